From an optimization exercise on the open Yosys and OpenROAD flow, aimed at small area, a short achievable clock period and few clock cycles per item; shortcuts taken in it are not production practice. At most, simulation tests tie the RTL to the original design; equivalence was not proved. Runs are listed by start time; runs that overlapped did not see each other's results, and the first one shown may already differ from the original design. The series may have gaps, and a smaller design here may also do less where the tests do not look. For runs 5 to 9, 12 to 17, 19 to 22, 27, 31 to 33 and 36, only the layout was checked, not whether the RTL still works. Power is estimated from default activity; no workload was simulated.

==> flow/design.v <==
package pe_pkg;
    localparam int DATA_W = 16;
    localparam int CFG_W = 8;
    localparam int SPAD_DEPTH = 12;
    localparam int SPAD_AW = 4;
    localparam int IN_FIFO_DEPTH = 4;
    localparam int OUT_FIFO_DEPTH = 6;
endpackage
module sync_fifo #(
    parameter int DEPTH = 4
) (
    input  logic                      clk,
    input  logic                      rstn,
    input  logic                      write_en,
    input  logic [pe_pkg::DATA_W-1:0] write_data,
    input  logic                      read_en,
    output logic [pe_pkg::DATA_W-1:0] read_data,
    output logic                      full,
    output logic                      empty
);
    logic [pe_pkg::DATA_W-1:0] mem [DEPTH];
    logic [$clog2(DEPTH)-1:0]   wr_ptr;
    logic [$clog2(DEPTH)-1:0]   rd_ptr;
    logic [$clog2(DEPTH+1)-1:0] count;
    logic                       do_write;
    logic                       do_read;
    assign do_write = write_en && !full;
    assign do_read  = read_en && !empty;
    assign full  = (count == DEPTH);
    assign empty = (count == 0);
    assign read_data = mem[rd_ptr];
    always_ff @(posedge clk) begin
        if (!rstn) begin
            wr_ptr <= '0;
            rd_ptr <= '0;
            count  <= '0;
        end else begin
            if (do_write) begin
                if (wr_ptr == DEPTH - 1)
                    wr_ptr <= '0;
                else
                    wr_ptr <= wr_ptr + 1'b1;
            end
            if (do_read) begin
                if (rd_ptr == DEPTH - 1)
                    rd_ptr <= '0;
                else
                    rd_ptr <= rd_ptr + 1'b1;
            end
            case ({do_write, do_read})
                2'b10:   count <= count + 1'b1;
                2'b01:   count <= count - 1'b1;
                default: count <= count;
            endcase
        end
    end
    always_ff @(posedge clk) begin
        if (do_write)
            mem[wr_ptr] <= write_data;
    end
endmodule
module operand_spad (
    input  logic                       clk,
    input  logic                       rstn,
    input  logic [pe_pkg::CFG_W-1:0]   filter_size,
    input  logic                       fifo_empty,
    input  logic [pe_pkg::DATA_W-1:0]  fifo_data,
    output logic                       fifo_read,
    input  logic                       consume,
    input  logic [pe_pkg::SPAD_AW-1:0] rd_addr,
    output logic [pe_pkg::DATA_W-1:0]  rd_data,
    output logic                       loaded
);
    logic [pe_pkg::DATA_W-1:0]  regs [pe_pkg::SPAD_DEPTH];
    logic [pe_pkg::CFG_W-1:0]   wr_cnt;
    logic [pe_pkg::SPAD_AW-1:0] wr_addr;
    assign wr_addr = wr_cnt[pe_pkg::SPAD_AW-1:0];
    assign fifo_read = !fifo_empty && (wr_cnt < filter_size);
    assign loaded = (wr_cnt == filter_size) && (filter_size != '0);
    always_ff @(posedge clk) begin
        if (!rstn) begin
            wr_cnt <= '0;
        end else if (consume) begin
            wr_cnt <= '0;
        end else if (fifo_read) begin
            wr_cnt <= wr_cnt + 1'b1;
        end
    end
    always_ff @(posedge clk) begin
        if (fifo_read)
            regs[wr_addr] <= fifo_data;
    end
    assign rd_data = regs[rd_addr];
endmodule
module mac_pipeline (
    input  logic                      clk,
    input  logic                      rstn,
    input  logic                      in_valid,
    input  logic                      first,
    input  logic                      last,
    input  logic [pe_pkg::DATA_W-1:0] iact,
    input  logic [pe_pkg::DATA_W-1:0] weight,
    input  logic [pe_pkg::DATA_W-1:0] psum_in,
    output logic                      out_valid,
    output logic [pe_pkg::DATA_W-1:0] out_psum
);
    logic [pe_pkg::DATA_W-1:0] op_a;
    logic [pe_pkg::DATA_W-1:0] op_b;
    logic [pe_pkg::DATA_W-1:0] s1_psum;
    logic              s1_valid;
    logic              s1_first;
    logic              s1_last;
    logic              s1_skip;
    logic [pe_pkg::DATA_W-1:0] prod;
    logic [pe_pkg::DATA_W-1:0] addend;
    logic [pe_pkg::DATA_W-1:0] acc;
    logic              nonzero;
    assign nonzero = (iact != '0) && (weight != '0);
    always_ff @(posedge clk) begin
        if (!rstn)
            s1_valid <= 1'b0;
        else
            s1_valid <= in_valid;
    end
    always_ff @(posedge clk) begin
        if (in_valid && nonzero) begin
            op_a <= iact;
            op_b <= weight;
        end
        if (in_valid) begin
            s1_first <= first;
            s1_last  <= last;
            s1_skip  <= !nonzero;
        end
        if (in_valid && first)
            s1_psum <= psum_in;
    end
    assign prod = op_a * op_b;
    assign addend = s1_skip ? '0 : prod;
    always_ff @(posedge clk) begin
        if (s1_valid) begin
            if (s1_first)
                acc <= s1_psum + addend;
            else
                acc <= acc + addend;
        end
    end
    always_ff @(posedge clk) begin
        if (!rstn)
            out_valid <= 1'b0;
        else
            out_valid <= s1_valid && s1_last;
    end
    assign out_psum = acc;
endmodule
module pe_controller (
    input  logic                       clk,
    input  logic                       rstn,
    input  logic [pe_pkg::CFG_W-1:0]   filter_size,
    input  logic                       iact_loaded,
    input  logic                       weight_loaded,
    input  logic                       psum_empty,
    input  logic                       out_full,
    output logic [pe_pkg::SPAD_AW-1:0] rd_addr,
    output logic                       in_valid,
    output logic                       first,
    output logic                       last,
    output logic                       psum_pop,
    output logic                       consume
);
    logic               issuing;
    logic [pe_pkg::SPAD_AW-1:0] cnt;
    logic [1:0]         pend;
    logic               start;
    logic [pe_pkg::CFG_W-1:0]   last_idx;
    assign start = !issuing && iact_loaded && weight_loaded && !psum_empty
                   && !out_full && (pend == 2'b00);
    assign in_valid = start || issuing;
    assign first    = start;
    assign rd_addr  = cnt;
    assign last_idx = filter_size - 1'b1;
    assign last     = in_valid && ({{(pe_pkg::CFG_W - pe_pkg::SPAD_AW){1'b0}}, cnt} == last_idx);
    assign psum_pop = last;
    always_ff @(posedge clk) begin
        if (!rstn) begin
            issuing <= 1'b0;
            cnt     <= '0;
            pend    <= 2'b00;
            consume <= 1'b0;
        end else begin
            pend    <= {pend[0], last};
            consume <= last;
            if (last) begin
                issuing <= 1'b0;
                cnt     <= '0;
            end else if (in_valid) begin
                issuing <= 1'b1;
                cnt     <= cnt + 1'b1;
            end
        end
    end
endmodule
module pe_top (
    input  logic                      clk,
    input  logic                      rstn,
    input  logic [pe_pkg::CFG_W-1:0]  filter_size,
    input  logic                      iact_write_en,
    input  logic [pe_pkg::DATA_W-1:0] data_iact_in,
    output logic                      iact_ready,
    input  logic                      weight_write_en,
    input  logic [pe_pkg::DATA_W-1:0] data_weight_in,
    output logic                      weight_ready,
    input  logic                      psum_write_en,
    input  logic [pe_pkg::DATA_W-1:0] data_psum_in,
    output logic                      psum_ready,
    input  logic                      psum_read_en,
    output logic [pe_pkg::DATA_W-1:0] data_psum_out,
    output logic                      psum_out_valid
);
    logic [pe_pkg::DATA_W-1:0]  iact_head;
    logic               iact_full;
    logic               iact_empty;
    logic               iact_pop;
    logic               iact_loaded;
    logic [pe_pkg::DATA_W-1:0]  iact_rd;
    logic [pe_pkg::DATA_W-1:0]  weight_head;
    logic               weight_full;
    logic               weight_empty;
    logic               weight_pop;
    logic               weight_loaded;
    logic [pe_pkg::DATA_W-1:0]  weight_rd;
    logic [pe_pkg::DATA_W-1:0]  psum_head;
    logic               psum_in_full;
    logic               psum_in_empty;
    logic               psum_pop;
    logic               psum_out_full;
    logic               psum_out_empty;
    logic [pe_pkg::SPAD_AW-1:0] rd_addr;
    logic               consume;
    logic               in_valid;
    logic               first;
    logic               last;
    logic               mac_valid;
    logic [pe_pkg::DATA_W-1:0]  mac_psum;
    assign iact_ready     = !iact_full;
    assign weight_ready   = !weight_full;
    assign psum_ready     = !psum_in_full;
    assign psum_out_valid = !psum_out_empty;
    sync_fifo #(.DEPTH(pe_pkg::IN_FIFO_DEPTH)) iact_fifo (
        .clk        (clk),
        .rstn       (rstn),
        .write_en   (iact_write_en),
        .write_data (data_iact_in),
        .read_en    (iact_pop),
        .read_data  (iact_head),
        .full       (iact_full),
        .empty      (iact_empty)
    );
    sync_fifo #(.DEPTH(pe_pkg::IN_FIFO_DEPTH)) weight_fifo (
        .clk        (clk),
        .rstn       (rstn),
        .write_en   (weight_write_en),
        .write_data (data_weight_in),
        .read_en    (weight_pop),
        .read_data  (weight_head),
        .full       (weight_full),
        .empty      (weight_empty)
    );
    sync_fifo #(.DEPTH(pe_pkg::IN_FIFO_DEPTH)) psum_in_fifo (
        .clk        (clk),
        .rstn       (rstn),
        .write_en   (psum_write_en),
        .write_data (data_psum_in),
        .read_en    (psum_pop),
        .read_data  (psum_head),
        .full       (psum_in_full),
        .empty      (psum_in_empty)
    );
    operand_spad iact_spad (
        .clk         (clk),
        .rstn        (rstn),
        .filter_size (filter_size),
        .fifo_empty  (iact_empty),
        .fifo_data   (iact_head),
        .fifo_read   (iact_pop),
        .consume     (consume),
        .rd_addr     (rd_addr),
        .rd_data     (iact_rd),
        .loaded      (iact_loaded)
    );
    operand_spad weight_spad (
        .clk         (clk),
        .rstn        (rstn),
        .filter_size (filter_size),
        .fifo_empty  (weight_empty),
        .fifo_data   (weight_head),
        .fifo_read   (weight_pop),
        .consume     (consume),
        .rd_addr     (rd_addr),
        .rd_data     (weight_rd),
        .loaded      (weight_loaded)
    );
    pe_controller ctrl (
        .clk           (clk),
        .rstn          (rstn),
        .filter_size   (filter_size),
        .iact_loaded   (iact_loaded),
        .weight_loaded (weight_loaded),
        .psum_empty    (psum_in_empty),
        .out_full      (psum_out_full),
        .rd_addr       (rd_addr),
        .in_valid      (in_valid),
        .first         (first),
        .last          (last),
        .psum_pop      (psum_pop),
        .consume       (consume)
    );
    mac_pipeline mac (
        .clk       (clk),
        .rstn      (rstn),
        .in_valid  (in_valid),
        .first     (first),
        .last      (last),
        .iact      (iact_rd),
        .weight    (weight_rd),
        .psum_in   (psum_head),
        .out_valid (mac_valid),
        .out_psum  (mac_psum)
    );
    sync_fifo #(.DEPTH(pe_pkg::OUT_FIFO_DEPTH)) psum_out_fifo (
        .clk        (clk),
        .rstn       (rstn),
        .write_en   (mac_valid),
        .write_data (mac_psum),
        .read_en    (psum_read_en),
        .read_data  (data_psum_out),
        .full       (psum_out_full),
        .empty      (psum_out_empty)
    );
endmodule
==> flow/run.sh <==
#!/bin/bash
# synth_recipe.tcl (not shown) runs the flow's synth.tcl, then flattens the netlist and writes it again
# the make line also repeats each setting of config.mk as NAME=value (left out here)
make -C /OpenROAD-flow-scripts/flow DESIGN_CONFIG=/design/flow/config.mk WORK_HOME=/design/flow/orfs CLKGATE_MAP_FILE= SYNTH_SCRIPT=/design/flow/synth_recipe.tcl finish
==> flow/config.mk <==
export PLATFORM = sky130hd
export DESIGN_NAME = pe_top
export DESIGN_NICKNAME = pe_top
export VERILOG_FILES = /design/flow/design.v
export SDC_FILE = /design/flow/constraint.sdc
export NUM_CORES = 4
export LEC_CHECK = 0
export CAP_MARGIN = 20
export CORE_MARGIN = 2
export CORE_UTILIZATION = 40
export SLEW_MARGIN = 20
==> flow/constraint.sdc <==
create_clock -name core_clock -period 7.0 [get_ports {clk}]
set_input_delay 1.4000 -clock core_clock [delete_from_list [all_inputs] [get_ports {clk}]]
set_output_delay 1.4000 -clock core_clock [all_outputs]
set_load 0.01 [all_outputs]
==> reports/qor.txt, run 1 <==
TIMING
-----------------------------------------------------------------------------------------
Highest achievable clock rate ..............................................    154.0 MHz
Worst Hold Slack ...........................................................    0.4744 ns
Remaining max-slew budget at the tightest pin ..............................       0.2608
Setup repair after global routing missed its margin ........................           no
Minimum period implied by the final worst setup slack ......................     6.495 ns
Number of endpoints failing setup at the final stage .......................            0
Setup TNS ..................................................................         0 ns
Post-route fraction of the period consumed by the critical path ............       0.9278
Final hold vios ............................................................            0
Clock tree skew after final layout .........................................   0.02011 ns
Slew at the pin with the worst max-slew slack ..............................     1.108 ns
Max-slew violation count ...................................................            0

POWER AND IR DROP
-----------------------------------------------------------------------------------------
Net switching power figure .................................................   0.003044 W
Leakage power of the design ................................................     13.83 nW
Clock network power share ..................................................        0.363
Comb pwr share .............................................................        0.131
Maximum vdd drop ...........................................................     237.1 uV
Flop pwr share .............................................................        0.506
Sw frac ....................................................................       0.2496
Power per unit of standard cell area ....................................... 298.5 nW/um^2
Internal cell power ........................................................   0.009150 W

ROUTING
-----------------------------------------------------------------------------------------
Vias after detailed routing ................................................        17820
Number of iterations in the first detailed-routing pass ....................            5
Via density per instance ...................................................        5.113
Post-route DRC violation count .............................................            0
Per-cell routed wire length ................................................     20.31 um
Wire length after detailed routing .........................................     70790 um
Antenna-violating nets left ................................................            0
Initial DRC count ..........................................................         1076

CRITICAL PATH
-----------------------------------------------------------------------------------------
Worst setup path class .....................................................   reg -> reg
Data required time of the worst path .......................................      7.39 ns
Critical path capture point type ...........................................    flip-flop
Crit-path max FO ...........................................................           12
Worst Path Arrival .........................................................      6.88 ns
Type of element launching the critical path ................................    flip-flop

GLOBAL ROUTE
-----------------------------------------------------------------------------------------
GR Layer Usage met3 ........................................................      0.02349
Wire length of the first global-routing pass ...............................    110000 um
GRT Resource Usage Total ...................................................       0.1577
Antenna violations before repair ...........................................            0
Via count of the first global-routing pass .................................        18960
Met1 demand-to-capacity share in global routing ............................       0.2008
GRT Max-Usage Layer ........................................................         met2
Sum of overflow across all layers after global routing .....................            0
Largest net degree at the start of global routing ..........................           65
Global-route track usage on met2 ...........................................       0.2769

LOGIC SYNTHESIS
-----------------------------------------------------------------------------------------
Top cells by area, synth ................................................... sky130_fd_sc_hd__edfxtp_1 (62%), sky130_fd_sc_hd__mux4_2 (10%), sky130_fd_sc_hd__fa_1 (4.8%), sky130_fd_sc_hd__ha_1 (3.9%), sky130_fd_sc_hd__dfxtp_1 (3.7%)
Sequential fraction of the synthesis area ..................................       0.6586
Most common flop cell mapped by yosys ...................................... sky130_fd_sc_hd__edfxtp_1
Most common cell in the netlist ............................................ sky130_fd_sc_hd__edfxtp_1
Post-synthesis instance area ...............................................   35700 um^2
Library cell occupying the most area in the post-synthesis netlist ......... sky130_fd_sc_hd__edfxtp_1
Total of flip-flops plus latches after synthesis ...........................          805
Area fraction of the dominant cell type after synthesis ....................       0.6216
Synthesis Warnings .........................................................            5
Number of instances in the synthesized netlist .............................         2124
Number of flops mapped to enable cells by yosys ............................          739
Mean cell area of the mapped netlist .......................................   16.81 um^2
Count of distinct cell types in the synthesized netlist ....................           64
Most frequent cells after synthesis ........................................ sky130_fd_sc_hd__edfxtp_1 (739), sky130_fd_sc_hd__mux4_2 (160), sky130_fd_sc_hd__inv_1 (156)
Post-synth net total .......................................................         2381
Proportion of register bits with asynchronous set or reset after synthesis .            0

CELLS AND AREA
-----------------------------------------------------------------------------------------
Post-Layout Cell Count .....................................................         3485
Filler instances ...........................................................         7585
Area added between synthesis and finish ....................................       14.42%
Final layout net count .....................................................         2511
# diodes ...................................................................            0
Share of cells above drive strength 1 ......................................       0.1651

CTS
-----------------------------------------------------------------------------------------
Insertion delay of the later-clocked pin in the worst-skew pair ............      0.64 ns
Number of clock sinks ......................................................          805
CTS H-Tree Depth ...........................................................            3
Post-CTS Repair Setup Buffers ..............................................            0
Clock tree from TritonCTS ..................................................        built
Worst-case clock buffer depth ..............................................            3
TritonCTS buffer count .....................................................           84
Clock transition at path regs ..............................................      0.06 ns
Post-cts gate resize count .................................................            0
CTS root buf ............................................................... sky130_fd_sc_hd__clkbuf_16
# hold bufs at CTS .........................................................            0

DIE
-----------------------------------------------------------------------------------------
Height of the die ..........................................................     302.7 um
FP Rows ....................................................................          109
Effective utilization at floorplan .........................................       0.4040
Width of the die ...........................................................     302.7 um
Full die area ..............................................................   91650 um^2
Number of top-level design ports ...........................................           82
Placeable core area ........................................................   88370 um^2

PLACEMENT
-----------------------------------------------------------------------------------------
Final weighted congestion in routability-driven placement ..................       0.8522
Placed cell count ..........................................................         3333
Detailed-placement wirelength estimate .....................................     46650 um
Port Buffer Count ..........................................................           81

MIN PATH
-----------------------------------------------------------------------------------------
Class of the most critical hold timing path ................................   reg -> reg

RUN STATUS
-----------------------------------------------------------------------------------------
Outcome .................................................................... finished clean

RUN
-----------------------------------------------------------------------------------------
Max cap viols ..............................................................            0

## sequential cells by signal, summed over array words and instances (netlist names), 3 cells and up, named ones only
register              cells
ctrl.cnt                  4
iact_fifo.count           3
iact_fifo.mem            64
iact_spad.regs          192
iact_spad.wr_cnt          8
mac.acc                  16
mac.op_a                 16
mac.op_b                 16
mac.s1_psum              16
psum_in_fifo.count        3
psum_in_fifo.mem         64
psum_out_fifo.count       3
psum_out_fifo.mem        96
psum_out_fifo.rd_ptr      3
psum_out_fifo.wr_ptr      3
weight_fifo.count         3
weight_fifo.mem          64
weight_spad.regs        192
weight_spad.wr_cnt        8
## area by class of cell
type                       instances  area [um^2]  area share
clock buffer                     109         2287     0.05599
tap                             1165         1458     0.03569
multi-input combinational       1081        11330      0.2775
sequential                       805        23530      0.5760
timing repair buffer             125         1154     0.02824
clock inverter                    43        498.0     0.01219
inverter                         157        589.3     0.01443
## kinds of logic (layout without fill, tap and decap cells)
group / Yosys count / after routing / share of synthesized area
AO/OA/AOI/OAI: 140 / 140 / 0.02513
multiplexers: 234 / 234 / 0.1223
flip-flops: 805 / 805 / 0.6586
XOR/XNOR: 80 / 80 / 0.02001
adder cells (fa/ha/maj): 195 / 195 / 0.08622
AND/OR/NAND/NOR: 432 / 432 / 0.06165
buffers and inverters: 238 / 434 / 0.02604
## critical path, cell delays in order, from the launching register on
cell and delay, ns:
sky130_fd_sc_hd__edfxtp_1 0.55, sky130_fd_sc_hd__and2_1 0.25, sky130_fd_sc_hd__fa_1 0.54, sky130_fd_sc_hd__inv_1 0.05, sky130_fd_sc_hd__fa_1 0.46, sky130_fd_sc_hd__fa_1 0.52
sky130_fd_sc_hd__fa_1 0.56, sky130_fd_sc_hd__inv_1 0.05, sky130_fd_sc_hd__fa_1 0.47, sky130_fd_sc_hd__inv_1 0.05, sky130_fd_sc_hd__fa_1 0.48, sky130_fd_sc_hd__inv_1 0.04
sky130_fd_sc_hd__ha_1 0.33, sky130_fd_sc_hd__and2_1 0.18, sky130_fd_sc_hd__a31oi_1 0.13, sky130_fd_sc_hd__o21ai_1 0.10, sky130_fd_sc_hd__nor2_1 0.12, sky130_fd_sc_hd__xor2_1 0.16
sky130_fd_sc_hd__nor2_1 0.08, sky130_fd_sc_hd__ha_1 0.40, sky130_fd_sc_hd__nand3_1 0.10, sky130_fd_sc_hd__o2111ai_1 0.28, sky130_fd_sc_hd__a21o_1 0.16, sky130_fd_sc_hd__a21oi_1 0.07
sky130_fd_sc_hd__xnor2_1 0.13
## placed cells by master (no fill, tap or decap), drive strengths merged, types with 7 or more instances in the layout
cell           instances
edfxtp               739
mux4                 160
inv                  159
nand2                124
ha                   110
clkbuf               109
and2                  92
fa                    85
nor2                  84
clkdlybuf4s50         81
dfxtp                 66
mux2i                 56
o21ai                 50
xnor2                 49
buf                   44
a21oi                 38
xor2                  30
clkinv                26
nor3                  24
nor2b                 21
and3                  20
mux2                  18
nand4                 16
nand3                 14
nor4                  11
a21o                  10
o21a                   9
nand2b                 8
clkinvlp               8
or3                    7
bufinv                 7
## per-layer routing
layer	vias up	wire (um)	share of wire
met5	-	0	0
met4	0	1676	0.024
met3	112	2351	0.033
met2	295	36370	0.51
met1	9183	30390	0.43
li1	8228	-	-
## per-stage QoR
step                cell area [um^2]  total power (W)    util  setup WS, ns
finish                         40850          0.01219  0.4622        0.5055
global route                   40850          0.01268  0.4622       0.08710
CTS                            40850          0.01235  0.4622        0.4832
detailed placement             38060         0.007910  0.4307        0.4548
global placement               38060         0.007804  0.4307        0.5959
floorplan                      35700         0.007218       -        0.9123
## path summary, 6_finish.rpt
kind,startpoint,to,slack [ns],cells after the start
hold reg to reg,mac.s1_last,mac.out_valid,0.47,1
setup reg to reg,mac.op_b[4],mac.acc[15],0.51,24
hold / removal,mac.s1_last,mac.out_valid,0.47,1
setup / recovery,mac.op_b[4],mac.acc[15],0.51,24
## power by group through the flow
stage	combinational [W]	clock, W	sequential, W
after floorplan	0.00105	0	0.00616
after global placement	0.00154	0	0.00626
after detailed placement	0.00163	0	0.00628
after CTS	0.00163	0.00454	0.00618
after global routing	0.00176	0.00471	0.00622
final	0.00160	0.00442	0.00618
Testbench counts, summed over its fixed seeds: cycles 38,786, rows 2,394.
==> run 2, diff against run 1 <==
==> flow/design.v (replaced) <==
package pe_pkg;
    localparam int DATA_W = 16;
    localparam int CFG_W = 8;
    localparam int SPAD_DEPTH = 12;
    localparam int SPAD_AW = 4;
    localparam int IN_FIFO_DEPTH = 4;
    localparam int OUT_FIFO_DEPTH = 6;
endpackage
module mac_tree (
    input  logic [15:0] a,
    input  logic [15:0] b,
    input  logic [15:0] x0,
    input  logic [15:0] x1,
    output logic [15:0] s,
    output logic [15:0] c
);
    logic [15:0] pp [16];
    always_comb begin
        for (int i = 0; i < 16; i++)
            pp[i] = a & {16{b[i]}};
    end
    wire t1 = pp[0][11] ^ pp[1][10];
    wire t2 = pp[0][11] & pp[1][10];
    wire t3 = pp[0][12] ^ pp[1][11] ^ pp[2][10];
    wire t4 = (pp[0][12] & pp[1][11]) | (pp[0][12] & pp[2][10]) | (pp[1][11] & pp[2][10]);
    wire t5 = pp[3][9] ^ pp[4][8];
    wire t6 = pp[3][9] & pp[4][8];
    wire t7 = pp[0][13] ^ pp[1][12] ^ pp[2][11];
    wire t8 = (pp[0][13] & pp[1][12]) | (pp[0][13] & pp[2][11]) | (pp[1][12] & pp[2][11]);
    wire t9 = pp[3][10] ^ pp[4][9] ^ pp[5][8];
    wire t10 = (pp[3][10] & pp[4][9]) | (pp[3][10] & pp[5][8]) | (pp[4][9] & pp[5][8]);
    wire t11 = pp[6][7] ^ pp[7][6];
    wire t12 = pp[6][7] & pp[7][6];
    wire t13 = pp[0][14] ^ pp[1][13] ^ pp[2][12];
    wire t14 = (pp[0][14] & pp[1][13]) | (pp[0][14] & pp[2][12]) | (pp[1][13] & pp[2][12]);
    wire t15 = pp[3][11] ^ pp[4][10] ^ pp[5][9];
    wire t16 = (pp[3][11] & pp[4][10]) | (pp[3][11] & pp[5][9]) | (pp[4][10] & pp[5][9]);
    wire t17 = pp[6][8] ^ pp[7][7] ^ pp[8][6];
    wire t18 = (pp[6][8] & pp[7][7]) | (pp[6][8] & pp[8][6]) | (pp[7][7] & pp[8][6]);
    wire t19 = pp[9][5] ^ pp[10][4];
    wire t20 = pp[9][5] & pp[10][4];
    wire t21 = pp[0][15] ^ pp[1][14] ^ pp[2][13];
    wire t22 = pp[3][12] ^ pp[4][11] ^ pp[5][10];
    wire t23 = pp[6][9] ^ pp[7][8] ^ pp[8][7];
    wire t24 = pp[9][6] ^ pp[10][5] ^ pp[11][4];
    wire t25 = pp[12][3] ^ pp[13][2];
    wire t26 = pp[0][7] ^ pp[1][6];
    wire t27 = pp[0][7] & pp[1][6];
    wire t28 = pp[0][8] ^ pp[1][7] ^ pp[2][6];
    wire t29 = (pp[0][8] & pp[1][7]) | (pp[0][8] & pp[2][6]) | (pp[1][7] & pp[2][6]);
    wire t30 = pp[3][5] ^ pp[4][4];
    wire t31 = pp[3][5] & pp[4][4];
    wire t32 = pp[0][9] ^ pp[1][8] ^ pp[2][7];
    wire t33 = (pp[0][9] & pp[1][8]) | (pp[0][9] & pp[2][7]) | (pp[1][8] & pp[2][7]);
    wire t34 = pp[3][6] ^ pp[4][5] ^ pp[5][4];
    wire t35 = (pp[3][6] & pp[4][5]) | (pp[3][6] & pp[5][4]) | (pp[4][5] & pp[5][4]);
    wire t36 = pp[6][3] ^ pp[7][2];
    wire t37 = pp[6][3] & pp[7][2];
    wire t38 = pp[0][10] ^ pp[1][9] ^ pp[2][8];
    wire t39 = (pp[0][10] & pp[1][9]) | (pp[0][10] & pp[2][8]) | (pp[1][9] & pp[2][8]);
    wire t40 = pp[3][7] ^ pp[4][6] ^ pp[5][5];
    wire t41 = (pp[3][7] & pp[4][6]) | (pp[3][7] & pp[5][5]) | (pp[4][6] & pp[5][5]);
    wire t42 = pp[6][4] ^ pp[7][3] ^ pp[8][2];
    wire t43 = (pp[6][4] & pp[7][3]) | (pp[6][4] & pp[8][2]) | (pp[7][3] & pp[8][2]);
    wire t44 = pp[9][1] ^ pp[10][0];
    wire t45 = pp[9][1] & pp[10][0];
    wire t46 = pp[2][9] ^ pp[3][8] ^ pp[4][7];
    wire t47 = (pp[2][9] & pp[3][8]) | (pp[2][9] & pp[4][7]) | (pp[3][8] & pp[4][7]);
    wire t48 = pp[5][6] ^ pp[6][5] ^ pp[7][4];
    wire t49 = (pp[5][6] & pp[6][5]) | (pp[5][6] & pp[7][4]) | (pp[6][5] & pp[7][4]);
    wire t50 = pp[8][3] ^ pp[9][2] ^ pp[10][1];
    wire t51 = (pp[8][3] & pp[9][2]) | (pp[8][3] & pp[10][1]) | (pp[9][2] & pp[10][1]);
    wire t52 = pp[11][0] ^ x0[11] ^ x1[11];
    wire t53 = (pp[11][0] & x0[11]) | (pp[11][0] & x1[11]) | (x0[11] & x1[11]);
    wire t54 = pp[5][7] ^ pp[6][6] ^ pp[7][5];
    wire t55 = (pp[5][7] & pp[6][6]) | (pp[5][7] & pp[7][5]) | (pp[6][6] & pp[7][5]);
    wire t56 = pp[8][4] ^ pp[9][3] ^ pp[10][2];
    wire t57 = (pp[8][4] & pp[9][3]) | (pp[8][4] & pp[10][2]) | (pp[9][3] & pp[10][2]);
    wire t58 = pp[11][1] ^ pp[12][0] ^ x0[12];
    wire t59 = (pp[11][1] & pp[12][0]) | (pp[11][1] & x0[12]) | (pp[12][0] & x0[12]);
    wire t60 = x1[12] ^ t3 ^ t5;
    wire t61 = (x1[12] & t3) | (x1[12] & t5) | (t3 & t5);
    wire t62 = pp[8][5] ^ pp[9][4] ^ pp[10][3];
    wire t63 = (pp[8][5] & pp[9][4]) | (pp[8][5] & pp[10][3]) | (pp[9][4] & pp[10][3]);
    wire t64 = pp[11][2] ^ pp[12][1] ^ pp[13][0];
    wire t65 = (pp[11][2] & pp[12][1]) | (pp[11][2] & pp[13][0]) | (pp[12][1] & pp[13][0]);
    wire t66 = x0[13] ^ x1[13] ^ t7;
    wire t67 = (x0[13] & x1[13]) | (x0[13] & t7) | (x1[13] & t7);
    wire t68 = t9 ^ t11 ^ t4;
    wire t69 = (t9 & t11) | (t9 & t4) | (t11 & t4);
    wire t70 = pp[11][3] ^ pp[12][2] ^ pp[13][1];
    wire t71 = (pp[11][3] & pp[12][2]) | (pp[11][3] & pp[13][1]) | (pp[12][2] & pp[13][1]);
    wire t72 = pp[14][0] ^ x0[14] ^ x1[14];
    wire t73 = (pp[14][0] & x0[14]) | (pp[14][0] & x1[14]) | (x0[14] & x1[14]);
    wire t74 = t13 ^ t15 ^ t17;
    wire t75 = (t13 & t15) | (t13 & t17) | (t15 & t17);
    wire t76 = t19 ^ t8 ^ t10;
    wire t77 = (t19 & t8) | (t19 & t10) | (t8 & t10);
    wire t78 = pp[14][1] ^ pp[15][0] ^ x0[15];
    wire t79 = x1[15] ^ t21 ^ t22;
    wire t80 = t23 ^ t24 ^ t25;
    wire t81 = t14 ^ t16 ^ t18;
    wire t82 = pp[0][4] ^ pp[1][3];
    wire t83 = pp[0][4] & pp[1][3];
    wire t84 = pp[0][5] ^ pp[1][4] ^ pp[2][3];
    wire t85 = (pp[0][5] & pp[1][4]) | (pp[0][5] & pp[2][3]) | (pp[1][4] & pp[2][3]);
    wire t86 = pp[3][2] ^ pp[4][1];
    wire t87 = pp[3][2] & pp[4][1];
    wire t88 = pp[0][6] ^ pp[1][5] ^ pp[2][4];
    wire t89 = (pp[0][6] & pp[1][5]) | (pp[0][6] & pp[2][4]) | (pp[1][5] & pp[2][4]);
    wire t90 = pp[3][3] ^ pp[4][2] ^ pp[5][1];
    wire t91 = (pp[3][3] & pp[4][2]) | (pp[3][3] & pp[5][1]) | (pp[4][2] & pp[5][1]);
    wire t92 = pp[6][0] ^ x0[6];
    wire t93 = pp[6][0] & x0[6];
    wire t94 = pp[2][5] ^ pp[3][4] ^ pp[4][3];
    wire t95 = (pp[2][5] & pp[3][4]) | (pp[2][5] & pp[4][3]) | (pp[3][4] & pp[4][3]);
    wire t96 = pp[5][2] ^ pp[6][1] ^ pp[7][0];
    wire t97 = (pp[5][2] & pp[6][1]) | (pp[5][2] & pp[7][0]) | (pp[6][1] & pp[7][0]);
    wire t98 = x0[7] ^ x1[7] ^ t26;
    wire t99 = (x0[7] & x1[7]) | (x0[7] & t26) | (x1[7] & t26);
    wire t100 = pp[5][3] ^ pp[6][2] ^ pp[7][1];
    wire t101 = (pp[5][3] & pp[6][2]) | (pp[5][3] & pp[7][1]) | (pp[6][2] & pp[7][1]);
    wire t102 = pp[8][0] ^ x0[8] ^ x1[8];
    wire t103 = (pp[8][0] & x0[8]) | (pp[8][0] & x1[8]) | (x0[8] & x1[8]);
    wire t104 = t28 ^ t30 ^ t27;
    wire t105 = (t28 & t30) | (t28 & t27) | (t30 & t27);
    wire t106 = pp[8][1] ^ pp[9][0] ^ x0[9];
    wire t107 = (pp[8][1] & pp[9][0]) | (pp[8][1] & x0[9]) | (pp[9][0] & x0[9]);
    wire t108 = x1[9] ^ t32 ^ t34;
    wire t109 = (x1[9] & t32) | (x1[9] & t34) | (t32 & t34);
    wire t110 = t36 ^ t29 ^ t31;
    wire t111 = (t36 & t29) | (t36 & t31) | (t29 & t31);
    wire t112 = x0[10] ^ x1[10] ^ t38;
    wire t113 = (x0[10] & x1[10]) | (x0[10] & t38) | (x1[10] & t38);
    wire t114 = t40 ^ t42 ^ t44;
    wire t115 = (t40 & t42) | (t40 & t44) | (t42 & t44);
    wire t116 = t33 ^ t35 ^ t37;
    wire t117 = (t33 & t35) | (t33 & t37) | (t35 & t37);
    wire t118 = t1 ^ t46 ^ t48;
    wire t119 = (t1 & t46) | (t1 & t48) | (t46 & t48);
    wire t120 = t50 ^ t52 ^ t39;
    wire t121 = (t50 & t52) | (t50 & t39) | (t52 & t39);
    wire t122 = t41 ^ t43 ^ t45;
    wire t123 = (t41 & t43) | (t41 & t45) | (t43 & t45);
    wire t124 = t2 ^ t54 ^ t56;
    wire t125 = (t2 & t54) | (t2 & t56) | (t54 & t56);
    wire t126 = t58 ^ t60 ^ t47;
    wire t127 = (t58 & t60) | (t58 & t47) | (t60 & t47);
    wire t128 = t49 ^ t51 ^ t53;
    wire t129 = (t49 & t51) | (t49 & t53) | (t51 & t53);
    wire t130 = t6 ^ t62 ^ t64;
    wire t131 = (t6 & t62) | (t6 & t64) | (t62 & t64);
    wire t132 = t66 ^ t68 ^ t55;
    wire t133 = (t66 & t68) | (t66 & t55) | (t68 & t55);
    wire t134 = t57 ^ t59 ^ t61;
    wire t135 = (t57 & t59) | (t57 & t61) | (t59 & t61);
    wire t136 = t12 ^ t70 ^ t72;
    wire t137 = (t12 & t70) | (t12 & t72) | (t70 & t72);
    wire t138 = t74 ^ t76 ^ t63;
    wire t139 = (t74 & t76) | (t74 & t63) | (t76 & t63);
    wire t140 = t65 ^ t67 ^ t69;
    wire t141 = (t65 & t67) | (t65 & t69) | (t67 & t69);
    wire t142 = t20 ^ t78 ^ t79;
    wire t143 = t80 ^ t81 ^ t71;
    wire t144 = t73 ^ t75 ^ t77;
    wire t145 = pp[0][2] ^ pp[1][1];
    wire t146 = pp[0][2] & pp[1][1];
    wire t147 = pp[0][3] ^ pp[1][2] ^ pp[2][1];
    wire t148 = (pp[0][3] & pp[1][2]) | (pp[0][3] & pp[2][1]) | (pp[1][2] & pp[2][1]);
    wire t149 = pp[3][0] ^ x0[3];
    wire t150 = pp[3][0] & x0[3];
    wire t151 = pp[2][2] ^ pp[3][1] ^ pp[4][0];
    wire t152 = (pp[2][2] & pp[3][1]) | (pp[2][2] & pp[4][0]) | (pp[3][1] & pp[4][0]);
    wire t153 = x0[4] ^ x1[4] ^ t82;
    wire t154 = (x0[4] & x1[4]) | (x0[4] & t82) | (x1[4] & t82);
    wire t155 = pp[5][0] ^ x0[5] ^ x1[5];
    wire t156 = (pp[5][0] & x0[5]) | (pp[5][0] & x1[5]) | (x0[5] & x1[5]);
    wire t157 = t84 ^ t86 ^ t83;
    wire t158 = (t84 & t86) | (t84 & t83) | (t86 & t83);
    wire t159 = x1[6] ^ t88 ^ t90;
    wire t160 = (x1[6] & t88) | (x1[6] & t90) | (t88 & t90);
    wire t161 = t92 ^ t85 ^ t87;
    wire t162 = (t92 & t85) | (t92 & t87) | (t85 & t87);
    wire t163 = t94 ^ t96 ^ t98;
    wire t164 = (t94 & t96) | (t94 & t98) | (t96 & t98);
    wire t165 = t89 ^ t91 ^ t93;
    wire t166 = (t89 & t91) | (t89 & t93) | (t91 & t93);
    wire t167 = t100 ^ t102 ^ t104;
    wire t168 = (t100 & t102) | (t100 & t104) | (t102 & t104);
    wire t169 = t95 ^ t97 ^ t99;
    wire t170 = (t95 & t97) | (t95 & t99) | (t97 & t99);
    wire t171 = t106 ^ t108 ^ t110;
    wire t172 = (t106 & t108) | (t106 & t110) | (t108 & t110);
    wire t173 = t101 ^ t103 ^ t105;
    wire t174 = (t101 & t103) | (t101 & t105) | (t103 & t105);
    wire t175 = t112 ^ t114 ^ t116;
    wire t176 = (t112 & t114) | (t112 & t116) | (t114 & t116);
    wire t177 = t107 ^ t109 ^ t111;
    wire t178 = (t107 & t109) | (t107 & t111) | (t109 & t111);
    wire t179 = t118 ^ t120 ^ t122;
    wire t180 = (t118 & t120) | (t118 & t122) | (t120 & t122);
    wire t181 = t113 ^ t115 ^ t117;
    wire t182 = (t113 & t115) | (t113 & t117) | (t115 & t117);
    wire t183 = t124 ^ t126 ^ t128;
    wire t184 = (t124 & t126) | (t124 & t128) | (t126 & t128);
    wire t185 = t119 ^ t121 ^ t123;
    wire t186 = (t119 & t121) | (t119 & t123) | (t121 & t123);
    wire t187 = t130 ^ t132 ^ t134;
    wire t188 = (t130 & t132) | (t130 & t134) | (t132 & t134);
    wire t189 = t125 ^ t127 ^ t129;
    wire t190 = (t125 & t127) | (t125 & t129) | (t127 & t129);
    wire t191 = t136 ^ t138 ^ t140;
    wire t192 = (t136 & t138) | (t136 & t140) | (t138 & t140);
    wire t193 = t131 ^ t133 ^ t135;
    wire t194 = (t131 & t133) | (t131 & t135) | (t133 & t135);
    wire t195 = t142 ^ t143 ^ t144;
    wire t196 = t137 ^ t139 ^ t141;
    wire t197 = pp[0][1] ^ pp[1][0];
    wire t198 = pp[0][1] & pp[1][0];
    wire t199 = pp[2][0] ^ x0[2] ^ x1[2];
    wire t200 = (pp[2][0] & x0[2]) | (pp[2][0] & x1[2]) | (x0[2] & x1[2]);
    wire t201 = x1[3] ^ t147 ^ t149;
    wire t202 = (x1[3] & t147) | (x1[3] & t149) | (t147 & t149);
    wire t203 = t151 ^ t153 ^ t148;
    wire t204 = (t151 & t153) | (t151 & t148) | (t153 & t148);
    wire t205 = t155 ^ t157 ^ t152;
    wire t206 = (t155 & t157) | (t155 & t152) | (t157 & t152);
    wire t207 = t159 ^ t161 ^ t156;
    wire t208 = (t159 & t161) | (t159 & t156) | (t161 & t156);
    wire t209 = t163 ^ t165 ^ t160;
    wire t210 = (t163 & t165) | (t163 & t160) | (t165 & t160);
    wire t211 = t167 ^ t169 ^ t164;
    wire t212 = (t167 & t169) | (t167 & t164) | (t169 & t164);
    wire t213 = t171 ^ t173 ^ t168;
    wire t214 = (t171 & t173) | (t171 & t168) | (t173 & t168);
    wire t215 = t175 ^ t177 ^ t172;
    wire t216 = (t175 & t177) | (t175 & t172) | (t177 & t172);
    wire t217 = t179 ^ t181 ^ t176;
    wire t218 = (t179 & t181) | (t179 & t176) | (t181 & t176);
    wire t219 = t183 ^ t185 ^ t180;
    wire t220 = (t183 & t185) | (t183 & t180) | (t185 & t180);
    wire t221 = t187 ^ t189 ^ t184;
    wire t222 = (t187 & t189) | (t187 & t184) | (t189 & t184);
    wire t223 = t191 ^ t193 ^ t188;
    wire t224 = (t191 & t193) | (t191 & t188) | (t193 & t188);
    wire t225 = t195 ^ t196 ^ t192;
    wire t226 = pp[0][0] ^ x0[0];
    wire t227 = pp[0][0] & x0[0];
    wire t228 = x0[1] ^ x1[1] ^ t197;
    wire t229 = (x0[1] & x1[1]) | (x0[1] & t197) | (x1[1] & t197);
    wire t230 = t145 ^ t199 ^ t198;
    wire t231 = (t145 & t199) | (t145 & t198) | (t199 & t198);
    wire t232 = t146 ^ t201 ^ t200;
    wire t233 = (t146 & t201) | (t146 & t200) | (t201 & t200);
    wire t234 = t150 ^ t203 ^ t202;
    wire t235 = (t150 & t203) | (t150 & t202) | (t203 & t202);
    wire t236 = t154 ^ t205 ^ t204;
    wire t237 = (t154 & t205) | (t154 & t204) | (t205 & t204);
    wire t238 = t158 ^ t207 ^ t206;
    wire t239 = (t158 & t207) | (t158 & t206) | (t207 & t206);
    wire t240 = t162 ^ t209 ^ t208;
    wire t241 = (t162 & t209) | (t162 & t208) | (t209 & t208);
    wire t242 = t166 ^ t211 ^ t210;
    wire t243 = (t166 & t211) | (t166 & t210) | (t211 & t210);
    wire t244 = t170 ^ t213 ^ t212;
    wire t245 = (t170 & t213) | (t170 & t212) | (t213 & t212);
    wire t246 = t174 ^ t215 ^ t214;
    wire t247 = (t174 & t215) | (t174 & t214) | (t215 & t214);
    wire t248 = t178 ^ t217 ^ t216;
    wire t249 = (t178 & t217) | (t178 & t216) | (t217 & t216);
    wire t250 = t182 ^ t219 ^ t218;
    wire t251 = (t182 & t219) | (t182 & t218) | (t219 & t218);
    wire t252 = t186 ^ t221 ^ t220;
    wire t253 = (t186 & t221) | (t186 & t220) | (t221 & t220);
    wire t254 = t190 ^ t223 ^ t222;
    wire t255 = (t190 & t223) | (t190 & t222) | (t223 & t222);
    wire t256 = t194 ^ t225 ^ t224;
    assign s[0] = x1[0];
    assign c[0] = t226;
    assign s[1] = t228;
    assign c[1] = t227;
    assign s[2] = t230;
    assign c[2] = t229;
    assign s[3] = t232;
    assign c[3] = t231;
    assign s[4] = t234;
    assign c[4] = t233;
    assign s[5] = t236;
    assign c[5] = t235;
    assign s[6] = t238;
    assign c[6] = t237;
    assign s[7] = t240;
    assign c[7] = t239;
    assign s[8] = t242;
    assign c[8] = t241;
    assign s[9] = t244;
    assign c[9] = t243;
    assign s[10] = t246;
    assign c[10] = t245;
    assign s[11] = t248;
    assign c[11] = t247;
    assign s[12] = t250;
    assign c[12] = t249;
    assign s[13] = t252;
    assign c[13] = t251;
    assign s[14] = t254;
    assign c[14] = t253;
    assign s[15] = t256;
    assign c[15] = t255;
endmodule
module pe_top (
    input  logic                      clk,
    input  logic                      rstn,
    input  logic [pe_pkg::CFG_W-1:0]  filter_size,
    input  logic                      iact_write_en,
    input  logic [pe_pkg::DATA_W-1:0] data_iact_in,
    output logic                      iact_ready,
    input  logic                      weight_write_en,
    input  logic [pe_pkg::DATA_W-1:0] data_weight_in,
    output logic                      weight_ready,
    input  logic                      psum_write_en,
    input  logic [pe_pkg::DATA_W-1:0] data_psum_in,
    output logic                      psum_ready,
    input  logic                      psum_read_en,
    output logic [pe_pkg::DATA_W-1:0] data_psum_out,
    output logic                      psum_out_valid
);
    logic [15:0] a_r, b_r, p_r;
    logic        va, vb, vp;
    logic        first_r;      
    logic [3:0]  rem;          
    logic        acc_full;     
    logic        out_v;        
    logic        last;
    logic        fire;
    logic        move;
    logic [3:0]  fs_m1;
    logic [15:0] acc_s, acc_c;
    logic [15:0] nxt_s, nxt_c;
    logic [15:0] out_r;
    assign last  = (rem == 4'd0);
    assign fire  = va && vb && (vp || !first_r) && !(acc_full && out_v);
    assign move  = acc_full && !out_v;
    assign fs_m1 = filter_size[3:0] - 4'd1;
    assign iact_ready     = !va || fire;
    assign weight_ready   = !vb || fire;
    assign psum_ready     = !vp || (fire && first_r);
    assign psum_out_valid = out_v;
    assign data_psum_out  = out_r;
    always_ff @(posedge clk) begin
        if (iact_ready)   a_r <= data_iact_in;
        if (weight_ready) b_r <= data_weight_in;
        if (psum_ready)   p_r <= data_psum_in;
    end
    always_ff @(posedge clk) begin
        if (!rstn) begin
            va       <= 1'b0;
            vb       <= 1'b0;
            vp       <= 1'b0;
            first_r  <= 1'b1;
            acc_full <= 1'b0;
            out_v    <= 1'b0;
        end else begin
            if (iact_ready)   va <= iact_write_en;
            if (weight_ready) vb <= weight_write_en;
            if (psum_ready)   vp <= psum_write_en;
            if (fire)
                first_r <= last;
            if (fire && last)
                acc_full <= 1'b1;
            else if (move)
                acc_full <= 1'b0;
            if (move)
                out_v <= 1'b1;
            else if (psum_read_en)
                out_v <= 1'b0;
        end
    end
    always_ff @(posedge clk) begin
        if (fire ? last : first_r)
            rem <= fs_m1;
        else if (fire)
            rem <= rem - 4'd1;
    end
    mac_tree tree (
        .a  (a_r),
        .b  (b_r),
        .x0 (first_r ? p_r : acc_s),
        .x1 (first_r ? 16'd0 : acc_c),
        .s  (nxt_s),
        .c  (nxt_c)
    );
    always_ff @(posedge clk) begin
        if (fire) begin
            acc_s <= nxt_s;
            acc_c <= nxt_c;
        end
    end
    always_ff @(posedge clk) begin
        if (move)
            out_r <= acc_s + acc_c;
    end
endmodule
==> run 2 against run 1 <==
Still clean on timing, DRC and antenna. Count of clock-buffer cells in the layout shrank 98. Synthesized area shrank 78%. Sequential share of layout area shrank 24 points. Critical path depth shrank 19. Hold slack gained 0.030 ns. First-iteration DRC count shrank 79%. Sequential power shrank 86%. Critical path type is now reg -> out. Critical endpoint is now psum_ready. Largest power group is now combinational logic. Highest routed layer unchanged.
==> reports/qor.txt, run 2 <==
CRITICAL PATH
-----------------------------------------------------------------------------------------
Worst Path Arrival .........................................................      3.44 ns
Data required time of the worst path .......................................      5.60 ns
Critical path capture point type ........................................... primary output
Type of element launching the critical path ................................    flip-flop
Critical path launch point .................................................      first_r
Startpoint of the lowest-slack register-to-register path ...................       b_r[0]
Crit-path max FO ...........................................................           37
Worst setup path class .....................................................   reg -> out

POWER AND IR DROP
-----------------------------------------------------------------------------------------
Clock network power share ..................................................        0.212
Comb pwr share .............................................................        0.438
Internal cell power ........................................................   0.001671 W
Power per unit of standard cell area ....................................... 270.9 nW/um^2
Net switching power figure .................................................  0.0008671 W
Post-route total power .....................................................   0.002538 W
Maximum vdd drop ...........................................................     153.6 uV
Flop pwr share .............................................................        0.351
Sw frac ....................................................................       0.3416
Leakage power of the design ................................................     3.778 nW

CTS
-----------------------------------------------------------------------------------------
Number of clock sinks ......................................................          106
Clock tree from TritonCTS ..................................................        built
Post-cts gate resize count .................................................            0
CTS H-Tree Depth ...........................................................            3
CTS root buf ............................................................... sky130_fd_sc_hd__clkbuf_16
TritonCTS buffer count .....................................................            9
Post-CTS Repair Setup Buffers ..............................................            0
# hold bufs at CTS .........................................................            0
Clock transition at path regs ..............................................      0.07 ns
Insertion delay of the later-clocked pin in the worst-skew pair ............      0.36 ns
Worst-case clock buffer depth ..............................................            2

GLOBAL ROUTE
-----------------------------------------------------------------------------------------
Sum of overflow across all layers after global routing .....................            0
Largest net degree at the start of global routing ..........................           38
Antenna violations before repair ...........................................            0
Wire length of the first global-routing pass ...............................     27950 um
GRT Resource Usage Total ...................................................       0.1687
Via count of the first global-routing pass .................................         5476

TIMING
-----------------------------------------------------------------------------------------
Remaining max-slew budget at the tightest pin ..............................       0.3357
Worst Hold Slack ...........................................................    0.5042 ns
Final hold vios ............................................................            0
Highest achievable clock rate ..............................................    206.8 MHz
Number of endpoints failing setup at the final stage .......................            0
Max-slew violation count ...................................................            0
Slew at the pin with the worst max-slew slack ..............................    0.9940 ns
Setup repair after global routing missed its margin ........................           no
Setup TNS ..................................................................         0 ns
Clock tree skew after final layout .........................................  0.007914 ns
Post-route fraction of the period consumed by the critical path ............       0.6908
Minimum period implied by the final worst setup slack ......................     4.836 ns

LOGIC SYNTHESIS
-----------------------------------------------------------------------------------------
Post-synthesis instance area ...............................................    8005 um^2
Top cells by area, synth ................................................... sky130_fd_sc_hd__edfxtp_1 (38%), sky130_fd_sc_hd__fa_1 (27%), sky130_fd_sc_hd__and2_1 (5.9%), sky130_fd_sc_hd__inv_1 (5.2%), sky130_fd_sc_hd__ha_1 (4.8%)
Number of instances in the synthesized netlist .............................          667
Most common flop cell mapped by yosys ...................................... sky130_fd_sc_hd__edfxtp_1
Post-synth net total .......................................................          866
Most frequent cells after synthesis ........................................ sky130_fd_sc_hd__inv_1 (110), sky130_fd_sc_hd__fa_1 (106), sky130_fd_sc_hd__edfxtp_1 (100)
Library cell occupying the most area in the post-synthesis netlist ......... sky130_fd_sc_hd__edfxtp_1
Area fraction of the dominant cell type after synthesis ....................       0.3751
Mean cell area of the mapped netlist .......................................   12.00 um^2
Count of distinct cell types in the synthesized netlist ....................           43
Synthesis Warnings .........................................................            3
Most common cell in the netlist ............................................ sky130_fd_sc_hd__inv_1
Proportion of register bits with asynchronous set or reset after synthesis .            0
Total of flip-flops plus latches after synthesis ...........................          106
Number of flops mapped to enable cells by yosys ............................          100
Sequential fraction of the synthesis area ..................................       0.3901

CELLS AND AREA
-----------------------------------------------------------------------------------------
Leading cell type in the layout, fill and taps excluded .................... sky130_fd_sc_hd__inv_1
Area added between synthesis and finish ....................................       17.07%
Share of cells above drive strength 1 ......................................      0.04155
Most frequent cells in the layout .......................................... sky130_fd_sc_hd__inv_1 (110), sky130_fd_sc_hd__fa_1 (106), sky130_fd_sc_hd__edfxtp_1 (100)
Final design utilization ...................................................       0.4799
# diodes ...................................................................            0
Final layout net count .....................................................          940

DIE
-----------------------------------------------------------------------------------------
Number of top-level design ports ...........................................           82
Height of the die ..........................................................     145.5 um
Width of the die ...........................................................     145.5 um
Effective utilization at floorplan .........................................       0.4100
FP Rows ....................................................................           51
Placeable core area ........................................................   19530 um^2
Full die area ..............................................................   21160 um^2

ROUTING
-----------------------------------------------------------------------------------------
Initial DRC count ..........................................................          228
Wire length after detailed routing .........................................     16580 um
Post-route DRC violation count .............................................            0
Via density per instance ...................................................        4.794
Per-cell routed wire length ................................................     16.40 um
Number of iterations in the first detailed-routing pass ....................            4
Vias after detailed routing ................................................         4847
Antenna-violating nets left ................................................            0

PLACEMENT
-----------------------------------------------------------------------------------------
Port Buffer Count ..........................................................           77
Final weighted congestion in routability-driven placement ..................       0.8621
Detailed-placement wirelength estimate .....................................     12940 um

RUN
-----------------------------------------------------------------------------------------
Max cap viols ..............................................................            0

MIN PATH
-----------------------------------------------------------------------------------------
Startpoint of the lowest-slack hold path ...................................     acc_full
Class of the most critical hold timing path ................................   reg -> reg

RUN STATUS
-----------------------------------------------------------------------------------------
Outcome .................................................................... finished clean

## run 2: changes by cell type in the layout (fill, tap and decap cells not counted), sizes merged, moves of 24 or more
cell and change:
a21oi -27, nor2 -77, mux2i -44, xor2 -24
mux4 -160, clkinv -24, buf -40, o21ai -48
ha -79, clkbuf -98, nand2 -46, inv -47
edfxtp -639, dfxtp -60
## run 2: logic make-up (layout without fill, tap and decap cells)
| logic type | Yosys count | in the layout | synth area share |
|---|---|---|---|
| and+or+nand+nor | 187 | 187 | 0.1193 |
| adders and majority gates | 137 | 137 | 0.3135 |
| buffers and inverters | 129 | 208 | 0.06143 |
| DFF | 106 | 106 | 0.3901 |
| xor gates and xnor gates | 45 | 45 | 0.04923 |
| AOI/OAI and AO/OA | 43 | 43 | 0.03861 |
| muxes | 20 | 20 | 0.02782 |
## run 2: power groups by stage
stage	clock (W)	sequential, W	combinational (W)
2_1_floorplan	0	0.000870	0.000863
3_3_place_gp	0	0.000902	0.00108
3_5_place_dp	0	0.000904	0.00112
4_1_cts	0.000551	0.000890	0.00114
5_1_grt	0.000576	0.000896	0.00130
6_report	0.000538	0.000890	0.00111
## run 2: metrics by stage
stage	setup WS, ns	cells	cell area, um^2
finish	2.164	1011	9371
global route	1.900	1011	9371
CTS	2.074	1011	9371
detailed placement	2.334	995	9062
global placement	2.353	995	9062
floorplan	2.683	667	8005
## run 2: worst paths after layout
check | slack [ns] | endpoint | cells past startpoint
worst max-delay path | 2.16 | psum_ready | 5
worst max register to register | 2.33 | acc_s[15] | 13
worst min-delay path | 0.50 | out_v | 1
worst min register to register | 0.50 | out_v | 1
## run 2: layout make-up
class                   count  area [um^2]
fillers                  1774        10150
inverters                 111        416.7
flip-flops and latches    106         3123
clock buffers              11        232.7
repair buffers             81        800.8
well taps                 265        331.6
multi-input cells         432         4390
clock inverters             5        76.32
## run 2: worst max-delay path: stages (launching register included)
cell and delay [ns]:
sky130_fd_sc_hd__dfxtp_1 0.32, sky130_fd_sc_hd__inv_2 0.25, sky130_fd_sc_hd__o2111a_2 0.88, sky130_fd_sc_hd__nand2_1 0.15
sky130_fd_sc_hd__nand2_1 0.77, sky130_fd_sc_hd__clkdlybuf4s50_1 0.70
## run 2: layer usage
| layer | up-vias | GRT usage | share of wire |
|---|---|---|---|
| li1 | 2264 | - | - |
| met5 | - | 0 | 0 |
| met3 | 29 | 0.03197 | 0.047 |
| met1 | 2420 | 0.2168 | 0.44 |
| met4 | 0 | 0.06863 | 0.030 |
| met2 | 134 | 0.2825 | 0.48 |
Testbench counts for the RTL of run 2, summed over its fixed seeds: cycles 18,356, rows 2,394.
==> run 3, diff against run 2 <==
--- a/flow/config.mk
+++ b/flow/config.mk
@@ -10,2 +10,3 @@
 export CORE_UTILIZATION = 40
+export SETUP_SLACK_MARGIN = 2.5
 export SLEW_MARGIN = 20
==> run 3 against run 2 <==
Cell area rose by 1.8%. Non-clock buffer count rose by 17. Combinational power rose by 5%. Largest power group unchanged. Highest routed layer unchanged.
==> reports/qor.txt, run 3 <==
CTS
-----------------------------------------------------------------------------------------
Insertion delay of the later-clocked pin in the worst-skew pair ............      0.36 ns
TritonCTS buffer count .....................................................            9
Clock tree from TritonCTS ..................................................        built
# hold bufs at CTS .........................................................            0
CTS H-Tree Depth ...........................................................            3
Clock transition at path regs ..............................................      0.07 ns
Worst-case clock buffer depth ..............................................            2
Number of clock sinks ......................................................          106
CTS root buf ............................................................... sky130_fd_sc_hd__clkbuf_16

GLOBAL ROUTE
-----------------------------------------------------------------------------------------
GRT Resource Usage Total ...................................................       0.1739
Antenna violations before repair ...........................................            0
Via count of the first global-routing pass .................................         5473
Wire length of the first global-routing pass ...............................     28700 um
Sum of overflow across all layers after global routing .....................            0
Largest net degree at the start of global routing ..........................           26

CELLS AND AREA
-----------------------------------------------------------------------------------------
Final layout net count .....................................................          958
Post-Layout Cell Count .....................................................         1029
Most frequent cells in the layout .......................................... sky130_fd_sc_hd__inv_1 (110), sky130_fd_sc_hd__fa_1 (104), sky130_fd_sc_hd__edfxtp_1 (100)
Area added between synthesis and finish ....................................       19.21%
Final standard cell area without fillers ...................................    9543 um^2
Share of cells above drive strength 1 ......................................      0.07199
Leading cell type in the layout, fill and taps excluded .................... sky130_fd_sc_hd__inv_1
Filler instances ...........................................................         1750
# diodes ...................................................................            0

CRITICAL PATH
-----------------------------------------------------------------------------------------
Type of element launching the critical path ................................    flip-flop
Standard cell with the maximum stage delay on the critical path ............ sky130_fd_sc_hd__fa_1
Critical path capture point type ...........................................    flip-flop
Flop-to-flop setup slack ...................................................      2.65 ns
Cell family with the largest share of critical-path delay ..................  adder cells
Worst setup path class .....................................................   reg -> reg
Endpoint of the worst register-to-register path ............................    acc_s[15]
Worst Path Arrival .........................................................      4.45 ns
Startpoint of the lowest-slack register-to-register path ...................      a_r[10]
Most repeated library cell on the critical path ............................ sky130_fd_sc_hd__fa_1
Series of cell instances along the critical path ........................... and2_1, fa_1, inv_1, fa_1, fa_1, fa_1, fa_2, xor2_2, xnor2_2, xnor2_2, xnor2_1, xnor2_1, xnor2_1
Crit-path max FO ...........................................................            5
Longest individual stage delay on the worst path ...........................      0.53 ns
Buf/Inv on CP ..............................................................            1
Count of cells along the worst register-to-register path ...................           13
Data required time of the worst path .......................................      7.10 ns

MIN PATH
-----------------------------------------------------------------------------------------
Startpoint of the lowest-slack hold path ...................................     acc_full
Class of the most critical hold timing path ................................   reg -> reg
Cell depth of the worst hold path ..........................................            1
Hold EP ....................................................................        out_v

ROUTING
-----------------------------------------------------------------------------------------
Initial DRC count ..........................................................          260
Antenna-violating nets left ................................................            0
Per-cell routed wire length ................................................     16.66 um
Vias after detailed routing ................................................         4954
Via density per instance ...................................................        4.814
Number of iterations in the first detailed-routing pass ....................            4
Post-route DRC violation count .............................................            0
Wire length after detailed routing .........................................     17140 um

LOGIC SYNTHESIS
-----------------------------------------------------------------------------------------
Number of flops mapped to enable cells by yosys ............................          100
Number of instances in the synthesized netlist .............................          667
Post-synth net total .......................................................          866
Most frequent cells after synthesis ........................................ sky130_fd_sc_hd__inv_1 (110), sky130_fd_sc_hd__fa_1 (106), sky130_fd_sc_hd__edfxtp_1 (100)
Top cells by area, synth ................................................... sky130_fd_sc_hd__edfxtp_1 (38%), sky130_fd_sc_hd__fa_1 (27%), sky130_fd_sc_hd__and2_1 (5.9%), sky130_fd_sc_hd__inv_1 (5.2%), sky130_fd_sc_hd__ha_1 (4.8%)
Synthesis Warnings .........................................................            3
Area fraction of the dominant cell type after synthesis ....................       0.3751
Sequential fraction of the synthesis area ..................................       0.3901
Total of flip-flops plus latches after synthesis ...........................          106
Most common flop cell mapped by yosys ...................................... sky130_fd_sc_hd__edfxtp_1
Mean cell area of the mapped netlist .......................................   12.00 um^2
Post-synthesis instance area ...............................................    8005 um^2
Most common cell in the netlist ............................................ sky130_fd_sc_hd__inv_1
Library cell occupying the most area in the post-synthesis netlist ......... sky130_fd_sc_hd__edfxtp_1
Proportion of register bits with asynchronous set or reset after synthesis .            0
Count of distinct cell types in the synthesized netlist ....................           43

DIE
-----------------------------------------------------------------------------------------
Height of the die ..........................................................     145.5 um
Full die area ..............................................................   21160 um^2
Placeable core area ........................................................   19530 um^2
Number of top-level design ports ...........................................           82
FP Rows ....................................................................           51
Width of the die ...........................................................     145.5 um
Effective utilization at floorplan .........................................       0.4100

POWER AND IR DROP
-----------------------------------------------------------------------------------------
Power per unit of standard cell area ....................................... 271.5 nW/um^2
Maximum vdd drop ...........................................................     157.0 uV
Post-route total power .....................................................   0.002591 W
Leakage power of the design ................................................     3.878 nW

PLACEMENT
-----------------------------------------------------------------------------------------
Port Buffer Count ..........................................................           77
Detailed-placement wirelength estimate .....................................     12940 um
Final weighted congestion in routability-driven placement ..................       0.8621
Instance area after placement ..............................................    9062 um^2
Placed cell count ..........................................................          995

TIMING
-----------------------------------------------------------------------------------------
Minimum period implied by the final worst setup slack ......................     4.348 ns
Final hold vios ............................................................            0
Post-route fraction of the period consumed by the critical path ............       0.6211
Setup TNS ..................................................................         0 ns
Clock tree skew after final layout .........................................  0.007615 ns
Number of endpoints failing setup at the final stage .......................            0
Remaining max-slew budget at the tightest pin ..............................       0.4219
Highest achievable clock rate ..............................................    230.0 MHz
Max-slew violation count ...................................................            0
Slew at the pin with the worst max-slew slack ..............................    0.8672 ns
Setup repair after global routing missed its margin ........................           no

RUN STATUS
-----------------------------------------------------------------------------------------
Outcome .................................................................... finished clean

RUN
-----------------------------------------------------------------------------------------
Max cap viols ..............................................................            0

[run 3: changes by cell type in the layout (fill, tap and decap cells not counted)]
cell                       previous run  this run
sky130_fd_sc_hd__and2_1              76        75
sky130_fd_sc_hd__o2111a_1             0         1
sky130_fd_sc_hd__xor2_2               0         1
sky130_fd_sc_hd__buf_4                4        21
sky130_fd_sc_hd__nand2_1             78        77
sky130_fd_sc_hd__xnor2_2              0         2
sky130_fd_sc_hd__fa_1               106       104
sky130_fd_sc_hd__and2_4               0         1
sky130_fd_sc_hd__xnor2_1             39        37
sky130_fd_sc_hd__fa_2                 0         2
sky130_fd_sc_hd__xor2_1               6         5
sky130_fd_sc_hd__nand2_2              0         1
[run 3: timing repair]
action | CTS | global route
pin swaps | 0 | 5
gates cloned | 1 | 0
setup buffers | 12 | 5
gates resized for setup | 1 | 6
setup endpoints to repair | 2 | 1
[run 3: how the worst max path moves through the flow]
stage	startpoint	endpoint	slack (ns)	cells past startpoint
after floorplan	b_r[3]	acc_s[15]	2.68	14
after global placement	b_r[0]	acc_s[15]	2.35	13
after detailed placement	b_r[0]	acc_s[15]	2.33	13
after CTS	a_r[10]	acc_s[15]	2.56	13
after global routing	a_r[10]	acc_s[15]	2.46	13
final	a_r[10]	acc_s[15]	2.65	13
[run 3: kinds of logic after synthesis]
kind of cell	count (synthesis)	synth area share
DFF	106	0.3901
xor gates and xnor gates	45	0.04923
and+or+nand+nor	187	0.1193
AOI/OAI and AO/OA	43	0.03861
muxes	20	0.02782
adders and majority gates	137	0.3135
buffers and inverters	129	0.06143
[run 3: area by class of cell]
class                      count  area, um^2  area share
timing repair buffer          98       928.4     0.09729
inverter                     111       416.7     0.04366
multi-input combinational    433        4434      0.4647
sequential                   106        3123      0.3273
clock buffer                  11       232.7     0.02439
tap                          265       331.6     0.03474
clock inverter                 5       76.32    0.007998
[run 3: report_power, final]
part	leakage [nW]	internal, W	total (W)	switching, W
registers	1.01	0.000838	0.000882	0.0000432
clock network	0.149	0.000313	0.000535	0.000223
logic	2.72	0.000554	0.00117	0.000620
total	3.88	0.00171	0.00259	0.000886
[run 3: routing by layer]
| metal | vias up | routed length (um) | track usage |
|---|---|---|---|
| met5 | - | 0 | 0 |
| met3 | 21 | 916 | 0.03135 |
| li1 | 2303 | - | - |
| met1 | 2490 | 7383 | 0.2311 |
| met2 | 140 | 8491 | 0.2903 |
| met4 | 0 | 348 | 0.05784 |
[run 3: stage by stage]
step | utilization | setup WS, ns | hold WS [ns]
2_1_floorplan | - | 2.683 | 0.4677
3_3_place_gp | 0.4641 | 2.353 | 0.4880
3_5_place_dp | 0.4641 | 2.334 | 0.4903
4_1_cts | 0.4853 | 2.559 | 0.5083
5_1_grt | 0.4887 | 2.457 | 0.5342
6_report | 0.4887 | 2.652 | 0.5054
==> run 4, diff against run 3 <==
--- a/flow/config.mk
+++ b/flow/config.mk
@@ -10,3 +10,3 @@
 export CORE_UTILIZATION = 40
-export SETUP_SLACK_MARGIN = 2.5
+export SETUP_SLACK_MARGIN = 3.5
 export SLEW_MARGIN = 20
==> run 4 against run 3 <==
Sequential cell count unchanged. First-iteration DRC count increased by 11%. Synthesized cell count unchanged. Wire length increased by 7.3%. Non-clock buffer count increased by 39. Utilization increased by 2.6 points. Power increased by 1.5%.
==> reports/qor.txt, run 4 <==
RUN
-----------------------------------------------------------------------------------------
Max cap viols ..............................................................            0

GLOBAL ROUTE
-----------------------------------------------------------------------------------------
GRT Resource Usage Total ...................................................       0.1824
Via count of the first global-routing pass .................................         5597
Wire length of the first global-routing pass ...............................     29530 um
Largest net degree at the start of global routing ..........................           20
Sum of overflow across all layers after global routing .....................            0
Antenna violations before repair ...........................................            0

POWER AND IR DROP
-----------------------------------------------------------------------------------------
Sw frac ....................................................................       0.3496
Flop pwr share .............................................................        0.331
Clock network power share ..................................................        0.204
Net switching power figure .................................................  0.0009193 W
Maximum vdd drop ...........................................................     130.0 uV
Comb pwr share .............................................................        0.465
Internal cell power ........................................................   0.001710 W
Leakage power of the design ................................................     4.097 nW
Power per unit of standard cell area ....................................... 261.8 nW/um^2

TIMING
-----------------------------------------------------------------------------------------
Worst Hold Slack ...........................................................    0.5201 ns
Final hold vios ............................................................            0
Highest achievable clock rate ..............................................    240.7 MHz
Slew at the pin with the worst max-slew slack ..............................    0.9145 ns
Clock tree skew after final layout .........................................  0.008953 ns
Post-route fraction of the period consumed by the critical path ............       0.5936
Setup TNS ..................................................................         0 ns
Number of endpoints failing setup at the final stage .......................            0
Minimum period implied by the final worst setup slack ......................     4.155 ns
Max-slew violation count ...................................................            0
Remaining max-slew budget at the tightest pin ..............................       0.3903
Setup repair after global routing missed its margin ........................          yes

CRITICAL PATH
-----------------------------------------------------------------------------------------
Type of element launching the critical path ................................    flip-flop
Critical path capture point type ...........................................    flip-flop
Most repeated library cell on the critical path ............................ sky130_fd_sc_hd__xnor2_1
Series of cell instances along the critical path ........................... and2_4, fa_1, inv_1, fa_1, fa_1, fa_1, fa_2, xor2_1, xnor2_1, xnor2_1, xnor2_1, xnor2_1, xnor2_1
Worst setup path class .....................................................   reg -> reg
Worst Path Arrival .........................................................      4.27 ns
Crit-path max FO ...........................................................            4
Data required time of the worst path .......................................      7.12 ns
Longest individual stage delay on the worst path ...........................      0.51 ns
Standard cell with the maximum stage delay on the critical path ............ sky130_fd_sc_hd__fa_1

CTS
-----------------------------------------------------------------------------------------
Clock transition at path regs ..............................................      0.08 ns
Number of clock sinks ......................................................          106
# hold bufs at CTS .........................................................            0
TritonCTS buffer count .....................................................            9
Worst-case clock buffer depth ..............................................            2
Clock tree from TritonCTS ..................................................        built
Insertion delay of the later-clocked pin in the worst-skew pair ............      0.37 ns
CTS root buf ............................................................... sky130_fd_sc_hd__clkbuf_16
CTS H-Tree Depth ...........................................................            3

CELLS AND AREA
-----------------------------------------------------------------------------------------
Most frequent cells in the layout .......................................... sky130_fd_sc_hd__edfxtp_1 (100), sky130_fd_sc_hd__inv_1 (96), sky130_fd_sc_hd__fa_1 (92)
Final layout net count .....................................................          997
Filler instances ...........................................................         1725
Area added between synthesis and finish ....................................       25.46%
Leading cell type in the layout, fill and taps excluded .................... sky130_fd_sc_hd__edfxtp_1
# diodes ...................................................................            0
Final design utilization ...................................................       0.5144
Post-Layout Cell Count .....................................................         1068
Share of cells above drive strength 1 ......................................       0.1743

LOGIC SYNTHESIS
-----------------------------------------------------------------------------------------
Post-synthesis instance area ...............................................    8005 um^2
Synthesis Warnings .........................................................            3
Proportion of register bits with asynchronous set or reset after synthesis .            0
Number of flops mapped to enable cells by yosys ............................          100
Library cell occupying the most area in the post-synthesis netlist ......... sky130_fd_sc_hd__edfxtp_1
Number of instances in the synthesized netlist .............................          667
Total of flip-flops plus latches after synthesis ...........................          106
Mean cell area of the mapped netlist .......................................   12.00 um^2
Area fraction of the dominant cell type after synthesis ....................       0.3751
Most common cell in the netlist ............................................ sky130_fd_sc_hd__inv_1
Most common flop cell mapped by yosys ...................................... sky130_fd_sc_hd__edfxtp_1
Post-synth net total .......................................................          866
Top cells by area, synth ................................................... sky130_fd_sc_hd__edfxtp_1 (38%), sky130_fd_sc_hd__fa_1 (27%), sky130_fd_sc_hd__and2_1 (5.9%), sky130_fd_sc_hd__inv_1 (5.2%), sky130_fd_sc_hd__ha_1 (4.8%)
Most frequent cells after synthesis ........................................ sky130_fd_sc_hd__inv_1 (110), sky130_fd_sc_hd__fa_1 (106), sky130_fd_sc_hd__edfxtp_1 (100)
Sequential fraction of the synthesis area ..................................       0.3901
Count of distinct cell types in the synthesized netlist ....................           43

DIE
-----------------------------------------------------------------------------------------
Placeable core area ........................................................   19530 um^2
Number of top-level design ports ...........................................           82
Width of the die ...........................................................     145.5 um
Full die area ..............................................................   21160 um^2
FP Rows ....................................................................           51
Effective utilization at floorplan .........................................       0.4100
Height of the die ..........................................................     145.5 um

ROUTING
-----------------------------------------------------------------------------------------
Vias after detailed routing ................................................         5143
Number of iterations in the first detailed-routing pass ....................            6
Post-route DRC violation count .............................................            0
Wire length after detailed routing .........................................     18400 um
Antenna-violating nets left ................................................            0
Initial DRC count ..........................................................          288
Per-cell routed wire length ................................................     17.22 um
Via density per instance ...................................................        4.816

PLACEMENT
-----------------------------------------------------------------------------------------
Placed cell count ..........................................................          995
Final weighted congestion in routability-driven placement ..................       0.8525
Detailed-placement wirelength estimate .....................................     13030 um
Port Buffer Count ..........................................................           77

RUN STATUS
-----------------------------------------------------------------------------------------
Outcome .................................................................... finished clean

MIN PATH
-----------------------------------------------------------------------------------------
Class of the most critical hold timing path ................................   reg -> reg

## run 4: metal layers
layer,track usage,vias to the layer above,routed length [um],share of wire
met5,0,-,0,0
met4,0.06912,0,427,0.023
met3,0.03762,25,855,0.046
met2,0.3085,133,9093,0.49
met1,0.2321,2605,8019,0.44
li1,-,2380,-,-
## run 4: cells by family after synthesis
logic type      after synthesis  synth area share
simple gates                187            0.1193
mux                          20           0.02782
compound gates               43           0.03861
fa+ha+maj                   137            0.3135
flops                       106            0.3901
buf+inv                     129           0.06143
xor+xnor                     45           0.04923
## run 4: final cells by class
| type | instances | area (um^2) | share of cell area |
|---|---|---|---|
| sequential | 106 | 3126 | 0.3112 |
| tap | 265 | 331.6 | 0.03301 |
| timing repair buffer | 137 | 1324 | 0.1318 |
| multi-input combinational | 433 | 4529 | 0.4510 |
| inverter | 111 | 419.2 | 0.04173 |
| clock inverter | 7 | 88.84 | 0.008845 |
| clock buffer | 9 | 225.2 | 0.02242 |
## run 4: critical path: cells and delay by family, from the launching register on
family                     cells  cell delay [ns]
DFF                            1             0.50
and+or+nand+nor                1             0.20
adders and majority gates      5             2.27
xor gates and xnor gates       6             0.89
buffers and inverters          1             0.06
## run 4: stage by stage
| stage | total power, W | area [um^2] | worst slack (ns) |
|---|---|---|---|
| after global placement | 0.001984 | 9082 | 2.524 |
| after floorplan | 0.001745 | 8103 | 2.945 |
| after detailed placement | 0.002034 | 9082 | 2.457 |
| final | 0.002630 | 10040 | 2.845 |
| after CTS | 0.002613 | 9824 | 2.827 |
| after global routing | 0.002846 | 10040 | 2.748 |
## run 4: worst paths after layout
kind         startpoint         to  slack, ns  cells after the start
max              b_r[4]  acc_s[15]       2.84                     13
max reg2reg      b_r[4]  acc_s[15]       2.84                     13
min            acc_full      out_v       0.52                      1
min reg2reg    acc_full      out_v       0.52                      1
## run 4: power groups by stage
stage | Clock (W) | Combinational [W] | Sequential, W
global placement | 0 | 0.00108 | 0.000902
detailed placement | 0 | 0.00113 | 0.000904
global route | 0.000570 | 0.00140 | 0.000876
CTS | 0.000547 | 0.00119 | 0.000874
finish | 0.000536 | 0.00122 | 0.000872
floorplan | 0 | 0.000875 | 0.000870
## run 4: timing repair
action,4_1_cts,5_1_grt
gates cloned,2,0
endpoints found under the setup margin,20,20
pin swaps,15,23
setup buffers,39,16
gates resized for setup,30,36
==> run 5, diff against run 4 <==
==> flow/design.v (replaced) <==
package pe_pkg;
    localparam int DATA_W = 16;
    localparam int CFG_W = 8;
    localparam int SPAD_DEPTH = 12;
    localparam int SPAD_AW = 4;
    localparam int IN_FIFO_DEPTH = 4;
    localparam int OUT_FIFO_DEPTH = 6;
endpackage
module booth_tree (
    input  logic [15:0] a,
    input  logic [7:0]  neg,
    input  logic [7:0]  one,
    input  logic [7:0]  two,
    output logic [15:0] s,
    output logic [15:0] c
);
    logic [16:0] a2;
    assign a2 = {a, 1'b0};
    logic [15:0] pp0;
    assign pp0 = (({16{one[0]}} & a[15:0]) | ({16{two[0]}} & a2[15:0])) ^ {16{neg[0]}};
    logic [13:0] pp1;
    assign pp1 = (({14{one[1]}} & a[13:0]) | ({14{two[1]}} & a2[13:0])) ^ {14{neg[1]}};
    logic [11:0] pp2;
    assign pp2 = (({12{one[2]}} & a[11:0]) | ({12{two[2]}} & a2[11:0])) ^ {12{neg[2]}};
    logic [9:0] pp3;
    assign pp3 = (({10{one[3]}} & a[9:0]) | ({10{two[3]}} & a2[9:0])) ^ {10{neg[3]}};
    logic [7:0] pp4;
    assign pp4 = (({8{one[4]}} & a[7:0]) | ({8{two[4]}} & a2[7:0])) ^ {8{neg[4]}};
    logic [5:0] pp5;
    assign pp5 = (({6{one[5]}} & a[5:0]) | ({6{two[5]}} & a2[5:0])) ^ {6{neg[5]}};
    logic [3:0] pp6;
    assign pp6 = (({4{one[6]}} & a[3:0]) | ({4{two[6]}} & a2[3:0])) ^ {4{neg[6]}};
    logic [1:0] pp7;
    assign pp7 = (({2{one[7]}} & a[1:0]) | ({2{two[7]}} & a2[1:0])) ^ {2{neg[7]}};
    wire t1 = neg[1] ^ pp0[2];
    wire t2 = neg[1] & pp0[2];
    wire t3 = pp0[3] ^ pp1[1];
    wire t4 = pp0[3] & pp1[1];
    wire t5 = neg[2] ^ pp0[4] ^ pp1[2];
    wire t6 = (neg[2] & pp0[4]) | (neg[2] & pp1[2]) | (pp0[4] & pp1[2]);
    wire t7 = pp2[0] ^ t4;
    wire t8 = pp2[0] & t4;
    wire t9 = pp0[5] ^ pp1[3] ^ pp2[1];
    wire t10 = (pp0[5] & pp1[3]) | (pp0[5] & pp2[1]) | (pp1[3] & pp2[1]);
    wire t11 = t6 ^ t8;
    wire t12 = t6 & t8;
    wire t13 = neg[3] ^ pp0[6] ^ pp1[4];
    wire t14 = (neg[3] & pp0[6]) | (neg[3] & pp1[4]) | (pp0[6] & pp1[4]);
    wire t15 = pp2[2] ^ pp3[0] ^ t10;
    wire t16 = (pp2[2] & pp3[0]) | (pp2[2] & t10) | (pp3[0] & t10);
    wire t17 = t13 ^ t12;
    wire t18 = t13 & t12;
    wire t19 = pp0[7] ^ pp1[5] ^ pp2[3];
    wire t20 = (pp0[7] & pp1[5]) | (pp0[7] & pp2[3]) | (pp1[5] & pp2[3]);
    wire t21 = pp3[1] ^ t14 ^ t19;
    wire t22 = (pp3[1] & t14) | (pp3[1] & t19) | (t14 & t19);
    wire t23 = t16 ^ t18;
    wire t24 = t16 & t18;
    wire t25 = neg[4] ^ pp0[8] ^ pp1[6];
    wire t26 = (neg[4] & pp0[8]) | (neg[4] & pp1[6]) | (pp0[8] & pp1[6]);
    wire t27 = pp2[4] ^ pp3[2] ^ pp4[0];
    wire t28 = (pp2[4] & pp3[2]) | (pp2[4] & pp4[0]) | (pp3[2] & pp4[0]);
    wire t29 = t20 ^ t25 ^ t27;
    wire t30 = (t20 & t25) | (t20 & t27) | (t25 & t27);
    wire t31 = t22 ^ t29;
    wire t32 = t22 & t29;
    wire t33 = pp0[9] ^ pp1[7] ^ pp2[5];
    wire t34 = (pp0[9] & pp1[7]) | (pp0[9] & pp2[5]) | (pp1[7] & pp2[5]);
    wire t35 = pp3[3] ^ pp4[1] ^ t26;
    wire t36 = (pp3[3] & pp4[1]) | (pp3[3] & t26) | (pp4[1] & t26);
    wire t37 = t28 ^ t33 ^ t30;
    wire t38 = (t28 & t33) | (t28 & t30) | (t33 & t30);
    wire t39 = t35 ^ t32;
    wire t40 = t35 & t32;
    wire t41 = neg[5] ^ pp0[10] ^ pp1[8];
    wire t42 = (neg[5] & pp0[10]) | (neg[5] & pp1[8]) | (pp0[10] & pp1[8]);
    wire t43 = pp2[6] ^ pp3[4] ^ pp4[2];
    wire t44 = (pp2[6] & pp3[4]) | (pp2[6] & pp4[2]) | (pp3[4] & pp4[2]);
    wire t45 = pp5[0] ^ t34 ^ t41;
    wire t46 = (pp5[0] & t34) | (pp5[0] & t41) | (t34 & t41);
    wire t47 = t43 ^ t36 ^ t45;
    wire t48 = (t43 & t36) | (t43 & t45) | (t36 & t45);
    wire t49 = t38 ^ t40;
    wire t50 = t38 & t40;
    wire t51 = pp0[11] ^ pp1[9] ^ pp2[7];
    wire t52 = (pp0[11] & pp1[9]) | (pp0[11] & pp2[7]) | (pp1[9] & pp2[7]);
    wire t53 = pp3[5] ^ pp4[3] ^ pp5[1];
    wire t54 = (pp3[5] & pp4[3]) | (pp3[5] & pp5[1]) | (pp4[3] & pp5[1]);
    wire t55 = t42 ^ t44 ^ t51;
    wire t56 = (t42 & t44) | (t42 & t51) | (t44 & t51);
    wire t57 = t53 ^ t46 ^ t55;
    wire t58 = (t53 & t46) | (t53 & t55) | (t46 & t55);
    wire t59 = t48 ^ t57;
    wire t60 = t48 & t57;
    wire t61 = neg[6] ^ pp0[12] ^ pp1[10];
    wire t62 = (neg[6] & pp0[12]) | (neg[6] & pp1[10]) | (pp0[12] & pp1[10]);
    wire t63 = pp2[8] ^ pp3[6] ^ pp4[4];
    wire t64 = (pp2[8] & pp3[6]) | (pp2[8] & pp4[4]) | (pp3[6] & pp4[4]);
    wire t65 = pp5[2] ^ pp6[0] ^ t52;
    wire t66 = (pp5[2] & pp6[0]) | (pp5[2] & t52) | (pp6[0] & t52);
    wire t67 = t54 ^ t61 ^ t63;
    wire t68 = (t54 & t61) | (t54 & t63) | (t61 & t63);
    wire t69 = t56 ^ t65 ^ t67;
    wire t70 = (t56 & t65) | (t56 & t67) | (t65 & t67);
    wire t71 = t58 ^ t69;
    wire t72 = t58 & t69;
    wire t73 = pp0[13] ^ pp1[11] ^ pp2[9];
    wire t74 = (pp0[13] & pp1[11]) | (pp0[13] & pp2[9]) | (pp1[11] & pp2[9]);
    wire t75 = pp3[7] ^ pp4[5] ^ pp5[3];
    wire t76 = (pp3[7] & pp4[5]) | (pp3[7] & pp5[3]) | (pp4[5] & pp5[3]);
    wire t77 = pp6[1] ^ t62 ^ t64;
    wire t78 = (pp6[1] & t62) | (pp6[1] & t64) | (t62 & t64);
    wire t79 = t73 ^ t75 ^ t66;
    wire t80 = (t73 & t75) | (t73 & t66) | (t75 & t66);
    wire t81 = t68 ^ t77 ^ t79;
    wire t82 = (t68 & t77) | (t68 & t79) | (t77 & t79);
    wire t83 = t70 ^ t72;
    wire t84 = t70 & t72;
    wire t85 = neg[7] ^ pp0[14] ^ pp1[12];
    wire t86 = (neg[7] & pp0[14]) | (neg[7] & pp1[12]) | (pp0[14] & pp1[12]);
    wire t87 = pp2[10] ^ pp3[8] ^ pp4[6];
    wire t88 = (pp2[10] & pp3[8]) | (pp2[10] & pp4[6]) | (pp3[8] & pp4[6]);
    wire t89 = pp5[4] ^ pp6[2] ^ pp7[0];
    wire t90 = (pp5[4] & pp6[2]) | (pp5[4] & pp7[0]) | (pp6[2] & pp7[0]);
    wire t91 = t74 ^ t76 ^ t85;
    wire t92 = (t74 & t76) | (t74 & t85) | (t76 & t85);
    wire t93 = t87 ^ t89 ^ t78;
    wire t94 = (t87 & t89) | (t87 & t78) | (t89 & t78);
    wire t95 = t91 ^ t80 ^ t93;
    wire t96 = (t91 & t80) | (t91 & t93) | (t80 & t93);
    wire t97 = t82 ^ t95;
    wire t98 = t82 & t95;
    wire t99 = pp0[15] ^ pp1[13];
    wire t100 = pp2[11] ^ pp3[9];
    wire t101 = pp4[7] ^ pp5[5];
    wire t102 = pp6[3] ^ pp7[1];
    wire t103 = t99 ^ t100;
    wire t104 = t101 ^ t102;
    wire t105 = t103 ^ t104;
    wire t106 = t86 ^ t88;
    wire t107 = t90 ^ t105;
    wire t108 = t106 ^ t107;
    wire t109 = t108 ^ t92;
    wire t110 = t109 ^ t94;
    wire t111 = t110 ^ t96;
    assign s[0] = neg[0];
    assign c[0] = pp0[0];
    assign s[1] = pp0[1];
    assign c[1] = 1'b0;
    assign s[2] = pp1[0];
    assign c[2] = t1;
    assign s[3] = t2;
    assign c[3] = t3;
    assign s[4] = t5;
    assign c[4] = t7;
    assign s[5] = t9;
    assign c[5] = t11;
    assign s[6] = t15;
    assign c[6] = t17;
    assign s[7] = t21;
    assign c[7] = t23;
    assign s[8] = t24;
    assign c[8] = t31;
    assign s[9] = t37;
    assign c[9] = t39;
    assign s[10] = t47;
    assign c[10] = t49;
    assign s[11] = t50;
    assign c[11] = t59;
    assign s[12] = t60;
    assign c[12] = t71;
    assign s[13] = t81;
    assign c[13] = t83;
    assign s[14] = t84;
    assign c[14] = t97;
    assign s[15] = t111;
    assign c[15] = t98;
endmodule
module pe_top (
    input  logic                      clk,
    input  logic                      rstn,
    input  logic [pe_pkg::CFG_W-1:0]  filter_size,
    input  logic                      iact_write_en,
    input  logic [pe_pkg::DATA_W-1:0] data_iact_in,
    output logic                      iact_ready,
    input  logic                      weight_write_en,
    input  logic [pe_pkg::DATA_W-1:0] data_weight_in,
    output logic                      weight_ready,
    input  logic                      psum_write_en,
    input  logic [pe_pkg::DATA_W-1:0] data_psum_in,
    output logic                      psum_ready,
    input  logic                      psum_read_en,
    output logic [pe_pkg::DATA_W-1:0] data_psum_out,
    output logic                      psum_out_valid
);
    logic [15:0] a_r, p_r;
    logic [7:0]  neg_r, one_r, two_r;    
    logic        va, vb, vp;
    logic [16:0] w_ext;
    logic [7:0]  w_neg, w_one, w_two;
    assign w_ext = {data_weight_in, 1'b0};
    always_comb begin
        for (int k = 0; k < 8; k++) begin
            w_neg[k] = w_ext[2*k+2];
            w_one[k] = w_ext[2*k+1] ^ w_ext[2*k];
            w_two[k] = (w_ext[2*k+2] & ~w_ext[2*k+1] & ~w_ext[2*k])
                     | (~w_ext[2*k+2] & w_ext[2*k+1] & w_ext[2*k]);
        end
    end
    logic        first_r;      
    logic [3:0]  rem;          
    logic        last_r;       
    logic        v2;           
    logic        first2;       
    logic        last2;        
    logic        out_v;        
    logic        en_r;         
    logic        fire;
    logic        take_p;
    assign fire   = va && vb && en_r;
    assign take_p = v2 && first2;
    assign iact_ready   = !va || fire;
    assign weight_ready = !vb || fire;
    assign psum_ready   = !vp || take_p;
    always_ff @(posedge clk) begin
        if (iact_ready)   a_r <= data_iact_in;
        if (weight_ready) begin
            neg_r <= w_neg;
            one_r <= w_one;
            two_r <= w_two;
        end
        if (psum_ready)   p_r <= data_psum_in;
    end
    logic        va_n, vb_n, vp_n, first_n, last_n, out_v_n, en_n;
    logic [3:0]  rem_n;
    logic [3:0]  fs_m1;
    assign fs_m1   = filter_size[3:0] - 4'd1;
    assign va_n    = iact_ready   ? iact_write_en   : va;
    assign vb_n    = weight_ready ? weight_write_en : vb;
    assign vp_n    = psum_ready   ? psum_write_en   : vp;
    assign first_n = fire ? last_r : first_r;
    assign rem_n   = first_n ? fs_m1 : (fire ? rem - 4'd1 : rem);
    assign last_n  = (rem_n == 4'd0);
    assign out_v_n = (v2 && last2) || (out_v && !psum_read_en);
    assign en_n    = (!first_n || (vp_n && !(fire && first_r)))
                     && (!last_n || (!out_v_n && !(fire && last_r)));
    always_ff @(posedge clk) begin
        if (!rstn) begin
            va      <= 1'b0;
            vb      <= 1'b0;
            vp      <= 1'b0;
            first_r <= 1'b1;
            v2      <= 1'b0;
            out_v   <= 1'b0;
            en_r    <= 1'b0;
        end else begin
            va      <= va_n;
            vb      <= vb_n;
            vp      <= vp_n;
            first_r <= first_n;
            v2      <= fire;
            out_v   <= out_v_n;
            en_r    <= en_n;
        end
    end
    always_ff @(posedge clk) begin
        rem    <= rem_n;
        last_r <= last_n;
    end
    logic [15:0] prod_s, prod_c;
    logic [15:0] ps, pc;
    booth_tree tree (
        .a   (a_r),
        .neg (neg_r),
        .one (one_r),
        .two (two_r),
        .s   (prod_s),
        .c   (prod_c)
    );
    always_ff @(posedge clk) begin
        ps <= prod_s;
        pc <= prod_c;
        if (fire) begin
            first2 <= first_r;
            last2  <= last_r;
        end
    end
    logic [15:0] acc, out_r;
    logic [15:0] base, sum;
    logic [15:0] cs_s, cs_c;
    assign base = first2 ? p_r : acc;
    assign cs_s = base ^ ps ^ pc;
    assign cs_c = {(base[14:0] & ps[14:0]) | (base[14:0] & pc[14:0]) | (ps[14:0] & pc[14:0]), 1'b0};
    assign sum  = cs_s + cs_c;
    always_ff @(posedge clk) begin
        if (v2)
            acc <= sum;
        if (v2 && last2)
            out_r <= sum;
    end
    assign psum_out_valid = out_v;
    assign data_psum_out  = out_r;
endmodule
--- a/flow/config.mk
+++ b/flow/config.mk
@@ -10,3 +10,2 @@
 export CORE_UTILIZATION = 40
-export SETUP_SLACK_MARGIN = 3.5
 export SLEW_MARGIN = 20
==> run 5 against run 4 <==
Hold slack better by 0.0014 ns. Worst setup slack got worse by 0.15 ns. Utilization is 1.9 points lower. Clock power increased by 75%. Via count shrank 6.1%. Sequential power increased by about 40%. Highest routed layer unchanged.
==> reports/qor.txt, run 5 <==
CELLS AND AREA
-----------------------------------------------------------------------------------------
Final design utilization ...................................................       0.4958
Share of cells above drive strength 1 ......................................      0.07649
Most frequent cells in the layout .......................................... sky130_fd_sc_hd__edfxtp_1 (90), sky130_fd_sc_hd__clkdlybuf4s50_1 (77), sky130_fd_sc_hd__xnor2_1 (68)
Leading cell type in the layout, fill and taps excluded .................... sky130_fd_sc_hd__edfxtp_1
Area added between synthesis and finish ....................................       20.72%
Filler instances ...........................................................         1709
Area taken by multi-input logic gates ......................................    3854 um^2
Final standard cell area without fillers ...................................    9368 um^2
# diodes ...................................................................            0
Final layout net count .....................................................          836
Register cell area after layout ............................................    3563 um^2

ROUTING
-----------------------------------------------------------------------------------------
Vias after detailed routing ................................................         4831
Per-cell routed wire length ................................................     15.50 um
Number of iterations in the first detailed-routing pass ....................            5
Post-route DRC violation count .............................................            0
Wire length after detailed routing .........................................     14970 um
Initial DRC count ..........................................................          302
Via density per instance ...................................................        5.001
Antenna-violating nets left ................................................            0

DIE
-----------------------------------------------------------------------------------------
Height of the die ..........................................................     143.3 um
FP Rows ....................................................................           50
Width of the die ...........................................................     143.3 um
Number of top-level design ports ...........................................           82
Effective utilization at floorplan .........................................       0.4107
Placeable core area ........................................................   18890 um^2
Full die area ..............................................................   20530 um^2

LOGIC SYNTHESIS
-----------------------------------------------------------------------------------------
Top cells by area, synth ................................................... sky130_fd_sc_hd__edfxtp_1 (35%), sky130_fd_sc_hd__fa_1 (13%), sky130_fd_sc_hd__dfxtp_1 (11%), sky130_fd_sc_hd__xnor2_1 (7.7%), sky130_fd_sc_hd__a22oi_1 (6.2%)
Synthesis Warnings .........................................................            1
Adder and majority cell fraction of the synthesized area ...................       0.1799
Sequential fraction of the synthesis area ..................................       0.4592
Multiplexer share of the synthesized area ..................................      0.02402
Main combinational cell family by area after synthesis .....................  adder cells
Total of flip-flops plus latches after synthesis ...........................          133
Proportion of register bits with asynchronous set or reset after synthesis .            0
Most common flop cell mapped by yosys ...................................... sky130_fd_sc_hd__edfxtp_1
Most common cell in the netlist ............................................ sky130_fd_sc_hd__edfxtp_1
Count of distinct cell types in the synthesized netlist ....................           52
Library cell occupying the most area in the post-synthesis netlist ......... sky130_fd_sc_hd__edfxtp_1
Area fraction of the dominant cell type after synthesis ....................       0.3483
Most frequent cells after synthesis ........................................ sky130_fd_sc_hd__edfxtp_1 (90), sky130_fd_sc_hd__xnor2_1 (68), sky130_fd_sc_hd__a22oi_1 (64)
Area fraction in and, or, nand and nor cells after synthesis ...............      0.04821
Post-synthesis instance area ...............................................    7760 um^2
Number of flops mapped to enable cells by yosys ............................           90
Number of instances in the synthesized netlist .............................          629
Compound-cell area share of the yosys netlist ..............................       0.1259
Post-synth net total .......................................................          772
Post-synthesis share of cell area spent on xor and xnor gates ..............       0.1185
Mean cell area of the mapped netlist .......................................   12.34 um^2

CRITICAL PATH
-----------------------------------------------------------------------------------------
Crit-path max FO ...........................................................           17
Type of element launching the critical path ................................    flip-flop
Critical path capture point type ........................................... primary output
Worst Path Arrival .........................................................      2.91 ns
Data required time of the worst path .......................................      5.60 ns
Worst setup path class .....................................................   reg -> out

PLACEMENT
-----------------------------------------------------------------------------------------
Final weighted congestion in routability-driven placement ..................       0.8752
Port Buffer Count ..........................................................           77
Pre-CTS worst setup slack ..................................................     2.916 ns
Instance area after placement ..............................................    8731 um^2
Detailed-placement wirelength estimate .....................................     11300 um

TIMING
-----------------------------------------------------------------------------------------
Highest achievable clock rate ..............................................    232.2 MHz
Minimum period implied by the final worst setup slack ......................     4.306 ns
Setup TNS ..................................................................         0 ns
Worst setup margin .........................................................     2.694 ns
Clock tree skew after final layout .........................................  0.006921 ns
Max-slew violation count ...................................................            0
Setup repair after global routing missed its margin ........................           no
Slew at the pin with the worst max-slew slack ..............................    0.9558 ns
Final hold vios ............................................................            0
Remaining max-slew budget at the tightest pin ..............................       0.3628
Number of endpoints failing setup at the final stage .......................            0
Post-route fraction of the period consumed by the critical path ............       0.6151

RUN
-----------------------------------------------------------------------------------------
Max cap viols ..............................................................            0

POWER AND IR DROP
-----------------------------------------------------------------------------------------
Leakage power of the design ................................................     3.590 nW
Power per unit of standard cell area ....................................... 417.0 nW/um^2
Maximum vdd drop ...........................................................     174.9 uV

GLOBAL ROUTE
-----------------------------------------------------------------------------------------
Via count of the first global-routing pass .................................         4957
Wire length of the first global-routing pass ...............................     24360 um
Antenna violations before repair ...........................................            0
Sum of overflow across all layers after global routing .....................            0
Largest net degree at the start of global routing ..........................           26
GRT Resource Usage Total ...................................................       0.1530

CTS
-----------------------------------------------------------------------------------------
CTS root buf ............................................................... sky130_fd_sc_hd__clkbuf_16
Clock transition at path regs ..............................................      0.06 ns
TritonCTS buffer count .....................................................           17
Number of clock sinks ......................................................          133
# hold bufs at CTS .........................................................            0
CTS H-Tree Depth ...........................................................            4
Post-CTS Repair Setup Buffers ..............................................            0
Post-cts gate resize count .................................................            0
Clock tree from TritonCTS ..................................................        built
Insertion delay of the later-clocked pin in the worst-skew pair ............      0.41 ns
Worst-case clock buffer depth ..............................................            2

MIN PATH
-----------------------------------------------------------------------------------------
Class of the most critical hold timing path ................................   reg -> reg

RUN STATUS
-----------------------------------------------------------------------------------------
Outcome .................................................................... finished clean

run 5: cell count changes after synthesis, moves of 29 or more:
cell | previous run | this run
sky130_fd_sc_hd__xnor2_1 | 39 | 68
sky130_fd_sc_hd__a22oi_1 | 0 | 64
sky130_fd_sc_hd__nand2_1 | 78 | 22
sky130_fd_sc_hd__dfxtp_1 | 6 | 43
sky130_fd_sc_hd__fa_1 | 106 | 51
sky130_fd_sc_hd__inv_1 | 110 | 54
sky130_fd_sc_hd__and2_1 | 76 | 3
sky130_fd_sc_hd__xor2_1 | 6 | 37
run 5: cell families (layout without fill, tap and decap cells):
group	Yosys count	after routing
AOI/OAI and AO/OA	133	133
adders and majority gates	81	81
xor gates and xnor gates	105	105
buffers and inverters	89	166
DFF	133	133
and+or+nand+nor	71	71
muxes	17	17
run 5: per-stage QoR:
stage,power [W],instances,hold slack (ns)
after floorplan,0.002619,629,0.3427
after global routing,0.004247,966,0.5565
after CTS,0.003962,966,0.5210
after global placement,0.002964,934,0.4955
final,0.003906,966,0.5215
after detailed placement,0.003005,934,0.5127
run 5: final cells by class:
cell class / count / area share
multi-input cells: 407 / 0.4114
well taps: 260 / 0.03473
repair buffers: 78 / 0.08308
clock inverters: 10 / 0.01496
flip-flops and latches: 133 / 0.3804
clock buffers: 22 / 0.05303
inverters: 56 / 0.02244
run 5: power by group:
group / internal [W] / switching, W / leakage [nW]
Clock: 0.000614 / 0.000326 / 0.315
Combinational: 0.000815 / 0.000931 / 2.04
Sequential: 0.00111 / 0.000109 / 1.24
Total: 0.00254 / 0.00137 / 3.59
run 5: per-layer routing:
layer  up-vias  GRT usage  routed length, um
met3        19    0.03119                736
met5         -          0                  0
met4         0    0.07276                294
met2       143     0.2554               7203
li1       2343          -                  -
met1      2326     0.1906               6740
run 5: final timing paths:
kind                            cells past startpoint  slack [ns]    endpoint   start
worst max-delay path                                3        2.69  psum_ready  first2
worst min-delay path                                2        0.52      rem[0]  rem[0]
worst max register to register                      9        2.92   out_r[15]  first2
worst min register to register                      2        0.52      rem[0]  rem[0]
run 5: worst max-delay path, cell delays in order, from the launching register on:
cell and delay [ns]:
sky130_fd_sc_hd__edfxtp_1 0.85, sky130_fd_sc_hd__a21boi_0 0.35, sky130_fd_sc_hd__inv_1 0.62, sky130_fd_sc_hd__clkdlybuf4s50_1 0.66
==> run 6, diff against run 5 <==
--- a/flow/config.mk
+++ b/flow/config.mk
@@ -10,2 +10,3 @@
 export CORE_UTILIZATION = 40
+export SETUP_SLACK_MARGIN = 3.8
 export SLEW_MARGIN = 20
==> run 6 against run 5 <==
Still clean. Hold slack gained 0.023 ns. Die area is the same. Clock skew grew 0.010 ns. Sequential power is essentially flat. Non-clock buffer count grew 66. Via count grew 8.0%. Critical endpoint is now ps[15].
==> reports/qor.txt, run 6 <==
CELLS AND AREA
-----------------------------------------------------------------------------------------
Share of cells above drive strength 1 ......................................       0.2073
Leading cell type in the layout, fill and taps excluded .................... sky130_fd_sc_hd__edfxtp_1
Most frequent cells in the layout .......................................... sky130_fd_sc_hd__edfxtp_1 (90), sky130_fd_sc_hd__clkdlybuf4s50_1 (76), sky130_fd_sc_hd__xnor2_1 (66)
Final layout net count .....................................................          902
Post-Layout Cell Count .....................................................         1032
Final standard cell area without fillers ...................................   10190 um^2
# diodes ...................................................................            0
Filler instances ...........................................................         1599
Area added between synthesis and finish ....................................       31.36%

ROUTING
-----------------------------------------------------------------------------------------
Via density per instance ...................................................        5.055
Vias after detailed routing ................................................         5217
Number of iterations in the first detailed-routing pass ....................            5
Post-route DRC violation count .............................................            0
Antenna-violating nets left ................................................            0
Per-cell routed wire length ................................................     16.36 um
Wire length after detailed routing .........................................     16880 um
Initial DRC count ..........................................................          281

CRITICAL PATH
-----------------------------------------------------------------------------------------
Critical path capture point type ...........................................    flip-flop
Critical Path End ..........................................................       ps[15]
Series of cell instances along the critical path ........................... a22oi_2, xor2_1, fa_2, fa_2, fa_1, fa_2, xnor2_2, xnor2_1, xnor2_1, xnor2_1, xnor2_1
Most repeated library cell on the critical path ............................ sky130_fd_sc_hd__xnor2_1
Buf/Inv on CP ..............................................................            0
Critical path launch point .................................................       a_r[3]
Flop-to-flop setup slack ...................................................      3.64 ns
Cell family with the largest share of critical-path delay ..................  adder cells
Startpoint of the lowest-slack register-to-register path ...................       a_r[3]
Longest individual stage delay on the worst path ...........................      0.54 ns
Count of cells along the worst register-to-register path ...................           11
Endpoint of the worst register-to-register path ............................       ps[15]
Data required time of the worst path .......................................      7.31 ns
Standard cell with the maximum stage delay on the critical path ............ sky130_fd_sc_hd__edfxtp_1
Type of element launching the critical path ................................    flip-flop
Worst Path Arrival .........................................................      3.66 ns
Depth of the critical timing path with buffers and inverters included ......           11
Crit-path max FO ...........................................................            3
Worst setup path class .....................................................   reg -> reg

CTS
-----------------------------------------------------------------------------------------
Insertion delay of the later-clocked pin in the worst-skew pair ............      0.42 ns
# hold bufs at CTS .........................................................            0
TritonCTS buffer count .....................................................           17
Clock tree from TritonCTS ..................................................        built
Number of clock sinks ......................................................          133
Clock transition at path regs ..............................................      0.06 ns
CTS root buf ............................................................... sky130_fd_sc_hd__clkbuf_16
CTS H-Tree Depth ...........................................................            4
Worst-case clock buffer depth ..............................................            2

GLOBAL ROUTE
-----------------------------------------------------------------------------------------
Via count of the first global-routing pass .................................         5385
Antenna violations before repair ...........................................            0
Largest net degree at the start of global routing ..........................           26
Sum of overflow across all layers after global routing .....................            0
Wire length of the first global-routing pass ...............................     26930 um
GRT Resource Usage Total ...................................................       0.1715

PLACEMENT
-----------------------------------------------------------------------------------------
Pre-CTS worst setup slack ..................................................     3.020 ns
Instance area after placement ..............................................    8757 um^2
Detailed-placement wirelength estimate .....................................     11240 um
Placed cell count ..........................................................          934
Port Buffer Count ..........................................................           77
Final weighted congestion in routability-driven placement ..................       0.8946

RUN STATUS
-----------------------------------------------------------------------------------------
Outcome .................................................................... finished clean

TIMING
-----------------------------------------------------------------------------------------
Max-slew violation count ...................................................            0
Final hold vios ............................................................            0
Minimum period implied by the final worst setup slack ......................     3.356 ns
Highest achievable clock rate ..............................................    298.0 MHz
Remaining max-slew budget at the tightest pin ..............................       0.4420
Post-route fraction of the period consumed by the critical path ............       0.4795
Number of endpoints failing setup at the final stage .......................            0
Worst setup margin .........................................................     3.644 ns
Slew at the pin with the worst max-slew slack ..............................    0.8369 ns
Setup repair after global routing missed its margin ........................          yes
Clock tree skew after final layout .........................................   0.01718 ns
Setup TNS ..................................................................         0 ns

LOGIC SYNTHESIS
-----------------------------------------------------------------------------------------
Post-synthesis instance area ...............................................    7760 um^2
Number of instances in the synthesized netlist .............................          629
Number of flops mapped to enable cells by yosys ............................           90
Sequential fraction of the synthesis area ..................................       0.4592
Most common cell in the netlist ............................................ sky130_fd_sc_hd__edfxtp_1
Total of flip-flops plus latches after synthesis ...........................          133
Count of distinct cell types in the synthesized netlist ....................           52
Area fraction of the dominant cell type after synthesis ....................       0.3483
Synthesis Warnings .........................................................            1
Post-synth net total .......................................................          772
Proportion of register bits with asynchronous set or reset after synthesis .            0
Top cells by area, synth ................................................... sky130_fd_sc_hd__edfxtp_1 (35%), sky130_fd_sc_hd__fa_1 (13%), sky130_fd_sc_hd__dfxtp_1 (11%), sky130_fd_sc_hd__xnor2_1 (7.7%), sky130_fd_sc_hd__a22oi_1 (6.2%)
Most frequent cells after synthesis ........................................ sky130_fd_sc_hd__edfxtp_1 (90), sky130_fd_sc_hd__xnor2_1 (68), sky130_fd_sc_hd__a22oi_1 (64)
Mean cell area of the mapped netlist .......................................   12.34 um^2
Library cell occupying the most area in the post-synthesis netlist ......... sky130_fd_sc_hd__edfxtp_1
Most common flop cell mapped by yosys ...................................... sky130_fd_sc_hd__edfxtp_1

DIE
-----------------------------------------------------------------------------------------
Placeable core area ........................................................   18890 um^2
Full die area ..............................................................   20530 um^2
Width of the die ...........................................................     143.3 um
FP Rows ....................................................................           50
Number of top-level design ports ...........................................           82
Effective utilization at floorplan .........................................       0.4107
Height of the die ..........................................................     143.3 um

MIN PATH
-----------------------------------------------------------------------------------------
Class of the most critical hold timing path ................................   reg -> reg
Cell depth of the worst hold path ..........................................            0
Startpoint of the lowest-slack hold path ...................................       last_r

POWER AND IR DROP
-----------------------------------------------------------------------------------------
Power per unit of standard cell area ....................................... 417.5 nW/um^2
Leakage power of the design ................................................     3.960 nW
Maximum vdd drop ...........................................................     190.4 uV

RUN
-----------------------------------------------------------------------------------------
Max cap viols ..............................................................            0

==> run 6: kinds of logic after synthesis <==
group,Yosys count,synth area share
muxes,17,0.02402
buffers and inverters,89,0.04418
adders and majority gates,81,0.1799
AOI/OAI and AO/OA,133,0.1259
xor gates and xnor gates,105,0.1185
DFF,133,0.4592
and+or+nand+nor,71,0.04821
==> run 6: final cells by class <==
class / instances / area, um^2 / area share
Clock buffer: 24 / 536.8 / 0.05266
Clock inverter: 8 / 130.1 / 0.01277
Inverter: 56 / 210.2 / 0.02062
Multi-Input combinational cell: 407 / 4099 / 0.4021
Sequential cell: 133 / 3571 / 0.3503
Tap cell: 260 / 325.3 / 0.03191
Timing Repair Buffer: 144 / 1321 / 0.1296
==> run 6: routing by layer <==
metal  track usage  wire (um)
met4       0.07121        408
met1        0.2155       7551
met3       0.03789        749
met2        0.2868       8172
met5             0          0
==> run 6: power breakdown <==
part           internal (W)  leakage, nW  switching [W]
registers           0.00111         1.24      0.0000770
clock network      0.000648        0.326       0.000328
logic              0.000991         2.40        0.00110
==> run 6: timing repair <==
action | CTS | global route
gates cloned | 0 | 0
setup endpoints to repair | 27 | 20
setup buffers | 62 | 4
pin swaps | 10 | 21
gates resized for setup | 31 | 28
==> run 6: how the worst min path moves through the flow <==
| stage | end | slack, ns |
|---|---|---|
| 2_1_floorplan | ps[0] | 0.34 |
| 3_3_place_gp | rem[0] | 0.50 |
| 3_5_place_dp | rem[0] | 0.53 |
| 4_1_cts | last2 | 0.54 |
| 5_1_grt | last2 | 0.55 |
| 6_report | last2 | 0.54 |
==> run 6: per-stage QoR <==
stage	total power (W)	hold slack, ns	util
final	0.004256	0.5446	0.5395
after floorplan	0.002646	0.3427	-
after detailed placement	0.003028	0.5299	0.4635
after global placement	0.002990	0.4990	0.4635
after global routing	0.004612	0.5534	0.5395
after CTS	0.004148	0.5405	0.5306
==> run 7, diff against run 6 <==
--- a/flow/design.v
+++ b/flow/design.v
@@ -13,2 +13,3 @@
     input  logic [7:0]  two,
+    input  logic [15:0] x,
     output logic [15:0] s,
@@ -34,30 +35,30 @@
     assign pp7 = (({2{one[7]}} & a[1:0]) | ({2{two[7]}} & a2[1:0])) ^ {2{neg[7]}};
-    wire t1 = neg[1] ^ pp0[2];
-    wire t2 = neg[1] & pp0[2];
-    wire t3 = pp0[3] ^ pp1[1];
-    wire t4 = pp0[3] & pp1[1];
-    wire t5 = neg[2] ^ pp0[4] ^ pp1[2];
-    wire t6 = (neg[2] & pp0[4]) | (neg[2] & pp1[2]) | (pp0[4] & pp1[2]);
-    wire t7 = pp2[0] ^ t4;
-    wire t8 = pp2[0] & t4;
-    wire t9 = pp0[5] ^ pp1[3] ^ pp2[1];
-    wire t10 = (pp0[5] & pp1[3]) | (pp0[5] & pp2[1]) | (pp1[3] & pp2[1]);
+    wire t1 = neg[0] ^ x[0];
+    wire t2 = neg[0] & x[0];
+    wire t3 = x[1] ^ t2;
+    wire t4 = x[1] & t2;
+    wire t5 = neg[1] ^ x[2] ^ pp0[2];
+    wire t6 = (neg[1] & x[2]) | (neg[1] & pp0[2]) | (x[2] & pp0[2]);
+    wire t7 = pp1[0] ^ t4;
+    wire t8 = pp1[0] & t4;
+    wire t9 = x[3] ^ pp0[3] ^ pp1[1];
+    wire t10 = (x[3] & pp0[3]) | (x[3] & pp1[1]) | (pp0[3] & pp1[1]);
     wire t11 = t6 ^ t8;
     wire t12 = t6 & t8;
-    wire t13 = neg[3] ^ pp0[6] ^ pp1[4];
-    wire t14 = (neg[3] & pp0[6]) | (neg[3] & pp1[4]) | (pp0[6] & pp1[4]);
-    wire t15 = pp2[2] ^ pp3[0] ^ t10;
-    wire t16 = (pp2[2] & pp3[0]) | (pp2[2] & t10) | (pp3[0] & t10);
+    wire t13 = neg[2] ^ x[4] ^ pp0[4];
+    wire t14 = (neg[2] & x[4]) | (neg[2] & pp0[4]) | (x[4] & pp0[4]);
+    wire t15 = pp1[2] ^ pp2[0] ^ t10;
+    wire t16 = (pp1[2] & pp2[0]) | (pp1[2] & t10) | (pp2[0] & t10);
     wire t17 = t13 ^ t12;
     wire t18 = t13 & t12;
-    wire t19 = pp0[7] ^ pp1[5] ^ pp2[3];
-    wire t20 = (pp0[7] & pp1[5]) | (pp0[7] & pp2[3]) | (pp1[5] & pp2[3]);
-    wire t21 = pp3[1] ^ t14 ^ t19;
-    wire t22 = (pp3[1] & t14) | (pp3[1] & t19) | (t14 & t19);
+    wire t19 = x[5] ^ pp0[5] ^ pp1[3];
+    wire t20 = (x[5] & pp0[5]) | (x[5] & pp1[3]) | (pp0[5] & pp1[3]);
+    wire t21 = pp2[1] ^ t14 ^ t19;
+    wire t22 = (pp2[1] & t14) | (pp2[1] & t19) | (t14 & t19);
     wire t23 = t16 ^ t18;
     wire t24 = t16 & t18;
-    wire t25 = neg[4] ^ pp0[8] ^ pp1[6];
-    wire t26 = (neg[4] & pp0[8]) | (neg[4] & pp1[6]) | (pp0[8] & pp1[6]);
-    wire t27 = pp2[4] ^ pp3[2] ^ pp4[0];
-    wire t28 = (pp2[4] & pp3[2]) | (pp2[4] & pp4[0]) | (pp3[2] & pp4[0]);
+    wire t25 = neg[3] ^ x[6] ^ pp0[6];
+    wire t26 = (neg[3] & x[6]) | (neg[3] & pp0[6]) | (x[6] & pp0[6]);
+    wire t27 = pp1[4] ^ pp2[2] ^ pp3[0];
+    wire t28 = (pp1[4] & pp2[2]) | (pp1[4] & pp3[0]) | (pp2[2] & pp3[0]);
     wire t29 = t20 ^ t25 ^ t27;
@@ -66,6 +67,6 @@
     wire t32 = t22 & t29;
-    wire t33 = pp0[9] ^ pp1[7] ^ pp2[5];
-    wire t34 = (pp0[9] & pp1[7]) | (pp0[9] & pp2[5]) | (pp1[7] & pp2[5]);
-    wire t35 = pp3[3] ^ pp4[1] ^ t26;
-    wire t36 = (pp3[3] & pp4[1]) | (pp3[3] & t26) | (pp4[1] & t26);
+    wire t33 = x[7] ^ pp0[7] ^ pp1[5];
+    wire t34 = (x[7] & pp0[7]) | (x[7] & pp1[5]) | (pp0[7] & pp1[5]);
+    wire t35 = pp2[3] ^ pp3[1] ^ t26;
+    wire t36 = (pp2[3] & pp3[1]) | (pp2[3] & t26) | (pp3[1] & t26);
     wire t37 = t28 ^ t33 ^ t30;
@@ -74,8 +75,8 @@
     wire t40 = t35 & t32;
-    wire t41 = neg[5] ^ pp0[10] ^ pp1[8];
-    wire t42 = (neg[5] & pp0[10]) | (neg[5] & pp1[8]) | (pp0[10] & pp1[8]);
-    wire t43 = pp2[6] ^ pp3[4] ^ pp4[2];
-    wire t44 = (pp2[6] & pp3[4]) | (pp2[6] & pp4[2]) | (pp3[4] & pp4[2]);
-    wire t45 = pp5[0] ^ t34 ^ t41;
-    wire t46 = (pp5[0] & t34) | (pp5[0] & t41) | (t34 & t41);
+    wire t41 = neg[4] ^ x[8] ^ pp0[8];
+    wire t42 = (neg[4] & x[8]) | (neg[4] & pp0[8]) | (x[8] & pp0[8]);
+    wire t43 = pp1[6] ^ pp2[4] ^ pp3[2];
+    wire t44 = (pp1[6] & pp2[4]) | (pp1[6] & pp3[2]) | (pp2[4] & pp3[2]);
+    wire t45 = pp4[0] ^ t34 ^ t41;
+    wire t46 = (pp4[0] & t34) | (pp4[0] & t41) | (t34 & t41);
     wire t47 = t43 ^ t36 ^ t45;
@@ -84,6 +85,6 @@
     wire t50 = t38 & t40;
-    wire t51 = pp0[11] ^ pp1[9] ^ pp2[7];
-    wire t52 = (pp0[11] & pp1[9]) | (pp0[11] & pp2[7]) | (pp1[9] & pp2[7]);
-    wire t53 = pp3[5] ^ pp4[3] ^ pp5[1];
-    wire t54 = (pp3[5] & pp4[3]) | (pp3[5] & pp5[1]) | (pp4[3] & pp5[1]);
+    wire t51 = x[9] ^ pp0[9] ^ pp1[7];
+    wire t52 = (x[9] & pp0[9]) | (x[9] & pp1[7]) | (pp0[9] & pp1[7]);
+    wire t53 = pp2[5] ^ pp3[3] ^ pp4[1];
+    wire t54 = (pp2[5] & pp3[3]) | (pp2[5] & pp4[1]) | (pp3[3] & pp4[1]);
     wire t55 = t42 ^ t44 ^ t51;
@@ -94,8 +95,8 @@
     wire t60 = t48 & t57;
-    wire t61 = neg[6] ^ pp0[12] ^ pp1[10];
-    wire t62 = (neg[6] & pp0[12]) | (neg[6] & pp1[10]) | (pp0[12] & pp1[10]);
-    wire t63 = pp2[8] ^ pp3[6] ^ pp4[4];
-    wire t64 = (pp2[8] & pp3[6]) | (pp2[8] & pp4[4]) | (pp3[6] & pp4[4]);
-    wire t65 = pp5[2] ^ pp6[0] ^ t52;
-    wire t66 = (pp5[2] & pp6[0]) | (pp5[2] & t52) | (pp6[0] & t52);
+    wire t61 = neg[5] ^ x[10] ^ pp0[10];
+    wire t62 = (neg[5] & x[10]) | (neg[5] & pp0[10]) | (x[10] & pp0[10]);
+    wire t63 = pp1[8] ^ pp2[6] ^ pp3[4];
+    wire t64 = (pp1[8] & pp2[6]) | (pp1[8] & pp3[4]) | (pp2[6] & pp3[4]);
+    wire t65 = pp4[2] ^ pp5[0] ^ t52;
+    wire t66 = (pp4[2] & pp5[0]) | (pp4[2] & t52) | (pp5[0] & t52);
     wire t67 = t54 ^ t61 ^ t63;
@@ -106,8 +107,8 @@
     wire t72 = t58 & t69;
-    wire t73 = pp0[13] ^ pp1[11] ^ pp2[9];
-    wire t74 = (pp0[13] & pp1[11]) | (pp0[13] & pp2[9]) | (pp1[11] & pp2[9]);
-    wire t75 = pp3[7] ^ pp4[5] ^ pp5[3];
-    wire t76 = (pp3[7] & pp4[5]) | (pp3[7] & pp5[3]) | (pp4[5] & pp5[3]);
-    wire t77 = pp6[1] ^ t62 ^ t64;
-    wire t78 = (pp6[1] & t62) | (pp6[1] & t64) | (t62 & t64);
+    wire t73 = x[11] ^ pp0[11] ^ pp1[9];
+    wire t74 = (x[11] & pp0[11]) | (x[11] & pp1[9]) | (pp0[11] & pp1[9]);
+    wire t75 = pp2[7] ^ pp3[5] ^ pp4[3];
+    wire t76 = (pp2[7] & pp3[5]) | (pp2[7] & pp4[3]) | (pp3[5] & pp4[3]);
+    wire t77 = pp5[1] ^ t62 ^ t64;
+    wire t78 = (pp5[1] & t62) | (pp5[1] & t64) | (t62 & t64);
     wire t79 = t73 ^ t75 ^ t66;
@@ -118,8 +119,8 @@
     wire t84 = t70 & t72;
-    wire t85 = neg[7] ^ pp0[14] ^ pp1[12];
-    wire t86 = (neg[7] & pp0[14]) | (neg[7] & pp1[12]) | (pp0[14] & pp1[12]);
-    wire t87 = pp2[10] ^ pp3[8] ^ pp4[6];
-    wire t88 = (pp2[10] & pp3[8]) | (pp2[10] & pp4[6]) | (pp3[8] & pp4[6]);
-    wire t89 = pp5[4] ^ pp6[2] ^ pp7[0];
-    wire t90 = (pp5[4] & pp6[2]) | (pp5[4] & pp7[0]) | (pp6[2] & pp7[0]);
+    wire t85 = neg[6] ^ x[12] ^ pp0[12];
+    wire t86 = (neg[6] & x[12]) | (neg[6] & pp0[12]) | (x[12] & pp0[12]);
+    wire t87 = pp1[10] ^ pp2[8] ^ pp3[6];
+    wire t88 = (pp1[10] & pp2[8]) | (pp1[10] & pp3[6]) | (pp2[8] & pp3[6]);
+    wire t89 = pp4[4] ^ pp5[2] ^ pp6[0];
+    wire t90 = (pp4[4] & pp5[2]) | (pp4[4] & pp6[0]) | (pp5[2] & pp6[0]);
     wire t91 = t74 ^ t76 ^ t85;
@@ -132,47 +133,79 @@
     wire t98 = t82 & t95;
-    wire t99 = pp0[15] ^ pp1[13];
-    wire t100 = pp2[11] ^ pp3[9];
-    wire t101 = pp4[7] ^ pp5[5];
-    wire t102 = pp6[3] ^ pp7[1];
-    wire t103 = t99 ^ t100;
-    wire t104 = t101 ^ t102;
-    wire t105 = t103 ^ t104;
-    wire t106 = t86 ^ t88;
-    wire t107 = t90 ^ t105;
-    wire t108 = t106 ^ t107;
-    wire t109 = t108 ^ t92;
-    wire t110 = t109 ^ t94;
-    wire t111 = t110 ^ t96;
-    assign s[0] = neg[0];
-    assign c[0] = pp0[0];
+    wire t99 = x[13] ^ pp0[13] ^ pp1[11];
+    wire t100 = (x[13] & pp0[13]) | (x[13] & pp1[11]) | (pp0[13] & pp1[11]);
+    wire t101 = pp2[9] ^ pp3[7] ^ pp4[5];
+    wire t102 = (pp2[9] & pp3[7]) | (pp2[9] & pp4[5]) | (pp3[7] & pp4[5]);
+    wire t103 = pp5[3] ^ pp6[1] ^ t86;
+    wire t104 = (pp5[3] & pp6[1]) | (pp5[3] & t86) | (pp6[1] & t86);
+    wire t105 = t88 ^ t90 ^ t99;
+    wire t106 = (t88 & t90) | (t88 & t99) | (t90 & t99);
+    wire t107 = t101 ^ t92 ^ t103;
+    wire t108 = (t101 & t92) | (t101 & t103) | (t92 & t103);
+    wire t109 = t105 ^ t94 ^ t107;
+    wire t110 = (t105 & t94) | (t105 & t107) | (t94 & t107);
+    wire t111 = t96 ^ t109;
+    wire t112 = t96 & t109;
+    wire t113 = neg[7] ^ x[14] ^ pp0[14];
+    wire t114 = (neg[7] & x[14]) | (neg[7] & pp0[14]) | (x[14] & pp0[14]);
+    wire t115 = pp1[12] ^ pp2[10] ^ pp3[8];
+    wire t116 = (pp1[12] & pp2[10]) | (pp1[12] & pp3[8]) | (pp2[10] & pp3[8]);
+    wire t117 = pp4[6] ^ pp5[4] ^ pp6[2];
+    wire t118 = (pp4[6] & pp5[4]) | (pp4[6] & pp6[2]) | (pp5[4] & pp6[2]);
+    wire t119 = pp7[0] ^ t100 ^ t102;
+    wire t120 = (pp7[0] & t100) | (pp7[0] & t102) | (t100 & t102);
+    wire t121 = t113 ^ t115 ^ t117;
+    wire t122 = (t113 & t115) | (t113 & t117) | (t115 & t117);
+    wire t123 = t104 ^ t106 ^ t119;
+    wire t124 = (t104 & t106) | (t104 & t119) | (t106 & t119);
+    wire t125 = t121 ^ t108 ^ t123;
+    wire t126 = (t121 & t108) | (t121 & t123) | (t108 & t123);
+    wire t127 = t110 ^ t125;
+    wire t128 = t110 & t125;
+    wire t129 = x[15] ^ pp0[15];
+    wire t130 = pp1[13] ^ pp2[11];
+    wire t131 = pp3[9] ^ pp4[7];
+    wire t132 = pp5[5] ^ pp6[3];
+    wire t133 = pp7[1] ^ t129;
+    wire t134 = t130 ^ t131;
+    wire t135 = t132 ^ t133;
+    wire t136 = t134 ^ t114;
+    wire t137 = t116 ^ t118;
+    wire t138 = t135 ^ t136;
+    wire t139 = t137 ^ t138;
+    wire t140 = t120 ^ t122;
+    wire t141 = t139 ^ t140;
+    wire t142 = t141 ^ t124;
+    wire t143 = t142 ^ t126;
+    assign s[0] = pp0[0];
+    assign c[0] = t1;
     assign s[1] = pp0[1];
-    assign c[1] = 1'b0;
-    assign s[2] = pp1[0];
-    assign c[2] = t1;
-    assign s[3] = t2;
-    assign c[3] = t3;
-    assign s[4] = t5;
-    assign c[4] = t7;
-    assign s[5] = t9;
-    assign c[5] = t11;
-    assign s[6] = t15;
-    assign c[6] = t17;
-    assign s[7] = t21;
-    assign c[7] = t23;
-    assign s[8] = t24;
-    assign c[8] = t31;
-    assign s[9] = t37;
-    assign c[9] = t39;
-    assign s[10] = t47;
-    assign c[10] = t49;
-    assign s[11] = t50;
-    assign c[11] = t59;
-    assign s[12] = t60;
-    assign c[12] = t71;
-    assign s[13] = t81;
-    assign c[13] = t83;
-    assign s[14] = t84;
-    assign c[14] = t97;
-    assign s[15] = t111;
-    assign c[15] = t98;
+    assign c[1] = t3;
+    assign s[2] = t5;
+    assign c[2] = t7;
+    assign s[3] = t9;
+    assign c[3] = t11;
+    assign s[4] = t15;
+    assign c[4] = t17;
+    assign s[5] = t21;
+    assign c[5] = t23;
+    assign s[6] = t24;
+    assign c[6] = t31;
+    assign s[7] = t37;
+    assign c[7] = t39;
+    assign s[8] = t47;
+    assign c[8] = t49;
+    assign s[9] = t50;
+    assign c[9] = t59;
+    assign s[10] = t60;
+    assign c[10] = t71;
+    assign s[11] = t81;
+    assign c[11] = t83;
+    assign s[12] = t84;
+    assign c[12] = t97;
+    assign s[13] = t98;
+    assign c[13] = t111;
+    assign s[14] = t112;
+    assign c[14] = t127;
+    assign s[15] = t143;
+    assign c[15] = t128;
 endmodule
@@ -217,9 +250,8 @@
     logic        en_r;         
+    logic        prdy_r;       
     logic        fire;
-    logic        take_p;
     assign fire   = va && vb && en_r;
-    assign take_p = v2 && first2;
     assign iact_ready   = !va || fire;
     assign weight_ready = !vb || fire;
-    assign psum_ready   = !vp || take_p;
+    assign psum_ready   = prdy_r;
     always_ff @(posedge clk) begin
@@ -255,2 +287,3 @@
             en_r    <= 1'b0;
+            prdy_r  <= 1'b1;
         end else begin
@@ -263,2 +296,3 @@
             en_r    <= en_n;
+            prdy_r  <= !vp_n || (fire && first_r);
         end
@@ -276,2 +310,3 @@
         .two (two_r),
+        .x   (first_r ? p_r : 16'd0),
         .s   (prod_s),
@@ -288,10 +323,11 @@
     logic [15:0] acc, out_r;
-    logic [15:0] base, sum;
+    logic [15:0] sum;
     logic [15:0] cs_s, cs_c;
-    assign base = first2 ? p_r : acc;
-    assign cs_s = base ^ ps ^ pc;
-    assign cs_c = {(base[14:0] & ps[14:0]) | (base[14:0] & pc[14:0]) | (ps[14:0] & pc[14:0]), 1'b0};
+    assign cs_s = acc ^ ps ^ pc;
+    assign cs_c = {(acc[14:0] & ps[14:0]) | (acc[14:0] & pc[14:0]) | (ps[14:0] & pc[14:0]), 1'b0};
     assign sum  = cs_s + cs_c;
     always_ff @(posedge clk) begin
-        if (v2)
+        if (!rstn || (v2 && last2))
+            acc <= '0;
+        else if (v2)
             acc <= sum;
--- a/flow/config.mk
+++ b/flow/config.mk
@@ -10,3 +10,3 @@
 export CORE_UTILIZATION = 40
-export SETUP_SLACK_MARGIN = 3.8
+export SETUP_SLACK_MARGIN = 4.2
 export SLEW_MARGIN = 20
==> run 7 against run 6 <==
Synthesized area rose by 4.1%. Hold slack lost 0.063 ns. Final cell count is 8.4% higher. Sequential power down 8%. Register-to-register slack got worse by 0.08 ns. Critical endpoint unchanged.
==> reports/qor.txt, run 7 <==
RUN STATUS
-----------------------------------------------------------------------------------------
Outcome .................................................................... finished clean

CRITICAL PATH
-----------------------------------------------------------------------------------------
Cell family with the largest share of critical-path delay ..................  adder cells
Worst Path Arrival .........................................................      3.79 ns
Standard cell with the maximum stage delay on the critical path ............ sky130_fd_sc_hd__fa_2
Critical path capture point type ...........................................    flip-flop
Count of cells along the worst register-to-register path ...................           13
Type of element launching the critical path ................................    flip-flop
Depth of the critical timing path with buffers and inverters included ......           13
Crit-path max FO ...........................................................            4
Buf/Inv on CP ..............................................................            2
Longest individual stage delay on the worst path ...........................      0.55 ns
Most repeated library cell on the critical path ............................ sky130_fd_sc_hd__xnor2_1
Worst setup path class .....................................................   reg -> reg
Data required time of the worst path .......................................      7.36 ns
Series of cell instances along the critical path ........................... a22oi_2, xor2_2, fa_2, inv_2, fa_2, inv_2, fa_1, fa_2, xnor2_2, xnor2_1, xnor2_1, xnor2_1, xnor2_1

CELLS AND AREA
-----------------------------------------------------------------------------------------
Area added between synthesis and finish ....................................       31.56%
Filler instances ...........................................................         1697
Most frequent cells in the layout .......................................... sky130_fd_sc_hd__edfxtp_1 (73), sky130_fd_sc_hd__clkdlybuf4s50_1 (71), sky130_fd_sc_hd__xnor2_1 (69)
Leading cell type in the layout, fill and taps excluded .................... sky130_fd_sc_hd__edfxtp_1
Register cell area after layout ............................................    3420 um^2
Final layout net count .....................................................          999
# diodes ...................................................................            0
Area taken by multi-input logic gates ......................................    4686 um^2
Post-Layout Cell Count .....................................................         1119
Share of cells above drive strength 1 ......................................       0.2354

PLACEMENT
-----------------------------------------------------------------------------------------
Placed cell count ..........................................................         1018
Port Buffer Count ..........................................................           77
Final weighted congestion in routability-driven placement ..................       0.8714
Detailed-placement wirelength estimate .....................................     12510 um

LOGIC SYNTHESIS
-----------------------------------------------------------------------------------------
Top cells by area, synth ................................................... sky130_fd_sc_hd__edfxtp_1 (27%), sky130_fd_sc_hd__fa_1 (16%), sky130_fd_sc_hd__dfxtp_1 (15%), sky130_fd_sc_hd__xnor2_1 (8.0%), sky130_fd_sc_hd__a22oi_1 (6.0%)
Area fraction of the dominant cell type after synthesis ....................       0.2713
Most frequent cells after synthesis ........................................ sky130_fd_sc_hd__xnor2_1 (74), sky130_fd_sc_hd__edfxtp_1 (73), sky130_fd_sc_hd__inv_1 (71)
Post-synth net total .......................................................          866
Main combinational cell family by area after synthesis .....................  adder cells
Number of flops mapped to enable cells by yosys ............................           73
Sequential fraction of the synthesis area ..................................       0.4224
Multiplexer share of the synthesized area ..................................      0.01115
Adder and majority cell fraction of the synthesized area ...................       0.2090
Most common cell in the netlist ............................................ sky130_fd_sc_hd__xnor2_1
Number of instances in the synthesized netlist .............................          708
Count of distinct cell types in the synthesized netlist ....................           48
Most common flop cell mapped by yosys ...................................... sky130_fd_sc_hd__edfxtp_1
Post-synthesis instance area ...............................................    8080 um^2
Area fraction in and, or, nand and nor cells after synthesis ...............      0.07711
Proportion of register bits with asynchronous set or reset after synthesis .            0
Synthesis Warnings .........................................................            1
Library cell occupying the most area in the post-synthesis netlist ......... sky130_fd_sc_hd__edfxtp_1
Compound-cell area share of the yosys netlist ..............................       0.1106
Mean cell area of the mapped netlist .......................................   11.41 um^2
Post-synthesis share of cell area spent on xor and xnor gates ..............       0.1181
Total of flip-flops plus latches after synthesis ...........................          134

TIMING
-----------------------------------------------------------------------------------------
Setup repair after global routing missed its margin ........................          yes
Remaining max-slew budget at the tightest pin ..............................       0.3867
Clock tree skew after final layout .........................................   0.01623 ns
Slew at the pin with the worst max-slew slack ..............................    0.9187 ns
Max-slew violation count ...................................................            0
Number of endpoints failing setup at the final stage .......................            0
Final hold vios ............................................................            0
Minimum period implied by the final worst setup slack ......................     3.432 ns
Highest achievable clock rate ..............................................    291.4 MHz
Setup TNS ..................................................................         0 ns
Post-route fraction of the period consumed by the critical path ............       0.4903

CTS
-----------------------------------------------------------------------------------------
CTS H-Tree Depth ...........................................................            4
TritonCTS buffer count .....................................................           17
Insertion delay of the later-clocked pin in the worst-skew pair ............      0.43 ns
Clock transition at path regs ..............................................      0.06 ns
# hold bufs at CTS .........................................................            0
Clock tree from TritonCTS ..................................................        built
Worst-case clock buffer depth ..............................................            2
Number of clock sinks ......................................................          134
CTS root buf ............................................................... sky130_fd_sc_hd__clkbuf_16

GLOBAL ROUTE
-----------------------------------------------------------------------------------------
Met1 demand-to-capacity share in global routing ............................       0.2138
Largest net degree at the start of global routing ..........................           23
GRT Resource Usage Total ...................................................       0.1751
GRT Max-Usage Layer ........................................................         met2
GR Layer Usage met3 ........................................................      0.03406
Wire length of the first global-routing pass ...............................     29210 um
Global-route track usage on met2 ...........................................       0.3068
Antenna violations before repair ...........................................            0
Sum of overflow across all layers after global routing .....................            0
Via count of the first global-routing pass .................................         5694

ROUTING
-----------------------------------------------------------------------------------------
Per-cell routed wire length ................................................     15.83 um
Post-route DRC violation count .............................................            0
Antenna-violating nets left ................................................            0
Number of iterations in the first detailed-routing pass ....................            5
Initial DRC count ..........................................................          282
Wire length after detailed routing .........................................     17710 um
Via density per instance ...................................................        4.910
Vias after detailed routing ................................................         5494

DIE
-----------------------------------------------------------------------------------------
Number of top-level design ports ...........................................           82
Width of the die ...........................................................     146.1 um
Height of the die ..........................................................     146.1 um
FP Rows ....................................................................           51
Full die area ..............................................................   21350 um^2
Placeable core area ........................................................   19650 um^2
Effective utilization at floorplan .........................................       0.4111

POWER AND IR DROP
-----------------------------------------------------------------------------------------
Leakage power of the design ................................................     4.242 nW
Maximum vdd drop ...........................................................     193.6 uV
Power per unit of standard cell area ....................................... 373.1 nW/um^2

MIN PATH
-----------------------------------------------------------------------------------------
Class of the most critical hold timing path ................................   reg -> reg
Cell depth of the worst hold path ..........................................            2

RUN
-----------------------------------------------------------------------------------------
Max cap viols ..............................................................            0

-- run 7: cell types whose count changed in the layout (fill, tap and decap cells not counted), moves of 12 or more --
cell,before,now
sky130_fd_sc_hd__mux2_2,12,0
sky130_fd_sc_hd__nand2_1,21,38
sky130_fd_sc_hd__dfxtp_1,39,58
sky130_fd_sc_hd__edfxtp_1,90,73
sky130_fd_sc_hd__fa_2,7,19
sky130_fd_sc_hd__nor2_1,10,23
-- run 7: logic make-up (layout without fill, tap and decap cells) --
kind of cell | after synthesis | after routing
adder cells (fa/ha/maj) | 96 | 96
XOR/XNOR | 109 | 109
AND/OR/NAND/NOR | 124 | 125
flip-flops | 134 | 134
buffers and inverters | 110 | 255
multiplexers | 9 | 9
AO/OA/AOI/OAI | 126 | 126
-- run 7: path summary, 6_finish.rpt --
kind / from / endpoint / slack (ns)
max: two_r[0] / ps[15] / 3.57
min: acc[10] / acc[10] / 0.48
max reg2reg: two_r[0] / ps[15] / 3.57
min reg2reg: acc[10] / acc[10] / 0.48
-- run 7: per-stage QoR --
| stage | hold WS, ns | power, W | area, um^2 | util | worst slack, ns |
|---|---|---|---|---|---|
| detailed placement | 0.4756 | 0.002849 | 9121 | 0.4641 | 3.034 |
| floorplan | 0.4542 | 0.002464 | 8228 | - | 3.574 |
| global placement | 0.4662 | 0.002792 | 9121 | 0.4641 | 3.065 |
| global route | 0.5087 | 0.004339 | 10630 | 0.5409 | 3.369 |
| finish | 0.4812 | 0.003966 | 10630 | 0.5409 | 3.568 |
| CTS | 0.4870 | 0.003819 | 10360 | 0.5272 | 3.534 |
-- run 7: metal layers --
layer	share of wire	up-vias	routed length, um
met4	0.024	0	433
met1	0.42	2642	7494
li1	-	2663	-
met2	0.51	162	9085
met5	0	-	0
met3	0.040	27	700
-- run 7: cell type report --
class | instances | area share
clock inverters | 14 | 0.009298
clock buffers | 18 | 0.04131
flip-flops and latches | 134 | 0.3217
repair buffers | 147 | 0.1284
multi-input cells | 465 | 0.4408
well taps | 265 | 0.03119
inverters | 76 | 0.02731
-- run 7: what timing repair did --
| item | CTS | global route |
|---|---|---|
| setup endpoints to repair | 29 | 29 |
| setup buffers | 59 | 9 |
| cloned | 1 | 0 |
| pin swaps | 37 | 41 |
| gates resized for setup | 63 | 52 |
-- run 7: worst register-to-register path, stage by stage, from the launching register on --
cell and delay, ns:
sky130_fd_sc_hd__edfxtp_1 0.46, sky130_fd_sc_hd__a22oi_2 0.26, sky130_fd_sc_hd__xor2_2 0.13, sky130_fd_sc_hd__fa_2 0.55, sky130_fd_sc_hd__inv_2 0.04, sky130_fd_sc_hd__fa_2 0.33
sky130_fd_sc_hd__inv_2 0.06, sky130_fd_sc_hd__fa_1 0.42, sky130_fd_sc_hd__fa_2 0.38, sky130_fd_sc_hd__xnor2_2 0.17, sky130_fd_sc_hd__xnor2_1 0.14, sky130_fd_sc_hd__xnor2_1 0.15
sky130_fd_sc_hd__xnor2_1 0.16, sky130_fd_sc_hd__xnor2_1 0.13
-- run 7: power breakdown --
| part | leakage [nW] | internal, W | switching, W |
|---|---|---|---|
| logic | 2.75 | 0.000982 | 0.00107 |
| registers | 1.23 | 0.00103 | 0.0000777 |
| clock network | 0.260 | 0.000463 | 0.000352 |
==> run 8, diff against run 7 <==
--- a/flow/config.mk
+++ b/flow/config.mk
@@ -10,3 +10,3 @@
 export CORE_UTILIZATION = 40
-export SETUP_SLACK_MARGIN = 4.2
+export SETUP_SLACK_MARGIN = 3.8
 export SLEW_MARGIN = 20
==> run 8 against run 7 <==
Still clean. Utilization shrank 0.80 points. Cell area shrank 1.5%. Power shrank 0.97%. Die area is the same. Critical path depth is the same. Final cell count shrank 0.98%. Clock power grew 9.6%.
==> reports/qor.txt, run 8 <==
LOGIC SYNTHESIS
-----------------------------------------------------------------------------------------
Synthesis Warnings .........................................................            1
Top cells by area, synth ................................................... sky130_fd_sc_hd__edfxtp_1 (27%), sky130_fd_sc_hd__fa_1 (16%), sky130_fd_sc_hd__dfxtp_1 (15%), sky130_fd_sc_hd__xnor2_1 (8.0%), sky130_fd_sc_hd__a22oi_1 (6.0%)
Count of distinct cell types in the synthesized netlist ....................           48
Post-synth net total .......................................................          866
Compound-cell area share of the yosys netlist ..............................       0.1106
Multiplexer share of the synthesized area ..................................      0.01115
Adder and majority cell fraction of the synthesized area ...................       0.2090
Number of instances in the synthesized netlist .............................          708
Most common flop cell mapped by yosys ...................................... sky130_fd_sc_hd__edfxtp_1
Sequential fraction of the synthesis area ..................................       0.4224
Library cell occupying the most area in the post-synthesis netlist ......... sky130_fd_sc_hd__edfxtp_1
Number of flops mapped to enable cells by yosys ............................           73
Total of flip-flops plus latches after synthesis ...........................          134
Most common cell in the netlist ............................................ sky130_fd_sc_hd__xnor2_1
Post-synthesis instance area ...............................................    8080 um^2
Post-synthesis share of cell area spent on xor and xnor gates ..............       0.1181
Area fraction of the dominant cell type after synthesis ....................       0.2713
Proportion of register bits with asynchronous set or reset after synthesis .            0
Most frequent cells after synthesis ........................................ sky130_fd_sc_hd__xnor2_1 (74), sky130_fd_sc_hd__edfxtp_1 (73), sky130_fd_sc_hd__inv_1 (71)
Main combinational cell family by area after synthesis .....................  adder cells
Area fraction in and, or, nand and nor cells after synthesis ...............      0.07711
Mean cell area of the mapped netlist .......................................   11.41 um^2

POWER AND IR DROP
-----------------------------------------------------------------------------------------
Comb pwr share .............................................................        0.492
Post-route total power .....................................................   0.003927 W
Flop pwr share .............................................................        0.281
Internal cell power ........................................................   0.002500 W
Net switching power figure .................................................   0.001427 W
Maximum vdd drop ...........................................................     200.9 uV
Sw frac ....................................................................       0.3634
Clock network power share ..................................................        0.227
Leakage power of the design ................................................     4.205 nW
Power per unit of standard cell area ....................................... 375.0 nW/um^2

CTS
-----------------------------------------------------------------------------------------
# hold bufs at CTS .........................................................            0
Number of clock sinks ......................................................          134
CTS H-Tree Depth ...........................................................            4
Insertion delay of the later-clocked pin in the worst-skew pair ............      0.42 ns
CTS root buf ............................................................... sky130_fd_sc_hd__clkbuf_16
Clock tree from TritonCTS ..................................................        built
Worst-case clock buffer depth ..............................................            2
Clock transition at path regs ..............................................      0.06 ns
TritonCTS buffer count .....................................................           17

ROUTING
-----------------------------------------------------------------------------------------
Antenna-violating nets left ................................................            0
Via density per instance ...................................................        4.864
Per-cell routed wire length ................................................     15.66 um
Vias after detailed routing ................................................         5389
Wire length after detailed routing .........................................     17350 um
Initial DRC count ..........................................................          231
Number of iterations in the first detailed-routing pass ....................            5
Post-route DRC violation count .............................................            0

CRITICAL PATH
-----------------------------------------------------------------------------------------
Flop-to-flop setup slack ...................................................      3.50 ns
Critical path launch point .................................................     one_r[2]
Worst Path Arrival .........................................................      3.84 ns
Worst setup path class .....................................................   reg -> reg
Data required time of the worst path .......................................      7.35 ns
Crit-path max FO ...........................................................            3
Endpoint of the worst register-to-register path ............................       ps[15]
Count of cells along the worst register-to-register path ...................           13
Type of element launching the critical path ................................    flip-flop
Critical Path End ..........................................................       ps[15]
Startpoint of the lowest-slack register-to-register path ...................     one_r[2]
Critical path capture point type ...........................................    flip-flop

TIMING
-----------------------------------------------------------------------------------------
Number of endpoints failing setup at the final stage .......................            0
Post-route fraction of the period consumed by the critical path ............       0.4996
Remaining max-slew budget at the tightest pin ..............................       0.3643
Minimum period implied by the final worst setup slack ......................     3.497 ns
Worst setup margin .........................................................     3.503 ns
Max-slew violation count ...................................................            0
Setup repair after global routing missed its margin ........................          yes
Slew at the pin with the worst max-slew slack ..............................    0.9523 ns
Highest achievable clock rate ..............................................    286.0 MHz
Final hold vios ............................................................            0
Clock tree skew after final layout .........................................   0.01162 ns
Setup TNS ..................................................................         0 ns

GLOBAL ROUTE
-----------------------------------------------------------------------------------------
Via count of the first global-routing pass .................................         5746
Sum of overflow across all layers after global routing .....................            0
GRT Resource Usage Total ...................................................       0.1700
Wire length of the first global-routing pass ...............................     28520 um
Largest net degree at the start of global routing ..........................           26
Antenna violations before repair ...........................................            0

CELLS AND AREA
-----------------------------------------------------------------------------------------
Register cell area after layout ............................................    3416 um^2
Leading cell type in the layout, fill and taps excluded .................... sky130_fd_sc_hd__clkdlybuf4s50_1
# diodes ...................................................................            0
Area taken by multi-input logic gates ......................................    4571 um^2
Area added between synthesis and finish ....................................       29.62%
Share of cells above drive strength 1 ......................................       0.2005
Final design utilization ...................................................       0.5329
Most frequent cells in the layout .......................................... sky130_fd_sc_hd__clkdlybuf4s50_1 (77), sky130_fd_sc_hd__edfxtp_1 (73), sky130_fd_sc_hd__xnor2_1 (69)
Final layout net count .....................................................          988
Filler instances ...........................................................         1789

DIE
-----------------------------------------------------------------------------------------
Number of top-level design ports ...........................................           82
Full die area ..............................................................   21350 um^2
Placeable core area ........................................................   19650 um^2
FP Rows ....................................................................           51
Effective utilization at floorplan .........................................       0.4111
Width of the die ...........................................................     146.1 um
Height of the die ..........................................................     146.1 um

MIN PATH
-----------------------------------------------------------------------------------------
Cell depth of the worst hold path ..........................................            2
Class of the most critical hold timing path ................................   reg -> reg

PLACEMENT
-----------------------------------------------------------------------------------------
Pre-CTS worst setup slack ..................................................     2.992 ns
Detailed-placement wirelength estimate .....................................     12450 um
Port Buffer Count ..........................................................           77
Final weighted congestion in routability-driven placement ..................       0.8580

RUN
-----------------------------------------------------------------------------------------
Max cap viols ..............................................................            0

RUN STATUS
-----------------------------------------------------------------------------------------
Outcome .................................................................... finished clean

==> run 8: cell counts after synthesis <==
Identical to the previous run, type by type.
==> run 8: worst min path at each step <==
stage / slack, ns / start / end
global placement: 0.47 / acc[10] / acc[10]
detailed placement: 0.48 / acc[12] / acc[12]
CTS: 0.49 / acc[13] / acc[13]
floorplan: 0.45 / acc[12] / acc[12]
finish: 0.48 / acc[13] / acc[13]
global route: 0.51 / acc[12] / acc[12]
==> run 8: layer usage <==
metal / global-route usage / vias up / wire length (um)
met5: 0 / - / 0
met4: 0.06699 / 0 / 463
met3: 0.03656 / 27 / 611
met2: 0.2974 / 123 / 8734
met1: 0.2052 / 2600 / 7539
li1: - / 2639 / -
==> run 8: kinds of logic (layout without fill, tap and decap cells) <==
kind of cell	count (synthesis)	count (layout)
multiplexers	9	9
adder cells (fa/ha/maj)	96	96
AND/OR/NAND/NOR	124	124
XOR/XNOR	109	109
flip-flops	134	134
buffers and inverters	110	245
AO/OA/AOI/OAI	126	126
==> run 8: cell type report <==
class                   instances  share of cell area
well taps                     265             0.03166
clock inverters                10            0.008362
multi-input cells             464              0.4364
clock buffers                  22             0.04946
flip-flops and latches        134              0.3261
repair buffers                137              0.1205
inverters                      76             0.02748
==> run 8: power by group through the flow <==
stage	Sequential [W]	Clock [W]	Combinational, W
2_1_floorplan	0.00110	0	0.00137
3_3_place_gp	0.00115	0	0.00164
3_5_place_dp	0.00115	0	0.00169
4_1_cts	0.00111	0.000915	0.00186
5_1_grt	0.00112	0.000950	0.00224
6_report	0.00110	0.000893	0.00193
==> run 8: what timing repair did <==
item                       4_1_cts  5_1_grt
setup buffers                   52        6
pin swaps                       26       20
gates resized for setup         47       25
setup endpoints to repair       13       14
==> run 8: critical path: stages (launching register included) <==
cell                       delay (ns)
sky130_fd_sc_hd__edfxtp_1        0.44
sky130_fd_sc_hd__buf_4           0.17
sky130_fd_sc_hd__a22oi_1         0.21
sky130_fd_sc_hd__xnor2_1         0.11
sky130_fd_sc_hd__fa_1            0.46
sky130_fd_sc_hd__fa_2            0.40
sky130_fd_sc_hd__inv_2           0.06
sky130_fd_sc_hd__fa_1            0.42
sky130_fd_sc_hd__fa_2            0.38
sky130_fd_sc_hd__xnor2_2         0.17
sky130_fd_sc_hd__xnor2_1         0.15
sky130_fd_sc_hd__xnor2_1         0.16
sky130_fd_sc_hd__xnor2_1         0.17
sky130_fd_sc_hd__xnor2_1         0.14
==> run 8: stage by stage <==
stage,instances,area (um^2),hold WS (ns)
floorplan,708,8212,0.4542
global placement,1018,9114,0.4673
detailed placement,1018,9114,0.4774
CTS,1102,10320,0.4899
global route,1108,10470,0.5072
finish,1108,10470,0.4820
==> run 9, diff against run 8 <==
--- a/flow/design.v
+++ b/flow/design.v
@@ -14,4 +14,3 @@
     input  logic [15:0] x,
-    output logic [15:0] s,
-    output logic [15:0] c
+    output logic [37:0] pv
 );
@@ -83,129 +82,223 @@
     wire t48 = (t43 & t36) | (t43 & t45) | (t36 & t45);
-    wire t49 = t38 ^ t40;
-    wire t50 = t38 & t40;
-    wire t51 = x[9] ^ pp0[9] ^ pp1[7];
-    wire t52 = (x[9] & pp0[9]) | (x[9] & pp1[7]) | (pp0[9] & pp1[7]);
-    wire t53 = pp2[5] ^ pp3[3] ^ pp4[1];
-    wire t54 = (pp2[5] & pp3[3]) | (pp2[5] & pp4[1]) | (pp3[3] & pp4[1]);
-    wire t55 = t42 ^ t44 ^ t51;
-    wire t56 = (t42 & t44) | (t42 & t51) | (t44 & t51);
-    wire t57 = t53 ^ t46 ^ t55;
-    wire t58 = (t53 & t46) | (t53 & t55) | (t46 & t55);
-    wire t59 = t48 ^ t57;
-    wire t60 = t48 & t57;
-    wire t61 = neg[5] ^ x[10] ^ pp0[10];
-    wire t62 = (neg[5] & x[10]) | (neg[5] & pp0[10]) | (x[10] & pp0[10]);
-    wire t63 = pp1[8] ^ pp2[6] ^ pp3[4];
-    wire t64 = (pp1[8] & pp2[6]) | (pp1[8] & pp3[4]) | (pp2[6] & pp3[4]);
-    wire t65 = pp4[2] ^ pp5[0] ^ t52;
-    wire t66 = (pp4[2] & pp5[0]) | (pp4[2] & t52) | (pp5[0] & t52);
-    wire t67 = t54 ^ t61 ^ t63;
-    wire t68 = (t54 & t61) | (t54 & t63) | (t61 & t63);
-    wire t69 = t56 ^ t65 ^ t67;
-    wire t70 = (t56 & t65) | (t56 & t67) | (t65 & t67);
-    wire t71 = t58 ^ t69;
-    wire t72 = t58 & t69;
-    wire t73 = x[11] ^ pp0[11] ^ pp1[9];
-    wire t74 = (x[11] & pp0[11]) | (x[11] & pp1[9]) | (pp0[11] & pp1[9]);
-    wire t75 = pp2[7] ^ pp3[5] ^ pp4[3];
-    wire t76 = (pp2[7] & pp3[5]) | (pp2[7] & pp4[3]) | (pp3[5] & pp4[3]);
-    wire t77 = pp5[1] ^ t62 ^ t64;
-    wire t78 = (pp5[1] & t62) | (pp5[1] & t64) | (t62 & t64);
-    wire t79 = t73 ^ t75 ^ t66;
-    wire t80 = (t73 & t75) | (t73 & t66) | (t75 & t66);
-    wire t81 = t68 ^ t77 ^ t79;
-    wire t82 = (t68 & t77) | (t68 & t79) | (t77 & t79);
-    wire t83 = t70 ^ t72;
-    wire t84 = t70 & t72;
-    wire t85 = neg[6] ^ x[12] ^ pp0[12];
-    wire t86 = (neg[6] & x[12]) | (neg[6] & pp0[12]) | (x[12] & pp0[12]);
-    wire t87 = pp1[10] ^ pp2[8] ^ pp3[6];
-    wire t88 = (pp1[10] & pp2[8]) | (pp1[10] & pp3[6]) | (pp2[8] & pp3[6]);
-    wire t89 = pp4[4] ^ pp5[2] ^ pp6[0];
-    wire t90 = (pp4[4] & pp5[2]) | (pp4[4] & pp6[0]) | (pp5[2] & pp6[0]);
-    wire t91 = t74 ^ t76 ^ t85;
-    wire t92 = (t74 & t76) | (t74 & t85) | (t76 & t85);
-    wire t93 = t87 ^ t89 ^ t78;
-    wire t94 = (t87 & t89) | (t87 & t78) | (t89 & t78);
-    wire t95 = t91 ^ t80 ^ t93;
-    wire t96 = (t91 & t80) | (t91 & t93) | (t80 & t93);
-    wire t97 = t82 ^ t95;
-    wire t98 = t82 & t95;
-    wire t99 = x[13] ^ pp0[13] ^ pp1[11];
-    wire t100 = (x[13] & pp0[13]) | (x[13] & pp1[11]) | (pp0[13] & pp1[11]);
-    wire t101 = pp2[9] ^ pp3[7] ^ pp4[5];
-    wire t102 = (pp2[9] & pp3[7]) | (pp2[9] & pp4[5]) | (pp3[7] & pp4[5]);
-    wire t103 = pp5[3] ^ pp6[1] ^ t86;
-    wire t104 = (pp5[3] & pp6[1]) | (pp5[3] & t86) | (pp6[1] & t86);
-    wire t105 = t88 ^ t90 ^ t99;
-    wire t106 = (t88 & t90) | (t88 & t99) | (t90 & t99);
-    wire t107 = t101 ^ t92 ^ t103;
-    wire t108 = (t101 & t92) | (t101 & t103) | (t92 & t103);
-    wire t109 = t105 ^ t94 ^ t107;
-    wire t110 = (t105 & t94) | (t105 & t107) | (t94 & t107);
-    wire t111 = t96 ^ t109;
-    wire t112 = t96 & t109;
-    wire t113 = neg[7] ^ x[14] ^ pp0[14];
-    wire t114 = (neg[7] & x[14]) | (neg[7] & pp0[14]) | (x[14] & pp0[14]);
-    wire t115 = pp1[12] ^ pp2[10] ^ pp3[8];
-    wire t116 = (pp1[12] & pp2[10]) | (pp1[12] & pp3[8]) | (pp2[10] & pp3[8]);
-    wire t117 = pp4[6] ^ pp5[4] ^ pp6[2];
-    wire t118 = (pp4[6] & pp5[4]) | (pp4[6] & pp6[2]) | (pp5[4] & pp6[2]);
-    wire t119 = pp7[0] ^ t100 ^ t102;
-    wire t120 = (pp7[0] & t100) | (pp7[0] & t102) | (t100 & t102);
-    wire t121 = t113 ^ t115 ^ t117;
-    wire t122 = (t113 & t115) | (t113 & t117) | (t115 & t117);
-    wire t123 = t104 ^ t106 ^ t119;
-    wire t124 = (t104 & t106) | (t104 & t119) | (t106 & t119);
-    wire t125 = t121 ^ t108 ^ t123;
-    wire t126 = (t121 & t108) | (t121 & t123) | (t108 & t123);
-    wire t127 = t110 ^ t125;
-    wire t128 = t110 & t125;
-    wire t129 = x[15] ^ pp0[15];
-    wire t130 = pp1[13] ^ pp2[11];
-    wire t131 = pp3[9] ^ pp4[7];
-    wire t132 = pp5[5] ^ pp6[3];
-    wire t133 = pp7[1] ^ t129;
-    wire t134 = t130 ^ t131;
-    wire t135 = t132 ^ t133;
-    wire t136 = t134 ^ t114;
-    wire t137 = t116 ^ t118;
-    wire t138 = t135 ^ t136;
-    wire t139 = t137 ^ t138;
-    wire t140 = t120 ^ t122;
-    wire t141 = t139 ^ t140;
-    wire t142 = t141 ^ t124;
-    wire t143 = t142 ^ t126;
-    assign s[0] = pp0[0];
-    assign c[0] = t1;
-    assign s[1] = pp0[1];
-    assign c[1] = t3;
-    assign s[2] = t5;
-    assign c[2] = t7;
-    assign s[3] = t9;
-    assign c[3] = t11;
-    assign s[4] = t15;
-    assign c[4] = t17;
-    assign s[5] = t21;
-    assign c[5] = t23;
-    assign s[6] = t24;
-    assign c[6] = t31;
-    assign s[7] = t37;
-    assign c[7] = t39;
-    assign s[8] = t47;
-    assign c[8] = t49;
-    assign s[9] = t50;
-    assign c[9] = t59;
-    assign s[10] = t60;
-    assign c[10] = t71;
-    assign s[11] = t81;
-    assign c[11] = t83;
-    assign s[12] = t84;
-    assign c[12] = t97;
-    assign s[13] = t98;
-    assign c[13] = t111;
-    assign s[14] = t112;
-    assign c[14] = t127;
-    assign s[15] = t143;
-    assign c[15] = t128;
+    wire t49 = x[9] ^ pp0[9] ^ pp1[7];
+    wire t50 = (x[9] & pp0[9]) | (x[9] & pp1[7]) | (pp0[9] & pp1[7]);
+    wire t51 = pp2[5] ^ pp3[3] ^ pp4[1];
+    wire t52 = (pp2[5] & pp3[3]) | (pp2[5] & pp4[1]) | (pp3[3] & pp4[1]);
+    wire t53 = t42 ^ t44 ^ t49;
+    wire t54 = (t42 & t44) | (t42 & t49) | (t44 & t49);
+    wire t55 = t51 ^ t46 ^ t53;
+    wire t56 = (t51 & t46) | (t51 & t53) | (t46 & t53);
+    wire t57 = neg[5] ^ x[10] ^ pp0[10];
+    wire t58 = (neg[5] & x[10]) | (neg[5] & pp0[10]) | (x[10] & pp0[10]);
+    wire t59 = pp1[8] ^ pp2[6] ^ pp3[4];
+    wire t60 = (pp1[8] & pp2[6]) | (pp1[8] & pp3[4]) | (pp2[6] & pp3[4]);
+    wire t61 = pp4[2] ^ pp5[0] ^ t50;
+    wire t62 = (pp4[2] & pp5[0]) | (pp4[2] & t50) | (pp5[0] & t50);
+    wire t63 = t52 ^ t57 ^ t59;
+    wire t64 = (t52 & t57) | (t52 & t59) | (t57 & t59);
+    wire t65 = t54 ^ t61 ^ t63;
+    wire t66 = (t54 & t61) | (t54 & t63) | (t61 & t63);
+    wire t67 = x[11] ^ pp0[11] ^ pp1[9];
+    wire t68 = (x[11] & pp0[11]) | (x[11] & pp1[9]) | (pp0[11] & pp1[9]);
+    wire t69 = pp2[7] ^ pp3[5] ^ pp4[3];
+    wire t70 = (pp2[7] & pp3[5]) | (pp2[7] & pp4[3]) | (pp3[5] & pp4[3]);
+    wire t71 = pp5[1] ^ t58 ^ t60;
+    wire t72 = (pp5[1] & t58) | (pp5[1] & t60) | (t58 & t60);
+    wire t73 = t67 ^ t69 ^ t62;
+    wire t74 = (t67 & t69) | (t67 & t62) | (t69 & t62);
+    wire t75 = neg[6] ^ x[12] ^ pp0[12];
+    wire t76 = (neg[6] & x[12]) | (neg[6] & pp0[12]) | (x[12] & pp0[12]);
+    wire t77 = pp1[10] ^ pp2[8] ^ pp3[6];
+    wire t78 = (pp1[10] & pp2[8]) | (pp1[10] & pp3[6]) | (pp2[8] & pp3[6]);
+    wire t79 = pp4[4] ^ pp5[2] ^ pp6[0];
+    wire t80 = (pp4[4] & pp5[2]) | (pp4[4] & pp6[0]) | (pp5[2] & pp6[0]);
+    wire t81 = t68 ^ t70 ^ t75;
+    wire t82 = (t68 & t70) | (t68 & t75) | (t70 & t75);
+    wire t83 = t77 ^ t79 ^ t72;
+    wire t84 = (t77 & t79) | (t77 & t72) | (t79 & t72);
+    wire t85 = t81 ^ t74;
+    wire t86 = t81 & t74;
+    wire t87 = x[13] ^ pp0[13] ^ pp1[11];
+    wire t88 = (x[13] & pp0[13]) | (x[13] & pp1[11]) | (pp0[13] & pp1[11]);
+    wire t89 = pp2[9] ^ pp3[7] ^ pp4[5];
+    wire t90 = (pp2[9] & pp3[7]) | (pp2[9] & pp4[5]) | (pp3[7] & pp4[5]);
+    wire t91 = pp5[3] ^ pp6[1] ^ t76;
+    wire t92 = (pp5[3] & pp6[1]) | (pp5[3] & t76) | (pp6[1] & t76);
+    wire t93 = t78 ^ t80 ^ t87;
+    wire t94 = (t78 & t80) | (t78 & t87) | (t80 & t87);
+    wire t95 = t89 ^ t82 ^ t91;
+    wire t96 = (t89 & t82) | (t89 & t91) | (t82 & t91);
+    wire t97 = neg[7] ^ x[14] ^ pp0[14];
+    wire t98 = (neg[7] & x[14]) | (neg[7] & pp0[14]) | (x[14] & pp0[14]);
+    wire t99 = pp1[12] ^ pp2[10] ^ pp3[8];
+    wire t100 = (pp1[12] & pp2[10]) | (pp1[12] & pp3[8]) | (pp2[10] & pp3[8]);
+    wire t101 = pp4[6] ^ pp5[4] ^ pp6[2];
+    wire t102 = (pp4[6] & pp5[4]) | (pp4[6] & pp6[2]) | (pp5[4] & pp6[2]);
+    wire t103 = pp7[0] ^ t88 ^ t90;
+    wire t104 = (pp7[0] & t88) | (pp7[0] & t90) | (t88 & t90);
+    wire t105 = t97 ^ t99 ^ t101;
+    wire t106 = (t97 & t99) | (t97 & t101) | (t99 & t101);
+    wire t107 = t92 ^ t94 ^ t103;
+    wire t108 = (t92 & t94) | (t92 & t103) | (t94 & t103);
+    wire t109 = x[15] ^ pp0[15];
+    wire t110 = pp1[13] ^ pp2[11];
+    wire t111 = pp3[9] ^ pp4[7];
+    wire t112 = pp5[5] ^ pp6[3];
+    wire t113 = pp7[1] ^ t109;
+    wire t114 = t110 ^ t111;
+    wire t115 = t112 ^ t113;
+    wire t116 = t114 ^ t98;
+    wire t117 = t100 ^ t102;
+    wire t118 = t115 ^ t116;
+    wire t119 = t117 ^ t118;
+    wire t120 = t104 ^ t106;
+    wire t121 = t119 ^ t120;
+    assign pv[0] = pp0[0];
+    assign pv[1] = t1;
+    assign pv[2] = pp0[1];
+    assign pv[3] = t3;
+    assign pv[4] = t5;
+    assign pv[5] = t7;
+    assign pv[6] = t9;
+    assign pv[7] = t11;
+    assign pv[8] = t15;
+    assign pv[9] = t17;
+    assign pv[10] = t21;
+    assign pv[11] = t23;
+    assign pv[12] = t24;
+    assign pv[13] = t31;
+    assign pv[14] = t37;
+    assign pv[15] = t39;
+    assign pv[16] = t38;
+    assign pv[17] = t40;
+    assign pv[18] = t47;
+    assign pv[19] = t48;
+    assign pv[20] = t55;
+    assign pv[21] = t56;
+    assign pv[22] = t65;
+    assign pv[23] = t64;
+    assign pv[24] = t71;
+    assign pv[25] = t73;
+    assign pv[26] = t66;
+    assign pv[27] = t83;
+    assign pv[28] = t85;
+    assign pv[29] = t93;
+    assign pv[30] = t84;
+    assign pv[31] = t95;
+    assign pv[32] = t86;
+    assign pv[33] = t105;
+    assign pv[34] = t96;
+    assign pv[35] = t107;
+    assign pv[36] = t121;
+    assign pv[37] = t108;
+endmodule
+module acc_tree (
+    input  logic [15:0] acc,
+    input  logic [37:0] pv,
+    output logic [15:0] s,
+    output logic [15:0] c
+);
+    wire u122 = acc[0] ^ pv[0];
+    wire u123 = acc[0] & pv[0];
+    wire u124 = acc[1] ^ pv[2] ^ pv[3];
+    wire u125 = (acc[1] & pv[2]) | (acc[1] & pv[3]) | (pv[2] & pv[3]);
+    wire u126 = acc[2] ^ pv[4] ^ pv[5];
+    wire u127 = (acc[2] & pv[4]) | (acc[2] & pv[5]) | (pv[4] & pv[5]);
+    wire u128 = acc[3] ^ pv[6] ^ pv[7];
+    wire u129 = (acc[3] & pv[6]) | (acc[3] & pv[7]) | (pv[6] & pv[7]);
+    wire u130 = acc[4] ^ pv[8] ^ pv[9];
+    wire u131 = (acc[4] & pv[8]) | (acc[4] & pv[9]) | (pv[8] & pv[9]);
+    wire u132 = acc[5] ^ pv[10] ^ pv[11];
+    wire u133 = (acc[5] & pv[10]) | (acc[5] & pv[11]) | (pv[10] & pv[11]);
+    wire u134 = acc[6] ^ pv[12] ^ pv[13];
+    wire u135 = (acc[6] & pv[12]) | (acc[6] & pv[13]) | (pv[12] & pv[13]);
+    wire u136 = acc[7] ^ pv[14] ^ pv[15];
+    wire u137 = (acc[7] & pv[14]) | (acc[7] & pv[15]) | (pv[14] & pv[15]);
+    wire u138 = acc[8] ^ pv[16] ^ pv[17];
+    wire u139 = (acc[8] & pv[16]) | (acc[8] & pv[17]) | (pv[16] & pv[17]);
+    wire u140 = pv[18] ^ u137;
+    wire u141 = pv[18] & u137;
+    wire u142 = acc[9] ^ pv[19] ^ pv[20];
+    wire u143 = (acc[9] & pv[19]) | (acc[9] & pv[20]) | (pv[19] & pv[20]);
+    wire u144 = u139 ^ u142;
+    wire u145 = u139 & u142;
+    wire u146 = acc[10] ^ pv[21] ^ pv[22];
+    wire u147 = (acc[10] & pv[21]) | (acc[10] & pv[22]) | (pv[21] & pv[22]);
+    wire u148 = u143 ^ u146;
+    wire u149 = u143 & u146;
+    wire u150 = acc[11] ^ pv[23] ^ pv[24];
+    wire u151 = (acc[11] & pv[23]) | (acc[11] & pv[24]) | (pv[23] & pv[24]);
+    wire u152 = pv[25] ^ pv[26] ^ u147;
+    wire u153 = (pv[25] & pv[26]) | (pv[25] & u147) | (pv[26] & u147);
+    wire u154 = u150 ^ u149;
+    wire u155 = u150 & u149;
+    wire u156 = acc[12] ^ pv[27] ^ pv[28];
+    wire u157 = (acc[12] & pv[27]) | (acc[12] & pv[28]) | (pv[27] & pv[28]);
+    wire u158 = u151 ^ u156 ^ u153;
+    wire u159 = (u151 & u156) | (u151 & u153) | (u156 & u153);
+    wire u160 = acc[13] ^ pv[29] ^ pv[30];
+    wire u161 = (acc[13] & pv[29]) | (acc[13] & pv[30]) | (pv[29] & pv[30]);
+    wire u162 = pv[31] ^ pv[32] ^ u157;
+    wire u163 = (pv[31] & pv[32]) | (pv[31] & u157) | (pv[32] & u157);
+    wire u164 = u160 ^ u162;
+    wire u165 = u160 & u162;
+    wire u166 = acc[14] ^ pv[33] ^ pv[34];
+    wire u167 = (acc[14] & pv[33]) | (acc[14] & pv[34]) | (pv[33] & pv[34]);
+    wire u168 = pv[35] ^ u161 ^ u166;
+    wire u169 = (pv[35] & u161) | (pv[35] & u166) | (u161 & u166);
+    wire u170 = u163 ^ u168;
+    wire u171 = u163 & u168;
+    wire u172 = acc[15] ^ pv[36];
+    wire u173 = pv[37] ^ u172;
+    wire u174 = u173 ^ u167;
+    wire u175 = u174 ^ u169;
+    assign s[0] = pv[1];
+    assign c[0] = u122;
+    assign s[1] = u123;
+    assign c[1] = u124;
+    assign s[2] = u125;
+    assign c[2] = u126;
+    assign s[3] = u127;
+    assign c[3] = u128;
+    assign s[4] = u129;
+    assign c[4] = u130;
+    assign s[5] = u131;
+    assign c[5] = u132;
+    assign s[6] = u133;
+    assign c[6] = u134;
+    assign s[7] = u135;
+    assign c[7] = u136;
+    assign s[8] = u138;
+    assign c[8] = u140;
+    assign s[9] = u141;
+    assign c[9] = u144;
+    assign s[10] = u145;
+    assign c[10] = u148;
+    assign s[11] = u152;
+    assign c[11] = u154;
+    assign s[12] = u155;
+    assign c[12] = u158;
+    assign s[13] = u164;
+    assign c[13] = u159;
+    assign s[14] = u165;
+    assign c[14] = u170;
+    assign s[15] = u175;
+    assign c[15] = u171;
+endmodule
+module mac_core (
+    input  logic        clk,
+    input  logic [15:0] a,
+    input  logic [7:0]  neg,
+    input  logic [7:0]  one,
+    input  logic [7:0]  two,
+    input  logic [15:0] x,
+    input  logic [15:0] acc,
+    output logic [15:0] s,
+    output logic [15:0] c
+);
+    logic [37:0] pv, pv_r;
+    booth_tree t1 (.a(a), .neg(neg), .one(one), .two(two), .x(x), .pv(pv));
+    always_ff @(posedge clk)
+        pv_r <= pv;
+    acc_tree t2 (.acc(acc), .pv(pv_r), .s(s), .c(c));
 endmodule
@@ -303,5 +396,7 @@
     end
-    logic [15:0] prod_s, prod_c;
-    logic [15:0] ps, pc;
-    booth_tree tree (
+    logic [15:0] acc, out_r;
+    logic [15:0] sum;
+    logic [15:0] acc_s, acc_c;
+    mac_core mac (
+        .clk (clk),
         .a   (a_r),
@@ -311,8 +406,7 @@
         .x   (first_r ? p_r : 16'd0),
-        .s   (prod_s),
-        .c   (prod_c)
+        .acc (acc),
+        .s   (acc_s),
+        .c   (acc_c)
     );
     always_ff @(posedge clk) begin
-        ps <= prod_s;
-        pc <= prod_c;
         if (fire) begin
@@ -322,8 +416,3 @@
     end
-    logic [15:0] acc, out_r;
-    logic [15:0] sum;
-    logic [15:0] cs_s, cs_c;
-    assign cs_s = acc ^ ps ^ pc;
-    assign cs_c = {(acc[14:0] & ps[14:0]) | (acc[14:0] & pc[14:0]) | (ps[14:0] & pc[14:0]), 1'b0};
-    assign sum  = cs_s + cs_c;
+    assign sum = acc_s + acc_c;
     always_ff @(posedge clk) begin
--- a/flow/config.mk
+++ b/flow/config.mk
@@ -10,3 +10,3 @@
 export CORE_UTILIZATION = 40
-export SETUP_SLACK_MARGIN = 3.8
+export SETUP_SLACK_MARGIN = 4.0
 export SLEW_MARGIN = 20
==> run 9 against run 8 <==
Synthesized cell count is 1.8% lower. Non-clock buffer count shrank 16. Utilization is 3.0 points lower. Sequential cell count is 6 higher. Final cell count is 2.2% lower. Cell area fell by 3.2%. Maximum frequency increased by 21%. Largest cell class unchanged. Sequential power is 9% higher. Sequential share of layout area rose by 2.3 points. Clock skew hardly changed. Global-route usage decreased by 0.12 points.
==> reports/qor.txt, run 9 <==
RUN STATUS
-----------------------------------------------------------------------------------------
Outcome .................................................................... finished clean

TIMING
-----------------------------------------------------------------------------------------
Remaining max-slew budget at the tightest pin ..............................       0.5460
Worst setup margin .........................................................     4.108 ns
Setup TNS ..................................................................         0 ns
Max-slew violation count ...................................................            0
Number of endpoints failing setup at the final stage .......................            0
Clock tree skew after final layout .........................................   0.01114 ns
Highest achievable clock rate ..............................................    345.7 MHz
Final hold vios ............................................................            0
Setup repair after global routing missed its margin ........................           no
Post-route fraction of the period consumed by the critical path ............       0.4132
Slew at the pin with the worst max-slew slack ..............................    0.6802 ns
Minimum period implied by the final worst setup slack ......................     2.892 ns

LOGIC SYNTHESIS
-----------------------------------------------------------------------------------------
Post-synthesis instance area ...............................................    8175 um^2
Synthesis Warnings .........................................................            2
Count of distinct cell types in the synthesized netlist ....................           52
Most common cell in the netlist ............................................ sky130_fd_sc_hd__xnor2_1
Main combinational cell family by area after synthesis .....................  adder cells
Number of flops mapped to enable cells by yosys ............................           73
Compound-cell area share of the yosys netlist ..............................       0.1215
Sequential fraction of the synthesis area ..................................       0.4322
Number of instances in the synthesized netlist .............................          695
Area fraction in and, or, nand and nor cells after synthesis ...............      0.06397
Post-synthesis share of cell area spent on xor and xnor gates ..............       0.1189
Proportion of register bits with asynchronous set or reset after synthesis .            0
Adder and majority cell fraction of the synthesized area ...................       0.2072
Multiplexer share of the synthesized area ..................................     0.008724
Mean cell area of the mapped netlist .......................................   11.76 um^2
Most frequent cells after synthesis ........................................ sky130_fd_sc_hd__xnor2_1 (78), sky130_fd_sc_hd__edfxtp_1 (73), sky130_fd_sc_hd__dfxtp_1 (67)
Top cells by area, synth ................................................... sky130_fd_sc_hd__edfxtp_1 (27%), sky130_fd_sc_hd__dfxtp_1 (16%), sky130_fd_sc_hd__fa_1 (16%), sky130_fd_sc_hd__xnor2_1 (8.4%), sky130_fd_sc_hd__a22oi_1 (5.9%)
Post-synth net total .......................................................          854
Area fraction of the dominant cell type after synthesis ....................       0.2681
Library cell occupying the most area in the post-synthesis netlist ......... sky130_fd_sc_hd__edfxtp_1
Total of flip-flops plus latches after synthesis ...........................          140
Most common flop cell mapped by yosys ...................................... sky130_fd_sc_hd__edfxtp_1

GLOBAL ROUTE
-----------------------------------------------------------------------------------------
Via count of the first global-routing pass .................................         5717
Wire length of the first global-routing pass ...............................     28570 um
Largest net degree at the start of global routing ..........................           26
GRT Resource Usage Total ...................................................       0.1689
Antenna violations before repair ...........................................            0
Sum of overflow across all layers after global routing .....................            0

CRITICAL PATH
-----------------------------------------------------------------------------------------
Type of element launching the critical path ................................   input port
Data required time of the worst path .......................................      7.30 ns
Worst setup path class .....................................................    in -> reg
Critical path capture point type ...........................................    flip-flop
Series of cell instances along the critical path ........................... clkdlybuf4s50_1, inv_1, ha_1, xor2_1, a21oi_1, o21ai_0, a21o_1, nor4_2, a21oi_1
Longest individual stage delay on the worst path ...........................      0.50 ns
Cell family with the largest share of critical-path delay .................. buffers and inverters
Startpoint of the lowest-slack register-to-register path ...................      acc[10]
Count of cells along the worst register-to-register path ...................           12
Buf/Inv on CP ..............................................................            2
Endpoint of the worst register-to-register path ............................      acc[15]
Crit-path max FO ...........................................................            3
Flop-to-flop setup slack ...................................................      4.12 ns
Most repeated library cell on the critical path ............................ sky130_fd_sc_hd__a21oi_1
Worst Path Arrival .........................................................      3.19 ns
Standard cell with the maximum stage delay on the critical path ............ sky130_fd_sc_hd__clkdlybuf4s50_1

DIE
-----------------------------------------------------------------------------------------
Height of the die ..........................................................     147.0 um
Placeable core area ........................................................   20170 um^2
FP Rows ....................................................................           52
Effective utilization at floorplan .........................................       0.4053
Full die area ..............................................................   21600 um^2
Width of the die ...........................................................     147.0 um
Number of top-level design ports ...........................................           82

ROUTING
-----------------------------------------------------------------------------------------
Vias after detailed routing ................................................         5402
Initial DRC count ..........................................................          299
Post-route DRC violation count .............................................            0
Antenna-violating nets left ................................................            0
Via density per instance ...................................................        4.983
Number of iterations in the first detailed-routing pass ....................            5
Per-cell routed wire length ................................................     15.93 um
Wire length after detailed routing .........................................     17270 um

CTS
-----------------------------------------------------------------------------------------
# hold bufs at CTS .........................................................            0
Number of clock sinks ......................................................          140
Insertion delay of the later-clocked pin in the worst-skew pair ............      0.43 ns
Clock tree from TritonCTS ..................................................        built
Clock transition at path regs ..............................................      0.07 ns
CTS root buf ............................................................... sky130_fd_sc_hd__clkbuf_16
TritonCTS buffer count .....................................................           17
CTS H-Tree Depth ...........................................................            4
Worst-case clock buffer depth ..............................................            2

CELLS AND AREA
-----------------------------------------------------------------------------------------
Post-Layout Cell Count .....................................................         1084
Max FFs per register .......................................................           38
Register cell area after layout ............................................    3542 um^2
Area taken by multi-input logic gates ......................................    4334 um^2
Filler instances ...........................................................         1837
Leading cell type in the layout, fill and taps excluded .................... sky130_fd_sc_hd__xnor2_1
Most frequent cells in the layout .......................................... sky130_fd_sc_hd__xnor2_1 (78), sky130_fd_sc_hd__clkdlybuf4s50_1 (75), sky130_fd_sc_hd__edfxtp_1 (73)
# diodes ...................................................................            0
Register name with the most flops ..........................................     mac.pv_r
Final layout net count .....................................................          960
Final design utilization ...................................................       0.5029
Area added between synthesis and finish ....................................       24.06%
Share of cells above drive strength 1 ......................................       0.1204

POWER AND IR DROP
-----------------------------------------------------------------------------------------
Clock network power share ..................................................        0.196
Power per unit of standard cell area ....................................... 415.1 nW/um^2
Post-route total power .....................................................   0.004210 W
Leakage power of the design ................................................     4.074 nW
Internal cell power ........................................................   0.002620 W
Flop pwr share .............................................................        0.286
Comb pwr share .............................................................        0.518
Sw frac ....................................................................       0.3777
Net switching power figure .................................................   0.001590 W
Maximum vdd drop ...........................................................     286.4 uV

MIN PATH
-----------------------------------------------------------------------------------------
Hold EP ....................................................................      acc[11]
Startpoint of the lowest-slack hold path ...................................      acc[11]
Cell depth of the worst hold path ..........................................            1
Class of the most critical hold timing path ................................   reg -> reg

PLACEMENT
-----------------------------------------------------------------------------------------
Pre-CTS worst setup slack ..................................................     3.624 ns
Placed cell count ..........................................................         1011
Final weighted congestion in routability-driven placement ..................       0.8410
Port Buffer Count ..........................................................           77
Detailed-placement wirelength estimate .....................................     12750 um

RUN
-----------------------------------------------------------------------------------------
Max cap viols ..............................................................            0

-- run 9: cell count changes after synthesis, moves of 4 or more --
cell	previous run	this run
sky130_fd_sc_hd__xnor2_1	74	78
sky130_fd_sc_hd__buf_2	3	7
sky130_fd_sc_hd__dfxtp_1	61	67
sky130_fd_sc_hd__nor3_1	3	9
sky130_fd_sc_hd__nor2_1	24	19
sky130_fd_sc_hd__a22o_1	0	5
sky130_fd_sc_hd__nand2_1	41	36
sky130_fd_sc_hd__inv_1	71	64
-- run 9: what timing repair did --
action	4_1_cts	5_1_grt
endpoints found under the setup margin	8	8
pin swaps	0	4
gates resized for setup	14	11
cloned	0	1
hold endpoints to repair	0	0
setup buffers	7	33
-- run 9: per-stage QoR --
| stage | hold slack, ns | area, um^2 |
|---|---|---|
| finish | 0.4883 | 10140 |
| global route | 0.5169 | 10140 |
| CTS | 0.4839 | 9829 |
| detailed placement | 0.4655 | 9170 |
| global placement | 0.4675 | 9170 |
| floorplan | 0.4494 | 8175 |
-- run 9: power groups by stage --
stage | combinational [W] | clock, W | sequential [W]
floorplan | 0.00158 | 0 | 0.00118
global placement | 0.00194 | 0 | 0.00124
detailed placement | 0.00198 | 0 | 0.00124
CTS | 0.00212 | 0.000844 | 0.00122
global route | 0.00249 | 0.000884 | 0.00122
finish | 0.00218 | 0.000826 | 0.00120
-- run 9: worst max path at each step --
stage,from,to,slack [ns],cells after the start
final,filter_size[0],en_r,4.11,9
after global routing,two_r[2],mac.pv_r[36],3.98,10
after CTS,en_r,iact_ready,3.82,3
after detailed placement,filter_size[0],en_r,3.62,9
after global placement,filter_size[0],en_r,3.68,9
after floorplan,acc[10],acc[15],4.13,12
-- run 9: logic make-up after synthesis --
family	Yosys count
XOR/XNOR	111
adder cells (fa/ha/maj)	97
buffers and inverters	101
AND/OR/NAND/NOR	106
AO/OA/AOI/OAI	133
flip-flops	140
multiplexers	7
-- run 9: layer usage --
| metal | track usage | routed length, um | share of wire |
|---|---|---|---|
| met1 | 0.2093 | 7482 | 0.43 |
| met2 | 0.2923 | 8737 | 0.51 |
| met3 | 0.03851 | 682 | 0.039 |
| met4 | 0.05721 | 370 | 0.021 |
| met5 | 0 | 0 | 0 |
-- run 9: worst register-to-register path, delay by kind of cell, from the launching register on --
| family | cells | cell delay, ns |
|---|---|---|
| AO/OA/AOI/OAI | 3 | 0.52 |
| AND/OR/NAND/NOR | 2 | 0.38 |
| buffers and inverters | 2 | 0.16 |
| adder cells (fa/ha/maj) | 4 | 1.27 |
| XOR/XNOR | 1 | 0.11 |
| flip-flops | 1 | 0.35 |
-- run 9: cell type report --
class | instances | area share
multi-input combinational | 454 | 0.4273
sequential | 140 | 0.3492
timing repair buffer | 121 | 0.1116
clock buffer | 19 | 0.04367
tap | 270 | 0.03331
inverter | 67 | 0.02480
clock inverter | 13 | 0.009993
==> run 10: too many edits to list; what changed since run 9 <==
flow/design.v: 428 -> 427 lines; modules unchanged: 1
  booth_tree: edited, 186 -> 194 lines, shown in part
  acc_tree: edited, 93 -> 84 lines, not shown
  mac_core: edited, 17 -> 17 lines
==> module booth_tree as of run 10, first 29 of 194 lines <==
module booth_tree (
    input  logic [15:0] a,
    input  logic [7:0]  neg,
    input  logic [7:0]  one,
    input  logic [7:0]  two,
    input  logic [15:0] x,
    output logic [36:0] pv
);
    logic [16:0] a2;
    assign a2 = {a, 1'b0};
    logic [15:0] pp0;
    assign pp0 = (({16{one[0]}} & a[15:0]) | ({16{two[0]}} & a2[15:0])) ^ {16{neg[0]}};
    logic [13:0] pp1;
    assign pp1 = (({14{one[1]}} & a[13:0]) | ({14{two[1]}} & a2[13:0])) ^ {14{neg[1]}};
    logic [11:0] pp2;
    assign pp2 = (({12{one[2]}} & a[11:0]) | ({12{two[2]}} & a2[11:0])) ^ {12{neg[2]}};
    logic [9:0] pp3;
    assign pp3 = (({10{one[3]}} & a[9:0]) | ({10{two[3]}} & a2[9:0])) ^ {10{neg[3]}};
    logic [7:0] pp4;
    assign pp4 = (({8{one[4]}} & a[7:0]) | ({8{two[4]}} & a2[7:0])) ^ {8{neg[4]}};
    logic [5:0] pp5;
    assign pp5 = (({6{one[5]}} & a[5:0]) | ({6{two[5]}} & a2[5:0])) ^ {6{neg[5]}};
    logic [3:0] pp6;
    assign pp6 = (({4{one[6]}} & a[3:0]) | ({4{two[6]}} & a2[3:0])) ^ {4{neg[6]}};
    logic [1:0] pp7;
    assign pp7 = (({2{one[7]}} & a[1:0]) | ({2{two[7]}} & a2[1:0])) ^ {2{neg[7]}};
    wire t1 = neg[0] ^ x[0];
    wire t2 = neg[0] & x[0];
    wire t3 = x[1] ^ t2;
==> module mac_core, changes in run 10 <==
@@ -11,3 +11,3 @@
 );
-    logic [37:0] pv, pv_r;
+    logic [36:0] pv, pv_r;
     booth_tree t1 (.a(a), .neg(neg), .one(one), .two(two), .x(x), .pv(pv));
removed: flow/run.sh
==> flow/flow/run.sh (new file) <==
#!/bin/bash
# The standard layout, with plain buffers on the ports.
set -euo pipefail
export BUFFER_PORTS_ARGS="-buffer_cell sky130_fd_sc_hd__buf_1"
bash standard.sh finish > standard.log 2>&1
==> flow/standard.sh (new file) <==
#!/bin/bash
# synth_recipe.tcl (not shown) runs the flow's synth.tcl, then flattens the netlist and writes it again
# the make line also repeats each setting of config.mk as NAME=value (left out here)
make -C /OpenROAD-flow-scripts/flow DESIGN_CONFIG=/design/flow/config.mk WORK_HOME=/design/flow/orfs CLKGATE_MAP_FILE= SYNTH_SCRIPT=/design/flow/synth_recipe.tcl "${@:-finish}"
==> run 10 against run 9 <==
Count of clock-buffer cells in the layout increased by 1. Power decreased by 1.2%. Clock power increased by 16%. Final cell count increased by 2.6%. Non-clock buffer count increased by 17. First-iteration DRC count decreased by 11%. Clock skew about the same. Register-to-register slack got worse by 0.16 ns. Sequential cell count decreased by 1. Synthesized cell count increased by 1.7%. Critical endpoint is now mac.pv_r[35]. Largest power group unchanged.
==> reports/qor.txt, run 10 <==
CRITICAL PATH
-----------------------------------------------------------------------------------------
Worst setup path class .....................................................   reg -> reg
Type of element launching the critical path ................................    flip-flop
Critical path capture point type ...........................................    flip-flop
Count of cells along the worst register-to-register path ...................           10
Crit-path max FO ...........................................................            5
Worst Path Arrival .........................................................      3.39 ns
Data required time of the worst path .......................................      7.35 ns

GLOBAL ROUTE
-----------------------------------------------------------------------------------------
GRT Resource Usage Total ...................................................       0.1656
Sum of overflow across all layers after global routing .....................            0
Largest net degree at the start of global routing ..........................           26
Via count of the first global-routing pass .................................         5441
Antenna violations before repair ...........................................            0
Wire length of the first global-routing pass ...............................     27600 um

CTS
-----------------------------------------------------------------------------------------
TritonCTS buffer count .....................................................           17
CTS root buf ............................................................... sky130_fd_sc_hd__clkbuf_16
Number of clock sinks ......................................................          139
Worst-case clock buffer depth ..............................................            2
Clock tree from TritonCTS ..................................................        built
# hold bufs at CTS .........................................................            0
Clock transition at path regs ..............................................      0.06 ns
CTS H-Tree Depth ...........................................................            4
Insertion delay of the later-clocked pin in the worst-skew pair ............      0.43 ns

PLACEMENT
-----------------------------------------------------------------------------------------
Pre-CTS worst setup slack ..................................................     3.580 ns
Detailed-placement wirelength estimate .....................................     12140 um
Port Buffer Count ..........................................................           77
Final weighted congestion in routability-driven placement ..................       0.8150
Instance area after placement ..............................................    8751 um^2

POWER AND IR DROP
-----------------------------------------------------------------------------------------
Maximum vdd drop ...........................................................     221.8 uV
Comb pwr share .............................................................        0.487
Post-route total power .....................................................   0.004159 W
Sw frac ....................................................................       0.3740
Clock network power share ..................................................        0.230
Power per unit of standard cell area ....................................... 411.7 nW/um^2
Flop pwr share .............................................................        0.283
Net switching power figure .................................................   0.001556 W
Leakage power of the design ................................................     4.036 nW
Internal cell power ........................................................   0.002604 W

ROUTING
-----------------------------------------------------------------------------------------
Number of iterations in the first detailed-routing pass ....................            5
Initial DRC count ..........................................................          266
Per-cell routed wire length ................................................     15.29 um
Antenna-violating nets left ................................................            0
Vias after detailed routing ................................................         5452
Via density per instance ...................................................        4.903
Post-route DRC violation count .............................................            0
Wire length after detailed routing .........................................     17000 um

LOGIC SYNTHESIS
-----------------------------------------------------------------------------------------
Area fraction of the dominant cell type after synthesis ....................       0.2664
Total of flip-flops plus latches after synthesis ...........................          139
Synthesis Warnings .........................................................            2
Most frequent cells after synthesis ........................................ sky130_fd_sc_hd__inv_1 (80), sky130_fd_sc_hd__edfxtp_1 (73), sky130_fd_sc_hd__xnor2_1 (70)
Mean cell area of the mapped netlist .......................................   11.64 um^2
Count of distinct cell types in the synthesized netlist ....................           51
Sequential fraction of the synthesis area ..................................       0.4269
Most common cell in the netlist ............................................ sky130_fd_sc_hd__inv_1
Library cell occupying the most area in the post-synthesis netlist ......... sky130_fd_sc_hd__edfxtp_1
Post-synth net total .......................................................          866
Post-synthesis instance area ...............................................    8229 um^2
Number of instances in the synthesized netlist .............................          707
Most common flop cell mapped by yosys ...................................... sky130_fd_sc_hd__edfxtp_1
Top cells by area, synth ................................................... sky130_fd_sc_hd__edfxtp_1 (27%), sky130_fd_sc_hd__dfxtp_1 (16%), sky130_fd_sc_hd__fa_1 (16%), sky130_fd_sc_hd__xnor2_1 (7.5%), sky130_fd_sc_hd__a22oi_1 (5.9%)
Number of flops mapped to enable cells by yosys ............................           73
Proportion of register bits with asynchronous set or reset after synthesis .            0

DIE
-----------------------------------------------------------------------------------------
Placeable core area ........................................................   20230 um^2
FP Rows ....................................................................           52
Number of top-level design ports ...........................................           82
Effective utilization at floorplan .........................................       0.4067
Full die area ..............................................................   21740 um^2
Height of the die ..........................................................     147.4 um
Width of the die ...........................................................     147.4 um

CELLS AND AREA
-----------------------------------------------------------------------------------------
Final standard cell area without fillers ...................................   10100 um^2
# diodes ...................................................................            0
Most frequent cells in the layout .......................................... sky130_fd_sc_hd__buf_1 (77), sky130_fd_sc_hd__inv_1 (73), sky130_fd_sc_hd__edfxtp_1 (73)
Share of cells above drive strength 1 ......................................       0.1900
Register name with the most flops ..........................................     mac.pv_r
Max FFs per register .......................................................           37
Area added between synthesis and finish ....................................       22.76%
Final layout net count .....................................................          988
Leading cell type in the layout, fill and taps excluded .................... sky130_fd_sc_hd__buf_1

TIMING
-----------------------------------------------------------------------------------------
Final hold vios ............................................................            0
Slew at the pin with the worst max-slew slack ..............................    0.8123 ns
Setup TNS ..................................................................         0 ns
Remaining max-slew budget at the tightest pin ..............................       0.4577
Highest achievable clock rate ..............................................    329.3 MHz
Post-route fraction of the period consumed by the critical path ............       0.4338
Max-slew violation count ...................................................            0
Setup repair after global routing missed its margin ........................          yes
Worst setup margin .........................................................     3.963 ns
Number of endpoints failing setup at the final stage .......................            0
Minimum period implied by the final worst setup slack ......................     3.037 ns
Clock tree skew after final layout .........................................   0.01078 ns

RUN STATUS
-----------------------------------------------------------------------------------------
Outcome .................................................................... finished clean

MIN PATH
-----------------------------------------------------------------------------------------
Cell depth of the worst hold path ..........................................            2
Class of the most critical hold timing path ................................   reg -> reg

RUN
-----------------------------------------------------------------------------------------
Max cap viols ..............................................................            0

## run 10: power groups by stage
stage	Combinational [W]	Clock (W)	Sequential, W
global placement	0.00180	0	0.00122
detailed placement	0.00181	0	0.00122
global route	0.00232	0.00101	0.00119
CTS	0.00190	0.000976	0.00118
floorplan	0.00146	0	0.00116
finish	0.00202	0.000958	0.00118
## run 10: worst paths after layout
| path | from | endpoint | slack, ns |
|---|---|---|---|
| min | acc[1] | acc[1] | 0.48 |
| max reg2reg | a_r[10] | mac.pv_r[35] | 3.96 |
| min reg2reg | acc[1] | acc[1] | 0.48 |
| max | a_r[10] | mac.pv_r[35] | 3.96 |
## run 10: logic make-up (layout without fill, tap and decap cells)
logic type,Yosys count,count (layout),share of synthesized area
xor gates and xnor gates,114,114,0.1213
and+or+nand+nor,103,103,0.06690
adders and majority gates,97,97,0.2059
buffers and inverters,116,251,0.05428
muxes,8,8,0.01034
DFF,139,139,0.4269
AOI/OAI and AO/OA,130,130,0.1143
## run 10: timing repair
action | CTS | global route
gates resized for setup | 10 | 56
setup buffers | 33 | 26
setup endpoints to repair | 10 | 11
pin swaps | 2 | 38
## run 10: area by class of cell
class	count	area [um^2]
clock buffer	20	479.2
clock inverter	12	158.9
fill	1780	10130
inverter	81	309.0
multi-input combinational	452	4507
sequential	139	3517
tap	270	337.8
timing repair buffer	138	793.3
## run 10: stage by stage
stage	cells	hold WS (ns)	util
CTS	1086	0.4812	0.4779
global placement	1021	0.4649	0.4325
global route	1112	0.5387	0.4993
floorplan	707	0.4558	-
finish	1112	0.4796	0.4993
detailed placement	1021	0.4720	0.4325
## run 10: metal layers
metal / wire, um / global-route usage / vias up / part of all wire
li1: - / - / 2645 / -
met1: 7416 / 0.2109 / 2612 / 0.44
met4: 825 / 0.09615 / 0 / 0.049
met3: 755 / 0.03272 / 41 / 0.044
met5: 0 / 0 / - / 0
met2: 8007 / 0.2643 / 154 / 0.47
## run 10: critical path: stages (launching register included)
cell and delay, ns:
sky130_fd_sc_hd__edfxtp_1 0.51, sky130_fd_sc_hd__a22oi_2 0.26, sky130_fd_sc_hd__xnor2_2 0.15, sky130_fd_sc_hd__fa_2 0.51, sky130_fd_sc_hd__fa_2 0.37, sky130_fd_sc_hd__fa_2 0.38, sky130_fd_sc_hd__xnor2_2 0.15, sky130_fd_sc_hd__xnor2_1 0.17
sky130_fd_sc_hd__xnor2_1 0.16, sky130_fd_sc_hd__xnor2_1 0.16, sky130_fd_sc_hd__xnor2_1 0.15
Testbench counts for the RTL of run 10, summed over its fixed seeds: cycles 18,441, rows 2,394.
==> run 11, diff against run 10 <==
==> flow/flow/run.sh (replaced) <==
#!/bin/bash
# The standard layout, with plain buffers on the ports.
set -euo pipefail
export BUFFER_PORTS_ARGS="-buffer_cell sky130_fd_sc_hd__buf_2"
bash standard.sh finish > standard.log 2>&1
==> run 11 against run 10 <==
Sequential cell count did not move. Global-route usage is essentially flat. Final cell count is 1.3% higher. Synthesized cell count stayed put. Non-clock buffer count increased by 15. Largest power group unchanged. Highest routed layer unchanged.
==> reports/qor.txt, run 11 <==
TIMING
-----------------------------------------------------------------------------------------
Minimum period implied by the final worst setup slack ......................     3.086 ns
Number of endpoints failing setup at the final stage .......................            0
Setup repair after global routing missed its margin ........................          yes
Remaining max-slew budget at the tightest pin ..............................       0.6266
Clock tree skew after final layout .........................................   0.01248 ns
Final hold vios ............................................................            0
Max-slew violation count ...................................................            0
Highest achievable clock rate ..............................................    324.1 MHz
Slew at the pin with the worst max-slew slack ..............................    0.5594 ns
Post-route fraction of the period consumed by the critical path ............       0.4408
Setup TNS ..................................................................         0 ns

CELLS AND AREA
-----------------------------------------------------------------------------------------
Most frequent cells in the layout .......................................... sky130_fd_sc_hd__inv_1 (79), sky130_fd_sc_hd__buf_2 (77), sky130_fd_sc_hd__edfxtp_1 (73)
# diodes ...................................................................            0
Max FFs per register .......................................................           37
Final layout net count .....................................................         1003
Final design utilization ...................................................       0.5083
Final standard cell area without fillers ...................................   10290 um^2
Register name with the most flops ..........................................     mac.pv_r
Share of cells above drive strength 1 ......................................       0.2800
Filler instances ...........................................................         1767
Area added between synthesis and finish ....................................       25.00%
Leading cell type in the layout, fill and taps excluded .................... sky130_fd_sc_hd__inv_1

LOGIC SYNTHESIS
-----------------------------------------------------------------------------------------
Sequential fraction of the synthesis area ..................................       0.4269
Most frequent cells after synthesis ........................................ sky130_fd_sc_hd__inv_1 (80), sky130_fd_sc_hd__edfxtp_1 (73), sky130_fd_sc_hd__xnor2_1 (70)
Area fraction of the dominant cell type after synthesis ....................       0.2664
Synthesis Warnings .........................................................            2
Most common cell in the netlist ............................................ sky130_fd_sc_hd__inv_1
Post-synth net total .......................................................          866
Proportion of register bits with asynchronous set or reset after synthesis .            0
Library cell occupying the most area in the post-synthesis netlist ......... sky130_fd_sc_hd__edfxtp_1
Total of flip-flops plus latches after synthesis ...........................          139
Mean cell area of the mapped netlist .......................................   11.64 um^2
Post-synthesis instance area ...............................................    8229 um^2
Top cells by area, synth ................................................... sky130_fd_sc_hd__edfxtp_1 (27%), sky130_fd_sc_hd__dfxtp_1 (16%), sky130_fd_sc_hd__fa_1 (16%), sky130_fd_sc_hd__xnor2_1 (7.5%), sky130_fd_sc_hd__a22oi_1 (5.9%)
Count of distinct cell types in the synthesized netlist ....................           51
Number of flops mapped to enable cells by yosys ............................           73
Number of instances in the synthesized netlist .............................          707
Most common flop cell mapped by yosys ...................................... sky130_fd_sc_hd__edfxtp_1

DIE
-----------------------------------------------------------------------------------------
Placeable core area ........................................................   20230 um^2
FP Rows ....................................................................           52
Effective utilization at floorplan .........................................       0.4067
Height of the die ..........................................................     147.4 um
Width of the die ...........................................................     147.4 um
Full die area ..............................................................   21740 um^2
Number of top-level design ports ...........................................           82

GLOBAL ROUTE
-----------------------------------------------------------------------------------------
Antenna violations before repair ...........................................            0
Wire length of the first global-routing pass ...............................     27700 um
Largest net degree at the start of global routing ..........................           26
Via count of the first global-routing pass .................................         5374
GRT Resource Usage Total ...................................................       0.1652
Sum of overflow across all layers after global routing .....................            0

ROUTING
-----------------------------------------------------------------------------------------
Per-cell routed wire length ................................................     15.50 um
Via density per instance ...................................................        4.893
Number of iterations in the first detailed-routing pass ....................            5
Antenna-violating nets left ................................................            0
Vias after detailed routing ................................................         5514
Post-route DRC violation count .............................................            0
Wire length after detailed routing .........................................     17470 um
Initial DRC count ..........................................................          354

MIN PATH
-----------------------------------------------------------------------------------------
Hold EP ....................................................................       acc[1]
Class of the most critical hold timing path ................................   reg -> reg
Startpoint of the lowest-slack hold path ...................................       acc[1]
Cell depth of the worst hold path ..........................................            2

CTS
-----------------------------------------------------------------------------------------
TritonCTS buffer count .....................................................           17
CTS root buf ............................................................... sky130_fd_sc_hd__clkbuf_16
Clock tree from TritonCTS ..................................................        built
Number of clock sinks ......................................................          139
Clock transition at path regs ..............................................      0.06 ns
Worst-case clock buffer depth ..............................................            2
# hold bufs at CTS .........................................................            0
CTS H-Tree Depth ...........................................................            4
Insertion delay of the later-clocked pin in the worst-skew pair ............      0.43 ns

RUN
-----------------------------------------------------------------------------------------
Max cap viols ..............................................................            0

CRITICAL PATH
-----------------------------------------------------------------------------------------
Endpoint of the worst register-to-register path ............................ mac.pv_r[19]
Data required time of the worst path .......................................      7.31 ns
Cell family with the largest share of critical-path delay ..................  adder cells
Flop-to-flop setup slack ...................................................      3.91 ns
Standard cell with the maximum stage delay on the critical path ............ sky130_fd_sc_hd__fa_2
Buf/Inv on CP ..............................................................            3
Count of cells along the worst register-to-register path ...................            9
Crit-path max FO ...........................................................            6
Series of cell instances along the critical path ........................... buf_6, buf_6, a22oi_2, xor2_1, fa_1, fa_2, inv_1, fa_1, ha_1
Worst Path Arrival .........................................................      3.40 ns
Startpoint of the lowest-slack register-to-register path ...................     one_r[1]
Critical path capture point type ...........................................    flip-flop
Type of element launching the critical path ................................    flip-flop
Longest individual stage delay on the worst path ...........................      0.54 ns
Worst setup path class .....................................................   reg -> reg

PLACEMENT
-----------------------------------------------------------------------------------------
Detailed-placement wirelength estimate .....................................     12220 um
Final weighted congestion in routability-driven placement ..................       0.7992
Port Buffer Count ..........................................................           77
Instance area after placement ..............................................    8847 um^2

POWER AND IR DROP
-----------------------------------------------------------------------------------------
Power per unit of standard cell area ....................................... 405.7 nW/um^2
Maximum vdd drop ...........................................................     207.2 uV
Leakage power of the design ................................................     4.323 nW

RUN STATUS
-----------------------------------------------------------------------------------------
Outcome .................................................................... finished clean

run 11: cell count changes in the layout (fill, tap and decap cells not counted), sizes merged:
cell,delta
inv,-1
buf,+15
clkinv,+1
run 11: cells by family (layout without fill, tap and decap cells):
kind of cell    Yosys count  after routing  synth area share
flops                   139            139            0.4269
compound gates          130            130            0.1143
buf+inv                 116            266           0.05428
xor+xnor                114            114            0.1213
simple gates            103            103           0.06690
fa+ha+maj                97             97            0.2059
mux                       8              8           0.01034
run 11: power by group:
| group | internal [W] | switching (W) |
|---|---|---|
| Combinational | 0.000930 | 0.00111 |
| Clock | 0.000604 | 0.000352 |
| Sequential | 0.00109 | 0.0000832 |
run 11: repair_timing:
item	CTS	global route
setup buffers	39	35
pin swaps	3	33
endpoints found under the setup margin	11	11
hold endpoints to repair	0	0
gates resized for setup	11	42
run 11: how the worst max path moves through the flow:
stage          cells after the start            to  slack, ns      from
3_5_place_dp                       9  mac.pv_r[35]       3.53  neg_r[0]
5_1_grt                            9  mac.pv_r[19]       3.83  one_r[1]
6_report                           9  mac.pv_r[19]       3.91  one_r[1]
3_3_place_gp                       9  mac.pv_r[35]       3.60  neg_r[1]
2_1_floorplan                     11  mac.pv_r[35]       4.00  two_r[0]
4_1_cts                           11  mac.pv_r[35]       3.82    a_r[0]
run 11: tightest hold or removal path, cell delays in order (launching register included):
cell and delay, ns:
sky130_fd_sc_hd__dfxtp_1 0.31, sky130_fd_sc_hd__nor2_1 0.08, sky130_fd_sc_hd__a211oi_1 0.05
run 11: final cells by class:
cell class | instances | area (um^2) | share of cell area
clock inverter | 12 | 158.9 | 0.01545
clock buffer | 20 | 479.2 | 0.04659
tap | 270 | 337.8 | 0.03284
inverter | 81 | 309.0 | 0.03005
multi-input combinational | 452 | 4477 | 0.4352
sequential | 139 | 3518 | 0.3421
timing repair buffer | 153 | 1006 | 0.09780
run 11: metal layers:
metal / vias up / track usage / routed length (um)
li1: 2676 / - / -
met1: 2657 / 0.2125 / 7790
met2: 150 / 0.2745 / 8462
met3: 31 / 0.03426 / 658
met4: 0 / 0.06587 / 559
met5: - / 0 / 0
run 11: stage by stage:
| step | hold WS (ns) | std cells | power (W) | worst slack, ns |
|---|---|---|---|---|
| 2_1_floorplan | 0.4558 | 707 | 0.002619 | 4.004 |
| 3_3_place_gp | 0.4654 | 1021 | 0.003023 | 3.602 |
| 3_5_place_dp | 0.4797 | 1021 | 0.003039 | 3.527 |
| 4_1_cts | 0.4897 | 1092 | 0.004060 | 3.819 |
| 5_1_grt | 0.5002 | 1127 | 0.004552 | 3.828 |
| 6_report | 0.4861 | 1127 | 0.004173 | 3.914 |
==> run 12, diff against run 11 <==
--- a/flow/design.v
+++ b/flow/design.v
@@ -343,2 +343,3 @@
     logic        prdy_r;       
+    logic        rst_q;        
     logic        fire;
@@ -366,3 +367,4 @@
     assign rem_n   = first_n ? fs_m1 : (fire ? rem - 4'd1 : rem);
-    assign last_n  = (rem_n == 4'd0);
+    assign last_n  = first_n ? (filter_size[3:0] == 4'd1)
+                             : (rem == (fire ? 4'd1 : 4'd0));
     assign out_v_n = (v2 && last2) || (out_v && !psum_read_en);
@@ -392,2 +394,3 @@
     always_ff @(posedge clk) begin
+        rst_q  <= !rstn;
         rem    <= rem_n;
@@ -417,3 +420,3 @@
     always_ff @(posedge clk) begin
-        if (!rstn || (v2 && last2))
+        if (rst_q || (v2 && last2))
             acc <= '0;
==> flow/run.sh (new file) <==
#!/bin/bash
# synth_recipe.tcl (not shown) runs the flow's synth.tcl, then flattens the netlist and writes it again
# the make line also repeats each setting of config.mk as NAME=value (left out here)
make -C /OpenROAD-flow-scripts/flow DESIGN_CONFIG=/design/flow/config.mk WORK_HOME=/design/flow/orfs CLKGATE_MAP_FILE= SYNTH_SCRIPT=/design/flow/synth_recipe.tcl finish
removed: flow/flow/run.sh
removed: flow/standard.sh
==> run 12 against run 11 <==
Register-to-register slack better by 0.08 ns. Synthesized area is 0.90% higher. Hold slack better by 0.0051 ns. Largest cell class unchanged. Highest routed layer unchanged.
==> reports/qor.txt, run 12 <==
POWER AND IR DROP
-----------------------------------------------------------------------------------------
Leakage power of the design ................................................     4.308 nW
Power per unit of standard cell area ....................................... 401.3 nW/um^2
Clock network power share ..................................................        0.221
Sw frac ....................................................................       0.3734
Flop pwr share .............................................................        0.277
Comb pwr share .............................................................        0.502
Maximum vdd drop ...........................................................     195.0 uV
Net switching power figure .................................................   0.001603 W
Internal cell power ........................................................   0.002691 W

DIE
-----------------------------------------------------------------------------------------
Height of the die ..........................................................     148.1 um
Width of the die ...........................................................     148.1 um
Number of top-level design ports ...........................................           82
FP Rows ....................................................................           52
Full die area ..............................................................   21930 um^2
Effective utilization at floorplan .........................................       0.4090
Placeable core area ........................................................   20300 um^2

CRITICAL PATH
-----------------------------------------------------------------------------------------
Buf/Inv on CP ..............................................................            3
Series of cell instances along the critical path ........................... buf_4, a22oi_2, xnor2_2, fa_1, fa_1, inv_1, fa_1, inv_1, ha_1
Worst Path Arrival .........................................................      3.31 ns
Count of cells along the worst register-to-register path ...................            9
Flop-to-flop setup slack ...................................................      3.99 ns
Data required time of the worst path .......................................      7.30 ns
Endpoint of the worst register-to-register path ............................ mac.pv_r[21]
Worst setup path class .....................................................   reg -> reg
Crit-path max FO ...........................................................            6
Startpoint of the lowest-slack register-to-register path ...................       a_r[9]
Cell family with the largest share of critical-path delay ..................  adder cells
Longest individual stage delay on the worst path ...........................      0.52 ns
Critical path capture point type ...........................................    flip-flop
Most repeated library cell on the critical path ............................ sky130_fd_sc_hd__fa_1
Standard cell with the maximum stage delay on the critical path ............ sky130_fd_sc_hd__fa_1
Type of element launching the critical path ................................    flip-flop

CELLS AND AREA
-----------------------------------------------------------------------------------------
Most frequent cells in the layout .......................................... sky130_fd_sc_hd__inv_1 (77), sky130_fd_sc_hd__edfxtp_1 (77), sky130_fd_sc_hd__clkdlybuf4s50_1 (76)
Post-Layout Cell Count .....................................................         1125
Final layout net count .....................................................         1002
Share of cells above drive strength 1 ......................................       0.1848
# diodes ...................................................................            0
Register name with the most flops ..........................................     mac.pv_r
Max FFs per register .......................................................           37
Final standard cell area without fillers ...................................   10700 um^2
Area added between synthesis and finish ....................................       28.87%

TIMING
-----------------------------------------------------------------------------------------
Setup TNS ..................................................................         0 ns
Slew at the pin with the worst max-slew slack ..............................    0.7729 ns
Worst setup margin .........................................................     3.993 ns
Highest achievable clock rate ..............................................    332.6 MHz
Setup repair after global routing missed its margin ........................          yes
Minimum period implied by the final worst setup slack ......................     3.007 ns
Number of endpoints failing setup at the final stage .......................            0
Max-slew violation count ...................................................            0
Post-route fraction of the period consumed by the critical path ............       0.4295
Remaining max-slew budget at the tightest pin ..............................       0.4828
Final hold vios ............................................................            0
Clock tree skew after final layout .........................................  0.009031 ns

ROUTING
-----------------------------------------------------------------------------------------
Antenna-violating nets left ................................................            0
Vias after detailed routing ................................................         5692
Number of iterations in the first detailed-routing pass ....................            5
Via density per instance ...................................................        5.060
Post-route DRC violation count .............................................            0
Per-cell routed wire length ................................................     16.09 um
Wire length after detailed routing .........................................     18100 um
Initial DRC count ..........................................................          364

MIN PATH
-----------------------------------------------------------------------------------------
Class of the most critical hold timing path ................................   reg -> reg
Hold EP ....................................................................      acc[11]
Startpoint of the lowest-slack hold path ...................................      acc[11]
Cell depth of the worst hold path ..........................................            1

CTS
-----------------------------------------------------------------------------------------
Clock tree from TritonCTS ..................................................        built
CTS root buf ............................................................... sky130_fd_sc_hd__clkbuf_16
CTS H-Tree Depth ...........................................................            4
# hold bufs at CTS .........................................................            0
Clock transition at path regs ..............................................      0.06 ns
Insertion delay of the later-clocked pin in the worst-skew pair ............      0.42 ns
Number of clock sinks ......................................................          140
Worst-case clock buffer depth ..............................................            2
TritonCTS buffer count .....................................................           17

PLACEMENT
-----------------------------------------------------------------------------------------
Pre-CTS worst setup slack ..................................................     3.657 ns
Detailed-placement wirelength estimate .....................................     12720 um
Port Buffer Count ..........................................................           77
Instance area after placement ..............................................    9304 um^2
Placed cell count ..........................................................         1022
Final weighted congestion in routability-driven placement ..................       0.8540

LOGIC SYNTHESIS
-----------------------------------------------------------------------------------------
Post-synthesis instance area ...............................................    8303 um^2
Number of instances in the synthesized netlist .............................          707
Library cell occupying the most area in the post-synthesis netlist ......... sky130_fd_sc_hd__edfxtp_1
Adder and majority cell fraction of the synthesized area ...................       0.2055
Main combinational cell family by area after synthesis .....................  adder cells
Most frequent cells after synthesis ........................................ sky130_fd_sc_hd__edfxtp_1 (77), sky130_fd_sc_hd__inv_1 (77), sky130_fd_sc_hd__xnor2_1 (66)
Area fraction of the dominant cell type after synthesis ....................       0.2785
Multiplexer share of the synthesized area ..................................      0.01221
Most common flop cell mapped by yosys ...................................... sky130_fd_sc_hd__edfxtp_1
Number of flops mapped to enable cells by yosys ............................           77
Post-synthesis share of cell area spent on xor and xnor gates ..............       0.1212
Proportion of register bits with asynchronous set or reset after synthesis .            0
Post-synth net total .......................................................          867
Area fraction in and, or, nand and nor cells after synthesis ...............      0.06555
Synthesis Warnings .........................................................            2
Mean cell area of the mapped netlist .......................................   11.74 um^2
Total of flip-flops plus latches after synthesis ...........................          140
Count of distinct cell types in the synthesized netlist ....................           55
Compound-cell area share of the yosys netlist ..............................       0.1126
Sequential fraction of the synthesis area ..................................       0.4304
Top cells by area, synth ................................................... sky130_fd_sc_hd__edfxtp_1 (28%), sky130_fd_sc_hd__fa_1 (15%), sky130_fd_sc_hd__dfxtp_1 (15%), sky130_fd_sc_hd__xnor2_1 (7.0%), sky130_fd_sc_hd__a22oi_1 (5.8%)

GLOBAL ROUTE
-----------------------------------------------------------------------------------------
Sum of overflow across all layers after global routing .....................            0
GRT Resource Usage Total ...................................................       0.1727
Via count of the first global-routing pass .................................         5870
Wire length of the first global-routing pass ...............................     29590 um
Largest net degree at the start of global routing ..........................           26
Antenna violations before repair ...........................................            0

RUN
-----------------------------------------------------------------------------------------
Max cap viols ..............................................................            0

RUN STATUS
-----------------------------------------------------------------------------------------
Outcome .................................................................... finished clean

run 12: cell types whose count changed in the layout (fill, tap and decap cells not counted), moves of 6 or more:
cell,delta
sky130_fd_sc_hd__buf_2,-77
sky130_fd_sc_hd__clkdlybuf4s50_1,+76
sky130_fd_sc_hd__ha_1,+6
sky130_fd_sc_hd__nor2_1,+7
run 12: power by group through the flow:
stage	registers, W	clock network, W	logic [W]
CTS	0.00119	0.000971	0.00209
global placement	0.00123	0	0.00187
finish	0.00119	0.000950	0.00216
global route	0.00120	0.00101	0.00241
detailed placement	0.00123	0	0.00194
floorplan	0.00117	0	0.00153
run 12: routing by layer:
metal,wire length [um],track usage,part of all wire,vias to the layer above
met5,0,0,0,-
met3,786,0.03497,0.043,38
met1,7519,0.2075,0.42,2783
met2,9172,0.2968,0.51,181
li1,-,-,-,2690
met4,620,0.08476,0.034,0
run 12: cells by family (layout without fill, tap and decap cells):
group	count (synthesis)	after routing
AOI/OAI and AO/OA	130	130
xor gates and xnor gates	114	114
and+or+nand+nor	103	103
adders and majority gates	98	98
muxes	10	10
buffers and inverters	112	260
DFF	140	140
run 12: how the worst max path moves through the flow:
stage | start | end | slack, ns | cells after the start
5_1_grt | two_r[1] | mac.pv_r[35] | 3.87 | 11
3_5_place_dp | neg_r[0] | mac.pv_r[35] | 3.66 | 9
2_1_floorplan | two_r[0] | mac.pv_r[35] | 4.00 | 11
4_1_cts | va | weight_ready | 3.99 | 4
3_3_place_gp | neg_r[0] | mac.pv_r[35] | 3.65 | 9
6_report | a_r[9] | mac.pv_r[21] | 3.99 | 9
run 12: through the flow:
stage / total power (W) / util / hold slack (ns)
final: 0.004294 / 0.5271 / 0.4912
after global routing: 0.004629 / 0.5271 / 0.5077
after CTS: 0.004246 / 0.5114 / 0.4931
after detailed placement: 0.003169 / 0.4583 / 0.4739
after global placement: 0.003098 / 0.4583 / 0.4528
after floorplan: 0.002705 / - / 0.4419
run 12: final cells by class:
cell class,count,area [um^2]
inverter,77,289.0
multi-input combinational,455,4481
tap,270,337.8
sequential,140,3586
timing repair buffer,151,1378
clock buffer,18,439.2
clock inverter,14,190.2
fill,1758,9599
run 12: timing repair:
| item | 4_1_cts | 5_1_grt |
|---|---|---|
| endpoints found under the setup margin | 13 | 16 |
| pin swaps | 14 | 14 |
| endpoints found under the hold margin | 0 | 0 |
| cloned | 0 | 1 |
| gates resized for setup | 23 | 28 |
| setup buffers | 48 | 22 |
==> run 13, diff against run 12 <==
--- a/flow/config.mk
+++ b/flow/config.mk
@@ -10,3 +10,3 @@
 export CORE_UTILIZATION = 40
-export SETUP_SLACK_MARGIN = 4.0
+export SETUP_SLACK_MARGIN = 3.0
 export SLEW_MARGIN = 20
==> run 13 against run 12 <==
Critical endpoint is now weight_ready. Cell area shrank 7.4%. Utilization decreased by 3.9 points. Count of clock-buffer cells in the layout grew 2. Hold slack got worse by 0.016 ns. Wire length decreased by 11%. Final cell count is 6.3% lower. Highest routed layer unchanged. Combinational power shrank about 10%.
==> reports/qor.txt, run 13 <==
LOGIC SYNTHESIS
-----------------------------------------------------------------------------------------
Number of instances in the synthesized netlist .............................          707
Top cells by area, synth ................................................... sky130_fd_sc_hd__edfxtp_1 (28%), sky130_fd_sc_hd__fa_1 (15%), sky130_fd_sc_hd__dfxtp_1 (15%), sky130_fd_sc_hd__xnor2_1 (7.0%), sky130_fd_sc_hd__a22oi_1 (5.8%)
Most common flop cell mapped by yosys ...................................... sky130_fd_sc_hd__edfxtp_1
Area fraction of the dominant cell type after synthesis ....................       0.2785
Proportion of register bits with asynchronous set or reset after synthesis .            0
Number of flops mapped to enable cells by yosys ............................           77
Sequential fraction of the synthesis area ..................................       0.4304
Total of flip-flops plus latches after synthesis ...........................          140
Synthesis Warnings .........................................................            2
Most frequent cells after synthesis ........................................ sky130_fd_sc_hd__edfxtp_1 (77), sky130_fd_sc_hd__inv_1 (77), sky130_fd_sc_hd__xnor2_1 (66)
Post-synth net total .......................................................          867
Count of distinct cell types in the synthesized netlist ....................           55
Post-synthesis instance area ...............................................    8303 um^2
Library cell occupying the most area in the post-synthesis netlist ......... sky130_fd_sc_hd__edfxtp_1
Mean cell area of the mapped netlist .......................................   11.74 um^2

CTS
-----------------------------------------------------------------------------------------
Worst-case clock buffer depth ..............................................            2
Clock tree from TritonCTS ..................................................        built
CTS root buf ............................................................... sky130_fd_sc_hd__clkbuf_16
Clock transition at path regs ..............................................      0.05 ns
Post-CTS Repair Setup Buffers ..............................................            0
# hold bufs at CTS .........................................................            0
TritonCTS buffer count .....................................................           17
Post-cts gate resize count .................................................            0
Insertion delay of the later-clocked pin in the worst-skew pair ............      0.42 ns
CTS H-Tree Depth ...........................................................            4
Number of clock sinks ......................................................          140

CRITICAL PATH
-----------------------------------------------------------------------------------------
Cell family with the largest share of critical-path delay .................. buffers and inverters
Series of cell instances along the critical path ........................... nand3_1, nand2_1, buf_4, clkdlybuf4s50_1
Longest individual stage delay on the worst path ...........................      0.60 ns
Crit-path max FO ...........................................................           25
Buf/Inv on CP ..............................................................            2
Worst setup path class .....................................................   reg -> out
Critical path capture point type ........................................... primary output
Data required time of the worst path .......................................      5.60 ns
Type of element launching the critical path ................................    flip-flop
Worst Path Arrival .........................................................      2.18 ns
Standard cell with the maximum stage delay on the critical path ............ sky130_fd_sc_hd__clkdlybuf4s50_1

RUN STATUS
-----------------------------------------------------------------------------------------
Outcome .................................................................... finished clean

POWER AND IR DROP
-----------------------------------------------------------------------------------------
Flop pwr share .............................................................        0.295
Internal cell power ........................................................   0.002578 W
Maximum vdd drop ...........................................................     190.2 uV
Power per unit of standard cell area ....................................... 413.9 nW/um^2
Comb pwr share .............................................................        0.473
Sw frac ....................................................................       0.3715
Net switching power figure .................................................   0.001524 W
Clock network power share ..................................................        0.232
Leakage power of the design ................................................     3.928 nW

DIE
-----------------------------------------------------------------------------------------
Number of top-level design ports ...........................................           82
Effective utilization at floorplan .........................................       0.4090
Width of the die ...........................................................     148.1 um
Placeable core area ........................................................   20300 um^2
FP Rows ....................................................................           52
Full die area ..............................................................   21930 um^2
Height of the die ..........................................................     148.1 um

PLACEMENT
-----------------------------------------------------------------------------------------
Final weighted congestion in routability-driven placement ..................       0.8440
Detailed-placement wirelength estimate .....................................     12620 um
Pre-CTS worst setup slack ..................................................     3.546 ns
Port Buffer Count ..........................................................           77

CELLS AND AREA
-----------------------------------------------------------------------------------------
Most frequent cells in the layout .......................................... sky130_fd_sc_hd__inv_1 (77), sky130_fd_sc_hd__edfxtp_1 (77), sky130_fd_sc_hd__clkdlybuf4s50_1 (77)
Max FFs per register .......................................................           37
Share of cells above drive strength 1 ......................................      0.05995
Area added between synthesis and finish ....................................       19.36%
Register name with the most flops ..........................................     mac.pv_r
Final layout net count .....................................................          931
Filler instances ...........................................................         1851
# diodes ...................................................................            0

MIN PATH
-----------------------------------------------------------------------------------------
Class of the most critical hold timing path ................................   reg -> reg

TIMING
-----------------------------------------------------------------------------------------
Setup TNS ..................................................................         0 ns
Number of endpoints failing setup at the final stage .......................            0
Slew at the pin with the worst max-slew slack ..............................    0.9164 ns
Highest achievable clock rate ..............................................    279.0 MHz
Final hold vios ............................................................            0
Clock tree skew after final layout .........................................  0.009549 ns
Worst Hold Slack ...........................................................    0.4755 ns
Remaining max-slew budget at the tightest pin ..............................       0.3891
Post-route fraction of the period consumed by the critical path ............       0.5120
Max-slew violation count ...................................................            0
Minimum period implied by the final worst setup slack ......................     3.584 ns
Worst setup margin .........................................................     3.416 ns
Setup repair after global routing missed its margin ........................           no

ROUTING
-----------------------------------------------------------------------------------------
Wire length after detailed routing .........................................     16180 um
Initial DRC count ..........................................................          275
Via density per instance ...................................................        4.991
Antenna-violating nets left ................................................            0
Post-route DRC violation count .............................................            0
Per-cell routed wire length ................................................     15.35 um
Number of iterations in the first detailed-routing pass ....................            5
Vias after detailed routing ................................................         5260

GLOBAL ROUTE
-----------------------------------------------------------------------------------------
GRT Resource Usage Total ...................................................       0.1563
Sum of overflow across all layers after global routing .....................            0
Wire length of the first global-routing pass ...............................     26830 um
Antenna violations before repair ...........................................            0
Largest net degree at the start of global routing ..........................           26
Via count of the first global-routing pass .................................         5423

RUN
-----------------------------------------------------------------------------------------
Max cap viols ..............................................................            0

[run 13: cell counts after synthesis]
No cell type changed its count.
[run 13: layout make-up]
cell class / count / area (um^2) / share of cell area
multi-input combinational: 455 / 4293 / 0.4332
inverter: 77 / 289.0 / 0.02916
clock buffer: 20 / 457.9 / 0.04621
clock inverter: 12 / 166.4 / 0.01679
timing repair buffer: 80 / 793.3 / 0.08004
tap: 270 / 337.8 / 0.03409
sequential: 140 / 3573 / 0.3606
[run 13: kinds of logic (layout without fill, tap and decap cells)]
family / Yosys count / count (layout) / share of synthesized area
compound gates: 130 / 130 / 0.1126
buf+inv: 112 / 189 / 0.05259
xor+xnor: 114 / 114 / 0.1212
fa+ha+maj: 98 / 98 / 0.2055
mux: 10 / 10 / 0.01221
simple gates: 103 / 103 / 0.06555
flops: 140 / 140 / 0.4304
[run 13: metal layers]
metal	up-vias	global-route usage	share of wire
met5	-	0	0
met4	0	0.06095	0.024
met3	26	0.03681	0.044
met2	151	0.2667	0.50
met1	2548	0.1927	0.43
li1	2535	-	-
[run 13: path summary, 6_finish.rpt]
check	startpoint	end	slack (ns)	depth (start not counted)
max	vb	weight_ready	3.42	4
min	acc[11]	acc[11]	0.48	1
max reg2reg	neg_r[0]	mac.pv_r[35]	3.58	9
min reg2reg	acc[11]	acc[11]	0.48	1
[run 13: stage by stage]
step | instance area (um^2) | instances | utilization | total power (W)
6_report | 9911 | 1054 | 0.4882 | 0.004102
5_1_grt | 9911 | 1054 | 0.4882 | 0.004431
3_5_place_dp | 9286 | 1022 | 0.4575 | 0.003161
3_3_place_gp | 9286 | 1022 | 0.4575 | 0.003096
4_1_cts | 9911 | 1054 | 0.4882 | 0.004127
2_1_floorplan | 8303 | 707 | - | 0.002699
[run 13: power groups by stage]
stage | clock network (W) | logic [W] | registers [W]
3_5_place_dp | 0 | 0.00193 | 0.00123
2_1_floorplan | 0 | 0.00153 | 0.00117
5_1_grt | 0.00100 | 0.00220 | 0.00123
4_1_cts | 0.000965 | 0.00195 | 0.00121
6_report | 0.000950 | 0.00194 | 0.00121
3_3_place_gp | 0 | 0.00187 | 0.00123
==> run 14, diff against run 13 <==
--- a/flow/config.mk
+++ b/flow/config.mk
@@ -10,3 +10,3 @@
 export CORE_UTILIZATION = 40
-export SETUP_SLACK_MARGIN = 3.0
+export SETUP_SLACK_MARGIN = 3.5
 export SLEW_MARGIN = 20
==> run 14 against run 13 <==
Power grew 0.18%. Global-route usage unchanged. Wire length is 0.35% higher. Critical endpoint is now psum_ready. Hold slack got worse by 0.0016 ns. Critical path type unchanged.
==> reports/qor.txt, run 14 <==
CELLS AND AREA
-----------------------------------------------------------------------------------------
Most frequent cells in the layout .......................................... sky130_fd_sc_hd__inv_1 (77), sky130_fd_sc_hd__edfxtp_1 (77), sky130_fd_sc_hd__clkdlybuf4s50_1 (77)
Share of cells above drive strength 1 ......................................      0.07080
Post-Layout Cell Count .....................................................         1061
Filler instances ...........................................................         1839
Max FFs per register .......................................................           37
Final layout net count .....................................................          938
Final design utilization ...................................................       0.4917
# diodes ...................................................................            0
Area added between synthesis and finish ....................................       20.22%
Register name with the most flops ..........................................     mac.pv_r

TIMING
-----------------------------------------------------------------------------------------
Worst setup margin .........................................................     3.627 ns
Number of endpoints failing setup at the final stage .......................            0
Clock tree skew after final layout .........................................  0.009280 ns
Remaining max-slew budget at the tightest pin ..............................       0.4410
Post-route fraction of the period consumed by the critical path ............       0.4818
Minimum period implied by the final worst setup slack ......................     3.373 ns
Setup TNS ..................................................................         0 ns
Slew at the pin with the worst max-slew slack ..............................    0.8374 ns
Highest achievable clock rate ..............................................    296.5 MHz
Max-slew violation count ...................................................            0
Worst Hold Slack ...........................................................    0.4739 ns
Final hold vios ............................................................            0
Setup repair after global routing missed its margin ........................          yes

DIE
-----------------------------------------------------------------------------------------
Width of the die ...........................................................     148.1 um
Height of the die ..........................................................     148.1 um
Number of top-level design ports ...........................................           82
Placeable core area ........................................................   20300 um^2
FP Rows ....................................................................           52
Full die area ..............................................................   21930 um^2
Effective utilization at floorplan .........................................       0.4090

PLACEMENT
-----------------------------------------------------------------------------------------
Port Buffer Count ..........................................................           77
Placed cell count ..........................................................         1022
Final weighted congestion in routability-driven placement ..................       0.8440
Pre-CTS worst setup slack ..................................................     3.546 ns
Detailed-placement wirelength estimate .....................................     12620 um

LOGIC SYNTHESIS
-----------------------------------------------------------------------------------------
Most frequent cells after synthesis ........................................ sky130_fd_sc_hd__edfxtp_1 (77), sky130_fd_sc_hd__inv_1 (77), sky130_fd_sc_hd__xnor2_1 (66)
Proportion of register bits with asynchronous set or reset after synthesis .            0
Mean cell area of the mapped netlist .......................................   11.74 um^2
Post-synthesis instance area ...............................................    8303 um^2
Number of instances in the synthesized netlist .............................          707
Library cell occupying the most area in the post-synthesis netlist ......... sky130_fd_sc_hd__edfxtp_1
Number of flops mapped to enable cells by yosys ............................           77
Post-synth net total .......................................................          867
Sequential fraction of the synthesis area ..................................       0.4304
Synthesis Warnings .........................................................            2
Area fraction of the dominant cell type after synthesis ....................       0.2785
Count of distinct cell types in the synthesized netlist ....................           55
Total of flip-flops plus latches after synthesis ...........................          140
Top cells by area, synth ................................................... sky130_fd_sc_hd__edfxtp_1 (28%), sky130_fd_sc_hd__fa_1 (15%), sky130_fd_sc_hd__dfxtp_1 (15%), sky130_fd_sc_hd__xnor2_1 (7.0%), sky130_fd_sc_hd__a22oi_1 (5.8%)
Most common flop cell mapped by yosys ...................................... sky130_fd_sc_hd__edfxtp_1

CRITICAL PATH
-----------------------------------------------------------------------------------------
Flop-to-flop setup slack ...................................................      3.70 ns
Standard cell with the maximum stage delay on the critical path ............ sky130_fd_sc_hd__dfxtp_1
Buf/Inv on CP ..............................................................            1
Critical Path End ..........................................................   psum_ready
Cell family with the largest share of critical-path delay ..................   flip-flops
Worst setup path class .....................................................   reg -> out
Critical path capture point type ........................................... primary output
Critical path launch point .................................................       prdy_r
Crit-path max FO ...........................................................           18
Data required time of the worst path .......................................      5.60 ns
Longest individual stage delay on the worst path ...........................      0.87 ns
Series of cell instances along the critical path ........................... clkdlybuf4s50_1
Depth of the critical timing path with buffers and inverters included ......            1
Type of element launching the critical path ................................    flip-flop
Count of cells along the worst register-to-register path ...................           10
Startpoint of the lowest-slack register-to-register path ...................     one_r[0]
Worst Path Arrival .........................................................      1.97 ns
Endpoint of the worst register-to-register path ............................ mac.pv_r[35]

ROUTING
-----------------------------------------------------------------------------------------
Via density per instance ...................................................        4.966
Per-cell routed wire length ................................................     15.30 um
Post-route DRC violation count .............................................            0
Vias after detailed routing ................................................         5269
Wire length after detailed routing .........................................     16230 um
Antenna-violating nets left ................................................            0
Number of iterations in the first detailed-routing pass ....................            5
Initial DRC count ..........................................................          261

RUN STATUS
-----------------------------------------------------------------------------------------
Outcome .................................................................... finished clean

CTS
-----------------------------------------------------------------------------------------
Insertion delay of the later-clocked pin in the worst-skew pair ............      0.42 ns
CTS root buf ............................................................... sky130_fd_sc_hd__clkbuf_16
Number of clock sinks ......................................................          140
Clock tree from TritonCTS ..................................................        built
Worst-case clock buffer depth ..............................................            2
CTS H-Tree Depth ...........................................................            4
Clock transition at path regs ..............................................      0.06 ns
TritonCTS buffer count .....................................................           17

GLOBAL ROUTE
-----------------------------------------------------------------------------------------
Via count of the first global-routing pass .................................         5423
Wire length of the first global-routing pass ...............................     26830 um
Sum of overflow across all layers after global routing .....................            0
Antenna violations before repair ...........................................            0
Largest net degree at the start of global routing ..........................           26
GRT Resource Usage Total ...................................................       0.1563

RUN
-----------------------------------------------------------------------------------------
Max cap viols ..............................................................            0

POWER AND IR DROP
-----------------------------------------------------------------------------------------
Maximum vdd drop ...........................................................     193.5 uV
Power per unit of standard cell area ....................................... 411.7 nW/um^2
Leakage power of the design ................................................     3.964 nW

MIN PATH
-----------------------------------------------------------------------------------------
Class of the most critical hold timing path ................................   reg -> reg

[run 14: final cells by class]
class                      count  area, um^2  area share
clock buffer                  20       457.9     0.04588
clock inverter                12       166.4     0.01667
inverter                      77       289.0     0.02895
multi-input combinational    455        4308      0.4316
sequential                   140        3573      0.3580
tap                          270       337.8     0.03384
timing repair buffer          87       849.6     0.08511
[run 14: worst min path at each step]
stage / end / slack, ns / startpoint / cells past startpoint
global placement: acc[11] / 0.45 / acc[11] / 1
finish: acc[11] / 0.47 / acc[11] / 1
global route: acc[11] / 0.50 / acc[11] / 1
floorplan: acc[11] / 0.44 / acc[11] / 1
detailed placement: acc[11] / 0.46 / acc[11] / 1
CTS: acc[11] / 0.48 / acc[11] / 1
[run 14: logic make-up (layout without fill, tap and decap cells)]
kind of cell | count (synthesis) | after routing | synth area share
flops | 140 | 140 | 0.4304
compound gates | 130 | 130 | 0.1126
xor+xnor | 114 | 114 | 0.1212
buf+inv | 112 | 196 | 0.05259
simple gates | 103 | 103 | 0.06555
fa+ha+maj | 98 | 98 | 0.2055
mux | 10 | 10 | 0.01221
[run 14: through the flow]
step / power [W] / area (um^2)
CTS: 0.004127 / 9918
global route: 0.004437 / 9982
global placement: 0.003096 / 9286
finish: 0.004110 / 9982
detailed placement: 0.003161 / 9286
floorplan: 0.002699 / 8303
[run 14: repair_timing]
item | 4_1_cts | 5_1_grt
gates resized for setup | 2 | 2
endpoints found under the setup margin | 2 | 2
cloned | 0 | 0
hold buffers | 0 | 0
setup buffers | 0 | 7
[run 14: where the power goes]
group	internal (W)	switching [W]
Sequential	0.00110	0.000106
Clock	0.000614	0.000336
Combinational	0.000868	0.00109
[run 14: metal layers]
metal / wire length, um / global-route usage
met1: 7188 / 0.1927
met2: 8066 / 0.2667
met3: 582 / 0.03681
met4: 397 / 0.06095
met5: 0 / 0
==> run 15, diff against run 14 <==
--- a/flow/config.mk
+++ b/flow/config.mk
@@ -10,3 +10,3 @@
 export CORE_UTILIZATION = 40
-export SETUP_SLACK_MARGIN = 3.5
+export SETUP_SLACK_MARGIN = 4.5
 export SLEW_MARGIN = 20
==> run 15 against run 14 <==
Hold slack better by 0.013 ns. Largest power group unchanged. Still clean on timing, DRC and antenna. Count of clock-buffer cells in the layout is 1 higher. Sequential share of layout area is 4.0 points lower. Global-route usage is 2.2 points higher. Power is 19% higher. Utilization is 6.5 points higher. Sequential power hardly changed.
==> reports/qor.txt, run 15 <==
RUN STATUS
-----------------------------------------------------------------------------------------
Outcome .................................................................... finished clean

CELLS AND AREA
-----------------------------------------------------------------------------------------
# diodes ...................................................................            0
Max FFs per register .......................................................           37
Post-Layout Cell Count .....................................................         1152
Share of cells above drive strength 1 ......................................       0.2834
Final standard cell area without fillers ...................................   11300 um^2
Final layout net count .....................................................         1029
Leading cell type in the layout, fill and taps excluded .................... sky130_fd_sc_hd__buf_4
Most frequent cells in the layout .......................................... sky130_fd_sc_hd__buf_4 (78), sky130_fd_sc_hd__edfxtp_1 (77), sky130_fd_sc_hd__inv_1 (65)
Register name with the most flops ..........................................     mac.pv_r
Area added between synthesis and finish ....................................       36.12%

CTS
-----------------------------------------------------------------------------------------
TritonCTS buffer count .....................................................           17
Insertion delay of the later-clocked pin in the worst-skew pair ............      0.43 ns
# hold bufs at CTS .........................................................            0
Worst-case clock buffer depth ..............................................            2
Number of clock sinks ......................................................          140
Clock tree from TritonCTS ..................................................        built
Clock transition at path regs ..............................................      0.06 ns
CTS root buf ............................................................... sky130_fd_sc_hd__clkbuf_16
CTS H-Tree Depth ...........................................................            4

CRITICAL PATH
-----------------------------------------------------------------------------------------
Flop-to-flop setup slack ...................................................      3.95 ns
Type of element launching the critical path ................................    flip-flop
Critical path capture point type ...........................................    flip-flop
Worst Path Arrival .........................................................      3.41 ns
Data required time of the worst path .......................................      7.36 ns
Crit-path max FO ...........................................................            6
Startpoint of the lowest-slack register-to-register path ...................       a_r[6]
Count of cells along the worst register-to-register path ...................           10
Worst setup path class .....................................................   reg -> reg
Endpoint of the worst register-to-register path ............................ mac.pv_r[21]

ROUTING
-----------------------------------------------------------------------------------------
Wire length after detailed routing .........................................     18820 um
Antenna-violating nets left ................................................            0
Initial DRC count ..........................................................          376
Per-cell routed wire length ................................................     16.33 um
Vias after detailed routing ................................................         5837
Post-route DRC violation count .............................................            0
Number of iterations in the first detailed-routing pass ....................            5
Via density per instance ...................................................        5.067

TIMING
-----------------------------------------------------------------------------------------
Number of endpoints failing setup at the final stage .......................            0
Minimum period implied by the final worst setup slack ......................     3.048 ns
Slew at the pin with the worst max-slew slack ..............................    0.6959 ns
Worst setup margin .........................................................     3.952 ns
Highest achievable clock rate ..............................................    328.1 MHz
Final hold vios ............................................................            0
Setup repair after global routing missed its margin ........................          yes
Post-route fraction of the period consumed by the critical path ............       0.4354
Clock tree skew after final layout .........................................   0.01405 ns
Setup TNS ..................................................................         0 ns
Remaining max-slew budget at the tightest pin ..............................       0.5228
Max-slew violation count ...................................................            0

LOGIC SYNTHESIS
-----------------------------------------------------------------------------------------
Most common flop cell mapped by yosys ...................................... sky130_fd_sc_hd__edfxtp_1
Proportion of register bits with asynchronous set or reset after synthesis .            0
Number of flops mapped to enable cells by yosys ............................           77
Top cells by area, synth ................................................... sky130_fd_sc_hd__edfxtp_1 (28%), sky130_fd_sc_hd__fa_1 (15%), sky130_fd_sc_hd__dfxtp_1 (15%), sky130_fd_sc_hd__xnor2_1 (7.0%), sky130_fd_sc_hd__a22oi_1 (5.8%)
Mean cell area of the mapped netlist .......................................   11.74 um^2
Post-synthesis instance area ...............................................    8303 um^2
Most frequent cells after synthesis ........................................ sky130_fd_sc_hd__edfxtp_1 (77), sky130_fd_sc_hd__inv_1 (77), sky130_fd_sc_hd__xnor2_1 (66)
Sequential fraction of the synthesis area ..................................       0.4304
Count of distinct cell types in the synthesized netlist ....................           55
Area fraction of the dominant cell type after synthesis ....................       0.2785
Total of flip-flops plus latches after synthesis ...........................          140
Post-synth net total .......................................................          867
Number of instances in the synthesized netlist .............................          707
Library cell occupying the most area in the post-synthesis netlist ......... sky130_fd_sc_hd__edfxtp_1
Synthesis Warnings .........................................................            2

DIE
-----------------------------------------------------------------------------------------
Full die area ..............................................................   21930 um^2
Width of the die ...........................................................     148.1 um
Number of top-level design ports ...........................................           82
Effective utilization at floorplan .........................................       0.4090
Height of the die ..........................................................     148.1 um
Placeable core area ........................................................   20300 um^2
FP Rows ....................................................................           52

MIN PATH
-----------------------------------------------------------------------------------------
Hold EP ....................................................................      acc[11]
Startpoint of the lowest-slack hold path ...................................      acc[11]
Cell depth of the worst hold path ..........................................            1
Class of the most critical hold timing path ................................   reg -> reg

GLOBAL ROUTE
-----------------------------------------------------------------------------------------
Via count of the first global-routing pass .................................         6059
Sum of overflow across all layers after global routing .....................            0
Largest net degree at the start of global routing ..........................           24
GRT Resource Usage Total ...................................................       0.1782
Antenna violations before repair ...........................................            0
Wire length of the first global-routing pass ...............................     30430 um

PLACEMENT
-----------------------------------------------------------------------------------------
Final weighted congestion in routability-driven placement ..................       0.8912
Port Buffer Count ..........................................................           77
Instance area after placement ..............................................    9360 um^2
Placed cell count ..........................................................         1021
Detailed-placement wirelength estimate .....................................     12610 um
Pre-CTS worst setup slack ..................................................     3.661 ns

POWER AND IR DROP
-----------------------------------------------------------------------------------------
Post-route total power .....................................................   0.004894 W
Power per unit of standard cell area ....................................... 433.0 nW/um^2
Maximum vdd drop ...........................................................     304.3 uV
Leakage power of the design ................................................     4.505 nW

RUN
-----------------------------------------------------------------------------------------
Max cap viols ..............................................................            0

run 15: cell counts after synthesis:
Identical to the previous run, type by type.
run 15: timing repair:
item	4_1_cts	5_1_grt
setup buffers	77	21
setup endpoints to repair	59	41
cloned	1	0
gates resized for setup	134	38
pin swaps	62	35
run 15: final cells by class:
cell class	count	area (um^2)
multi-input cells	456	4898
clock inverters	11	121.4
flip-flops and latches	140	3591
well taps	270	337.8
repair buffers	177	1614
clock buffers	21	450.4
inverters	77	289.0
fillers	1635	8997
run 15: critical path, stage by stage (launching register included):
cell	delay, ns
sky130_fd_sc_hd__edfxtp_1	0.55
sky130_fd_sc_hd__buf_4	0.22
sky130_fd_sc_hd__a22oi_2	0.14
sky130_fd_sc_hd__xor2_1	0.12
sky130_fd_sc_hd__fa_1	0.53
sky130_fd_sc_hd__inv_2	0.04
sky130_fd_sc_hd__fa_1	0.48
sky130_fd_sc_hd__inv_1	0.05
sky130_fd_sc_hd__fa_2	0.51
sky130_fd_sc_hd__inv_1	0.04
sky130_fd_sc_hd__ha_2	0.29
run 15: per-stage QoR:
stage | hold WS (ns) | utilization
after floorplan | 0.4419 | -
after global routing | 0.5098 | 0.5568
final | 0.4874 | 0.5568
after detailed placement | 0.4816 | 0.4611
after CTS | 0.4934 | 0.5411
after global placement | 0.4537 | 0.4611
run 15: logic make-up after synthesis:
logic type      count (synthesis)  share of synthesized area
compound gates                130                     0.1126
simple gates                  103                    0.06555
mux                            10                    0.01221
xor+xnor                      114                     0.1212
fa+ha+maj                      98                     0.2055
buf+inv                       112                    0.05259
flops                         140                     0.4304
run 15: how the worst max path moves through the flow:
stage / slack [ns] / from / to
after floorplan: 4.06 / two_r[0] / mac.pv_r[35]
after global placement: 3.68 / neg_r[0] / mac.pv_r[35]
after detailed placement: 3.66 / neg_r[1] / mac.pv_r[35]
after CTS: 4.01 / two_r[0] / mac.pv_r[35]
after global routing: 3.83 / a_r[5] / mac.pv_r[35]
final: 3.95 / a_r[6] / mac.pv_r[21]
run 15: per-layer routing:
layer  share of wire  wire, um  vias to the layer above  track usage
met5               0         0                        -            0
met4           0.040       758                        0      0.09238
met3           0.044       830                       53      0.03282
met2            0.50      9414                      209       0.3021
met1            0.42      7811                     2839       0.2176
li1                -         -                     2736            -
run 15: report_power, final:
group / total, W / leakage [nW] / switching, W / internal (W)
sequential: 0.00119 / 1.29 / 0.0000870 / 0.00110
combinational: 0.00283 / 2.95 / 0.00141 / 0.00142
clock: 0.000871 / 0.268 / 0.000340 / 0.000531
==> run 16, diff against run 15 <==
--- a/flow/config.mk
+++ b/flow/config.mk
@@ -10,3 +10,2 @@
 export CORE_UTILIZATION = 40
-export SETUP_SLACK_MARGIN = 4.5
 export SLEW_MARGIN = 20
==> run 16 against run 15 <==
Via count shrank 9.9%. Non-clock buffer count is 97 lower. Critical endpoint is now weight_ready. Critical path type is now reg -> out. Largest power group unchanged. Sequential cell count is the same. Largest cell class unchanged. Sequential share of layout area is 4.3 points higher. Still clean. Cell area decreased by 12%.
==> reports/qor.txt, run 16 <==
RUN STATUS
-----------------------------------------------------------------------------------------
Outcome .................................................................... finished clean

LOGIC SYNTHESIS
-----------------------------------------------------------------------------------------
Library cell occupying the most area in the post-synthesis netlist ......... sky130_fd_sc_hd__edfxtp_1
Number of instances in the synthesized netlist .............................          707
Count of distinct cell types in the synthesized netlist ....................           55
Most common flop cell mapped by yosys ...................................... sky130_fd_sc_hd__edfxtp_1
Sequential fraction of the synthesis area ..................................       0.4304
Post-synthesis instance area ...............................................    8303 um^2
Proportion of register bits with asynchronous set or reset after synthesis .            0
Top cells by area, synth ................................................... sky130_fd_sc_hd__edfxtp_1 (28%), sky130_fd_sc_hd__fa_1 (15%), sky130_fd_sc_hd__dfxtp_1 (15%), sky130_fd_sc_hd__xnor2_1 (7.0%), sky130_fd_sc_hd__a22oi_1 (5.8%)
Post-synth net total .......................................................          867
Total of flip-flops plus latches after synthesis ...........................          140
Most frequent cells after synthesis ........................................ sky130_fd_sc_hd__edfxtp_1 (77), sky130_fd_sc_hd__inv_1 (77), sky130_fd_sc_hd__xnor2_1 (66)
Number of flops mapped to enable cells by yosys ............................           77
Mean cell area of the mapped netlist .......................................   11.74 um^2
Synthesis Warnings .........................................................            2
Area fraction of the dominant cell type after synthesis ....................       0.2785

RUN
-----------------------------------------------------------------------------------------
Max cap viols ..............................................................            0

TIMING
-----------------------------------------------------------------------------------------
Max-slew violation count ...................................................            0
Setup repair after global routing missed its margin ........................           no
Minimum period implied by the final worst setup slack ......................     3.584 ns
Highest achievable clock rate ..............................................    279.0 MHz
Final hold vios ............................................................            0
Worst setup margin .........................................................     3.416 ns
Remaining max-slew budget at the tightest pin ..............................       0.3891
Post-route fraction of the period consumed by the critical path ............       0.5120
Slew at the pin with the worst max-slew slack ..............................    0.9164 ns
Number of endpoints failing setup at the final stage .......................            0
Setup TNS ..................................................................         0 ns
Clock tree skew after final layout .........................................  0.009549 ns

POWER AND IR DROP
-----------------------------------------------------------------------------------------
Clock network power share ..................................................        0.232
Flop pwr share .............................................................        0.295
Power per unit of standard cell area ....................................... 413.9 nW/um^2
Sw frac ....................................................................       0.3715
Comb pwr share .............................................................        0.473
Leakage power of the design ................................................     3.928 nW
Maximum vdd drop ...........................................................     190.2 uV
Net switching power figure .................................................   0.001524 W
Internal cell power ........................................................   0.002578 W

PLACEMENT
-----------------------------------------------------------------------------------------
Final weighted congestion in routability-driven placement ..................       0.8440
Port Buffer Count ..........................................................           77
Pre-CTS worst setup slack ..................................................     3.546 ns
Detailed-placement wirelength estimate .....................................     12620 um
Instance area after placement ..............................................    9286 um^2

CTS
-----------------------------------------------------------------------------------------
CTS root buf ............................................................... sky130_fd_sc_hd__clkbuf_16
# hold bufs at CTS .........................................................            0
TritonCTS buffer count .....................................................           17
Worst-case clock buffer depth ..............................................            2
Post-CTS Repair Setup Buffers ..............................................            0
CTS H-Tree Depth ...........................................................            4
Insertion delay of the later-clocked pin in the worst-skew pair ............      0.42 ns
Clock transition at path regs ..............................................      0.05 ns
Clock tree from TritonCTS ..................................................        built
Number of clock sinks ......................................................          140
Post-cts gate resize count .................................................            0

CRITICAL PATH
-----------------------------------------------------------------------------------------
Count of cells along the worst register-to-register path ...................            9
Critical path capture point type ........................................... primary output
Worst Path Arrival .........................................................      2.18 ns
Startpoint of the lowest-slack register-to-register path ...................     neg_r[0]
Critical path launch point .................................................           vb
Worst setup path class .....................................................   reg -> out
Data required time of the worst path .......................................      5.60 ns
Crit-path max FO ...........................................................           25
Type of element launching the critical path ................................    flip-flop

GLOBAL ROUTE
-----------------------------------------------------------------------------------------
Sum of overflow across all layers after global routing .....................            0
Antenna violations before repair ...........................................            0
Largest net degree at the start of global routing ..........................           26
Wire length of the first global-routing pass ...............................     26830 um
GRT Resource Usage Total ...................................................       0.1563
Via count of the first global-routing pass .................................         5423

ROUTING
-----------------------------------------------------------------------------------------
Vias after detailed routing ................................................         5260
Wire length after detailed routing .........................................     16180 um
Antenna-violating nets left ................................................            0
Number of iterations in the first detailed-routing pass ....................            5
Via density per instance ...................................................        4.991
Post-route DRC violation count .............................................            0
Initial DRC count ..........................................................          275
Per-cell routed wire length ................................................     15.35 um

CELLS AND AREA
-----------------------------------------------------------------------------------------
Final design utilization ...................................................       0.4882
Final standard cell area without fillers ...................................    9911 um^2
Area added between synthesis and finish ....................................       19.36%
Final layout net count .....................................................          931
Area taken by multi-input logic gates ......................................    4293 um^2
Filler instances ...........................................................         1851
Most frequent cells in the layout .......................................... sky130_fd_sc_hd__inv_1 (77), sky130_fd_sc_hd__edfxtp_1 (77), sky130_fd_sc_hd__clkdlybuf4s50_1 (77)
Register cell area after layout ............................................    3573 um^2
# diodes ...................................................................            0
Register name with the most flops ..........................................     mac.pv_r
Max FFs per register .......................................................           37
Share of cells above drive strength 1 ......................................      0.05995

DIE
-----------------------------------------------------------------------------------------
Number of top-level design ports ...........................................           82
Full die area ..............................................................   21930 um^2
Placeable core area ........................................................   20300 um^2
Effective utilization at floorplan .........................................       0.4090
Height of the die ..........................................................     148.1 um
FP Rows ....................................................................           52
Width of the die ...........................................................     148.1 um

MIN PATH
-----------------------------------------------------------------------------------------
Startpoint of the lowest-slack hold path ...................................      acc[11]
Class of the most critical hold timing path ................................   reg -> reg
Cell depth of the worst hold path ..........................................            1

[run 16: metrics by stage]
step / power [W] / cells / hold WS, ns
5_1_grt: 0.004431 / 1054 / 0.5037
4_1_cts: 0.004127 / 1054 / 0.4780
3_3_place_gp: 0.003096 / 1022 / 0.4531
3_5_place_dp: 0.003161 / 1022 / 0.4642
6_report: 0.004102 / 1054 / 0.4755
2_1_floorplan: 0.002699 / 707 / 0.4419
[run 16: kinds of logic after synthesis]
group,Yosys count,share of synthesized area
adders and majority gates,98,0.2055
muxes,10,0.01221
buffers and inverters,112,0.05259
DFF,140,0.4304
and+or+nand+nor,103,0.06555
xor gates and xnor gates,114,0.1212
AOI/OAI and AO/OA,130,0.1126
[run 16: area by class of cell]
| type | instances | area share |
|---|---|---|
| clock buffers | 20 | 0.04621 |
| multi-input cells | 455 | 0.4332 |
| well taps | 270 | 0.03409 |
| repair buffers | 80 | 0.08004 |
| flip-flops and latches | 140 | 0.3606 |
| clock inverters | 12 | 0.01679 |
| inverters | 77 | 0.02916 |
[run 16: worst paths after layout]
check                  to  slack (ns)
min reg2reg       acc[11]        0.48
max          weight_ready        3.42
max reg2reg  mac.pv_r[35]        3.58
min               acc[11]        0.48
[run 16: worst max-delay path: stages (launching register included)]
cell	delay (ns)
sky130_fd_sc_hd__dfxtp_1	0.36
sky130_fd_sc_hd__nand3_1	0.31
sky130_fd_sc_hd__nand2_1	0.16
sky130_fd_sc_hd__buf_4	0.31
sky130_fd_sc_hd__clkdlybuf4s50_1	0.60
[run 16: layer usage]
layer	up-vias	wire length, um	track usage	share of wire
li1	2535	-	-	-
met1	2548	7024	0.1927	0.43
met2	151	8046	0.2667	0.50
met3	26	718	0.03681	0.044
met4	0	388	0.06095	0.024
met5	-	0	0	0
[run 16: power groups by stage]
stage | combinational (W) | sequential (W) | clock, W
floorplan | 0.00153 | 0.00117 | 0
global placement | 0.00187 | 0.00123 | 0
detailed placement | 0.00193 | 0.00123 | 0
CTS | 0.00195 | 0.00121 | 0.000965
global route | 0.00220 | 0.00123 | 0.00100
finish | 0.00194 | 0.00121 | 0.000950
==> run 17, diff against run 16 <==
--- a/flow/config.mk
+++ b/flow/config.mk
@@ -10,2 +10,5 @@
 export CORE_UTILIZATION = 40
+export CTS_BUF_LIST = sky130_fd_sc_hd__clkbuf_8
+export CTS_CLUSTER_SIZE = 30
+export SETUP_SLACK_MARGIN = 4.0
 export SLEW_MARGIN = 20
==> run 17 against run 16 <==
Global-route usage grew 1.4 points. Highest routed layer unchanged. Sequential power is essentially flat. Non-clock buffer count grew 77. Register-to-register slack gained 0.37 ns. Utilization grew 3.2 points. Synthesized area is the same. Worst setup slack gained 0.54 ns. Largest power group unchanged. Clock power shrank 25%. Critical endpoint is now mac.pv_r[35]. Critical path type is now reg -> reg.
==> reports/qor.txt, run 17 <==
LOGIC SYNTHESIS
-----------------------------------------------------------------------------------------
Mean cell area of the mapped netlist .......................................   11.74 um^2
Number of flops mapped to enable cells by yosys ............................           77
Post-synthesis instance area ...............................................    8303 um^2
Number of instances in the synthesized netlist .............................          707
Most frequent cells after synthesis ........................................ sky130_fd_sc_hd__edfxtp_1 (77), sky130_fd_sc_hd__inv_1 (77), sky130_fd_sc_hd__xnor2_1 (66)
Count of distinct cell types in the synthesized netlist ....................           55
Post-synth net total .......................................................          867
Total of flip-flops plus latches after synthesis ...........................          140
Most common flop cell mapped by yosys ...................................... sky130_fd_sc_hd__edfxtp_1
Library cell occupying the most area in the post-synthesis netlist ......... sky130_fd_sc_hd__edfxtp_1
Top cells by area, synth ................................................... sky130_fd_sc_hd__edfxtp_1 (28%), sky130_fd_sc_hd__fa_1 (15%), sky130_fd_sc_hd__dfxtp_1 (15%), sky130_fd_sc_hd__xnor2_1 (7.0%), sky130_fd_sc_hd__a22oi_1 (5.8%)
Synthesis Warnings .........................................................            2
Area fraction of the dominant cell type after synthesis ....................       0.2785
Proportion of register bits with asynchronous set or reset after synthesis .            0
Sequential fraction of the synthesis area ..................................       0.4304

PLACEMENT
-----------------------------------------------------------------------------------------
Port Buffer Count ..........................................................           77
Instance area after placement ..............................................    9304 um^2
Final weighted congestion in routability-driven placement ..................       0.8540
Detailed-placement wirelength estimate .....................................     12720 um

CELLS AND AREA
-----------------------------------------------------------------------------------------
Max FFs per register .......................................................           37
Most frequent cells in the layout .......................................... sky130_fd_sc_hd__edfxtp_1 (77), sky130_fd_sc_hd__inv_1 (76), sky130_fd_sc_hd__clkdlybuf4s50_1 (75)
Final layout net count .....................................................         1008
Area added between synthesis and finish ....................................       27.28%
Register name with the most flops ..........................................     mac.pv_r
Share of cells above drive strength 1 ......................................       0.1974
Final standard cell area without fillers ...................................   10570 um^2
Leading cell type in the layout, fill and taps excluded .................... sky130_fd_sc_hd__edfxtp_1
# diodes ...................................................................            0
Filler instances ...........................................................         1776

TIMING
-----------------------------------------------------------------------------------------
Final hold vios ............................................................            0
Setup repair after global routing missed its margin ........................          yes
Setup TNS ..................................................................         0 ns
Slew at the pin with the worst max-slew slack ..............................    0.7355 ns
Worst Hold Slack ...........................................................    0.4891 ns
Max-slew violation count ...................................................            0
Clock tree skew after final layout .........................................   0.01223 ns
Number of endpoints failing setup at the final stage .......................            0
Highest achievable clock rate ..............................................    328.4 MHz
Remaining max-slew budget at the tightest pin ..............................       0.5078
Minimum period implied by the final worst setup slack ......................     3.045 ns
Post-route fraction of the period consumed by the critical path ............       0.4351

GLOBAL ROUTE
-----------------------------------------------------------------------------------------
Largest net degree at the start of global routing ..........................           26
GRT Resource Usage Total ...................................................       0.1704
Sum of overflow across all layers after global routing .....................            0
Antenna violations before repair ...........................................            0
Wire length of the first global-routing pass ...............................     29310 um
Via count of the first global-routing pass .................................         5814

CRITICAL PATH
-----------------------------------------------------------------------------------------
Type of element launching the critical path ................................    flip-flop
Flop-to-flop setup slack ...................................................      3.95 ns
Worst Path Arrival .........................................................      3.42 ns
Critical path capture point type ...........................................    flip-flop
Data required time of the worst path .......................................      7.38 ns
Crit-path max FO ...........................................................            5
Worst setup path class .....................................................   reg -> reg

DIE
-----------------------------------------------------------------------------------------
FP Rows ....................................................................           52
Number of top-level design ports ...........................................           82
Full die area ..............................................................   21930 um^2
Placeable core area ........................................................   20300 um^2
Effective utilization at floorplan .........................................       0.4090
Width of the die ...........................................................     148.1 um
Height of the die ..........................................................     148.1 um

ROUTING
-----------------------------------------------------------------------------------------
Post-route DRC violation count .............................................            0
Initial DRC count ..........................................................          333
Via density per instance ...................................................        5.000
Wire length after detailed routing .........................................     17970 um
Per-cell routed wire length ................................................     15.89 um
Number of iterations in the first detailed-routing pass ....................            5
Antenna-violating nets left ................................................            0
Vias after detailed routing ................................................         5655

CTS
-----------------------------------------------------------------------------------------
CTS root buf ............................................................... sky130_fd_sc_hd__clkbuf_8
CTS H-Tree Depth ...........................................................            4
Number of clock sinks ......................................................          140
Insertion delay of the later-clocked pin in the worst-skew pair ............      0.45 ns
TritonCTS buffer count .....................................................           17
Worst-case clock buffer depth ..............................................            2
Clock tree from TritonCTS ..................................................        built
Clock transition at path regs ..............................................      0.08 ns

POWER AND IR DROP
-----------------------------------------------------------------------------------------
Comb pwr share .............................................................        0.536
Net switching power figure .................................................   0.001578 W
Power per unit of standard cell area ....................................... 386.9 nW/um^2
Clock network power share ..................................................        0.175
Post-route total power .....................................................   0.004089 W
Flop pwr share .............................................................        0.289
Leakage power of the design ................................................     4.242 nW
Sw frac ....................................................................       0.3860
Maximum vdd drop ...........................................................     190.1 uV
Internal cell power ........................................................   0.002510 W

MIN PATH
-----------------------------------------------------------------------------------------
Class of the most critical hold timing path ................................   reg -> reg

RUN
-----------------------------------------------------------------------------------------
Max cap viols ..............................................................            0

RUN STATUS
-----------------------------------------------------------------------------------------
Outcome .................................................................... finished clean

## run 17: cell counts after synthesis
No cell type changed its count.
## run 17: area by class of cell
class	instances	area [um^2]	share of cell area
clock buffers	18	247.7	0.02344
clock inverters	14	190.2	0.01800
inverters	77	289.0	0.02735
multi-input cells	455	4503	0.4261
flip-flops and latches	140	3586	0.3393
well taps	270	337.8	0.03197
repair buffers	157	1414	0.1338
## run 17: kinds of logic (layout without fill, tap and decap cells)
logic type | count (synthesis) | after routing | share of synthesized area
AO/OA/AOI/OAI | 130 | 130 | 0.1126
adder cells (fa/ha/maj) | 98 | 98 | 0.2055
buffers and inverters | 112 | 266 | 0.05259
AND/OR/NAND/NOR | 103 | 103 | 0.06555
multiplexers | 10 | 10 | 0.01221
XOR/XNOR | 114 | 114 | 0.1212
flip-flops | 140 | 140 | 0.4304
## run 17: what timing repair did
| action | in CTS | in global routing |
|---|---|---|
| resized for setup | 27 | 29 |
| setup buffers | 50 | 26 |
| pin swaps | 15 | 22 |
| endpoints found under the setup margin | 13 | 16 |
| hold buffers | 0 | 0 |
| gates cloned | 0 | 1 |
## run 17: critical path: stages (launching register included)
cell and delay [ns]:
sky130_fd_sc_hd__edfxtp_1 0.52, sky130_fd_sc_hd__buf_4 0.19, sky130_fd_sc_hd__buf_4 0.13, sky130_fd_sc_hd__a22oi_2 0.16
sky130_fd_sc_hd__xnor2_1 0.22, sky130_fd_sc_hd__fa_1 0.49, sky130_fd_sc_hd__fa_1 0.44, sky130_fd_sc_hd__xor2_1 0.18
sky130_fd_sc_hd__xnor2_1 0.20, sky130_fd_sc_hd__xnor2_1 0.16, sky130_fd_sc_hd__xnor2_1 0.15, sky130_fd_sc_hd__xnor2_1 0.13
## run 17: metal layers
layer	vias to the layer above	routed length (um)	global-route usage
met5	-	0	0
met4	0	586	0.07190
met3	36	805	0.03528
met2	176	9138	0.2944
met1	2748	7442	0.2077
li1	2695	-	-
## run 17: path summary, 6_finish.rpt
kind | startpoint | end | cells after the start
max | two_r[0] | mac.pv_r[35] | 11
min | acc[11] | acc[11] | 1
max reg2reg | two_r[0] | mac.pv_r[35] | 11
min reg2reg | acc[11] | acc[11] | 1
## run 17: metrics by stage
stage | cells | utilization | worst slack [ns]
floorplan | 707 | - | 4.004
global placement | 1022 | 0.4583 | 3.649
detailed placement | 1022 | 0.4583 | 3.657
CTS | 1104 | 0.5031 | 3.944
global route | 1131 | 0.5206 | 3.875
finish | 1131 | 0.5206 | 3.955
## run 17: power by group through the flow
stage	logic, W	registers (W)	clock network (W)
final	0.00219	0.00118	0.000714
after global routing	0.00246	0.00120	0.000771
after CTS	0.00209	0.00119	0.000736
after detailed placement	0.00194	0.00123	0
after global placement	0.00187	0.00123	0
after floorplan	0.00153	0.00117	0
==> run 18, diff against run 17 <==
--- a/flow/design.v
+++ b/flow/design.v
@@ -343,3 +343,2 @@
     logic        prdy_r;       
-    logic        rst_q;        
     logic        fire;
@@ -367,4 +366,3 @@
     assign rem_n   = first_n ? fs_m1 : (fire ? rem - 4'd1 : rem);
-    assign last_n  = first_n ? (filter_size[3:0] == 4'd1)
-                             : (rem == (fire ? 4'd1 : 4'd0));
+    assign last_n  = (rem_n == 4'd0);
     assign out_v_n = (v2 && last2) || (out_v && !psum_read_en);
@@ -394,3 +392,2 @@
     always_ff @(posedge clk) begin
-        rst_q  <= !rstn;
         rem    <= rem_n;
@@ -420,3 +417,3 @@
     always_ff @(posedge clk) begin
-        if (rst_q || (v2 && last2))
+        if (!rstn || (v2 && last2))
             acc <= '0;
--- a/flow/config.mk
+++ b/flow/config.mk
@@ -10,4 +10,2 @@
 export CORE_UTILIZATION = 40
-export CTS_BUF_LIST = sky130_fd_sc_hd__clkbuf_8
-export CTS_CLUSTER_SIZE = 30
 export SETUP_SLACK_MARGIN = 4.0
==> run 18 against run 17 <==
First-iteration DRC count fell by 26%. Worst setup slack better by 0.0058 ns. Critical path depth shrank 2. Final cell count down 0.53%. Synthesized area fell by 0.89%. Cell area is 0.76% higher. Combinational power decreased by 3%. Global-route usage is 0.055 points higher. Via count down 1.7%. Wire length decreased by 2.1%. Non-clock buffer count shrank 5. Largest cell class unchanged. Highest routed layer unchanged.
==> reports/qor.txt, run 18 <==
LOGIC SYNTHESIS
-----------------------------------------------------------------------------------------
Most common cell in the netlist ............................................ sky130_fd_sc_hd__inv_1
Number of instances in the synthesized netlist .............................          707
Compound-cell area share of the yosys netlist ..............................       0.1143
Most frequent cells after synthesis ........................................ sky130_fd_sc_hd__inv_1 (80), sky130_fd_sc_hd__edfxtp_1 (73), sky130_fd_sc_hd__xnor2_1 (70)
Total of flip-flops plus latches after synthesis ...........................          139
Post-synthesis instance area ...............................................    8229 um^2
Main combinational cell family by area after synthesis .....................  adder cells
Mean cell area of the mapped netlist .......................................   11.64 um^2
Post-synth net total .......................................................          866
Adder and majority cell fraction of the synthesized area ...................       0.2059
Library cell occupying the most area in the post-synthesis netlist ......... sky130_fd_sc_hd__edfxtp_1
Proportion of register bits with asynchronous set or reset after synthesis .            0
Area fraction of the dominant cell type after synthesis ....................       0.2664
Synthesis Warnings .........................................................            2
Most common flop cell mapped by yosys ...................................... sky130_fd_sc_hd__edfxtp_1
Top cells by area, synth ................................................... sky130_fd_sc_hd__edfxtp_1 (27%), sky130_fd_sc_hd__dfxtp_1 (16%), sky130_fd_sc_hd__fa_1 (16%), sky130_fd_sc_hd__xnor2_1 (7.5%), sky130_fd_sc_hd__a22oi_1 (5.9%)
Multiplexer share of the synthesized area ..................................      0.01034
Count of distinct cell types in the synthesized netlist ....................           51
Sequential fraction of the synthesis area ..................................       0.4269
Area fraction in and, or, nand and nor cells after synthesis ...............      0.06690
Number of flops mapped to enable cells by yosys ............................           73
Post-synthesis share of cell area spent on xor and xnor gates ..............       0.1213

CTS
-----------------------------------------------------------------------------------------
Number of clock sinks ......................................................          139
Worst-case clock buffer depth ..............................................            2
# hold bufs at CTS .........................................................            0
CTS root buf ............................................................... sky130_fd_sc_hd__clkbuf_16
Clock transition at path regs ..............................................      0.06 ns
TritonCTS buffer count .....................................................           17
CTS H-Tree Depth ...........................................................            4
Clock tree from TritonCTS ..................................................        built
Insertion delay of the later-clocked pin in the worst-skew pair ............      0.42 ns

RUN STATUS
-----------------------------------------------------------------------------------------
Outcome .................................................................... finished clean

CELLS AND AREA
-----------------------------------------------------------------------------------------
Register cell area after layout ............................................    3522 um^2
Max FFs per register .......................................................           37
Area taken by multi-input logic gates ......................................    4486 um^2
Area added between synthesis and finish ....................................       29.39%
Leading cell type in the layout, fill and taps excluded .................... sky130_fd_sc_hd__inv_1
# diodes ...................................................................            0
Most frequent cells in the layout .......................................... sky130_fd_sc_hd__inv_1 (80), sky130_fd_sc_hd__clkdlybuf4s50_1 (74), sky130_fd_sc_hd__edfxtp_1 (73)
Final layout net count .....................................................         1002
Register name with the most flops ..........................................     mac.pv_r
Share of cells above drive strength 1 ......................................       0.1825
Filler instances ...........................................................         1716

TIMING
-----------------------------------------------------------------------------------------
Post-route fraction of the period consumed by the critical path ............       0.4342
Setup TNS ..................................................................         0 ns
Highest achievable clock rate ..............................................    329.0 MHz
Worst setup margin .........................................................     3.960 ns
Clock tree skew after final layout .........................................   0.01289 ns
Setup repair after global routing missed its margin ........................          yes
Max-slew violation count ...................................................            0
Slew at the pin with the worst max-slew slack ..............................    0.7008 ns
Number of endpoints failing setup at the final stage .......................            0
Minimum period implied by the final worst setup slack ......................     3.040 ns
Final hold vios ............................................................            0
Remaining max-slew budget at the tightest pin ..............................       0.5322

GLOBAL ROUTE
-----------------------------------------------------------------------------------------
GRT Resource Usage Total ...................................................       0.1710
Wire length of the first global-routing pass ...............................     28980 um
Via count of the first global-routing pass .................................         5805
Largest net degree at the start of global routing ..........................           23
Sum of overflow across all layers after global routing .....................            0
Antenna violations before repair ...........................................            0

PLACEMENT
-----------------------------------------------------------------------------------------
Detailed-placement wirelength estimate .....................................     12790 um
Final weighted congestion in routability-driven placement ..................       0.8447
Port Buffer Count ..........................................................           77
Pre-CTS worst setup slack ..................................................     3.526 ns

DIE
-----------------------------------------------------------------------------------------
Height of the die ..........................................................     147.4 um
Full die area ..............................................................   21740 um^2
Effective utilization at floorplan .........................................       0.4067
Placeable core area ........................................................   20230 um^2
Width of the die ...........................................................     147.4 um
FP Rows ....................................................................           52
Number of top-level design ports ...........................................           82

POWER AND IR DROP
-----------------------------------------------------------------------------------------
Internal cell power ........................................................   0.002640 W
Comb pwr share .............................................................        0.505
Sw frac ....................................................................       0.3705
Flop pwr share .............................................................        0.280
Maximum vdd drop ...........................................................     247.2 uV
Leakage power of the design ................................................     4.328 nW
Power per unit of standard cell area ....................................... 393.8 nW/um^2
Net switching power figure .................................................   0.001553 W
Clock network power share ..................................................        0.214

ROUTING
-----------------------------------------------------------------------------------------
Post-route DRC violation count .............................................            0
Initial DRC count ..........................................................          248
Antenna-violating nets left ................................................            0
Number of iterations in the first detailed-routing pass ....................            7
Wire length after detailed routing .........................................     17600 um
Vias after detailed routing ................................................         5558
Per-cell routed wire length ................................................     15.64 um
Via density per instance ...................................................        4.940

CRITICAL PATH
-----------------------------------------------------------------------------------------
Crit-path max FO ...........................................................            5
Worst setup path class .....................................................   reg -> reg
Critical path capture point type ...........................................    flip-flop
Type of element launching the critical path ................................    flip-flop
Data required time of the worst path .......................................      7.30 ns
Worst Path Arrival .........................................................      3.33 ns

MIN PATH
-----------------------------------------------------------------------------------------
Class of the most critical hold timing path ................................   reg -> reg

RUN
-----------------------------------------------------------------------------------------
Max cap viols ..............................................................            0

==> run 18: cell count changes in the layout (fill, tap and decap cells not counted), moves of 5 or more <==
cell | before | now
sky130_fd_sc_hd__clkbuf_8 | 18 | 1
sky130_fd_sc_hd__nand2b_1 | 7 | 12
sky130_fd_sc_hd__clkbuf_16 | 1 | 20
sky130_fd_sc_hd__buf_4 | 74 | 68
sky130_fd_sc_hd__nor2_1 | 22 | 15
==> run 18: final cells by class <==
| type | instances | share of cell area |
|---|---|---|
| clock buffer | 22 | 0.04865 |
| clock inverter | 9 | 0.007638 |
| inverter | 81 | 0.02902 |
| multi-input combinational | 452 | 0.4213 |
| sequential | 139 | 0.3308 |
| tap | 270 | 0.03173 |
| timing repair buffer | 152 | 0.1309 |
==> run 18: kinds of logic (layout without fill, tap and decap cells) <==
family | after synthesis | after routing
fa+ha+maj | 97 | 97
flops | 139 | 139
xor+xnor | 114 | 114
simple gates | 103 | 103
mux | 8 | 8
buf+inv | 116 | 264
compound gates | 130 | 130
==> run 18: final timing paths <==
| path | start | end | slack (ns) | depth (start not counted) |
|---|---|---|---|---|
| max reg2reg | two_r[0] | mac.pv_r[21] | 3.96 | 9 |
| max | two_r[0] | mac.pv_r[21] | 3.96 | 9 |
| min reg2reg | acc[1] | acc[1] | 0.48 | 2 |
| min | acc[1] | acc[1] | 0.48 | 2 |
==> run 18: per-layer routing <==
layer | vias to the layer above | global-route usage | share of wire | wire length (um)
met5 | - | 0 | 0 | 0
met4 | 0 | 0.09327 | 0.048 | 853
met3 | 45 | 0.03580 | 0.041 | 720
met2 | 151 | 0.2902 | 0.48 | 8531
met1 | 2687 | 0.2041 | 0.43 | 7489
li1 | 2675 | - | - | -
==> run 18: worst max-delay path: stages, from the launching register on <==
cell	delay, ns
sky130_fd_sc_hd__edfxtp_1	0.52
sky130_fd_sc_hd__buf_4	0.20
sky130_fd_sc_hd__a22oi_2	0.20
sky130_fd_sc_hd__xnor2_2	0.17
sky130_fd_sc_hd__fa_1	0.47
sky130_fd_sc_hd__fa_1	0.51
sky130_fd_sc_hd__inv_1	0.05
sky130_fd_sc_hd__fa_1	0.48
sky130_fd_sc_hd__inv_1	0.04
sky130_fd_sc_hd__ha_1	0.26
==> run 18: per-stage QoR <==
step                      cells  cell area (um^2)    util  power [W]  hold WS (ns)
after global routing       1125             10650  0.5262   0.004538        0.5131
after detailed placement   1022              9240  0.4567   0.003071        0.4724
after floorplan             707              8270       -   0.002619        0.4558
final                      1125             10650  0.5262   0.004193        0.4838
after global placement     1022              9240  0.4567   0.003030        0.4670
after CTS                  1104             10350  0.5116   0.004059        0.4836
==> run 18: power by group through the flow <==
| stage | registers (W) | clock network [W] | logic [W] |
|---|---|---|---|
| 2_1_floorplan | 0.00116 | 0 | 0.00146 |
| 3_3_place_gp | 0.00121 | 0 | 0.00182 |
| 3_5_place_dp | 0.00122 | 0 | 0.00185 |
| 4_1_cts | 0.00118 | 0.000914 | 0.00196 |
| 5_1_grt | 0.00119 | 0.000949 | 0.00240 |
| 6_report | 0.00118 | 0.000899 | 0.00212 |
==> run 18: what timing repair did <==
| item | in CTS | in global routing |
|---|---|---|
| gates cloned | 1 | 0 |
| setup buffers | 50 | 21 |
| gates resized for setup | 27 | 25 |
| endpoints found under the setup margin | 12 | 12 |
| pin swaps | 16 | 24 |
Testbench counts for the RTL of run 18, summed over its fixed seeds: cycles 18,441, rows 2,394.
==> run 19, diff against run 18 <==
--- a/flow/design.v
+++ b/flow/design.v
@@ -343,2 +343,3 @@
     logic        prdy_r;       
+    logic        rst_q;        
     logic        fire;
@@ -366,3 +367,4 @@
     assign rem_n   = first_n ? fs_m1 : (fire ? rem - 4'd1 : rem);
-    assign last_n  = (rem_n == 4'd0);
+    assign last_n  = first_n ? (filter_size[3:0] == 4'd1)
+                             : (rem == (fire ? 4'd1 : 4'd0));
     assign out_v_n = (v2 && last2) || (out_v && !psum_read_en);
@@ -392,2 +394,3 @@
     always_ff @(posedge clk) begin
+        rst_q  <= !rstn;
         rem    <= rem_n;
@@ -417,3 +420,3 @@
     always_ff @(posedge clk) begin
-        if (!rstn || (v2 && last2))
+        if (rst_q || (v2 && last2))
             acc <= '0;
==> flow/flow/run.sh (new file) <==
#!/bin/bash
set -euo pipefail
export RECOVER_POWER="100"
bash standard.sh finish > standard.log 2>&1
==> flow/standard.sh (new file) <==
#!/bin/bash
# synth_recipe.tcl (not shown) runs the flow's synth.tcl, then flattens the netlist and writes it again
# the make line also repeats each setting of config.mk as NAME=value (left out here)
make -C /OpenROAD-flow-scripts/flow DESIGN_CONFIG=/design/flow/config.mk WORK_HOME=/design/flow/orfs CLKGATE_MAP_FILE= SYNTH_SCRIPT=/design/flow/synth_recipe.tcl "${@:-finish}"
removed: flow/run.sh
==> run 19 against run 18 <==
Synthesized area increased by 0.90%. Largest cell class unchanged. Sequential power about the same. Register-to-register slack got worse by 0.38 ns. Combinational power about the same. Global-route usage increased by 0.18 points. Die area increased by 0.88%. Critical path type is now reg -> out. Sequential cell count increased by 1. Maximum frequency decreased by 11%.
==> reports/qor.txt, run 19 <==
CRITICAL PATH
-----------------------------------------------------------------------------------------
Startpoint of the lowest-slack register-to-register path ...................     neg_r[0]
Type of element launching the critical path ................................    flip-flop
Flop-to-flop setup slack ...................................................      3.58 ns
Buf/Inv on CP ..............................................................            2
Cell family with the largest share of critical-path delay .................. buffers and inverters
Critical path capture point type ........................................... primary output
Series of cell instances along the critical path ........................... nand3_4, nand2_1, clkbuf_1, dlygate4sd2_1
Count of cells along the worst register-to-register path ...................           11
Data required time of the worst path .......................................      5.60 ns
Crit-path max FO ...........................................................           13
Worst setup path class .....................................................   reg -> out
Worst Path Arrival .........................................................      2.03 ns
Longest individual stage delay on the worst path ...........................      0.61 ns
Endpoint of the worst register-to-register path ............................ mac.pv_r[19]
Standard cell with the maximum stage delay on the critical path ............ sky130_fd_sc_hd__clkbuf_1

LOGIC SYNTHESIS
-----------------------------------------------------------------------------------------
Most common flop cell mapped by yosys ...................................... sky130_fd_sc_hd__edfxtp_1
Proportion of register bits with asynchronous set or reset after synthesis .            0
Count of distinct cell types in the synthesized netlist ....................           55
Library cell occupying the most area in the post-synthesis netlist ......... sky130_fd_sc_hd__edfxtp_1
Mean cell area of the mapped netlist .......................................   11.74 um^2
Synthesis Warnings .........................................................            2
Number of flops mapped to enable cells by yosys ............................           77
Number of instances in the synthesized netlist .............................          707
Sequential fraction of the synthesis area ..................................       0.4304
Area fraction of the dominant cell type after synthesis ....................       0.2785
Post-synth net total .......................................................          867
Most frequent cells after synthesis ........................................ sky130_fd_sc_hd__edfxtp_1 (77), sky130_fd_sc_hd__inv_1 (77), sky130_fd_sc_hd__xnor2_1 (66)
Top cells by area, synth ................................................... sky130_fd_sc_hd__edfxtp_1 (28%), sky130_fd_sc_hd__fa_1 (15%), sky130_fd_sc_hd__dfxtp_1 (15%), sky130_fd_sc_hd__xnor2_1 (7.0%), sky130_fd_sc_hd__a22oi_1 (5.8%)
Post-synthesis instance area ...............................................    8303 um^2
Total of flip-flops plus latches after synthesis ...........................          140

RUN STATUS
-----------------------------------------------------------------------------------------
Outcome .................................................................... finished clean

GLOBAL ROUTE
-----------------------------------------------------------------------------------------
Antenna violations before repair ...........................................            0
Largest net degree at the start of global routing ..........................           26
Sum of overflow across all layers after global routing .....................            0
GRT Resource Usage Total ...................................................       0.1727
Via count of the first global-routing pass .................................         5870
Wire length of the first global-routing pass ...............................     29590 um

TIMING
-----------------------------------------------------------------------------------------
Setup TNS ..................................................................         0 ns
Clock tree skew after final layout .........................................  0.009192 ns
Highest achievable clock rate ..............................................    291.4 MHz
Slew at the pin with the worst max-slew slack ..............................     1.335 ns
Final hold vios ............................................................            0
Worst setup margin .........................................................     3.569 ns
Minimum period implied by the final worst setup slack ......................     3.431 ns
Number of endpoints failing setup at the final stage .......................            0
Setup repair after global routing missed its margin ........................          yes
Post-route fraction of the period consumed by the critical path ............       0.4902
Remaining max-slew budget at the tightest pin ..............................       0.1103
Max-slew violation count ...................................................            0

DIE
-----------------------------------------------------------------------------------------
Full die area ..............................................................   21930 um^2
Effective utilization at floorplan .........................................       0.4090
FP Rows ....................................................................           52
Placeable core area ........................................................   20300 um^2
Height of the die ..........................................................     148.1 um
Width of the die ...........................................................     148.1 um
Number of top-level design ports ...........................................           82

CTS
-----------------------------------------------------------------------------------------
Clock tree from TritonCTS ..................................................        built
CTS root buf ............................................................... sky130_fd_sc_hd__clkbuf_16
Number of clock sinks ......................................................          140
Worst-case clock buffer depth ..............................................            2
TritonCTS buffer count .....................................................           17
Insertion delay of the later-clocked pin in the worst-skew pair ............      0.42 ns
Clock transition at path regs ..............................................      0.06 ns
# hold bufs at CTS .........................................................            0
CTS H-Tree Depth ...........................................................            4

CELLS AND AREA
-----------------------------------------------------------------------------------------
Filler instances ...........................................................         1781
Share of cells above drive strength 1 ......................................       0.1532
Final layout net count .....................................................         1002
Max FFs per register .......................................................           37
Most frequent cells in the layout .......................................... sky130_fd_sc_hd__inv_1 (77), sky130_fd_sc_hd__edfxtp_1 (77), sky130_fd_sc_hd__xnor2_1 (64)
Area added between synthesis and finish ....................................       27.05%
Register name with the most flops ..........................................     mac.pv_r
# diodes ...................................................................            0

ROUTING
-----------------------------------------------------------------------------------------
Antenna-violating nets left ................................................            0
Vias after detailed routing ................................................         5709
Per-cell routed wire length ................................................     16.14 um
Wire length after detailed routing .........................................     18160 um
Post-route DRC violation count .............................................            0
Number of iterations in the first detailed-routing pass ....................            6
Via density per instance ...................................................        5.075
Initial DRC count ..........................................................          391

RUN
-----------------------------------------------------------------------------------------
Max cap viols ..............................................................            0

POWER AND IR DROP
-----------------------------------------------------------------------------------------
Maximum vdd drop ...........................................................     202.8 uV
Power per unit of standard cell area ....................................... 401.5 nW/um^2
Leakage power of the design ................................................     4.260 nW
Post-route total power .....................................................   0.004235 W

MIN PATH
-----------------------------------------------------------------------------------------
Cell depth of the worst hold path ..........................................            1
Startpoint of the lowest-slack hold path ...................................      acc[11]
Hold EP ....................................................................      acc[11]
Class of the most critical hold timing path ................................   reg -> reg

PLACEMENT
-----------------------------------------------------------------------------------------
Port Buffer Count ..........................................................           77
Final weighted congestion in routability-driven placement ..................       0.8540
Pre-CTS worst setup slack ..................................................     3.657 ns
Detailed-placement wirelength estimate .....................................     12720 um

run 19: per-layer routing:
layer | share of wire | vias up | track usage
met5 | 0 | - | 0
met4 | 0.035 | 0 | 0.08476
met3 | 0.043 | 42 | 0.03497
met2 | 0.51 | 191 | 0.2968
met1 | 0.41 | 2795 | 0.2075
li1 | - | 2681 | -
run 19: metrics by stage:
stage,instances,utilization,hold WS [ns],area (um^2)
finish,1125,0.5197,0.4904,10550
detailed placement,1022,0.4583,0.4739,9304
global placement,1022,0.4583,0.4528,9304
CTS,1102,0.5114,0.4931,10380
global route,1125,0.5197,0.5077,10550
floorplan,707,-,0.4419,8343
run 19: worst max path at each step:
stage                         endpoint  slack [ns]  cells after the start     start
after global routing           acc[14]        3.38                      5        v2
after CTS                 weight_ready        3.99                      4        va
after global placement    mac.pv_r[35]        3.65                      9  neg_r[0]
after floorplan           mac.pv_r[35]        4.00                     11  two_r[0]
final                     weight_ready        3.57                      4        va
after detailed placement  mac.pv_r[35]        3.66                      9  neg_r[0]
run 19: kinds of logic after synthesis:
logic type | Yosys count | synth area share
compound gates | 130 | 0.1126
xor+xnor | 114 | 0.1212
fa+ha+maj | 98 | 0.2055
buf+inv | 112 | 0.05259
flops | 140 | 0.4304
mux | 10 | 0.01221
simple gates | 103 | 0.06555
run 19: worst register-to-register path, delay by kind of cell (launching register included):
family,cells,cell delay (ns)
fa+ha+maj,4,1.28
flops,1,0.31
xor+xnor,1,0.25
buf+inv,6,1.46
run 19: repair_timing:
item                                    CTS  global route
setup buffers                            48            22
gates cloned                              0             1
pin swaps                                14            14
endpoints found under the setup margin   13            16
resized for setup                        23            28
run 19: final cells by class:
cell class / instances / area (um^2) / area share
Clock buffer: 18 / 439.2 / 0.04163
Tap cell: 270 / 337.8 / 0.03202
Inverter: 77 / 289.0 / 0.02740
Multi-Input combinational cell: 455 / 4403 / 0.4174
Timing Repair Buffer: 151 / 1310 / 0.1242
Clock inverter: 14 / 190.2 / 0.01803
Sequential cell: 140 / 3580 / 0.3393
run 19: where the power goes:
group	internal [W]	total [W]	switching, W
Sequential	0.00110	0.00119	0.0000870
Combinational	0.000955	0.00210	0.00114
Clock	0.000606	0.000951	0.000345
==> run 20: too many edits to list; what changed since run 19 <==
flow/design.v: 430 -> 431 lines; modules unchanged: 1
  booth_tree: edited, 194 -> 186 lines, not shown
  acc_tree: edited, 84 -> 93 lines, not shown
  mac_core: edited, 17 -> 17 lines
==> module mac_core, changes in run 20 <==
@@ -11,3 +11,3 @@
 );
-    logic [36:0] pv, pv_r;
+    logic [37:0] pv, pv_r;
     booth_tree t1 (.a(a), .neg(neg), .one(one), .two(two), .x(x), .pv(pv));
removed: flow/flow/run.sh
removed: flow/standard.sh
==> flow/run.sh (new file) <==
#!/bin/bash
# synth_recipe.tcl (not shown) runs the flow's synth.tcl, then flattens the netlist and writes it again
# the make line also repeats each setting of config.mk as NAME=value (left out here)
make -C /OpenROAD-flow-scripts/flow DESIGN_CONFIG=/design/flow/config.mk WORK_HOME=/design/flow/orfs CLKGATE_MAP_FILE= SYNTH_SCRIPT=/design/flow/synth_recipe.tcl finish
==> run 20 against run 19 <==
Still clean on timing, DRC and antenna. Critical path depth is 1 lower. Wire length shrank 6.0%. Hold slack worse by 0.042 ns. Sequential share of layout area up 1.0 points. Final cell count shrank 3.6%. Global-route usage shrank 0.53 points. Largest power group unchanged.
==> reports/qor.txt, run 20 <==
GLOBAL ROUTE
-----------------------------------------------------------------------------------------
GRT Resource Usage Total ...................................................       0.1674
GR Layer Usage met3 ........................................................      0.03758
Via count of the first global-routing pass .................................         5499
Antenna violations before repair ...........................................            0
Met1 demand-to-capacity share in global routing ............................       0.2101
GRT Max-Usage Layer ........................................................         met2
Wire length of the first global-routing pass ...............................     28160 um
Global-route track usage on met2 ...........................................       0.2825
Sum of overflow across all layers after global routing .....................            0
Largest net degree at the start of global routing ..........................           26

CELLS AND AREA
-----------------------------------------------------------------------------------------
Share of cells above drive strength 1 ......................................       0.1216
Area added between synthesis and finish ....................................       25.25%
Leading cell type in the layout, fill and taps excluded .................... sky130_fd_sc_hd__xnor2_1
Final layout net count .....................................................          961
Most frequent cells in the layout .......................................... sky130_fd_sc_hd__xnor2_1 (79), sky130_fd_sc_hd__edfxtp_1 (77), sky130_fd_sc_hd__clkdlybuf4s50_1 (76)
Register name with the most flops ..........................................     mac.pv_r
Max FFs per register .......................................................           38
# diodes ...................................................................            0

CRITICAL PATH
-----------------------------------------------------------------------------------------
Buf/Inv on CP ..............................................................            1
Worst Path Arrival .........................................................      1.54 ns
Flop-to-flop setup slack ...................................................      4.09 ns
Type of element launching the critical path ................................    flip-flop
Cell family with the largest share of critical-path delay .................. buffers and inverters
Longest individual stage delay on the worst path ...........................      0.53 ns
Critical path capture point type ........................................... primary output
Data required time of the worst path .......................................      5.60 ns
Crit-path max FO ...........................................................            4
Standard cell with the maximum stage delay on the critical path ............ sky130_fd_sc_hd__clkdlybuf4s50_1
Series of cell instances along the critical path ........................... nand2_2, nand2_4, clkdlybuf4s50_1
Worst setup path class .....................................................   reg -> out

LOGIC SYNTHESIS
-----------------------------------------------------------------------------------------
Area fraction of the dominant cell type after synthesis ....................       0.2812
Library cell occupying the most area in the post-synthesis netlist ......... sky130_fd_sc_hd__edfxtp_1
Synthesis Warnings .........................................................            2
Proportion of register bits with asynchronous set or reset after synthesis .            0
Number of instances in the synthesized netlist .............................          699
Top cells by area, synth ................................................... sky130_fd_sc_hd__edfxtp_1 (28%), sky130_fd_sc_hd__dfxtp_1 (16%), sky130_fd_sc_hd__fa_1 (16%), sky130_fd_sc_hd__xnor2_1 (8.5%), sky130_fd_sc_hd__a22oi_1 (5.9%)
Post-synthesis instance area ...............................................    8222 um^2
Post-synth net total .......................................................          859
Sequential fraction of the synthesis area ..................................       0.4371
Count of distinct cell types in the synthesized netlist ....................           46
Most frequent cells after synthesis ........................................ sky130_fd_sc_hd__xnor2_1 (80), sky130_fd_sc_hd__edfxtp_1 (77), sky130_fd_sc_hd__inv_1 (66)
Number of flops mapped to enable cells by yosys ............................           77
Most common cell in the netlist ............................................ sky130_fd_sc_hd__xnor2_1
Total of flip-flops plus latches after synthesis ...........................          141
Most common flop cell mapped by yosys ...................................... sky130_fd_sc_hd__edfxtp_1
Mean cell area of the mapped netlist .......................................   11.76 um^2

CTS
-----------------------------------------------------------------------------------------
Worst-case clock buffer depth ..............................................            2
TritonCTS buffer count .....................................................           17
Clock transition at path regs ..............................................      0.06 ns
Clock tree from TritonCTS ..................................................        built
Number of clock sinks ......................................................          141
Insertion delay of the later-clocked pin in the worst-skew pair ............      0.42 ns
CTS root buf ............................................................... sky130_fd_sc_hd__clkbuf_16
# hold bufs at CTS .........................................................            0
CTS H-Tree Depth ...........................................................            4

POWER AND IR DROP
-----------------------------------------------------------------------------------------
Leakage power of the design ................................................     4.091 nW
Flop pwr share .............................................................        0.271
Net switching power figure .................................................   0.001619 W
Comb pwr share .............................................................        0.506
Clock network power share ..................................................        0.223
Maximum vdd drop ...........................................................     234.3 uV
Internal cell power ........................................................   0.002810 W
Sw frac ....................................................................       0.3655
Power per unit of standard cell area ....................................... 430.1 nW/um^2

DIE
-----------------------------------------------------------------------------------------
Height of the die ..........................................................     147.4 um
Number of top-level design ports ...........................................           82
Effective utilization at floorplan .........................................       0.4063
FP Rows ....................................................................           52
Full die area ..............................................................   21720 um^2
Width of the die ...........................................................     147.4 um
Placeable core area ........................................................   20230 um^2

RUN STATUS
-----------------------------------------------------------------------------------------
Outcome .................................................................... finished clean

TIMING
-----------------------------------------------------------------------------------------
Worst Hold Slack ...........................................................    0.4486 ns
Highest achievable clock rate ..............................................    340.3 MHz
Remaining max-slew budget at the tightest pin ..............................       0.5462
Number of endpoints failing setup at the final stage .......................            0
Post-route fraction of the period consumed by the critical path ............       0.4198
Setup TNS ..................................................................         0 ns
Slew at the pin with the worst max-slew slack ..............................    0.6807 ns
Minimum period implied by the final worst setup slack ......................     2.939 ns
Final hold vios ............................................................            0
Clock tree skew after final layout .........................................   0.01255 ns
Setup repair after global routing missed its margin ........................          yes
Max-slew violation count ...................................................            0

ROUTING
-----------------------------------------------------------------------------------------
Per-cell routed wire length ................................................     15.75 um
Initial DRC count ..........................................................          282
Vias after detailed routing ................................................         5248
Via density per instance ...................................................        4.841
Post-route DRC violation count .............................................            0
Number of iterations in the first detailed-routing pass ....................            5
Antenna-violating nets left ................................................            0
Wire length after detailed routing .........................................     17070 um

PLACEMENT
-----------------------------------------------------------------------------------------
Detailed-placement wirelength estimate .....................................     12430 um
Port Buffer Count ..........................................................           77
Final weighted congestion in routability-driven placement ..................       0.8691

RUN
-----------------------------------------------------------------------------------------
Max cap viols ..............................................................            0

MIN PATH
-----------------------------------------------------------------------------------------
Class of the most critical hold timing path ................................   reg -> reg

## run 20: worst reg2reg max path: stages (launching register included)
cell                       delay [ns]
sky130_fd_sc_hd__dfxtp_2         0.34
sky130_fd_sc_hd__fa_2            0.55
sky130_fd_sc_hd__inv_1           0.05
sky130_fd_sc_hd__fa_1            0.50
sky130_fd_sc_hd__inv_1           0.06
sky130_fd_sc_hd__ha_4            0.30
sky130_fd_sc_hd__o211ai_1        0.13
sky130_fd_sc_hd__a21oi_2         0.19
sky130_fd_sc_hd__nand3_1         0.10
sky130_fd_sc_hd__o211ai_2        0.21
sky130_fd_sc_hd__xor2_1          0.11
sky130_fd_sc_hd__a32o_1          0.25
## run 20: logic make-up (layout without fill, tap and decap cells)
| kind of cell | Yosys count | after routing | share of synthesized area |
|---|---|---|---|
| simple gates | 108 | 108 | 0.06255 |
| fa+ha+maj | 98 | 98 | 0.2076 |
| xor+xnor | 116 | 116 | 0.1236 |
| compound gates | 122 | 122 | 0.1070 |
| flops | 141 | 141 | 0.4371 |
| buf+inv | 102 | 217 | 0.04763 |
| mux | 12 | 12 | 0.01461 |
## run 20: repair_timing
| action | 4_1_cts | 5_1_grt |
|---|---|---|
| setup buffers | 6 | 29 |
| gates cloned | 0 | 1 |
| endpoints found under the setup margin | 6 | 5 |
| pin swaps | 3 | 4 |
| gates resized for setup | 20 | 11 |
## run 20: per-stage QoR
| stage | utilization | instance area, um^2 | power (W) | worst slack [ns] | std cells |
|---|---|---|---|---|---|
| finish | 0.5089 | 10300 | 0.004429 | 4.061 | 1084 |
| global route | 0.5089 | 10300 | 0.004786 | 3.985 | 1084 |
| CTS | 0.4950 | 10020 | 0.004382 | 4.008 | 1054 |
| detailed placement | 0.4559 | 9224 | 0.003196 | 3.770 | 1016 |
| global placement | 0.4559 | 9224 | 0.003170 | 3.814 | 1016 |
| floorplan | - | 8222 | 0.002739 | 4.049 | 699 |
## run 20: cell type report
cell class / instances / area (um^2)
multi-input combinational: 456 / 4347
fill: 1748 / 9937
tap: 270 / 337.8
sequential: 141 / 3601
inverter: 68 / 259.0
clock buffer: 23 / 500.5
clock inverter: 9 / 152.6
timing repair buffer: 117 / 1100
## run 20: path summary, 6_finish.rpt
kind | startpoint | cells after the start | to
worst max-delay path | vb | 3 | iact_ready
worst min-delay path | last_r | 0 | last2
worst max register to register | acc[12] | 11 | acc[15]
worst min register to register | last_r | 0 | last2
## run 20: power by group through the flow
stage               Clock, W  Sequential [W]  Combinational (W)
CTS                  0.00101         0.00122            0.00215
detailed placement         0         0.00125            0.00195
global placement           0         0.00124            0.00193
finish              0.000987         0.00120            0.00224
global route         0.00105         0.00122            0.00252
floorplan                  0         0.00119            0.00155
## run 20: per-layer routing
metal | routed length [um] | vias up
met3 | 601 | 16
met5 | 0 | -
met2 | 8611 | 120
li1 | - | 2581
met1 | 7547 | 2531
met4 | 308 | 0
## Run 21: large edit since run 20, in outline
flow/design.v: 431 -> 421 lines; modules unchanged: 2
  booth_tree: edited, 186 -> 184 lines, shown in part
  acc_tree: edited, 93 -> 85 lines, not shown
==> module booth_tree as of run 21, first 31 of 184 lines <==
module booth_tree (
    input  logic [15:0] a,
    input  logic [7:0]  neg,
    input  logic [7:0]  one,
    input  logic [7:0]  two,
    input  logic [15:0] x,
    output logic [37:0] pv
);
    logic [16:0] a2;
    assign a2 = {a, 1'b0};
    logic [15:0] pp0;
    assign pp0 = (({16{one[0]}} & a[15:0]) | ({16{two[0]}} & a2[15:0])) ^ {16{neg[0]}};
    logic [13:0] pp1;
    assign pp1 = (({14{one[1]}} & a[13:0]) | ({14{two[1]}} & a2[13:0])) ^ {14{neg[1]}};
    logic [11:0] pp2;
    assign pp2 = (({12{one[2]}} & a[11:0]) | ({12{two[2]}} & a2[11:0])) ^ {12{neg[2]}};
    logic [9:0] pp3;
    assign pp3 = (({10{one[3]}} & a[9:0]) | ({10{two[3]}} & a2[9:0])) ^ {10{neg[3]}};
    logic [7:0] pp4;
    assign pp4 = (({8{one[4]}} & a[7:0]) | ({8{two[4]}} & a2[7:0])) ^ {8{neg[4]}};
    logic [5:0] pp5;
    assign pp5 = (({6{one[5]}} & a[5:0]) | ({6{two[5]}} & a2[5:0])) ^ {6{neg[5]}};
    logic [3:0] pp6;
    assign pp6 = (({4{one[6]}} & a[3:0]) | ({4{two[6]}} & a2[3:0])) ^ {4{neg[6]}};
    logic [1:0] pp7;
    assign pp7 = (({2{one[7]}} & a[1:0]) | ({2{two[7]}} & a2[1:0])) ^ {2{neg[7]}};
    wire t1 = neg[0] ^ x[0];
    wire t2 = neg[0] & x[0];
    wire t3 = x[1] ^ t2;
    wire t4 = x[1] & t2;
    wire t5 = neg[1] ^ x[2] ^ pp0[2];
removed: flow/run.sh
==> flow/flow/run.sh (new file) <==
#!/bin/bash
set -euo pipefail
export BUFFER_PORTS_ARGS="-buffer_cell sky130_fd_sc_hd__buf_1"
bash standard.sh finish > standard.log 2>&1
==> flow/standard.sh (new file) <==
#!/bin/bash
# synth_recipe.tcl (not shown) runs the flow's synth.tcl, then flattens the netlist and writes it again
# the make line also repeats each setting of config.mk as NAME=value (left out here)
make -C /OpenROAD-flow-scripts/flow DESIGN_CONFIG=/design/flow/config.mk WORK_HOME=/design/flow/orfs CLKGATE_MAP_FILE= SYNTH_SCRIPT=/design/flow/synth_recipe.tcl "${@:-finish}"
--- a/flow/config.mk
+++ b/flow/config.mk
@@ -10,2 +10,3 @@
 export CORE_UTILIZATION = 40
+export CTS_BUF_LIST = sky130_fd_sc_hd__clkbuf_4
 export SETUP_SLACK_MARGIN = 4.0
==> run 21 against run 20 <==
Still clean on timing, DRC and antenna. First-iteration DRC count up 13%. Hold slack better by 0.053 ns. Register-to-register slack worse by 0.10 ns. Critical path type is now reg -> reg. Largest cell class unchanged.
==> reports/qor.txt, run 21 <==
ROUTING
-----------------------------------------------------------------------------------------
Vias after detailed routing ................................................         5757
Per-cell routed wire length ................................................     15.23 um
Wire length after detailed routing .........................................     17570 um
Via density per instance ...................................................        4.989
Antenna-violating nets left ................................................            0
Initial DRC count ..........................................................          320
Post-route DRC violation count .............................................            0
Number of iterations in the first detailed-routing pass ....................            6

GLOBAL ROUTE
-----------------------------------------------------------------------------------------
Antenna violations before repair ...........................................            1
GR Layer Usage met3 ........................................................      0.03201
Wire length of the first global-routing pass ...............................     27900 um
GRT Max-Usage Layer ........................................................         met2
GRT Resource Usage Total ...................................................       0.1599
Via count of the first global-routing pass .................................         5669
Largest net degree at the start of global routing ..........................           26
Met1 demand-to-capacity share in global routing ............................       0.2030
Sum of overflow across all layers after global routing .....................            0
Global-route track usage on met2 ...........................................       0.2661

TIMING
-----------------------------------------------------------------------------------------
Worst setup margin .........................................................     3.987 ns
Minimum period implied by the final worst setup slack ......................     3.013 ns
Max-slew violation count ...................................................            0
Clock tree skew after final layout .........................................   0.02347 ns
Setup repair after global routing missed its margin ........................          yes
Remaining max-slew budget at the tightest pin ..............................       0.6058
Number of endpoints failing setup at the final stage .......................            0
Worst Hold Slack ...........................................................    0.5012 ns
Highest achievable clock rate ..............................................    331.9 MHz
Post-route fraction of the period consumed by the critical path ............       0.4304
Slew at the pin with the worst max-slew slack ..............................    0.5913 ns
Setup TNS ..................................................................         0 ns
Final hold vios ............................................................            0

MIN PATH
-----------------------------------------------------------------------------------------
Class of the most critical hold timing path ................................   reg -> reg
Startpoint of the lowest-slack hold path ...................................       acc[7]

CRITICAL PATH
-----------------------------------------------------------------------------------------
Standard cell with the maximum stage delay on the critical path ............ sky130_fd_sc_hd__edfxtp_1
Data required time of the worst path .......................................      7.42 ns
Crit-path max FO ...........................................................           14
Startpoint of the lowest-slack register-to-register path ...................       a_r[2]
Critical path capture point type ...........................................    flip-flop
Longest individual stage delay on the worst path ...........................      0.74 ns
Most repeated library cell on the critical path ............................ sky130_fd_sc_hd__ha_1
Critical path launch point .................................................       a_r[2]
Worst Path Arrival .........................................................      3.44 ns
Series of cell instances along the critical path ........................... a22oi_1, xnor2_1, fa_1, inv_1, fa_1, inv_1, ha_1, ha_1, ha_1
Type of element launching the critical path ................................    flip-flop
Worst setup path class .....................................................   reg -> reg

CTS
-----------------------------------------------------------------------------------------
Clock tree from TritonCTS ..................................................        built
CTS H-Tree Depth ...........................................................            4
Clock transition at path regs ..............................................      0.12 ns
CTS root buf ............................................................... sky130_fd_sc_hd__clkbuf_4
# hold bufs at CTS .........................................................            0
Insertion delay of the later-clocked pin in the worst-skew pair ............      0.55 ns
Worst-case clock buffer depth ..............................................            2
TritonCTS buffer count .....................................................           17
Number of clock sinks ......................................................          141

LOGIC SYNTHESIS
-----------------------------------------------------------------------------------------
Sequential fraction of the synthesis area ..................................       0.4242
Most common flop cell mapped by yosys ...................................... sky130_fd_sc_hd__edfxtp_1
Most frequent cells after synthesis ........................................ sky130_fd_sc_hd__inv_1 (86), sky130_fd_sc_hd__edfxtp_1 (77), sky130_fd_sc_hd__xnor2_1 (70)
Area fraction of the dominant cell type after synthesis ....................       0.2729
Top cells by area, synth ................................................... sky130_fd_sc_hd__edfxtp_1 (27%), sky130_fd_sc_hd__dfxtp_1 (15%), sky130_fd_sc_hd__fa_1 (15%), sky130_fd_sc_hd__xnor2_1 (7.2%), sky130_fd_sc_hd__a22oi_1 (5.8%)
Mean cell area of the mapped netlist .......................................   11.40 um^2
Number of instances in the synthesized netlist .............................          743
Post-synth net total .......................................................          903
Total of flip-flops plus latches after synthesis ...........................          141
Count of distinct cell types in the synthesized netlist ....................           58
Post-synthesis instance area ...............................................    8472 um^2
Proportion of register bits with asynchronous set or reset after synthesis .            0
Library cell occupying the most area in the post-synthesis netlist ......... sky130_fd_sc_hd__edfxtp_1
Most common cell in the netlist ............................................ sky130_fd_sc_hd__inv_1
Number of flops mapped to enable cells by yosys ............................           77
Synthesis Warnings .........................................................            2

CELLS AND AREA
-----------------------------------------------------------------------------------------
Most frequent cells in the layout .......................................... sky130_fd_sc_hd__inv_1 (86), sky130_fd_sc_hd__edfxtp_1 (77), sky130_fd_sc_hd__buf_1 (77)
Register name with the most flops ..........................................     mac.pv_r
Final layout net count .....................................................         1025
Leading cell type in the layout, fill and taps excluded .................... sky130_fd_sc_hd__inv_1
Area added between synthesis and finish ....................................       17.78%
Share of cells above drive strength 1 ......................................       0.1412
Max FFs per register .......................................................           38

POWER AND IR DROP
-----------------------------------------------------------------------------------------
Leakage power of the design ................................................     4.086 nW
Power per unit of standard cell area ....................................... 398.8 nW/um^2
Maximum vdd drop ...........................................................     204.3 uV
Post-route total power .....................................................   0.003979 W

DIE
-----------------------------------------------------------------------------------------
Height of the die ..........................................................     149.5 um
Effective utilization at floorplan .........................................       0.4056
Number of top-level design ports ...........................................           82
FP Rows ....................................................................           53
Width of the die ...........................................................     149.5 um
Placeable core area ........................................................   20890 um^2
Full die area ..............................................................   22360 um^2

PLACEMENT
-----------------------------------------------------------------------------------------
Detailed-placement wirelength estimate .....................................     12580 um
Final weighted congestion in routability-driven placement ..................       0.8144
Pre-CTS worst setup slack ..................................................     3.790 ns
Port Buffer Count ..........................................................           77

RUN
-----------------------------------------------------------------------------------------
Max cap viols ..............................................................            0

RUN STATUS
-----------------------------------------------------------------------------------------
Outcome .................................................................... finished clean

[run 21: changes by cell type after synthesis, moves of 3 or more]
cell and delta:
sky130_fd_sc_hd__xor2_1 +7, sky130_fd_sc_hd__xnor2_1 -10, sky130_fd_sc_hd__o21ai_1 -4, sky130_fd_sc_hd__a21o_1 +4, sky130_fd_sc_hd__nor4b_1 +3, sky130_fd_sc_hd__a21oi_1 -3
sky130_fd_sc_hd__and2_1 +6, sky130_fd_sc_hd__nand2_1 -3, sky130_fd_sc_hd__o21ai_0 +3, sky130_fd_sc_hd__inv_1 +20, sky130_fd_sc_hd__nor2_1 -5, sky130_fd_sc_hd__nand3_1 +4
[run 21: final timing paths]
path                   to  slack [ns]  depth (start not counted)
min reg2reg        acc[7]        0.50                          2
min                acc[7]        0.50                          2
max reg2reg  mac.pv_r[17]        3.99                          9
max          mac.pv_r[17]        3.99                          9
[run 21: layer usage]
metal  vias up  part of all wire
met2       186              0.49
met1      2757              0.43
met4         0             0.034
met3        43             0.051
met5         -                 0
li1       2771                 -
[run 21: area by class of cell]
| cell class | instances | area, um^2 |
|---|---|---|
| antenna | 1 | 2.502 |
| timing repair buffer | 140 | 798.3 |
| fill | 1928 | 10910 |
| sequential | 141 | 3601 |
| inverter | 86 | 322.8 |
| tap | 275 | 344.1 |
| multi-input combinational | 479 | 4516 |
| clock inverter | 12 | 244.0 |
| clock buffer | 20 | 150.1 |
[run 21: cell families after synthesis]
kind of cell | synth area share
AO/OA/AOI/OAI | 0.1122
flip-flops | 0.4242
XOR/XNOR | 0.1168
buffers and inverters | 0.05538
multiplexers | 0.01433
AND/OR/NAND/NOR | 0.07562
adder cells (fa/ha/maj) | 0.2014
[run 21: power by group]
group | internal [W] | switching (W) | leakage, nW | total [W]
combinational | 0.000945 | 0.00114 | 2.58 | 0.00209
sequential | 0.00111 | 0.0000884 | 1.30 | 0.00120
clock | 0.000402 | 0.000292 | 0.205 | 0.000694
[run 21: worst max-delay path: cells and delay by family (launching register included)]
family	cells	cell delay, ns
fa+ha+maj	5	1.61
flops	1	0.74
compound gates	1	0.24
xor+xnor	1	0.21
buf+inv	2	0.09
[run 21: repair_timing]
action | 4_1_cts | 5_1_grt
setup endpoints to repair | 12 | 13
pin swaps | 0 | 4
resized for setup | 7 | 24
setup buffers | 11 | 48
cloned | 0 | 1
[run 21: stage by stage]
step	instance area (um^2)	instances	utilization
floorplan	8473	743	-
global placement	8981	1061	0.4299
detailed placement	8981	1061	0.4299
CTS	9494	1104	0.4545
global route	9978	1154	0.4777
finish	9978	1154	0.4777
## Run 22: large edit since run 21, in outline
flow/design.v: 421 -> 422 lines; modules unchanged: 1
  booth_tree: edited, 184 -> 176 lines, not shown
  acc_tree: edited, 85 -> 94 lines, not shown
  mac_core: edited, 17 -> 17 lines
==> module mac_core, changes in run 22 <==
@@ -11,3 +11,3 @@
 );
-    logic [37:0] pv, pv_r;
+    logic [38:0] pv, pv_r;
     booth_tree t1 (.a(a), .neg(neg), .one(one), .two(two), .x(x), .pv(pv));
==> run 22 against run 21 <==
Via count is 9.5% lower. Maximum frequency is 4.6% higher. Utilization is 2.0 points lower. Sequential cell count is 1 higher. Synthesized area is 2.7% lower. Non-clock buffer count is 50 lower. Combinational power is 6% lower. Power is 5.0% lower. Worst setup slack better by 0.13 ns. Count of clock-buffer cells in the layout is 2 higher. Sequential power hardly changed. Critical endpoint is now iact_ready.
==> reports/qor.txt, run 22 <==
CRITICAL PATH
-----------------------------------------------------------------------------------------
Flop-to-flop setup slack ...................................................      4.14 ns
Worst setup path class .....................................................   reg -> out
Startpoint of the lowest-slack register-to-register path ...................     one_r[0]
Endpoint of the worst register-to-register path ............................ mac.pv_r[22]
Count of cells along the worst register-to-register path ...................            6
Type of element launching the critical path ................................    flip-flop
Critical path capture point type ........................................... primary output
Worst Path Arrival .........................................................      1.48 ns
Crit-path max FO ...........................................................           17
Data required time of the worst path .......................................      5.60 ns

CTS
-----------------------------------------------------------------------------------------
Insertion delay of the later-clocked pin in the worst-skew pair ............      0.57 ns
TritonCTS buffer count .....................................................           17
Clock tree from TritonCTS ..................................................        built
Number of clock sinks ......................................................          142
# hold bufs at CTS .........................................................            0
Worst-case clock buffer depth ..............................................            2
Clock transition at path regs ..............................................      0.11 ns
CTS root buf ............................................................... sky130_fd_sc_hd__clkbuf_4
CTS H-Tree Depth ...........................................................            4

ROUTING
-----------------------------------------------------------------------------------------
Vias after detailed routing ................................................         5208
Wire length after detailed routing .........................................     16350 um
Per-cell routed wire length ................................................     15.32 um
Post-route DRC violation count .............................................            0
Number of iterations in the first detailed-routing pass ....................            4
Via density per instance ...................................................        4.881
Antenna-violating nets left ................................................            0
Initial DRC count ..........................................................          274

CELLS AND AREA
-----------------------------------------------------------------------------------------
Register name with the most flops ..........................................     mac.pv_r
Final layout net count .....................................................          942
Max FFs per register .......................................................           39
Most frequent cells in the layout .......................................... sky130_fd_sc_hd__xnor2_1 (77), sky130_fd_sc_hd__edfxtp_1 (77), sky130_fd_sc_hd__buf_1 (77)
Post-Layout Cell Count .....................................................         1067
Share of cells above drive strength 1 ......................................      0.07547
Area added between synthesis and finish ....................................       12.36%

LOGIC SYNTHESIS
-----------------------------------------------------------------------------------------
Mean cell area of the mapped netlist .......................................   11.66 um^2
Top cells by area, synth ................................................... sky130_fd_sc_hd__edfxtp_1 (28%), sky130_fd_sc_hd__dfxtp_1 (16%), sky130_fd_sc_hd__fa_1 (16%), sky130_fd_sc_hd__xnor2_1 (8.3%), sky130_fd_sc_hd__a22oi_1 (5.9%)
Most common cell in the netlist ............................................ sky130_fd_sc_hd__xnor2_1
Proportion of register bits with asynchronous set or reset after synthesis .            0
Post-synthesis instance area ...............................................    8242 um^2
Number of flops mapped to enable cells by yosys ............................           77
Sequential fraction of the synthesis area ..................................       0.4384
Post-synth net total .......................................................          867
Number of instances in the synthesized netlist .............................          707
Library cell occupying the most area in the post-synthesis netlist ......... sky130_fd_sc_hd__edfxtp_1
Area fraction of the dominant cell type after synthesis ....................       0.2806
Count of distinct cell types in the synthesized netlist ....................           44
Most common flop cell mapped by yosys ...................................... sky130_fd_sc_hd__edfxtp_1
Synthesis Warnings .........................................................            2
Total of flip-flops plus latches after synthesis ...........................          142
Most frequent cells after synthesis ........................................ sky130_fd_sc_hd__xnor2_1 (78), sky130_fd_sc_hd__edfxtp_1 (77), sky130_fd_sc_hd__inv_1 (69)

TIMING
-----------------------------------------------------------------------------------------
Slew at the pin with the worst max-slew slack ..............................     1.073 ns
Minimum period implied by the final worst setup slack ......................     2.879 ns
Max-slew violation count ...................................................            0
Clock tree skew after final layout .........................................   0.01812 ns
Highest achievable clock rate ..............................................    347.3 MHz
Remaining max-slew budget at the tightest pin ..............................       0.2835
Post-route fraction of the period consumed by the critical path ............       0.4113
Worst Hold Slack ...........................................................    0.4966 ns
Setup repair after global routing missed its margin ........................          yes
Setup TNS ..................................................................         0 ns
Final hold vios ............................................................            0
Number of endpoints failing setup at the final stage .......................            0

DIE
-----------------------------------------------------------------------------------------
Effective utilization at floorplan .........................................       0.4073
Full die area ..............................................................   21770 um^2
Placeable core area ........................................................   20230 um^2
Width of the die ...........................................................     147.5 um
FP Rows ....................................................................           52
Height of the die ..........................................................     147.5 um
Number of top-level design ports ...........................................           82

POWER AND IR DROP
-----------------------------------------------------------------------------------------
Power per unit of standard cell area ....................................... 408.2 nW/um^2
Post-route total power .....................................................   0.003780 W
Leakage power of the design ................................................     3.645 nW
Maximum vdd drop ...........................................................     229.7 uV

GLOBAL ROUTE
-----------------------------------------------------------------------------------------
Via count of the first global-routing pass .................................         5449
Wire length of the first global-routing pass ...............................     27270 um
Antenna violations before repair ...........................................            1
Largest net degree at the start of global routing ..........................           24
Sum of overflow across all layers after global routing .....................            0
GRT Resource Usage Total ...................................................       0.1630

PLACEMENT
-----------------------------------------------------------------------------------------
Detailed-placement wirelength estimate .....................................     12260 um
Placed cell count ..........................................................         1023
Port Buffer Count ..........................................................           77
Final weighted congestion in routability-driven placement ..................       0.8140

MIN PATH
-----------------------------------------------------------------------------------------
Hold EP ....................................................................        last2
Cell depth of the worst hold path ..........................................            0
Class of the most critical hold timing path ................................   reg -> reg
Startpoint of the lowest-slack hold path ...................................       last_r

RUN STATUS
-----------------------------------------------------------------------------------------
Outcome .................................................................... finished clean

RUN
-----------------------------------------------------------------------------------------
Max cap viols ..............................................................            0

[run 22: cell count changes after synthesis, sizes merged, moves of 3 or more]
cell,previous run,this run
xnor2,70,78
nand2b,8,11
nand3,9,6
inv,86,69
a21oi,15,22
nor4b,3,0
nor2,29,25
buf,10,7
xor2,43,34
nand2,33,37
[run 22: power breakdown]
part	total, W	internal [W]	switching (W)
logic	0.00197	0.000896	0.00107
clock network	0.000580	0.000298	0.000282
registers	0.00123	0.00112	0.000109
total	0.00378	0.00232	0.00146
[run 22: final cells by class]
type | count | area [um^2]
sequential | 142 | 3623
timing repair buffer | 90 | 436.7
tap | 270 | 337.8
multi-input combinational | 461 | 4284
clock inverter | 10 | 145.1
antenna | 2 | 5.005
fill | 1906 | 10970
clock buffer | 22 | 165.2
inverter | 70 | 262.8
[run 22: cells by family after synthesis]
kind of cell             synth area share
AO/OA/AOI/OAI                      0.1067
AND/OR/NAND/NOR                   0.06619
multiplexers                      0.01457
buffers and inverters             0.04797
XOR/XNOR                           0.1190
adder cells (fa/ha/maj)            0.2071
flip-flops                         0.4384
[run 22: metrics by stage]
step	instance area (um^2)	util	setup WS (ns)
CTS	9148	0.4521	3.994
detailed placement	8758	0.4328	3.997
global route	9260	0.4576	3.990
global placement	8758	0.4328	4.023
floorplan	8242	-	4.162
finish	9260	0.4576	4.121
[run 22: worst max-delay path by stage]
stage / end / from
floorplan: mac.pv_r[15] / neg_r[1]
global placement: mac.pv_r[22] / neg_r[2]
detailed placement: mac.pv_r[22] / neg_r[2]
CTS: weight_ready / vb
global route: iact_ready / vb
finish: iact_ready / vb
[run 22: timing repair]
item | CTS | global route
gates resized for setup | 11 | 10
pin swaps | 0 | 1
setup endpoints to repair | 2 | 11
setup buffers | 1 | 8
gates cloned | 1 | 0
[run 22: layer usage]
layer	vias up	global-route usage	wire length [um]
met1	2507	0.2010	7144
met2	125	0.2709	8008
met4	0	0.07212	457
met3	25	0.04167	736
met5	-	0	0
li1	2551	-	-
[run 22: critical path, stage by stage (launching register included)]
cell	delay (ns)
sky130_fd_sc_hd__dfxtp_4	0.40
sky130_fd_sc_hd__nand2_1	0.07
sky130_fd_sc_hd__nand2_1	0.13
sky130_fd_sc_hd__buf_12	0.16
sky130_fd_sc_hd__buf_1	0.16
==> run 23, diff against run 22 <==
--- a/flow/design.v
+++ b/flow/design.v
@@ -335,2 +335,4 @@
     logic        prdy_r;       
+    logic        rdy_a_r;      
+    logic        rdy_b_r;      
     logic        rst_q;        
@@ -338,4 +340,4 @@
     assign fire   = va && vb && en_r;
-    assign iact_ready   = !va || fire;
-    assign weight_ready = !vb || fire;
+    assign iact_ready   = rdy_a_r;
+    assign weight_ready = rdy_b_r;
     assign psum_ready   = prdy_r;
@@ -374,2 +376,4 @@
             prdy_r  <= 1'b1;
+            rdy_a_r <= 1'b1;
+            rdy_b_r <= 1'b1;
         end else begin
@@ -383,2 +387,4 @@
             prdy_r  <= !vp_n || (fire && first_r);
+            rdy_a_r <= !va_n || (vb_n && en_n);
+            rdy_b_r <= !vb_n || (va_n && en_n);
         end
==> flow/flow/run.sh (replaced) <==
#!/bin/bash
set -euo pipefail
export BUFFER_PORTS_ARGS="-buffer_cell sky130_fd_sc_hd__buf_1"
export CTS_ARGS="-sink_clustering_enable -repair_clock_nets -buf_list sky130_fd_sc_hd__clkbuf_4 -dont_use_dummy_load"
bash standard.sh finish > standard.log 2>&1
--- a/flow/config.mk
+++ b/flow/config.mk
@@ -10,3 +10,2 @@
 export CORE_UTILIZATION = 40
-export CTS_BUF_LIST = sky130_fd_sc_hd__clkbuf_4
 export SETUP_SLACK_MARGIN = 4.0
==> run 23 against run 22 <==
Power shrank 5.7%. Largest power group unchanged. Final cell count shrank 1.2%. Sequential cell count grew 2. Sequential power is essentially flat. Synthesized area grew 0.82%. Count of clock-buffer cells in the layout shrank 5. Utilization shrank 1.2 points. Non-clock buffer count shrank 2. Via count shrank 1.4%. Register-to-register slack is essentially flat.
==> reports/qor.txt, run 23 <==
CRITICAL PATH
-----------------------------------------------------------------------------------------
Cell family with the largest share of critical-path delay ..................  adder cells
Worst setup path class .....................................................   reg -> reg
Data required time of the worst path .......................................      7.30 ns
Standard cell with the maximum stage delay on the critical path ............ sky130_fd_sc_hd__fa_1
Crit-path max FO ...........................................................            4
Most repeated library cell on the critical path ............................ sky130_fd_sc_hd__fa_1
Type of element launching the critical path ................................    flip-flop
Series of cell instances along the critical path ........................... fa_1, inv_1, fa_1, fa_1, inv_1, ha_1, a21o_1, or3_1, and2_1
Longest individual stage delay on the worst path ...........................      0.49 ns
Worst Path Arrival .........................................................      3.15 ns
Critical path capture point type ...........................................    flip-flop
Buf/Inv on CP ..............................................................            2

ROUTING
-----------------------------------------------------------------------------------------
Number of iterations in the first detailed-routing pass ....................            5
Vias after detailed routing ................................................         5134
Antenna-violating nets left ................................................            0
Post-route DRC violation count .............................................            0
Initial DRC count ..........................................................          285
Via density per instance ...................................................        4.871
Per-cell routed wire length ................................................     15.34 um
Wire length after detailed routing .........................................     16170 um

PLACEMENT
-----------------------------------------------------------------------------------------
Instance area after placement ..............................................    8826 um^2
Detailed-placement wirelength estimate .....................................     12300 um
Final weighted congestion in routability-driven placement ..................       0.8392
Port Buffer Count ..........................................................           77

CTS
-----------------------------------------------------------------------------------------
Number of clock sinks ......................................................          144
CTS root buf ............................................................... sky130_fd_sc_hd__clkbuf_4
TritonCTS buffer count .....................................................           17
Worst-case clock buffer depth ..............................................            2
Clock tree from TritonCTS ..................................................        built
Clock transition at path regs ..............................................      0.11 ns
Insertion delay of the later-clocked pin in the worst-skew pair ............      0.54 ns
CTS H-Tree Depth ...........................................................            4
# hold bufs at CTS .........................................................            0

TIMING
-----------------------------------------------------------------------------------------
Setup TNS ..................................................................         0 ns
Post-route fraction of the period consumed by the critical path ............       0.4083
Setup repair after global routing missed its margin ........................          yes
Highest achievable clock rate ..............................................    349.9 MHz
Slew at the pin with the worst max-slew slack ..............................    0.8601 ns
Final hold vios ............................................................            0
Remaining max-slew budget at the tightest pin ..............................       0.4266
Clock tree skew after final layout .........................................   0.02843 ns
Minimum period implied by the final worst setup slack ......................     2.858 ns
Max-slew violation count ...................................................            0
Number of endpoints failing setup at the final stage .......................            0

POWER AND IR DROP
-----------------------------------------------------------------------------------------
Net switching power figure .................................................   0.001437 W
Clock network power share ..................................................        0.101
Comb pwr share .............................................................        0.549
Sw frac ....................................................................       0.4033
Internal cell power ........................................................   0.002127 W
Maximum vdd drop ...........................................................     246.5 uV
Leakage power of the design ................................................     3.555 nW
Power per unit of standard cell area ....................................... 394.1 nW/um^2
Flop pwr share .............................................................        0.350

GLOBAL ROUTE
-----------------------------------------------------------------------------------------
GRT Resource Usage Total ...................................................       0.1582
Antenna violations before repair ...........................................            1
Largest net degree at the start of global routing ..........................           26
Wire length of the first global-routing pass ...............................     26760 um
Via count of the first global-routing pass .................................         5171
Sum of overflow across all layers after global routing .....................            0

LOGIC SYNTHESIS
-----------------------------------------------------------------------------------------
Most common flop cell mapped by yosys ...................................... sky130_fd_sc_hd__edfxtp_1
Sequential fraction of the synthesis area ..................................       0.4397
Synthesis Warnings .........................................................            2
Most frequent cells after synthesis ........................................ sky130_fd_sc_hd__xnor2_1 (79), sky130_fd_sc_hd__edfxtp_1 (77), sky130_fd_sc_hd__inv_1 (70)
Number of flops mapped to enable cells by yosys ............................           77
Count of distinct cell types in the synthesized netlist ....................           42
Most common cell in the netlist ............................................ sky130_fd_sc_hd__xnor2_1
Total of flip-flops plus latches after synthesis ...........................          144
Post-synthesis instance area ...............................................    8309 um^2
Number of instances in the synthesized netlist .............................          712
Post-synth net total .......................................................          872
Top cells by area, synth ................................................... sky130_fd_sc_hd__edfxtp_1 (28%), sky130_fd_sc_hd__dfxtp_1 (16%), sky130_fd_sc_hd__fa_1 (15%), sky130_fd_sc_hd__xnor2_1 (8.3%), sky130_fd_sc_hd__a22oi_1 (5.8%)
Mean cell area of the mapped netlist .......................................   11.67 um^2
Library cell occupying the most area in the post-synthesis netlist ......... sky130_fd_sc_hd__edfxtp_1
Area fraction of the dominant cell type after synthesis ....................       0.2783
Proportion of register bits with asynchronous set or reset after synthesis .            0

DIE
-----------------------------------------------------------------------------------------
Height of the die ..........................................................     148.1 um
FP Rows ....................................................................           52
Number of top-level design ports ...........................................           82
Full die area ..............................................................   21940 um^2
Width of the die ...........................................................     148.1 um
Placeable core area ........................................................   20300 um^2
Effective utilization at floorplan .........................................       0.4093

CELLS AND AREA
-----------------------------------------------------------------------------------------
Most frequent cells in the layout .......................................... sky130_fd_sc_hd__xnor2_1 (79), sky130_fd_sc_hd__edfxtp_1 (77), sky130_fd_sc_hd__buf_1 (77)
Final standard cell area without fillers ...................................    9042 um^2
Max FFs per register .......................................................           39
Share of cells above drive strength 1 ......................................      0.05109
Leading cell type in the layout, fill and taps excluded .................... sky130_fd_sc_hd__xnor2_1
Final layout net count .....................................................          945
Register name with the most flops ..........................................     mac.pv_r
Area added between synthesis and finish ....................................       8.824%
Final design utilization ...................................................       0.4455

RUN
-----------------------------------------------------------------------------------------
Max cap viols ..............................................................            0

RUN STATUS
-----------------------------------------------------------------------------------------
Outcome .................................................................... finished clean

MIN PATH
-----------------------------------------------------------------------------------------
Class of the most critical hold timing path ................................   reg -> reg

run 23: path summary, 6_finish.rpt:
path	startpoint	end	slack, ns	cells past startpoint
min reg2reg	acc[11]	acc[11]	0.50	1
max	acc[10]	out_r[13]	4.14	9
max reg2reg	acc[10]	out_r[13]	4.14	9
min	acc[11]	acc[11]	0.50	1
run 23: cell families (layout without fill, tap and decap cells):
family,Yosys count,count (layout),share of synthesized area
AO/OA/AOI/OAI,126,126,0.1050
XOR/XNOR,112,112,0.1181
adder cells (fa/ha/maj),98,98,0.2054
buffers and inverters,105,176,0.04803
flip-flops,144,144,0.4397
multiplexers,15,15,0.01807
other,0,1,0
AND/OR/NAND/NOR,112,112,0.06581
run 23: metal layers:
| metal | track usage | vias to the layer above | share of wire |
|---|---|---|---|
| li1 | - | 2541 | - |
| met1 | 0.2063 | 2462 | 0.45 |
| met2 | 0.2671 | 117 | 0.49 |
| met3 | 0.03098 | 14 | 0.041 |
| met4 | 0.05000 | 0 | 0.017 |
| met5 | 0 | - | 0 |
run 23: layout make-up:
cell class                      instances  area, um^2
Fill cell                            1963       11260
Multi-Input combinational cell        463        4268
Sequential cell                       144        3656
Timing Repair Buffer                   88       384.1
Tap cell                              270       337.8
Inverter                               71       266.5
Clock buffer                           17       127.6
Antenna cell                            1       2.502
run 23: worst reg2reg max path: cells and delay by family, from the launching register on:
kind,cells,cell delay [ns]
adders and majority gates,4,1.45
and+or+nand+nor,2,0.52
DFF,1,0.37
AOI/OAI and AO/OA,1,0.20
buffers and inverters,2,0.09
run 23: metrics by stage:
| step | hold slack, ns | power, W | setup WS (ns) | cells |
|---|---|---|---|---|
| 2_1_floorplan | 0.4450 | 0.002776 | 4.162 | 712 |
| 3_3_place_gp | 0.4678 | 0.003191 | 3.981 | 1028 |
| 3_5_place_dp | 0.4742 | 0.003201 | 3.972 | 1028 |
| 4_1_cts | 0.5053 | 0.003580 | 4.067 | 1046 |
| 5_1_grt | 0.5338 | 0.003960 | 3.964 | 1054 |
| 6_report | 0.4994 | 0.003564 | 4.142 | 1054 |
run 23: power by group through the flow:
stage | clock network (W) | logic [W] | registers [W]
after CTS | 0.000378 | 0.00195 | 0.00125
after detailed placement | 0 | 0.00193 | 0.00127
after global placement | 0 | 0.00192 | 0.00127
final | 0.000359 | 0.00196 | 0.00125
after global routing | 0.000414 | 0.00228 | 0.00126
after floorplan | 0 | 0.00156 | 0.00121
run 23: what timing repair did:
| item | in CTS | in global routing |
|---|---|---|
| gates cloned | 0 | 0 |
| endpoints found under the setup margin | 2 | 9 |
| hold endpoints to repair | 0 | 0 |
| setup buffers | 1 | 7 |
| resized for setup | 1 | 5 |
Testbench counts for the RTL of run 23, summed over its fixed seeds: cycles 18,441, rows 2,394.
==> run 24, diff against run 23 <==
--- a/flow/config.mk
+++ b/flow/config.mk
@@ -10,3 +10,3 @@
 export CORE_UTILIZATION = 40
-export SETUP_SLACK_MARGIN = 4.0
+export SETUP_SLACK_MARGIN = 4.2
 export SLEW_MARGIN = 20
==> run 24 against run 23 <==
Still clean on timing, DRC and antenna. Combinational power up 17%. Non-clock buffer count is 30 higher. Sequential share of layout area down 1.5 points. Cell area increased by 4.2%. Largest cell class unchanged. Largest power group unchanged.
==> reports/qor.txt, run 24 <==
RUN STATUS
-----------------------------------------------------------------------------------------
Outcome .................................................................... finished clean

LOGIC SYNTHESIS
-----------------------------------------------------------------------------------------
Sequential fraction of the synthesis area ..................................       0.4397
Number of instances in the synthesized netlist .............................          712
Top cells by area, synth ................................................... sky130_fd_sc_hd__edfxtp_1 (28%), sky130_fd_sc_hd__dfxtp_1 (16%), sky130_fd_sc_hd__fa_1 (15%), sky130_fd_sc_hd__xnor2_1 (8.3%), sky130_fd_sc_hd__a22oi_1 (5.8%)
Library cell occupying the most area in the post-synthesis netlist ......... sky130_fd_sc_hd__edfxtp_1
Post-synth net total .......................................................          872
Proportion of register bits with asynchronous set or reset after synthesis .            0
Most common cell in the netlist ............................................ sky130_fd_sc_hd__xnor2_1
Count of distinct cell types in the synthesized netlist ....................           42
Area fraction of the dominant cell type after synthesis ....................       0.2783
Total of flip-flops plus latches after synthesis ...........................          144
Post-synthesis instance area ...............................................    8309 um^2
Mean cell area of the mapped netlist .......................................   11.67 um^2
Most common flop cell mapped by yosys ...................................... sky130_fd_sc_hd__edfxtp_1
Number of flops mapped to enable cells by yosys ............................           77
Most frequent cells after synthesis ........................................ sky130_fd_sc_hd__xnor2_1 (79), sky130_fd_sc_hd__edfxtp_1 (77), sky130_fd_sc_hd__inv_1 (70)
Synthesis Warnings .........................................................            2

TIMING
-----------------------------------------------------------------------------------------
Highest achievable clock rate ..............................................    360.5 MHz
Post-route fraction of the period consumed by the critical path ............       0.3963
Final hold vios ............................................................            0
Max-slew violation count ...................................................            0
Slew at the pin with the worst max-slew slack ..............................    0.8361 ns
Setup repair after global routing missed its margin ........................          yes
Minimum period implied by the final worst setup slack ......................     2.774 ns
Setup TNS ..................................................................         0 ns
Number of endpoints failing setup at the final stage .......................            0
Clock tree skew after final layout .........................................   0.03381 ns
Remaining max-slew budget at the tightest pin ..............................       0.4426

DIE
-----------------------------------------------------------------------------------------
Height of the die ..........................................................     148.1 um
Number of top-level design ports ...........................................           82
FP Rows ....................................................................           52
Full die area ..............................................................   21940 um^2
Width of the die ...........................................................     148.1 um
Placeable core area ........................................................   20300 um^2
Effective utilization at floorplan .........................................       0.4093

GLOBAL ROUTE
-----------------------------------------------------------------------------------------
Largest net degree at the start of global routing ..........................           26
GRT Resource Usage Total ...................................................       0.1610
Sum of overflow across all layers after global routing .....................            0
Wire length of the first global-routing pass ...............................     27300 um
Antenna violations before repair ...........................................            1
Via count of the first global-routing pass .................................         5271

CELLS AND AREA
-----------------------------------------------------------------------------------------
Share of cells above drive strength 1 ......................................       0.1119
Final design utilization ...................................................       0.4642
Most frequent cells in the layout .......................................... sky130_fd_sc_hd__edfxtp_1 (77), sky130_fd_sc_hd__buf_1 (77), sky130_fd_sc_hd__xnor2_1 (75)
Final standard cell area without fillers ...................................    9423 um^2
Register name with the most flops ..........................................     mac.pv_r
Final layout net count .....................................................          975
Filler instances ...........................................................         1948
Area added between synthesis and finish ....................................       13.40%
Max FFs per register .......................................................           39

CRITICAL PATH
-----------------------------------------------------------------------------------------
Buf/Inv on CP ..............................................................            0
Worst Path Arrival .........................................................      3.08 ns
Type of element launching the critical path ................................    flip-flop
Standard cell with the maximum stage delay on the critical path ............ sky130_fd_sc_hd__fa_1
Worst setup path class .....................................................   reg -> reg
Series of cell instances along the critical path ........................... fa_1, ha_4, and2_4, a221o_1, o2111ai_2, a21oi_2, or3_1, and2_1
Longest individual stage delay on the worst path ...........................      0.57 ns
Cell family with the largest share of critical-path delay ..................  adder cells
Critical path capture point type ...........................................    flip-flop
Crit-path max FO ...........................................................            4
Data required time of the worst path .......................................      7.30 ns

ROUTING
-----------------------------------------------------------------------------------------
Vias after detailed routing ................................................         5314
Post-route DRC violation count .............................................            0
Via density per instance ...................................................        4.902
Number of iterations in the first detailed-routing pass ....................            5
Wire length after detailed routing .........................................     16670 um
Per-cell routed wire length ................................................     15.38 um
Initial DRC count ..........................................................          198
Antenna-violating nets left ................................................            0

POWER AND IR DROP
-----------------------------------------------------------------------------------------
Comb pwr share .............................................................        0.590
Post-route total power .....................................................   0.003877 W
Leakage power of the design ................................................     3.725 nW
Flop pwr share .............................................................        0.318
Sw frac ....................................................................       0.3938
Net switching power figure .................................................   0.001527 W
Maximum vdd drop ...........................................................     255.8 uV
Internal cell power ........................................................   0.002350 W
Clock network power share ..................................................        0.092
Power per unit of standard cell area ....................................... 411.5 nW/um^2

RUN
-----------------------------------------------------------------------------------------
Max cap viols ..............................................................            0

CTS
-----------------------------------------------------------------------------------------
Insertion delay of the later-clocked pin in the worst-skew pair ............      0.55 ns
TritonCTS buffer count .....................................................           17
Worst-case clock buffer depth ..............................................            2
Number of clock sinks ......................................................          144
Clock transition at path regs ..............................................      0.10 ns
CTS H-Tree Depth ...........................................................            4
CTS root buf ............................................................... sky130_fd_sc_hd__clkbuf_4
# hold bufs at CTS .........................................................            0
Clock tree from TritonCTS ..................................................        built

PLACEMENT
-----------------------------------------------------------------------------------------
Final weighted congestion in routability-driven placement ..................       0.8379
Detailed-placement wirelength estimate .....................................     12320 um
Port Buffer Count ..........................................................           77
Instance area after placement ..............................................    8826 um^2

MIN PATH
-----------------------------------------------------------------------------------------
Class of the most critical hold timing path ................................   reg -> reg

run 24: cell counts after synthesis:
Identical to the previous run, type by type.
run 24: final cells by class:
class | instances | area, um^2 | share of cell area
Tap cell | 270 | 337.8 | 0.03585
Timing Repair Buffer | 118 | 621.8 | 0.06599
Inverter | 71 | 266.5 | 0.02828
Multi-Input combinational cell | 463 | 4402 | 0.4671
Antenna cell | 1 | 2.502 | 0.0002656
Clock buffer | 17 | 127.6 | 0.01354
Sequential cell | 144 | 3665 | 0.3889
run 24: repair_timing:
item	4_1_cts	5_1_grt
pin swaps	3	13
gates resized for setup	8	21
setup buffers	10	28
setup endpoints to repair	17	23
run 24: metrics by stage:
step / instances / setup slack [ns] / hold slack (ns)
detailed placement: 1028 / 3.971 / 0.4756
global route: 1084 / 4.119 / 0.5186
finish: 1084 / 4.226 / 0.4960
floorplan: 712 / 4.250 / 0.4450
global placement: 1028 / 3.961 / 0.4681
CTS: 1055 / 4.163 / 0.5017
run 24: path summary, 6_finish.rpt:
check | from | endpoint | slack (ns) | cells after the start
setup / recovery | mac.pv_r[7] | out_r[13] | 4.23 | 8
hold reg to reg | last_r | last2 | 0.50 | 0
setup reg to reg | mac.pv_r[7] | out_r[13] | 4.23 | 8
hold / removal | last_r | last2 | 0.50 | 0
run 24: power groups by stage:
stage / Clock, W / Combinational, W / Sequential [W]
6_report: 0.000358 / 0.00229 / 0.00123
5_1_grt: 0.000405 / 0.00262 / 0.00125
4_1_cts: 0.000379 / 0.00207 / 0.00125
3_5_place_dp: 0 / 0.00192 / 0.00128
3_3_place_gp: 0 / 0.00192 / 0.00127
2_1_floorplan: 0 / 0.00156 / 0.00121
run 24: per-layer routing:
layer / GRT usage / vias to the layer above / wire length (um)
li1: - / 2604 / -
met1: 0.2066 / 2569 / 7345
met2: 0.2708 / 121 / 8320
met3: 0.03282 / 20 / 704
met4: 0.05905 / 0 / 301
met5: 0 / - / 0
run 24: cell families (layout without fill, tap and decap cells):
family          Yosys count  in the layout  share of synthesized area
flops                   144            144                     0.4397
compound gates          126            126                     0.1050
xor+xnor                112            112                     0.1181
simple gates            112            112                    0.06581
buf+inv                 105            206                    0.04803
fa+ha+maj                98             98                     0.2054
mux                      15             15                    0.01807
other cells               0              1                          0
run 24: worst register-to-register path, cell delays in order (launching register included):
cell	delay [ns]
sky130_fd_sc_hd__dfxtp_2	0.34
sky130_fd_sc_hd__fa_1	0.57
sky130_fd_sc_hd__ha_4	0.22
sky130_fd_sc_hd__and2_4	0.15
sky130_fd_sc_hd__a221o_1	0.39
sky130_fd_sc_hd__o2111ai_2	0.27
sky130_fd_sc_hd__a21oi_2	0.11
sky130_fd_sc_hd__or3_1	0.33
sky130_fd_sc_hd__and2_1	0.17
==> run 25, diff against run 24 <==
--- a/flow/config.mk
+++ b/flow/config.mk
@@ -10,3 +10,3 @@
 export CORE_UTILIZATION = 40
-export SETUP_SLACK_MARGIN = 4.2
+export SETUP_SLACK_MARGIN = 4.4
 export SLEW_MARGIN = 20
==> run 25 against run 24 <==
Synthesized cell count unchanged. Die area did not move. First-iteration DRC count increased by 40%. Utilization grew 3.4 points. Global-route usage increased by 1.0 points. Maximum frequency grew 3.3%. Critical path type unchanged. Sequential power about the same. Still clean on timing, DRC and antenna. Cell area increased by 7.3%. Clock power barely moved.
==> reports/qor.txt, run 25 <==
TIMING
-----------------------------------------------------------------------------------------
Setup TNS ..................................................................         0 ns
Setup repair after global routing missed its margin ........................          yes
Clock tree skew after final layout .........................................   0.03698 ns
Post-route fraction of the period consumed by the critical path ............       0.3835
Number of endpoints failing setup at the final stage .......................            0
Final hold vios ............................................................            0
Worst Hold Slack ...........................................................    0.5006 ns
Minimum period implied by the final worst setup slack ......................     2.684 ns
Remaining max-slew budget at the tightest pin ..............................       0.4306
Slew at the pin with the worst max-slew slack ..............................    0.8541 ns
Max-slew violation count ...................................................            0
Highest achievable clock rate ..............................................    372.5 MHz

PLACEMENT
-----------------------------------------------------------------------------------------
Final weighted congestion in routability-driven placement ..................       0.8279
Instance area after placement ..............................................    8892 um^2
Port Buffer Count ..........................................................           77
Detailed-placement wirelength estimate .....................................     12420 um

CTS
-----------------------------------------------------------------------------------------
Worst-case clock buffer depth ..............................................            2
CTS H-Tree Depth ...........................................................            4
Clock tree from TritonCTS ..................................................        built
Clock transition at path regs ..............................................      0.10 ns
CTS root buf ............................................................... sky130_fd_sc_hd__clkbuf_4
Insertion delay of the later-clocked pin in the worst-skew pair ............      0.56 ns
# hold bufs at CTS .........................................................            0
TritonCTS buffer count .....................................................           17
Number of clock sinks ......................................................          144

CRITICAL PATH
-----------------------------------------------------------------------------------------
Type of element launching the critical path ................................    flip-flop
Standard cell with the maximum stage delay on the critical path ............ sky130_fd_sc_hd__fa_1
Longest individual stage delay on the worst path ...........................      0.52 ns
Worst setup path class .....................................................   reg -> reg
Buf/Inv on CP ..............................................................            2
Series of cell instances along the critical path ........................... fa_2, inv_2, fa_2, fa_1, inv_2, ha_4, a21o_1, or3_1, and2_1
Critical path capture point type ...........................................    flip-flop
Worst Path Arrival .........................................................      3.00 ns
Crit-path max FO ...........................................................            4
Cell family with the largest share of critical-path delay ..................  adder cells
Data required time of the worst path .......................................      7.31 ns

POWER AND IR DROP
-----------------------------------------------------------------------------------------
Internal cell power ........................................................   0.002576 W
Flop pwr share .............................................................        0.288
Power per unit of standard cell area ....................................... 419.9 nW/um^2
Comb pwr share .............................................................        0.627
Net switching power figure .................................................   0.001669 W
Leakage power of the design ................................................     3.981 nW
Sw frac ....................................................................       0.3932
Clock network power share ..................................................        0.085
Maximum vdd drop ...........................................................     250.6 uV

GLOBAL ROUTE
-----------------------------------------------------------------------------------------
GRT Max-Usage Layer ........................................................         met2
GRT Resource Usage Total ...................................................       0.1711
Sum of overflow across all layers after global routing .....................            0
Antenna violations before repair ...........................................            1
Largest net degree at the start of global routing ..........................           26
Wire length of the first global-routing pass ...............................     28880 um
Met1 demand-to-capacity share in global routing ............................       0.2153
Via count of the first global-routing pass .................................         5774
GR Layer Usage met3 ........................................................      0.03620
Global-route track usage on met2 ...........................................       0.2919

DIE
-----------------------------------------------------------------------------------------
Full die area ..............................................................   21940 um^2
Width of the die ...........................................................     148.1 um
Effective utilization at floorplan .........................................       0.4093
FP Rows ....................................................................           52
Number of top-level design ports ...........................................           82
Height of the die ..........................................................     148.1 um
Placeable core area ........................................................   20300 um^2

LOGIC SYNTHESIS
-----------------------------------------------------------------------------------------
Sequential fraction of the synthesis area ..................................       0.4397
Count of distinct cell types in the synthesized netlist ....................           42
Post-synth net total .......................................................          872
Most common flop cell mapped by yosys ...................................... sky130_fd_sc_hd__edfxtp_1
Post-synthesis instance area ...............................................    8309 um^2
Top cells by area, synth ................................................... sky130_fd_sc_hd__edfxtp_1 (28%), sky130_fd_sc_hd__dfxtp_1 (16%), sky130_fd_sc_hd__fa_1 (15%), sky130_fd_sc_hd__xnor2_1 (8.3%), sky130_fd_sc_hd__a22oi_1 (5.8%)
Number of instances in the synthesized netlist .............................          712
Number of flops mapped to enable cells by yosys ............................           77
Library cell occupying the most area in the post-synthesis netlist ......... sky130_fd_sc_hd__edfxtp_1
Mean cell area of the mapped netlist .......................................   11.67 um^2
Total of flip-flops plus latches after synthesis ...........................          144
Most common cell in the netlist ............................................ sky130_fd_sc_hd__xnor2_1
Synthesis Warnings .........................................................            2
Proportion of register bits with asynchronous set or reset after synthesis .            0
Most frequent cells after synthesis ........................................ sky130_fd_sc_hd__xnor2_1 (79), sky130_fd_sc_hd__edfxtp_1 (77), sky130_fd_sc_hd__inv_1 (70)
Area fraction of the dominant cell type after synthesis ....................       0.2783

CELLS AND AREA
-----------------------------------------------------------------------------------------
Area added between synthesis and finish ....................................       21.65%
Max FFs per register .......................................................           39
Most frequent cells in the layout .......................................... sky130_fd_sc_hd__edfxtp_1 (77), sky130_fd_sc_hd__buf_1 (77), sky130_fd_sc_hd__buf_4 (76)
Final standard cell area without fillers ...................................   10110 um^2
Filler instances ...........................................................         1884
Register name with the most flops ..........................................     mac.pv_r
Final layout net count .....................................................         1021
Share of cells above drive strength 1 ......................................       0.2317

ROUTING
-----------------------------------------------------------------------------------------
Post-route DRC violation count .............................................            0
Per-cell routed wire length ................................................     15.85 um
Vias after detailed routing ................................................         5632
Initial DRC count ..........................................................          278
Number of iterations in the first detailed-routing pass ....................           20
Antenna-violating nets left ................................................            0
Via density per instance ...................................................        4.984
Wire length after detailed routing .........................................     17920 um

RUN
-----------------------------------------------------------------------------------------
Max cap viols ..............................................................            0

MIN PATH
-----------------------------------------------------------------------------------------
Class of the most critical hold timing path ................................   reg -> reg

RUN STATUS
-----------------------------------------------------------------------------------------
Outcome .................................................................... finished clean

run 25: cell type report:
| cell class | count | area [um^2] | area share |
|---|---|---|---|
| well taps | 270 | 337.8 | 0.03342 |
| clock buffers | 17 | 127.6 | 0.01263 |
| repair buffers | 164 | 985.9 | 0.09754 |
| diodes | 1 | 2.502 | 0.0002476 |
| multi-input cells | 463 | 4711 | 0.4660 |
| flip-flops and latches | 144 | 3674 | 0.3634 |
| inverters | 71 | 270.3 | 0.02674 |
run 25: worst register-to-register path: cells and delay by family, from the launching register on:
kind	cells	cell delay, ns
simple gates	2	0.52
buf+inv	2	0.09
fa+ha+maj	4	1.28
compound gates	1	0.19
flops	1	0.38
run 25: stage by stage:
stage | worst slack, ns | total power (W) | cells | utilization
after global placement | 3.963 | 0.003320 | 1028 | 0.4381
after floorplan | 4.367 | 0.002890 | 712 | -
after CTS | 4.263 | 0.004027 | 1099 | 0.4734
after global routing | 4.220 | 0.004651 | 1130 | 0.4980
after detailed placement | 3.965 | 0.003330 | 1028 | 0.4381
final | 4.316 | 0.004245 | 1130 | 0.4980
run 25: worst paths after layout:
| check | from | end | slack (ns) | cells past startpoint |
|---|---|---|---|---|
| worst max-delay path | acc[10] | out_r[13] | 4.32 | 9 |
| worst min-delay path | acc[9] | acc[9] | 0.50 | 2 |
| worst max register to register | acc[10] | out_r[13] | 4.32 | 9 |
| worst min register to register | acc[9] | acc[9] | 0.50 | 2 |
run 25: power by group through the flow:
stage | logic (W) | registers [W] | clock network, W
floorplan | 0.00168 | 0.00121 | 0
global placement | 0.00205 | 0.00127 | 0
detailed placement | 0.00205 | 0.00128 | 0
CTS | 0.00242 | 0.00123 | 0.000379
global route | 0.00300 | 0.00124 | 0.000416
finish | 0.00266 | 0.00122 | 0.000360
run 25: repair_timing:
item	in CTS	in global routing
endpoints found under the setup margin	34	37
setup buffers	54	30
resized for setup	33	63
pin swaps	24	43
run 25: logic make-up after synthesis:
group	count (synthesis)	share of synthesized area
simple gates	112	0.06581
mux	15	0.01807
xor+xnor	112	0.1181
fa+ha+maj	98	0.2054
flops	144	0.4397
compound gates	126	0.1050
buf+inv	105	0.04803
run 25: per-layer routing:
| metal | wire [um] | part of all wire |
|---|---|---|
| met1 | 7859 | 0.44 |
| met2 | 8824 | 0.49 |
| met3 | 778 | 0.043 |
| met4 | 454 | 0.025 |
| met5 | 0 | 0 |
==> run 26, diff against run 25 <==
--- a/flow/config.mk
+++ b/flow/config.mk
@@ -10,3 +10,3 @@
 export CORE_UTILIZATION = 40
-export SETUP_SLACK_MARGIN = 4.4
+export SETUP_SLACK_MARGIN = 4.0
 export SLEW_MARGIN = 20
==> run 26 against run 25 <==
Synthesized area unchanged. Highest routed layer unchanged. Utilization decreased by 5.3 points. Largest cell class unchanged. Combinational power decreased by 26%. Final cell count decreased by 6.7%. Power decreased by 16%. Non-clock buffer count decreased by 76. Die area unchanged.
==> reports/qor.txt, run 26 <==
ROUTING
-----------------------------------------------------------------------------------------
Via density per instance ...................................................        4.871
Initial DRC count ..........................................................          285
Number of iterations in the first detailed-routing pass ....................            5
Wire length after detailed routing .........................................     16170 um
Vias after detailed routing ................................................         5134
Antenna-violating nets left ................................................            0
Per-cell routed wire length ................................................     15.34 um
Post-route DRC violation count .............................................            0

LOGIC SYNTHESIS
-----------------------------------------------------------------------------------------
Synthesis Warnings .........................................................            2
Area fraction of the dominant cell type after synthesis ....................       0.2783
Library cell occupying the most area in the post-synthesis netlist ......... sky130_fd_sc_hd__edfxtp_1
Most frequent cells after synthesis ........................................ sky130_fd_sc_hd__xnor2_1 (79), sky130_fd_sc_hd__edfxtp_1 (77), sky130_fd_sc_hd__inv_1 (70)
Number of instances in the synthesized netlist .............................          712
Post-synth net total .......................................................          872
Sequential fraction of the synthesis area ..................................       0.4397
Most common flop cell mapped by yosys ...................................... sky130_fd_sc_hd__edfxtp_1
Post-synthesis instance area ...............................................    8309 um^2
Most common cell in the netlist ............................................ sky130_fd_sc_hd__xnor2_1
Proportion of register bits with asynchronous set or reset after synthesis .            0
Mean cell area of the mapped netlist .......................................   11.67 um^2
Number of flops mapped to enable cells by yosys ............................           77
Total of flip-flops plus latches after synthesis ...........................          144
Top cells by area, synth ................................................... sky130_fd_sc_hd__edfxtp_1 (28%), sky130_fd_sc_hd__dfxtp_1 (16%), sky130_fd_sc_hd__fa_1 (15%), sky130_fd_sc_hd__xnor2_1 (8.3%), sky130_fd_sc_hd__a22oi_1 (5.8%)
Count of distinct cell types in the synthesized netlist ....................           42

TIMING
-----------------------------------------------------------------------------------------
Number of endpoints failing setup at the final stage .......................            0
Max-slew violation count ...................................................            0
Setup repair after global routing missed its margin ........................          yes
Post-route fraction of the period consumed by the critical path ............       0.4083
Minimum period implied by the final worst setup slack ......................     2.858 ns
Slew at the pin with the worst max-slew slack ..............................    0.8601 ns
Worst Hold Slack ...........................................................    0.4994 ns
Setup TNS ..................................................................         0 ns
Remaining max-slew budget at the tightest pin ..............................       0.4266
Highest achievable clock rate ..............................................    349.9 MHz
Worst setup margin .........................................................     4.142 ns
Clock tree skew after final layout .........................................   0.02843 ns
Final hold vios ............................................................            0

GLOBAL ROUTE
-----------------------------------------------------------------------------------------
Wire length of the first global-routing pass ...............................     26760 um
GRT Resource Usage Total ...................................................       0.1582
Via count of the first global-routing pass .................................         5171
Sum of overflow across all layers after global routing .....................            0
Antenna violations before repair ...........................................            1
Largest net degree at the start of global routing ..........................           26

CRITICAL PATH
-----------------------------------------------------------------------------------------
Data required time of the worst path .......................................      7.30 ns
Worst Path Arrival .........................................................      3.15 ns
Critical path capture point type ...........................................    flip-flop
Crit-path max FO ...........................................................            4
Most repeated library cell on the critical path ............................ sky130_fd_sc_hd__fa_1
Standard cell with the maximum stage delay on the critical path ............ sky130_fd_sc_hd__fa_1
Series of cell instances along the critical path ........................... fa_1, inv_1, fa_1, fa_1, inv_1, ha_1, a21o_1, or3_1, and2_1
Longest individual stage delay on the worst path ...........................      0.49 ns
Type of element launching the critical path ................................    flip-flop
Worst setup path class .....................................................   reg -> reg

CELLS AND AREA
-----------------------------------------------------------------------------------------
Final layout net count .....................................................          945
Area added between synthesis and finish ....................................       8.824%
Share of cells above drive strength 1 ......................................      0.05109
Register name with the most flops ..........................................     mac.pv_r
Leading cell type in the layout, fill and taps excluded .................... sky130_fd_sc_hd__xnor2_1
Most frequent cells in the layout .......................................... sky130_fd_sc_hd__xnor2_1 (79), sky130_fd_sc_hd__edfxtp_1 (77), sky130_fd_sc_hd__buf_1 (77)
Max FFs per register .......................................................           39

POWER AND IR DROP
-----------------------------------------------------------------------------------------
Leakage power of the design ................................................     3.555 nW
Maximum vdd drop ...........................................................     246.5 uV
Power per unit of standard cell area ....................................... 394.1 nW/um^2

CTS
-----------------------------------------------------------------------------------------
Number of clock sinks ......................................................          144
TritonCTS buffer count .....................................................           17
Clock tree from TritonCTS ..................................................        built
CTS root buf ............................................................... sky130_fd_sc_hd__clkbuf_4
Clock transition at path regs ..............................................      0.11 ns
Worst-case clock buffer depth ..............................................            2
Insertion delay of the later-clocked pin in the worst-skew pair ............      0.54 ns
CTS H-Tree Depth ...........................................................            4

RUN
-----------------------------------------------------------------------------------------
Max cap viols ..............................................................            0

DIE
-----------------------------------------------------------------------------------------
Effective utilization at floorplan .........................................       0.4093
Height of the die ..........................................................     148.1 um
FP Rows ....................................................................           52
Width of the die ...........................................................     148.1 um
Placeable core area ........................................................   20300 um^2
Number of top-level design ports ...........................................           82
Full die area ..............................................................   21940 um^2

PLACEMENT
-----------------------------------------------------------------------------------------
Final weighted congestion in routability-driven placement ..................       0.8392
Port Buffer Count ..........................................................           77
Pre-CTS worst setup slack ..................................................     3.972 ns
Detailed-placement wirelength estimate .....................................     12300 um

RUN STATUS
-----------------------------------------------------------------------------------------
Outcome .................................................................... finished clean

MIN PATH
-----------------------------------------------------------------------------------------
Class of the most critical hold timing path ................................   reg -> reg

==> run 26: cell count changes in the layout (fill, tap and decap cells not counted), moves of 5 or more <==
cell / delta
sky130_fd_sc_hd__inv_1: +5
sky130_fd_sc_hd__buf_6: -9
sky130_fd_sc_hd__a22oi_2: -19
sky130_fd_sc_hd__dfxtp_1: +10
sky130_fd_sc_hd__xnor2_2: -10
sky130_fd_sc_hd__ha_1: +15
sky130_fd_sc_hd__a22oi_1: +19
sky130_fd_sc_hd__buf_4: -66
sky130_fd_sc_hd__dfxtp_2: -8
sky130_fd_sc_hd__fa_1: +8
sky130_fd_sc_hd__xnor2_1: +10
sky130_fd_sc_hd__ha_4: -13
sky130_fd_sc_hd__fa_2: -8
sky130_fd_sc_hd__inv_2: -5
==> run 26: worst paths after layout <==
check	from	end	slack (ns)	cells after the start
max reg2reg	acc[10]	out_r[13]	4.14	9
min reg2reg	acc[11]	acc[11]	0.50	1
max	acc[10]	out_r[13]	4.14	9
min	acc[11]	acc[11]	0.50	1
==> run 26: area by class of cell <==
| class | count | area [um^2] |
|---|---|---|
| fill | 1963 | 11260 |
| timing repair buffer | 88 | 384.1 |
| multi-input combinational | 463 | 4268 |
| antenna | 1 | 2.502 |
| sequential | 144 | 3656 |
| inverter | 71 | 266.5 |
| tap | 270 | 337.8 |
| clock buffer | 17 | 127.6 |
==> run 26: critical path: cells and delay by family (launching register included) <==
| family | cells | cell delay [ns] |
|---|---|---|
| AOI/OAI and AO/OA | 1 | 0.20 |
| adders and majority gates | 4 | 1.45 |
| buffers and inverters | 2 | 0.09 |
| DFF | 1 | 0.37 |
| and+or+nand+nor | 2 | 0.52 |
==> run 26: per-stage QoR <==
step	power [W]	cells	area, um^2	util
6_report	0.003564	1054	9042	0.4455
3_5_place_dp	0.003201	1028	8826	0.4348
4_1_cts	0.003580	1046	8962	0.4415
5_1_grt	0.003960	1054	9042	0.4455
3_3_place_gp	0.003191	1028	8826	0.4348
2_1_floorplan	0.002776	712	8309	-
==> run 26: logic make-up after synthesis <==
family | share of synthesized area
compound gates | 0.1050
xor+xnor | 0.1181
fa+ha+maj | 0.2054
buf+inv | 0.04803
flops | 0.4397
mux | 0.01807
simple gates | 0.06581
==> run 26: power breakdown <==
group          internal, W  total, W  switching (W)
Combinational     0.000880   0.00196        0.00108
Clock             0.000111  0.000359       0.000249
Sequential         0.00114   0.00125       0.000111
==> run 26: what timing repair did <==
action,in CTS,in global routing
endpoints found under the setup margin,2,9
hold buffers,0,0
setup buffers,1,7
gates resized for setup,1,5
==> run 26: layer usage <==
| metal | track usage | wire [um] |
|---|---|---|
| met4 | 0.05000 | 267 |
| met5 | 0 | 0 |
| met1 | 0.2063 | 7347 |
| met3 | 0.03098 | 660 |
| met2 | 0.2671 | 7892 |
## Run 27: large edit since run 26, in outline
flow/design.v: 428 -> 436 lines; modules unchanged: 2
  booth_tree: edited, 176 -> 176 lines, not shown
  acc_tree: edited, 94 -> 94 lines, not shown
  mac_fa: new, 4 lines
  mac_ha: new, 4 lines
==> module mac_fa as of run 27 <==
module mac_fa (input logic a, input logic b, input logic c, output logic s, output logic co);
    assign s  = a ^ b ^ c;
    assign co = (a & b) | (a & c) | (b & c);
endmodule
==> module mac_ha as of run 27 <==
module mac_ha (input logic a, input logic b, output logic s, output logic co);
    assign s  = a ^ b;
    assign co = a & b;
endmodule
==> run 27 against run 26 <==
Hold slack worse by 0.0016 ns. Non-clock buffer count shrank 2. Final cell count grew 1.2%. Still clean.
==> reports/qor.txt, run 27 <==
CRITICAL PATH
-----------------------------------------------------------------------------------------
Worst setup path class .....................................................   reg -> reg
Worst Path Arrival .........................................................      3.21 ns
Series of cell instances along the critical path ........................... fa_2, inv_2, fa_2, fa_1, inv_2, ha_4, and4_1, a211o_1, a31o_1, nor2_1, xnor2_1
Longest individual stage delay on the worst path ...........................      0.53 ns
Data required time of the worst path .......................................      7.30 ns
Type of element launching the critical path ................................    flip-flop
Critical path capture point type ...........................................    flip-flop
Crit-path max FO ...........................................................            6
Standard cell with the maximum stage delay on the critical path ............ sky130_fd_sc_hd__fa_1

CTS
-----------------------------------------------------------------------------------------
Number of clock sinks ......................................................          144
TritonCTS buffer count .....................................................           17
Worst-case clock buffer depth ..............................................            2
Clock transition at path regs ..............................................      0.11 ns
Clock tree from TritonCTS ..................................................        built
CTS root buf ............................................................... sky130_fd_sc_hd__clkbuf_4
CTS H-Tree Depth ...........................................................            4
Insertion delay of the later-clocked pin in the worst-skew pair ............      0.55 ns
# hold bufs at CTS .........................................................            0

POWER AND IR DROP
-----------------------------------------------------------------------------------------
Leakage power of the design ................................................     3.588 nW
Maximum vdd drop ...........................................................     222.8 uV
Post-route total power .....................................................   0.003764 W
Power per unit of standard cell area ....................................... 412.6 nW/um^2

GLOBAL ROUTE
-----------------------------------------------------------------------------------------
Largest net degree at the start of global routing ..........................           26
GRT Resource Usage Total ...................................................       0.1614
Sum of overflow across all layers after global routing .....................            0
Wire length of the first global-routing pass ...............................     27480 um
Via count of the first global-routing pass .................................         5488
Antenna violations before repair ...........................................            1

LOGIC SYNTHESIS
-----------------------------------------------------------------------------------------
Sequential fraction of the synthesis area ..................................       0.4361
Post-synthesis instance area ...............................................    8377 um^2
Library cell occupying the most area in the post-synthesis netlist ......... sky130_fd_sc_hd__edfxtp_1
Area fraction of the dominant cell type after synthesis ....................       0.2760
Count of distinct cell types in the synthesized netlist ....................           45
Most common flop cell mapped by yosys ...................................... sky130_fd_sc_hd__edfxtp_1
Number of instances in the synthesized netlist .............................          726
Post-synth net total .......................................................          886
Total of flip-flops plus latches after synthesis ...........................          144
Number of flops mapped to enable cells by yosys ............................           77
Proportion of register bits with asynchronous set or reset after synthesis .            0
Synthesis Warnings .........................................................            2
Top cells by area, synth ................................................... sky130_fd_sc_hd__edfxtp_1 (28%), sky130_fd_sc_hd__dfxtp_1 (16%), sky130_fd_sc_hd__fa_1 (15%), sky130_fd_sc_hd__xnor2_1 (8.6%), sky130_fd_sc_hd__a22oi_1 (5.7%)
Mean cell area of the mapped netlist .......................................   11.54 um^2
Most frequent cells after synthesis ........................................ sky130_fd_sc_hd__xnor2_1 (82), sky130_fd_sc_hd__edfxtp_1 (77), sky130_fd_sc_hd__inv_1 (73)
Most common cell in the netlist ............................................ sky130_fd_sc_hd__xnor2_1

CELLS AND AREA
-----------------------------------------------------------------------------------------
Max FFs per register .......................................................           39
Area added between synthesis and finish ....................................       8.902%
Final layout net count .....................................................          958
Filler instances ...........................................................         1928
Leading cell type in the layout, fill and taps excluded .................... sky130_fd_sc_hd__xnor2_1
Register name with the most flops ..........................................     mac.pv_r
Share of cells above drive strength 1 ......................................      0.05402
Most frequent cells in the layout .......................................... sky130_fd_sc_hd__xnor2_1 (82), sky130_fd_sc_hd__edfxtp_1 (77), sky130_fd_sc_hd__buf_1 (77)

ROUTING
-----------------------------------------------------------------------------------------
Vias after detailed routing ................................................         5246
Antenna-violating nets left ................................................            0
Post-route DRC violation count .............................................            0
Wire length on met3 ........................................................       573 um
Via density per instance ...................................................        4.917
Number of iterations in the first detailed-routing pass ....................            5
Routed length on met1 ......................................................      7532 um
Met2 Wirelength ............................................................      8084 um
Initial DRC count ..........................................................          278
Wire length after detailed routing .........................................     16370 um
Top layer used by detailed routing .........................................         met4
Per-cell routed wire length ................................................     15.34 um

DIE
-----------------------------------------------------------------------------------------
Full die area ..............................................................   22120 um^2
Effective utilization at floorplan .........................................       0.4113
Number of top-level design ports ...........................................           82
Width of the die ...........................................................     148.7 um
Placeable core area ........................................................   20360 um^2
FP Rows ....................................................................           52
Height of the die ..........................................................     148.7 um

TIMING
-----------------------------------------------------------------------------------------
Remaining max-slew budget at the tightest pin ..............................       0.4485
Max-slew violation count ...................................................            0
Post-route fraction of the period consumed by the critical path ............       0.4152
Minimum period implied by the final worst setup slack ......................     2.907 ns
Setup TNS ..................................................................         0 ns
Setup repair after global routing missed its margin ........................           no
Final hold vios ............................................................            0
Clock tree skew after final layout .........................................   0.04084 ns
Highest achievable clock rate ..............................................    344.0 MHz
Slew at the pin with the worst max-slew slack ..............................    0.8273 ns
Number of endpoints failing setup at the final stage .......................            0

MIN PATH
-----------------------------------------------------------------------------------------
Class of the most critical hold timing path ................................   reg -> reg

PLACEMENT
-----------------------------------------------------------------------------------------
Detailed-placement wirelength estimate .....................................     12560 um
Port Buffer Count ..........................................................           77
Final weighted congestion in routability-driven placement ..................       0.8406

RUN
-----------------------------------------------------------------------------------------
Max cap viols ..............................................................            0

RUN STATUS
-----------------------------------------------------------------------------------------
Outcome .................................................................... finished clean

-- run 27: cell types whose count changed after synthesis, sizes merged, moves of 4 or more --
cell	delta
nand4	+4
nor2b	+4
nor2	+4
o21ai	+4
-- run 27: final timing paths --
check                     from         to  slack, ns  cells after the start
setup / recovery  mac.pv_r[22]  out_r[15]       4.09                     11
hold / removal         acc[11]    acc[11]       0.50                      1
setup reg to reg  mac.pv_r[22]  out_r[15]       4.09                     11
hold reg to reg        acc[11]    acc[11]       0.50                      1
-- run 27: worst max-delay path, delay by kind of cell, from the launching register on --
family / cells / cell delay (ns)
XOR/XNOR: 1 / 0.07
AND/OR/NAND/NOR: 2 / 0.31
adder cells (fa/ha/maj): 4 / 1.29
buffers and inverters: 2 / 0.09
flip-flops: 1 / 0.35
AO/OA/AOI/OAI: 2 / 0.55
-- run 27: cell families (layout without fill, tap and decap cells) --
logic type	count (synthesis)	in the layout	synth area share
DFF	144	144	0.4361
and+or+nand+nor	128	128	0.07767
AOI/OAI and AO/OA	122	122	0.09888
adders and majority gates	98	98	0.2037
buffers and inverters	107	177	0.04884
muxes	13	13	0.01553
other	0	1	0
xor gates and xnor gates	114	114	0.1192
-- run 27: area by class of cell --
cell class / instances / area (um^2) / share of cell area
inverter: 74 / 277.8 / 0.03045
multi-input combinational: 475 / 4348 / 0.4766
clock buffer: 17 / 127.6 / 0.01399
timing repair buffer: 86 / 369.1 / 0.04046
sequential: 144 / 3660 / 0.4012
tap: 270 / 337.8 / 0.03703
antenna: 1 / 2.502 / 0.0002743
-- run 27: routing by layer --
metal / GRT usage / vias up
li1: - / 2590
met2: 0.2778 / 104
met5: 0 / -
met3: 0.03742 / 12
met1: 0.2065 / 2540
met4: 0.04048 / 0
-- run 27: what timing repair did --
| action | CTS | global route |
|---|---|---|
| endpoints found under the setup margin | 5 | 10 |
| gates resized for setup | 6 | 8 |
| pin swaps | 1 | 7 |
| setup buffers | 0 | 5 |
-- run 27: metrics by stage --
stage                     std cells  utilization  setup slack (ns)  hold slack, ns  cell area [um^2]
final                          1067       0.4480             4.093          0.4978              9123
after floorplan                 726            -             4.032          0.4384              8377
after global placement         1044       0.4371             3.872          0.4640              8902
after global routing           1067       0.4480             3.986          0.5147              9123
after CTS                      1061       0.4443             3.993          0.4953              9047
after detailed placement       1044       0.4371             3.862          0.4655              8902
-- run 27: report_power, final --
part	internal (W)	switching (W)
Clock	0.000111	0.000246
Sequential	0.00115	0.000119
Combinational	0.000964	0.00118
==> run 28, diff against run 27 <==
==> flow/design.v: back to that of run 23 <==
--- a/flow/config.mk
+++ b/flow/config.mk
@@ -9,3 +9,3 @@
 export CORE_MARGIN = 2
-export CORE_UTILIZATION = 40
+export CORE_UTILIZATION = 30
 export SETUP_SLACK_MARGIN = 4.0
==> run 28 against run 27 <==
Sequential cell count unchanged. Via count decreased by 0.11%. Maximum frequency increased by 1.5%. Sequential share of layout area decreased by 0.51 points. Power decreased by 3.3%. Utilization decreased by 11 points. Worst setup slack improved by 0.042 ns. Synthesized area decreased by 0.81%. Clock power increased by 1%. Sequential power about the same. Cell area increased by 1.2%. Combinational power decreased by 5%.
==> reports/qor.txt, run 28 <==
DIE
-----------------------------------------------------------------------------------------
Full die area ..............................................................   29040 um^2
Number of top-level design ports ...........................................           82
Height of the die ..........................................................     170.4 um
Width of the die ...........................................................     170.4 um
Placeable core area ........................................................   27100 um^2
Effective utilization at floorplan .........................................       0.3066
FP Rows ....................................................................           60

CRITICAL PATH
-----------------------------------------------------------------------------------------
Data required time of the worst path .......................................      7.28 ns
Series of cell instances along the critical path ........................... fa_1, ha_1, and2_1, a221o_1, o2111ai_2, a21oi_2, o31a_1, nor2_2, xor2_1
Longest individual stage delay on the worst path ...........................      0.48 ns
Type of element launching the critical path ................................    flip-flop
Worst Path Arrival .........................................................      3.15 ns
Standard cell with the maximum stage delay on the critical path ............ sky130_fd_sc_hd__fa_1
Crit-path max FO ...........................................................            4
Critical path capture point type ...........................................    flip-flop
Worst setup path class .....................................................   reg -> reg

CELLS AND AREA
-----------------------------------------------------------------------------------------
Post-Layout Cell Count .....................................................         1161
Leading cell type in the layout, fill and taps excluded .................... sky130_fd_sc_hd__xnor2_1
Share of cells above drive strength 1 ......................................      0.05838
Most frequent cells in the layout .......................................... sky130_fd_sc_hd__xnor2_1 (78), sky130_fd_sc_hd__edfxtp_1 (77), sky130_fd_sc_hd__buf_1 (77)
Final design utilization ...................................................       0.3405
Final layout net count .....................................................          950
Register name with the most flops ..........................................     mac.pv_r
Area added between synthesis and finish ....................................       11.05%
Max FFs per register .......................................................           39
Filler instances ...........................................................         2768
Register cell area after layout ............................................    3655 um^2
Area taken by multi-input logic gates ......................................    4289 um^2

ROUTING
-----------------------------------------------------------------------------------------
Antenna-violating nets left ................................................            0
Vias after detailed routing ................................................         5240
Initial DRC count ..........................................................          297
Per-cell routed wire length ................................................     14.40 um
Wire length after detailed routing .........................................     16720 um
Number of iterations in the first detailed-routing pass ....................            5
Post-route DRC violation count .............................................            0
Via density per instance ...................................................        4.513

GLOBAL ROUTE
-----------------------------------------------------------------------------------------
Largest net degree at the start of global routing ..........................           27
GRT Resource Usage Total ...................................................       0.1261
GRT Max-Usage Layer ........................................................         met2
Sum of overflow across all layers after global routing .....................            0
Wire length of the first global-routing pass ...............................     28130 um
Global-route track usage on met2 ...........................................       0.2013
Via count of the first global-routing pass .................................         5488
GR Layer Usage met3 ........................................................      0.02628
Met1 demand-to-capacity share in global routing ............................       0.1672
Antenna violations before repair ...........................................            1

LOGIC SYNTHESIS
-----------------------------------------------------------------------------------------
Number of instances in the synthesized netlist .............................          712
Area fraction of the dominant cell type after synthesis ....................       0.2783
Total of flip-flops plus latches after synthesis ...........................          144
Count of distinct cell types in the synthesized netlist ....................           42
Sequential fraction of the synthesis area ..................................       0.4397
Top cells by area, synth ................................................... sky130_fd_sc_hd__edfxtp_1 (28%), sky130_fd_sc_hd__dfxtp_1 (16%), sky130_fd_sc_hd__fa_1 (15%), sky130_fd_sc_hd__xnor2_1 (8.3%), sky130_fd_sc_hd__a22oi_1 (5.8%)
Post-synth net total .......................................................          872
Number of flops mapped to enable cells by yosys ............................           77
Most frequent cells after synthesis ........................................ sky130_fd_sc_hd__xnor2_1 (79), sky130_fd_sc_hd__edfxtp_1 (77), sky130_fd_sc_hd__inv_1 (70)
Proportion of register bits with asynchronous set or reset after synthesis .            0
Mean cell area of the mapped netlist .......................................   11.67 um^2
Synthesis Warnings .........................................................            2
Post-synthesis instance area ...............................................    8309 um^2
Most common cell in the netlist ............................................ sky130_fd_sc_hd__xnor2_1
Library cell occupying the most area in the post-synthesis netlist ......... sky130_fd_sc_hd__edfxtp_1
Most common flop cell mapped by yosys ...................................... sky130_fd_sc_hd__edfxtp_1

TIMING
-----------------------------------------------------------------------------------------
Highest achievable clock rate ..............................................    349.1 MHz
Setup TNS ..................................................................         0 ns
Slew at the pin with the worst max-slew slack ..............................    0.8609 ns
Clock tree skew after final layout .........................................   0.03575 ns
Remaining max-slew budget at the tightest pin ..............................       0.4261
Worst setup margin .........................................................     4.135 ns
Number of endpoints failing setup at the final stage .......................            0
Post-route fraction of the period consumed by the critical path ............       0.4092
Final hold vios ............................................................            0
Setup repair after global routing missed its margin ........................          yes
Max-slew violation count ...................................................            0
Minimum period implied by the final worst setup slack ......................     2.865 ns

PLACEMENT
-----------------------------------------------------------------------------------------
Detailed-placement wirelength estimate .....................................     12880 um
Port Buffer Count ..........................................................           77
Final weighted congestion in routability-driven placement ..................       0.8409
Placed cell count ..........................................................         1131
Pre-CTS worst setup slack ..................................................     3.983 ns

POWER AND IR DROP
-----------------------------------------------------------------------------------------
Leakage power of the design ................................................     3.581 nW
Net switching power figure .................................................   0.001474 W
Clock network power share ..................................................        0.099
Internal cell power ........................................................   0.002166 W
Comb pwr share .............................................................        0.559
Maximum vdd drop ...........................................................     189.1 uV
Flop pwr share .............................................................        0.342
Sw frac ....................................................................       0.4049
Power per unit of standard cell area ....................................... 394.5 nW/um^2

CTS
-----------------------------------------------------------------------------------------
TritonCTS buffer count .....................................................           17
Number of clock sinks ......................................................          144
Insertion delay of the later-clocked pin in the worst-skew pair ............      0.56 ns
Clock transition at path regs ..............................................      0.11 ns
Clock tree from TritonCTS ..................................................        built
CTS root buf ............................................................... sky130_fd_sc_hd__clkbuf_4
# hold bufs at CTS .........................................................            0
Worst-case clock buffer depth ..............................................            2
CTS H-Tree Depth ...........................................................            4

RUN STATUS
-----------------------------------------------------------------------------------------
Outcome .................................................................... finished clean

RUN
-----------------------------------------------------------------------------------------
Max cap viols ..............................................................            0

MIN PATH
-----------------------------------------------------------------------------------------
Class of the most critical hold timing path ................................   reg -> reg

## run 28: cell count changes after synthesis, moves of 3 or more
cell | previous run | this run
sky130_fd_sc_hd__a21oi_1 | 16 | 19
sky130_fd_sc_hd__nand4_1 | 4 | 0
sky130_fd_sc_hd__o21ai_0 | 22 | 18
sky130_fd_sc_hd__a211o_1 | 3 | 0
sky130_fd_sc_hd__inv_1 | 73 | 70
sky130_fd_sc_hd__nor2b_1 | 5 | 1
sky130_fd_sc_hd__xnor2_1 | 82 | 79
sky130_fd_sc_hd__clkbuf_1 | 24 | 27
sky130_fd_sc_hd__nor2_1 | 33 | 28
## run 28: area by class of cell
class	instances	share of cell area
timing repair buffer	93	0.04569
clock buffer	17	0.01383
tap	372	0.05044
multi-input combinational	463	0.4648
antenna	1	0.0002712
inverter	71	0.02888
sequential	144	0.3961
## run 28: power groups by stage
stage | combinational (W) | clock (W) | sequential (W)
after floorplan | 0.00156 | 0 | 0.00121
after detailed placement | 0.00196 | 0 | 0.00127
after CTS | 0.00198 | 0.000385 | 0.00125
after global routing | 0.00237 | 0.000420 | 0.00126
after global placement | 0.00194 | 0 | 0.00127
final | 0.00203 | 0.000361 | 0.00124
## run 28: per-layer routing
layer  part of all wire  wire length [um]
met4              0.022               361
met1               0.47              7910
met3              0.043               720
met5                  0                 0
met2               0.46              7728
## run 28: path summary, 6_finish.rpt
check	slack, ns	start	cells after the start	end
max	4.14	acc[3]	9	out_r[15]
min	0.49	acc[11]	1	acc[11]
max reg2reg	4.14	acc[3]	9	out_r[15]
min reg2reg	0.49	acc[11]	1	acc[11]
## run 28: critical path: cells and delay by family (launching register included)
family / cells / cell delay, ns
fa+ha+maj: 2 / 0.84
compound gates: 4 / 1.05
simple gates: 2 / 0.29
flops: 1 / 0.35
xor+xnor: 1 / 0.06
## run 28: per-stage QoR
step	hold WS (ns)	power, W	instance area (um^2)
floorplan	0.4450	0.002776	8309
global placement	0.4656	0.003212	8961
detailed placement	0.4760	0.003237	8961
CTS	0.4927	0.003618	9096
global route	0.5292	0.004053	9228
finish	0.4920	0.003640	9228
## run 28: repair_timing
action / 4_1_cts / 5_1_grt
setup buffers: 1 / 11
resized for setup: 0 / 7
pin swaps: 0 / 1
endpoints found under the setup margin: 1 / 12
endpoints found under the hold margin: 0 / 0
## run 28: cells by family (layout without fill, tap and decap cells)
| group | count (synthesis) | count (layout) | share of synthesized area |
|---|---|---|---|
| xor+xnor | 112 | 112 | 0.1181 |
| compound gates | 126 | 126 | 0.1050 |
| flops | 144 | 144 | 0.4397 |
| fa+ha+maj | 98 | 98 | 0.2054 |
| mux | 15 | 15 | 0.01807 |
| simple gates | 112 | 112 | 0.06581 |
| buf+inv | 105 | 181 | 0.04803 |
| other cells | 0 | 1 | 0 |
Testbench counts for the RTL of run 28, summed over its fixed seeds: cycles 18,441, rows 2,394.
==> run 29, diff against run 28 <==
--- a/flow/config.mk
+++ b/flow/config.mk
@@ -9,3 +9,4 @@
 export CORE_MARGIN = 2
-export CORE_UTILIZATION = 30
+export CORE_UTILIZATION = 40
+export PLACE_DENSITY = 0.7
 export SETUP_SLACK_MARGIN = 4.0
==> run 29 against run 28 <==
Via count is 0.17% lower. Utilization is 11 points higher. Still clean on timing, DRC and antenna. Die area is 24% lower. Highest routed layer unchanged. Maximum frequency is 0.23% lower. Sequential cell count stayed put. Sequential power hardly changed. Critical path depth is 4 lower. First-iteration DRC count is 5.4% higher. Register-to-register slack hardly changed. Sequential share of layout area is 0.60 points higher. Global-route usage is 2.6 points higher.
==> reports/qor.txt, run 29 <==
RUN STATUS
-----------------------------------------------------------------------------------------
Outcome .................................................................... finished clean

TIMING
-----------------------------------------------------------------------------------------
Final hold vios ............................................................            0
Worst setup margin .........................................................     4.129 ns
Setup repair after global routing missed its margin ........................          yes
Highest achievable clock rate ..............................................    348.3 MHz
Post-route fraction of the period consumed by the critical path ............       0.4102
Max-slew violation count ...................................................            0
Clock tree skew after final layout .........................................   0.02891 ns
Remaining max-slew budget at the tightest pin ..............................       0.2729
Setup TNS ..................................................................         0 ns
Slew at the pin with the worst max-slew slack ..............................     1.089 ns
Number of endpoints failing setup at the final stage .......................            0
Minimum period implied by the final worst setup slack ......................     2.871 ns

CELLS AND AREA
-----------------------------------------------------------------------------------------
Register name with the most flops ..........................................     mac.pv_r
Final standard cell area without fillers ...................................    9094 um^2
Register cell area after layout ............................................    3656 um^2
Final layout net count .....................................................          953
Area taken by multi-input logic gates ......................................    4272 um^2
Most frequent cells in the layout .......................................... sky130_fd_sc_hd__xnor2_1 (78), sky130_fd_sc_hd__edfxtp_1 (77), sky130_fd_sc_hd__buf_1 (77)
Max FFs per register .......................................................           39
Area added between synthesis and finish ....................................       9.441%
Leading cell type in the layout, fill and taps excluded .................... sky130_fd_sc_hd__xnor2_1
Share of cells above drive strength 1 ......................................      0.06068
Filler instances ...........................................................         1909

POWER AND IR DROP
-----------------------------------------------------------------------------------------
Flop pwr share .............................................................        0.349
Net switching power figure .................................................   0.001441 W
Comb pwr share .............................................................        0.551
Sw frac ....................................................................       0.4021
Leakage power of the design ................................................     3.589 nW
Clock network power share ..................................................        0.101
Internal cell power ........................................................   0.002142 W
Maximum vdd drop ...........................................................     250.2 uV
Power per unit of standard cell area ....................................... 394.0 nW/um^2

LOGIC SYNTHESIS
-----------------------------------------------------------------------------------------
Number of flops mapped to enable cells by yosys ............................           77
Post-synth net total .......................................................          872
Area fraction of the dominant cell type after synthesis ....................       0.2783
Total of flip-flops plus latches after synthesis ...........................          144
Sequential fraction of the synthesis area ..................................       0.4397
Mean cell area of the mapped netlist .......................................   11.67 um^2
Number of instances in the synthesized netlist .............................          712
Count of distinct cell types in the synthesized netlist ....................           42
Most common flop cell mapped by yosys ...................................... sky130_fd_sc_hd__edfxtp_1
Synthesis Warnings .........................................................            2
Top cells by area, synth ................................................... sky130_fd_sc_hd__edfxtp_1 (28%), sky130_fd_sc_hd__dfxtp_1 (16%), sky130_fd_sc_hd__fa_1 (15%), sky130_fd_sc_hd__xnor2_1 (8.3%), sky130_fd_sc_hd__a22oi_1 (5.8%)
Post-synthesis instance area ...............................................    8309 um^2
Most frequent cells after synthesis ........................................ sky130_fd_sc_hd__xnor2_1 (79), sky130_fd_sc_hd__edfxtp_1 (77), sky130_fd_sc_hd__inv_1 (70)
Most common cell in the netlist ............................................ sky130_fd_sc_hd__xnor2_1
Library cell occupying the most area in the post-synthesis netlist ......... sky130_fd_sc_hd__edfxtp_1
Proportion of register bits with asynchronous set or reset after synthesis .            0

ROUTING
-----------------------------------------------------------------------------------------
Number of iterations in the first detailed-routing pass ....................            5
Antenna-violating nets left ................................................            0
Initial DRC count ..........................................................          313
Vias after detailed routing ................................................         5231
Per-cell routed wire length ................................................     14.64 um
Via density per instance ...................................................        4.926
Post-route DRC violation count .............................................            0
Wire length after detailed routing .........................................     15550 um

MIN PATH
-----------------------------------------------------------------------------------------
Class of the most critical hold timing path ................................   reg -> reg
Startpoint of the lowest-slack hold path ...................................      acc[11]

DIE
-----------------------------------------------------------------------------------------
Effective utilization at floorplan .........................................       0.4093
FP Rows ....................................................................           52
Placeable core area ........................................................   20300 um^2
Height of the die ..........................................................     148.1 um
Width of the die ...........................................................     148.1 um
Full die area ..............................................................   21940 um^2
Number of top-level design ports ...........................................           82

CRITICAL PATH
-----------------------------------------------------------------------------------------
Startpoint of the lowest-slack register-to-register path ...................     neg_r[0]
Flop-to-flop setup slack ...................................................      4.13 ns
Type of element launching the critical path ................................    flip-flop
Critical path launch point .................................................     neg_r[0]
Critical path capture point type ...........................................    flip-flop
Data required time of the worst path .......................................      7.47 ns
Worst setup path class .....................................................   reg -> reg
Worst Path Arrival .........................................................      3.34 ns
Crit-path max FO ...........................................................           17

GLOBAL ROUTE
-----------------------------------------------------------------------------------------
GRT Resource Usage Total ...................................................       0.1526
Via count of the first global-routing pass .................................         5233
Antenna violations before repair ...........................................            1
Sum of overflow across all layers after global routing .....................            0
Wire length of the first global-routing pass ...............................     25940 um
Largest net degree at the start of global routing ..........................           27

PLACEMENT
-----------------------------------------------------------------------------------------
Instance area after placement ..............................................    8818 um^2
Final weighted congestion in routability-driven placement ..................       0.7921
Pre-CTS worst setup slack ..................................................     3.981 ns
Port Buffer Count ..........................................................           77
Detailed-placement wirelength estimate .....................................     11890 um

CTS
-----------------------------------------------------------------------------------------
CTS root buf ............................................................... sky130_fd_sc_hd__clkbuf_4
Number of clock sinks ......................................................          144
TritonCTS buffer count .....................................................           17
CTS H-Tree Depth ...........................................................            4
Clock tree from TritonCTS ..................................................        built
Insertion delay of the later-clocked pin in the worst-skew pair ............      0.54 ns
Clock transition at path regs ..............................................      0.11 ns
Worst-case clock buffer depth ..............................................            2

RUN
-----------------------------------------------------------------------------------------
Max cap viols ..............................................................            0

## run 29: cell type report
class | instances | share of cell area
multi-input cells | 463 | 0.4697
flip-flops and latches | 144 | 0.4020
repair buffers | 96 | 0.04747
well taps | 270 | 0.03715
inverters | 71 | 0.02931
clock buffers | 17 | 0.01403
diodes | 1 | 0.0002752
## run 29: power groups by stage
stage / logic (W) / registers [W] / clock network, W
floorplan: 0.00156 / 0.00121 / 0
global placement: 0.00190 / 0.00127 / 0
detailed placement: 0.00193 / 0.00127 / 0
CTS: 0.00195 / 0.00125 / 0.000376
global route: 0.00229 / 0.00127 / 0.000405
finish: 0.00197 / 0.00125 / 0.000360
## run 29: final timing paths
check	endpoint	cells past startpoint
min reg2reg	acc[11]	1
min	acc[11]	1
max reg2reg	mac.pv_r[22]	5
max	mac.pv_r[22]	5
## run 29: through the flow
step                hold slack [ns]  power, W    util  cells
finish                       0.4986  0.003583  0.4480   1062
global route                 0.5195  0.003962  0.4480   1062
CTS                          0.4999  0.003581  0.4408   1044
detailed placement           0.4722  0.003207  0.4344   1027
global placement             0.4682  0.003171  0.4344   1027
floorplan                    0.4450  0.002776       -    712
## run 29: logic make-up (layout without fill, tap and decap cells)
kind of cell,after synthesis,count (layout),share of synthesized area
other cells,0,1,0
buf+inv,105,184,0.04803
compound gates,126,126,0.1050
fa+ha+maj,98,98,0.2054
mux,15,15,0.01807
simple gates,112,112,0.06581
flops,144,144,0.4397
xor+xnor,112,112,0.1181
## run 29: per-layer routing
metal  vias to the layer above  track usage  routed length (um)
li1                       2563            -                   -
met1                      2533       0.2018                7100
met2                       127       0.2539                7621
met3                         8      0.03221                 711
met4                         0      0.04619                 118
met5                         -            0                   0
## run 29: critical path, stage by stage, from the launching register on
cell	delay, ns
sky130_fd_sc_hd__edfxtp_1	0.98
sky130_fd_sc_hd__xor2_1	0.24
sky130_fd_sc_hd__fa_1	0.55
sky130_fd_sc_hd__inv_1	0.05
sky130_fd_sc_hd__fa_1	0.46
sky130_fd_sc_hd__fa_1	0.54
## run 29: what timing repair did
item	4_1_cts	5_1_grt
gates resized for setup	1	4
hold buffers	0	0
endpoints found under the setup margin	1	11
setup buffers	0	17
==> run 30, diff against run 29 <==
--- a/flow/config.mk
+++ b/flow/config.mk
@@ -9,4 +9,3 @@
 export CORE_MARGIN = 2
-export CORE_UTILIZATION = 40
-export PLACE_DENSITY = 0.7
+export CORE_UTILIZATION = 70
 export SETUP_SLACK_MARGIN = 4.0
==> run 30 against run 29 <==
Sequential power barely moved. Utilization is 33 points higher. Clock skew increased by 0.0097 ns. Maximum frequency up 0.13%. Wire length grew 0.60%. Still clean on timing, DRC and antenna. Synthesized area unchanged. Critical endpoint is now out_r[13]. Highest routed layer unchanged.
==> reports/qor.txt, run 30 <==
PLACEMENT
-----------------------------------------------------------------------------------------
Detailed-placement wirelength estimate .....................................     12000 um
Pre-CTS worst setup slack ..................................................     3.994 ns
Placed cell count ..........................................................          900
Final weighted congestion in routability-driven placement ..................       0.8799
Port Buffer Count ..........................................................           77

CRITICAL PATH
-----------------------------------------------------------------------------------------
Crit-path max FO ...........................................................            4
Worst Path Arrival .........................................................      3.16 ns
Type of element launching the critical path ................................    flip-flop
Data required time of the worst path .......................................      7.29 ns
Worst setup path class .....................................................   reg -> reg
Critical path capture point type ...........................................    flip-flop

DIE
-----------------------------------------------------------------------------------------
Height of the die ..........................................................     113.0 um
Number of top-level design ports ...........................................           82
Full die area ..............................................................   12760 um^2
FP Rows ....................................................................           39
Width of the die ...........................................................     113.0 um
Placeable core area ........................................................   11520 um^2
Effective utilization at floorplan .........................................       0.7215

LOGIC SYNTHESIS
-----------------------------------------------------------------------------------------
Post-synth net total .......................................................          872
Count of distinct cell types in the synthesized netlist ....................           42
Most common flop cell mapped by yosys ...................................... sky130_fd_sc_hd__edfxtp_1
Top cells by area, synth ................................................... sky130_fd_sc_hd__edfxtp_1 (28%), sky130_fd_sc_hd__dfxtp_1 (16%), sky130_fd_sc_hd__fa_1 (15%), sky130_fd_sc_hd__xnor2_1 (8.3%), sky130_fd_sc_hd__a22oi_1 (5.8%)
Most common cell in the netlist ............................................ sky130_fd_sc_hd__xnor2_1
Main combinational cell family by area after synthesis .....................  adder cells
Post-synthesis share of cell area spent on xor and xnor gates ..............       0.1181
Area fraction of the dominant cell type after synthesis ....................       0.2783
Synthesis Warnings .........................................................            2
Adder and majority cell fraction of the synthesized area ...................       0.2054
Library cell occupying the most area in the post-synthesis netlist ......... sky130_fd_sc_hd__edfxtp_1
Most frequent cells after synthesis ........................................ sky130_fd_sc_hd__xnor2_1 (79), sky130_fd_sc_hd__edfxtp_1 (77), sky130_fd_sc_hd__inv_1 (70)
Compound-cell area share of the yosys netlist ..............................       0.1050
Sequential fraction of the synthesis area ..................................       0.4397
Multiplexer share of the synthesized area ..................................      0.01807
Mean cell area of the mapped netlist .......................................   11.67 um^2
Total of flip-flops plus latches after synthesis ...........................          144
Post-synthesis instance area ...............................................    8309 um^2
Area fraction in and, or, nand and nor cells after synthesis ...............      0.06580
Proportion of register bits with asynchronous set or reset after synthesis .            0
Number of flops mapped to enable cells by yosys ............................           77
Number of instances in the synthesized netlist .............................          712

CTS
-----------------------------------------------------------------------------------------
Clock transition at path regs ..............................................      0.10 ns
CTS root buf ............................................................... sky130_fd_sc_hd__clkbuf_4
Clock tree from TritonCTS ..................................................        built
# hold bufs at CTS .........................................................            0
TritonCTS buffer count .....................................................           17
Number of clock sinks ......................................................          144
Worst-case clock buffer depth ..............................................            2
Insertion delay of the later-clocked pin in the worst-skew pair ............      0.55 ns
CTS H-Tree Depth ...........................................................            4

TIMING
-----------------------------------------------------------------------------------------
Number of endpoints failing setup at the final stage .......................            0
Minimum period implied by the final worst setup slack ......................     2.868 ns
Slew at the pin with the worst max-slew slack ..............................    0.8489 ns
Post-route fraction of the period consumed by the critical path ............       0.4097
Worst setup margin .........................................................     4.132 ns
Clock tree skew after final layout .........................................   0.03860 ns
Remaining max-slew budget at the tightest pin ..............................       0.4340
Setup TNS ..................................................................         0 ns
Final hold vios ............................................................            0
Highest achievable clock rate ..............................................    348.7 MHz
Setup repair after global routing missed its margin ........................          yes
Max-slew violation count ...................................................            0

ROUTING
-----------------------------------------------------------------------------------------
Post-route DRC violation count .............................................            0
Wire length after detailed routing .........................................     15650 um
Via density per instance ...................................................        5.883
Vias after detailed routing ................................................         5465
Antenna-violating nets left ................................................            0
Per-cell routed wire length ................................................     16.84 um
Number of iterations in the first detailed-routing pass ....................           17
Initial DRC count ..........................................................          552

CELLS AND AREA
-----------------------------------------------------------------------------------------
Most frequent cells in the layout .......................................... sky130_fd_sc_hd__xnor2_1 (79), sky130_fd_sc_hd__edfxtp_1 (77), sky130_fd_sc_hd__buf_1 (77)
Area taken by multi-input logic gates ......................................    4273 um^2
Register name with the most flops ..........................................     mac.pv_r
Max FFs per register .......................................................           39
# diodes ...................................................................            0
Filler instances ...........................................................          766
Leading cell type in the layout, fill and taps excluded .................... sky130_fd_sc_hd__xnor2_1
Final layout net count .....................................................          948
Area added between synthesis and finish ....................................       7.228%
Share of cells above drive strength 1 ......................................      0.05725
Post-Layout Cell Count .....................................................          929
Register cell area after layout ............................................    3657 um^2

GLOBAL ROUTE
-----------------------------------------------------------------------------------------
Largest net degree at the start of global routing ..........................           27
GRT Resource Usage Total ...................................................       0.2680
Via count of the first global-routing pass .................................         5708
Wire length of the first global-routing pass ...............................     26510 um
Antenna violations before repair ...........................................            0
Sum of overflow across all layers after global routing .....................            0

RUN
-----------------------------------------------------------------------------------------
Max cap viols ..............................................................            0

MIN PATH
-----------------------------------------------------------------------------------------
Class of the most critical hold timing path ................................   reg -> reg

POWER AND IR DROP
-----------------------------------------------------------------------------------------
Post-route total power .....................................................   0.003623 W
Leakage power of the design ................................................     3.571 nW
Maximum vdd drop ...........................................................     288.6 uV
Power per unit of standard cell area ....................................... 406.7 nW/um^2

RUN STATUS
-----------------------------------------------------------------------------------------
Outcome .................................................................... finished clean

[run 30: layout make-up]
| cell class | instances | share of cell area |
|---|---|---|
| Tap cell | 143 | 0.02008 |
| Inverter | 71 | 0.02991 |
| Clock buffer | 17 | 0.01432 |
| Timing Repair Buffer | 91 | 0.04564 |
| Sequential cell | 144 | 0.4105 |
| Multi-Input combinational cell | 463 | 0.4796 |
[run 30: logic make-up after synthesis]
group	count (synthesis)
DFF	144
and+or+nand+nor	112
xor gates and xnor gates	112
adders and majority gates	98
buffers and inverters	105
AOI/OAI and AO/OA	126
muxes	15
[run 30: report_power, final]
| part | internal (W) | leakage, nW | switching [W] |
|---|---|---|---|
| logic | 0.000895 | 2.16 | 0.00113 |
| registers | 0.00114 | 1.34 | 0.000107 |
| clock network | 0.000111 | 0.0782 | 0.000242 |
| total | 0.00214 | 3.57 | 0.00148 |
[run 30: critical path, stage by stage (launching register included)]
cell	delay [ns]
sky130_fd_sc_hd__dfxtp_2	0.35
sky130_fd_sc_hd__fa_1	0.17
sky130_fd_sc_hd__inv_1	0.06
sky130_fd_sc_hd__fa_1	0.44
sky130_fd_sc_hd__fa_1	0.50
sky130_fd_sc_hd__inv_1	0.04
sky130_fd_sc_hd__ha_1	0.35
sky130_fd_sc_hd__a21o_1	0.20
sky130_fd_sc_hd__or3_1	0.36
sky130_fd_sc_hd__and2_1	0.17
[run 30: final timing paths]
kind | end | from | slack (ns) | cells after the start
max | out_r[13] | acc[10] | 4.13 | 9
min | acc[11] | acc[11] | 0.50 | 1
max reg2reg | out_r[13] | acc[10] | 4.13 | 9
min reg2reg | acc[11] | acc[11] | 0.50 | 1
[run 30: what timing repair did]
item | in CTS | in global routing
pin swaps | 0 | 1
resized for setup | 1 | 5
gates cloned | 0 | 0
setup buffers | 1 | 11
endpoints found under the setup margin | 2 | 11
[run 30: routing by layer]
| layer | vias to the layer above | GRT usage | wire [um] |
|---|---|---|---|
| met3 | 45 | 0.05303 | 837 |
| met5 | - | 0 | 0 |
| li1 | 2553 | - | - |
| met4 | 0 | 0.1301 | 633 |
| met1 | 2654 | 0.3290 | 6235 |
| met2 | 213 | 0.4582 | 7939 |
[run 30: through the flow]
stage / area [um^2] / hold WS [ns] / util
floorplan: 8309 / 0.4450 / -
global placement: 8660 / 0.4645 / 0.7520
detailed placement: 8660 / 0.4702 / 0.7520
CTS: 8796 / 0.4962 / 0.7638
global route: 8910 / 0.5295 / 0.7737
finish: 8910 / 0.4966 / 0.7737
==> run 31, diff against run 30 <==
==> flow/design.v (replaced) <==
package pe_pkg;
    localparam int DATA_W = 16;
    localparam int CFG_W = 8;
    localparam int SPAD_DEPTH = 12;
    localparam int SPAD_AW = 4;
    localparam int IN_FIFO_DEPTH = 4;
    localparam int OUT_FIFO_DEPTH = 6;
endpackage
module booth_tree (
    input  logic [15:0] a,
    input  logic [7:0]  neg,
    input  logic [7:0]  one,
    input  logic [7:0]  two,
    output logic [35:0] pv
);
    logic [16:0] a2;
    assign a2 = {a, 1'b0};
    logic [15:0] pp0;
    assign pp0 = (({16{one[0]}} & a[15:0]) | ({16{two[0]}} & a2[15:0])) ^ {16{neg[0]}};
    logic [13:0] pp1;
    assign pp1 = (({14{one[1]}} & a[13:0]) | ({14{two[1]}} & a2[13:0])) ^ {14{neg[1]}};
    logic [11:0] pp2;
    assign pp2 = (({12{one[2]}} & a[11:0]) | ({12{two[2]}} & a2[11:0])) ^ {12{neg[2]}};
    logic [9:0] pp3;
    assign pp3 = (({10{one[3]}} & a[9:0]) | ({10{two[3]}} & a2[9:0])) ^ {10{neg[3]}};
    logic [7:0] pp4;
    assign pp4 = (({8{one[4]}} & a[7:0]) | ({8{two[4]}} & a2[7:0])) ^ {8{neg[4]}};
    logic [5:0] pp5;
    assign pp5 = (({6{one[5]}} & a[5:0]) | ({6{two[5]}} & a2[5:0])) ^ {6{neg[5]}};
    logic [3:0] pp6;
    assign pp6 = (({4{one[6]}} & a[3:0]) | ({4{two[6]}} & a2[3:0])) ^ {4{neg[6]}};
    logic [1:0] pp7;
    assign pp7 = (({2{one[7]}} & a[1:0]) | ({2{two[7]}} & a2[1:0])) ^ {2{neg[7]}};
    wire t1 = neg[1] ^ pp0[2];
    wire t2 = neg[1] & pp0[2];
    wire t3 = pp0[3] ^ pp1[1];
    wire t4 = pp0[3] & pp1[1];
    wire t5 = neg[2] ^ pp0[4] ^ pp1[2];
    wire t6 = (neg[2] & pp0[4]) | (neg[2] & pp1[2]) | (pp0[4] & pp1[2]);
    wire t7 = pp2[0] ^ t4;
    wire t8 = pp2[0] & t4;
    wire t9 = pp0[5] ^ pp1[3] ^ pp2[1];
    wire t10 = (pp0[5] & pp1[3]) | (pp0[5] & pp2[1]) | (pp1[3] & pp2[1]);
    wire t11 = t6 ^ t8;
    wire t12 = t6 & t8;
    wire t13 = neg[3] ^ pp0[6] ^ pp1[4];
    wire t14 = (neg[3] & pp0[6]) | (neg[3] & pp1[4]) | (pp0[6] & pp1[4]);
    wire t15 = pp2[2] ^ pp3[0] ^ t10;
    wire t16 = (pp2[2] & pp3[0]) | (pp2[2] & t10) | (pp3[0] & t10);
    wire t17 = t13 ^ t12;
    wire t18 = t13 & t12;
    wire t19 = pp0[7] ^ pp1[5] ^ pp2[3];
    wire t20 = (pp0[7] & pp1[5]) | (pp0[7] & pp2[3]) | (pp1[5] & pp2[3]);
    wire t21 = pp3[1] ^ t14 ^ t19;
    wire t22 = (pp3[1] & t14) | (pp3[1] & t19) | (t14 & t19);
    wire t23 = t16 ^ t18;
    wire t24 = t16 & t18;
    wire t25 = neg[4] ^ pp0[8] ^ pp1[6];
    wire t26 = (neg[4] & pp0[8]) | (neg[4] & pp1[6]) | (pp0[8] & pp1[6]);
    wire t27 = pp2[4] ^ pp3[2] ^ pp4[0];
    wire t28 = (pp2[4] & pp3[2]) | (pp2[4] & pp4[0]) | (pp3[2] & pp4[0]);
    wire t29 = t20 ^ t25 ^ t27;
    wire t30 = (t20 & t25) | (t20 & t27) | (t25 & t27);
    wire t31 = t22 ^ t29;
    wire t32 = t22 & t29;
    wire t33 = pp0[9] ^ pp1[7] ^ pp2[5];
    wire t34 = (pp0[9] & pp1[7]) | (pp0[9] & pp2[5]) | (pp1[7] & pp2[5]);
    wire t35 = pp3[3] ^ pp4[1] ^ t26;
    wire t36 = (pp3[3] & pp4[1]) | (pp3[3] & t26) | (pp4[1] & t26);
    wire t37 = t28 ^ t33 ^ t30;
    wire t38 = (t28 & t33) | (t28 & t30) | (t33 & t30);
    wire t39 = t35 ^ t32;
    wire t40 = t35 & t32;
    wire t41 = neg[5] ^ pp0[10] ^ pp1[8];
    wire t42 = (neg[5] & pp0[10]) | (neg[5] & pp1[8]) | (pp0[10] & pp1[8]);
    wire t43 = pp2[6] ^ pp3[4] ^ pp4[2];
    wire t44 = (pp2[6] & pp3[4]) | (pp2[6] & pp4[2]) | (pp3[4] & pp4[2]);
    wire t45 = pp5[0] ^ t34 ^ t41;
    wire t46 = (pp5[0] & t34) | (pp5[0] & t41) | (t34 & t41);
    wire t47 = t43 ^ t36 ^ t45;
    wire t48 = (t43 & t36) | (t43 & t45) | (t36 & t45);
    wire t49 = pp0[11] ^ pp1[9] ^ pp2[7];
    wire t50 = (pp0[11] & pp1[9]) | (pp0[11] & pp2[7]) | (pp1[9] & pp2[7]);
    wire t51 = pp3[5] ^ pp4[3] ^ pp5[1];
    wire t52 = (pp3[5] & pp4[3]) | (pp3[5] & pp5[1]) | (pp4[3] & pp5[1]);
    wire t53 = t42 ^ t44 ^ t49;
    wire t54 = (t42 & t44) | (t42 & t49) | (t44 & t49);
    wire t55 = t51 ^ t46 ^ t53;
    wire t56 = (t51 & t46) | (t51 & t53) | (t46 & t53);
    wire t57 = neg[6] ^ pp0[12] ^ pp1[10];
    wire t58 = (neg[6] & pp0[12]) | (neg[6] & pp1[10]) | (pp0[12] & pp1[10]);
    wire t59 = pp2[8] ^ pp3[6] ^ pp4[4];
    wire t60 = (pp2[8] & pp3[6]) | (pp2[8] & pp4[4]) | (pp3[6] & pp4[4]);
    wire t61 = pp5[2] ^ pp6[0] ^ t50;
    wire t62 = (pp5[2] & pp6[0]) | (pp5[2] & t50) | (pp6[0] & t50);
    wire t63 = t52 ^ t57 ^ t59;
    wire t64 = (t52 & t57) | (t52 & t59) | (t57 & t59);
    wire t65 = t54 ^ t61 ^ t63;
    wire t66 = (t54 & t61) | (t54 & t63) | (t61 & t63);
    wire t67 = pp0[13] ^ pp1[11] ^ pp2[9];
    wire t68 = (pp0[13] & pp1[11]) | (pp0[13] & pp2[9]) | (pp1[11] & pp2[9]);
    wire t69 = pp3[7] ^ pp4[5] ^ pp5[3];
    wire t70 = (pp3[7] & pp4[5]) | (pp3[7] & pp5[3]) | (pp4[5] & pp5[3]);
    wire t71 = pp6[1] ^ t58 ^ t60;
    wire t72 = (pp6[1] & t58) | (pp6[1] & t60) | (t58 & t60);
    wire t73 = t67 ^ t69 ^ t62;
    wire t74 = (t67 & t69) | (t67 & t62) | (t69 & t62);
    wire t75 = neg[7] ^ pp0[14] ^ pp1[12];
    wire t76 = (neg[7] & pp0[14]) | (neg[7] & pp1[12]) | (pp0[14] & pp1[12]);
    wire t77 = pp2[10] ^ pp3[8] ^ pp4[6];
    wire t78 = (pp2[10] & pp3[8]) | (pp2[10] & pp4[6]) | (pp3[8] & pp4[6]);
    wire t79 = pp5[4] ^ pp6[2] ^ pp7[0];
    wire t80 = (pp5[4] & pp6[2]) | (pp5[4] & pp7[0]) | (pp6[2] & pp7[0]);
    wire t81 = t68 ^ t70 ^ t75;
    wire t82 = (t68 & t70) | (t68 & t75) | (t70 & t75);
    wire t83 = t77 ^ t79 ^ t72;
    wire t84 = (t77 & t79) | (t77 & t72) | (t79 & t72);
    wire t85 = t81 ^ t74;
    wire t86 = t81 & t74;
    wire t87 = pp0[15] ^ pp1[13] ^ pp2[11] ^ pp3[9] ^ pp4[7] ^ pp5[5] ^ pp6[3] ^ pp7[1];
    wire t88 = t76 ^ t78 ^ t80 ^ t82;
    assign pv[0] = neg[0];
    assign pv[1] = pp0[0];
    assign pv[2] = pp0[1];
    assign pv[3] = pp1[0];
    assign pv[4] = t1;
    assign pv[5] = t2;
    assign pv[6] = t3;
    assign pv[7] = t5;
    assign pv[8] = t7;
    assign pv[9] = t9;
    assign pv[10] = t11;
    assign pv[11] = t15;
    assign pv[12] = t17;
    assign pv[13] = t21;
    assign pv[14] = t23;
    assign pv[15] = t24;
    assign pv[16] = t31;
    assign pv[17] = t37;
    assign pv[18] = t39;
    assign pv[19] = t38;
    assign pv[20] = t40;
    assign pv[21] = t47;
    assign pv[22] = t48;
    assign pv[23] = t55;
    assign pv[24] = t56;
    assign pv[25] = t65;
    assign pv[26] = t64;
    assign pv[27] = t71;
    assign pv[28] = t73;
    assign pv[29] = t66;
    assign pv[30] = t83;
    assign pv[31] = t85;
    assign pv[32] = t87;
    assign pv[33] = t84;
    assign pv[34] = t88;
    assign pv[35] = t86;
endmodule
module acc_tree (
    input  logic [15:0] acc,
    input  logic [35:0] pv,
    output logic [15:0] s,
    output logic [15:0] c
);
    wire u89 = pv[0] ^ pv[1];
    wire u90 = pv[0] & pv[1];
    wire u91 = pv[2] ^ u90;
    wire u92 = pv[2] & u90;
    wire u93 = pv[3] ^ pv[4] ^ acc[2];
    wire u94 = (pv[3] & pv[4]) | (pv[3] & acc[2]) | (pv[4] & acc[2]);
    wire u95 = pv[5] ^ pv[6] ^ acc[3];
    wire u96 = (pv[5] & pv[6]) | (pv[5] & acc[3]) | (pv[6] & acc[3]);
    wire u97 = pv[7] ^ pv[8] ^ acc[4];
    wire u98 = (pv[7] & pv[8]) | (pv[7] & acc[4]) | (pv[8] & acc[4]);
    wire u99 = pv[9] ^ pv[10] ^ acc[5];
    wire u100 = (pv[9] & pv[10]) | (pv[9] & acc[5]) | (pv[10] & acc[5]);
    wire u101 = pv[11] ^ pv[12] ^ acc[6];
    wire u102 = (pv[11] & pv[12]) | (pv[11] & acc[6]) | (pv[12] & acc[6]);
    wire u103 = pv[13] ^ pv[14] ^ acc[7];
    wire u104 = (pv[13] & pv[14]) | (pv[13] & acc[7]) | (pv[14] & acc[7]);
    wire u105 = pv[15] ^ pv[16] ^ acc[8];
    wire u106 = (pv[15] & pv[16]) | (pv[15] & acc[8]) | (pv[16] & acc[8]);
    wire u107 = pv[17] ^ pv[18] ^ acc[9];
    wire u108 = (pv[17] & pv[18]) | (pv[17] & acc[9]) | (pv[18] & acc[9]);
    wire u109 = pv[19] ^ pv[20] ^ pv[21];
    wire u110 = (pv[19] & pv[20]) | (pv[19] & pv[21]) | (pv[20] & pv[21]);
    wire u111 = acc[10] ^ u109;
    wire u112 = acc[10] & u109;
    wire u113 = pv[22] ^ pv[23] ^ acc[11];
    wire u114 = (pv[22] & pv[23]) | (pv[22] & acc[11]) | (pv[23] & acc[11]);
    wire u115 = u110 ^ u112;
    wire u116 = u110 & u112;
    wire u117 = pv[24] ^ pv[25] ^ acc[12];
    wire u118 = (pv[24] & pv[25]) | (pv[24] & acc[12]) | (pv[25] & acc[12]);
    wire u119 = u114 ^ u117;
    wire u120 = u114 & u117;
    wire u121 = pv[26] ^ pv[27] ^ pv[28];
    wire u122 = (pv[26] & pv[27]) | (pv[26] & pv[28]) | (pv[27] & pv[28]);
    wire u123 = pv[29] ^ acc[13] ^ u121;
    wire u124 = (pv[29] & acc[13]) | (pv[29] & u121) | (acc[13] & u121);
    wire u125 = u118 ^ u123;
    wire u126 = u118 & u123;
    wire u127 = pv[30] ^ pv[31] ^ acc[14];
    wire u128 = (pv[30] & pv[31]) | (pv[30] & acc[14]) | (pv[31] & acc[14]);
    wire u129 = u122 ^ u127 ^ u124;
    wire u130 = (u122 & u127) | (u122 & u124) | (u127 & u124);
    wire u131 = pv[32] ^ pv[33];
    wire u132 = pv[34] ^ pv[35];
    wire u133 = u131 ^ u132;
    wire u134 = u133 ^ acc[15];
    wire u135 = u134 ^ u128;
    assign s[0] = u89;
    assign c[0] = acc[0];
    assign s[1] = acc[1];
    assign c[1] = u91;
    assign s[2] = u92;
    assign c[2] = u93;
    assign s[3] = u94;
    assign c[3] = u95;
    assign s[4] = u96;
    assign c[4] = u97;
    assign s[5] = u98;
    assign c[5] = u99;
    assign s[6] = u100;
    assign c[6] = u101;
    assign s[7] = u102;
    assign c[7] = u103;
    assign s[8] = u104;
    assign c[8] = u105;
    assign s[9] = u106;
    assign c[9] = u107;
    assign s[10] = u111;
    assign c[10] = u108;
    assign s[11] = u113;
    assign c[11] = u115;
    assign s[12] = u116;
    assign c[12] = u119;
    assign s[13] = u120;
    assign c[13] = u125;
    assign s[14] = u126;
    assign c[14] = u129;
    assign s[15] = u135;
    assign c[15] = u130;
endmodule
module mac_core (
    input  logic        clk,
    input  logic [15:0] a,
    input  logic [7:0]  neg,
    input  logic [7:0]  one,
    input  logic [7:0]  two,
    input  logic [15:0] acc,
    output logic [15:0] s,
    output logic [15:0] c
);
    logic [35:0] pv, pv_r;
    booth_tree t1 (.a(a), .neg(neg), .one(one), .two(two), .pv(pv));
    always_ff @(posedge clk)
        pv_r <= pv;
    acc_tree t2 (.acc(acc), .pv(pv_r), .s(s), .c(c));
endmodule
module pe_top (
    input  logic                      clk,
    input  logic                      rstn,
    input  logic [pe_pkg::CFG_W-1:0]  filter_size,
    input  logic                      iact_write_en,
    input  logic [pe_pkg::DATA_W-1:0] data_iact_in,
    output logic                      iact_ready,
    input  logic                      weight_write_en,
    input  logic [pe_pkg::DATA_W-1:0] data_weight_in,
    output logic                      weight_ready,
    input  logic                      psum_write_en,
    input  logic [pe_pkg::DATA_W-1:0] data_psum_in,
    output logic                      psum_ready,
    input  logic                      psum_read_en,
    output logic [pe_pkg::DATA_W-1:0] data_psum_out,
    output logic                      psum_out_valid
);
    logic [15:0] a_r, p_r;
    logic [7:0]  neg_r, one_r, two_r;    
    logic        va, vb, vp;
    logic [16:0] w_ext;
    logic [7:0]  w_neg, w_one, w_two;
    assign w_ext = {data_weight_in, 1'b0};
    always_comb begin
        for (int k = 0; k < 8; k++) begin
            w_neg[k] = w_ext[2*k+2];
            w_one[k] = w_ext[2*k+1] ^ w_ext[2*k];
            w_two[k] = (w_ext[2*k+2] & ~w_ext[2*k+1] & ~w_ext[2*k])
                     | (~w_ext[2*k+2] & w_ext[2*k+1] & w_ext[2*k]);
        end
    end
    logic        first_r;      
    logic [3:0]  rem;          
    logic        last_r;       
    logic        v2;           
    logic        first2;       
    logic        last2;        
    logic        out_v;        
    logic        en_r;         
    logic        prdy_r;       
    logic        rdy_a_r;      
    logic        rdy_b_r;      
    logic        fire;
    assign fire   = va && vb && en_r;
    assign iact_ready   = rdy_a_r;
    assign weight_ready = rdy_b_r;
    assign psum_ready   = prdy_r;
    always_ff @(posedge clk) begin
        if (iact_ready)   a_r <= data_iact_in;
        if (weight_ready) begin
            neg_r <= w_neg;
            one_r <= w_one;
            two_r <= w_two;
        end
        if (psum_ready)   p_r <= data_psum_in;
    end
    logic        va_n, vb_n, vp_n, first_n, last_n, out_v_n, en_n;
    logic [3:0]  rem_n;
    logic [3:0]  fs_m1;
    assign fs_m1   = filter_size[3:0] - 4'd1;
    assign va_n    = iact_ready   ? iact_write_en   : va;
    assign vb_n    = weight_ready ? weight_write_en : vb;
    assign vp_n    = psum_ready   ? psum_write_en   : vp;
    assign first_n = fire ? last_r : first_r;
    assign rem_n   = first_n ? fs_m1 : (fire ? rem - 4'd1 : rem);
    assign last_n  = first_n ? (filter_size[3:0] == 4'd1)
                             : (rem == (fire ? 4'd1 : 4'd0));
    assign out_v_n = (v2 && last2) || (out_v && !psum_read_en);
    assign en_n    = (!first_n || (vp_n && !(fire && first_r)))
                     && (!last_n || (!out_v_n && !(fire && last_r)));
    always_ff @(posedge clk) begin
        if (!rstn) begin
            va      <= 1'b0;
            vb      <= 1'b0;
            vp      <= 1'b0;
            first_r <= 1'b1;
            v2      <= 1'b0;
            out_v   <= 1'b0;
            en_r    <= 1'b0;
            prdy_r  <= 1'b1;
            rdy_a_r <= 1'b1;
            rdy_b_r <= 1'b1;
        end else begin
            va      <= va_n;
            vb      <= vb_n;
            vp      <= vp_n;
            first_r <= first_n;
            v2      <= fire;
            out_v   <= out_v_n;
            en_r    <= en_n;
            prdy_r  <= !vp_n || (fire && first_r);
            rdy_a_r <= !va_n || (vb_n && en_n);
            rdy_b_r <= !vb_n || (va_n && en_n);
        end
    end
    always_ff @(posedge clk) begin
        rem    <= rem_n;
        last_r <= last_n;
    end
    logic [15:0] acc, out_r;
    logic [15:0] sum;
    logic [15:0] acc_s, acc_c;
    mac_core mac (
        .clk (clk),
        .a   (a_r),
        .neg (neg_r),
        .one (one_r),
        .two (two_r),
        .acc (first2 ? p_r : acc),
        .s   (acc_s),
        .c   (acc_c)
    );
    always_ff @(posedge clk) begin
        if (fire) begin
            first2 <= first_r;
            last2  <= last_r;
        end
    end
    assign sum = acc_s + acc_c;
    always_ff @(posedge clk) begin
        if (v2)
            acc <= sum;
        if (v2 && last2)
            out_r <= sum;
    end
    assign psum_out_valid = out_v;
    assign data_psum_out  = out_r;
endmodule
--- a/flow/config.mk
+++ b/flow/config.mk
@@ -9,3 +9,3 @@
 export CORE_MARGIN = 2
-export CORE_UTILIZATION = 70
+export CORE_UTILIZATION = 40
 export SETUP_SLACK_MARGIN = 4.0
==> run 31 against run 30 <==
Still clean. Global-route usage decreased by 11 points. Power grew 14%. Via count shrank 11%. Sequential power increased by 6%. Critical path type unchanged. Largest cell class unchanged.
==> reports/qor.txt, run 31 <==
GLOBAL ROUTE
-----------------------------------------------------------------------------------------
Antenna violations before repair ...........................................            0
Sum of overflow across all layers after global routing .....................            0
Largest net degree at the start of global routing ..........................           26
GRT Resource Usage Total ...................................................       0.1589
Wire length of the first global-routing pass ...............................     25470 um
Via count of the first global-routing pass .................................         5103

LOGIC SYNTHESIS
-----------------------------------------------------------------------------------------
Synthesis Warnings .........................................................            2
Post-synth net total .......................................................          781
Number of flops mapped to enable cells by yosys ............................           94
Most common flop cell mapped by yosys ...................................... sky130_fd_sc_hd__edfxtp_1
Sequential fraction of the synthesis area ..................................       0.4766
Top cells by area, synth ................................................... sky130_fd_sc_hd__edfxtp_1 (36%), sky130_fd_sc_hd__fa_1 (13%), sky130_fd_sc_hd__dfxtp_1 (12%), sky130_fd_sc_hd__xnor2_1 (8.1%), sky130_fd_sc_hd__a22oi_1 (6.1%)
Post-synthesis instance area ...............................................    7898 um^2
Library cell occupying the most area in the post-synthesis netlist ......... sky130_fd_sc_hd__edfxtp_1
Number of instances in the synthesized netlist .............................          636
Most frequent cells after synthesis ........................................ sky130_fd_sc_hd__edfxtp_1 (94), sky130_fd_sc_hd__xnor2_1 (73), sky130_fd_sc_hd__a22oi_1 (64)
Mean cell area of the mapped netlist .......................................   12.42 um^2
Count of distinct cell types in the synthesized netlist ....................           44
Total of flip-flops plus latches after synthesis ...........................          141
Proportion of register bits with asynchronous set or reset after synthesis .            0
Area fraction of the dominant cell type after synthesis ....................       0.3574
Most common cell in the netlist ............................................ sky130_fd_sc_hd__edfxtp_1

POWER AND IR DROP
-----------------------------------------------------------------------------------------
Post-route total power .....................................................   0.004141 W
Leakage power of the design ................................................     3.417 nW
Power per unit of standard cell area ....................................... 460.1 nW/um^2
Maximum vdd drop ...........................................................     260.8 uV

CELLS AND AREA
-----------------------------------------------------------------------------------------
Most frequent cells in the layout .......................................... sky130_fd_sc_hd__edfxtp_1 (94), sky130_fd_sc_hd__buf_1 (77), sky130_fd_sc_hd__xnor2_1 (72)
Leading cell type in the layout, fill and taps excluded .................... sky130_fd_sc_hd__edfxtp_1
Register name with the most flops ..........................................     mac.pv_r
Share of cells above drive strength 1 ......................................       0.1269
# diodes ...................................................................            0
Final layout net count .....................................................          872
Max FFs per register .......................................................           36
Area added between synthesis and finish ....................................       13.97%

ROUTING
-----------------------------------------------------------------------------------------
Post-route DRC violation count .............................................            0
Wire length after detailed routing .........................................     15580 um
Antenna-violating nets left ................................................            0
Via density per instance ...................................................        4.909
Initial DRC count ..........................................................          247
Per-cell routed wire length ................................................     15.74 um
Number of iterations in the first detailed-routing pass ....................            5
Vias after detailed routing ................................................         4860

TIMING
-----------------------------------------------------------------------------------------
Max-slew violation count ...................................................            0
Final hold vios ............................................................            0
Worst Hold Slack ...........................................................    0.4459 ns
Remaining max-slew budget at the tightest pin ..............................       0.4265
Clock tree skew after final layout .........................................   0.04040 ns
Slew at the pin with the worst max-slew slack ..............................    0.8590 ns
Post-route fraction of the period consumed by the critical path ............       0.4495
Minimum period implied by the final worst setup slack ......................     3.146 ns
Number of endpoints failing setup at the final stage .......................            0
Setup TNS ..................................................................         0 ns
Setup repair after global routing missed its margin ........................          yes
Highest achievable clock rate ..............................................    317.8 MHz

CTS
-----------------------------------------------------------------------------------------
Clock tree from TritonCTS ..................................................        built
Number of clock sinks ......................................................          141
CTS H-Tree Depth ...........................................................            4
Insertion delay of the later-clocked pin in the worst-skew pair ............      0.54 ns
# hold bufs at CTS .........................................................            0
CTS root buf ............................................................... sky130_fd_sc_hd__clkbuf_4
Clock transition at path regs ..............................................      0.09 ns
Worst-case clock buffer depth ..............................................            2
TritonCTS buffer count .....................................................           17

DIE
-----------------------------------------------------------------------------------------
Number of top-level design ports ...........................................           82
Height of the die ..........................................................     144.5 um
Effective utilization at floorplan .........................................       0.4071
FP Rows ....................................................................           51
Width of the die ...........................................................     144.5 um
Full die area ..............................................................   20880 um^2
Placeable core area ........................................................   19400 um^2

MIN PATH
-----------------------------------------------------------------------------------------
Class of the most critical hold timing path ................................   reg -> reg

PLACEMENT
-----------------------------------------------------------------------------------------
Detailed-placement wirelength estimate .....................................     11640 um
Final weighted congestion in routability-driven placement ..................       0.8755
Port Buffer Count ..........................................................           77

CRITICAL PATH
-----------------------------------------------------------------------------------------
Flop-to-flop setup slack ...................................................      3.85 ns
Longest individual stage delay on the worst path ...........................      0.56 ns
Worst Path Arrival .........................................................      3.48 ns
Data required time of the worst path .......................................      7.34 ns
Standard cell with the maximum stage delay on the critical path ............ sky130_fd_sc_hd__fa_1
Worst setup path class .....................................................   reg -> reg
Series of cell instances along the critical path ........................... buf_12, mux2_4, fa_1, ha_4, a21oi_4, a21boi_2, o31a_1, o21ai_2, or4b_4, o311ai_4
Critical path capture point type ...........................................    flip-flop
Crit-path max FO ...........................................................            7
Type of element launching the critical path ................................    flip-flop

RUN STATUS
-----------------------------------------------------------------------------------------
Outcome .................................................................... finished clean

RUN
-----------------------------------------------------------------------------------------
Max cap viols ..............................................................            0

[run 31: cell types whose count changed after synthesis, sizes merged, moves of 7 or more]
cell | previous run | this run
and2 | 15 | 3
dfxtp | 67 | 47
edfxtp | 77 | 94
fa | 64 | 50
inv | 70 | 61
mux2 | 0 | 13
mux2i | 15 | 8
nand2 | 33 | 20
nor2 | 29 | 20
[run 31: layout make-up]
cell class,count,area (um^2)
fillers,1792,10400
multi-input cells,405,4035
clock buffers,17,127.6
flip-flops and latches,141,3764
well taps,265,331.6
inverters,61,229.0
repair buffers,101,514.2
[run 31: per-stage QoR]
stage	utilization	cells	cell area [um^2]	setup WS [ns]
global placement	0.4356	952	8449	3.330
global route	0.4640	990	9001	3.750
CTS	0.4538	978	8802	3.828
floorplan	-	636	7940	4.025
finish	0.4640	990	9001	3.854
detailed placement	0.4356	952	8449	3.241
[run 31: critical path: cells and delay by family, from the launching register on]
kind            cells  cell delay [ns]
buf+inv             1             0.17
fa+ha+maj           2             0.80
mux                 1             0.31
simple gates        1             0.49
compound gates      5             0.75
flops               1             0.45
[run 31: power breakdown]
part | leakage [nW] | internal, W | switching (W)
combinational | 2.01 | 0.00120 | 0.00126
clock | 0.0782 | 0.000111 | 0.000238
sequential | 1.33 | 0.00122 | 0.000106
[run 31: worst paths after layout]
kind,depth (start not counted),from,end
setup / recovery,10,first2,acc[10]
hold reg to reg,0,last_r,last2
hold / removal,0,last_r,last2
setup reg to reg,10,first2,acc[10]
[run 31: repair_timing]
| action | CTS | global route |
|---|---|---|
| setup endpoints to repair | 22 | 19 |
| pin swaps | 8 | 21 |
| gates resized for setup | 25 | 21 |
| setup buffers | 9 | 12 |
[run 31: cell families after synthesis]
group                      share of synthesized area
and+or+nand+nor                              0.04674
buffers and inverters                        0.04373
adders and majority gates                     0.1790
xor gates and xnor gates                      0.1231
DFF                                           0.4766
AOI/OAI and AO/OA                             0.1022
muxes                                        0.02868
[run 31: layer usage]
metal | share of wire | vias up | track usage
met1 | 0.46 | 2378 | 0.2018
met3 | 0.038 | 17 | 0.03675
met2 | 0.48 | 100 | 0.2681
met5 | 0 | - | 0
met4 | 0.017 | 0 | 0.05314
li1 | - | 2365 | -
==> run 32, diff against run 31 <==
--- a/flow/design.v
+++ b/flow/design.v
@@ -164,52 +164,52 @@
 );
-    wire u89 = pv[0] ^ pv[1];
-    wire u90 = pv[0] & pv[1];
-    wire u91 = pv[2] ^ u90;
-    wire u92 = pv[2] & u90;
-    wire u93 = pv[3] ^ pv[4] ^ acc[2];
-    wire u94 = (pv[3] & pv[4]) | (pv[3] & acc[2]) | (pv[4] & acc[2]);
-    wire u95 = pv[5] ^ pv[6] ^ acc[3];
-    wire u96 = (pv[5] & pv[6]) | (pv[5] & acc[3]) | (pv[6] & acc[3]);
-    wire u97 = pv[7] ^ pv[8] ^ acc[4];
-    wire u98 = (pv[7] & pv[8]) | (pv[7] & acc[4]) | (pv[8] & acc[4]);
-    wire u99 = pv[9] ^ pv[10] ^ acc[5];
-    wire u100 = (pv[9] & pv[10]) | (pv[9] & acc[5]) | (pv[10] & acc[5]);
-    wire u101 = pv[11] ^ pv[12] ^ acc[6];
-    wire u102 = (pv[11] & pv[12]) | (pv[11] & acc[6]) | (pv[12] & acc[6]);
-    wire u103 = pv[13] ^ pv[14] ^ acc[7];
-    wire u104 = (pv[13] & pv[14]) | (pv[13] & acc[7]) | (pv[14] & acc[7]);
-    wire u105 = pv[15] ^ pv[16] ^ acc[8];
-    wire u106 = (pv[15] & pv[16]) | (pv[15] & acc[8]) | (pv[16] & acc[8]);
-    wire u107 = pv[17] ^ pv[18] ^ acc[9];
-    wire u108 = (pv[17] & pv[18]) | (pv[17] & acc[9]) | (pv[18] & acc[9]);
-    wire u109 = pv[19] ^ pv[20] ^ pv[21];
-    wire u110 = (pv[19] & pv[20]) | (pv[19] & pv[21]) | (pv[20] & pv[21]);
-    wire u111 = acc[10] ^ u109;
-    wire u112 = acc[10] & u109;
-    wire u113 = pv[22] ^ pv[23] ^ acc[11];
-    wire u114 = (pv[22] & pv[23]) | (pv[22] & acc[11]) | (pv[23] & acc[11]);
-    wire u115 = u110 ^ u112;
-    wire u116 = u110 & u112;
-    wire u117 = pv[24] ^ pv[25] ^ acc[12];
-    wire u118 = (pv[24] & pv[25]) | (pv[24] & acc[12]) | (pv[25] & acc[12]);
+    wire u89 = acc[0] ^ pv[0];
+    wire u90 = acc[0] & pv[0];
+    wire u91 = acc[1] ^ pv[2];
+    wire u92 = acc[1] & pv[2];
+    wire u93 = acc[2] ^ pv[3] ^ pv[4];
+    wire u94 = (acc[2] & pv[3]) | (acc[2] & pv[4]) | (pv[3] & pv[4]);
+    wire u95 = acc[3] ^ pv[5] ^ pv[6];
+    wire u96 = (acc[3] & pv[5]) | (acc[3] & pv[6]) | (pv[5] & pv[6]);
+    wire u97 = acc[4] ^ pv[7] ^ pv[8];
+    wire u98 = (acc[4] & pv[7]) | (acc[4] & pv[8]) | (pv[7] & pv[8]);
+    wire u99 = acc[5] ^ pv[9] ^ pv[10];
+    wire u100 = (acc[5] & pv[9]) | (acc[5] & pv[10]) | (pv[9] & pv[10]);
+    wire u101 = acc[6] ^ pv[11] ^ pv[12];
+    wire u102 = (acc[6] & pv[11]) | (acc[6] & pv[12]) | (pv[11] & pv[12]);
+    wire u103 = acc[7] ^ pv[13] ^ pv[14];
+    wire u104 = (acc[7] & pv[13]) | (acc[7] & pv[14]) | (pv[13] & pv[14]);
+    wire u105 = acc[8] ^ pv[15] ^ pv[16];
+    wire u106 = (acc[8] & pv[15]) | (acc[8] & pv[16]) | (pv[15] & pv[16]);
+    wire u107 = acc[9] ^ pv[17] ^ pv[18];
+    wire u108 = (acc[9] & pv[17]) | (acc[9] & pv[18]) | (pv[17] & pv[18]);
+    wire u109 = acc[10] ^ pv[19] ^ pv[20];
+    wire u110 = (acc[10] & pv[19]) | (acc[10] & pv[20]) | (pv[19] & pv[20]);
+    wire u111 = pv[21] ^ u108;
+    wire u112 = pv[21] & u108;
+    wire u113 = acc[11] ^ pv[22] ^ pv[23];
+    wire u114 = (acc[11] & pv[22]) | (acc[11] & pv[23]) | (pv[22] & pv[23]);
+    wire u115 = u110 ^ u113;
+    wire u116 = u110 & u113;
+    wire u117 = acc[12] ^ pv[24] ^ pv[25];
+    wire u118 = (acc[12] & pv[24]) | (acc[12] & pv[25]) | (pv[24] & pv[25]);
     wire u119 = u114 ^ u117;
     wire u120 = u114 & u117;
-    wire u121 = pv[26] ^ pv[27] ^ pv[28];
-    wire u122 = (pv[26] & pv[27]) | (pv[26] & pv[28]) | (pv[27] & pv[28]);
-    wire u123 = pv[29] ^ acc[13] ^ u121;
-    wire u124 = (pv[29] & acc[13]) | (pv[29] & u121) | (acc[13] & u121);
-    wire u125 = u118 ^ u123;
-    wire u126 = u118 & u123;
-    wire u127 = pv[30] ^ pv[31] ^ acc[14];
-    wire u128 = (pv[30] & pv[31]) | (pv[30] & acc[14]) | (pv[31] & acc[14]);
+    wire u121 = acc[13] ^ pv[26] ^ pv[27];
+    wire u122 = (acc[13] & pv[26]) | (acc[13] & pv[27]) | (pv[26] & pv[27]);
+    wire u123 = pv[28] ^ pv[29] ^ u118;
+    wire u124 = (pv[28] & pv[29]) | (pv[28] & u118) | (pv[29] & u118);
+    wire u125 = u121 ^ u120;
+    wire u126 = u121 & u120;
+    wire u127 = acc[14] ^ pv[30] ^ pv[31];
+    wire u128 = (acc[14] & pv[30]) | (acc[14] & pv[31]) | (pv[30] & pv[31]);
     wire u129 = u122 ^ u127 ^ u124;
     wire u130 = (u122 & u127) | (u122 & u124) | (u127 & u124);
-    wire u131 = pv[32] ^ pv[33];
-    wire u132 = pv[34] ^ pv[35];
-    wire u133 = u131 ^ u132;
-    wire u134 = u133 ^ acc[15];
-    wire u135 = u134 ^ u128;
-    assign s[0] = u89;
-    assign c[0] = acc[0];
-    assign s[1] = acc[1];
+    wire u131 = acc[15] ^ pv[32];
+    wire u132 = pv[33] ^ pv[34];
+    wire u133 = pv[35] ^ u131;
+    wire u134 = u132 ^ u133;
+    wire u135 = u128 ^ u134;
+    assign s[0] = pv[1];
+    assign c[0] = u89;
+    assign s[1] = u90;
     assign c[1] = u91;
@@ -231,5 +231,5 @@
     assign c[9] = u107;
-    assign s[10] = u111;
-    assign c[10] = u108;
-    assign s[11] = u113;
+    assign s[10] = u109;
+    assign c[10] = u111;
+    assign s[11] = u112;
     assign c[11] = u115;
@@ -237,3 +237,3 @@
     assign c[12] = u119;
-    assign s[13] = u120;
+    assign s[13] = u123;
     assign c[13] = u125;
@@ -295,5 +295,5 @@
     logic        v2;           
-    logic        first2;       
     logic        last2;        
     logic        out_v;        
+    logic        sd;           
     logic        en_r;         
@@ -317,2 +317,3 @@
     logic        va_n, vb_n, vp_n, first_n, last_n, out_v_n, en_n;
+    logic        fin2, seed, sd_n, seed_n;
     logic [3:0]  rem_n;
@@ -327,4 +328,8 @@
                              : (rem == (fire ? 4'd1 : 4'd0));
-    assign out_v_n = (v2 && last2) || (out_v && !psum_read_en);
-    assign en_n    = (!first_n || (vp_n && !(fire && first_r)))
+    assign out_v_n = fin2 || (out_v && !psum_read_en);
+    assign fin2    = v2 && last2;
+    assign seed    = vp && (!sd || fin2);
+    assign sd_n    = seed || (sd && !fin2);
+    assign seed_n  = vp_n && (!sd_n || (fire && last_r));
+    assign en_n    = (!first_n || vp_n || (sd_n && !(fire && last_r)))
                      && (!last_n || (!out_v_n && !(fire && last_r)));
@@ -338,2 +343,3 @@
             out_v   <= 1'b0;
+            sd      <= 1'b0;
             en_r    <= 1'b0;
@@ -349,4 +355,5 @@
             out_v   <= out_v_n;
+            sd      <= sd_n;
             en_r    <= en_n;
-            prdy_r  <= !vp_n || (fire && first_r);
+            prdy_r  <= !vp_n || seed_n;
             rdy_a_r <= !va_n || (vb_n && en_n);
@@ -368,3 +375,3 @@
         .two (two_r),
-        .acc (first2 ? p_r : acc),
+        .acc (acc),
         .s   (acc_s),
@@ -373,6 +380,4 @@
     always_ff @(posedge clk) begin
-        if (fire) begin
-            first2 <= first_r;
-            last2  <= last_r;
-        end
+        if (fire)
+            last2 <= last_r;
     end
@@ -380,5 +385,7 @@
     always_ff @(posedge clk) begin
-        if (v2)
+        if (seed)
+            acc <= p_r;
+        else if (v2)
             acc <= sum;
-        if (v2 && last2)
+        if (fin2)
             out_r <= sum;
==> flow/flow/run.sh (replaced) <==
#!/bin/bash
set -euo pipefail
export BUFFER_PORTS_ARGS="-buffer_cell sky130_fd_sc_hd__buf_1"
export CTS_ARGS="-sink_clustering_enable -repair_clock_nets -buf_list sky130_fd_sc_hd__clkbuf_8 -dont_use_dummy_load"
bash standard.sh finish > standard.log 2>&1
--- a/flow/config.mk
+++ b/flow/config.mk
@@ -10,3 +10,3 @@
 export CORE_UTILIZATION = 40
-export SETUP_SLACK_MARGIN = 4.0
+export SETUP_SLACK_MARGIN = 4.1
 export SLEW_MARGIN = 20
==> run 32 against run 31 <==
Still clean. Cell area up 1.7%. Synthesized cell count is 7.7% higher. Synthesized area rose by 3.7%. Via count up 9.3%. Utilization fell by 1.0 points. Wire length up 6.7%. Count of clock-buffer cells in the layout unchanged. Maximum frequency grew 9.7%. Hold slack improved by 0.042 ns. Non-clock buffer count is 2 lower. Critical path depth fell by 2.
==> reports/qor.txt, run 32 <==
TIMING
-----------------------------------------------------------------------------------------
Remaining max-slew budget at the tightest pin ..............................       0.4122
Final hold vios ............................................................            0
Clock tree skew after final layout .........................................   0.03531 ns
Post-route fraction of the period consumed by the critical path ............       0.4097
Max-slew violation count ...................................................            0
Setup repair after global routing missed its margin ........................          yes
Slew at the pin with the worst max-slew slack ..............................    0.8817 ns
Minimum period implied by the final worst setup slack ......................     2.868 ns
Highest achievable clock rate ..............................................    348.7 MHz
Number of endpoints failing setup at the final stage .......................            0
Setup TNS ..................................................................         0 ns

LOGIC SYNTHESIS
-----------------------------------------------------------------------------------------
Number of flops mapped to enable cells by yosys ............................           93
Total of flip-flops plus latches after synthesis ...........................          141
Main combinational cell family by area after synthesis .....................  adder cells
Area fraction of the dominant cell type after synthesis ....................       0.3410
Compound-cell area share of the yosys netlist ..............................       0.1215
Post-synthesis share of cell area spent on xor and xnor gates ..............       0.1221
Sequential fraction of the synthesis area ..................................       0.4584
Most common flop cell mapped by yosys ...................................... sky130_fd_sc_hd__edfxtp_1
Most common cell in the netlist ............................................ sky130_fd_sc_hd__edfxtp_1
Library cell occupying the most area in the post-synthesis netlist ......... sky130_fd_sc_hd__edfxtp_1
Multiplexer share of the synthesized area ..................................      0.01451
Proportion of register bits with asynchronous set or reset after synthesis .            0
Top cells by area, synth ................................................... sky130_fd_sc_hd__edfxtp_1 (34%), sky130_fd_sc_hd__fa_1 (12%), sky130_fd_sc_hd__dfxtp_1 (12%), sky130_fd_sc_hd__xnor2_1 (7.8%), sky130_fd_sc_hd__a22oi_1 (5.9%)
Post-synth net total .......................................................          830
Adder and majority cell fraction of the synthesized area ...................       0.1727
Most frequent cells after synthesis ........................................ sky130_fd_sc_hd__edfxtp_1 (93), sky130_fd_sc_hd__xnor2_1 (73), sky130_fd_sc_hd__a22oi_1 (64)
Count of distinct cell types in the synthesized netlist ....................           61
Mean cell area of the mapped netlist .......................................   11.95 um^2
Number of instances in the synthesized netlist .............................          685
Synthesis Warnings .........................................................            2
Area fraction in and, or, nand and nor cells after synthesis ...............      0.06463
Post-synthesis instance area ...............................................    8189 um^2

ROUTING
-----------------------------------------------------------------------------------------
Vias after detailed routing ................................................         5314
Per-cell routed wire length ................................................     16.02 um
Number of iterations in the first detailed-routing pass ....................            5
Wire length after detailed routing .........................................     16610 um
Initial DRC count ..........................................................          319
Via density per instance ...................................................        5.124
Antenna-violating nets left ................................................            0
Post-route DRC violation count .............................................            0

GLOBAL ROUTE
-----------------------------------------------------------------------------------------
GRT Resource Usage Total ...................................................       0.1582
Sum of overflow across all layers after global routing .....................            0
Met1 demand-to-capacity share in global routing ............................       0.2128
GRT Max-Usage Layer ........................................................         met2
Via count of the first global-routing pass .................................         5328
Antenna violations before repair ...........................................            0
Largest net degree at the start of global routing ..........................           26
GR Layer Usage met3 ........................................................      0.03106
Wire length of the first global-routing pass ...............................     26920 um
Global-route track usage on met2 ...........................................       0.2572

CTS
-----------------------------------------------------------------------------------------
Clock transition at path regs ..............................................      0.09 ns
# hold bufs at CTS .........................................................            0
CTS root buf ............................................................... sky130_fd_sc_hd__clkbuf_8
Insertion delay of the later-clocked pin in the worst-skew pair ............      0.45 ns
TritonCTS buffer count .....................................................           17
CTS H-Tree Depth ...........................................................            4
Clock tree from TritonCTS ..................................................        built
Number of clock sinks ......................................................          141
Worst-case clock buffer depth ..............................................            2

CRITICAL PATH
-----------------------------------------------------------------------------------------
Crit-path max FO ...........................................................            9
Critical path capture point type ...........................................    flip-flop
Most repeated library cell on the critical path ............................ sky130_fd_sc_hd__ha_1
Buf/Inv on CP ..............................................................            0
Series of cell instances along the critical path ........................... fa_1, ha_1, ha_1, a21o_2, a21oi_1, o21ai_0, o21a_1, a311o_1
Longest individual stage delay on the worst path ...........................      0.49 ns
Worst setup path class .....................................................   reg -> reg
Type of element launching the critical path ................................    flip-flop
Worst Path Arrival .........................................................      3.03 ns
Standard cell with the maximum stage delay on the critical path ............ sky130_fd_sc_hd__fa_1
Data required time of the worst path .......................................      7.16 ns
Cell family with the largest share of critical-path delay ..................  adder cells

CELLS AND AREA
-----------------------------------------------------------------------------------------
Share of cells above drive strength 1 ......................................      0.08866
Max FFs per register .......................................................           36
Most frequent cells in the layout .......................................... sky130_fd_sc_hd__edfxtp_1 (93), sky130_fd_sc_hd__buf_1 (77), sky130_fd_sc_hd__xnor2_1 (73)
Register name with the most flops ..........................................     mac.pv_r
# diodes ...................................................................            0
Leading cell type in the layout, fill and taps excluded .................... sky130_fd_sc_hd__edfxtp_1
Final layout net count .....................................................          914
Area added between synthesis and finish ....................................       11.75%

DIE
-----------------------------------------------------------------------------------------
Height of the die ..........................................................     147.1 um
Full die area ..............................................................   21630 um^2
Number of top-level design ports ...........................................           82
Placeable core area ........................................................   20170 um^2
Effective utilization at floorplan .........................................       0.4060
Width of the die ...........................................................     147.1 um
FP Rows ....................................................................           52

PLACEMENT
-----------------------------------------------------------------------------------------
Port Buffer Count ..........................................................           77
Final weighted congestion in routability-driven placement ..................       0.8642
Detailed-placement wirelength estimate .....................................     12390 um

RUN
-----------------------------------------------------------------------------------------
Max cap viols ..............................................................            0

MIN PATH
-----------------------------------------------------------------------------------------
Class of the most critical hold timing path ................................   reg -> reg

RUN STATUS
-----------------------------------------------------------------------------------------
Outcome .................................................................... finished clean

==> run 32: cell count changes in the layout (fill, tap and decap cells not counted), moves of 4 or more <==
cell	before	now
sky130_fd_sc_hd__nor2_1	19	25
sky130_fd_sc_hd__clkbuf_8	0	17
sky130_fd_sc_hd__nand2_1	20	40
sky130_fd_sc_hd__mux2_2	10	6
sky130_fd_sc_hd__clkbuf_4	17	0
sky130_fd_sc_hd__ha_4	8	2
sky130_fd_sc_hd__ha_1	23	29
sky130_fd_sc_hd__a21oi_2	8	1
sky130_fd_sc_hd__a21oi_1	5	14
sky130_fd_sc_hd__o21ai_1	0	7
==> run 32: per-layer routing <==
| metal | part of all wire | vias to the layer above |
|---|---|---|
| met5 | 0 | - |
| met4 | 0.015 | 0 |
| met3 | 0.041 | 20 |
| met2 | 0.48 | 150 |
| met1 | 0.47 | 2596 |
| li1 | - | 2548 |
==> run 32: timing repair <==
| action | in CTS | in global routing |
|---|---|---|
| pin swaps | 3 | 3 |
| endpoints found under the hold margin | 0 | 0 |
| setup endpoints to repair | 8 | 12 |
| resized for setup | 7 | 10 |
| setup buffers | 6 | 12 |
==> run 32: cells by family after synthesis <==
| family | Yosys count |
|---|---|
| flops | 141 |
| compound gates | 136 |
| xor+xnor | 111 |
| simple gates | 108 |
| buf+inv | 95 |
| fa+ha+maj | 83 |
| mux | 11 |
==> run 32: cell type report <==
cell class	instances	area, um^2
clock buffers	17	234.0
repair buffers	99	470.5
flip-flops and latches	141	3755
fillers	1942	11020
inverters	61	229.0
well taps	270	337.8
multi-input cells	449	4125
==> run 32: worst paths after layout <==
| kind | depth (start not counted) | slack, ns | from | end |
|---|---|---|---|---|
| max | 8 | 4.13 | acc[11] | out_r[14] |
| min | 0 | 0.49 | last_r | last2 |
| max reg2reg | 8 | 4.13 | acc[11] | out_r[14] |
| min reg2reg | 0 | 0.49 | last_r | last2 |
==> run 32: worst reg2reg max path: cells and delay by family, from the launching register on <==
| family | cells | cell delay (ns) |
|---|---|---|
| fa+ha+maj | 3 | 1.23 |
| flops | 1 | 0.40 |
| compound gates | 5 | 0.99 |
==> run 32: through the flow <==
| step | setup slack, ns | hold WS (ns) | util | instance area (um^2) | cells |
|---|---|---|---|---|---|
| floorplan | 4.161 | 0.3427 | - | 8189 | 685 |
| global placement | 3.938 | 0.4485 | 0.4311 | 8696 | 1002 |
| detailed placement | 3.968 | 0.4650 | 0.4311 | 8696 | 1002 |
| CTS | 4.083 | 0.4861 | 0.4470 | 9016 | 1025 |
| global route | 4.000 | 0.5044 | 0.4537 | 9151 | 1037 |
| finish | 4.132 | 0.4876 | 0.4537 | 9151 | 1037 |
Power of run 32 is not shown: the default activity estimate is doubtful for this run.
==> run 33, diff against run 32 <==
--- a/flow/config.mk
+++ b/flow/config.mk
@@ -10,3 +10,3 @@
 export CORE_UTILIZATION = 40
-export SETUP_SLACK_MARGIN = 4.1
+export SETUP_SLACK_MARGIN = 4.0
 export SLEW_MARGIN = 20
==> run 33 against run 32 <==
Still clean on timing, DRC and antenna. Maximum frequency decreased by 2.2%. Worst setup slack got worse by 0.065 ns. Count of clock-buffer cells in the layout unchanged. Via count decreased by 0.94%. Sequential share of layout area increased by 0.48 points. Sequential cell count unchanged. Die area unchanged. Wire length decreased by 0.59%. Hold slack improved by 0.0037 ns. Utilization decreased by 0.54 points. First-iteration DRC count decreased by 19%. Final cell count decreased by 0.96%.
==> reports/qor.txt, run 33 <==
CTS
-----------------------------------------------------------------------------------------
CTS root buf ............................................................... sky130_fd_sc_hd__clkbuf_8
Insertion delay of the later-clocked pin in the worst-skew pair ............      0.45 ns
Number of clock sinks ......................................................          141
# hold bufs at CTS .........................................................            0
TritonCTS buffer count .....................................................           17
CTS H-Tree Depth ...........................................................            4
Clock tree from TritonCTS ..................................................        built
Worst-case clock buffer depth ..............................................            2
Clock transition at path regs ..............................................      0.09 ns

CRITICAL PATH
-----------------------------------------------------------------------------------------
Depth of the critical timing path with buffers and inverters included ......           11
Critical path capture point type ...........................................    flip-flop
Flop-to-flop setup slack ...................................................      4.07 ns
Worst setup path class .....................................................   reg -> reg
Standard cell with the maximum stage delay on the critical path ............ sky130_fd_sc_hd__fa_1
Most repeated library cell on the critical path ............................ sky130_fd_sc_hd__fa_1
Series of cell instances along the critical path ........................... fa_1, inv_1, fa_1, inv_1, fa_1, ha_4, a21oi_1, o21ai_0, a21oi_1, o31a_1, o211ai_1
Data required time of the worst path .......................................      7.15 ns
Count of cells along the worst register-to-register path ...................           11
Crit-path max FO ...........................................................           11
Cell family with the largest share of critical-path delay ..................  adder cells
Worst Path Arrival .........................................................      3.08 ns
Type of element launching the critical path ................................    flip-flop
Longest individual stage delay on the worst path ...........................      0.50 ns
Buf/Inv on CP ..............................................................            2

DIE
-----------------------------------------------------------------------------------------
Number of top-level design ports ...........................................           82
Height of the die ..........................................................     147.1 um
FP Rows ....................................................................           52
Full die area ..............................................................   21630 um^2
Placeable core area ........................................................   20170 um^2
Width of the die ...........................................................     147.1 um
Effective utilization at floorplan .........................................       0.4060

TIMING
-----------------------------------------------------------------------------------------
Post-route fraction of the period consumed by the critical path ............       0.4189
Minimum period implied by the final worst setup slack ......................     2.933 ns
Setup repair after global routing missed its margin ........................          yes
Remaining max-slew budget at the tightest pin ..............................       0.4102
Max-slew violation count ...................................................            0
Clock tree skew after final layout .........................................   0.03599 ns
Final hold vios ............................................................            0
Number of endpoints failing setup at the final stage .......................            0
Highest achievable clock rate ..............................................    341.0 MHz
Worst Hold Slack ...........................................................    0.4912 ns
Slew at the pin with the worst max-slew slack ..............................    0.8846 ns
Setup TNS ..................................................................         0 ns

LOGIC SYNTHESIS
-----------------------------------------------------------------------------------------
Number of instances in the synthesized netlist .............................          685
Post-synthesis instance area ...............................................    8189 um^2
Post-synth net total .......................................................          830
Count of distinct cell types in the synthesized netlist ....................           61
Area fraction of the dominant cell type after synthesis ....................       0.3410
Total of flip-flops plus latches after synthesis ...........................          141
Most common cell in the netlist ............................................ sky130_fd_sc_hd__edfxtp_1
Proportion of register bits with asynchronous set or reset after synthesis .            0
Most frequent cells after synthesis ........................................ sky130_fd_sc_hd__edfxtp_1 (93), sky130_fd_sc_hd__xnor2_1 (73), sky130_fd_sc_hd__a22oi_1 (64)
Mean cell area of the mapped netlist .......................................   11.95 um^2
Top cells by area, synth ................................................... sky130_fd_sc_hd__edfxtp_1 (34%), sky130_fd_sc_hd__fa_1 (12%), sky130_fd_sc_hd__dfxtp_1 (12%), sky130_fd_sc_hd__xnor2_1 (7.8%), sky130_fd_sc_hd__a22oi_1 (5.9%)
Library cell occupying the most area in the post-synthesis netlist ......... sky130_fd_sc_hd__edfxtp_1
Synthesis Warnings .........................................................            2
Sequential fraction of the synthesis area ..................................       0.4584
Number of flops mapped to enable cells by yosys ............................           93
Most common flop cell mapped by yosys ...................................... sky130_fd_sc_hd__edfxtp_1

RUN
-----------------------------------------------------------------------------------------
Max cap viols ..............................................................            0

GLOBAL ROUTE
-----------------------------------------------------------------------------------------
GRT Resource Usage Total ...................................................       0.1570
Wire length of the first global-routing pass ...............................     26710 um
Antenna violations before repair ...........................................            0
Via count of the first global-routing pass .................................         5302
Sum of overflow across all layers after global routing .....................            0
Largest net degree at the start of global routing ..........................           26

MIN PATH
-----------------------------------------------------------------------------------------
Cell depth of the worst hold path ..........................................            0
Class of the most critical hold timing path ................................   reg -> reg

PLACEMENT
-----------------------------------------------------------------------------------------
Port Buffer Count ..........................................................           77
Detailed-placement wirelength estimate .....................................     12390 um
Final weighted congestion in routability-driven placement ..................       0.8642

CELLS AND AREA
-----------------------------------------------------------------------------------------
Register name with the most flops ..........................................     mac.pv_r
# diodes ...................................................................            0
Filler instances ...........................................................         1940
Leading cell type in the layout, fill and taps excluded .................... sky130_fd_sc_hd__edfxtp_1
Area added between synthesis and finish ....................................       10.42%
Share of cells above drive strength 1 ......................................      0.06869
Most frequent cells in the layout .......................................... sky130_fd_sc_hd__edfxtp_1 (93), sky130_fd_sc_hd__buf_1 (77), sky130_fd_sc_hd__xnor2_1 (73)
Final layout net count .....................................................          904
Max FFs per register .......................................................           36

RUN STATUS
-----------------------------------------------------------------------------------------
Outcome .................................................................... finished clean

ROUTING
-----------------------------------------------------------------------------------------
Per-cell routed wire length ................................................     16.08 um
Number of iterations in the first detailed-routing pass ....................            5
Antenna-violating nets left ................................................            0
Vias after detailed routing ................................................         5264
Via density per instance ...................................................        5.126
Initial DRC count ..........................................................          258
Wire length after detailed routing .........................................     16520 um
Post-route DRC violation count .............................................            0

[run 33: what timing repair did]
action	4_1_cts	5_1_grt
setup buffers	1	7
setup endpoints to repair	4	8
pin swaps	1	2
resized for setup	1	6
[run 33: metal layers]
metal  wire [um]  part of all wire  global-route usage  up-vias
met3         616             0.037             0.03106       17
met4         263             0.016             0.05769        0
li1            -                 -                   -     2529
met2        7917              0.48              0.2523      146
met1        7718              0.47              0.2124     2572
met5           0                 0                   0        -
[run 33: path summary, 6_finish.rpt]
| check | startpoint | to |
|---|---|---|
| hold / removal | last_r | last2 |
| setup / recovery | acc[12] | acc[15] |
| hold reg to reg | last_r | last2 |
| setup reg to reg | acc[12] | acc[15] |
[run 33: final cells by class]
type	count	area [um^2]	area share
Multi-Input combinational cell	449	4096	0.4530
Inverter	61	229.0	0.02532
Sequential cell	141	3754	0.4151
Tap cell	270	337.8	0.03736
Clock buffer	17	234.0	0.02588
Timing Repair Buffer	89	391.6	0.04331
[run 33: logic make-up after synthesis]
logic type,count (synthesis),share of synthesized area
and+or+nand+nor,108,0.06463
AOI/OAI and AO/OA,136,0.1215
muxes,11,0.01451
adders and majority gates,83,0.1727
DFF,141,0.4584
xor gates and xnor gates,111,0.1221
buffers and inverters,95,0.04629
[run 33: stage by stage]
step / cell area [um^2] / utilization / cells / worst slack, ns
after floorplan: 8189 / - / 685 / 4.161
after global placement: 8696 / 0.4311 / 1002 / 3.938
after detailed placement: 8696 / 0.4311 / 1002 / 3.968
after CTS: 8940 / 0.4432 / 1020 / 4.006
after global routing: 9042 / 0.4483 / 1027 / 3.918
final: 9042 / 0.4483 / 1027 / 4.067
Power of run 33 is not shown: the default activity estimate is doubtful for this run.
==> run 34, diff against run 33 <==
==> flow/design.v: back to that of run 23 <==
==> run 34 against run 33 <==
Clock skew down 0.017 ns. Global-route usage up 0.095 points. Sequential share of layout area down 1.5 points. Final cell count up 2.1%. Cell area up 0.95%. Sequential cell count up 3. Critical path depth down 6. Die area up 1.4%. Synthesized area up 1.5%. Non-clock buffer count down 5. Wire length down 2.8%.
==> reports/qor.txt, run 34 <==
CTS
-----------------------------------------------------------------------------------------
Worst-case clock buffer depth ..............................................            2
# hold bufs at CTS .........................................................            0
TritonCTS buffer count .....................................................           17
Insertion delay of the later-clocked pin in the worst-skew pair ............      0.44 ns
CTS root buf ............................................................... sky130_fd_sc_hd__clkbuf_8
Clock transition at path regs ..............................................      0.07 ns
Number of clock sinks ......................................................          144
CTS H-Tree Depth ...........................................................            4
Clock tree from TritonCTS ..................................................        built

POWER AND IR DROP
-----------------------------------------------------------------------------------------
Post-route total power .....................................................   0.003702 W
Leakage power of the design ................................................     3.579 nW
Maximum vdd drop ...........................................................     245.9 uV
Power per unit of standard cell area ....................................... 405.5 nW/um^2

LOGIC SYNTHESIS
-----------------------------------------------------------------------------------------
Most frequent cells after synthesis ........................................ sky130_fd_sc_hd__xnor2_1 (79), sky130_fd_sc_hd__edfxtp_1 (77), sky130_fd_sc_hd__inv_1 (70)
Mean cell area of the mapped netlist .......................................   11.67 um^2
Number of instances in the synthesized netlist .............................          712
Proportion of register bits with asynchronous set or reset after synthesis .            0
Top cells by area, synth ................................................... sky130_fd_sc_hd__edfxtp_1 (28%), sky130_fd_sc_hd__dfxtp_1 (16%), sky130_fd_sc_hd__fa_1 (15%), sky130_fd_sc_hd__xnor2_1 (8.3%), sky130_fd_sc_hd__a22oi_1 (5.8%)
Area fraction of the dominant cell type after synthesis ....................       0.2783
Synthesis Warnings .........................................................            2
Count of distinct cell types in the synthesized netlist ....................           42
Sequential fraction of the synthesis area ..................................       0.4397
Number of flops mapped to enable cells by yosys ............................           77
Post-synth net total .......................................................          872
Post-synthesis instance area ...............................................    8309 um^2
Most common flop cell mapped by yosys ...................................... sky130_fd_sc_hd__edfxtp_1
Most common cell in the netlist ............................................ sky130_fd_sc_hd__xnor2_1
Total of flip-flops plus latches after synthesis ...........................          144
Library cell occupying the most area in the post-synthesis netlist ......... sky130_fd_sc_hd__edfxtp_1

PLACEMENT
-----------------------------------------------------------------------------------------
Final weighted congestion in routability-driven placement ..................       0.8392
Port Buffer Count ..........................................................           77
Detailed-placement wirelength estimate .....................................     12300 um

TIMING
-----------------------------------------------------------------------------------------
Setup TNS ..................................................................         0 ns
Final hold vios ............................................................            0
Worst Hold Slack ...........................................................    0.4904 ns
Highest achievable clock rate ..............................................    352.4 MHz
Max-slew violation count ...................................................            0
Remaining max-slew budget at the tightest pin ..............................       0.4229
Slew at the pin with the worst max-slew slack ..............................    0.8656 ns
Post-route fraction of the period consumed by the critical path ............       0.4054
Clock tree skew after final layout .........................................   0.01863 ns
Number of endpoints failing setup at the final stage .......................            0
Setup repair after global routing missed its margin ........................          yes
Minimum period implied by the final worst setup slack ......................     2.838 ns

CRITICAL PATH
-----------------------------------------------------------------------------------------
Startpoint of the lowest-slack register-to-register path ...................     neg_r[1]
Standard cell with the maximum stage delay on the critical path ............ sky130_fd_sc_hd__edfxtp_1
Critical path capture point type ...........................................    flip-flop
Worst Path Arrival .........................................................      3.15 ns
Most repeated library cell on the critical path ............................ sky130_fd_sc_hd__fa_1
Crit-path max FO ...........................................................           15
Type of element launching the critical path ................................    flip-flop
Critical path launch point .................................................     neg_r[1]
Data required time of the worst path .......................................      7.31 ns
Worst setup path class .....................................................   reg -> reg
Series of cell instances along the critical path ........................... xor2_1, fa_1, inv_1, fa_1, fa_1
Longest individual stage delay on the worst path ...........................      0.89 ns

DIE
-----------------------------------------------------------------------------------------
Width of the die ...........................................................     148.1 um
Full die area ..............................................................   21940 um^2
Effective utilization at floorplan .........................................       0.4093
Placeable core area ........................................................   20300 um^2
Number of top-level design ports ...........................................           82
FP Rows ....................................................................           52
Height of the die ..........................................................     148.1 um

ROUTING
-----------------------------------------------------------------------------------------
Vias after detailed routing ................................................         5104
Post-route DRC violation count .............................................            0
Per-cell routed wire length ................................................     15.31 um
Wire length after detailed routing .........................................     16060 um
Antenna-violating nets left ................................................            0
Number of iterations in the first detailed-routing pass ....................            5
Via density per instance ...................................................        4.866
Initial DRC count ..........................................................          268

CELLS AND AREA
-----------------------------------------------------------------------------------------
# diodes ...................................................................            0
Share of cells above drive strength 1 ......................................      0.04750
Register cell area after layout ............................................    3656 um^2
Most frequent cells in the layout .......................................... sky130_fd_sc_hd__xnor2_1 (79), sky130_fd_sc_hd__edfxtp_1 (77), sky130_fd_sc_hd__buf_1 (77)
Register name with the most flops ..........................................     mac.pv_r
Final layout net count .....................................................          941
Area added between synthesis and finish ....................................       9.863%
Max FFs per register .......................................................           39
Area taken by multi-input logic gates ......................................    4280 um^2
Filler instances ...........................................................         1954
Leading cell type in the layout, fill and taps excluded .................... sky130_fd_sc_hd__xnor2_1

RUN STATUS
-----------------------------------------------------------------------------------------
Outcome .................................................................... finished clean

MIN PATH
-----------------------------------------------------------------------------------------
Class of the most critical hold timing path ................................   reg -> reg
Startpoint of the lowest-slack hold path ...................................      acc[11]

GLOBAL ROUTE
-----------------------------------------------------------------------------------------
Via count of the first global-routing pass .................................         5174
Sum of overflow across all layers after global routing .....................            0
Wire length of the first global-routing pass ...............................     26740 um
Antenna violations before repair ...........................................            0
GRT Resource Usage Total ...................................................       0.1580
Largest net degree at the start of global routing ..........................           26

RUN
-----------------------------------------------------------------------------------------
Max cap viols ..............................................................            0

-- run 34: changes by cell type in the layout (fill, tap and decap cells not counted), moves of 11 or more --
cell                       previous run  this run
sky130_fd_sc_hd__mux2i_1              4        15
sky130_fd_sc_hd__dfxtp_1             48        65
sky130_fd_sc_hd__edfxtp_1            93        77
sky130_fd_sc_hd__inv_1               59        70
sky130_fd_sc_hd__fa_1                49        64
sky130_fd_sc_hd__and2_1               1        15
-- run 34: worst paths after layout --
kind	slack, ns	endpoint	cells after the start
max reg2reg	4.16	mac.pv_r[22]	5
min	0.49	acc[11]	1
max	4.16	mac.pv_r[22]	5
min reg2reg	0.49	acc[11]	1
-- run 34: report_power, final --
group	internal [W]	switching (W)	leakage (nW)
Clock	0.000213	0.000260	0.122
Combinational	0.000896	0.00108	2.12
Sequential	0.00114	0.000113	1.33
Total	0.00225	0.00146	3.58
-- run 34: layout make-up --
class	count	area share
flip-flops and latches	144	0.4005
clock buffers	17	0.02563
well taps	270	0.03701
inverters	71	0.02919
repair buffers	84	0.03879
multi-input cells	463	0.4689
-- run 34: through the flow --
stage | utilization | cell area, um^2 | instances | setup WS (ns)
2_1_floorplan | - | 8309 | 712 | 4.162
3_3_place_gp | 0.4348 | 8826 | 1028 | 3.981
3_5_place_dp | 0.4348 | 8826 | 1028 | 3.972
4_1_cts | 0.4467 | 9067 | 1046 | 4.013
5_1_grt | 0.4497 | 9129 | 1049 | 3.970
6_report | 0.4497 | 9129 | 1049 | 4.162
-- run 34: kinds of logic after synthesis --
family,Yosys count,synth area share
mux,15,0.01807
xor+xnor,112,0.1181
fa+ha+maj,98,0.2054
simple gates,112,0.06581
buf+inv,105,0.04803
flops,144,0.4397
compound gates,126,0.1050
-- run 34: what timing repair did --
action                                  CTS  global route
endpoints found under the setup margin    1            10
gates resized for setup                   0             7
setup buffers                             1             3
pin swaps                                 0             1
gates cloned                              0             0
-- run 34: critical path: cells and delay by family, from the launching register on --
kind | cells | cell delay, ns
DFF | 1 | 0.89
xor gates and xnor gates | 1 | 0.20
adders and majority gates | 3 | 1.55
buffers and inverters | 1 | 0.06
-- run 34: per-layer routing --
layer / wire length, um / track usage / up-vias
met1: 7320 / 0.2053 / 2452
li1: - / - / 2529
met4: 275 / 0.04857 / 0
met2: 7859 / 0.2676 / 108
met5: 0 / 0 / -
met3: 600 / 0.03190 / 15
Testbench counts for the RTL of run 34, summed over its fixed seeds: cycles 18,441, rows 2,394.
==> run 35, diff against run 34 <==
--- a/flow/config.mk
+++ b/flow/config.mk
@@ -10,3 +10,3 @@
 export CORE_UTILIZATION = 40
-export SETUP_SLACK_MARGIN = 4.0
+export SETUP_SLACK_MARGIN = 4.1
 export SLEW_MARGIN = 20
==> run 35 against run 34 <==
Count of clock-buffer cells in the layout is the same. Sequential share of layout area shrank 0.50 points. Global-route usage is the same. Critical path depth grew 3. Sequential cell count is the same. Non-clock buffer count grew 8. Via count grew 1.4%. Sequential power is essentially flat. Synthesized cell count is the same. First-iteration DRC count grew 3.0%. Final cell count grew 0.76%. Highest routed layer unchanged.
==> reports/qor.txt, run 35 <==
MIN PATH
-----------------------------------------------------------------------------------------
Class of the most critical hold timing path ................................   reg -> reg
Cell depth of the worst hold path ..........................................            1

DIE
-----------------------------------------------------------------------------------------
Height of the die ..........................................................     148.1 um
Full die area ..............................................................   21940 um^2
Width of the die ...........................................................     148.1 um
Placeable core area ........................................................   20300 um^2
FP Rows ....................................................................           52
Number of top-level design ports ...........................................           82
Effective utilization at floorplan .........................................       0.4093

CELLS AND AREA
-----------------------------------------------------------------------------------------
Share of cells above drive strength 1 ......................................      0.06734
Final standard cell area without fillers ...................................    9253 um^2
Max FFs per register .......................................................           39
Post-Layout Cell Count .....................................................         1057
Final layout net count .....................................................          949
# diodes ...................................................................            0
Area added between synthesis and finish ....................................       11.35%
Register name with the most flops ..........................................     mac.pv_r
Most frequent cells in the layout .......................................... sky130_fd_sc_hd__xnor2_1 (77), sky130_fd_sc_hd__edfxtp_1 (77), sky130_fd_sc_hd__buf_1 (77)
Filler instances ...........................................................         1937
Final design utilization ...................................................       0.4558

CTS
-----------------------------------------------------------------------------------------
CTS root buf ............................................................... sky130_fd_sc_hd__clkbuf_8
Clock transition at path regs ..............................................      0.07 ns
Clock tree from TritonCTS ..................................................        built
Number of clock sinks ......................................................          144
Worst-case clock buffer depth ..............................................            2
TritonCTS buffer count .....................................................           17
Insertion delay of the later-clocked pin in the worst-skew pair ............      0.45 ns
CTS H-Tree Depth ...........................................................            4

LOGIC SYNTHESIS
-----------------------------------------------------------------------------------------
Area fraction of the dominant cell type after synthesis ....................       0.2783
Number of flops mapped to enable cells by yosys ............................           77
Synthesis Warnings .........................................................            2
Proportion of register bits with asynchronous set or reset after synthesis .            0
Post-synth net total .......................................................          872
Most common flop cell mapped by yosys ...................................... sky130_fd_sc_hd__edfxtp_1
Count of distinct cell types in the synthesized netlist ....................           42
Total of flip-flops plus latches after synthesis ...........................          144
Post-synthesis instance area ...............................................    8309 um^2
Top cells by area, synth ................................................... sky130_fd_sc_hd__edfxtp_1 (28%), sky130_fd_sc_hd__dfxtp_1 (16%), sky130_fd_sc_hd__fa_1 (15%), sky130_fd_sc_hd__xnor2_1 (8.3%), sky130_fd_sc_hd__a22oi_1 (5.8%)
Library cell occupying the most area in the post-synthesis netlist ......... sky130_fd_sc_hd__edfxtp_1
Number of instances in the synthesized netlist .............................          712
Mean cell area of the mapped netlist .......................................   11.67 um^2
Sequential fraction of the synthesis area ..................................       0.4397
Most frequent cells after synthesis ........................................ sky130_fd_sc_hd__xnor2_1 (79), sky130_fd_sc_hd__edfxtp_1 (77), sky130_fd_sc_hd__inv_1 (70)
Most common cell in the netlist ............................................ sky130_fd_sc_hd__xnor2_1

GLOBAL ROUTE
-----------------------------------------------------------------------------------------
Antenna violations before repair ...........................................            0
Sum of overflow across all layers after global routing .....................            0
GRT Resource Usage Total ...................................................       0.1580
Via count of the first global-routing pass .................................         5175
Largest net degree at the start of global routing ..........................           26
Wire length of the first global-routing pass ...............................     26740 um

PLACEMENT
-----------------------------------------------------------------------------------------
Final weighted congestion in routability-driven placement ..................       0.8392
Instance area after placement ..............................................    8826 um^2
Placed cell count ..........................................................         1028
Detailed-placement wirelength estimate .....................................     12300 um
Port Buffer Count ..........................................................           77

ROUTING
-----------------------------------------------------------------------------------------
Initial DRC count ..........................................................          276
Post-route DRC violation count .............................................            0
Per-cell routed wire length ................................................     15.36 um
Number of iterations in the first detailed-routing pass ....................            7
Antenna-violating nets left ................................................            0
Via density per instance ...................................................        4.898
Vias after detailed routing ................................................         5177
Wire length after detailed routing .........................................     16240 um

CRITICAL PATH
-----------------------------------------------------------------------------------------
Standard cell with the maximum stage delay on the critical path ............ sky130_fd_sc_hd__fa_1
Data required time of the worst path .......................................      7.20 ns
Type of element launching the critical path ................................    flip-flop
Most repeated library cell on the critical path ............................ sky130_fd_sc_hd__ha_1
Crit-path max FO ...........................................................            5
Worst setup path class .....................................................   reg -> reg
Critical path capture point type ...........................................    flip-flop
Count of cells along the worst register-to-register path ...................            8
Worst Path Arrival .........................................................      2.99 ns
Series of cell instances along the critical path ........................... fa_1, ha_1, ha_1, ha_1, a21o_1, a21o_1, or3_1, and2_1
Longest individual stage delay on the worst path ...........................      0.47 ns

TIMING
-----------------------------------------------------------------------------------------
Highest achievable clock rate ..............................................    357.9 MHz
Minimum period implied by the final worst setup slack ......................     2.794 ns
Post-route fraction of the period consumed by the critical path ............       0.3991
Setup TNS ..................................................................         0 ns
Remaining max-slew budget at the tightest pin ..............................       0.4254
Slew at the pin with the worst max-slew slack ..............................    0.8620 ns
Clock tree skew after final layout .........................................   0.01827 ns
Worst Hold Slack ...........................................................    0.4879 ns
Max-slew violation count ...................................................            0
Number of endpoints failing setup at the final stage .......................            0
Setup repair after global routing missed its margin ........................           no
Final hold vios ............................................................            0

POWER AND IR DROP
-----------------------------------------------------------------------------------------
Clock network power share ..................................................        0.124
Power per unit of standard cell area ....................................... 413.4 nW/um^2
Internal cell power ........................................................   0.002327 W
Flop pwr share .............................................................        0.326
Comb pwr share .............................................................        0.551
Maximum vdd drop ...........................................................     245.7 uV
Sw frac ....................................................................       0.3916
Leakage power of the design ................................................     3.627 nW
Net switching power figure .................................................   0.001498 W

RUN
-----------------------------------------------------------------------------------------
Max cap viols ..............................................................            0

RUN STATUS
-----------------------------------------------------------------------------------------
Outcome .................................................................... finished clean

==> run 35: logic make-up after synthesis <==
group	share of synthesized area
flops	0.4397
compound gates	0.1050
xor+xnor	0.1181
simple gates	0.06581
buf+inv	0.04803
fa+ha+maj	0.2054
mux	0.01807
==> run 35: cell type report <==
class | instances | area [um^2] | share of cell area
multi-input cells | 463 | 4340 | 0.4691
flip-flops and latches | 144 | 3660 | 0.3955
repair buffers | 92 | 414.1 | 0.04476
well taps | 270 | 337.8 | 0.03651
inverters | 71 | 266.5 | 0.02880
clock buffers | 17 | 234.0 | 0.02529
==> run 35: layer usage <==
| layer | track usage | wire length, um |
|---|---|---|
| met4 | 0.04857 | 279 |
| met2 | 0.2676 | 7991 |
| met3 | 0.03190 | 623 |
| met1 | 0.2053 | 7341 |
| met5 | 0 | 0 |
==> run 35: worst paths after layout <==
kind            from        end  slack [ns]
min          acc[11]    acc[11]        0.49
max reg2reg  acc[10]  out_r[13]        4.21
max          acc[10]  out_r[13]        4.21
min reg2reg  acc[11]    acc[11]        0.49
==> run 35: repair_timing <==
action,in CTS,in global routing
gates resized for setup,3,13
pin swaps,0,4
hold endpoints to repair,0,0
setup endpoints to repair,7,18
hold buffers,0,0
setup buffers,1,11
==> run 35: stage by stage <==
step	total power, W	setup WS, ns
floorplan	0.002776	4.162
global route	0.004226	4.094
finish	0.003825	4.206
global placement	0.003191	3.981
detailed placement	0.003201	3.972
CTS	0.003702	4.128
==> run 35: power groups by stage <==
| stage | logic (W) | registers (W) | clock network (W) |
|---|---|---|---|
| 2_1_floorplan | 0.00156 | 0.00121 | 0 |
| 3_3_place_gp | 0.00192 | 0.00127 | 0 |
| 3_5_place_dp | 0.00193 | 0.00127 | 0 |
| 4_1_cts | 0.00195 | 0.00125 | 0.000494 |
| 5_1_grt | 0.00244 | 0.00126 | 0.000528 |
| 6_report | 0.00211 | 0.00125 | 0.000474 |
==> run 35: worst max-delay path, delay by kind of cell (launching register included) <==
family	cells	cell delay, ns
AND/OR/NAND/NOR	2	0.52
flip-flops	1	0.35
adder cells (fa/ha/maj)	4	1.31
AO/OA/AOI/OAI	2	0.37
==> run 36, diff against run 35 <==
==> flow/design.v: back to that of run 32 <==
--- a/flow/config.mk
+++ b/flow/config.mk
@@ -10,3 +10,3 @@
 export CORE_UTILIZATION = 40
-export SETUP_SLACK_MARGIN = 4.1
+export SETUP_SLACK_MARGIN = 4.2
 export SLEW_MARGIN = 20
==> run 36 against run 35 <==
Still clean on timing, DRC and antenna. Wire length rose by 3.7%. Count of clock-buffer cells in the layout did not move. Utilization rose by 1.5 points. Hold slack got worse by 0.020 ns. Maximum frequency rose by 1.7%. First-iteration DRC count rose by 32%. Sequential share of layout area barely moved. Cell area rose by 2.7%. Die area fell by 1.4%. Final cell count rose by 1.2%. Non-clock buffer count rose by 40. Critical path type unchanged. Critical endpoint is now acc[10]. Highest routed layer unchanged.
==> reports/qor.txt, run 36 <==
RUN STATUS
-----------------------------------------------------------------------------------------
Outcome .................................................................... finished clean

LOGIC SYNTHESIS
-----------------------------------------------------------------------------------------
Area fraction of the dominant cell type after synthesis ....................       0.3410
Library cell occupying the most area in the post-synthesis netlist ......... sky130_fd_sc_hd__edfxtp_1
Most common flop cell mapped by yosys ...................................... sky130_fd_sc_hd__edfxtp_1
Synthesis Warnings .........................................................            2
Proportion of register bits with asynchronous set or reset after synthesis .            0
Most common cell in the netlist ............................................ sky130_fd_sc_hd__edfxtp_1
Mean cell area of the mapped netlist .......................................   11.95 um^2
Number of instances in the synthesized netlist .............................          685
Post-synth net total .......................................................          830
Sequential fraction of the synthesis area ..................................       0.4584
Number of flops mapped to enable cells by yosys ............................           93
Most frequent cells after synthesis ........................................ sky130_fd_sc_hd__edfxtp_1 (93), sky130_fd_sc_hd__xnor2_1 (73), sky130_fd_sc_hd__a22oi_1 (64)
Count of distinct cell types in the synthesized netlist ....................           61
Total of flip-flops plus latches after synthesis ...........................          141
Top cells by area, synth ................................................... sky130_fd_sc_hd__edfxtp_1 (34%), sky130_fd_sc_hd__fa_1 (12%), sky130_fd_sc_hd__dfxtp_1 (12%), sky130_fd_sc_hd__xnor2_1 (7.8%), sky130_fd_sc_hd__a22oi_1 (5.9%)
Post-synthesis instance area ...............................................    8189 um^2

ROUTING
-----------------------------------------------------------------------------------------
Post-route DRC violation count .............................................            0
Wire length after detailed routing .........................................     16840 um
Via density per instance ...................................................        5.080
Number of iterations in the first detailed-routing pass ....................            6
Vias after detailed routing ................................................         5436
Initial DRC count ..........................................................          363
Antenna-violating nets left ................................................            0
Per-cell routed wire length ................................................     15.74 um

TIMING
-----------------------------------------------------------------------------------------
Slew at the pin with the worst max-slew slack ..............................    0.9349 ns
Post-route fraction of the period consumed by the critical path ............       0.3923
Remaining max-slew budget at the tightest pin ..............................       0.3767
Minimum period implied by the final worst setup slack ......................     2.746 ns
Setup repair after global routing missed its margin ........................          yes
Setup TNS ..................................................................         0 ns
Highest achievable clock rate ..............................................    364.1 MHz
Final hold vios ............................................................            0
Clock tree skew after final layout .........................................   0.03848 ns
Max-slew violation count ...................................................            0
Number of endpoints failing setup at the final stage .......................            0

CRITICAL PATH
-----------------------------------------------------------------------------------------
Worst setup path class .....................................................   reg -> reg
Crit-path max FO ...........................................................            4
Data required time of the worst path .......................................      7.17 ns
Type of element launching the critical path ................................    flip-flop
Worst Path Arrival .........................................................      2.91 ns
Critical path capture point type ...........................................    flip-flop
Count of cells along the worst register-to-register path ...................            9

GLOBAL ROUTE
-----------------------------------------------------------------------------------------
Sum of overflow across all layers after global routing .....................            0
GRT Resource Usage Total ...................................................       0.1593
Largest net degree at the start of global routing ..........................           26
Antenna violations before repair ...........................................            0
Via count of the first global-routing pass .................................         5481
Wire length of the first global-routing pass ...............................     27340 um

RUN
-----------------------------------------------------------------------------------------
Max cap viols ..............................................................            0

PLACEMENT
-----------------------------------------------------------------------------------------
Final weighted congestion in routability-driven placement ..................       0.8556
Detailed-placement wirelength estimate .....................................     12300 um
Port Buffer Count ..........................................................           77

CELLS AND AREA
-----------------------------------------------------------------------------------------
Area added between synthesis and finish ....................................       16.01%
Share of cells above drive strength 1 ......................................       0.1450
Final layout net count .....................................................          947
Max FFs per register .......................................................           36
Leading cell type in the layout, fill and taps excluded .................... sky130_fd_sc_hd__edfxtp_1
Most frequent cells in the layout .......................................... sky130_fd_sc_hd__edfxtp_1 (93), sky130_fd_sc_hd__buf_1 (77), sky130_fd_sc_hd__xnor2_1 (73)
Register name with the most flops ..........................................     mac.pv_r
# diodes ...................................................................            0

MIN PATH
-----------------------------------------------------------------------------------------
Cell depth of the worst hold path ..........................................            0
Class of the most critical hold timing path ................................   reg -> reg

CTS
-----------------------------------------------------------------------------------------
Clock transition at path regs ..............................................      0.08 ns
Insertion delay of the later-clocked pin in the worst-skew pair ............      0.44 ns
TritonCTS buffer count .....................................................           17
Worst-case clock buffer depth ..............................................            2
Number of clock sinks ......................................................          141
CTS H-Tree Depth ...........................................................            4
Clock tree from TritonCTS ..................................................        built
CTS root buf ............................................................... sky130_fd_sc_hd__clkbuf_8

DIE
-----------------------------------------------------------------------------------------
FP Rows ....................................................................           52
Width of the die ...........................................................     147.1 um
Number of top-level design ports ...........................................           82
Placeable core area ........................................................   20170 um^2
Height of the die ..........................................................     147.1 um
Effective utilization at floorplan .........................................       0.4060
Full die area ..............................................................   21630 um^2

## run 36: changes by cell type after synthesis, sizes merged, moves of 9 or more
cell    change
dfxtp      -19
inv         -9
edfxtp     +16
mux2i      -11
and2       -14
fa         -14
## run 36: routing by layer
metal / vias to the layer above / global-route usage / part of all wire
met5: - / 0 / 0
met4: 0 / 0.05385 / 0.014
met3: 16 / 0.03447 / 0.045
met2: 161 / 0.2612 / 0.48
met1: 2640 / 0.2110 / 0.46
li1: 2619 / - / -
## run 36: timing repair
action	in CTS	in global routing
setup endpoints to repair	17	22
hold buffers	0	0
setup buffers	9	42
gates cloned	0	0
pin swaps	10	8
resized for setup	16	19
## run 36: path summary, 6_finish.rpt
kind | from | endpoint | slack [ns]
hold / removal | last_r | last2 | 0.47
hold reg to reg | last_r | last2 | 0.47
setup reg to reg | acc[0] | acc[10] | 4.25
setup / recovery | acc[0] | acc[10] | 4.25
## run 36: through the flow
| stage | worst slack, ns | hold WS [ns] | utilization | instances | instance area [um^2] |
|---|---|---|---|---|---|
| 6_report | 4.254 | 0.4683 | 0.4710 | 1070 | 9500 |
| 5_1_grt | 4.096 | 0.5007 | 0.4710 | 1070 | 9500 |
| 4_1_cts | 4.173 | 0.4673 | 0.4498 | 1028 | 9072 |
| 3_5_place_dp | 3.953 | 0.4470 | 0.4311 | 1002 | 8696 |
| 3_3_place_gp | 3.944 | 0.4491 | 0.4311 | 1002 | 8696 |
| 2_1_floorplan | 4.200 | 0.3427 | - | 685 | 8195 |
## run 36: cells by family after synthesis
kind of cell / synth area share
buffers and inverters: 0.04629
xor gates and xnor gates: 0.1221
AOI/OAI and AO/OA: 0.1215
muxes: 0.01451
DFF: 0.4584
adders and majority gates: 0.1727
and+or+nand+nor: 0.06463
## run 36: worst max-delay path, cell delays in order (launching register included)
cell and delay [ns]:
sky130_fd_sc_hd__edfxtp_1 0.36, sky130_fd_sc_hd__ha_1 0.30, sky130_fd_sc_hd__ha_2 0.19, sky130_fd_sc_hd__fa_2 0.35, sky130_fd_sc_hd__a21o_1 0.21, sky130_fd_sc_hd__a221oi_4 0.39, sky130_fd_sc_hd__buf_4 0.19, sky130_fd_sc_hd__o31ai_4 0.06
sky130_fd_sc_hd__xor2_1 0.16, sky130_fd_sc_hd__mux2_2 0.27
## run 36: cell type report
class | instances | area [um^2]
Tap cell | 270 | 337.8
Multi-Input combinational cell | 449 | 4228
Fill cell | 1892 | 10670
Sequential cell | 141 | 3757
Inverter | 61 | 229.0
Clock buffer | 17 | 234.0
Timing Repair Buffer | 132 | 714.4
Power of run 36 is not shown: the default activity estimate is doubtful for this run.
==> run 37, diff against run 36 <==
==> flow/design.v: back to that of run 23 <==
--- a/flow/config.mk
+++ b/flow/config.mk
@@ -10,3 +10,4 @@
 export CORE_UTILIZATION = 40
-export SETUP_SLACK_MARGIN = 4.2
+export GPL_TIMING_DRIVEN = 0
+export SETUP_SLACK_MARGIN = 4.0
 export SLEW_MARGIN = 20
==> run 37 against run 36 <==
Still clean on timing, DRC and antenna. Wire length rose by 2.2%. Final cell count increased by 0.65%. Synthesized area is 1.5% higher. Largest cell class unchanged.
==> reports/qor.txt, run 37 <==
CRITICAL PATH
-----------------------------------------------------------------------------------------
Critical path launch point .................................................       a_r[2]
Endpoint of the worst register-to-register path ............................ mac.pv_r[15]
Count of cells along the worst register-to-register path ...................            9
Data required time of the worst path .......................................      7.32 ns
Worst Path Arrival .........................................................      3.21 ns
Critical Path End .......................................................... mac.pv_r[15]
Worst setup path class .....................................................   reg -> reg
Startpoint of the lowest-slack register-to-register path ...................       a_r[2]
Crit-path max FO ...........................................................           10
Flop-to-flop setup slack ...................................................      4.11 ns
Type of element launching the critical path ................................    flip-flop
Critical path capture point type ...........................................    flip-flop

TIMING
-----------------------------------------------------------------------------------------
Minimum period implied by the final worst setup slack ......................     2.889 ns
Setup repair after global routing missed its margin ........................          yes
Setup TNS ..................................................................         0 ns
Number of endpoints failing setup at the final stage .......................            0
Worst Hold Slack ...........................................................    0.4871 ns
Clock tree skew after final layout .........................................   0.01938 ns
Final hold vios ............................................................            0
Slew at the pin with the worst max-slew slack ..............................    0.9018 ns
Post-route fraction of the period consumed by the critical path ............       0.4128
Remaining max-slew budget at the tightest pin ..............................       0.3988
Max-slew violation count ...................................................            0
Highest achievable clock rate ..............................................    346.1 MHz

LOGIC SYNTHESIS
-----------------------------------------------------------------------------------------
Count of distinct cell types in the synthesized netlist ....................           42
Post-synthesis instance area ...............................................    8309 um^2
Area fraction in and, or, nand and nor cells after synthesis ...............      0.06580
Total of flip-flops plus latches after synthesis ...........................          144
Mean cell area of the mapped netlist .......................................   11.67 um^2
Most common cell in the netlist ............................................ sky130_fd_sc_hd__xnor2_1
Post-synthesis share of cell area spent on xor and xnor gates ..............       0.1181
Number of instances in the synthesized netlist .............................          712
Adder and majority cell fraction of the synthesized area ...................       0.2054
Proportion of register bits with asynchronous set or reset after synthesis .            0
Main combinational cell family by area after synthesis .....................  adder cells
Most frequent cells after synthesis ........................................ sky130_fd_sc_hd__xnor2_1 (79), sky130_fd_sc_hd__edfxtp_1 (77), sky130_fd_sc_hd__inv_1 (70)
Multiplexer share of the synthesized area ..................................      0.01807
Most common flop cell mapped by yosys ...................................... sky130_fd_sc_hd__edfxtp_1
Synthesis Warnings .........................................................            2
Post-synth net total .......................................................          872
Top cells by area, synth ................................................... sky130_fd_sc_hd__edfxtp_1 (28%), sky130_fd_sc_hd__dfxtp_1 (16%), sky130_fd_sc_hd__fa_1 (15%), sky130_fd_sc_hd__xnor2_1 (8.3%), sky130_fd_sc_hd__a22oi_1 (5.8%)
Number of flops mapped to enable cells by yosys ............................           77
Library cell occupying the most area in the post-synthesis netlist ......... sky130_fd_sc_hd__edfxtp_1
Compound-cell area share of the yosys netlist ..............................       0.1050
Area fraction of the dominant cell type after synthesis ....................       0.2783
Sequential fraction of the synthesis area ..................................       0.4397

PLACEMENT
-----------------------------------------------------------------------------------------
Placed cell count ..........................................................         1059
Final weighted congestion in routability-driven placement ..................       0.8384
Detailed-placement wirelength estimate .....................................     13410 um
Port Buffer Count ..........................................................           77

ROUTING
-----------------------------------------------------------------------------------------
Antenna-violating nets left ................................................            0
Initial DRC count ..........................................................          348
Per-cell routed wire length ................................................     15.98 um
Post-route DRC violation count .............................................            0
Number of iterations in the first detailed-routing pass ....................            5
Vias after detailed routing ................................................         5270
Wire length after detailed routing .........................................     17210 um
Via density per instance ...................................................        4.893

CELLS AND AREA
-----------------------------------------------------------------------------------------
Final design utilization ...................................................       0.4543
Max FFs per register .......................................................           39
Final layout net count .....................................................          969
Leading cell type in the layout, fill and taps excluded .................... sky130_fd_sc_hd__xnor2_1
Share of cells above drive strength 1 ......................................      0.06072
# diodes ...................................................................            0
Register name with the most flops ..........................................     mac.pv_r
Most frequent cells in the layout .......................................... sky130_fd_sc_hd__xnor2_1 (79), sky130_fd_sc_hd__buf_1 (78), sky130_fd_sc_hd__edfxtp_1 (77)
Post-Layout Cell Count .....................................................         1077
Area added between synthesis and finish ....................................       10.98%

MIN PATH
-----------------------------------------------------------------------------------------
Class of the most critical hold timing path ................................   reg -> reg
Startpoint of the lowest-slack hold path ...................................      acc[11]

GLOBAL ROUTE
-----------------------------------------------------------------------------------------
Via count of the first global-routing pass .................................         5310
GRT Resource Usage Total ...................................................       0.1696
Largest net degree at the start of global routing ..........................           27
Antenna violations before repair ...........................................            0
Sum of overflow across all layers after global routing .....................            0
Wire length of the first global-routing pass ...............................     28200 um

DIE
-----------------------------------------------------------------------------------------
FP Rows ....................................................................           52
Full die area ..............................................................   21940 um^2
Placeable core area ........................................................   20300 um^2
Effective utilization at floorplan .........................................       0.4093
Width of the die ...........................................................     148.1 um
Number of top-level design ports ...........................................           82
Height of the die ..........................................................     148.1 um

POWER AND IR DROP
-----------------------------------------------------------------------------------------
Leakage power of the design ................................................     3.630 nW
Power per unit of standard cell area ....................................... 404.8 nW/um^2
Maximum vdd drop ...........................................................     203.0 uV
Post-route total power .....................................................   0.003733 W

RUN STATUS
-----------------------------------------------------------------------------------------
Outcome .................................................................... finished clean

CTS
-----------------------------------------------------------------------------------------
Number of clock sinks ......................................................          144
# hold bufs at CTS .........................................................            0
Worst-case clock buffer depth ..............................................            2
TritonCTS buffer count .....................................................           17
Clock tree from TritonCTS ..................................................        built
Insertion delay of the later-clocked pin in the worst-skew pair ............      0.45 ns
Clock transition at path regs ..............................................      0.08 ns
CTS root buf ............................................................... sky130_fd_sc_hd__clkbuf_8
CTS H-Tree Depth ...........................................................            4

RUN
-----------------------------------------------------------------------------------------
Max cap viols ..............................................................            0

run 37: changes by cell type after synthesis, moves of 7 or more:
cell and change:
sky130_fd_sc_hd__and2_1 +14, sky130_fd_sc_hd__dfxtp_1 +19, sky130_fd_sc_hd__edfxtp_1 -16, sky130_fd_sc_hd__fa_1 +14, sky130_fd_sc_hd__inv_1 +11, sky130_fd_sc_hd__mux2i_1 +11, sky130_fd_sc_hd__nand2_1 -7
run 37: logic make-up (layout without fill, tap and decap cells):
logic type	after synthesis	count (layout)
simple gates	112	112
xor+xnor	112	112
buf+inv	105	200
fa+ha+maj	98	98
flops	144	144
compound gates	126	126
mux	15	15
run 37: area by class of cell:
class	instances	area [um^2]
Buffer	34	151.4
Clock buffer	17	234.0
Fill cell	1970	11080
Inverter	71	266.5
Multi-Input combinational cell	463	4277
Sequential cell	144	3659
Tap cell	270	337.8
Timing Repair Buffer	78	296.5
run 37: timing repair:
action	CTS	global route
endpoints found under the setup margin	14	20
cloned	0	0
pin swaps	0	1
resized for setup	5	25
hold endpoints to repair	0	0
setup buffers	0	1
run 37: worst min-delay path by stage:
stage,endpoint,depth (start not counted)
floorplan,last2,0
global placement,acc[11],1
detailed placement,acc[11],1
CTS,acc[11],1
global route,acc[11],1
finish,acc[11],1
run 37: power breakdown:
group / total [W] / switching, W / internal [W]
clock network: 0.000479 / 0.000265 / 0.000214
logic: 0.00203 / 0.00113 / 0.000907
registers: 0.00122 / 0.0000831 / 0.00114
run 37: metal layers:
metal / global-route usage / up-vias / routed length (um)
li1: - / 2593 / -
met1: 0.2260 / 2533 / 7795
met2: 0.2766 / 124 / 8241
met3: 0.03742 / 20 / 851
met4: 0.05524 / 0 / 325
met5: 0 / - / 0
run 37: per-stage QoR:
step / area [um^2] / setup WS [ns]
3_5_place_dp: 8936 / 3.764
3_3_place_gp: 8936 / 3.813
5_1_grt: 9221 / 3.973
6_report: 9221 / 4.111
4_1_cts: 9176 / 3.958
2_1_floorplan: 8309 / 4.162
run 37: critical path, cell delays in order (launching register included):
cell and delay (ns):
sky130_fd_sc_hd__edfxtp_1 0.46, sky130_fd_sc_hd__clkbuf_1 0.45, sky130_fd_sc_hd__a22oi_1 0.17, sky130_fd_sc_hd__xnor2_1 0.19, sky130_fd_sc_hd__fa_1 0.51, sky130_fd_sc_hd__inv_1 0.05, sky130_fd_sc_hd__fa_1 0.47, sky130_fd_sc_hd__inv_1 0.04
sky130_fd_sc_hd__ha_1 0.17, sky130_fd_sc_hd__ha_1 0.26
Testbench counts for the RTL of run 37, summed over its fixed seeds: cycles 18,441, rows 2,394.
==> run 38, diff against run 37 <==
--- a/flow/flow/run.sh
+++ b/flow/flow/run.sh
@@ -4,2 +4,3 @@
 export CTS_ARGS="-sink_clustering_enable -repair_clock_nets -buf_list sky130_fd_sc_hd__clkbuf_8 -dont_use_dummy_load"
+export SETUP_MOVE_SEQUENCE="unbuffer,sizeup,swap,buffer,clone"
 bash standard.sh finish > standard.log 2>&1
--- a/flow/config.mk
+++ b/flow/config.mk
@@ -10,3 +10,2 @@
 export CORE_UTILIZATION = 40
-export GPL_TIMING_DRIVEN = 0
 export SETUP_SLACK_MARGIN = 4.0
==> run 38 against run 37 <==
Count of clock-buffer cells in the layout is the same. Maximum frequency grew 1.8%. Die area is the same. Clock skew shrank 0.00075 ns. Synthesized cell count is the same. Wire length shrank 6.7%. Register-to-register slack gained 0.05 ns. First-iteration DRC count shrank 23%. Still clean. Critical path type unchanged.
==> reports/qor.txt, run 38 <==
DIE
-----------------------------------------------------------------------------------------
Full die area ..............................................................   21940 um^2
Effective utilization at floorplan .........................................       0.4093
Number of top-level design ports ...........................................           82
Height of the die ..........................................................     148.1 um
Width of the die ...........................................................     148.1 um
Placeable core area ........................................................   20300 um^2
FP Rows ....................................................................           52

CTS
-----------------------------------------------------------------------------------------
Worst-case clock buffer depth ..............................................            2
Number of clock sinks ......................................................          144
Clock tree from TritonCTS ..................................................        built
Clock transition at path regs ..............................................      0.07 ns
CTS H-Tree Depth ...........................................................            4
# hold bufs at CTS .........................................................            0
CTS root buf ............................................................... sky130_fd_sc_hd__clkbuf_8
Insertion delay of the later-clocked pin in the worst-skew pair ............      0.44 ns
TritonCTS buffer count .....................................................           17

GLOBAL ROUTE
-----------------------------------------------------------------------------------------
Antenna violations before repair ...........................................            0
Sum of overflow across all layers after global routing .....................            0
Largest net degree at the start of global routing ..........................           26
Wire length of the first global-routing pass ...............................     26740 um
Via count of the first global-routing pass .................................         5174
GRT Resource Usage Total ...................................................       0.1580

LOGIC SYNTHESIS
-----------------------------------------------------------------------------------------
Library cell occupying the most area in the post-synthesis netlist ......... sky130_fd_sc_hd__edfxtp_1
Synthesis Warnings .........................................................            2
Top cells by area, synth ................................................... sky130_fd_sc_hd__edfxtp_1 (28%), sky130_fd_sc_hd__dfxtp_1 (16%), sky130_fd_sc_hd__fa_1 (15%), sky130_fd_sc_hd__xnor2_1 (8.3%), sky130_fd_sc_hd__a22oi_1 (5.8%)
Post-synth net total .......................................................          872
Area fraction of the dominant cell type after synthesis ....................       0.2783
Number of flops mapped to enable cells by yosys ............................           77
Proportion of register bits with asynchronous set or reset after synthesis .            0
Sequential fraction of the synthesis area ..................................       0.4397
Number of instances in the synthesized netlist .............................          712
Most frequent cells after synthesis ........................................ sky130_fd_sc_hd__xnor2_1 (79), sky130_fd_sc_hd__edfxtp_1 (77), sky130_fd_sc_hd__inv_1 (70)
Count of distinct cell types in the synthesized netlist ....................           42
Most common cell in the netlist ............................................ sky130_fd_sc_hd__xnor2_1
Most common flop cell mapped by yosys ...................................... sky130_fd_sc_hd__edfxtp_1
Post-synthesis instance area ...............................................    8309 um^2
Mean cell area of the mapped netlist .......................................   11.67 um^2
Total of flip-flops plus latches after synthesis ...........................          144

CELLS AND AREA
-----------------------------------------------------------------------------------------
Register name with the most flops ..........................................     mac.pv_r
Final layout net count .....................................................          941
Filler instances ...........................................................         1954
# diodes ...................................................................            0
Share of cells above drive strength 1 ......................................      0.04750
Leading cell type in the layout, fill and taps excluded .................... sky130_fd_sc_hd__xnor2_1
Most frequent cells in the layout .......................................... sky130_fd_sc_hd__xnor2_1 (79), sky130_fd_sc_hd__edfxtp_1 (77), sky130_fd_sc_hd__buf_1 (77)
Max FFs per register .......................................................           39
Area added between synthesis and finish ....................................       9.863%

CRITICAL PATH
-----------------------------------------------------------------------------------------
Crit-path max FO ...........................................................           15
Critical path launch point .................................................     neg_r[1]
Endpoint of the worst register-to-register path ............................ mac.pv_r[22]
Type of element launching the critical path ................................    flip-flop
Worst Path Arrival .........................................................      3.15 ns
Depth of the critical timing path with buffers and inverters included ......            5
Series of cell instances along the critical path ........................... xor2_1, fa_1, inv_1, fa_1, fa_1
Worst setup path class .....................................................   reg -> reg
Data required time of the worst path .......................................      7.31 ns
Cell family with the largest share of critical-path delay ..................  adder cells
Most repeated library cell on the critical path ............................ sky130_fd_sc_hd__fa_1
Longest individual stage delay on the worst path ...........................      0.89 ns
Flop-to-flop setup slack ...................................................      4.16 ns
Startpoint of the lowest-slack register-to-register path ...................     neg_r[1]
Critical path capture point type ...........................................    flip-flop
Standard cell with the maximum stage delay on the critical path ............ sky130_fd_sc_hd__edfxtp_1
Critical Path End .......................................................... mac.pv_r[22]
Count of cells along the worst register-to-register path ...................            5
Buf/Inv on CP ..............................................................            1

TIMING
-----------------------------------------------------------------------------------------
Number of endpoints failing setup at the final stage .......................            0
Worst Hold Slack ...........................................................    0.4904 ns
Slew at the pin with the worst max-slew slack ..............................    0.8656 ns
Highest achievable clock rate ..............................................    352.4 MHz
Setup repair after global routing missed its margin ........................          yes
Final hold vios ............................................................            0
Max-slew violation count ...................................................            0
Post-route fraction of the period consumed by the critical path ............       0.4054
Minimum period implied by the final worst setup slack ......................     2.838 ns
Remaining max-slew budget at the tightest pin ..............................       0.4229
Setup TNS ..................................................................         0 ns
Clock tree skew after final layout .........................................   0.01863 ns

POWER AND IR DROP
-----------------------------------------------------------------------------------------
Internal cell power ........................................................   0.002247 W
Maximum vdd drop ...........................................................     245.9 uV
Power per unit of standard cell area ....................................... 405.5 nW/um^2
Flop pwr share .............................................................        0.338
Sw frac ....................................................................       0.3931
Leakage power of the design ................................................     3.579 nW
Net switching power figure .................................................   0.001455 W
Comb pwr share .............................................................        0.534
Clock network power share ..................................................        0.128

ROUTING
-----------------------------------------------------------------------------------------
Post-route DRC violation count .............................................            0
Antenna-violating nets left ................................................            0
Vias after detailed routing ................................................         5104
Number of iterations in the first detailed-routing pass ....................            5
Per-cell routed wire length ................................................     15.31 um
Via density per instance ...................................................        4.866
Wire length after detailed routing .........................................     16060 um
Initial DRC count ..........................................................          268

PLACEMENT
-----------------------------------------------------------------------------------------
Port Buffer Count ..........................................................           77
Detailed-placement wirelength estimate .....................................     12300 um
Final weighted congestion in routability-driven placement ..................       0.8392

RUN STATUS
-----------------------------------------------------------------------------------------
Outcome .................................................................... finished clean

MIN PATH
-----------------------------------------------------------------------------------------
Class of the most critical hold timing path ................................   reg -> reg

RUN
-----------------------------------------------------------------------------------------
Max cap viols ..............................................................            0

[run 38: cell counts after synthesis]
No cell type changed its count.
[run 38: area by class of cell]
class	instances	area, um^2	area share
timing repair buffer	84	354.1	0.03879
multi-input combinational	463	4280	0.4689
inverter	71	266.5	0.02919
tap	270	337.8	0.03701
sequential	144	3656	0.4005
clock buffer	17	234.0	0.02563
[run 38: worst min path at each step]
stage | startpoint | to | slack [ns] | depth (start not counted)
after floorplan | last_r | last2 | 0.44 | 0
after global placement | acc[11] | acc[11] | 0.47 | 1
after detailed placement | acc[11] | acc[11] | 0.47 | 1
after CTS | acc[11] | acc[11] | 0.50 | 1
after global routing | last_r | last2 | 0.53 | 0
final | acc[11] | acc[11] | 0.49 | 1
[run 38: cells by family after synthesis]
family,synth area share
compound gates,0.1050
xor+xnor,0.1181
fa+ha+maj,0.2054
buf+inv,0.04803
flops,0.4397
mux,0.01807
simple gates,0.06581
[run 38: per-stage QoR]
| stage | setup WS (ns) | util | cell area [um^2] | instances | total power [W] |
|---|---|---|---|---|---|
| after floorplan | 4.162 | - | 8309 | 712 | 0.002776 |
| after global placement | 3.981 | 0.4348 | 8826 | 1028 | 0.003191 |
| after detailed placement | 3.972 | 0.4348 | 8826 | 1028 | 0.003201 |
| after CTS | 4.013 | 0.4467 | 9067 | 1046 | 0.003698 |
| after global routing | 3.970 | 0.4497 | 9129 | 1049 | 0.004101 |
| final | 4.162 | 0.4497 | 9129 | 1049 | 0.003702 |
[run 38: routing by layer]
layer  part of all wire  routed length (um)  track usage
met4              0.017                 275      0.04857
met3              0.037                 600      0.03190
met5                  0                   0            0
met2               0.49                7859       0.2676
met1               0.46                7320       0.2053
[run 38: what timing repair did]
item                                    CTS  global route
resized for setup                         0             7
setup buffers                             1             3
endpoints found under the setup margin    1            10
pin swaps                                 0             1
[run 38: power by group through the flow]
| stage | Combinational [W] | Clock (W) | Sequential (W) |
|---|---|---|---|
| floorplan | 0.00156 | 0 | 0.00121 |
| global placement | 0.00192 | 0 | 0.00127 |
| detailed placement | 0.00193 | 0 | 0.00127 |
| CTS | 0.00195 | 0.000494 | 0.00125 |
| global route | 0.00231 | 0.000528 | 0.00127 |
| finish | 0.00198 | 0.000474 | 0.00125 |
==> run 39, diff against run 38 <==
==> flow/flow/run.sh (replaced) <==
#!/bin/bash
set -euo pipefail
export BUFFER_PORTS_ARGS="-buffer_cell sky130_fd_sc_hd__buf_1"
export CTS_ARGS="-sink_clustering_enable -repair_clock_nets -buf_list sky130_fd_sc_hd__clkbuf_8 -dont_use_dummy_load"
bash standard.sh finish > standard.log 2>&1
--- a/flow/config.mk
+++ b/flow/config.mk
@@ -10,3 +10,3 @@
 export CORE_UTILIZATION = 40
-export SETUP_SLACK_MARGIN = 4.0
+export SETUP_SLACK_MARGIN = 4.1
 export SLEW_MARGIN = 20
==> run 39 against run 38 <==
Worst setup slack improved by 0.044 ns. Cell area is 1.4% higher. Utilization grew 0.61 points. Hold slack worse by 0.0025 ns. Sequential share of layout area decreased by 0.50 points. Maximum frequency up 1.6%. Highest routed layer unchanged. Clock power hardly changed. Register-to-register slack improved by 0.04 ns. Largest power group unchanged. Via count rose by 1.4%.
==> reports/qor.txt, run 39 <==
GLOBAL ROUTE
-----------------------------------------------------------------------------------------
GRT Resource Usage Total ...................................................       0.1580
Largest net degree at the start of global routing ..........................           26
Wire length of the first global-routing pass ...............................     26740 um
Antenna violations before repair ...........................................            0
Sum of overflow across all layers after global routing .....................            0
Via count of the first global-routing pass .................................         5175

CRITICAL PATH
-----------------------------------------------------------------------------------------
Type of element launching the critical path ................................    flip-flop
Worst setup path class .....................................................   reg -> reg
Worst Path Arrival .........................................................      2.99 ns
Flop-to-flop setup slack ...................................................      4.21 ns
Critical path capture point type ...........................................    flip-flop
Crit-path max FO ...........................................................            5
Data required time of the worst path .......................................      7.20 ns

POWER AND IR DROP
-----------------------------------------------------------------------------------------
Power per unit of standard cell area ....................................... 413.4 nW/um^2
Internal cell power ........................................................   0.002327 W
Maximum vdd drop ...........................................................     245.7 uV
Comb pwr share .............................................................        0.551
Flop pwr share .............................................................        0.326
Sw frac ....................................................................       0.3916
Net switching power figure .................................................   0.001498 W
Clock network power share ..................................................        0.124
Leakage power of the design ................................................     3.627 nW

LOGIC SYNTHESIS
-----------------------------------------------------------------------------------------
Count of distinct cell types in the synthesized netlist ....................           42
Mean cell area of the mapped netlist .......................................   11.67 um^2
Synthesis Warnings .........................................................            2
Most common cell in the netlist ............................................ sky130_fd_sc_hd__xnor2_1
Proportion of register bits with asynchronous set or reset after synthesis .            0
Number of instances in the synthesized netlist .............................          712
Post-synth net total .......................................................          872
Post-synthesis instance area ...............................................    8309 um^2
Most frequent cells after synthesis ........................................ sky130_fd_sc_hd__xnor2_1 (79), sky130_fd_sc_hd__edfxtp_1 (77), sky130_fd_sc_hd__inv_1 (70)
Total of flip-flops plus latches after synthesis ...........................          144
Library cell occupying the most area in the post-synthesis netlist ......... sky130_fd_sc_hd__edfxtp_1
Top cells by area, synth ................................................... sky130_fd_sc_hd__edfxtp_1 (28%), sky130_fd_sc_hd__dfxtp_1 (16%), sky130_fd_sc_hd__fa_1 (15%), sky130_fd_sc_hd__xnor2_1 (8.3%), sky130_fd_sc_hd__a22oi_1 (5.8%)
Sequential fraction of the synthesis area ..................................       0.4397
Number of flops mapped to enable cells by yosys ............................           77
Area fraction of the dominant cell type after synthesis ....................       0.2783
Most common flop cell mapped by yosys ...................................... sky130_fd_sc_hd__edfxtp_1

ROUTING
-----------------------------------------------------------------------------------------
Antenna-violating nets left ................................................            0
Post-route DRC violation count .............................................            0
Wire length after detailed routing .........................................     16240 um
Number of iterations in the first detailed-routing pass ....................            7
Via density per instance ...................................................        4.898
Per-cell routed wire length ................................................     15.36 um
Initial DRC count ..........................................................          276
Vias after detailed routing ................................................         5177

DIE
-----------------------------------------------------------------------------------------
Effective utilization at floorplan .........................................       0.4093
Width of the die ...........................................................     148.1 um
Placeable core area ........................................................   20300 um^2
Number of top-level design ports ...........................................           82
Full die area ..............................................................   21940 um^2
Height of the die ..........................................................     148.1 um
FP Rows ....................................................................           52

CTS
-----------------------------------------------------------------------------------------
Insertion delay of the later-clocked pin in the worst-skew pair ............      0.45 ns
CTS H-Tree Depth ...........................................................            4
TritonCTS buffer count .....................................................           17
CTS root buf ............................................................... sky130_fd_sc_hd__clkbuf_8
Number of clock sinks ......................................................          144
Worst-case clock buffer depth ..............................................            2
Clock transition at path regs ..............................................      0.07 ns
Clock tree from TritonCTS ..................................................        built

TIMING
-----------------------------------------------------------------------------------------
Worst setup margin .........................................................     4.206 ns
Number of endpoints failing setup at the final stage .......................            0
Highest achievable clock rate ..............................................    357.9 MHz
Setup TNS ..................................................................         0 ns
Clock tree skew after final layout .........................................   0.01827 ns
Post-route fraction of the period consumed by the critical path ............       0.3991
Max-slew violation count ...................................................            0
Minimum period implied by the final worst setup slack ......................     2.794 ns
Setup repair after global routing missed its margin ........................           no
Slew at the pin with the worst max-slew slack ..............................    0.8620 ns
Final hold vios ............................................................            0
Remaining max-slew budget at the tightest pin ..............................       0.4254

CELLS AND AREA
-----------------------------------------------------------------------------------------
Max FFs per register .......................................................           39
Most frequent cells in the layout .......................................... sky130_fd_sc_hd__xnor2_1 (77), sky130_fd_sc_hd__edfxtp_1 (77), sky130_fd_sc_hd__buf_1 (77)
Register name with the most flops ..........................................     mac.pv_r
Area added between synthesis and finish ....................................       11.35%
Final design utilization ...................................................       0.4558
Register cell area after layout ............................................    3660 um^2
Final layout net count .....................................................          949
Filler instances ...........................................................         1937
# diodes ...................................................................            0
Share of cells above drive strength 1 ......................................      0.06734
Area taken by multi-input logic gates ......................................    4340 um^2

MIN PATH
-----------------------------------------------------------------------------------------
Class of the most critical hold timing path ................................   reg -> reg

RUN
-----------------------------------------------------------------------------------------
Max cap viols ..............................................................            0

PLACEMENT
-----------------------------------------------------------------------------------------
Detailed-placement wirelength estimate .....................................     12300 um
Final weighted congestion in routability-driven placement ..................       0.8392
Port Buffer Count ..........................................................           77
Pre-CTS worst setup slack ..................................................     3.972 ns

RUN STATUS
-----------------------------------------------------------------------------------------
Outcome .................................................................... finished clean

[run 39: timing repair]
item	4_1_cts	5_1_grt
hold buffers	0	0
resized for setup	3	13
pin swaps	0	4
setup buffers	1	11
setup endpoints to repair	7	18
cloned	0	0
[run 39: logic make-up after synthesis]
kind of cell | count (synthesis) | synth area share
xor+xnor | 112 | 0.1181
simple gates | 112 | 0.06581
mux | 15 | 0.01807
buf+inv | 105 | 0.04803
flops | 144 | 0.4397
fa+ha+maj | 98 | 0.2054
compound gates | 126 | 0.1050
[run 39: layout make-up]
class                   count  area share
flip-flops and latches    144      0.3955
repair buffers             92     0.04476
multi-input cells         463      0.4691
clock buffers              17     0.02529
well taps                 270     0.03651
inverters                  71     0.02880
[run 39: through the flow]
step | power [W] | hold WS, ns | std cells | cell area (um^2)
after floorplan | 0.002776 | 0.4450 | 712 | 8309
after global placement | 0.003191 | 0.4678 | 1028 | 8826
after detailed placement | 0.003201 | 0.4742 | 1028 | 8826
after CTS | 0.003702 | 0.4952 | 1046 | 9074
after global routing | 0.004226 | 0.5267 | 1057 | 9253
final | 0.003825 | 0.4879 | 1057 | 9253
[run 39: per-layer routing]
layer / vias up / global-route usage / wire (um)
met3: 15 / 0.03190 / 623
li1: 2544 / - / -
met1: 2492 / 0.2053 / 7341
met5: - / 0 / 0
met2: 126 / 0.2676 / 7991
met4: 0 / 0.04857 / 279
[run 39: final timing paths]
path	start	cells past startpoint	end
max	acc[10]	8	out_r[13]
min	acc[11]	1	acc[11]
max reg2reg	acc[10]	8	out_r[13]
min reg2reg	acc[11]	1	acc[11]
[run 39: power groups by stage]
| stage | Sequential, W | Combinational [W] | Clock, W |
|---|---|---|---|
| 2_1_floorplan | 0.00121 | 0.00156 | 0 |
| 3_3_place_gp | 0.00127 | 0.00192 | 0 |
| 3_5_place_dp | 0.00127 | 0.00193 | 0 |
| 4_1_cts | 0.00125 | 0.00195 | 0.000494 |
| 5_1_grt | 0.00126 | 0.00244 | 0.000528 |
| 6_report | 0.00125 | 0.00211 | 0.000474 |
[run 39: worst max-delay path: stages, from the launching register on]
cell and delay (ns):
sky130_fd_sc_hd__dfxtp_4 0.35, sky130_fd_sc_hd__fa_1 0.47, sky130_fd_sc_hd__ha_1 0.19, sky130_fd_sc_hd__ha_1 0.28, sky130_fd_sc_hd__ha_1 0.37, sky130_fd_sc_hd__a21o_1 0.18
sky130_fd_sc_hd__a21o_1 0.19, sky130_fd_sc_hd__or3_1 0.36, sky130_fd_sc_hd__and2_1 0.16
==> run 40, diff against run 39 <==
--- a/flow/config.mk
+++ b/flow/config.mk
@@ -10,3 +10,3 @@
 export CORE_UTILIZATION = 40
-export SETUP_SLACK_MARGIN = 4.1
+export SETUP_SLACK_MARGIN = 4.2
 export SLEW_MARGIN = 20
==> run 40 against run 39 <==
Still clean. Via count grew 3.7%. Global-route usage grew 0.32 points. Sequential power about the same. Critical endpoint is now out_r[15].
==> reports/qor.txt, run 40 <==
RUN STATUS
-----------------------------------------------------------------------------------------
Outcome .................................................................... finished clean

TIMING
-----------------------------------------------------------------------------------------
Worst Hold Slack ...........................................................    0.4915 ns
Clock tree skew after final layout .........................................   0.02369 ns
Post-route fraction of the period consumed by the critical path ............       0.3955
Slew at the pin with the worst max-slew slack ..............................    0.8371 ns
Number of endpoints failing setup at the final stage .......................            0
Final hold vios ............................................................            0
Highest achievable clock rate ..............................................    361.2 MHz
Setup TNS ..................................................................         0 ns
Setup repair after global routing missed its margin ........................          yes
Remaining max-slew budget at the tightest pin ..............................       0.4419
Minimum period implied by the final worst setup slack ......................     2.768 ns
Max-slew violation count ...................................................            0

CELLS AND AREA
-----------------------------------------------------------------------------------------
Share of cells above drive strength 1 ......................................       0.1141
Area added between synthesis and finish ....................................       14.80%
Final standard cell area without fillers ...................................    9539 um^2
# diodes ...................................................................            0
Max FFs per register .......................................................           39
Register name with the most flops ..........................................     mac.pv_r
Most frequent cells in the layout .......................................... sky130_fd_sc_hd__edfxtp_1 (77), sky130_fd_sc_hd__buf_1 (77), sky130_fd_sc_hd__xnor2_1 (75)
Final layout net count .....................................................          977
Filler instances ...........................................................         1938

RUN
-----------------------------------------------------------------------------------------
Max cap viols ..............................................................            0

POWER AND IR DROP
-----------------------------------------------------------------------------------------
Post-route total power .....................................................   0.003983 W
Maximum vdd drop ...........................................................     257.2 uV
Leakage power of the design ................................................     3.779 nW
Power per unit of standard cell area ....................................... 417.5 nW/um^2

GLOBAL ROUTE
-----------------------------------------------------------------------------------------
Wire length of the first global-routing pass ...............................     27190 um
Largest net degree at the start of global routing ..........................           26
Via count of the first global-routing pass .................................         5279
Antenna violations before repair ...........................................            0
Sum of overflow across all layers after global routing .....................            0
GRT Resource Usage Total ...................................................       0.1611

CTS
-----------------------------------------------------------------------------------------
Clock transition at path regs ..............................................      0.07 ns
Number of clock sinks ......................................................          144
CTS H-Tree Depth ...........................................................            4
Worst-case clock buffer depth ..............................................            2
TritonCTS buffer count .....................................................           17
Insertion delay of the later-clocked pin in the worst-skew pair ............      0.45 ns
Clock tree from TritonCTS ..................................................        built
CTS root buf ............................................................... sky130_fd_sc_hd__clkbuf_8

LOGIC SYNTHESIS
-----------------------------------------------------------------------------------------
Number of instances in the synthesized netlist .............................          712
Most common cell in the netlist ............................................ sky130_fd_sc_hd__xnor2_1
Library cell occupying the most area in the post-synthesis netlist ......... sky130_fd_sc_hd__edfxtp_1
Synthesis Warnings .........................................................            2
Adder and majority cell fraction of the synthesized area ...................       0.2054
Area fraction in and, or, nand and nor cells after synthesis ...............      0.06580
Area fraction of the dominant cell type after synthesis ....................       0.2783
Most common flop cell mapped by yosys ...................................... sky130_fd_sc_hd__edfxtp_1
Mean cell area of the mapped netlist .......................................   11.67 um^2
Count of distinct cell types in the synthesized netlist ....................           42
Total of flip-flops plus latches after synthesis ...........................          144
Sequential fraction of the synthesis area ..................................       0.4397
Post-synthesis instance area ...............................................    8309 um^2
Multiplexer share of the synthesized area ..................................      0.01807
Post-synth net total .......................................................          872
Compound-cell area share of the yosys netlist ..............................       0.1050
Number of flops mapped to enable cells by yosys ............................           77
Main combinational cell family by area after synthesis .....................  adder cells
Post-synthesis share of cell area spent on xor and xnor gates ..............       0.1181
Most frequent cells after synthesis ........................................ sky130_fd_sc_hd__xnor2_1 (79), sky130_fd_sc_hd__edfxtp_1 (77), sky130_fd_sc_hd__inv_1 (70)
Proportion of register bits with asynchronous set or reset after synthesis .            0
Top cells by area, synth ................................................... sky130_fd_sc_hd__edfxtp_1 (28%), sky130_fd_sc_hd__dfxtp_1 (16%), sky130_fd_sc_hd__fa_1 (15%), sky130_fd_sc_hd__xnor2_1 (8.3%), sky130_fd_sc_hd__a22oi_1 (5.8%)

CRITICAL PATH
-----------------------------------------------------------------------------------------
Longest individual stage delay on the worst path ...........................      0.57 ns
Buf/Inv on CP ..............................................................            0
Critical path launch point .................................................  mac.pv_r[9]
Data required time of the worst path .......................................      7.20 ns
Cell family with the largest share of critical-path delay .................. compound AO/OA/AOI/OAI gates
Startpoint of the lowest-slack register-to-register path ...................  mac.pv_r[9]
Worst Path Arrival .........................................................      2.97 ns
Worst setup path class .....................................................   reg -> reg
Standard cell with the maximum stage delay on the critical path ............ sky130_fd_sc_hd__fa_1
Crit-path max FO ...........................................................            4
Type of element launching the critical path ................................    flip-flop
Series of cell instances along the critical path ........................... fa_1, ha_4, and2_4, a221o_1, o2111ai_2, a21oi_2, o31a_1, nor2_2, xor2_1
Critical path capture point type ...........................................    flip-flop

ROUTING
-----------------------------------------------------------------------------------------
Wire length after detailed routing .........................................     16750 um
Post-route DRC violation count .............................................            0
Per-cell routed wire length ................................................     15.44 um
Via density per instance ...................................................        4.948
Initial DRC count ..........................................................          247
Antenna-violating nets left ................................................            0
Vias after detailed routing ................................................         5369
Number of iterations in the first detailed-routing pass ....................            5

PLACEMENT
-----------------------------------------------------------------------------------------
Port Buffer Count ..........................................................           77
Instance area after placement ..............................................    8826 um^2
Final weighted congestion in routability-driven placement ..................       0.8379
Detailed-placement wirelength estimate .....................................     12320 um

DIE
-----------------------------------------------------------------------------------------
Full die area ..............................................................   21940 um^2
FP Rows ....................................................................           52
Number of top-level design ports ...........................................           82
Effective utilization at floorplan .........................................       0.4093
Width of the die ...........................................................     148.1 um
Height of the die ..........................................................     148.1 um
Placeable core area ........................................................   20300 um^2

MIN PATH
-----------------------------------------------------------------------------------------
Class of the most critical hold timing path ................................   reg -> reg
Startpoint of the lowest-slack hold path ...................................      acc[11]

[run 40: cells by family after synthesis]
| family | after synthesis |
|---|---|
| buffers and inverters | 105 |
| multiplexers | 15 |
| flip-flops | 144 |
| XOR/XNOR | 112 |
| AND/OR/NAND/NOR | 112 |
| adder cells (fa/ha/maj) | 98 |
| AO/OA/AOI/OAI | 126 |
[run 40: power breakdown]
part	switching [W]	internal [W]	total [W]
combinational	0.00118	0.00109	0.00227
sequential	0.0000970	0.00114	0.00123
clock	0.000263	0.000213	0.000476
[run 40: area by class of cell]
type	instances	area (um^2)	area share
Sequential cell	144	3662	0.3839
Clock buffer	17	234.0	0.02453
Timing Repair Buffer	120	636.9	0.06676
Multi-Input combinational cell	463	4402	0.4614
Inverter	71	266.5	0.02794
Tap cell	270	337.8	0.03541
[run 40: layer usage]
metal,part of all wire,global-route usage,vias up
li1,-,-,2605
met1,0.45,0.2066,2615
met2,0.49,0.2678,128
met3,0.039,0.03344,21
met4,0.027,0.06524,0
met5,0,0,-
[run 40: worst register-to-register path: cells and delay by family, from the launching register on]
family	cells	cell delay (ns)
adders and majority gates	2	0.79
DFF	1	0.32
AOI/OAI and AO/OA	4	1.08
xor gates and xnor gates	1	0.06
and+or+nand+nor	2	0.28
[run 40: per-stage QoR]
stage	instances	utilization	worst slack [ns]
6_report	1085	0.4699	4.232
5_1_grt	1085	0.4699	4.097
4_1_cts	1052	0.4519	4.170
3_5_place_dp	1028	0.4348	3.971
3_3_place_gp	1028	0.4348	3.961
2_1_floorplan	712	-	4.250
[run 40: repair_timing]
item	4_1_cts	5_1_grt
gates resized for setup	8	20
pin swaps	3	14
setup buffers	7	33
endpoints found under the setup margin	15	20
hold buffers	0	0
[run 40: worst paths after layout]
check	endpoint	slack (ns)	cells after the start
min	acc[11]	0.49	1
min reg2reg	acc[11]	0.49	1
max reg2reg	out_r[15]	4.23	9
max	out_r[15]	4.23	9
==> run 41, diff against run 40 <==
--- a/flow/config.mk
+++ b/flow/config.mk
@@ -10,3 +10,3 @@
 export CORE_UTILIZATION = 40
-export SETUP_SLACK_MARGIN = 4.2
+export SETUP_SLACK_MARGIN = 4.3
 export SLEW_MARGIN = 20
==> run 41 against run 40 <==
Utilization grew 1.3 points. Critical path depth shrank 1. Wire length grew 1.1%. Largest power group unchanged. Hold slack lost 0.0027 ns. Via count is essentially flat. Combinational power grew 14%.
==> reports/qor.txt, run 41 <==
CELLS AND AREA
-----------------------------------------------------------------------------------------
Share of cells above drive strength 1 ......................................       0.1594
Filler instances ...........................................................         1894
Most frequent cells in the layout .......................................... sky130_fd_sc_hd__edfxtp_1 (77), sky130_fd_sc_hd__buf_1 (77), sky130_fd_sc_hd__xnor2_1 (74)
Max FFs per register .......................................................           39
# diodes ...................................................................            0
Final layout net count .....................................................          990
Final design utilization ...................................................       0.4831
Area added between synthesis and finish ....................................       18.01%
Register name with the most flops ..........................................     mac.pv_r

LOGIC SYNTHESIS
-----------------------------------------------------------------------------------------
Number of flops mapped to enable cells by yosys ............................           77
Total of flip-flops plus latches after synthesis ...........................          144
Proportion of register bits with asynchronous set or reset after synthesis .            0
Post-synthesis instance area ...............................................    8309 um^2
Synthesis Warnings .........................................................            2
Most common cell in the netlist ............................................ sky130_fd_sc_hd__xnor2_1
Post-synth net total .......................................................          872
Most common flop cell mapped by yosys ...................................... sky130_fd_sc_hd__edfxtp_1
Library cell occupying the most area in the post-synthesis netlist ......... sky130_fd_sc_hd__edfxtp_1
Sequential fraction of the synthesis area ..................................       0.4397
Most frequent cells after synthesis ........................................ sky130_fd_sc_hd__xnor2_1 (79), sky130_fd_sc_hd__edfxtp_1 (77), sky130_fd_sc_hd__inv_1 (70)
Area fraction of the dominant cell type after synthesis ....................       0.2783
Top cells by area, synth ................................................... sky130_fd_sc_hd__edfxtp_1 (28%), sky130_fd_sc_hd__dfxtp_1 (16%), sky130_fd_sc_hd__fa_1 (15%), sky130_fd_sc_hd__xnor2_1 (8.3%), sky130_fd_sc_hd__a22oi_1 (5.8%)
Number of instances in the synthesized netlist .............................          712
Mean cell area of the mapped netlist .......................................   11.67 um^2
Count of distinct cell types in the synthesized netlist ....................           42

TIMING
-----------------------------------------------------------------------------------------
Final hold vios ............................................................            0
Highest achievable clock rate ..............................................    365.9 MHz
Slew at the pin with the worst max-slew slack ..............................    0.8482 ns
Setup repair after global routing missed its margin ........................          yes
Worst setup margin .........................................................     4.267 ns
Minimum period implied by the final worst setup slack ......................     2.733 ns
Number of endpoints failing setup at the final stage .......................            0
Worst Hold Slack ...........................................................    0.4887 ns
Max-slew violation count ...................................................            0
Clock tree skew after final layout .........................................   0.02410 ns
Setup TNS ..................................................................         0 ns
Post-route fraction of the period consumed by the critical path ............       0.3904
Remaining max-slew budget at the tightest pin ..............................       0.4345

POWER AND IR DROP
-----------------------------------------------------------------------------------------
Maximum vdd drop ...........................................................     278.2 uV
Power per unit of standard cell area ....................................... 437.6 nW/um^2
Leakage power of the design ................................................     3.851 nW
Post-route total power .....................................................   0.004291 W

RUN
-----------------------------------------------------------------------------------------
Max cap viols ..............................................................            0

ROUTING
-----------------------------------------------------------------------------------------
Via density per instance ...................................................        4.889
Initial DRC count ..........................................................          369
Per-cell routed wire length ................................................     15.43 um
Number of iterations in the first detailed-routing pass ....................            5
Met2 Wirelength ............................................................      8465 um
Post-route DRC violation count .............................................            0
Antenna-violating nets left ................................................            0
Top layer used by detailed routing .........................................         met4
Vias after detailed routing ................................................         5368
Wire length on met3 ........................................................       692 um
Wire length after detailed routing .........................................     16940 um
Routed length on met1 ......................................................      7451 um

CRITICAL PATH
-----------------------------------------------------------------------------------------
Critical Path End ..........................................................    out_r[13]
Critical path capture point type ...........................................    flip-flop
Type of element launching the critical path ................................    flip-flop
Worst Path Arrival .........................................................      2.94 ns
Worst setup path class .....................................................   reg -> reg
Critical path launch point .................................................  mac.pv_r[8]
Data required time of the worst path .......................................      7.21 ns
Endpoint of the worst register-to-register path ............................    out_r[13]
Crit-path max FO ...........................................................            3
Count of cells along the worst register-to-register path ...................            8
Flop-to-flop setup slack ...................................................      4.27 ns
Startpoint of the lowest-slack register-to-register path ...................  mac.pv_r[8]

GLOBAL ROUTE
-----------------------------------------------------------------------------------------
Largest net degree at the start of global routing ..........................           26
Sum of overflow across all layers after global routing .....................            0
GRT Resource Usage Total ...................................................       0.1647
Via count of the first global-routing pass .................................         5449
Wire length of the first global-routing pass ...............................     27610 um
Antenna violations before repair ...........................................            0

MIN PATH
-----------------------------------------------------------------------------------------
Class of the most critical hold timing path ................................   reg -> reg
Startpoint of the lowest-slack hold path ...................................      acc[11]

CTS
-----------------------------------------------------------------------------------------
CTS H-Tree Depth ...........................................................            4
# hold bufs at CTS .........................................................            0
CTS root buf ............................................................... sky130_fd_sc_hd__clkbuf_8
TritonCTS buffer count .....................................................           17
Worst-case clock buffer depth ..............................................            2
Clock tree from TritonCTS ..................................................        built
Insertion delay of the later-clocked pin in the worst-skew pair ............      0.45 ns
Clock transition at path regs ..............................................      0.08 ns
Number of clock sinks ......................................................          144

DIE
-----------------------------------------------------------------------------------------
Width of the die ...........................................................     148.1 um
Effective utilization at floorplan .........................................       0.4093
Placeable core area ........................................................   20300 um^2
Height of the die ..........................................................     148.1 um
Number of top-level design ports ...........................................           82
FP Rows ....................................................................           52
Full die area ..............................................................   21940 um^2

PLACEMENT
-----------------------------------------------------------------------------------------
Final weighted congestion in routability-driven placement ..................       0.8317
Pre-CTS worst setup slack ..................................................     4.008 ns
Port Buffer Count ..........................................................           77
Detailed-placement wirelength estimate .....................................     12220 um

RUN STATUS
-----------------------------------------------------------------------------------------
Outcome .................................................................... finished clean

-- run 41: cell count changes in the layout (fill, tap and decap cells not counted), sizes merged --
cell	previous run	this run
buf	120	132
clkbuf	17	18
-- run 41: stage by stage --
stage	area (um^2)	cells
final	9806	1098
after global routing	9806	1098
after CTS	9478	1075
after detailed placement	8838	1028
after global placement	8838	1028
after floorplan	8324	712
-- run 41: power breakdown --
group	internal [W]	total, W	switching [W]	leakage (nW)
clock network	0.000214	0.000484	0.000270	0.122
logic	0.00128	0.00258	0.00130	2.39
registers	0.00114	0.00123	0.0000923	1.34
-- run 41: worst min path at each step --
| stage | endpoint | slack (ns) | cells past startpoint |
|---|---|---|---|
| after floorplan | last2 | 0.44 | 0 |
| after global placement | acc[11] | 0.47 | 1 |
| after detailed placement | acc[11] | 0.47 | 1 |
| after CTS | acc[11] | 0.49 | 1 |
| after global routing | last2 | 0.52 | 0 |
| final | acc[11] | 0.49 | 1 |
-- run 41: area by class of cell --
type,count,area (um^2),area share
clock buffer,17,234.0,0.02386
multi-input combinational,463,4558,0.4648
timing repair buffer,133,740.7,0.07554
sequential,144,3669,0.3741
inverter,71,266.5,0.02718
tap,270,337.8,0.03445
-- run 41: what timing repair did --
| action | CTS | global route |
|---|---|---|
| resized for setup | 26 | 36 |
| pin swaps | 21 | 27 |
| endpoints found under the setup margin | 27 | 25 |
| endpoints found under the hold margin | 0 | 0 |
| setup buffers | 30 | 23 |
-- run 41: layer usage --
metal  global-route usage  vias up
li1                     -     2626
met1               0.2121     2608
met2               0.2757      113
met3              0.03344       21
met4              0.06190        0
met5                    0        -
-- run 41: cell families (layout without fill, tap and decap cells) --
group           Yosys count  count (layout)  synth area share
simple gates            112             112           0.06581
fa+ha+maj                98              98            0.2054
xor+xnor                112             112            0.1181
compound gates          126             126            0.1050
mux                      15              15           0.01807
flops                   144             144            0.4397
buf+inv                 105             221           0.04803
-- run 41: worst max-delay path, cell delays in order, from the launching register on --
cell,delay (ns)
sky130_fd_sc_hd__dfxtp_2,0.33
sky130_fd_sc_hd__fa_1,0.58
sky130_fd_sc_hd__ha_4,0.21
sky130_fd_sc_hd__and2_4,0.15
sky130_fd_sc_hd__a221o_1,0.36
sky130_fd_sc_hd__o2111ai_2,0.29
sky130_fd_sc_hd__a21oi_4,0.09
sky130_fd_sc_hd__or3_1,0.33
sky130_fd_sc_hd__and2_1,0.17
==> run 42, diff against run 41 <==
--- a/flow/flow/run.sh
+++ b/flow/flow/run.sh
@@ -4,2 +4,3 @@
 export CTS_ARGS="-sink_clustering_enable -repair_clock_nets -buf_list sky130_fd_sc_hd__clkbuf_8 -dont_use_dummy_load"
+export SKIP_GATE_CLONING="1"
 bash standard.sh finish > standard.log 2>&1
--- a/flow/config.mk
+++ b/flow/config.mk
@@ -10,3 +10,3 @@
 export CORE_UTILIZATION = 40
-export SETUP_SLACK_MARGIN = 4.3
+export SETUP_SLACK_MARGIN = 4.1
 export SLEW_MARGIN = 20
==> run 42 against run 41 <==
Power decreased by 11%. Die area did not move. Synthesized cell count unchanged. Clock power decreased by 2%. Utilization shrank 2.7 points. Worst setup slack lost 0.061 ns. Sequential share of layout area grew 2.1 points. Sequential power about the same. Register-to-register slack worse by 0.06 ns. Non-clock buffer count down 41. Critical path type unchanged.
==> reports/qor.txt, run 42 <==
LOGIC SYNTHESIS
-----------------------------------------------------------------------------------------
Sequential fraction of the synthesis area ..................................       0.4397
Top cells by area, synth ................................................... sky130_fd_sc_hd__edfxtp_1 (28%), sky130_fd_sc_hd__dfxtp_1 (16%), sky130_fd_sc_hd__fa_1 (15%), sky130_fd_sc_hd__xnor2_1 (8.3%), sky130_fd_sc_hd__a22oi_1 (5.8%)
Post-synth net total .......................................................          872
Synthesis Warnings .........................................................            2
Most common flop cell mapped by yosys ...................................... sky130_fd_sc_hd__edfxtp_1
Number of flops mapped to enable cells by yosys ............................           77
Total of flip-flops plus latches after synthesis ...........................          144
Most common cell in the netlist ............................................ sky130_fd_sc_hd__xnor2_1
Library cell occupying the most area in the post-synthesis netlist ......... sky130_fd_sc_hd__edfxtp_1
Mean cell area of the mapped netlist .......................................   11.67 um^2
Area fraction of the dominant cell type after synthesis ....................       0.2783
Proportion of register bits with asynchronous set or reset after synthesis .            0
Most frequent cells after synthesis ........................................ sky130_fd_sc_hd__xnor2_1 (79), sky130_fd_sc_hd__edfxtp_1 (77), sky130_fd_sc_hd__inv_1 (70)
Post-synthesis instance area ...............................................    8309 um^2
Count of distinct cell types in the synthesized netlist ....................           42
Number of instances in the synthesized netlist .............................          712

CTS
-----------------------------------------------------------------------------------------
Clock tree from TritonCTS ..................................................        built
Insertion delay of the later-clocked pin in the worst-skew pair ............      0.45 ns
CTS root buf ............................................................... sky130_fd_sc_hd__clkbuf_8
CTS H-Tree Depth ...........................................................            4
Worst-case clock buffer depth ..............................................            2
TritonCTS buffer count .....................................................           17
Clock transition at path regs ..............................................      0.07 ns
Number of clock sinks ......................................................          144
# hold bufs at CTS .........................................................            0

MIN PATH
-----------------------------------------------------------------------------------------
Hold EP ....................................................................      acc[11]
Cell depth of the worst hold path ..........................................            1
Startpoint of the lowest-slack hold path ...................................      acc[11]
Class of the most critical hold timing path ................................   reg -> reg

CRITICAL PATH
-----------------------------------------------------------------------------------------
Worst setup path class .....................................................   reg -> reg
Flop-to-flop setup slack ...................................................      4.21 ns
Crit-path max FO ...........................................................            5
Worst Path Arrival .........................................................      2.99 ns
Data required time of the worst path .......................................      7.20 ns
Series of cell instances along the critical path ........................... fa_1, ha_1, ha_1, ha_1, a21o_1, a21o_1, or3_1, and2_1
Standard cell with the maximum stage delay on the critical path ............ sky130_fd_sc_hd__fa_1
Count of cells along the worst register-to-register path ...................            8
Most repeated library cell on the critical path ............................ sky130_fd_sc_hd__ha_1
Startpoint of the lowest-slack register-to-register path ...................      acc[10]
Longest individual stage delay on the worst path ...........................      0.47 ns
Endpoint of the worst register-to-register path ............................    out_r[13]
Type of element launching the critical path ................................    flip-flop
Critical path capture point type ...........................................    flip-flop

CELLS AND AREA
-----------------------------------------------------------------------------------------
Final layout net count .....................................................          949
# diodes ...................................................................            0
Area added between synthesis and finish ....................................       11.35%
Final design utilization ...................................................       0.4558
Share of cells above drive strength 1 ......................................      0.06734
Register name with the most flops ..........................................     mac.pv_r
Most frequent cells in the layout .......................................... sky130_fd_sc_hd__xnor2_1 (77), sky130_fd_sc_hd__edfxtp_1 (77), sky130_fd_sc_hd__buf_1 (77)
Final standard cell area without fillers ...................................    9253 um^2
Filler instances ...........................................................         1937
Max FFs per register .......................................................           39
Post-Layout Cell Count .....................................................         1057

ROUTING
-----------------------------------------------------------------------------------------
Antenna-violating nets left ................................................            0
Wire length after detailed routing .........................................     16240 um
Initial DRC count ..........................................................          276
Post-route DRC violation count .............................................            0
Via density per instance ...................................................        4.898
Per-cell routed wire length ................................................     15.36 um
Number of iterations in the first detailed-routing pass ....................            7
Vias after detailed routing ................................................         5177

TIMING
-----------------------------------------------------------------------------------------
Final hold vios ............................................................            0
Setup TNS ..................................................................         0 ns
Slew at the pin with the worst max-slew slack ..............................    0.8620 ns
Post-route fraction of the period consumed by the critical path ............       0.3991
Highest achievable clock rate ..............................................    357.9 MHz
Max-slew violation count ...................................................            0
Clock tree skew after final layout .........................................   0.01827 ns
Minimum period implied by the final worst setup slack ......................     2.794 ns
Remaining max-slew budget at the tightest pin ..............................       0.4254
Number of endpoints failing setup at the final stage .......................            0
Worst setup margin .........................................................     4.206 ns
Setup repair after global routing missed its margin ........................           no

PLACEMENT
-----------------------------------------------------------------------------------------
Pre-CTS worst setup slack ..................................................     3.972 ns
Final weighted congestion in routability-driven placement ..................       0.8392
Instance area after placement ..............................................    8826 um^2
Detailed-placement wirelength estimate .....................................     12300 um
Port Buffer Count ..........................................................           77
Placed cell count ..........................................................         1028

DIE
-----------------------------------------------------------------------------------------
Full die area ..............................................................   21940 um^2
Height of the die ..........................................................     148.1 um
Width of the die ...........................................................     148.1 um
FP Rows ....................................................................           52
Placeable core area ........................................................   20300 um^2
Effective utilization at floorplan .........................................       0.4093
Number of top-level design ports ...........................................           82

GLOBAL ROUTE
-----------------------------------------------------------------------------------------
Wire length of the first global-routing pass ...............................     26740 um
Met1 demand-to-capacity share in global routing ............................       0.2053
GRT Resource Usage Total ...................................................       0.1580
GRT Max-Usage Layer ........................................................         met2
Antenna violations before repair ...........................................            0
GR Layer Usage met3 ........................................................      0.03190
Sum of overflow across all layers after global routing .....................            0
Global-route track usage on met2 ...........................................       0.2676
Largest net degree at the start of global routing ..........................           26
Via count of the first global-routing pass .................................         5175

RUN STATUS
-----------------------------------------------------------------------------------------
Outcome .................................................................... finished clean

POWER AND IR DROP
-----------------------------------------------------------------------------------------
Power per unit of standard cell area ....................................... 413.4 nW/um^2
Maximum vdd drop ...........................................................     245.7 uV
Leakage power of the design ................................................     3.627 nW

RUN
-----------------------------------------------------------------------------------------
Max cap viols ..............................................................            0

## run 42: cell counts after synthesis
Identical to the previous run, type by type.
## run 42: worst max-delay path by stage
stage,from,end,slack [ns]
final,acc[10],out_r[13],4.21
after global routing,acc[1],out_r[12],4.09
after CTS,acc[10],out_r[13],4.13
after detailed placement,filter_size[0],rdy_b_r,3.97
after global placement,filter_size[0],rdy_b_r,3.98
after floorplan,neg_r[1],mac.pv_r[15],4.16
## run 42: kinds of logic after synthesis
| group | after synthesis | synth area share |
|---|---|---|
| buf+inv | 105 | 0.04803 |
| xor+xnor | 112 | 0.1181 |
| flops | 144 | 0.4397 |
| simple gates | 112 | 0.06581 |
| mux | 15 | 0.01807 |
| fa+ha+maj | 98 | 0.2054 |
| compound gates | 126 | 0.1050 |
## run 42: final cells by class
type / count / area [um^2] / area share
repair buffers: 92 / 414.1 / 0.04476
flip-flops and latches: 144 / 3660 / 0.3955
inverters: 71 / 266.5 / 0.02880
clock buffers: 17 / 234.0 / 0.02529
multi-input cells: 463 / 4340 / 0.4691
well taps: 270 / 337.8 / 0.03651
## run 42: what timing repair did
item / 4_1_cts / 5_1_grt
pin swaps: 0 / 4
endpoints found under the hold margin: 0 / 0
gates resized for setup: 3 / 13
setup endpoints to repair: 7 / 18
setup buffers: 1 / 11
## run 42: metrics by stage
stage	total power [W]	hold WS, ns
2_1_floorplan	0.002776	0.4450
3_3_place_gp	0.003191	0.4678
3_5_place_dp	0.003201	0.4742
4_1_cts	0.003702	0.4952
5_1_grt	0.004226	0.5267
6_report	0.003825	0.4879
## run 42: layer usage
layer | wire, um | up-vias
met5 | 0 | -
met4 | 279 | 0
met3 | 623 | 15
met2 | 7991 | 126
met1 | 7341 | 2492
li1 | - | 2544
## run 42: worst max-delay path, delay by kind of cell, from the launching register on
kind,cells,cell delay (ns)
adders and majority gates,4,1.31
and+or+nand+nor,2,0.52
AOI/OAI and AO/OA,2,0.37
DFF,1,0.35
## run 42: where the power goes
group | switching (W) | internal, W
sequential | 0.000108 | 0.00114
combinational | 0.00113 | 0.000977
clock | 0.000261 | 0.000213
==> run 43, diff against run 42 <==
==> flow/flow/run.sh (replaced) <==
#!/bin/bash
set -euo pipefail
export BUFFER_PORTS_ARGS="-buffer_cell sky130_fd_sc_hd__buf_1"
export CTS_ARGS="-sink_clustering_enable -repair_clock_nets -buf_list sky130_fd_sc_hd__clkbuf_8 -dont_use_dummy_load"
export SKIP_LAST_GASP="1"
bash standard.sh finish > standard.log 2>&1
==> run 43 against run 42 <==
Register-to-register slack is essentially flat. First-iteration DRC count is the same. Sequential power about the same. Cell area is the same. Power unchanged. Critical endpoint unchanged. Largest power group unchanged. Still clean on timing, DRC and antenna. Worst setup slack unchanged. Wire length unchanged. Utilization unchanged. Clock skew unchanged. Die area stayed put. Highest routed layer unchanged.
==> reports/qor.txt, run 43 <==
LOGIC SYNTHESIS
-----------------------------------------------------------------------------------------
Post-synthesis share of cell area spent on xor and xnor gates ..............       0.1181
Area fraction of the dominant cell type after synthesis ....................       0.2783
Post-synthesis instance area ...............................................    8309 um^2
Top cells by area, synth ................................................... sky130_fd_sc_hd__edfxtp_1 (28%), sky130_fd_sc_hd__dfxtp_1 (16%), sky130_fd_sc_hd__fa_1 (15%), sky130_fd_sc_hd__xnor2_1 (8.3%), sky130_fd_sc_hd__a22oi_1 (5.8%)
Total of flip-flops plus latches after synthesis ...........................          144
Number of flops mapped to enable cells by yosys ............................           77
Count of distinct cell types in the synthesized netlist ....................           42
Most frequent cells after synthesis ........................................ sky130_fd_sc_hd__xnor2_1 (79), sky130_fd_sc_hd__edfxtp_1 (77), sky130_fd_sc_hd__inv_1 (70)
Synthesis Warnings .........................................................            2
Most common flop cell mapped by yosys ...................................... sky130_fd_sc_hd__edfxtp_1
Multiplexer share of the synthesized area ..................................      0.01807
Post-synth net total .......................................................          872
Proportion of register bits with asynchronous set or reset after synthesis .            0
Number of instances in the synthesized netlist .............................          712
Area fraction in and, or, nand and nor cells after synthesis ...............      0.06580
Library cell occupying the most area in the post-synthesis netlist ......... sky130_fd_sc_hd__edfxtp_1
Sequential fraction of the synthesis area ..................................       0.4397
Adder and majority cell fraction of the synthesized area ...................       0.2054
Most common cell in the netlist ............................................ sky130_fd_sc_hd__xnor2_1
Compound-cell area share of the yosys netlist ..............................       0.1050
Mean cell area of the mapped netlist .......................................   11.67 um^2
Main combinational cell family by area after synthesis .....................  adder cells

ROUTING
-----------------------------------------------------------------------------------------
Per-cell routed wire length ................................................     15.36 um
Antenna-violating nets left ................................................            0
Via density per instance ...................................................        4.898
Post-route DRC violation count .............................................            0
Number of iterations in the first detailed-routing pass ....................            7
Wire length after detailed routing .........................................     16240 um
Initial DRC count ..........................................................          276
Vias after detailed routing ................................................         5177

PLACEMENT
-----------------------------------------------------------------------------------------
Port Buffer Count ..........................................................           77
Detailed-placement wirelength estimate .....................................     12300 um
Placed cell count ..........................................................         1028
Final weighted congestion in routability-driven placement ..................       0.8392

RUN
-----------------------------------------------------------------------------------------
Max cap viols ..............................................................            0

DIE
-----------------------------------------------------------------------------------------
Width of the die ...........................................................     148.1 um
Effective utilization at floorplan .........................................       0.4093
Placeable core area ........................................................   20300 um^2
FP Rows ....................................................................           52
Number of top-level design ports ...........................................           82
Height of the die ..........................................................     148.1 um
Full die area ..............................................................   21940 um^2

TIMING
-----------------------------------------------------------------------------------------
Highest achievable clock rate ..............................................    357.9 MHz
Clock tree skew after final layout .........................................   0.01827 ns
Remaining max-slew budget at the tightest pin ..............................       0.4254
Number of endpoints failing setup at the final stage .......................            0
Slew at the pin with the worst max-slew slack ..............................    0.8620 ns
Max-slew violation count ...................................................            0
Minimum period implied by the final worst setup slack ......................     2.794 ns
Setup TNS ..................................................................         0 ns
Final hold vios ............................................................            0
Post-route fraction of the period consumed by the critical path ............       0.3991
Setup repair after global routing missed its margin ........................           no

CRITICAL PATH
-----------------------------------------------------------------------------------------
Crit-path max FO ...........................................................            5
Data required time of the worst path .......................................      7.20 ns
Critical path capture point type ...........................................    flip-flop
Worst setup path class .....................................................   reg -> reg
Type of element launching the critical path ................................    flip-flop
Worst Path Arrival .........................................................      2.99 ns

CTS
-----------------------------------------------------------------------------------------
# hold bufs at CTS .........................................................            0
Clock tree from TritonCTS ..................................................        built
Number of clock sinks ......................................................          144
TritonCTS buffer count .....................................................           17
CTS root buf ............................................................... sky130_fd_sc_hd__clkbuf_8
Clock transition at path regs ..............................................      0.07 ns
Insertion delay of the later-clocked pin in the worst-skew pair ............      0.45 ns
CTS H-Tree Depth ...........................................................            4
Worst-case clock buffer depth ..............................................            2

CELLS AND AREA
-----------------------------------------------------------------------------------------
Most frequent cells in the layout .......................................... sky130_fd_sc_hd__xnor2_1 (77), sky130_fd_sc_hd__edfxtp_1 (77), sky130_fd_sc_hd__buf_1 (77)
Share of cells above drive strength 1 ......................................      0.06734
Post-Layout Cell Count .....................................................         1057
# diodes ...................................................................            0
Area added between synthesis and finish ....................................       11.35%
Final layout net count .....................................................          949
Filler instances ...........................................................         1937
Register name with the most flops ..........................................     mac.pv_r
Max FFs per register .......................................................           39

RUN STATUS
-----------------------------------------------------------------------------------------
Outcome .................................................................... finished clean

MIN PATH
-----------------------------------------------------------------------------------------
Class of the most critical hold timing path ................................   reg -> reg

POWER AND IR DROP
-----------------------------------------------------------------------------------------
Post-route total power .....................................................   0.003825 W
Leakage power of the design ................................................     3.627 nW
Power per unit of standard cell area ....................................... 413.4 nW/um^2
Maximum vdd drop ...........................................................     245.7 uV

GLOBAL ROUTE
-----------------------------------------------------------------------------------------
Via count of the first global-routing pass .................................         5175
GRT Resource Usage Total ...................................................       0.1580
Wire length of the first global-routing pass ...............................     26740 um
Antenna violations before repair ...........................................            0
Largest net degree at the start of global routing ..........................           26
Sum of overflow across all layers after global routing .....................            0

-- run 43: cell counts after synthesis --
No cell type changed its count.
-- run 43: timing repair --
item                                    in CTS  in global routing
endpoints found under the setup margin       7                 18
pin swaps                                    0                  4
resized for setup                            3                 13
cloned                                       0                  0
setup buffers                                1                 11
-- run 43: report_power, final --
part / total (W) / internal (W) / switching [W]
Sequential: 0.00125 / 0.00114 / 0.000108
Clock: 0.000474 / 0.000213 / 0.000261
Combinational: 0.00211 / 0.000977 / 0.00113
-- run 43: metrics by stage --
stage | setup slack [ns] | hold slack (ns) | utilization | cell area (um^2)
6_report | 4.206 | 0.4879 | 0.4558 | 9253
5_1_grt | 4.094 | 0.5267 | 0.4558 | 9253
4_1_cts | 4.128 | 0.4952 | 0.4470 | 9074
3_5_place_dp | 3.972 | 0.4742 | 0.4348 | 8826
3_3_place_gp | 3.981 | 0.4678 | 0.4348 | 8826
2_1_floorplan | 4.162 | 0.4450 | - | 8309
-- run 43: metal layers --
layer / part of all wire / up-vias / global-route usage
li1: - / 2544 / -
met1: 0.45 / 2492 / 0.2053
met2: 0.49 / 126 / 0.2676
met3: 0.038 / 15 / 0.03190
met4: 0.017 / 0 / 0.04857
met5: 0 / - / 0
-- run 43: cells by family after synthesis --
| group | Yosys count |
|---|---|
| simple gates | 112 |
| fa+ha+maj | 98 |
| mux | 15 |
| compound gates | 126 |
| flops | 144 |
| buf+inv | 105 |
| xor+xnor | 112 |
-- run 43: worst paths after layout --
path           start   endpoint  slack [ns]  cells after the start
max          acc[10]  out_r[13]        4.21                      8
min          acc[11]    acc[11]        0.49                      1
max reg2reg  acc[10]  out_r[13]        4.21                      8
min reg2reg  acc[11]    acc[11]        0.49                      1
-- run 43: layout make-up --
type	count	area [um^2]	share of cell area
sequential	144	3660	0.3955
inverter	71	266.5	0.02880
timing repair buffer	92	414.1	0.04476
tap	270	337.8	0.03651
clock buffer	17	234.0	0.02529
multi-input combinational	463	4340	0.4691
-- run 43: critical path: stages, from the launching register on --
cell and delay (ns):
sky130_fd_sc_hd__dfxtp_4 0.35, sky130_fd_sc_hd__fa_1 0.47, sky130_fd_sc_hd__ha_1 0.19, sky130_fd_sc_hd__ha_1 0.28, sky130_fd_sc_hd__ha_1 0.37, sky130_fd_sc_hd__a21o_1 0.18, sky130_fd_sc_hd__a21o_1 0.19, sky130_fd_sc_hd__or3_1 0.36
sky130_fd_sc_hd__and2_1 0.16

re-timing with driven ports:
No port has a modelled driver above. Below, the same layouts with a new extraction and two added sets of constraints.
Step 1, drivers: a clkbuf_16 drives clk and a buf_2 each remaining input, both assumed.
Step 2 adds t to the input delays and takes it off the output delays; t is the mean of the earliest and latest rising clock arrival at the registers after step 1. Input paths then give back, and output paths get back, about the clock's delay inside the block.
a / b / c = ideal ports / drivers / drivers and shift; a / b = the first two.
run | t, ns | slack for setup (ns) | worst hold slack (ns) | worst slew at a driven data input, ns
run 1 | 0.700 | 0.505 / 0.505 / 0.505 | 0.474 / 0.474 / 0.474 | 0.07
run 2 | 0.395 | 2.164 / 2.123 / 2.331 | 0.504 / 0.504 / 0.504 | 0.04
run 3 | 0.398 | 2.652 / 2.652 / 2.652 | 0.505 / 0.505 / 0.505 | 0.05
run 4 | 0.409 | 2.845 / 2.845 / 2.845 | 0.520 / 0.520 / 0.520 | 0.05
run 5 | 0.454 | 2.694 / 2.651 / 2.922 | 0.522 / 0.522 / 0.522 | 0.06
run 6 | 0.456 | 3.644 / 3.644 / 3.644 | 0.545 / 0.545 / 0.545 | 0.05
run 7 | 0.464 | 3.568 / 3.568 / 3.568 | 0.481 / 0.481 / 0.481 | 0.04
run 8 | 0.459 | 3.503 / 3.503 / 3.503 | 0.482 / 0.482 / 0.482 | 0.05
run 9 | 0.467 | 4.108 / 4.112 / 3.662 | 0.488 / 0.488 / 0.488 | 0.05
run 10 | 0.475 | 3.963 / 3.963 / 3.919 | 0.480 / 0.480 / 0.480 | 0.04
run 11 | 0.467 | 3.914 / 3.914 / 3.914 | 0.486 / 0.486 / 0.486 | 0.04
run 12 | 0.460 | 3.993 / 3.993 / 3.993 | 0.491 / 0.491 / 0.491 | 0.04
run 13 | 0.464 | 3.416 / 3.372 / 3.584 | 0.475 / 0.475 / 0.475 | 0.03
run 14 | 0.463 | 3.627 / 3.584 / 3.703 | 0.474 / 0.474 / 0.474 | 0.03
run 15 | 0.466 | 3.952 / 3.952 / 3.952 | 0.487 / 0.487 / 0.487 | 0.04
run 16 | 0.464 | 3.416 / 3.372 / 3.584 | 0.475 / 0.475 / 0.475 | 0.03
run 17 | 0.483 | 3.955 / 3.955 / 3.955 | 0.489 / 0.489 / 0.489 | 0.04
run 18 | 0.460 | 3.960 / 3.960 / 3.603 | 0.484 / 0.484 / 0.484 | 0.04
run 19 | 0.461 | 3.569 / 3.524 / 3.584 | 0.490 / 0.490 / 0.490 | 0.04
run 20 | 0.461 | 4.061 / 4.016 / 4.088 | 0.449 / 0.449 / 0.449 | 0.04
run 21 | 0.575 | 3.987 / 3.987 / 3.987 | 0.501 / 0.501 / 0.501 | 0.05
run 22 | 0.604 | 4.121 / 4.077 / 4.145 | 0.497 / 0.497 / 0.497 | 0.04
run 23 | 0.571 | 4.142 / 4.142 / 3.913 | 0.499 / 0.499 / 0.499 | 0.03
run 24 | 0.573 | 4.226 / 4.226 / 3.925 | 0.496 / 0.496 / 0.496 | 0.03
run 25 | 0.576 | 4.316 / 4.316 / 4.084 | 0.501 / 0.501 / 0.501 | 0.04
run 26 | 0.571 | 4.142 / 4.142 / 3.913 | 0.499 / 0.499 / 0.499 | 0.03
run 27 | 0.568 | 4.093 / 4.093 / 3.946 | 0.498 / 0.498 / 0.498 | 0.03
run 28 | 0.587 | 4.135 / 4.135 / 3.965 | 0.492 / 0.492 / 0.492 | 0.04
run 29 | 0.567 | 4.129 / 4.129 / 3.954 | 0.499 / 0.499 / 0.499 | 0.03
run 30 | 0.566 | 4.132 / 4.132 / 4.024 | 0.497 / 0.497 / 0.497 | 0.03
run 31 | 0.553 | 3.854 / 3.854 / 3.854 | 0.446 / 0.446 / 0.446 | 0.04
run 32 | 0.471 | 4.132 / 4.132 / 4.132 | 0.488 / 0.488 / 0.488 | 0.04
run 33 | 0.469 | 4.067 / 4.067 / 4.067 | 0.491 / 0.491 / 0.491 | 0.04
run 34 | 0.472 | 4.162 / 4.162 / 3.923 | 0.490 / 0.490 / 0.490 | 0.03
run 35 | 0.476 | 4.206 / 4.206 / 3.919 | 0.488 / 0.488 / 0.488 | 0.03
run 36 | 0.459 | 4.254 / 4.254 / 4.254 | 0.468 / 0.468 / 0.468 | 0.04
run 37 | 0.479 | 4.111 / 4.111 / 3.908 | 0.487 / 0.487 / 0.487 | 0.03
run 38 | 0.472 | 4.162 / 4.162 / 3.923 | 0.490 / 0.490 / 0.490 | 0.03
run 39 | 0.476 | 4.206 / 4.206 / 3.919 | 0.488 / 0.488 / 0.488 | 0.03
run 40 | 0.480 | 4.232 / 4.232 / 3.895 | 0.491 / 0.491 / 0.491 | 0.03
run 41 | 0.480 | 4.267 / 4.267 / 4.156 | 0.489 / 0.489 / 0.489 | 0.03
run 42 | 0.476 | 4.206 / 4.206 / 3.919 | 0.488 / 0.488 / 0.488 | 0.03
run 43 | 0.476 | 4.206 / 4.206 / 3.919 | 0.488 / 0.488 / 0.488 | 0.03
After both steps setup and hold are still met in every run listed. The setup slack of run 9, which loses most, moves by +0.004 ns with the drivers and by -0.446 ns with both steps.
